What follows belongs to an exercise in optimizing a design on an open flow for small area; a production flow would make more cautious choices. RTL that was checked went through simulation tests only; none was proved equivalent to the original. Runs are listed by start time; runs that overlapped did not see each other's results, and the first one shown may already differ from the original design. Some runs may be left out. An edit can pass the tests and still lose a function that they never use. For runs 2 to 6, 16, 17, 19 to 21, 25, 26, 28, 29, 33, 36 and 42, only the layout was checked, not whether the RTL still works. No activity file was given, so power comes from the tool's default toggle rates.

==> design/flow/design.v <==
package riscv_pkg;
  localparam int ALU     = 0;
  localparam int SFT     = 1;
  localparam int BU      = 2;
  localparam int LSU     = 3;
  localparam int NB_UNIT = 4;
  localparam int ADD  = 0;
  localparam int SUB  = 1;
  localparam int AND  = 2;
  localparam int OR   = 3;
  localparam int XOR  = 4;
  localparam int SLT  = 5;
  localparam int SLTU = 6;
  localparam int SLL  = 7;
  localparam int SRL  = 8;
  localparam int SRA  = 9;
  localparam int BEQ  = 10;
  localparam int BNE  = 11;
  localparam int BLT  = 12;
  localparam int BGE  = 13;
  localparam int JAL  = 14;
  localparam int JALR = 15;
  localparam int LD   = 16;
  localparam int ST   = 17;
  localparam int NB_OPERATION = 18;
  localparam int SZ_B = 0;
  localparam int SZ_H = 1;
  localparam int SZ_W = 2;
  typedef struct packed {
    logic [32-1:0]        pc;
    logic                    rd_v;
    logic [5-1:0]     rd_adr;
    logic [32:0]          rs1_data;
    logic [32:0]          rs2_data;
    logic [32-1:0]        immediat;
    logic [2:0]              access_size;
    logic                    unsign_extension;
    logic [NB_UNIT-1:0]      unit;
    logic [NB_OPERATION-1:0] operation;
  } dec_exe_t;
  typedef struct packed {
    logic             adr_v;
    logic [32-1:0] adr;
    logic             is_store;
    logic [32-1:0] store_data;
    logic [2:0]       access_size;
  } mem_req_t;
  typedef struct packed {
    logic                v;
    logic [5-1:0] adr;
    logic [32-1:0]    data;
  } wbk_t;
  typedef struct packed {
    logic [32-1:0] pc;
    logic             branch_instr;
    logic             feedback;
    logic             success;
    logic             failed;
  } pred_fb_t;
endpackage
`timescale 1ns/1ps
import riscv_pkg::*;
module alu (
  input  logic [32:0]           rs1_data_i,
  input  logic [32:0]           rs2_data_i,
  input  logic                     alu_en_i,
  input  logic [NB_OPERATION-1:0]  cmd_i,
  output logic [32-1:0]         data_o
);
  logic [32-1:0] sum;
  logic [32-1:0] diff;
  logic             less;
  logic [32-1:0] res;
  assign sum  = rs1_data_i[32-1:0] + rs2_data_i[32-1:0];
  assign diff = rs1_data_i[32-1:0] - rs2_data_i[32-1:0];
  assign less = $signed(rs1_data_i) < $signed(rs2_data_i);
  always_comb begin
    res = '0;
    if (cmd_i[ADD]) begin
      res = sum;
    end else if (cmd_i[SUB]) begin
      res = diff;
    end else if (cmd_i[AND]) begin
      res = rs1_data_i[32-1:0] & rs2_data_i[32-1:0];
    end else if (cmd_i[OR]) begin
      res = rs1_data_i[32-1:0] | rs2_data_i[32-1:0];
    end else if (cmd_i[XOR]) begin
      res = rs1_data_i[32-1:0] ^ rs2_data_i[32-1:0];
    end else if (cmd_i[SLT] | cmd_i[SLTU]) begin
      res = {{(32-1){1'b0}}, less};
    end
  end
  assign data_o = alu_en_i ? res : '0;
endmodule
`timescale 1ns/1ps
import riscv_pkg::*;
module shifter (
  input  logic [32-1:0]         rs1_data_i,
  input  logic [32-1:0]         rs2_data_i,
  input  logic                     shifter_en_i,
  input  logic [NB_OPERATION-1:0]  cmd_i,
  output logic [32-1:0]         data_o
);
  logic [$clog2(32)-1:0] shamt;
  logic [32-1:0]         res;
  assign shamt = rs2_data_i[$clog2(32)-1:0];
  always_comb begin
    res = '0;
    if (cmd_i[SLL]) begin
      res = rs1_data_i << shamt;
    end else if (cmd_i[SRL]) begin
      res = rs1_data_i >> shamt;
    end else if (cmd_i[SRA]) begin
      res = $signed(rs1_data_i) >>> shamt;
    end
  end
  assign data_o = shifter_en_i ? res : '0;
endmodule
`timescale 1ns/1ps
import riscv_pkg::*;
module bu (
  input  logic [32:0]           rs1_data_i,
  input  logic [32:0]           rs2_data_i,
  input  logic [32-1:0]         immediat_i,
  input  logic [32-1:0]         pc_data_i,
  input  logic                     bu_en_i,
  input  logic [NB_OPERATION-1:0]  cmd_i,
  input  logic                     pred_v_i,
  input  logic                     pred_is_taken_i,
  output logic                     branch_v_o,
  output logic [32-1:0]         pc_nxt_o,
  output logic [32-1:0]         data_o,
  output logic                     pred_feedback_o,
  output logic                     pred_success_o,
  output logic                     pred_failed_o
);
  logic             equal;
  logic             less;
  logic             jump;
  logic             taken;
  logic [32-1:0] pc_plus4;
  logic [32-1:0] jalr_sum;
  logic [32-1:0] target;
  logic             pred_ok;
  assign equal = rs1_data_i[32-1:0] == rs2_data_i[32-1:0];
  assign less  = $signed(rs1_data_i) < $signed(rs2_data_i);
  assign jump  = cmd_i[JAL] | cmd_i[JALR];
  assign taken = (cmd_i[BEQ] & equal)
               | (cmd_i[BNE] & ~equal)
               | (cmd_i[BLT] & less)
               | (cmd_i[BGE] & ~less)
               | jump;
  assign pc_plus4 = pc_data_i + 32'd4;
  assign jalr_sum = rs1_data_i[32-1:0] + immediat_i;
  assign target   = cmd_i[JALR] ? {jalr_sum[32-1:1], 1'b0} : pc_data_i + immediat_i;
  assign pc_nxt_o = taken ? target : pc_plus4;
  assign data_o   = (bu_en_i & jump) ? pc_plus4 : '0;
  assign pred_ok = pred_v_i & (pred_is_taken_i == taken);
  assign branch_v_o = bu_en_i & ~pred_ok;
  assign pred_feedback_o = bu_en_i & pred_v_i;
  assign pred_success_o  = bu_en_i & pred_ok;
  assign pred_failed_o   = bu_en_i & ((pred_v_i & ~pred_ok) | (~pred_v_i & taken));
endmodule
`timescale 1ns/1ps
import riscv_pkg::*;
module lsu (
  input  logic [32-1:0]  rs1_data_i,
  input  logic [32-1:0]  immediat_i,
  input  logic              lsu_en_i,
  input  logic [2:0]        access_size_i,
  input  logic              unsign_extension_i,
  input  logic [32-1:0]  load_data_i,
  output logic [32-1:0]  adr_o,
  output logic [32-1:0]  lsu_data_o
);
  logic             byte_sign;
  logic             half_sign;
  logic [32-1:0] ext_data;
  assign adr_o = rs1_data_i + immediat_i;
  assign byte_sign = ~unsign_extension_i & load_data_i[7];
  assign half_sign = ~unsign_extension_i & load_data_i[15];
  always_comb begin
    ext_data = '0;
    if (access_size_i[SZ_B]) begin
      ext_data = {{(32-8){byte_sign}}, load_data_i[7:0]};
    end else if (access_size_i[SZ_H]) begin
      ext_data = {{(32-16){half_sign}}, load_data_i[15:0]};
    end else if (access_size_i[SZ_W]) begin
      ext_data = load_data_i;
    end
  end
  assign lsu_data_o = lsu_en_i ? ext_data : '0;
endmodule
`timescale 1ns/1ps
import riscv_pkg::*;
module exe (
  input  logic              clk,
  input  logic              reset_n,
  input  riscv_pkg::dec_exe_t          dec_i,
  input  logic              pred_v_i,
  input  logic              pred_is_taken_i,
  input  logic [32-1:0]  load_data_i,
  output riscv_pkg::mem_req_t mem_req_o,
  output riscv_pkg::wbk_t exe_fwd_o,
  output riscv_pkg::wbk_t wbk_o,
  output logic              flush_v_q_o,
  output logic [32-1:0]  pc_data_q_o,
  output riscv_pkg::pred_fb_t pred_fb_q_o
);
  logic             cancel;
  logic             alu_en;
  logic             shifter_en;
  logic             bu_en;
  logic             lsu_en;
  logic [32-1:0] alu_res;
  logic [32-1:0] shifter_res;
  logic [32-1:0] bu_res;
  logic [32-1:0] lsu_res;
  logic [32-1:0] lsu_adr;
  logic             branch_v;
  logic [32-1:0] bu_pc_nxt;
  logic             bu_pred_feedback;
  logic             bu_pred_success;
  logic             bu_pred_failed;
  logic             rd_v_nxt;
  logic [32-1:0] res_data_nxt;
  riscv_pkg::wbk_t wbk_q;
  logic             flush_v_q;
  logic             flush_v_dly1_q;
  logic [32-1:0] pc_data_q;
  logic [32-1:0] fb_pc_q;
  logic             branch_instr_q;
  logic             pred_feedback_q;
  logic             pred_success_q;
  logic             pred_failed_q;
  alu u_alu (
    .rs1_data_i (dec_i.rs1_data),
    .rs2_data_i (dec_i.rs2_data),
    .alu_en_i   (alu_en),
    .cmd_i      (dec_i.operation),
    .data_o     (alu_res)
  );
  shifter u_shifter (
    .rs1_data_i   (dec_i.rs1_data[32-1:0]),
    .rs2_data_i   (dec_i.rs2_data[32-1:0]),
    .shifter_en_i (shifter_en),
    .cmd_i        (dec_i.operation),
    .data_o       (shifter_res)
  );
  bu u_bu (
    .rs1_data_i      (dec_i.rs1_data),
    .rs2_data_i      (dec_i.rs2_data),
    .immediat_i      (dec_i.immediat),
    .pc_data_i       (dec_i.pc),
    .bu_en_i         (bu_en),
    .cmd_i           (dec_i.operation),
    .pred_v_i        (pred_v_i),
    .pred_is_taken_i (pred_is_taken_i),
    .branch_v_o      (branch_v),
    .pc_nxt_o        (bu_pc_nxt),
    .data_o          (bu_res),
    .pred_feedback_o (bu_pred_feedback),
    .pred_success_o  (bu_pred_success),
    .pred_failed_o   (bu_pred_failed)
  );
  lsu u_lsu (
    .rs1_data_i         (dec_i.rs1_data[32-1:0]),
    .immediat_i         (dec_i.immediat),
    .lsu_en_i           (lsu_en),
    .access_size_i      (dec_i.access_size),
    .unsign_extension_i (dec_i.unsign_extension),
    .load_data_i        (load_data_i),
    .adr_o              (lsu_adr),
    .lsu_data_o         (lsu_res)
  );
  assign cancel     = flush_v_q | flush_v_dly1_q;
  assign alu_en     = dec_i.unit[ALU] & ~cancel;
  assign shifter_en = dec_i.unit[SFT] & ~cancel;
  assign bu_en      = dec_i.unit[BU]  & ~cancel;
  assign lsu_en     = dec_i.unit[LSU] & ~cancel;
  assign mem_req_o.adr_v       = lsu_en;
  assign mem_req_o.adr         = lsu_adr;
  assign mem_req_o.is_store    = lsu_en & dec_i.operation[ST];
  assign mem_req_o.store_data  = {32{lsu_en}} & dec_i.rs2_data[32-1:0];
  assign mem_req_o.access_size = dec_i.access_size;
  assign rd_v_nxt = dec_i.rd_v & ~cancel;
  assign res_data_nxt = alu_res
                      | shifter_res
                      | bu_res
                      | ({32{~dec_i.operation[ST]}} & lsu_res);
  assign exe_fwd_o.v    = rd_v_nxt;
  assign exe_fwd_o.adr  = dec_i.rd_adr;
  assign exe_fwd_o.data = res_data_nxt;
  always_ff @(posedge clk or negedge reset_n) begin
    if (!reset_n) begin
      wbk_q           <= '0;
      flush_v_q       <= 1'b0;
      flush_v_dly1_q  <= 1'b0;
      branch_instr_q  <= 1'b0;
      pred_feedback_q <= 1'b0;
      pred_success_q  <= 1'b0;
      pred_failed_q   <= 1'b0;
    end else begin
      wbk_q           <= exe_fwd_o;
      flush_v_q       <= branch_v;
      flush_v_dly1_q  <= flush_v_q;
      branch_instr_q  <= bu_en;
      pred_feedback_q <= bu_pred_feedback;
      pred_success_q  <= bu_pred_success;
      pred_failed_q   <= bu_pred_failed;
    end
  end
  always_ff @(posedge clk) begin
    pc_data_q <= bu_pc_nxt;
    fb_pc_q   <= dec_i.pc;
  end
  assign wbk_o       = wbk_q;
  assign flush_v_q_o = flush_v_q;
  assign pc_data_q_o = pc_data_q;
  assign pred_fb_q_o.pc           = fb_pc_q;
  assign pred_fb_q_o.branch_instr = branch_instr_q;
  assign pred_fb_q_o.feedback     = pred_feedback_q;
  assign pred_fb_q_o.success      = pred_success_q;
  assign pred_fb_q_o.failed       = pred_failed_q;
endmodule
`timescale 1ns/1ps
import riscv_pkg::*;
module exe_top (
  input  logic                     clk,
  input  logic                     reset_n,
  input  logic [32-1:0]         dec_pc_i,
  input  logic                     dec_rd_v_i,
  input  logic [5-1:0]      dec_rd_adr_i,
  input  logic [32:0]           dec_rs1_data_i,
  input  logic [32:0]           dec_rs2_data_i,
  input  logic [32-1:0]         dec_immediat_i,
  input  logic [2:0]               dec_access_size_i,
  input  logic                     dec_unsign_extension_i,
  input  logic [NB_UNIT-1:0]       dec_unit_i,
  input  logic [NB_OPERATION-1:0]  dec_operation_i,
  input  logic                     pred_v_i,
  input  logic                     pred_is_taken_i,
  input  logic [32-1:0]         load_data_i,
  output logic                     mem_adr_v_o,
  output logic [32-1:0]         mem_adr_o,
  output logic                     mem_is_store_o,
  output logic [32-1:0]         mem_store_data_o,
  output logic [2:0]               mem_access_size_o,
  output logic                     exe_fwd_v_o,
  output logic [5-1:0]      exe_fwd_adr_o,
  output logic [32-1:0]         exe_fwd_data_o,
  output logic                     wbk_v_o,
  output logic [5-1:0]      wbk_adr_o,
  output logic [32-1:0]         wbk_data_o,
  output logic                     flush_v_q_o,
  output logic [32-1:0]         pc_data_q_o,
  output logic [32-1:0]         pred_fb_pc_o,
  output logic                     pred_fb_branch_instr_o,
  output logic                     pred_fb_feedback_o,
  output logic                     pred_fb_success_o,
  output logic                     pred_fb_failed_o
);
  riscv_pkg::dec_exe_t dec;
  riscv_pkg::mem_req_t mem_req;
  riscv_pkg::wbk_t exe_fwd;
  riscv_pkg::wbk_t wbk;
  riscv_pkg::pred_fb_t pred_fb;
  assign dec.pc               = dec_pc_i;
  assign dec.rd_v             = dec_rd_v_i;
  assign dec.rd_adr           = dec_rd_adr_i;
  assign dec.rs1_data         = dec_rs1_data_i;
  assign dec.rs2_data         = dec_rs2_data_i;
  assign dec.immediat         = dec_immediat_i;
  assign dec.access_size      = dec_access_size_i;
  assign dec.unsign_extension = dec_unsign_extension_i;
  assign dec.unit             = dec_unit_i;
  assign dec.operation        = dec_operation_i;
  exe u_exe (
    .clk             (clk),
    .reset_n         (reset_n),
    .dec_i           (dec),
    .pred_v_i        (pred_v_i),
    .pred_is_taken_i (pred_is_taken_i),
    .load_data_i     (load_data_i),
    .mem_req_o       (mem_req),
    .exe_fwd_o       (exe_fwd),
    .wbk_o           (wbk),
    .flush_v_q_o     (flush_v_q_o),
    .pc_data_q_o     (pc_data_q_o),
    .pred_fb_q_o     (pred_fb)
  );
  assign mem_adr_v_o            = mem_req.adr_v;
  assign mem_adr_o              = mem_req.adr;
  assign mem_is_store_o         = mem_req.is_store;
  assign mem_store_data_o       = mem_req.store_data;
  assign mem_access_size_o      = mem_req.access_size;
  assign exe_fwd_v_o            = exe_fwd.v;
  assign exe_fwd_adr_o          = exe_fwd.adr;
  assign exe_fwd_data_o         = exe_fwd.data;
  assign wbk_v_o                = wbk.v;
  assign wbk_adr_o              = wbk.adr;
  assign wbk_data_o             = wbk.data;
  assign pred_fb_pc_o           = pred_fb.pc;
  assign pred_fb_branch_instr_o = pred_fb.branch_instr;
  assign pred_fb_feedback_o     = pred_fb.feedback;
  assign pred_fb_success_o      = pred_fb.success;
  assign pred_fb_failed_o       = pred_fb.failed;
endmodule
==> design/flow/run.sh <==
#!/bin/bash
# synth_recipe.tcl (not shown) runs the flow's synth.tcl, then flattens the netlist and writes it again
# the make line also repeats each setting of config.mk as NAME=value (left out here)
make -C /OpenROAD-flow-scripts/flow DESIGN_CONFIG=/design/flow/config.mk WORK_HOME=/design/flow/orfs CLKGATE_MAP_FILE= SYNTH_SCRIPT=/design/flow/synth_recipe.tcl finish
==> design/flow/config.mk <==
export PLATFORM = sky130hd
export DESIGN_NAME = exe_top
export DESIGN_NICKNAME = exe_top
export VERILOG_FILES = /design/flow/design.v
export SDC_FILE = /design/flow/constraint.sdc
export NUM_CORES = 4
export LEC_CHECK = 0
export CAP_MARGIN = 20
export CORE_AREA = 5 5 245 245
export DIE_AREA = 0 0 250 250
export SLEW_MARGIN = 20
==> design/flow/constraint.sdc <==
create_clock -name core_clock -period 8.0 [get_ports {clk}]
set_input_delay 1.6000 -clock core_clock [delete_from_list [all_inputs] [get_ports {clk}]]
set_output_delay 1.6000 -clock core_clock [all_outputs]
set_load 0.01 [all_outputs]
==> flow_metrics.env, run 1 <==
export IMPL_number_of_synthesis_warnings=4
export IMPL_fp_dieArea_um2=62500
export IMPL_post_drt_wl_per_cell_um=27.57
export IMPL_post_route_util_pct=39.43
export IMPL_total_switching_power_uw=1402
export IMPL_post_synth_instance_area_um2=16800
export IMPL_cpPeakStageDelay_ps=510
export IMPL_num_rows=88
export IMPL_internal_power_summed_over_all_cells_uw=1693
export IMPL_antenna_left=0
export IMPL_cts_made_buffers=9
export IMPL_multi_input_area_um2=13310
export IMPL_critical_path_arrival_ps=6130
export IMPL_seq_area_um2=2382
export IMPL_final_setup_tns_ps=0
export IMPL_ios=412
export IMPL_min_delay_path_class="reg -> reg"
export IMPL_initial_antenna_violation_count=3
export IMPL_number_of_global_route_vias_before_repair=19790
export IMPL_firstDrtPassIters=6
export IMPL_vdd_drop_max_v=0.0001290
export IMPL_routed_wl_um=96270
export IMPL_final_fill_count=5928
export IMPL_place_ws_ps=177.9
export IMPL_routed_via_density=5.911
export IMPL_synth_comb_area_leader="compound AO/OA/AOI/OAI gates"
export IMPL_synth_xor_area_share_pct=5.264
export IMPL_final_setup_worst_slack_ps=267.9
export IMPL_p_leak_uw=0.009477
export IMPL_initial_cell_density_of_the_core_pct=29.29
export IMPL_hold_path_cell_count=0
export IMPL_muxShareOfSynthArea_pct=11.65
export IMPL_fin_total_pwr_uw=3095
export IMPL_synth_edff_count=0
export IMPL_drt_first_iter_violations=2583
export IMPL_worst_path_max_fanout=5
export IMPL_layout_cells_most_common="sky130_fd_sc_hd__clkdlybuf4s50_1"
export IMPL_worst_setup_path_end_kind="primary output"
export IMPL_synth_distinct_cells=88
export IMPL_finish_net_count=3082
export IMPL_fraction_of_the_mapped_netlist_area_in_adder_cells_pct=12.46
export IMPL_share_of_post_route_cells_with_drive_strength_above_1_pct=9.802
export IMPL_yosys_register_bits=108
export IMPL_tritoncts="done"
export IMPL_fmaxAchievable_mhz=129.3
export IMPL_cts_root_buf="sky130_fd_sc_hd__clkbuf_16"
export IMPL_tightest_slew_ps=1018
export IMPL_synth_avg_cell_area_um2=7.290
export IMPL_slew_headroom_pct=31.98
export IMPL_area_growth_syn_to_layout_pct=34.62
export IMPL_io_buffers=410
export IMPL_routabilityCongestion=1.017
export IMPL_timing_final_setup_violations=0
export IMPL_final_hold_viol_count=0
export IMPL_ys_seq_area_share_pct=14.18
export IMPL_worst_setup_hold_path_clk_slew_ps=80
export IMPL_critical_path_startpoint_type="input pin"
export IMPL_logic_pwr_share_pct=62.9
export IMPL_die_h_um=250
export IMPL_cp_slowest_cell="sky130_fd_sc_hd__clkdlybuf4s50_1"
export IMPL_reg2regPathDepth=9
export IMPL_hpwl_dp_um=78060
export IMPL_final_cell_mix="403 x sky130_fd_sc_hd__clkdlybuf4s50_1, 294 x sky130_fd_sc_hd__nor2_1, 290 x sky130_fd_sc_hd__a21oi_1"
export IMPL_num_vias=20640
export IMPL_synthesized_instance_count=2305
export IMPL_finalCriticalPeriod_ps=7732
export IMPL_setup_fix_bufs_post_cts=0
export IMPL_global_route_usage_total_pct=29.16
export IMPL_cts_num_sinks=108
export IMPL_grt_setup_unrepaired="false"
export IMPL_fraction_of_registers_with_async_set_reset_pct=40.74
export IMPL_synth_compound_area_share_pct=30.57
export IMPL_finalClockSkew_ps=18.48
export IMPL_maxCapViolations=0
export IMPL_detail_route_drc_violations=0
export IMPL_maximum_clock_insertion_buffer_count=2
export IMPL_synthSimpleGateAreaFrac_pct=19.17
export IMPL_htreeDepth=3
export IMPL_timing_final_max_slew_violations=0
export IMPL_switching_share_pct=45.31
export IMPL_status="complete, no violations"
export IMPL_crit_path_cell_trace="clkdlybuf4s50_1, inv_1, ha_1, inv_1, fa_1, nor2b_1, o21ai_1, a311oi_1, buf_4, nor4_1, buf_4, o21bai_1, a211o_1, o211ai_1, mux2_2, a211oi_1, o21ai_0, buf_4, clkdlybuf4s50_1"
export IMPL_critical_path_top_cell_by_count="sky130_fd_sc_hd__buf_4"
export IMPL_grt_pass1_wl_um=137300
export IMPL_cp_required_ps=6400
export IMPL_proportion_of_power_drawn_by_the_clock_network_pct=16.3
export IMPL_grt_max_degree=64
export IMPL_horiz_die_dim_um=250
export IMPL_latest_clock_arrival_within_the_worst_skew_pair_ps=410
export IMPL_power_density_nw_per_um2=136.8
export IMPL_final_period_utilization_pct=96.65
export IMPL_criticalPathCategory="in -> out"
export IMPL_seq_power_share_pct=20.8
export IMPL_placeable_core_area_um2=57370
export IMPL_dominantRegCellSynth="sky130_fd_sc_hd__dfxtp_1"
export IMPL_globalRouteOverflowTotal=0
## cell families after synthesis
family          after synthesis
fa+ha+maj                   165
simple gates                704
mux                         134
buf+inv                     281
xor+xnor                    101
compound gates              812
flops                       108
## sequential cells by signal, indices dropped and copies added, names as in the netlist
signal,flops
u_exe.pc_data_q,32
u_exe.fb_pc_q,32
u_exe.flush_v_q,1
u_exe.wbk_q,38
u_exe.pred_success_q,1
u_exe.flush_v_dly1_q,1
u_exe.pred_feedback_q,1
u_exe.branch_instr_q,1
u_exe.pred_failed_q,1
## worst paths after layout
path	end	from	slack, ps
setup / recovery	exe_fwd_data_o[30]	dec_rs1_data_i[0]	270
setup reg to reg	u_exe.wbk_q[31]	u_exe.flush_v_q	4890
hold reg to reg	u_exe.flush_v_dly1_q	u_exe.flush_v_q	420
max in group asynchronous	u_exe.pred_success_q	reset_n	6160
min in group asynchronous	u_exe.wbk_q[1]	reset_n	1340
hold / removal	u_exe.flush_v_dly1_q	u_exe.flush_v_q	420
## power groups by stage
stage / combinational, uW / sequential (uW) / clock [uW]
after floorplan: 897 / 698 / 0
after global routing: 2050 / 652 / 535
after CTS: 1920 / 645 / 519
after detailed placement: 1900 / 655 / 0
after global placement: 1910 / 654 / 0
final: 1950 / 644 / 504
## routing by layer
metal | track usage [%] | part of all wire (%)
met3 | 5.950 | 9.2
met2 | 46.81 | 45
met1 | 38.56 | 42
met5 | 0 | 0.045
met4 | 11.46 | 4.4
## synth_stat cells, types with 45 or more instances
cell / number / share of area, %
sky130_fd_sc_hd__nand2_1: 161 / 3.6
sky130_fd_sc_hd__dfxtp_1: 64 / 7.6
sky130_fd_sc_hd__clkbuf_1: 104 / 2.3
sky130_fd_sc_hd__o21ai_0: 165 / 4.9
sky130_fd_sc_hd__xnor2_1: 64 / 3.3
sky130_fd_sc_hd__nor2_1: 294 / 6.6
sky130_fd_sc_hd__ha_1: 161 / 12
sky130_fd_sc_hd__mux4_2: 48 / 6.4
sky130_fd_sc_hd__a21oi_1: 290 / 8.6
sky130_fd_sc_hd__nand3_1: 45 / 1.3
sky130_fd_sc_hd__mux2i_1: 74 / 4.4
sky130_fd_sc_hd__inv_1: 127 / 2.8
## critical path: cells and delay by family
family	cells	cell delay (ps)
and+or+nand+nor	2	450
adders and majority gates	2	580
buffers and inverters	7	1730
AOI/OAI and AO/OA	7	1390
muxes	1	370
## what timing repair did
action                     4_1_cts  5_1_grt
hold buffers                     0        0
setup endpoints to repair        0        2
resized for setup                0        2
## final cells by class
class | count | area share (%)
Timing Repair Buffer | 554 | 22.84
Inverter | 130 | 2.157
Antenna cell | 3 | 0.03319
Sequential cell | 108 | 10.53
Multi-Input combinational cell | 1916 | 58.85
Tap cell | 765 | 4.231
Clock buffer | 11 | 1.123
Clock inverter | 5 | 0.2323
## stage by stage
| step | hold WS [ps] | std cells | instance area [um2] |
|---|---|---|---|
| 2_1_floorplan | 435.4 | 2305 | 16800 |
| 3_3_place_gp | 392.6 | 3473 | 22300 |
| 3_5_place_dp | 401.9 | 3473 | 22300 |
| 4_1_cts | 425.4 | 3489 | 22610 |
| 5_1_grt | 452.6 | 3489 | 22610 |
| 6_report | 421.5 | 3492 | 22620 |
==> inputs of run 2 (changes only) <==
==> design/flow/design.v (replaced) <==
package riscv_pkg;
  localparam int ALU     = 0;
  localparam int SFT     = 1;
  localparam int BU      = 2;
  localparam int LSU     = 3;
  localparam int NB_UNIT = 4;
  localparam int ADD  = 0;
  localparam int SUB  = 1;
  localparam int AND  = 2;
  localparam int OR   = 3;
  localparam int XOR  = 4;
  localparam int SLT  = 5;
  localparam int SLTU = 6;
  localparam int SLL  = 7;
  localparam int SRL  = 8;
  localparam int SRA  = 9;
  localparam int BEQ  = 10;
  localparam int BNE  = 11;
  localparam int BLT  = 12;
  localparam int BGE  = 13;
  localparam int JAL  = 14;
  localparam int JALR = 15;
  localparam int LD   = 16;
  localparam int ST   = 17;
  localparam int NB_OPERATION = 18;
  localparam int SZ_B = 0;
  localparam int SZ_H = 1;
  localparam int SZ_W = 2;
  typedef struct packed {
    logic [32-1:0]        pc;
    logic                    rd_v;
    logic [5-1:0]     rd_adr;
    logic [32:0]          rs1_data;
    logic [32:0]          rs2_data;
    logic [32-1:0]        immediat;
    logic [2:0]              access_size;
    logic                    unsign_extension;
    logic [NB_UNIT-1:0]      unit;
    logic [NB_OPERATION-1:0] operation;
  } dec_exe_t;
  typedef struct packed {
    logic             adr_v;
    logic [32-1:0] adr;
    logic             is_store;
    logic [32-1:0] store_data;
    logic [2:0]       access_size;
  } mem_req_t;
  typedef struct packed {
    logic                v;
    logic [5-1:0] adr;
    logic [32-1:0]    data;
  } wbk_t;
  typedef struct packed {
    logic [32-1:0] pc;
    logic             branch_instr;
    logic             feedback;
    logic             success;
    logic             failed;
  } pred_fb_t;
endpackage
`timescale 1ns/1ps
import riscv_pkg::*;
module exe_top (
  input  logic                     clk,
  input  logic                     reset_n,
  input  logic [32-1:0]         dec_pc_i,
  input  logic                     dec_rd_v_i,
  input  logic [5-1:0]      dec_rd_adr_i,
  input  logic [32:0]           dec_rs1_data_i,
  input  logic [32:0]           dec_rs2_data_i,
  input  logic [32-1:0]         dec_immediat_i,
  input  logic [2:0]               dec_access_size_i,
  input  logic                     dec_unsign_extension_i,
  input  logic [NB_UNIT-1:0]       dec_unit_i,
  input  logic [NB_OPERATION-1:0]  dec_operation_i,
  input  logic                     pred_v_i,
  input  logic                     pred_is_taken_i,
  input  logic [32-1:0]         load_data_i,
  output logic                     mem_adr_v_o,
  output logic [32-1:0]         mem_adr_o,
  output logic                     mem_is_store_o,
  output logic [32-1:0]         mem_store_data_o,
  output logic [2:0]               mem_access_size_o,
  output logic                     exe_fwd_v_o,
  output logic [5-1:0]      exe_fwd_adr_o,
  output logic [32-1:0]         exe_fwd_data_o,
  output logic                     wbk_v_o,
  output logic [5-1:0]      wbk_adr_o,
  output logic [32-1:0]         wbk_data_o,
  output logic                     flush_v_q_o,
  output logic [32-1:0]         pc_data_q_o,
  output logic [32-1:0]         pred_fb_pc_o,
  output logic                     pred_fb_branch_instr_o,
  output logic                     pred_fb_feedback_o,
  output logic                     pred_fb_success_o,
  output logic                     pred_fb_failed_o
);
  logic [32-1:0] rs1, rs2, imm, pc;
  logic [NB_OPERATION-1:0] op;
  assign rs1 = dec_rs1_data_i[32-1:0];
  assign rs2 = dec_rs2_data_i[32-1:0];
  assign imm = dec_immediat_i;
  assign pc  = dec_pc_i;
  assign op  = dec_operation_i;
  logic             flush_q;
  logic             flush_dly_q;
  logic             wbk_v_q;
  logic [5-1:0] wbk_adr_q;
  logic [32-1:0] wbk_data_q;
  logic [32-1:0] pc_data_q;
  logic [32-1:0] fb_pc_q;
  logic             bi_q, fb_q, ok_q, ko_q;
  logic cancel;
  assign cancel = flush_q | flush_dly_q;
  logic             use_imm, sub, jal, jalr, jump;
  logic [32-1:0] opb;
  logic [32:0]   sum;
  assign jal     = op[JAL];
  assign jalr    = op[JALR];
  assign jump    = jal | jalr;
  assign use_imm = dec_unit_i[LSU] | jalr;
  assign sub     = op[SUB] | op[SLT] | op[SLTU] | op[BEQ] | op[BNE] | op[BLT] | op[BGE];
  assign opb = use_imm ? imm : (rs2 ^ {32{sub}});
  assign sum = {1'b0, rs1} + {1'b0, opb} + {{32{1'b0}}, sub};
  logic less, equal, taken;
  assign less  = (dec_rs1_data_i[32] ^ dec_rs2_data_i[32]) ? dec_rs1_data_i[32] : ~sum[32];
  assign equal = sum[32-1:0] == '0;
  assign taken = (op[BEQ] & equal) | (op[BNE] & ~equal) | (op[BLT] & less) | (op[BGE] & ~less);
  logic [32-1:0] pc_imm, pc_inc;
  assign pc_imm = pc + imm;
  assign pc_inc = pc + 32'd4;
  logic [32-1:0] sh_in, sh_out, sh_rev;
  logic             sh_fill;
  always_comb begin
    for (int i = 0; i < 32; i++) sh_in[i] = op[SLL] ? rs1[32-1-i] : rs1[i];
  end
  assign sh_fill = op[SRA] & rs1[32-1];
  logic [32:0] sh_tmp;
  assign sh_tmp = $signed({sh_fill, sh_in}) >>> rs2[4:0];
  assign sh_out = sh_tmp[32-1:0];
  always_comb begin
    for (int i = 0; i < 32; i++) sh_rev[i] = sh_out[32-1-i];
  end
  logic [32-1:0] ld;
  logic             ld_fill;
  assign ld_fill = ~dec_unsign_extension_i
                 & (dec_access_size_i[SZ_B] ? load_data_i[7] : load_data_i[15]);
  assign ld[7:0]   = load_data_i[7:0];
  assign ld[15:8]  = dec_access_size_i[SZ_B] ? {8{ld_fill}} : load_data_i[15:8];
  assign ld[31:16] = dec_access_size_i[SZ_W] ? load_data_i[31:16] : {16{ld_fill}};
  logic [32-1:0] res;
  assign res = ({32{op[ADD] | op[SUB]}} & sum[32-1:0])
             | ({32{op[AND]}} & (rs1 & rs2))
             | ({32{op[OR]}}  & (rs1 | rs2))
             | ({32{op[XOR]}} & (rs1 ^ rs2))
             | {{(32-1){1'b0}}, (op[SLT] | op[SLTU]) & less}
             | ({32{op[SLL]}} & sh_rev)
             | ({32{op[SRL] | op[SRA]}} & sh_out)
             | ({32{jump}} & pc_inc)
             | ({32{op[LD]}} & ld);
  logic bu_en, pred_ok, fwd_v;
  assign bu_en   = dec_unit_i[BU] & ~cancel;
  assign pred_ok = pred_v_i & (pred_is_taken_i == (taken | jump));
  assign fwd_v   = dec_rd_v_i & ~cancel;
  assign mem_adr_v_o       = dec_unit_i[LSU] & ~cancel;
  assign mem_is_store_o    = op[ST] & ~cancel;
  assign mem_adr_o         = sum[32-1:0];
  assign mem_store_data_o  = rs2;
  assign mem_access_size_o = dec_access_size_i;
  assign exe_fwd_v_o    = fwd_v;
  assign exe_fwd_adr_o  = dec_rd_adr_i;
  assign exe_fwd_data_o = res;
  always_ff @(posedge clk or negedge reset_n) begin
    if (!reset_n) begin
      wbk_v_q     <= 1'b0;
      flush_q     <= 1'b0;
      flush_dly_q <= 1'b0;
      bi_q        <= 1'b0;
      fb_q        <= 1'b0;
      ok_q        <= 1'b0;
      ko_q        <= 1'b0;
    end else begin
      wbk_v_q     <= fwd_v;
      flush_q     <= bu_en & ~pred_ok;
      flush_dly_q <= flush_q;
      bi_q        <= bu_en;
      fb_q        <= bu_en & pred_v_i;
      ok_q        <= bu_en & pred_ok;
      ko_q        <= bu_en & (pred_v_i ? ~pred_ok : (taken | jump));
    end
  end
  always_ff @(posedge clk) begin
    wbk_adr_q  <= dec_rd_adr_i;
    wbk_data_q <= res;
    pc_data_q  <= jalr ? {sum[32-1:1], 1'b0} : ((taken | jal) ? pc_imm : pc_inc);
    fb_pc_q    <= pc;
  end
  assign wbk_v_o                = wbk_v_q;
  assign wbk_adr_o              = wbk_adr_q;
  assign wbk_data_o             = wbk_data_q;
  assign flush_v_q_o            = flush_q;
  assign pc_data_q_o            = pc_data_q;
  assign pred_fb_pc_o           = fb_pc_q;
  assign pred_fb_branch_instr_o = bi_q;
  assign pred_fb_feedback_o     = fb_q;
  assign pred_fb_success_o      = ok_q;
  assign pred_fb_failed_o       = ko_q;
endmodule
==> run 2 against run 1 <==
Still clean. Flip-flop and latch count did not move. Global-route usage down 6.3 points. Power fell by 14%. Die area did not move. Clock power is 5.0% lower. Synthesized cell count decreased by 27%. Sequential power down 4.0%. First-iteration DRC count shrank 52%. Final cell count decreased by 18%. Clock skew decreased by 13 ps. Design area down 18%. Via count is 28% lower. Critical path type unchanged.
==> flow_metrics.env, run 2 <==
export IMPL_status="complete, no violations"
export IMPL_finalClockSkew_ps=5.215
export IMPL_internal_power_summed_over_all_cells_uw=1543
export IMPL_reg2regPathDepth=3
export IMPL_synth_edff_count=0
export IMPL_criticalPathCategory="in -> out"
export IMPL_placeable_core_area_um2=57370
export IMPL_reg_largest_list="fb_pc_q: 32 flops, pc_data_q: 32 flops, wbk_data_q: 32 flops"
export IMPL_synth_top_cells_by_area="sky130_fd_sc_hd__dfxtp_1 16%, sky130_fd_sc_hd__ha_1 12%, sky130_fd_sc_hd__nand2_1 7.1%"
export IMPL_fmaxAchievable_mhz=127.6
export IMPL_share_of_the_synthesized_area_in_the_top_cell_type_pct=15.88
export IMPL_yosys_register_bits=108
export IMPL_ys_seq_area_share_pct=17.25
export IMPL_timing_final_setup_violations=0
export IMPL_latest_clock_arrival_within_the_worst_skew_pair_ps=370
export IMPL_crit_start="dec_operation_i[13]"
export IMPL_finalCriticalPeriod_ps=7838
export IMPL_switching_share_pct=41.91
export IMPL_global_route_usage_total_pct=22.86
export IMPL_grt_setup_unrepaired="false"
export IMPL_critical_path_arrival_ps=6240
export IMPL_post_synth_most_frequent_cells="240 x sky130_fd_sc_hd__nand2_1, 173 x sky130_fd_sc_hd__o21ai_0, 127 x sky130_fd_sc_hd__ha_1"
export IMPL_grt_pass1_wl_um=105800
export IMPL_fp_dieArea_um2=62500
export IMPL_grt_max_degree=76
export IMPL_worst_setup_path_end_kind="primary output"
export IMPL_final_hold_viol_count=0
export IMPL_rr_endpoint="ok_q"
export IMPL_min_delay_path_class="reg -> reg"
export IMPL_maximum_clock_insertion_buffer_count=2
export IMPL_worst_path_max_fanout=20
export IMPL_initial_antenna_violation_count=7
export IMPL_slew_headroom_pct=26.87
export IMPL_synth_most_common_cell="sky130_fd_sc_hd__nand2_1"
export IMPL_horiz_die_dim_um=250
export IMPL_cts_hold_fix_buffers=0
export IMPL_drt_first_iter_violations=1228
export IMPL_synth_distinct_cells=76
export IMPL_min_to="flush_dly_q"
export IMPL_dominantRegCellSynth="sky130_fd_sc_hd__dfxtp_1"
export IMPL_io_buffers=407
export IMPL_num_rows=88
export IMPL_share_of_post_route_cells_with_drive_strength_above_1_pct=9.905
export IMPL_cp_required_ps=6400
export IMPL_setup_fix_bufs_post_cts=0
export IMPL_fraction_of_registers_with_async_set_reset_pct=6.481
export IMPL_cts_made_buffers=9
export IMPL_routed_wl_um=75270
export IMPL_cts_num_sinks=108
export IMPL_post_drt_wl_per_cell_um=26.15
export IMPL_cts_root_buf="sky130_fd_sc_hd__clkbuf_16"
export IMPL_tritoncts="done"
export IMPL_worst_setup_hold_path_clk_slew_ps=70
export IMPL_detail_route_drc_violations=0
export IMPL_final_setup_tns_ps=0
export IMPL_proportion_of_power_drawn_by_the_clock_network_pct=18.0
export IMPL_final_period_utilization_pct=97.97
export IMPL_logic_pwr_share_pct=58.7
export IMPL_reg2reg_setup_slack_ps=6900
export IMPL_antenna_left=0
export IMPL_final_cell_mix="402 x sky130_fd_sc_hd__clkdlybuf4s50_1, 239 x sky130_fd_sc_hd__nand2_1, 171 x sky130_fd_sc_hd__o21ai_0"
export IMPL_maxCapViolations=0
export IMPL_total_switching_power_uw=1114
export IMPL_synth_avg_cell_area_um2=7.545
export IMPL_area_growth_syn_to_layout_pct=44.85
export IMPL_vdd_drop_max_v=0.0001362
export IMPL_timing_final_max_slew_violations=0
export IMPL_final_area_um2=18450
export IMPL_routabilityCongestion=0.9882
export IMPL_min_from="flush_q"
export IMPL_hpwl_dp_um=64850
export IMPL_synth_top_cell_by_area="sky130_fd_sc_hd__dfxtp_1"
export IMPL_seq_power_share_pct=23.3
export IMPL_post_cts_resize_count=0
export IMPL_power_density_nw_per_um2=144.0
export IMPL_layout_cells_most_common="sky130_fd_sc_hd__clkdlybuf4s50_1"
export IMPL_p_leak_uw=0.007785
export IMPL_globalRouteOverflowTotal=0
export IMPL_finish_net_count=2433
export IMPL_r2r_start="flush_q"
export IMPL_post_synth_instance_area_um2=12740
export IMPL_tightest_slew_ps=1094
export IMPL_initial_cell_density_of_the_core_pct=22.20
export IMPL_die_h_um=250
export IMPL_number_of_global_route_vias_before_repair=14380
export IMPL_htreeDepth=3
export IMPL_routed_via_density=5.159
export IMPL_hold_path_cell_count=0
export IMPL_num_vias=14850
export IMPL_number_of_synthesis_warnings=1
export IMPL_synthesized_instance_count=1688
export IMPL_critical_path_startpoint_type="input pin"
export IMPL_ios=412
export IMPL_place_area_um2=18090
export IMPL_firstDrtPassIters=5
==> run 2: per-stage QoR <==
step	std cells	util (%)	power, uW	setup slack, ps	hold slack, ps
6_report	2878	32.16	2657	162.1	425.2
5_1_grt	2876	32.15	2796	9.889	444.2
4_1_cts	2875	32.08	2672	81.50	419.4
3_5_place_dp	2859	31.53	2176	95.89	392.9
3_3_place_gp	2859	31.53	2171	112.6	385.5
2_1_floorplan	1688	-	1333	1377	435.4
==> run 2: worst max-delay path by stage <==
stage / endpoint / slack [ps] / cells after the start
2_1_floorplan: exe_fwd_data_o[24] / 1380 / 15
3_3_place_gp: exe_fwd_data_o[25] / 110 / 15
3_5_place_dp: exe_fwd_data_o[25] / 100 / 15
4_1_cts: exe_fwd_data_o[25] / 80 / 15
5_1_grt: exe_fwd_data_o[27] / 10 / 16
6_report: exe_fwd_data_o[27] / 160 / 16
==> run 2: critical path: stages <==
cell and delay, ps:
sky130_fd_sc_hd__clkdlybuf4s50_1 480, sky130_fd_sc_hd__nor4_2 320, sky130_fd_sc_hd__nand2_2 150, sky130_fd_sc_hd__buf_6 220
sky130_fd_sc_hd__xnor2_1 150, sky130_fd_sc_hd__mux2_2 290, sky130_fd_sc_hd__ha_1 300, sky130_fd_sc_hd__a211o_1 160
sky130_fd_sc_hd__a21oi_1 130, sky130_fd_sc_hd__a2111oi_4 740, sky130_fd_sc_hd__o21ai_2 170, sky130_fd_sc_hd__a21o_1 220
sky130_fd_sc_hd__a211o_1 340, sky130_fd_sc_hd__o21ai_0 240, sky130_fd_sc_hd__buf_4 150, sky130_fd_sc_hd__clkdlybuf4s50_1 540
==> run 2: power groups by stage <==
stage | logic (uW) | clock network, uW | registers [uW]
2_1_floorplan | 672 | 0 | 661
4_1_cts | 1550 | 502 | 619
3_5_place_dp | 1540 | 0 | 632
6_report | 1560 | 479 | 618
5_1_grt | 1660 | 514 | 624
3_3_place_gp | 1540 | 0 | 630
==> run 2: cell type report <==
type                       instances  area [um2]
multi-input combinational       1362        9584
inverter                          89       334.1
fill                            6063       38920
clock buffer                       9       225.2
antenna                            3       7.507
timing repair buffer             535        5051
clock inverter                     7       91.34
tap                              765       957.2
sequential                       108        2197
==> run 2: kinds of logic after synthesis <==
family          share of synthesized area [%]
mux                                     8.940
simple gates                            18.83
fa+ha+maj                               12.95
xor+xnor                                7.014
compound gates                          27.11
flops                                   17.25
buf+inv                                 7.899
==> run 2: metal layers <==
metal	vias to the layer above	GRT usage (%)	wire length [um]
li1	6930	-	-
met1	7175	31.25	33750
met2	670	37.09	33840
met3	68	3.752	5291
met4	4	6.908	2369
met5	-	0	27
==> inputs of run 3 (changes only) <==
==> design/flow/flow/run.sh (new file) <==
#!/bin/bash
bash standard.sh BUFFER_PORTS_ARGS="-buffer_cell sky130_fd_sc_hd__buf_1" SYNTH_INSBUF=0 finish > standard.log 2>&1
==> design/flow/standard.sh (new file) <==
#!/bin/bash
# synth_recipe.tcl (not shown) runs the flow's synth.tcl, then flattens the netlist and writes it again
# the make line also repeats each setting of config.mk as NAME=value (left out here)
make -C /OpenROAD-flow-scripts/flow DESIGN_CONFIG=/design/flow/config.mk WORK_HOME=/design/flow/orfs CLKGATE_MAP_FILE= SYNTH_SCRIPT=/design/flow/synth_recipe.tcl "${@:-finish}"
removed: design/flow/run.sh
==> run 3 against run 2 <==
Count of clock-buffer cells in the layout rose by 1. Design area fell by 18%. Core utilization fell by 5.7 points. Via count fell by 2.3%. Critical path depth rose by 1. Combinational power fell by 22%. Routed wire length fell by 6.4%. Die area did not move. Flip-flop and latch count did not move. Final cell count fell by 3.1%. Setup slack improved by 180 ps. Global-route usage fell by 1.5 points. Critical path type unchanged. Largest power group unchanged.
==> flow_metrics.env, run 3 <==
export IMPL_routed_wl_um=70470
export IMPL_tightest_slew_ps=1130
export IMPL_stdcell_count=2788
export IMPL_final_cell_mix="404 x sky130_fd_sc_hd__buf_1, 239 x sky130_fd_sc_hd__nand2_1, 173 x sky130_fd_sc_hd__o21ai_0"
export IMPL_reg_largest_list="fb_pc_q: 32 flops, pc_data_q: 32 flops, wbk_data_q: 32 flops"
export IMPL_critical_path_startpoint_type="input pin"
export IMPL_cp_required_ps=6400
export IMPL_crit_path_cell_trace="buf_1, nor4_1, nand2_2, xnor2_1, o21ai_0, fa_1, inv_1, fa_1, nor2b_1, o31a_1, o21ai_1, a31oi_1, a31o_2, a21oi_1, o22ai_1, o2111ai_1, buf_1"
export IMPL_timing_final_setup_violations=0
export IMPL_worst_setup_path_end_kind="primary output"
export IMPL_r2r_start="flush_q"
export IMPL_detail_route_drc_violations=0
export IMPL_io_buffers=407
export IMPL_routabilityCongestion=1.006
export IMPL_final_hold_viol_count=0
export IMPL_post_drt_wl_per_cell_um=25.28
export IMPL_status="complete, no violations"
export IMPL_final_setup_tns_ps=0
export IMPL_die_h_um=250
export IMPL_finalCriticalPeriod_ps=7661
export IMPL_htreeDepth=3
export IMPL_cpPeakStageDelay_ps=480
export IMPL_layout_cells_most_common="sky130_fd_sc_hd__buf_1"
export IMPL_maximum_clock_insertion_buffer_count=2
export IMPL_ys_seq_area_share_pct=17.67
export IMPL_cp_slowest_cell="sky130_fd_sc_hd__a31oi_1"
export IMPL_global_route_usage_total_pct=21.34
export IMPL_globalRouteOverflowTotal=0
export IMPL_worst_setup_hold_path_clk_slew_ps=80
export IMPL_yosys_register_bits=108
export IMPL_multi_input_area_um2=9554
export IMPL_synthesized_instance_count=1648
export IMPL_grt_max_degree=76
export IMPL_finish_net_count=2340
export IMPL_fraction_of_registers_with_async_set_reset_pct=6.481
export IMPL_hpwl_dp_um=60050
export IMPL_share_of_post_route_cells_with_drive_strength_above_1_pct=5.404
export IMPL_synth_avg_cell_area_um2=7.546
export IMPL_worst_path_buf_inv=3
export IMPL_power_density_nw_per_um2=153.0
export IMPL_firstDrtPassIters=5
export IMPL_num_vias=14500
export IMPL_reg2reg_setup_slack_ps=6800
export IMPL_drt_first_iter_violations=1573
export IMPL_hold_worst_slack_ps=411.4
export IMPL_cpLargestDelayFamily="compound AO/OA/AOI/OAI gates"
export IMPL_post_synth_instance_area_um2=12440
export IMPL_synth_most_common_cell="sky130_fd_sc_hd__nand2_1"
export IMPL_grt_pass1_wl_um=98600
export IMPL_rr_endpoint="ok_q"
export IMPL_synth_distinct_cells=76
export IMPL_place_detailed_instances=2766
export IMPL_number_of_global_route_vias_before_repair=13600
export IMPL_post_synth_most_frequent_cells="240 x sky130_fd_sc_hd__nand2_1, 173 x sky130_fd_sc_hd__o21ai_0, 127 x sky130_fd_sc_hd__ha_1"
export IMPL_tritoncts="done"
export IMPL_min_delay_path_class="reg -> reg"
export IMPL_placeable_core_area_um2=57370
export IMPL_worst_path_max_fanout=9
export IMPL_initial_antenna_violation_count=21
export IMPL_share_of_the_synthesized_area_in_the_top_cell_type_pct=16.26
export IMPL_area_growth_syn_to_layout_pct=22.03
export IMPL_routed_via_density=5.202
export IMPL_number_of_synthesis_warnings=1
export IMPL_min_to="flush_dly_q"
export IMPL_vdd_drop_max_v=0.0001129
export IMPL_horiz_die_dim_um=250
export IMPL_synth_edff_count=0
export IMPL_cts_root_buf="sky130_fd_sc_hd__clkbuf_16"
export IMPL_fin_total_pwr_uw=2321
export IMPL_synth_top_cells_by_area="sky130_fd_sc_hd__dfxtp_1 16%, sky130_fd_sc_hd__ha_1 13%, sky130_fd_sc_hd__nand2_1 7.2%"
export IMPL_hold_path_cell_count=0
export IMPL_ios=412
export IMPL_critical_path_arrival_ps=6060
export IMPL_criticalPathCategory="in -> out"
export IMPL_maxCapViolations=0
export IMPL_p_leak_uw=0.006184
export IMPL_final_fill_count=6457
export IMPL_latest_clock_arrival_within_the_worst_skew_pair_ps=380
export IMPL_finalClockSkew_ps=6.954
export IMPL_final_period_utilization_pct=95.77
export IMPL_cts_hold_fix_buffers=0
export IMPL_min_from="flush_q"
export IMPL_cts_made_buffers=9
export IMPL_slew_headroom_pct=24.66
export IMPL_synth_top_cell_by_area="sky130_fd_sc_hd__dfxtp_1"
export IMPL_fmaxAchievable_mhz=130.5
export IMPL_grt_setup_unrepaired="false"
export IMPL_cts_num_sinks=108
export IMPL_fp_dieArea_um2=62500
export IMPL_timing_final_max_slew_violations=0
export IMPL_antenna_left=0
export IMPL_initial_cell_density_of_the_core_pct=21.68
export IMPL_dominantRegCellSynth="sky130_fd_sc_hd__dfxtp_1"
export IMPL_reg2regPathDepth=3
export IMPL_num_rows=88
export IMPL_seq_area_um2=2197
[run 3: how the worst max path moves through the flow]
stage	startpoint	to	slack, ps	cells past startpoint
after floorplan	dec_operation_i[13]	exe_fwd_data_o[24]	1380	15
final	dec_operation_i[13]	exe_fwd_data_o[0]	340	17
after CTS	dec_operation_i[11]	exe_fwd_data_o[0]	380	16
after detailed placement	dec_operation_i[11]	pc_data_q[7]	380	19
after global routing	dec_operation_i[11]	exe_fwd_data_o[0]	50	17
after global placement	dec_operation_i[11]	pc_data_q[0]	440	19
[run 3: kinds of logic after synthesis]
family / after synthesis / share of synthesized area [%]
AO/OA/AOI/OAI: 524 / 27.77
XOR/XNOR: 102 / 7.184
adder cells (fa/ha/maj): 130 / 13.26
buffers and inverters: 178 / 5.675
flip-flops: 108 / 17.67
multiplexers: 85 / 9.156
AND/OR/NAND/NOR: 521 / 19.29
[run 3: stage by stage]
stage	area (um2)	utilization (%)	setup WS (ps)
3_5_place_dp	14850	25.88	383.9
2_1_floorplan	12440	-	1377
6_report	15180	26.45	338.6
4_1_cts	15160	26.42	384.2
5_1_grt	15160	26.43	45.59
3_3_place_gp	14850	25.88	439.9
[run 3: worst register-to-register path, cell delays in order, from the launching register on]
cell and delay (ps):
sky130_fd_sc_hd__dfrtp_1 400, sky130_fd_sc_hd__nor2_1 300, sky130_fd_sc_hd__and3_1 250, sky130_fd_sc_hd__a21boi_1 180
[run 3: final cells by class]
cell class / instances / share of cell area, %
inverter: 89 / 2.201
sequential: 108 / 14.48
multi-input combinational: 1362 / 62.96
timing repair buffer: 442 / 11.91
tap: 765 / 6.307
clock inverter: 6 / 0.5442
antenna: 6 / 0.09894
clock buffer: 10 / 1.509
[run 3: report_power, final]
group / switching [uW] / total (uW) / internal (uW)
Sequential: 23.0 / 623 / 600
Clock: 234 / 484 / 250
Combinational: 815 / 1210 / 399
[run 3: metal layers]
layer  global-route usage [%]  up-vias  routed length, um
li1                         -     6743                  -
met1                    29.06     6830              30750
met2                    33.52      792              30570
met3                    5.502      106               6978
met4                    5.925       32               1958
met5                        0        -                206
[run 3: timing repair]
action,4_1_cts,5_1_grt
endpoints found under the hold margin,0,0
gates resized for setup,0,1
setup buffers,0,0
setup endpoints to repair,0,1
==> inputs of run 4 (changes only) <==
==> design/flow/flow/run.sh (replaced) <==
#!/bin/bash
bash standard.sh BUFFER_PORTS_ARGS="-buffer_cell sky130_fd_sc_hd__buf_1" finish > standard.log 2>&1
==> run 4 against run 3 <==
Routed wire length is 1.1% lower. Fmax rose by 0.83%. Design area decreased by 0.40%. Sequential power is essentially flat. Largest cell class unchanged. Still clean. Highest routed layer unchanged. Flip-flop and latch count is the same. Critical path type unchanged. Via count shrank 0.14%. First-iteration DRC count fell by 3.6%. Count of clock-buffer cells in the layout unchanged. Clock skew down 5.5 ps. Critical path depth fell by 1. Register-to-register slack better by 160 ps.
==> flow_metrics.env, run 4 <==
export IMPL_cpPeakStageDelay_ps=530
export IMPL_reg_largest_list="fb_pc_q: 32 flops, pc_data_q: 32 flops, wbk_data_q: 32 flops"
export IMPL_latest_clock_arrival_within_the_worst_skew_pair_ps=370
export IMPL_maxCapViolations=0
export IMPL_criticalPathCategory="in -> out"
export IMPL_share_of_the_synthesized_area_in_the_top_cell_type_pct=15.88
export IMPL_cts_hold_fix_buffers=0
export IMPL_routed_via_density=5.202
export IMPL_crit_path_cell_trace="buf_1, nor4_1, nand2_2, xnor2_1, o21ai_0, fa_1, inv_1, fa_1, nor2b_1, o31a_1, o21ai_1, a31oi_1, xor2_1, a221oi_1, o211ai_1, buf_1"
export IMPL_worst_setup_path_end_kind="primary output"
export IMPL_finalCriticalPeriod_ps=7599
export IMPL_power_density_nw_per_um2=151.1
export IMPL_synth_avg_cell_area_um2=7.545
export IMPL_vdd_drop_max_v=0.0001393
export IMPL_drt_first_iter_violations=1517
export IMPL_initial_cell_density_of_the_core_pct=22.20
export IMPL_slew_headroom_pct=33.73
export IMPL_globalRouteOverflowTotal=0
export IMPL_horiz_die_dim_um=250
export IMPL_io_buffers=407
export IMPL_post_cts_resize_count=0
export IMPL_cp_required_ps=6400
export IMPL_post_synth_most_frequent_cells="240 x sky130_fd_sc_hd__nand2_1, 173 x sky130_fd_sc_hd__o21ai_0, 127 x sky130_fd_sc_hd__ha_1"
export IMPL_worst_path_max_fanout=11
export IMPL_setup_fix_bufs_post_cts=0
export IMPL_post_synth_instance_area_um2=12740
export IMPL_die_h_um=250
export IMPL_global_route_usage_total_pct=21.01
export IMPL_synth_comb_area_leader="compound AO/OA/AOI/OAI gates"
export IMPL_muxShareOfSynthArea_pct=8.940
export IMPL_firstDrtPassIters=8
export IMPL_final_setup_tns_ps=0
export IMPL_timing_final_setup_violations=0
export IMPL_tightest_slew_ps=994.0
export IMPL_synth_compound_area_share_pct=27.11
export IMPL_placeable_core_area_um2=57370
export IMPL_cts_made_buffers=9
export IMPL_synth_edff_count=0
export IMPL_number_of_global_route_vias_before_repair=13380
export IMPL_finalClockSkew_ps=1.440
export IMPL_min_delay_path_class="reg -> reg"
export IMPL_synth_most_common_cell="sky130_fd_sc_hd__nand2_1"
export IMPL_ys_seq_area_share_pct=17.25
export IMPL_cp_slowest_cell="sky130_fd_sc_hd__xor2_1"
export IMPL_p_leak_uw=0.006161
export IMPL_maximum_clock_insertion_buffer_count=2
export IMPL_grt_setup_unrepaired="false"
export IMPL_hpwl_dp_um=59490
export IMPL_routed_wl_um=69710
export IMPL_synthesized_instance_count=1688
export IMPL_fin_total_pwr_uw=2283
export IMPL_num_rows=88
export IMPL_area_growth_syn_to_layout_pct=18.68
export IMPL_timing_final_max_slew_violations=0
export IMPL_finish_net_count=2335
export IMPL_detail_route_drc_violations=0
export IMPL_antenna_left=0
export IMPL_htreeDepth=3
export IMPL_final_period_utilization_pct=94.98
export IMPL_synth_top_cell_by_area="sky130_fd_sc_hd__dfxtp_1"
export IMPL_ios=412
export IMPL_fraction_of_the_mapped_netlist_area_in_adder_cells_pct=12.95
export IMPL_cts_root_buf="sky130_fd_sc_hd__clkbuf_16"
export IMPL_synth_top_cells_by_area="sky130_fd_sc_hd__dfxtp_1 16%, sky130_fd_sc_hd__ha_1 12%, sky130_fd_sc_hd__nand2_1 7.1%"
export IMPL_place_ws_ps=471.6
export IMPL_synth_distinct_cells=76
export IMPL_yosys_register_bits=108
export IMPL_fmaxAchievable_mhz=131.6
export IMPL_critical_path_arrival_ps=6000
export IMPL_grt_max_degree=76
export IMPL_num_vias=14480
export IMPL_layout_cells_most_common="sky130_fd_sc_hd__buf_1"
export IMPL_fp_dieArea_um2=62500
export IMPL_dominantRegCellSynth="sky130_fd_sc_hd__dfxtp_1"
export IMPL_critical_path_startpoint_type="input pin"
export IMPL_synth_xor_area_share_pct=7.014
export IMPL_grt_pass1_wl_um=96870
export IMPL_final_cell_mix="403 x sky130_fd_sc_hd__buf_1, 239 x sky130_fd_sc_hd__nand2_1, 173 x sky130_fd_sc_hd__o21ai_0"
export IMPL_initial_antenna_violation_count=12
export IMPL_post_drt_wl_per_cell_um=25.04
export IMPL_routabilityCongestion=0.9973
export IMPL_number_of_synthesis_warnings=1
export IMPL_status="complete, no violations"
export IMPL_worst_setup_hold_path_clk_slew_ps=70
export IMPL_tritoncts="done"
export IMPL_post_route_util_pct=26.35
export IMPL_synthSimpleGateAreaFrac_pct=18.83
export IMPL_share_of_post_route_cells_with_drive_strength_above_1_pct=5.169
export IMPL_cts_num_sinks=108
export IMPL_final_setup_worst_slack_ps=401.4
export IMPL_final_hold_viol_count=0
export IMPL_fraction_of_registers_with_async_set_reset_pct=6.481
==> run 4: path summary, 6_finish.rpt <==
check / cells after the start / endpoint / startpoint / slack (ps)
setup / recovery: 16 / exe_fwd_data_o[22] / dec_operation_i[13] / 400
hold / removal: 0 / flush_dly_q / flush_q / 410
setup reg to reg: 3 / flush_q / flush_q / 6960
hold reg to reg: 0 / flush_dly_q / flush_q / 410
max in group asynchronous: 1 / wbk_v_q / reset_n / 6620
min in group asynchronous: 1 / flush_q / reset_n / 1110
==> run 4: where the power goes <==
part | switching (uW) | total, uW | internal, uW
logic | 811 | 1200 | 390
clock network | 216 | 463 | 247
registers | 20.0 | 620 | 600
total | 1050 | 2280 | 1240
==> run 4: cell families (layout without fill, tap and decap cells) <==
group	after synthesis	after routing
AOI/OAI and AO/OA	524	524
and+or+nand+nor	521	521
buffers and inverters	218	542
adders and majority gates	130	130
DFF	108	108
xor gates and xnor gates	102	102
muxes	85	85
other	0	7
==> run 4: worst max-delay path: cells and delay by family <==
kind | cells | cell delay [ps]
adders and majority gates | 2 | 690
AOI/OAI and AO/OA | 6 | 1570
buffers and inverters | 3 | 410
xor gates and xnor gates | 2 | 750
and+or+nand+nor | 3 | 980
==> run 4: layout make-up <==
| cell class | instances | area, um2 |
|---|---|---|
| multi-input cells | 1362 | 9552 |
| diodes | 7 | 17.52 |
| repair buffers | 437 | 1758 |
| clock inverters | 6 | 70.07 |
| fillers | 6490 | 42250 |
| well taps | 765 | 957.2 |
| flip-flops and latches | 108 | 2197 |
| inverters | 89 | 334.1 |
| clock buffers | 10 | 229.0 |
==> run 4: routing by layer <==
metal	vias to the layer above	global-route usage, %	share of wire (%)
li1	6731	-	-
met1	6876	28.31	42
met2	777	33.44	44
met3	89	5.200	10
met4	10	6.050	3.1
met5	-	0	0.082
==> run 4: stage by stage <==
step                      hold slack [ps]  std cells  area (um2)
final                               412.7       2784       15110
after global routing                432.0       2780       15100
after floorplan                     435.4       1688       12740
after global placement              386.7       2761       14800
after detailed placement            402.4       2761       14800
after CTS                           419.2       2777       15100
==> inputs of run 5 (changes only) <==
--- a/design/flow/design.v
+++ b/design/flow/design.v
@@ -110,6 +110,29 @@
   logic [32-1:0] pc_data_q;
   logic [32-1:0] fb_pc_q;
   logic             bi_q, fb_q, ok_q, ko_q;
+  function automatic logic [32:0] add_cla(input logic [32-1:0] a,
+                                             input logic [32-1:0] b,
+                                             input logic cin);
+    logic [32-1:0] p, g, s;
+    logic [32/4:0] bc;
+    logic             c, gk, pk;
+    p = a ^ b;
+    g = a & b;
+    bc[0] = cin;
+    for (int k = 0; k < 32/4; k++) begin
+      gk = 1'b0;
+      pk = 1'b1;
+      c  = bc[k];
+      for (int i = 4*k; i < 4*k+4; i++) begin
+        s[i] = p[i] ^ c;
+        c    = g[i] | (p[i] & c);
+        gk   = g[i] | (p[i] & gk);
+        pk   = pk & p[i];
+      end
+      bc[k+1] = gk | (pk & bc[k]);
+    end
+    add_cla = {bc[32/4], s};
+  endfunction
   logic cancel;
   assign cancel = flush_q | flush_dly_q;
   logic             use_imm, sub, jal, jalr, jump;
@@ -121,13 +144,13 @@
   assign use_imm = dec_unit_i[LSU] | jalr;
   assign sub     = op[SUB] | op[SLT] | op[SLTU] | op[BEQ] | op[BNE] | op[BLT] | op[BGE];
   assign opb = use_imm ? imm : (rs2 ^ {32{sub}});
-  assign sum = {1'b0, rs1} + {1'b0, opb} + {{32{1'b0}}, sub};
+  assign sum = add_cla(rs1, opb, sub);
   logic less, equal, taken;
   assign less  = (dec_rs1_data_i[32] ^ dec_rs2_data_i[32]) ? dec_rs1_data_i[32] : ~sum[32];
   assign equal = sum[32-1:0] == '0;
   assign taken = (op[BEQ] & equal) | (op[BNE] & ~equal) | (op[BLT] & less) | (op[BGE] & ~less);
   logic [32-1:0] pc_imm, pc_inc;
-  assign pc_imm = pc + imm;
+  assign pc_imm = add_cla(pc, imm, 1'b0);
   assign pc_inc = pc + 32'd4;
   logic [32-1:0] sh_in, sh_out, sh_rev;
   logic             sh_fill;
==> design/flow/flow/run.sh (replaced) <==
#!/bin/bash
# Standard ORFS layout (standard.sh), with the port buffers and the
# synthesis pass-through buffers made from the smallest buffer cell.
bash standard.sh \
  BUFFER_PORTS_ARGS="-buffer_cell sky130_fd_sc_hd__buf_1" \
  MIN_BUF_CELL_AND_PORTS="sky130_fd_sc_hd__buf_1 A X" \
  finish > standard.log 2>&1
==> run 5 against run 4 <==
The layout now fails its checks (negative setup slack). Worst hold slack improved by 3.2 ps. Clock power grew 3%. Non-clock buffer count increased by 166. Synthesized cell count is 13% lower. Register-to-register slack got worse by 100 ps. Largest cell class unchanged.
==> flow_metrics.env, run 5 <==
export IMPL_status="failed layout checks"
export IMPL_checkFailReasons="negative setup slack"
export IMPL_fp_dieArea_um2=62500
export IMPL_vdd_drop_max_v=0.0001238
export IMPL_place_detailed_instances=2691
export IMPL_multi_input_area_um2=9074
export IMPL_synthesized_instance_count=1465
export IMPL_final_setup_worst_slack_ps=-440.7
export IMPL_maximum_clock_insertion_buffer_count=2
export IMPL_place_area_um2=15180
export IMPL_slew_headroom_pct=35.16
export IMPL_layout_cells_most_common="sky130_fd_sc_hd__buf_1"
export IMPL_cp_required_ps=6400
export IMPL_reg_largest_list="fb_pc_q: 32 flops, pc_data_q: 32 flops, wbk_data_q: 32 flops"
export IMPL_muxShareOfSynthArea_pct=9.507
export IMPL_placeable_core_area_um2=57370
export IMPL_post_drt_wl_per_cell_um=24.94
export IMPL_cts_hold_fix_buffers=0
export IMPL_criticalPathCategory="in -> out"
export IMPL_final_period_utilization_pct=105.5
export IMPL_timing_final_setup_violations=12
export IMPL_critical_path_startpoint_type="input pin"
export IMPL_grt_setup_unrepaired="true"
export IMPL_synth_comb_area_leader="adder cells"
export IMPL_horiz_die_dim_um=250
export IMPL_antenna_left=0
export IMPL_stdcell_count=2737
export IMPL_final_setup_tns_ps=-3045
export IMPL_routabilityCongestion=1.023
export IMPL_power_density_nw_per_um2=149.3
export IMPL_fraction_of_registers_with_async_set_reset_pct=6.481
export IMPL_synth_top_cells_by_area="sky130_fd_sc_hd__dfxtp_1 17%, sky130_fd_sc_hd__ha_1 13%, sky130_fd_sc_hd__fa_1 8.1%"
export IMPL_firstDrtPassIters=6
export IMPL_proportion_of_power_drawn_by_the_clock_network_pct=19.8
export IMPL_number_of_synthesis_warnings=1
export IMPL_tightest_slew_ps=972.5
export IMPL_synth_most_common_cell="sky130_fd_sc_hd__nand2_1"
export IMPL_htreeDepth=3
export IMPL_grt_pass1_wl_um=95140
export IMPL_final_fill_count=6312
export IMPL_synthSimpleGateAreaFrac_pct=15.65
export IMPL_die_h_um=250
export IMPL_synth_compound_area_share_pct=20.89
export IMPL_hold_worst_slack_ps=415.9
export IMPL_synth_xor_area_share_pct=5.690
export IMPL_p_leak_uw=0.006859
export IMPL_area_growth_syn_to_layout_pct=36.94
export IMPL_worst_path_max_fanout=6
export IMPL_switching_share_pct=44.46
export IMPL_ys_seq_area_share_pct=18.57
export IMPL_synth_top_cell_by_area="sky130_fd_sc_hd__dfxtp_1"
export IMPL_seq_area_um2=2197
export IMPL_detail_route_drc_violations=0
export IMPL_synth_edff_count=0
export IMPL_cts_num_sinks=108
export IMPL_routed_wl_um=68250
export IMPL_min_from="flush_q"
export IMPL_post_synth_instance_area_um2=11830
export IMPL_seq_power_share_pct=25.5
export IMPL_total_switching_power_uw=1076
export IMPL_io_buffers=407
export IMPL_crit_start="dec_operation_i[5]"
export IMPL_final_hold_viol_count=0
export IMPL_number_of_global_route_vias_before_repair=13190
export IMPL_num_rows=88
export IMPL_final_area_um2=16200
export IMPL_worst_setup_hold_path_clk_slew_ps=80
export IMPL_grt_max_degree=49
export IMPL_finalClockSkew_ps=15.56
export IMPL_tritoncts="done"
export IMPL_share_of_the_synthesized_area_in_the_top_cell_type_pct=17.09
export IMPL_fraction_of_the_mapped_netlist_area_in_adder_cells_pct=21.11
export IMPL_global_route_usage_total_pct=20.90
export IMPL_critical_path_arrival_ps=6840
export IMPL_post_synth_most_frequent_cells="214 x sky130_fd_sc_hd__nand2_1, 132 x sky130_fd_sc_hd__inv_1, 124 x sky130_fd_sc_hd__o21ai_0"
export IMPL_initial_cell_density_of_the_core_pct=20.62
export IMPL_logic_pwr_share_pct=54.7
export IMPL_internal_power_summed_over_all_cells_uw=1344
export IMPL_finalCriticalPeriod_ps=8441
export IMPL_cts_root_buf="sky130_fd_sc_hd__clkbuf_16"
export IMPL_latest_clock_arrival_within_the_worst_skew_pair_ps=410
export IMPL_share_of_post_route_cells_with_drive_strength_above_1_pct=19.41
export IMPL_maxCapViolations=0
export IMPL_globalRouteOverflowTotal=0
export IMPL_cts_made_buffers=9
export IMPL_r2r_start="flush_q"
export IMPL_num_vias=13720
export IMPL_timing_final_max_slew_violations=0
export IMPL_post_route_util_pct=28.24
export IMPL_drt_first_iter_violations=1437
export IMPL_yosys_register_bits=108
export IMPL_fmaxAchievable_mhz=118.5
export IMPL_final_cell_mix="384 x sky130_fd_sc_hd__buf_1, 207 x sky130_fd_sc_hd__nand2_1, 188 x sky130_fd_sc_hd__buf_4"
export IMPL_synth_avg_cell_area_um2=8.076
export IMPL_dominantRegCellSynth="sky130_fd_sc_hd__dfxtp_1"
export IMPL_min_delay_path_class="reg -> reg"
export IMPL_finish_net_count=2326
export IMPL_hpwl_dp_um=57540
export IMPL_initial_antenna_violation_count=17
export IMPL_ios=412
export IMPL_synth_distinct_cells=74
export IMPL_worst_setup_path_end_kind="primary output"
export IMPL_routed_via_density=5.012
[run 5: cell types whose count changed after synthesis, sizes merged, moves of 28 or more]
cell,before,now
o21ai,177,126
fa,3,48
inv,87,132
a21oi,96,65
nor2b,32,4
[run 5: repair_timing]
action                                 in CTS  in global routing
setup endpoints to repair                  63                 68
pin swaps                                  42                 34
endpoints found under the hold margin       0                  0
gates resized for setup                    75                 64
setup buffers                              16                  6
[run 5: final timing paths]
kind | to | slack (ps) | depth (start not counted)
hold / removal | flush_dly_q | 420 | 0
setup / recovery | exe_fwd_data_o[22] | -440 | 25
hold reg to reg | flush_dly_q | 420 | 0
setup reg to reg | flush_q | 6860 | 3
min in group asynchronous | bi_q | 1070 | 1
max in group asynchronous | wbk_v_q | 6640 | 1
[run 5: power groups by stage]
stage,clock network (uW),logic (uW),registers (uW)
after global placement,0,1220,629
after global routing,517,1420,624
after floorplan,0,567,664
final,478,1320,617
after CTS,502,1270,618
after detailed placement,0,1220,630
[run 5: worst max-delay path: stages]
cell and delay (ps):
sky130_fd_sc_hd__buf_6 90, sky130_fd_sc_hd__or4_4 540, sky130_fd_sc_hd__or4_4 460, sky130_fd_sc_hd__buf_12 170, sky130_fd_sc_hd__buf_12 140, sky130_fd_sc_hd__xnor2_2 130, sky130_fd_sc_hd__nand2_1 80, sky130_fd_sc_hd__nand2_2 70
sky130_fd_sc_hd__ha_4 270, sky130_fd_sc_hd__a21o_1 130, sky130_fd_sc_hd__a21oi_2 70, sky130_fd_sc_hd__nand4b_1 140, sky130_fd_sc_hd__a311oi_2 160, sky130_fd_sc_hd__or2_4 300, sky130_fd_sc_hd__buf_6 130, sky130_fd_sc_hd__o21a_1 180
sky130_fd_sc_hd__fa_2 350, sky130_fd_sc_hd__fa_2 350, sky130_fd_sc_hd__fa_2 550, sky130_fd_sc_hd__o221ai_2 110, sky130_fd_sc_hd__a21oi_1 150, sky130_fd_sc_hd__buf_4 160, sky130_fd_sc_hd__o221ai_2 90, sky130_fd_sc_hd__a21o_1 240
sky130_fd_sc_hd__buf_2 160
[run 5: layer usage]
metal  GRT usage [%]  vias up  share of wire, %
li1                -     6151                 -
met1           26.80     6482                39
met2           33.76      907                45
met3           5.930      162                11
met4           7.344       16               4.2
met5               0        -              0.14
[run 5: cells by family after synthesis]
kind of cell	Yosys count
buffers and inverters	254
AOI/OAI and AO/OA	371
muxes	72
adders and majority gates	171
and+or+nand+nor	413
DFF	108
xor gates and xnor gates	76
[run 5: stage by stage]
step                worst slack, ps  power (uW)
floorplan                     2.851        1230
global placement             -825.1        1844
detailed placement           -812.8        1852
CTS                          -461.0        2389
global route                 -549.4        2558
finish                       -440.7        2419
[run 5: layout make-up]
cell class              count  share of cell area, %
inverters                 133                  3.097
clock inverters             7                 0.4634
clock buffers               9                  1.390
flip-flops and latches    108                  13.56
multi-input cells        1103                  56.00
well taps                 765                  5.908
repair buffers            603                  19.44
diodes                      9                 0.1390
==> inputs of run 6 (changes only) <==
--- a/design/flow/design.v
+++ b/design/flow/design.v
@@ -110,14 +110,12 @@
   logic [32-1:0] pc_data_q;
   logic [32-1:0] fb_pc_q;
   logic             bi_q, fb_q, ok_q, ko_q;
-  function automatic logic [32:0] add_cla(input logic [32-1:0] a,
-                                             input logic [32-1:0] b,
+  function automatic logic [32:0] add_cla(input logic [32-1:0] p,
+                                             input logic [32-1:0] g,
                                              input logic cin);
-    logic [32-1:0] p, g, s;
+    logic [32-1:0] s;
     logic [32/4:0] bc;
     logic             c, gk, pk;
-    p = a ^ b;
-    g = a & b;
     bc[0] = cin;
     for (int k = 0; k < 32/4; k++) begin
       gk = 1'b0;
@@ -133,6 +131,38 @@
     end
     add_cla = {bc[32/4], s};
   endfunction
+  function automatic logic [32:0] add_cla_fast(input logic [32-1:0] p,
+                                                  input logic [32-1:0] g,
+                                                  input logic cin);
+    logic [32-1:0] s;
+    logic [32/4:0] bc;
+    logic             gk, pk;
+    bc[0] = cin;
+    for (int k = 0; k < 32/4; k++) begin
+      gk = 1'b0;
+      pk = 1'b1;
+      for (int i = 4*k; i < 4*k+4; i++) begin
+        s[i] = p[i] ^ (gk | (pk & bc[k]));
+        gk   = g[i] | (p[i] & gk);
+        pk   = pk & p[i];
+      end
+      bc[k+1] = gk | (pk & bc[k]);
+    end
+    add_cla_fast = {bc[32/4], s};
+  endfunction
+  function automatic logic [32-1:0] inc4(input logic [32-1:0] a);
+    logic bc, pk;
+    bc = 1'b1;
+    inc4[1:0] = a[1:0];
+    for (int k = 0; k < 8; k++) begin
+      pk = 1'b1;
+      for (int i = 2 + 4*k; i < 6 + 4*k && i < 32; i++) begin
+        inc4[i] = a[i] ^ (bc & pk);
+        pk      = pk & a[i];
+      end
+      bc = bc & pk;
+    end
+  endfunction
   logic cancel;
   assign cancel = flush_q | flush_dly_q;
   logic             use_imm, sub, jal, jalr, jump;
@@ -142,16 +172,19 @@
   assign jalr    = op[JALR];
   assign jump    = jal | jalr;
   assign use_imm = dec_unit_i[LSU] | jalr;
-  assign sub     = op[SUB] | op[SLT] | op[SLTU] | op[BEQ] | op[BNE] | op[BLT] | op[BGE];
+  assign sub     = op[SUB] | op[SLT] | op[SLTU] | dec_unit_i[BU];
   assign opb = use_imm ? imm : (rs2 ^ {32{sub}});
-  assign sum = add_cla(rs1, opb, sub);
+  logic [32-1:0] ap, ag;
+  assign ap  = rs1 ^ opb;
+  assign ag  = rs1 & opb;
+  assign sum = add_cla_fast(ap, ag, sub & ~jalr);
   logic less, equal, taken;
   assign less  = (dec_rs1_data_i[32] ^ dec_rs2_data_i[32]) ? dec_rs1_data_i[32] : ~sum[32];
   assign equal = sum[32-1:0] == '0;
   assign taken = (op[BEQ] & equal) | (op[BNE] & ~equal) | (op[BLT] & less) | (op[BGE] & ~less);
   logic [32-1:0] pc_imm, pc_inc;
-  assign pc_imm = add_cla(pc, imm, 1'b0);
-  assign pc_inc = pc + 32'd4;
+  assign pc_imm = add_cla(pc ^ imm, pc & imm, 1'b0);
+  assign pc_inc = inc4(pc);
   logic [32-1:0] sh_in, sh_out, sh_rev;
   logic             sh_fill;
   always_comb begin
@@ -173,9 +206,8 @@
   assign ld[31:16] = dec_access_size_i[SZ_W] ? load_data_i[31:16] : {16{ld_fill}};
   logic [32-1:0] res;
   assign res = ({32{op[ADD] | op[SUB]}} & sum[32-1:0])
-             | ({32{op[AND]}} & (rs1 & rs2))
-             | ({32{op[OR]}}  & (rs1 | rs2))
-             | ({32{op[XOR]}} & (rs1 ^ rs2))
+             | ({32{op[AND] | op[OR]}} & ag)
+             | ({32{op[XOR] | op[OR]}} & ap)
              | {{(32-1){1'b0}}, (op[SLT] | op[SLTU]) & less}
              | ({32{op[SLL]}} & sh_rev)
              | ({32{op[SRL] | op[SRA]}} & sh_out)
==> run 6 against run 5 <==
Now clean on timing, DRC and antenna. Register-to-register slack worse by 270 ps. First-iteration DRC count up 4.4%. Core utilization down 3.0 points. Worst hold slack better by 3.3 ps. Setup slack better by 650 ps. Sequential share of layout area up 1.6 points. Die area unchanged. Power down 1.4%. Count of clock-buffer cells in the layout up 1. Via count down 4.8%. Largest cell class unchanged.
==> flow_metrics.env, run 6 <==
export IMPL_cp_required_ps=6400
export IMPL_slew_headroom_pct=32.90
export IMPL_final_hold_viol_count=0
export IMPL_worst_path_buf_inv=6
export IMPL_post_synth_instance_area_um2=10970
export IMPL_io_buffers=407
export IMPL_critical_path_arrival_ps=6190
export IMPL_cts_made_buffers=9
export IMPL_antenna_left=0
export IMPL_critical_path_depth=19
export IMPL_final_setup_worst_slack_ps=213.6
export IMPL_finalCriticalPeriod_ps=7786
export IMPL_grt_max_degree=49
export IMPL_proportion_of_power_drawn_by_the_clock_network_pct=19.6
export IMPL_synthesized_instance_count=1388
export IMPL_number_of_synthesis_warnings=1
export IMPL_synthSimpleGateAreaFrac_pct=17.70
export IMPL_initial_cell_density_of_the_core_pct=19.12
export IMPL_reg2reg_setup_slack_ps=6590
export IMPL_logic_pwr_share_pct=53.9
export IMPL_ys_seq_area_share_pct=20.03
export IMPL_synth_comb_area_leader="compound AO/OA/AOI/OAI gates"
export IMPL_fmaxAchievable_mhz=128.4
export IMPL_share_of_the_synthesized_area_in_the_top_cell_type_pct=18.43
export IMPL_cpLargestDelayFamily="compound AO/OA/AOI/OAI gates"
export IMPL_placeable_core_area_um2=57370
export IMPL_fin_total_pwr_uw=2386
export IMPL_yosys_register_bits=108
export IMPL_hpwl_dp_um=55520
export IMPL_share_of_post_route_cells_with_drive_strength_above_1_pct=12.74
export IMPL_tritoncts="done"
export IMPL_fraction_of_registers_with_async_set_reset_pct=6.481
export IMPL_status="complete, no violations"
export IMPL_worst_setup_hold_path_clk_slew_ps=70
export IMPL_reg_largest_list="fb_pc_q: 32 flops, pc_data_q: 32 flops, wbk_data_q: 32 flops"
export IMPL_post_route_util_pct=25.21
export IMPL_finish_net_count=2113
export IMPL_area_growth_syn_to_layout_pct=31.81
export IMPL_maxCapViolations=0
export IMPL_initial_antenna_violation_count=15
export IMPL_die_h_um=250
export IMPL_hold_path_cell_count=0
export IMPL_num_rows=88
export IMPL_seq_power_share_pct=26.5
export IMPL_layout_cells_most_common="sky130_fd_sc_hd__buf_1"
export IMPL_num_vias=13060
export IMPL_internal_power_summed_over_all_cells_uw=1298
export IMPL_critical_path_startpoint_type="input pin"
export IMPL_synth_top_cells_by_area="sky130_fd_sc_hd__dfxtp_1 18%, sky130_fd_sc_hd__ha_1 7.6%, sky130_fd_sc_hd__nand2_1 5.9%"
export IMPL_cts_root_buf="sky130_fd_sc_hd__clkbuf_16"
export IMPL_cp_slowest_cell="sky130_fd_sc_hd__fa_1"
export IMPL_min_delay_path_class="reg -> reg"
export IMPL_muxShareOfSynthArea_pct=9.957
export IMPL_ios=412
export IMPL_horiz_die_dim_um=250
export IMPL_drt_first_iter_violations=1500
export IMPL_global_route_usage_total_pct=19.83
export IMPL_fraction_of_the_mapped_netlist_area_in_adder_cells_pct=13.57
export IMPL_worst_path_max_fanout=14
export IMPL_number_of_global_route_vias_before_repair=12380
export IMPL_tightest_slew_ps=1003
export IMPL_globalRouteOverflowTotal=0
export IMPL_routed_wl_um=65340
export IMPL_final_period_utilization_pct=97.33
export IMPL_synth_edff_count=0
export IMPL_switching_share_pct=45.57
export IMPL_post_synth_most_frequent_cells="173 x sky130_fd_sc_hd__nand2_1, 125 x sky130_fd_sc_hd__o21ai_0, 101 x sky130_fd_sc_hd__dfxtp_1"
export IMPL_routed_via_density=5.031
export IMPL_htreeDepth=3
export IMPL_latest_clock_arrival_within_the_worst_skew_pair_ps=380
export IMPL_synth_compound_area_share_pct=25.90
export IMPL_reg2regPathDepth=5
export IMPL_vdd_drop_max_v=0.0001341
export IMPL_fp_dieArea_um2=62500
export IMPL_timing_final_max_slew_violations=0
export IMPL_post_drt_wl_per_cell_um=25.18
export IMPL_detail_route_drc_violations=0
export IMPL_place_ws_ps=184.4
export IMPL_routabilityCongestion=0.9910
export IMPL_maximum_clock_insertion_buffer_count=2
export IMPL_dominantRegCellSynth="sky130_fd_sc_hd__dfxtp_1"
export IMPL_power_density_nw_per_um2=165.0
export IMPL_grt_pass1_wl_um=90460
export IMPL_crit_path_cell_trace="buf_1, nor4_4, buf_12, xor2_1, o21ai_0, ha_1, inv_1, nor3_1, a32oi_1, buf_4, a211oi_2, nor2_1, fa_1, inv_1, a222oi_1, o21ai_0, a21oi_1, o221ai_1, buf_1"
export IMPL_total_switching_power_uw=1087
export IMPL_synth_distinct_cells=75
export IMPL_criticalPathCategory="in -> out"
export IMPL_synth_top_cell_by_area="sky130_fd_sc_hd__dfxtp_1"
export IMPL_synth_avg_cell_area_um2=7.904
export IMPL_cts_num_sinks=108
export IMPL_finalClockSkew_ps=0.4473
export IMPL_p_leak_uw=0.005668
export IMPL_synth_most_common_cell="sky130_fd_sc_hd__nand2_1"
export IMPL_firstDrtPassIters=7
export IMPL_worst_setup_path_end_kind="primary output"
export IMPL_cpPeakStageDelay_ps=550
export IMPL_synth_xor_area_share_pct=5.988
export IMPL_timing_final_setup_violations=0
export IMPL_final_cell_mix="402 x sky130_fd_sc_hd__buf_1, 173 x sky130_fd_sc_hd__nand2_1, 146 x sky130_fd_sc_hd__buf_4"
-- run 6: cell types whose count changed in the layout (fill, tap and decap cells not counted), moves of 17 or more --
cell / delta
sky130_fd_sc_hd__inv_1: -76
sky130_fd_sc_hd__ha_1: -51
sky130_fd_sc_hd__buf_4: -42
sky130_fd_sc_hd__nand2_1: -34
sky130_fd_sc_hd__a22oi_1: +25
sky130_fd_sc_hd__o311ai_0: +23
sky130_fd_sc_hd__a222oi_1: +19
sky130_fd_sc_hd__buf_1: +18
sky130_fd_sc_hd__fa_2: -18
sky130_fd_sc_hd__mux2i_1: +17
-- run 6: cell families (layout without fill, tap and decap cells) --
group                    after synthesis  in the layout
AO/OA/AOI/OAI                        413            413
XOR/XNOR                              75             75
adder cells (fa/ha/maj)              100            100
buffers and inverters                196            629
flip-flops                           108            108
multiplexers                          82             82
other                                  0              9
AND/OR/NAND/NOR                      414            414
-- run 6: power by group through the flow --
stage	Combinational, uW	Clock (uW)	Sequential (uW)
2_1_floorplan	611	0	674
3_3_place_gp	1260	0	643
3_5_place_dp	1260	0	644
4_1_cts	1270	493	632
5_1_grt	1380	508	638
6_report	1290	468	631
-- run 6: layout make-up --
class	instances	area, um2
Fill cell	6443	42900
Inverter	58	217.7
Clock inverter	6	53.80
Tap cell	765	957.2
Antenna cell	9	22.52
Sequential cell	108	2197
Multi-Input combinational cell	1084	8073
Clock buffer	10	239.0
Timing Repair Buffer	555	2700
-- run 6: metrics by stage --
| step | TNS, ps | area (um2) | cells | hold slack, ps |
|---|---|---|---|---|
| floorplan | 0 | 10970 | 1388 | 435.4 |
| global placement | 0 | 14100 | 2568 | 388.7 |
| detailed placement | 0 | 14100 | 2568 | 400.9 |
| CTS | 0 | 14400 | 2584 | 416.8 |
| global route | -0.3584 | 14450 | 2591 | 438.0 |
| finish | 0 | 14460 | 2595 | 419.3 |
-- run 6: path summary, 6_finish.rpt --
kind	from	endpoint
setup / recovery	dec_operation_i[1]	exe_fwd_data_o[28]
hold / removal	flush_q	flush_dly_q
setup reg to reg	flush_q	flush_q
hold reg to reg	flush_q	flush_dly_q
max in group asynchronous	reset_n	bi_q
min in group asynchronous	reset_n	flush_q
-- run 6: repair_timing --
action                                 in CTS  in global routing
resized for setup                           0                  5
endpoints found under the hold margin       0                  0
hold buffers                                0                  0
setup buffers                               0                  2
setup endpoints to repair                   0                  6
-- run 6: worst register-to-register path: cells and delay by family (launching register included) --
family                 cells  cell delay, ps
AND/OR/NAND/NOR            3             700
buffers and inverters      1             150
flip-flops                 1             400
AO/OA/AOI/OAI              1             110
-- run 6: metal layers --
metal | part of all wire, % | global-route usage, % | routed length (um) | up-vias
met1 | 41 | 25.37 | 27000 | 6201
met5 | 0.083 | 0 | 54 | -
met4 | 4.2 | 7.812 | 2714 | 8
met3 | 8.8 | 5.138 | 5774 | 121
met2 | 46 | 32.00 | 29800 | 741
li1 | - | - | - | 5984
==> inputs of run 7 (changes only) <==
--- a/design/flow/design.v
+++ b/design/flow/design.v
@@ -177,7 +177,7 @@
   logic [32-1:0] ap, ag;
   assign ap  = rs1 ^ opb;
   assign ag  = rs1 & opb;
-  assign sum = add_cla_fast(ap, ag, sub & ~jalr);
+  assign sum = add_cla(ap, ag, sub & ~jalr);
   logic less, equal, taken;
   assign less  = (dec_rs1_data_i[32] ^ dec_rs2_data_i[32]) ? dec_rs1_data_i[32] : ~sum[32];
   assign equal = sum[32-1:0] == '0;
==> run 7 against run 6 <==
Still clean. Die area stayed put. Sequential share of layout area is 0.090 points higher. Fmax is 0.81% lower. Worst hold slack worse by 2.1 ps. Power is 1.6% lower. Area after synthesis is 5.1% lower. Clock power is 1% higher. Design area is 0.59% lower.
==> flow_metrics.env, run 7 <==
export IMPL_route_met3_wl_um=5375
export IMPL_tritoncts="done"
export IMPL_seq_area_um2=2197
export IMPL_latest_clock_arrival_within_the_worst_skew_pair_ps=390
export IMPL_timing_final_max_slew_violations=0
export IMPL_die_h_um=250
export IMPL_num_vias=11650
export IMPL_cts_root_buf="sky130_fd_sc_hd__clkbuf_16"
export IMPL_area_growth_syn_to_layout_pct=38.06
export IMPL_synthesized_instance_count=1252
export IMPL_share_of_the_synthesized_area_in_the_top_cell_type_pct=19.42
export IMPL_share_of_post_route_cells_with_drive_strength_above_1_pct=15.89
export IMPL_route_layer_met1_wl_um=25190
export IMPL_final_setup_worst_slack_ps=149.8
export IMPL_number_of_synthesis_warnings=1
export IMPL_placeable_core_area_um2=57370
export IMPL_final_cell_mix="399 x sky130_fd_sc_hd__buf_1, 204 x sky130_fd_sc_hd__nand2_1, 158 x sky130_fd_sc_hd__buf_4"
export IMPL_fmaxAchievable_mhz=127.4
export IMPL_cts_num_sinks=108
export IMPL_criticalPathCategory="in -> out"
export IMPL_num_rows=88
export IMPL_critical_path_startpoint_type="input pin"
export IMPL_dominantRegCellSynth="sky130_fd_sc_hd__dfxtp_1"
export IMPL_grt_max_degree=49
export IMPL_final_hold_viol_count=0
export IMPL_htreeDepth=3
export IMPL_maximum_clock_insertion_buffer_count=2
export IMPL_cts_made_buffers=9
export IMPL_number_of_global_route_vias_before_repair=11220
export IMPL_timing_final_setup_violations=0
export IMPL_routabilityCongestion=0.9693
export IMPL_fraction_of_registers_with_async_set_reset_pct=6.481
export IMPL_worst_setup_hold_path_clk_slew_ps=80
export IMPL_hpwl_dp_um=50820
export IMPL_globalRouteOverflowTotal=0
export IMPL_fp_dieArea_um2=62500
export IMPL_synth_avg_cell_area_um2=8.317
export IMPL_routed_via_density=4.650
export IMPL_critical_path_arrival_ps=6250
export IMPL_status="complete, no violations"
export IMPL_reg2reg_setup_slack_ps=6820
export IMPL_initial_cell_density_of_the_core_pct=18.15
export IMPL_finalClockSkew_ps=1.709
export IMPL_cts_hold_fix_buffers=0
export IMPL_yosys_register_bits=108
export IMPL_firstDrtPassIters=7
export IMPL_antenna_left=0
export IMPL_routed_wl_um=59600
export IMPL_maxCapViolations=0
export IMPL_synth_top_cell_by_area="sky130_fd_sc_hd__dfxtp_1"
export IMPL_finish_net_count=2039
export IMPL_post_synth_instance_area_um2=10410
export IMPL_finalCriticalPeriod_ps=7850
export IMPL_io_buffers=407
export IMPL_final_area_um2=14380
export IMPL_multi_input_area_um2=7656
export IMPL_horiz_die_dim_um=250
export IMPL_final_period_utilization_pct=98.13
export IMPL_power_density_nw_per_um2=163.3
export IMPL_grt_pass1_wl_um=82110
export IMPL_grt_setup_unrepaired="true"
export IMPL_place_ws_ps=-331.0
export IMPL_drt_first_iter_violations=1212
export IMPL_tightest_slew_ps=1047
export IMPL_synth_top_cells_by_area="sky130_fd_sc_hd__dfxtp_1 19%, sky130_fd_sc_hd__fa_1 9.2%, sky130_fd_sc_hd__ha_1 8.1%"
export IMPL_final_fill_count=6428
export IMPL_detailroute_wirelength_met2_um=27520
export IMPL_global_route_usage_total_pct=18.11
export IMPL_cp_required_ps=6400
export IMPL_ys_seq_area_share_pct=21.10
export IMPL_layout_cells_most_common="sky130_fd_sc_hd__buf_1"
export IMPL_post_drt_wl_per_cell_um=23.79
export IMPL_synth_edff_count=0
export IMPL_synth_most_common_cell="sky130_fd_sc_hd__nand2_1"
export IMPL_slew_headroom_pct=30.21
export IMPL_hold_worst_slack_ps=417.2
export IMPL_highest_signal_layer="met5"
export IMPL_initial_antenna_violation_count=14
export IMPL_worst_path_max_fanout=5
export IMPL_final_setup_tns_ps=0
export IMPL_fin_total_pwr_uw=2347
export IMPL_p_leak_uw=0.006179
export IMPL_ios=412
export IMPL_min_delay_path_class="reg -> reg"
export IMPL_detail_route_drc_violations=0
export IMPL_worst_setup_path_end_kind="primary output"
export IMPL_synth_distinct_cells=61
export IMPL_place_area_um2=13680
export IMPL_post_synth_most_frequent_cells="208 x sky130_fd_sc_hd__nand2_1, 101 x sky130_fd_sc_hd__dfxtp_1, 85 x sky130_fd_sc_hd__inv_1"
export IMPL_reg_largest_list="fb_pc_q: 32 flops, pc_data_q: 32 flops, wbk_data_q: 32 flops"
export IMPL_vdd_drop_max_v=0.0001408
-- run 7: cell count changes after synthesis, sizes merged, moves of 23 or more --
| cell | previous run | this run |
|---|---|---|
| nor2 | 77 | 48 |
| inv | 55 | 88 |
| nand2 | 173 | 208 |
| o311ai | 23 | 0 |
| clkbuf | 81 | 56 |
| mux2i | 45 | 73 |
-- run 7: timing repair --
action                                  CTS  global route
setup buffers                             7             9
cloned                                    0             1
pin swaps                                 4            22
resized for setup                        13            34
endpoints found under the setup margin    9            10
-- run 7: kinds of logic (layout without fill, tap and decap cells) --
logic type                 count (synthesis)  count (layout)  share of synthesized area [%]
adders and majority gates                115             115                          17.28
other                                      0               9                              0
DFF                                      108             108                          21.10
xor gates and xnor gates                  69              69                          5.804
AOI/OAI and AO/OA                        298             298                          18.81
buffers and inverters                    198             677                          7.246
and+or+nand+nor                          347             347                          14.74
muxes                                    117             117                          15.02
-- run 7: metal layers --
layer	vias up	global-route usage, %
met4	8	4.678
met3	76	4.950
met1	5536	23.61
met2	667	29.75
met5	-	0
li1	5362	-
-- run 7: through the flow --
stage,std cells,util [%]
CTS,2486,24.58
floorplan,1252,-
finish,2505,25.06
global placement,2463,23.85
global route,2498,25.03
detailed placement,2463,23.85
-- run 7: power by group --
part           internal, uW  total, uW  switching [uW]
Combinational           489       1240             755
Sequential              610        630            19.6
Clock                   223        474             251
-- run 7: worst max-delay path, stage by stage --
cell,delay (ps)
sky130_fd_sc_hd__buf_1,110
sky130_fd_sc_hd__nor4_4,290
sky130_fd_sc_hd__buf_6,200
sky130_fd_sc_hd__xor2_1,160
sky130_fd_sc_hd__o21ai_1,100
sky130_fd_sc_hd__ha_1,320
sky130_fd_sc_hd__nand3b_1,80
sky130_fd_sc_hd__o21ai_1,160
sky130_fd_sc_hd__a21o_1,140
sky130_fd_sc_hd__a21o_1,200
sky130_fd_sc_hd__a21oi_4,110
sky130_fd_sc_hd__buf_4,160
sky130_fd_sc_hd__o21a_1,220
sky130_fd_sc_hd__fa_1,430
sky130_fd_sc_hd__fa_1,450
sky130_fd_sc_hd__fa_1,470
sky130_fd_sc_hd__nor2_1,120
sky130_fd_sc_hd__a222oi_1,90
sky130_fd_sc_hd__nand2_1,180
sky130_fd_sc_hd__a21oi_4,60
sky130_fd_sc_hd__buf_4,150
sky130_fd_sc_hd__o221ai_2,90
sky130_fd_sc_hd__buf_4,180
sky130_fd_sc_hd__buf_1,150
-- run 7: worst paths after layout --
path / end / cells after the start / startpoint
min: flush_dly_q / 0 / flush_q
max reg2reg: flush_q / 3 / flush_q
max: exe_fwd_data_o[15] / 24 / dec_operation_i[5]
max in group asynchronous: bi_q / 1 / reset_n
min reg2reg: flush_dly_q / 0 / flush_q
min in group asynchronous: flush_q / 1 / reset_n
-- run 7: cell type report --
| type | instances | area share (%) |
|---|---|---|
| Clock buffer | 9 | 1.567 |
| Timing Repair Buffer | 573 | 20.23 |
| Inverter | 88 | 2.298 |
| Sequential cell | 108 | 15.28 |
| Multi-Input combinational cell | 946 | 53.26 |
| Clock inverter | 7 | 0.5484 |
| Tap cell | 765 | 6.659 |
| Antenna cell | 9 | 0.1567 |
==> inputs of run 8 (changes only) <==
--- a/design/flow/config.mk
+++ b/design/flow/config.mk
@@ -5,7 +5,8 @@
 export SDC_FILE = /design/flow/constraint.sdc
 export NUM_CORES = 4
 export LEC_CHECK = 0
-export CAP_MARGIN = 20
+export CAP_MARGIN = 0
 export CORE_AREA = 5 5 245 245
 export DIE_AREA = 0 0 250 250
-export SLEW_MARGIN = 20
+export GPL_TIMING_DRIVEN = 0
+export SLEW_MARGIN = 0
==> run 8 against run 7 <==
Global-route usage grew 1.4 points. Area after synthesis is the same. Power shrank 1.9%. Clock skew is essentially flat. First-iteration DRC count shrank 2.1%. Now fails the layout checks on negative setup slack. Worst hold slack lost 0.77 ps. Core utilization shrank 1.2 points. Synthesized cell count is the same. Sequential share of layout area grew 0.75 points. Routed wire length grew 7.0%.
==> flow_metrics.env, run 8 <==
export IMPL_grt_max_degree=23
export IMPL_cts_hold_fix_buffers=0
export IMPL_area_growth_syn_to_layout_pct=31.62
export IMPL_p_leak_uw=0.005635
export IMPL_synth_most_common_cell="sky130_fd_sc_hd__nand2_1"
export IMPL_hpwl_dp_um=54980
export IMPL_power_density_nw_per_um2=168.0
export IMPL_dominantRegCellSynth="sky130_fd_sc_hd__dfxtp_1"
export IMPL_fraction_of_the_mapped_netlist_area_in_adder_cells_pct=17.28
export IMPL_synth_top_cells_by_area="sky130_fd_sc_hd__dfxtp_1 19%, sky130_fd_sc_hd__fa_1 9.2%, sky130_fd_sc_hd__ha_1 8.1%"
export IMPL_synth_compound_area_share_pct=18.81
export IMPL_routed_via_density=4.760
export IMPL_cp_required_ps=6400
export IMPL_initial_cell_density_of_the_core_pct=18.15
export IMPL_synthesized_instance_count=1252
export IMPL_latest_clock_arrival_within_the_worst_skew_pair_ps=390
export IMPL_vdd_drop_max_v=0.0001215
export IMPL_fraction_of_registers_with_async_set_reset_pct=6.481
export IMPL_timing_final_max_slew_violations=0
export IMPL_initial_antenna_violation_count=11
export IMPL_cpPeakStageDelay_ps=660
export IMPL_tritoncts="done"
export IMPL_synthSimpleGateAreaFrac_pct=14.74
export IMPL_layout_cells_most_common="sky130_fd_sc_hd__buf_1"
export IMPL_detail_route_drc_violations=0
export IMPL_placeable_core_area_um2=57370
export IMPL_routed_wl_um=63780
export IMPL_ys_seq_area_share_pct=21.10
export IMPL_final_hold_viol_count=0
export IMPL_cts_num_sinks=108
export IMPL_routabilityCongestion=0.9941
export IMPL_slew_headroom_pct=27.61
export IMPL_yosys_register_bits=108
export IMPL_fp_dieArea_um2=62500
export IMPL_cpLargestDelayFamily="compound AO/OA/AOI/OAI gates"
export IMPL_finalClockSkew_ps=1.626
export IMPL_post_drt_wl_per_cell_um=25.89
export IMPL_logic_pwr_share_pct=51.4
export IMPL_final_setup_worst_slack_ps=-77.28
export IMPL_maximum_clock_insertion_buffer_count=2
export IMPL_critical_path_arrival_ps=6480
export IMPL_final_period_utilization_pct=101.0
export IMPL_synth_edff_count=0
export IMPL_worst_path_max_fanout=10
export IMPL_total_switching_power_uw=1062
export IMPL_finalCriticalPeriod_ps=8077
export IMPL_final_cell_mix="442 x sky130_fd_sc_hd__buf_1, 207 x sky130_fd_sc_hd__nand2_1, 101 x sky130_fd_sc_hd__dfxtp_1"
export IMPL_worst_setup_hold_path_clk_slew_ps=80
export IMPL_place_ws_ps=-2003
export IMPL_cts_root_buf="sky130_fd_sc_hd__clkbuf_16"
export IMPL_num_vias=11730
export IMPL_multi_input_area_um2=7692
export IMPL_timing_final_setup_violations=1
export IMPL_hold_path_cell_count=0
export IMPL_number_of_synthesis_warnings=1
export IMPL_checkFailReasons="negative setup slack"
export IMPL_min_to="flush_dly_q"
export IMPL_grt_setup_unrepaired="true"
export IMPL_fin_total_pwr_uw=2303
export IMPL_muxShareOfSynthArea_pct=15.02
export IMPL_post_synth_most_frequent_cells="208 x sky130_fd_sc_hd__nand2_1, 101 x sky130_fd_sc_hd__dfxtp_1, 85 x sky130_fd_sc_hd__inv_1"
export IMPL_min_from="flush_q"
export IMPL_die_h_um=250
export IMPL_fmaxAchievable_mhz=123.8
export IMPL_cts_made_buffers=9
export IMPL_worst_path_buf_inv=5
export IMPL_synth_distinct_cells=61
export IMPL_critical_path_depth=23
export IMPL_worst_setup_path_end_kind="primary output"
export IMPL_synth_avg_cell_area_um2=8.317
export IMPL_grt_pass1_wl_um=87110
export IMPL_final_area_um2=13700
export IMPL_proportion_of_power_drawn_by_the_clock_network_pct=21.3
export IMPL_antenna_left=0
export IMPL_rr_endpoint="flush_q"
export IMPL_synth_xor_area_share_pct=5.804
export IMPL_place_area_um2=12890
export IMPL_r2r_start="flush_q"
export IMPL_globalRouteOverflowTotal=0
export IMPL_critical_path_startpoint_type="input pin"
export IMPL_reg2reg_setup_slack_ps=6800
export IMPL_number_of_global_route_vias_before_repair=11360
export IMPL_horiz_die_dim_um=250
export IMPL_final_setup_tns_ps=-77.28
export IMPL_seq_area_um2=2197
export IMPL_cp_slowest_cell="sky130_fd_sc_hd__a222oi_1"
export IMPL_crit_path_cell_trace="buf_1, or2_1, clkbuf_1, clkbuf_8, nand2_1, o21ai_2, ha_1, nand3b_1, o21ai_1, a21o_1, a21o_1, a21oi_4, nand2_1, a21oi_2, o21a_2, o21ba_4, fa_2, fa_2, inv_2, a222oi_1, o211ai_1, a221o_1, buf_2"
export IMPL_firstDrtPassIters=7
export IMPL_status="failed layout checks"
export IMPL_io_buffers=405
export IMPL_switching_share_pct=46.14
export IMPL_share_of_post_route_cells_with_drive_strength_above_1_pct=8.876
export IMPL_num_rows=88
export IMPL_internal_power_summed_over_all_cells_uw=1240
export IMPL_reg_largest_list="fb_pc_q: 32 flops, pc_data_q: 32 flops, wbk_data_q: 32 flops"
export IMPL_maxCapViolations=0
export IMPL_global_route_usage_total_pct=19.46
export IMPL_min_delay_path_class="reg -> reg"
export IMPL_finish_net_count=1998
export IMPL_final_fill_count=6457
export IMPL_drt_first_iter_violations=1187
export IMPL_share_of_the_synthesized_area_in_the_top_cell_type_pct=19.42
export IMPL_seq_power_share_pct=27.4
export IMPL_tightest_slew_ps=1086
export IMPL_synth_top_cell_by_area="sky130_fd_sc_hd__dfxtp_1"
export IMPL_synth_comb_area_leader="compound AO/OA/AOI/OAI gates"
export IMPL_reg2regPathDepth=3
export IMPL_criticalPathCategory="in -> out"
export IMPL_post_route_util_pct=23.89
export IMPL_post_synth_instance_area_um2=10410
export IMPL_htreeDepth=3
export IMPL_ios=412
-- run 8: worst max path at each step --
stage | startpoint | end | slack, ps
after detailed placement | dec_operation_i[1] | pc_data_q[14] | -2000
final | dec_operation_i[15] | exe_fwd_data_o[25] | -80
after global routing | dec_operation_i[5] | exe_fwd_data_o[25] | -90
after CTS | dec_operation_i[5] | exe_fwd_data_o[25] | -6
after global placement | dec_operation_i[1] | pc_data_q[11] | -2020
after floorplan | dec_operation_i[1] | exe_fwd_data_o[27] | 200
-- run 8: layer usage --
metal	routed length (um)	vias up	GRT usage [%]
met4	1771	8	5.411
met2	28040	673	30.35
met3	6522	79	5.971
li1	-	5286	-
met5	55	-	0
met1	27390	5682	26.13
-- run 8: cell families (layout without fill, tap and decap cells) --
| logic type | Yosys count | after routing |
|---|---|---|
| muxes | 117 | 117 |
| AOI/OAI and AO/OA | 298 | 298 |
| buffers and inverters | 198 | 636 |
| DFF | 108 | 108 |
| and+or+nand+nor | 347 | 347 |
| adders and majority gates | 115 | 115 |
| xor gates and xnor gates | 69 | 69 |
| other | 0 | 9 |
-- run 8: area by class of cell --
class	instances	area share, %
clock inverters	7	0.6482
plain buffers	109	3.597
repair buffers	423	12.39
diodes	9	0.1643
well taps	765	6.984
multi-input cells	946	56.13
inverters	88	2.410
clock buffers	9	1.643
flip-flops and latches	108	16.03
-- run 8: through the flow --
stage	std cells	hold WS [ps]
after floorplan	1252	435.4
after global placement	2422	396.2
after detailed placement	2422	408.6
after CTS	2452	428.6
after global routing	2458	435.3
final	2464	416.4
-- run 8: power by group through the flow --
stage,sequential [uW],clock [uW],combinational (uW)
detailed placement,643,0,1120
global route,638,533,1270
floorplan,679,0,570
global placement,642,0,1120
CTS,632,515,1150
finish,630,489,1180
-- run 8: what timing repair did --
action | CTS | global route
pin swaps | 19 | 16
hold endpoints to repair | 0 | 0
setup buffers | 15 | 3
endpoints found under the setup margin | 84 | 40
resized for setup | 68 | 33
-- run 8: worst reg2reg max path: stages (launching register included) --
cell	delay [ps]
sky130_fd_sc_hd__dfrtp_1	400
sky130_fd_sc_hd__nor2_1	330
sky130_fd_sc_hd__nand2_1	170
sky130_fd_sc_hd__a21oi_1	210
==> inputs of run 9 (changes only) <==
--- a/design/flow/config.mk
+++ b/design/flow/config.mk
@@ -6,7 +6,6 @@
 export NUM_CORES = 4
 export LEC_CHECK = 0
 export CAP_MARGIN = 0
-export CORE_AREA = 5 5 245 245
-export DIE_AREA = 0 0 250 250
-export GPL_TIMING_DRIVEN = 0
+export CORE_AREA = 5 5 175 175
+export DIE_AREA = 0 0 180 180
 export SLEW_MARGIN = 0
==> run 9 against run 8 <==
Design area down 0.50%. Synthesized cell count unchanged. Area after synthesis stayed put. Sequential power hardly changed. Highest routed layer unchanged. The run now finishes clean. Critical path type unchanged. Fmax is 2.7% higher. Clock power up 4%. Routed wire length shrank 21%. Sequential share of layout area up 0.081 points.
==> flow_metrics.env, run 9 <==
export IMPL_status="complete, no violations"
export IMPL_p_leak_uw=0.006049
export IMPL_tritoncts="done"
export IMPL_global_route_usage_total_pct=29.75
export IMPL_maxCapViolations=0
export IMPL_detail_route_drc_violations=0
export IMPL_post_drt_wl_per_cell_um=24.14
export IMPL_power_density_nw_per_um2=169.9
export IMPL_cts_num_sinks=108
export IMPL_die_h_um=180
export IMPL_number_of_global_route_vias_before_repair=11370
export IMPL_min_to="flush_dly_q"
export IMPL_synth_most_common_cell="sky130_fd_sc_hd__nand2_1"
export IMPL_horiz_die_dim_um=180
export IMPL_finalClockSkew_ps=11.20
export IMPL_number_of_synthesis_warnings=1
export IMPL_share_of_post_route_cells_with_drive_strength_above_1_pct=14.61
export IMPL_worst_setup_hold_path_clk_slew_ps=80
export IMPL_fmaxAchievable_mhz=127.1
export IMPL_hpwl_dp_um=42220
export IMPL_grt_setup_unrepaired="true"
export IMPL_ios=412
export IMPL_worst_setup_path_end_kind="primary output"
export IMPL_grt_pass1_wl_um=73370
export IMPL_criticalPathCategory="in -> out"
export IMPL_min_delay_path_class="reg -> reg"
export IMPL_layout_cells_most_common="sky130_fd_sc_hd__buf_1"
export IMPL_htreeDepth=3
export IMPL_post_synth_instance_area_um2=10410
export IMPL_ys_seq_area_share_pct=21.10
export IMPL_synthesized_instance_count=1252
export IMPL_routed_wl_um=50410
export IMPL_slew_headroom_pct=35.09
export IMPL_placeable_core_area_um2=28630
export IMPL_final_setup_tns_ps=0
export IMPL_min_from="flush_q"
export IMPL_fraction_of_registers_with_async_set_reset_pct=6.481
export IMPL_r2r_start="flush_q"
export IMPL_timing_final_max_slew_violations=0
export IMPL_synth_top_cell_by_area="sky130_fd_sc_hd__dfxtp_1"
export IMPL_finish_net_count=2012
export IMPL_drt_first_iter_violations=1012
export IMPL_tightest_slew_ps=973.7
export IMPL_rr_endpoint="ok_q"
export IMPL_antennaDiodeCount=0
export IMPL_post_synth_most_frequent_cells="208 x sky130_fd_sc_hd__nand2_1, 101 x sky130_fd_sc_hd__dfxtp_1, 85 x sky130_fd_sc_hd__inv_1"
export IMPL_synth_edff_count=0
export IMPL_reg_largest_list="fb_pc_q: 32 flops, pc_data_q: 32 flops, wbk_data_q: 32 flops"
export IMPL_maximum_clock_insertion_buffer_count=2
export IMPL_firstDrtPassIters=8
export IMPL_initial_cell_density_of_the_core_pct=36.38
export IMPL_routed_via_density=5.528
export IMPL_critical_path_startpoint_type="input pin"
export IMPL_cts_hold_fix_buffers=0
export IMPL_reg2regPathDepth=3
export IMPL_final_hold_viol_count=0
export IMPL_num_vias=11540
export IMPL_globalRouteOverflowTotal=0
export IMPL_hold_path_cell_count=0
export IMPL_timing_final_setup_violations=0
export IMPL_io_buffers=407
export IMPL_cts_made_buffers=9
export IMPL_cp_required_ps=6400
export IMPL_routabilityCongestion=0.9509
export IMPL_cts_root_buf="sky130_fd_sc_hd__clkbuf_16"
export IMPL_dominantRegCellSynth="sky130_fd_sc_hd__dfxtp_1"
export IMPL_final_period_utilization_pct=98.35
export IMPL_area_growth_syn_to_layout_pct=30.95
export IMPL_finalCriticalPeriod_ps=7868
export IMPL_share_of_the_synthesized_area_in_the_top_cell_type_pct=19.42
export IMPL_initial_antenna_violation_count=1
export IMPL_fin_total_pwr_uw=2317
export IMPL_vdd_drop_max_v=0.0001171
export IMPL_num_rows=62
export IMPL_yosys_register_bits=108
export IMPL_synth_avg_cell_area_um2=8.317
export IMPL_final_cell_mix="397 x sky130_fd_sc_hd__buf_1, 207 x sky130_fd_sc_hd__nand2_1, 134 x sky130_fd_sc_hd__buf_4"
export IMPL_worst_path_max_fanout=9
export IMPL_critical_path_arrival_ps=6270
export IMPL_synth_top_cells_by_area="sky130_fd_sc_hd__dfxtp_1 19%, sky130_fd_sc_hd__fa_1 9.2%, sky130_fd_sc_hd__ha_1 8.1%"
export IMPL_reg2reg_setup_slack_ps=7020
export IMPL_latest_clock_arrival_within_the_worst_skew_pair_ps=380
export IMPL_fp_dieArea_um2=32400
export IMPL_grt_max_degree=49
export IMPL_antenna_left=0
export IMPL_synth_distinct_cells=61
[run 9: critical path: stages]
cell	delay, ps
sky130_fd_sc_hd__buf_8	100
sky130_fd_sc_hd__nor4_4	330
sky130_fd_sc_hd__buf_12	190
sky130_fd_sc_hd__buf_12	150
sky130_fd_sc_hd__buf_4	120
sky130_fd_sc_hd__xnor2_1	50
sky130_fd_sc_hd__nand2_1	60
sky130_fd_sc_hd__nand2_1	110
sky130_fd_sc_hd__ha_4	300
sky130_fd_sc_hd__a21o_1	110
sky130_fd_sc_hd__a21o_1	130
sky130_fd_sc_hd__a21o_1	190
sky130_fd_sc_hd__buf_4	140
sky130_fd_sc_hd__nor3_1	60
sky130_fd_sc_hd__a31oi_2	270
sky130_fd_sc_hd__nand2_1	130
sky130_fd_sc_hd__fa_2	380
sky130_fd_sc_hd__fa_2	380
sky130_fd_sc_hd__fa_1	540
sky130_fd_sc_hd__inv_1	60
sky130_fd_sc_hd__a22oi_1	150
sky130_fd_sc_hd__buf_4	160
sky130_fd_sc_hd__o2111ai_1	130
sky130_fd_sc_hd__o21bai_2	240
sky130_fd_sc_hd__buf_4	180
[run 9: layout make-up]
cell class                      instances  area, um2
Inverter                               88      330.3
Tap cell                              384      480.5
Timing Repair Buffer                  546       2678
Fill cell                            2942      14990
Clock buffer                            9      225.2
Clock inverter                          7      93.84
Multi-Input combinational cell        946       7631
Sequential cell                       108       2197
[run 9: what timing repair did]
item,4_1_cts,5_1_grt
pin swaps,3,26
setup endpoints to repair,4,10
gates cloned,0,0
setup buffers,2,6
resized for setup,8,47
[run 9: report_power, final]
part	leakage [uW]	switching (uW)	internal, uW	total [uW]
clock	0.000153	255	253	508
combinational	0.00496	714	464	1180
sequential	0.000936	21.1	610	631
[run 9: cell families (layout without fill, tap and decap cells)]
| logic type | after synthesis | in the layout | synth area share [%] |
|---|---|---|---|
| simple gates | 347 | 347 | 14.74 |
| buf+inv | 198 | 650 | 7.246 |
| xor+xnor | 69 | 69 | 5.804 |
| fa+ha+maj | 115 | 115 | 17.28 |
| flops | 108 | 108 | 21.10 |
| mux | 117 | 117 | 15.02 |
| compound gates | 298 | 298 | 18.81 |
[run 9: worst max-delay path by stage]
stage | startpoint | endpoint | slack (ps) | depth (start not counted)
global placement | dec_operation_i[1] | exe_fwd_data_o[27] | -120 | 25
finish | dec_operation_i[1] | exe_fwd_data_o[30] | 130 | 25
floorplan | dec_operation_i[1] | exe_fwd_data_o[27] | 200 | 22
global route | dec_operation_i[1] | exe_fwd_data_o[27] | -70 | 25
detailed placement | dec_operation_i[1] | exe_fwd_data_o[27] | -210 | 26
CTS | dec_operation_i[5] | exe_fwd_data_o[30] | 7 | 23
[run 9: metrics by stage]
stage	setup WS, ps	instance area (um2)	hold slack (ps)	utilization, %	cells
after floorplan	199.9	10410	435.4	-	1252
after global placement	-119.6	13060	388.6	45.63	2064
after detailed placement	-212.1	13060	396.3	45.63	2064
after CTS	7.113	13430	414.4	46.91	2082
after global routing	-68.37	13640	424.8	47.64	2088
final	132.3	13640	415.5	47.64	2088
[run 9: per-layer routing]
layer  global-route usage [%]  vias to the layer above  share of wire [%]
met4                    11.22                        2                4.2
met5                        0                        -              0.014
met1                    38.25                     5531                 41
met3                    5.315                       86                7.9
met2                    50.00                      616                 47
li1                         -                     5308                  -
==> inputs of run 10 (changes only) <==
--- a/design/flow/design.v
+++ b/design/flow/design.v
@@ -108,7 +108,6 @@
   logic [5-1:0] wbk_adr_q;
   logic [32-1:0] wbk_data_q;
   logic [32-1:0] pc_data_q;
-  logic [32-1:0] fb_pc_q;
   logic             bi_q, fb_q, ok_q, ko_q;
   function automatic logic [32:0] add_cla(input logic [32-1:0] p,
                                              input logic [32-1:0] g,
@@ -161,6 +160,19 @@
         pk      = pk & a[i];
       end
       bc = bc & pk;
+    end
+  endfunction
+  function automatic logic [32-1:0] dec4(input logic [32-1:0] a);
+    logic bb, zk;
+    bb = 1'b1;
+    dec4[1:0] = a[1:0];
+    for (int k = 0; k < 8; k++) begin
+      zk = 1'b1;
+      for (int i = 2 + 4*k; i < 6 + 4*k && i < 32; i++) begin
+        dec4[i] = a[i] ^ (bb & zk);
+        zk      = zk & ~a[i];
+      end
+      bb = bb & zk;
     end
   endfunction
   logic cancel;
@@ -211,7 +223,7 @@
              | {{(32-1){1'b0}}, (op[SLT] | op[SLTU]) & less}
              | ({32{op[SLL]}} & sh_rev)
              | ({32{op[SRL] | op[SRA]}} & sh_out)
-             | ({32{jump}} & pc_inc)
+             | ({32{dec_unit_i[BU]}} & pc_inc)
              | ({32{op[LD]}} & ld);
   logic bu_en, pred_ok, fwd_v;
   assign bu_en   = dec_unit_i[BU] & ~cancel;
@@ -248,14 +260,13 @@
     wbk_adr_q  <= dec_rd_adr_i;
     wbk_data_q <= res;
     pc_data_q  <= jalr ? {sum[32-1:1], 1'b0} : ((taken | jal) ? pc_imm : pc_inc);
-    fb_pc_q    <= pc;
   end
   assign wbk_v_o                = wbk_v_q;
   assign wbk_adr_o              = wbk_adr_q;
   assign wbk_data_o             = wbk_data_q;
   assign flush_v_q_o            = flush_q;
   assign pc_data_q_o            = pc_data_q;
-  assign pred_fb_pc_o           = fb_pc_q;
+  assign pred_fb_pc_o           = dec4(wbk_data_q);
   assign pred_fb_branch_instr_o = bi_q;
   assign pred_fb_feedback_o     = fb_q;
   assign pred_fb_success_o      = ok_q;
--- a/design/flow/config.mk
+++ b/design/flow/config.mk
@@ -8,4 +8,6 @@
 export CAP_MARGIN = 0
 export CORE_AREA = 5 5 175 175
 export DIE_AREA = 0 0 180 180
+export GPL_TIMING_DRIVEN = 0
+export SETUP_SLACK_MARGIN = 0.3
 export SLEW_MARGIN = 0
==> run 10 against run 9 <==
First-iteration DRC count up 38%. Sequential power down 25%. Synthesized cell count up 0.64%. Routed wire length up 12%. Final cell count up 1.2%. Sequential share of layout area down 4.6 points. Flip-flop and latch count down 32. Register-to-register slack worse by 170 ps. Power down 5.5%. Global-route usage up 3.5 points. Via count up 5.8%. Non-clock buffer count up 15. Largest cell class unchanged.
==> flow_metrics.env, run 10 <==
export IMPL_status="complete, no violations"
export IMPL_final_period_utilization_pct=97.60
export IMPL_drt_first_iter_violations=1392
export IMPL_cts_num_sinks=76
export IMPL_layout_cells_most_common="sky130_fd_sc_hd__buf_1"
export IMPL_fmaxAchievable_mhz=128.1
export IMPL_tightest_slew_ps=1165
export IMPL_tritoncts="done"
export IMPL_min_from="flush_q"
export IMPL_grt_pass1_wl_um=81120
export IMPL_final_hold_viol_count=0
export IMPL_maxCapViolations=0
export IMPL_timing_final_setup_violations=0
export IMPL_synth_most_common_cell="sky130_fd_sc_hd__nand2_1"
export IMPL_maximum_clock_insertion_buffer_count=2
export IMPL_cts_made_buffers=9
export IMPL_final_fill_count=3027
export IMPL_latest_clock_arrival_within_the_worst_skew_pair_ps=360
export IMPL_htreeDepth=3
export IMPL_synthesized_instance_count=1260
export IMPL_synth_top_cell_by_area="sky130_fd_sc_hd__dfxtp_1"
export IMPL_routed_via_density=5.781
export IMPL_power_density_nw_per_um2=161.6
export IMPL_seq_area_um2=1556
export IMPL_initial_antenna_violation_count=1
export IMPL_number_of_synthesis_warnings=1
export IMPL_reg2regPathDepth=4
export IMPL_post_synth_most_frequent_cells="163 x sky130_fd_sc_hd__nand2_1, 114 x sky130_fd_sc_hd__inv_1, 81 x sky130_fd_sc_hd__o21ai_0"
export IMPL_area_growth_syn_to_layout_pct=32.39
export IMPL_criticalPathCategory="in -> out"
export IMPL_critical_path_arrival_ps=6210
export IMPL_cts_root_buf="sky130_fd_sc_hd__clkbuf_16"
export IMPL_detail_route_drc_violations=0
export IMPL_critical_path_startpoint_type="input pin"
export IMPL_finish_net_count=2046
export IMPL_cp_required_ps=6400
export IMPL_share_of_post_route_cells_with_drive_strength_above_1_pct=15.10
export IMPL_routabilityCongestion=1.010
export IMPL_hold_worst_slack_ps=437.0
export IMPL_r2r_start="flush_q"
export IMPL_num_vias=12220
export IMPL_rr_endpoint="ok_q"
export IMPL_horiz_die_dim_um=180
export IMPL_min_to="flush_dly_q"
export IMPL_globalRouteOverflowTotal=0
export IMPL_reg_largest_list="pc_data_q: 32 flops, wbk_data_q: 32 flops, wbk_adr_q: 5 flops"
export IMPL_multi_input_area_um2=8228
export IMPL_p_leak_uw=0.005637
export IMPL_synth_distinct_cells=66
export IMPL_synth_avg_cell_area_um2=8.119
export IMPL_timing_final_max_slew_violations=0
export IMPL_yosys_register_bits=76
export IMPL_reg2reg_setup_slack_ps=6850
export IMPL_die_h_um=180
export IMPL_placeable_core_area_um2=28630
export IMPL_hold_path_cell_count=0
export IMPL_slew_headroom_pct=22.02
export IMPL_firstDrtPassIters=7
export IMPL_place_detailed_instances=2048
export IMPL_grt_setup_unrepaired="true"
export IMPL_post_synth_instance_area_um2=10230
export IMPL_worst_setup_hold_path_clk_slew_ps=70
export IMPL_share_of_the_synthesized_area_in_the_top_cell_type_pct=13.50
export IMPL_hpwl_dp_um=47090
export IMPL_ios=412
export IMPL_antenna_left=0
export IMPL_worst_path_max_fanout=7
export IMPL_final_cell_mix="442 x sky130_fd_sc_hd__buf_1, 156 x sky130_fd_sc_hd__nand2_1, 107 x sky130_fd_sc_hd__inv_1"
export IMPL_finalClockSkew_ps=0.6745
export IMPL_vdd_drop_max_v=0.00009531
export IMPL_grt_max_degree=14
export IMPL_min_delay_path_class="reg -> reg"
export IMPL_dominantRegCellSynth="sky130_fd_sc_hd__dfxtp_1"
export IMPL_num_rows=62
export IMPL_initial_cell_density_of_the_core_pct=35.74
export IMPL_stdcell_count=2113
export IMPL_number_of_global_route_vias_before_repair=12170
export IMPL_routed_wl_um=56480
export IMPL_io_buffers=403
export IMPL_final_setup_tns_ps=0
export IMPL_worst_setup_path_end_kind="primary output"
export IMPL_synth_edff_count=0
export IMPL_fp_dieArea_um2=32400
export IMPL_ys_seq_area_share_pct=15.22
export IMPL_cts_hold_fix_buffers=0
export IMPL_synth_top_cells_by_area="sky130_fd_sc_hd__dfxtp_1 14%, sky130_fd_sc_hd__ha_1 9.4%, sky130_fd_sc_hd__fa_1 9.4%"
export IMPL_post_drt_wl_per_cell_um=26.73
export IMPL_global_route_usage_total_pct=33.26
export IMPL_fraction_of_registers_with_async_set_reset_pct=9.211
export IMPL_finalCriticalPeriod_ps=7808
[run 10: changes by cell type after synthesis, moves of 29 or more]
cell / change
sky130_fd_sc_hd__dfxtp_1: -32
sky130_fd_sc_hd__inv_1: +29
sky130_fd_sc_hd__mux2i_1: -39
sky130_fd_sc_hd__nand2_1: -45
sky130_fd_sc_hd__o21ai_0: +40
sky130_fd_sc_hd__o21ai_1: -63
[run 10: per-stage QoR]
step | cell area (um2) | util (%) | setup slack (ps) | total power [uW]
final | 13540 | 47.31 | 192.4 | 2189
after detailed placement | 12240 | 42.77 | -1852 | 1575
after CTS | 13190 | 46.07 | 278.6 | 2118
after floorplan | 10240 | - | 415.4 | 1102
after global placement | 12240 | 42.75 | -2386 | 1577
after global routing | 13540 | 47.30 | 81.94 | 2293
[run 10: worst max-delay path, stage by stage]
cell and delay (ps):
sky130_fd_sc_hd__clkbuf_16 150, sky130_fd_sc_hd__nor4_4 310, sky130_fd_sc_hd__buf_4 180, sky130_fd_sc_hd__clkbuf_16 170, sky130_fd_sc_hd__xor2_1 140, sky130_fd_sc_hd__o21ai_1 100
sky130_fd_sc_hd__ha_1 350, sky130_fd_sc_hd__a21oi_2 160, sky130_fd_sc_hd__o21a_1 170, sky130_fd_sc_hd__or4bb_4 490, sky130_fd_sc_hd__o211ai_1 310, sky130_fd_sc_hd__nand2_1 190
sky130_fd_sc_hd__a21oi_4 210, sky130_fd_sc_hd__fa_2 270, sky130_fd_sc_hd__inv_1 90, sky130_fd_sc_hd__a222oi_1 320, sky130_fd_sc_hd__nand2_1 190, sky130_fd_sc_hd__a221oi_1 310
sky130_fd_sc_hd__o21ai_0 280, sky130_fd_sc_hd__buf_1 210
[run 10: layer usage]
| metal | wire length, um | up-vias | part of all wire (%) | global-route usage (%) |
|---|---|---|---|---|
| li1 | - | 5452 | - | - |
| met1 | 22610 | 5815 | 40 | 42.68 |
| met2 | 25400 | 810 | 45 | 53.77 |
| met3 | 5864 | 138 | 10 | 7.801 |
| met4 | 2598 | 0 | 4.6 | 13.99 |
| met5 | 0 | - | 0 | 0.5926 |
[run 10: cells by family (layout without fill, tap and decap cells)]
logic type / count (synthesis) / in the layout / synth area share (%)
AND/OR/NAND/NOR: 352 / 352 / 16.24
buffers and inverters: 228 / 696 / 8.439
XOR/XNOR: 81 / 81 / 7.008
adder cells (fa/ha/maj): 125 / 125 / 18.81
other: 0 / 1 / 0
AO/OA/AOI/OAI: 310 / 310 / 21.60
flip-flops: 76 / 76 / 15.22
multiplexers: 88 / 88 / 12.68
[run 10: cell type report]
cell class | instances | area share (%)
Multi-Input combinational cell | 956 | 60.75
Timing Repair Buffer | 452 | 14.49
Sequential cell | 76 | 11.49
Buffer | 109 | 3.890
Tap cell | 384 | 3.548
Inverter | 119 | 3.335
Clock buffer | 11 | 1.866
Clock inverter | 5 | 0.6098
Antenna cell | 1 | 0.01848
[run 10: report_power, final]
group,total [uW],internal [uW],switching [uW]
sequential,474,441,32.6
combinational,1240,466,770
clock,479,292,188
[run 10: timing repair]
action / 4_1_cts / 5_1_grt
gates cloned: 1 / 0
setup buffers: 24 / 23
pin swaps: 32 / 41
hold endpoints to repair: 0 / 0
endpoints found under the setup margin: 83 / 44
resized for setup: 111 / 54
[run 10: worst max path at each step]
| stage | startpoint | end | slack (ps) | cells after the start |
|---|---|---|---|---|
| after floorplan | dec_unit_i[2] | exe_fwd_data_o[23] | 420 | 18 |
| after global placement | dec_unit_i[2] | exe_fwd_data_o[23] | -2390 | 19 |
| after detailed placement | dec_unit_i[2] | pc_data_q[23] | -1850 | 23 |
| after CTS | dec_operation_i[1] | exe_fwd_data_o[27] | 280 | 24 |
| after global routing | dec_unit_i[2] | exe_fwd_data_o[29] | 80 | 21 |
| final | dec_unit_i[2] | exe_fwd_data_o[28] | 190 | 20 |
==> inputs of run 11 (changes only) <==
--- a/design/flow/config.mk
+++ b/design/flow/config.mk
@@ -6,8 +6,9 @@
 export NUM_CORES = 4
 export LEC_CHECK = 0
 export CAP_MARGIN = 0
-export CORE_AREA = 5 5 175 175
-export DIE_AREA = 0 0 180 180
+export CORE_AREA = 5 5 145 145
+export CTS_BUF_LIST = sky130_fd_sc_hd__clkbuf_8
+export DIE_AREA = 0 0 150 150
 export GPL_TIMING_DRIVEN = 0
-export SETUP_SLACK_MARGIN = 0.3
+export SETUP_SLACK_MARGIN = 0.2
 export SLEW_MARGIN = 0
==> run 11 against run 10 <==
Still clean. Worst hold slack got worse by 2.7 ps. Fmax decreased by 0.59%. Final cell count decreased by 6.0%. Area after synthesis unchanged. Via count increased by 4.1%. Critical path depth increased by 4. First-iteration DRC count increased by 17%. Combinational power about the same. Critical endpoint is now exe_fwd_data_o[27]. Largest cell class unchanged. Largest power group unchanged.
==> flow_metrics.env, run 11 <==
export IMPL_num_vias=12720
export IMPL_maxCapViolations=0
export IMPL_finalClockSkew_ps=13.69
export IMPL_routed_wl_um=51210
export IMPL_ys_seq_area_share_pct=15.22
export IMPL_fmaxAchievable_mhz=127.3
export IMPL_synth_avg_cell_area_um2=8.119
export IMPL_final_cell_mix="443 x sky130_fd_sc_hd__buf_1, 154 x sky130_fd_sc_hd__nand2_1, 109 x sky130_fd_sc_hd__inv_1"
export IMPL_hold_worst_slack_ps=434.3
export IMPL_timing_final_setup_violations=0
export IMPL_status="complete, no violations"
export IMPL_maximum_clock_insertion_buffer_count=2
export IMPL_hpwl_dp_um=41830
export IMPL_number_of_synthesis_warnings=1
export IMPL_placeable_core_area_um2=19400
export IMPL_detail_route_drc_violations=0
export IMPL_cts_num_sinks=76
export IMPL_die_h_um=150
export IMPL_htreeDepth=3
export IMPL_synthesized_instance_count=1260
export IMPL_reg_largest_list="pc_data_q: 32 flops, wbk_data_q: 32 flops, wbk_adr_q: 5 flops"
export IMPL_critical_path_startpoint_type="input pin"
export IMPL_fp_dieArea_um2=22500
export IMPL_finish_net_count=2038
export IMPL_synth_most_common_cell="sky130_fd_sc_hd__nand2_1"
export IMPL_routed_via_density=6.402
export IMPL_grt_setup_unrepaired="true"
export IMPL_number_of_global_route_vias_before_repair=11830
export IMPL_min_delay_path_class="reg -> reg"
export IMPL_firstDrtPassIters=6
export IMPL_horiz_die_dim_um=150
export IMPL_power_density_nw_per_um2=154.5
export IMPL_cts_hold_fix_buffers=0
export IMPL_area_growth_syn_to_layout_pct=28.74
export IMPL_final_hold_viol_count=0
export IMPL_cts_root_buf="sky130_fd_sc_hd__clkbuf_8"
export IMPL_stdcell_count=1986
export IMPL_global_route_usage_total_pct=42.71
export IMPL_dominantRegCellSynth="sky130_fd_sc_hd__dfxtp_1"
export IMPL_share_of_the_synthesized_area_in_the_top_cell_type_pct=13.50
export IMPL_share_of_post_route_cells_with_drive_strength_above_1_pct=14.13
export IMPL_initial_antenna_violation_count=1
export IMPL_critical_path_arrival_ps=6250
export IMPL_post_synth_instance_area_um2=10230
export IMPL_final_period_utilization_pct=98.17
export IMPL_grt_pass1_wl_um=71440
export IMPL_latest_clock_arrival_within_the_worst_skew_pair_ps=390
export IMPL_final_setup_worst_slack_ps=146.1
export IMPL_crit_path_cell_trace="clkbuf_16, nor4_4, buf_6, buf_6, xnor2_1, nand2_1, nand2_1, ha_1, o21a_1, nor2_1, nor3b_4, o211ai_1, buf_4, nand2_4, inv_1, fa_2, fa_2, fa_2, a21oi_2, nand2_1, o21ai_2, o2111ai_2, a221o_1, buf_2"
export IMPL_post_route_util_pct=67.89
export IMPL_p_leak_uw=0.005505
export IMPL_routabilityCongestion=1.094
export IMPL_worst_setup_hold_path_clk_slew_ps=100
export IMPL_slew_headroom_pct=17.57
export IMPL_tightest_slew_ps=1232
export IMPL_yosys_register_bits=76
export IMPL_final_fill_count=1699
export IMPL_initial_cell_density_of_the_core_pct=52.73
export IMPL_criticalPathCategory="in -> out"
export IMPL_ios=412
export IMPL_layout_cells_most_common="sky130_fd_sc_hd__buf_1"
export IMPL_timing_final_max_slew_violations=0
export IMPL_synth_edff_count=0
export IMPL_antenna_left=0
export IMPL_vdd_drop_max_v=0.00008174
export IMPL_grt_max_degree=15
export IMPL_drt_first_iter_violations=1631
export IMPL_num_rows=51
export IMPL_cts_made_buffers=9
export IMPL_tritoncts="done"
export IMPL_synth_top_cells_by_area="sky130_fd_sc_hd__dfxtp_1 14%, sky130_fd_sc_hd__ha_1 9.4%, sky130_fd_sc_hd__fa_1 9.4%"
export IMPL_finalCriticalPeriod_ps=7854
export IMPL_fraction_of_registers_with_async_set_reset_pct=9.211
export IMPL_io_buffers=403
export IMPL_post_synth_most_frequent_cells="163 x sky130_fd_sc_hd__nand2_1, 114 x sky130_fd_sc_hd__inv_1, 81 x sky130_fd_sc_hd__o21ai_0"
export IMPL_cpPeakStageDelay_ps=410
export IMPL_globalRouteOverflowTotal=0
export IMPL_worst_path_max_fanout=6
export IMPL_worst_setup_path_end_kind="primary output"
export IMPL_fin_total_pwr_uw=2035
export IMPL_post_drt_wl_per_cell_um=25.79
export IMPL_place_ws_ps=-2188
export IMPL_cp_required_ps=6400
export IMPL_cp_slowest_cell="sky130_fd_sc_hd__fa_2"
export IMPL_synth_top_cell_by_area="sky130_fd_sc_hd__dfxtp_1"
export IMPL_place_detailed_instances=1928
export IMPL_synth_distinct_cells=66
==> run 11: cell count changes in the layout (fill, tap and decap cells not counted), sizes merged <==
cell	change
clkinv	-1
inv	+1
buf	-6
clkbuf	-4
clkinvlp	+2
==> run 11: what timing repair did <==
action                                  4_1_cts  5_1_grt
gates resized for setup                      65       87
pin swaps                                    19       57
setup buffers                                17       24
endpoints found under the setup margin       86       42
==> run 11: path summary, 6_finish.rpt <==
check | start | end | slack [ps] | cells after the start
setup / recovery | dec_unit_i[2] | exe_fwd_data_o[27] | 150 | 24
hold / removal | flush_q | flush_dly_q | 430 | 0
setup reg to reg | flush_dly_q | flush_q | 6830 | 3
hold reg to reg | flush_q | flush_dly_q | 430 | 0
max in group asynchronous | reset_n | wbk_v_q | 6640 | 1
min in group asynchronous | reset_n | flush_q | 1080 | 1
==> run 11: cells by family (layout without fill, tap and decap cells) <==
group           after synthesis  count (layout)  share of synthesized area, %
compound gates              310             310                         21.60
flops                        76              76                         15.22
other cells                   0               1                             0
simple gates                352             352                         16.24
buf+inv                     228             688                         8.439
xor+xnor                     81              81                         7.008
mux                          88              88                         12.68
fa+ha+maj                   125             125                         18.81
==> run 11: area by class of cell <==
type | count | area, um2 | area share (%)
Antenna cell | 1 | 2.502 | 0.01900
Buffer | 109 | 499.2 | 3.791
Clock buffer | 9 | 123.9 | 0.9405
Clock inverter | 7 | 92.59 | 0.7030
Inverter | 119 | 449.2 | 3.411
Multi-Input combinational cell | 956 | 8237 | 62.54
Sequential cell | 76 | 1556 | 11.82
Tap cell | 265 | 331.6 | 2.518
Timing Repair Buffer | 444 | 1878 | 14.26
==> run 11: worst max-delay path: cells and delay by family <==
family,cells,cell delay (ps)
compound gates,6,1070
xor+xnor,1,70
fa+ha+maj,4,1440
buf+inv,6,870
simple gates,7,1170
==> run 11: power breakdown <==
group          leakage, uW  switching (uW)  internal [uW]
clock             0.000107             179            175
combinational      0.00473             749            461
sequential        0.000666            29.5            440
total              0.00551             958           1080
==> run 11: stage by stage <==
step                cell area [um2]  TNS (ps)
finish                        13170         0
global route                  13170         0
CTS                           12670         0
detailed placement            12090    -86060
global placement              12090    -76190
floorplan                     10240         0
==> run 11: routing by layer <==
layer,GRT usage [%],vias up,wire length (um)
met5,0,-,0
met4,25.57,0,3805
met3,9.328,256,6865
met2,67.36,1108,22440
met1,53.51,5911,18100
li1,-,5440,-
==> inputs of run 12 (changes only) <==
--- a/design/flow/design.v
+++ b/design/flow/design.v
@@ -177,25 +177,29 @@
   endfunction
   logic cancel;
   assign cancel = flush_q | flush_dly_q;
-  logic             use_imm, sub, jal, jalr, jump;
-  logic [32-1:0] opb;
+  logic             use_imm, use_pc, jal, jalr, jump;
+  logic [32-1:0] opa, opb;
   logic [32:0]   sum;
   assign jal     = op[JAL];
   assign jalr    = op[JALR];
   assign jump    = jal | jalr;
-  assign use_imm = dec_unit_i[LSU] | jalr;
-  assign sub     = op[SUB] | op[SLT] | op[SLTU] | dec_unit_i[BU];
-  assign opb = use_imm ? imm : (rs2 ^ {32{sub}});
+  assign use_imm = dec_unit_i[LSU] | dec_unit_i[BU];
+  assign use_pc  = dec_unit_i[BU] & ~jalr;
+  assign opa = use_pc ? pc : rs1;
+  assign opb = use_imm ? imm : (rs2 ^ {32{op[SUB]}});
   logic [32-1:0] ap, ag;
-  assign ap  = rs1 ^ opb;
-  assign ag  = rs1 & opb;
-  assign sum = add_cla(ap, ag, sub & ~jalr);
+  assign ap  = opa ^ opb;
+  assign ag  = opa & opb;
+  assign sum = add_cla(ap, ag, op[SUB]);
+  logic [32-1:0] cx;
+  logic [32:0]   cdiff;
   logic less, equal, taken;
-  assign less  = (dec_rs1_data_i[32] ^ dec_rs2_data_i[32]) ? dec_rs1_data_i[32] : ~sum[32];
-  assign equal = sum[32-1:0] == '0;
+  assign cx    = rs1 ^ rs2;
+  assign cdiff = add_cla(~cx, rs1 & ~rs2, 1'b1);
+  assign less  = (dec_rs1_data_i[32] ^ dec_rs2_data_i[32]) ? dec_rs1_data_i[32] : ~cdiff[32];
+  assign equal = cx == '0;
   assign taken = (op[BEQ] & equal) | (op[BNE] & ~equal) | (op[BLT] & less) | (op[BGE] & ~less);
-  logic [32-1:0] pc_imm, pc_inc;
-  assign pc_imm = add_cla(pc ^ imm, pc & imm, 1'b0);
+  logic [32-1:0] pc_inc;
   assign pc_inc = inc4(pc);
   logic [32-1:0] sh_in, sh_out, sh_rev;
   logic             sh_fill;
@@ -259,7 +263,7 @@
   always_ff @(posedge clk) begin
     wbk_adr_q  <= dec_rd_adr_i;
     wbk_data_q <= res;
-    pc_data_q  <= jalr ? {sum[32-1:1], 1'b0} : ((taken | jal) ? pc_imm : pc_inc);
+    pc_data_q  <= (taken | jump) ? {sum[32-1:1], sum[0] & ~jalr} : pc_inc;
   end
   assign wbk_v_o                = wbk_v_q;
   assign wbk_adr_o              = wbk_adr_q;
==> design/flow/flow/run.sh (replaced) <==
#!/bin/bash
# Standard ORFS layout (standard.sh), with the port buffers and the
# synthesis pass-through buffers made from the smallest buffer cell, and the
# buffers ABC inserts removed at floorplan (repair_design re-buffers).
bash standard.sh \
  BUFFER_PORTS_ARGS="-buffer_cell sky130_fd_sc_hd__buf_1" \
  MIN_BUF_CELL_AND_PORTS="sky130_fd_sc_hd__buf_1 A X" \
  REMOVE_ABC_BUFFERS=1 \
  finish > standard.log 2>&1
==> run 12 against run 11 <==
Routed wire length shrank 17%. Clock power fell by 3%. Highest routed layer is now met5. Combinational power decreased by 7%. Die area stayed put. Worst hold slack better by 30 ps. Final cell count fell by 6.4%. Synthesized cell count is 0.48% lower. Flip-flop and latch count stayed put. Setup slack improved by 160 ps. Critical path type unchanged. Largest power group unchanged. Fmax rose by 2.0%. Register-to-register slack hardly changed. Via count shrank 11%.
==> flow_metrics.env, run 12 <==
export IMPL_synth_edff_count=0
export IMPL_latest_clock_arrival_within_the_worst_skew_pair_ps=400
export IMPL_worst_path_buf_inv=5
export IMPL_placeable_core_area_um2=19400
export IMPL_drt_first_iter_violations=1184
export IMPL_detail_route_drc_violations=0
export IMPL_cp_required_ps=6400
export IMPL_cts_num_sinks=76
export IMPL_ios=412
export IMPL_worst_setup_hold_path_clk_slew_ps=110
export IMPL_synth_top_cell_by_area="sky130_fd_sc_hd__dfxtp_1"
export IMPL_globalRouteOverflowTotal=0
export IMPL_fp_dieArea_um2=22500
export IMPL_synth_most_common_cell="sky130_fd_sc_hd__inv_1"
export IMPL_criticalPathCategory="in -> out"
export IMPL_crit_path_cell_trace="clkbuf_2, nand2b_4, buf_12, buf_4, mux2_2, ha_4, nand4_1, nor2_1, o2bb2ai_1, a211o_1, a21oi_4, o21ai_4, buf_6, a221oi_4, fa_2, fa_2, fa_2, a21oi_2, nand2_1, o21ai_2, nand3_1, a211o_1, buf_2"
export IMPL_place_ws_ps=-1040
export IMPL_critical_path_startpoint_type="input pin"
export IMPL_power_density_nw_per_um2=157.1
export IMPL_final_hold_viol_count=0
export IMPL_rr_endpoint="ok_q"
export IMPL_fraction_of_registers_with_async_set_reset_pct=9.211
export IMPL_r2r_start="flush_q"
export IMPL_layout_cells_most_common="sky130_fd_sc_hd__buf_1"
export IMPL_final_cell_mix="394 x sky130_fd_sc_hd__buf_1, 122 x sky130_fd_sc_hd__inv_1, 97 x sky130_fd_sc_hd__nand2_1"
export IMPL_post_drt_wl_per_cell_um=22.94
export IMPL_post_synth_most_frequent_cells="122 x sky130_fd_sc_hd__inv_1, 99 x sky130_fd_sc_hd__nor2_1, 98 x sky130_fd_sc_hd__nand2_1"
export IMPL_critical_path_arrival_ps=6100
export IMPL_cts_root_buf="sky130_fd_sc_hd__clkbuf_8"
export IMPL_synthesized_instance_count=1254
export IMPL_maximum_clock_insertion_buffer_count=2
export IMPL_initial_antenna_violation_count=1
export IMPL_num_rows=51
export IMPL_vdd_drop_max_v=0.0001033
export IMPL_slew_headroom_pct=16.56
export IMPL_routed_wl_um=42650
export IMPL_cpPeakStageDelay_ps=400
export IMPL_horiz_die_dim_um=150
export IMPL_fmaxAchievable_mhz=129.9
export IMPL_reg2regPathDepth=4
export IMPL_grt_setup_unrepaired="false"
export IMPL_global_route_usage_total_pct=35.46
export IMPL_tritoncts="done"
export IMPL_htreeDepth=3
export IMPL_area_growth_syn_to_layout_pct=24.01
export IMPL_cpLargestDelayFamily="adder cells"
export IMPL_hold_path_cell_count=0
export IMPL_share_of_post_route_cells_with_drive_strength_above_1_pct=11.79
export IMPL_min_to="flush_dly_q"
export IMPL_synth_top_cells_by_area="sky130_fd_sc_hd__dfxtp_1 14%, sky130_fd_sc_hd__ha_1 10%, sky130_fd_sc_hd__mux2i_1 5.7%"
export IMPL_synth_avg_cell_area_um2=8.020
export IMPL_antennaDiodeCount=0
export IMPL_p_leak_uw=0.005232
export IMPL_yosys_register_bits=76
export IMPL_grt_pass1_wl_um=60920
export IMPL_initial_cell_density_of_the_core_pct=51.84
export IMPL_hpwl_dp_um=32700
export IMPL_tightest_slew_ps=1247
export IMPL_status="complete, no violations"
export IMPL_reg2reg_setup_slack_ps=6820
export IMPL_finish_net_count=1895
export IMPL_routabilityCongestion=0.9744
export IMPL_firstDrtPassIters=9
export IMPL_share_of_the_synthesized_area_in_the_top_cell_type_pct=13.73
export IMPL_critical_path_top_cell_by_count="sky130_fd_sc_hd__fa_2"
export IMPL_timing_final_setup_violations=0
export IMPL_post_synth_instance_area_um2=10060
export IMPL_hold_worst_slack_ps=464.2
export IMPL_grt_max_degree=49
export IMPL_ys_seq_area_share_pct=15.48
export IMPL_final_setup_tns_ps=0
export IMPL_routed_via_density=6.072
export IMPL_critical_path_depth=23
export IMPL_final_period_utilization_pct=96.20
export IMPL_number_of_global_route_vias_before_repair=10700
export IMPL_cp_slowest_cell="sky130_fd_sc_hd__fa_2"
export IMPL_worst_path_max_fanout=6
export IMPL_finalCriticalPeriod_ps=7696
export IMPL_num_vias=11290
export IMPL_timing_final_max_slew_violations=0
export IMPL_finalClockSkew_ps=2.662
export IMPL_min_from="flush_q"
export IMPL_reg_largest_list="pc_data_q: 32 flops, wbk_data_q: 32 flops, wbk_adr_q: 5 flops"
export IMPL_die_h_um=150
export IMPL_io_buffers=407
export IMPL_antenna_left=0
export IMPL_cts_hold_fix_buffers=0
export IMPL_cts_made_buffers=9
export IMPL_number_of_synthesis_warnings=1
export IMPL_min_delay_path_class="reg -> reg"
export IMPL_synth_distinct_cells=75
export IMPL_final_setup_worst_slack_ps=303.8
export IMPL_dominantRegCellSynth="sky130_fd_sc_hd__dfxtp_1"
export IMPL_worst_setup_path_end_kind="primary output"
export IMPL_maxCapViolations=0
run 12: cell types whose count changed after synthesis, sizes merged, moves of 9 or more:
cell	change
fa	-24
nand4	-9
mux2i	+23
nand2	-65
a21oi	+38
o221a	-11
nor2	+28
buf	+11
a221o	-16
mux2	+25
o2111ai	+14
run 12: metrics by stage:
| stage | total power (uW) | cells | utilization (%) | cell area [um2] |
|---|---|---|---|---|
| finish | 1960 | 1859 | 64.29 | 12470 |
| floorplan | 1103 | 1140 | - | 9567 |
| detailed placement | 1525 | 1819 | 59.77 | 11590 |
| CTS | 1894 | 1844 | 62.02 | 12030 |
| global placement | 1514 | 1812 | 58.90 | 11430 |
| global route | 2082 | 1859 | 64.29 | 12470 |
run 12: worst max path at each step:
stage                             start                  to  slack (ps)
CTS                       dec_unit_i[2]  exe_fwd_data_o[27]         180
finish              dec_operation_i[15]  exe_fwd_data_o[31]         300
floorplan                 dec_unit_i[2]  exe_fwd_data_o[27]       -1160
global route          dec_rs2_data_i[1]  exe_fwd_data_o[19]         170
global placement          dec_unit_i[2]  exe_fwd_data_o[27]       -4180
detailed placement        dec_unit_i[2]  exe_fwd_data_o[27]       -1040
run 12: logic make-up after synthesis:
kind of cell	after synthesis	share of synthesized area, %
and+or+nand+nor	311	14.68
DFF	76	15.48
adders and majority gates	108	15.23
xor gates and xnor gates	77	6.706
buffers and inverters	238	9.505
AOI/OAI and AO/OA	308	20.00
muxes	136	18.40
run 12: repair_timing:
action / in CTS / in global routing
resized for setup: 35 / 54
pin swaps: 6 / 26
setup buffers: 7 / 11
endpoints found under the setup margin: 29 / 10
gates cloned: 2 / 4
run 12: where the power goes:
part	switching, uW	total [uW]	internal (uW)
Clock	192	343	150
Combinational	691	1120	430
Sequential	36.4	496	460
run 12: layout make-up:
cell class | count | area, um2
multi-input cells | 941 | 7884
flip-flops and latches | 76 | 1556
inverters | 124 | 465.4
repair buffers | 437 | 2029
clock buffers | 9 | 123.9
well taps | 265 | 331.6
clock inverters | 7 | 81.33
fillers | 1803 | 6927
run 12: per-layer routing:
layer  routed length, um  track usage, %  up-vias
met2               19150           55.51      718
met1               16500           46.05     5328
met4                1472           11.16        2
met3                5506           12.33       99
met5                  13               0        -
li1                    -               -     5140
run 12: worst reg2reg max path, cell delays in order, from the launching register on:
cell and delay [ps]:
sky130_fd_sc_hd__dfrtp_1 430, sky130_fd_sc_hd__nor2_1 210, sky130_fd_sc_hd__and3_1 250, sky130_fd_sc_hd__nand2_1 80
sky130_fd_sc_hd__mux2i_1 140
==> inputs of run 13 (changes only) <==
==> design/flow/flow/run.sh (replaced) <==
#!/bin/bash
# Standard ORFS layout (standard.sh), with the port buffers and the
# synthesis pass-through buffers made from the smallest buffer cell.
bash standard.sh \
  BUFFER_PORTS_ARGS="-buffer_cell sky130_fd_sc_hd__buf_1" \
  MIN_BUF_CELL_AND_PORTS="sky130_fd_sc_hd__buf_1 A X" \
  finish > standard.log 2>&1
==> run 13 against run 12 <==
Critical path depth decreased by 3. Flip-flop and latch count unchanged. Clock power decreased by 7.0%. Still clean. Highest routed layer unchanged. Largest power group unchanged.
==> flow_metrics.env, run 13 <==
export IMPL_critical_path_depth=20
export IMPL_num_rows=51
export IMPL_die_h_um=150
export IMPL_final_period_utilization_pct=97.44
export IMPL_latest_clock_arrival_within_the_worst_skew_pair_ps=380
export IMPL_reg2regPathDepth=4
export IMPL_timing_final_setup_violations=0
export IMPL_total_switching_power_uw=984.2
export IMPL_power_density_nw_per_um2=157.4
export IMPL_area_growth_syn_to_layout_pct=26.37
export IMPL_antenna_left=0
export IMPL_cts_num_sinks=76
export IMPL_fmaxAchievable_mhz=128.3
export IMPL_final_area_um2=12710
export IMPL_global_route_usage_total_pct=42.47
export IMPL_cts_made_buffers=9
export IMPL_globalRouteOverflowTotal=0
export IMPL_dominantRegCellSynth="sky130_fd_sc_hd__dfxtp_1"
export IMPL_proportion_of_power_drawn_by_the_clock_network_pct=16.0
export IMPL_yosys_register_bits=76
export IMPL_status="complete, no violations"
export IMPL_critical_path_arrival_ps=6200
export IMPL_post_drt_wl_per_cell_um=25.65
export IMPL_stdcell_count=1960
export IMPL_share_of_post_route_cells_with_drive_strength_above_1_pct=12.17
export IMPL_p_leak_uw=0.005359
export IMPL_synth_most_common_cell="sky130_fd_sc_hd__inv_1"
export IMPL_vdd_drop_max_v=0.0001133
export IMPL_worst_path_max_fanout=10
export IMPL_seq_power_share_pct=24.9
export IMPL_maximum_clock_insertion_buffer_count=2
export IMPL_min_delay_path_class="reg -> reg"
export IMPL_finalClockSkew_ps=1.239
export IMPL_internal_power_summed_over_all_cells_uw=1016
export IMPL_cp_required_ps=6400
export IMPL_tritoncts="done"
export IMPL_tightest_slew_ps=1290
export IMPL_timing_final_max_slew_violations=0
export IMPL_horiz_die_dim_um=150
export IMPL_maxCapViolations=0
export IMPL_slew_headroom_pct=13.22
export IMPL_fin_total_pwr_uw=2000
export IMPL_cp_slowest_cell="sky130_fd_sc_hd__a211oi_1"
export IMPL_synth_top_cells_by_area="sky130_fd_sc_hd__dfxtp_1 14%, sky130_fd_sc_hd__ha_1 10%, sky130_fd_sc_hd__mux2i_1 5.7%"
export IMPL_worst_setup_hold_path_clk_slew_ps=90
export IMPL_synth_avg_cell_area_um2=8.020
export IMPL_synth_edff_count=0
export IMPL_io_buffers=405
export IMPL_crit_path_cell_trace="clkbuf_2, clkbuf_8, clkbuf_8, buf_6, xnor2_1, a21oi_2, ha_1, a21o_1, a21oi_2, a31o_2, nand2_2, buf_4, fa_1, fa_1, inv_1, fa_1, nor2_1, a211oi_1, o2111ai_1, buf_1"
export IMPL_final_fill_count=1778
export IMPL_cpPeakStageDelay_ps=690
export IMPL_reg_largest_list="pc_data_q: 32 flops, wbk_data_q: 32 flops, wbk_adr_q: 5 flops"
export IMPL_place_area_um2=11910
export IMPL_ios=412
export IMPL_number_of_synthesis_warnings=1
export IMPL_initial_cell_density_of_the_core_pct=51.84
export IMPL_worst_path_buf_inv=7
export IMPL_num_vias=12290
export IMPL_routed_via_density=6.270
export IMPL_grt_pass1_wl_um=70920
export IMPL_final_cell_mix="444 x sky130_fd_sc_hd__buf_1, 122 x sky130_fd_sc_hd__inv_1, 98 x sky130_fd_sc_hd__nor2_1"
export IMPL_firstDrtPassIters=9
export IMPL_share_of_the_synthesized_area_in_the_top_cell_type_pct=13.73
export IMPL_final_hold_viol_count=0
export IMPL_synth_distinct_cells=75
export IMPL_switching_share_pct=49.21
export IMPL_post_synth_most_frequent_cells="122 x sky130_fd_sc_hd__inv_1, 99 x sky130_fd_sc_hd__nor2_1, 98 x sky130_fd_sc_hd__nand2_1"
export IMPL_htreeDepth=3
export IMPL_place_detailed_instances=1925
export IMPL_worst_setup_path_end_kind="primary output"
export IMPL_hold_path_cell_count=0
export IMPL_placeable_core_area_um2=19400
export IMPL_synthesized_instance_count=1254
export IMPL_cts_hold_fix_buffers=0
export IMPL_finalCriticalPeriod_ps=7795
export IMPL_finish_net_count=1994
export IMPL_synth_top_cell_by_area="sky130_fd_sc_hd__dfxtp_1"
export IMPL_detail_route_drc_violations=0
export IMPL_criticalPathCategory="in -> out"
export IMPL_drt_first_iter_violations=1444
export IMPL_cpLargestDelayFamily="compound AO/OA/AOI/OAI gates"
export IMPL_logic_pwr_share_pct=59.1
export IMPL_ys_seq_area_share_pct=15.48
export IMPL_grt_max_degree=17
export IMPL_critical_path_startpoint_type="input pin"
export IMPL_cts_root_buf="sky130_fd_sc_hd__clkbuf_8"
export IMPL_routed_wl_um=50280
export IMPL_grt_setup_unrepaired="true"
export IMPL_layout_cells_most_common="sky130_fd_sc_hd__buf_1"
export IMPL_routabilityCongestion=1.052
export IMPL_fp_dieArea_um2=22500
export IMPL_critical_path_top_cell_by_count="sky130_fd_sc_hd__fa_1"
export IMPL_hpwl_dp_um=41260
export IMPL_initial_antenna_violation_count=3
export IMPL_number_of_global_route_vias_before_repair=11710
export IMPL_fraction_of_registers_with_async_set_reset_pct=9.211
export IMPL_post_synth_instance_area_um2=10060
-- run 13: worst paths after layout --
kind,from,end,slack [ps]
setup / recovery,dec_rs2_data_i[2],exe_fwd_data_o[10],200
hold / removal,flush_q,flush_dly_q,460
setup reg to reg,flush_q,ko_q,6840
hold reg to reg,flush_q,flush_dly_q,460
max in group asynchronous,reset_n,flush_q,6640
min in group asynchronous,reset_n,wbk_v_q,1100
-- run 13: per-layer routing --
| metal | track usage [%] | part of all wire (%) |
|---|---|---|
| met1 | 51.28 | 35 |
| met2 | 68.78 | 45 |
| met3 | 10.57 | 12 |
| met4 | 24.38 | 7.1 |
| met5 | 0 | 0.044 |
-- run 13: area by class of cell --
class | count | area (um2) | share of cell area (%)
Multi-Input combinational cell | 940 | 7823 | 61.55
Timing Repair Buffer | 424 | 1672 | 13.15
Sequential cell | 76 | 1556 | 12.25
Buffer | 113 | 668.1 | 5.257
Inverter | 124 | 465.4 | 3.662
Tap cell | 265 | 331.6 | 2.609
Clock buffer | 9 | 123.9 | 0.9746
Clock inverter | 7 | 65.06 | 0.5119
Antenna cell | 2 | 5.005 | 0.03938
-- run 13: kinds of logic (layout without fill, tap and decap cells) --
| kind of cell | count (synthesis) | in the layout | share of synthesized area (%) |
|---|---|---|---|
| AO/OA/AOI/OAI | 308 | 308 | 20.00 |
| other | 0 | 2 | 0 |
| adder cells (fa/ha/maj) | 108 | 108 | 15.23 |
| AND/OR/NAND/NOR | 311 | 311 | 14.68 |
| buffers and inverters | 238 | 677 | 9.505 |
| XOR/XNOR | 77 | 77 | 6.706 |
| multiplexers | 136 | 136 | 18.40 |
| flip-flops | 76 | 76 | 15.48 |
-- run 13: power groups by stage --
stage	Sequential [uW]	Combinational, uW	Clock (uW)
after global routing	505	1260	332
after global placement	502	1070	0
after floorplan	542	602	0
after CTS	497	1120	319
after detailed placement	505	1080	0
final	499	1180	319
-- run 13: through the flow --
stage	setup TNS, ps	util [%]	setup slack (ps)	hold slack (ps)
final	0	65.52	204.8	457.9
after detailed placement	-16220	61.42	-1252	414.6
after floorplan	0	-	225.6	431.9
after global routing	0	65.52	120.5	463.4
after CTS	0	64.13	218.2	447.0
after global placement	-16810	61.39	-1246	419.5
-- run 13: what timing repair did --
| action | in CTS | in global routing |
|---|---|---|
| setup buffers | 7 | 10 |
| pin swaps | 9 | 23 |
| resized for setup | 89 | 56 |
| endpoints found under the hold margin | 0 | 0 |
| cloned | 1 | 0 |
| setup endpoints to repair | 40 | 14 |
==> inputs of run 14 (changes only) <==
==> design/flow/flow/run.sh (replaced) <==
#!/bin/bash
# Standard ORFS layout (standard.sh), with the port buffers and the
# synthesis pass-through buffers made from the smallest buffer cell, and the
# buffers ABC inserts removed at floorplan (repair_design re-buffers).
bash standard.sh \
  BUFFER_PORTS_ARGS="-buffer_cell sky130_fd_sc_hd__buf_1" \
  MIN_BUF_CELL_AND_PORTS="sky130_fd_sc_hd__buf_1 A X" \
  REMOVE_ABC_BUFFERS=1 \
  finish > standard.log 2>&1
==> design/flow/config.mk (replaced) <==
export PLATFORM = sky130hd
export DESIGN_NAME = exe_top
export DESIGN_NICKNAME = exe_top
export VERILOG_FILES = /design/flow/design.v
export SDC_FILE = /design/flow/constraint.sdc
export NUM_CORES = 4
export LEC_CHECK = 0
export ABC_AREA = 1
export CAP_MARGIN = 0
export CORE_AREA = 5 5 135 135
export CTS_BUF_LIST = sky130_fd_sc_hd__clkbuf_8
export DIE_AREA = 0 0 140 140
export GPL_TIMING_DRIVEN = 0
export SETUP_SLACK_MARGIN = 0.2
export SLEW_MARGIN = 0
==> run 14 against run 13 <==
Now fails the layout checks on max-slew violations. Worst hold slack got worse by 45 ps. Combinational power fell by 12%. Design area fell by 6.6%. Fmax rose by 1.9%. Critical endpoint is now exe_fwd_data_o[31]. Highest routed layer is now met4.
==> flow_metrics.env, run 14 <==
export IMPL_ys_seq_area_share_pct=15.87
export IMPL_final_hold_viol_count=0
export IMPL_io_buffers=407
export IMPL_routed_via_density=5.874
export IMPL_firstDrtPassIters=9
export IMPL_post_route_util_pct=71.62
export IMPL_worst_setup_path_end_kind="primary output"
export IMPL_criticalPathCategory="in -> out"
export IMPL_fin_total_pwr_uw=1860
export IMPL_post_drt_wl_per_cell_um=19.68
export IMPL_worst_setup_hold_path_clk_slew_ps=90
export IMPL_cts_num_sinks=76
export IMPL_worst_path_max_fanout=4
export IMPL_num_vias=12540
export IMPL_synth_comb_area_leader="simple AND/OR/NAND/NOR gates"
export IMPL_slew_headroom_pct=-1.805
export IMPL_status="failed layout checks"
export IMPL_drt_first_iter_violations=1385
export IMPL_maximum_clock_insertion_buffer_count=2
export IMPL_min_delay_path_class="reg -> reg"
export IMPL_fp_dieArea_um2=19600
export IMPL_grt_max_degree=51
export IMPL_critical_path_arrival_ps=6050
export IMPL_synth_top_cells_by_area="sky130_fd_sc_hd__nand2_1 15%, sky130_fd_sc_hd__dfxtp_1 14%, sky130_fd_sc_hd__ha_1 11%"
export IMPL_hpwl_dp_um=32420
export IMPL_fraction_of_the_mapped_netlist_area_in_adder_cells_pct=15.61
export IMPL_yosys_register_bits=76
export IMPL_number_of_global_route_vias_before_repair=11810
export IMPL_tritoncts="done"
export IMPL_htreeDepth=3
export IMPL_initial_cell_density_of_the_core_pct=59.16
export IMPL_final_area_um2=11880
export IMPL_antennaDiodeCount=0
export IMPL_post_synth_most_frequent_cells="391 x sky130_fd_sc_hd__nand2_1, 220 x sky130_fd_sc_hd__inv_1, 203 x sky130_fd_sc_hd__o21ai_0"
export IMPL_synth_compound_area_share_pct=22.33
export IMPL_detail_route_drc_violations=0
export IMPL_cp_required_ps=6400
export IMPL_number_of_synthesis_warnings=1
export IMPL_latest_clock_arrival_within_the_worst_skew_pair_ps=380
export IMPL_p_leak_uw=0.005713
export IMPL_finish_net_count=2216
export IMPL_power_density_nw_per_um2=156.6
export IMPL_place_area_um2=11280
export IMPL_final_cell_mix="394 x sky130_fd_sc_hd__buf_1, 387 x sky130_fd_sc_hd__nand2_1, 220 x sky130_fd_sc_hd__inv_1"
export IMPL_finalCriticalPeriod_ps=7651
export IMPL_synth_avg_cell_area_um2=6.201
export IMPL_grt_pass1_wl_um=62470
export IMPL_cts_made_buffers=9
export IMPL_synth_most_common_cell="sky130_fd_sc_hd__nand2_1"
export IMPL_cts_hold_fix_buffers=0
export IMPL_initial_antenna_violation_count=0
export IMPL_routed_wl_um=42030
export IMPL_dominantRegCellSynth="sky130_fd_sc_hd__dfxtp_1"
export IMPL_final_setup_tns_ps=0
export IMPL_muxShareOfSynthArea_pct=2.270
export IMPL_global_route_usage_total_pct=39.85
export IMPL_cpPeakStageDelay_ps=460
export IMPL_routabilityCongestion=1.018
export IMPL_critical_path_top_cell_by_count="sky130_fd_sc_hd__nand2_1"
export IMPL_reg_largest_list="pc_data_q: 32 flops, wbk_data_q: 32 flops, wbk_adr_q: 5 flops"
export IMPL_fmaxAchievable_mhz=130.7
export IMPL_timing_final_setup_violations=0
export IMPL_crit_start="dec_operation_i[15]"
export IMPL_synth_edff_count=0
export IMPL_horiz_die_dim_um=140
export IMPL_die_h_um=140
export IMPL_critical_path_startpoint_type="input pin"
export IMPL_synthesized_instance_count=1582
export IMPL_tightest_slew_ps=1527
export IMPL_grt_setup_unrepaired="true"
export IMPL_synth_distinct_cells=46
export IMPL_fraction_of_registers_with_async_set_reset_pct=9.211
export IMPL_post_synth_instance_area_um2=9811
export IMPL_hold_worst_slack_ps=412.6
export IMPL_placeable_core_area_um2=16580
export IMPL_min_from="flush_q"
export IMPL_cts_root_buf="sky130_fd_sc_hd__clkbuf_8"
export IMPL_num_rows=47
export IMPL_final_period_utilization_pct=95.63
export IMPL_share_of_the_synthesized_area_in_the_top_cell_type_pct=14.96
export IMPL_layout_cells_most_common="sky130_fd_sc_hd__buf_1"
export IMPL_finalClockSkew_ps=1.732
export IMPL_area_growth_syn_to_layout_pct=21.06
export IMPL_antenna_left=0
export IMPL_synth_top_cell_by_area="sky130_fd_sc_hd__nand2_1"
export IMPL_synthSimpleGateAreaFrac_pct=25.04
export IMPL_cp_slowest_cell="sky130_fd_sc_hd__fa_1"
export IMPL_timing_final_max_slew_violations=8
export IMPL_synth_xor_area_share_pct=5.535
export IMPL_r2r_start="flush_q"
export IMPL_globalRouteOverflowTotal=0
export IMPL_reg2reg_setup_slack_ps=6970
export IMPL_checkFailReasons="max-slew violations"
export IMPL_vdd_drop_max_v=0.0001258
export IMPL_ios=412
export IMPL_maxCapViolations=0
export IMPL_share_of_post_route_cells_with_drive_strength_above_1_pct=6.005
-- run 14: cell count changes in the layout (fill, tap and decap cells not counted), moves of 15 or more --
cell                       delta
sky130_fd_sc_hd__mux2_2      -31
sky130_fd_sc_hd__o21ai_0    +118
sky130_fd_sc_hd__mux4_2      -20
sky130_fd_sc_hd__nand2_1    +291
sky130_fd_sc_hd__mux2i_1     -33
sky130_fd_sc_hd__a22oi_1     -17
sky130_fd_sc_hd__inv_1       +98
sky130_fd_sc_hd__o21a_1      +15
sky130_fd_sc_hd__buf_1       -50
sky130_fd_sc_hd__clkbuf_1    -31
sky130_fd_sc_hd__a21oi_1     +15
-- run 14: cells by family (layout without fill, tap and decap cells) --
family | after synthesis | in the layout
AND/OR/NAND/NOR | 584 | 586
AO/OA/AOI/OAI | 385 | 385
buffers and inverters | 345 | 676
adder cells (fa/ha/maj) | 108 | 108
flip-flops | 76 | 76
XOR/XNOR | 62 | 62
multiplexers | 22 | 22
-- run 14: timing repair --
item / CTS / global route
setup buffers: 6 / 13
pin swaps: 6 / 13
endpoints found under the setup margin: 46 / 9
gates cloned: 3 / 1
resized for setup: 42 / 30
-- run 14: metal layers --
metal  GRT usage (%)  up-vias  share of wire [%]
li1                -     5822                  -
met1           47.70     5630                 37
met2           67.11      899                 46
met3           8.316      189                 11
met4           21.16        0                6.4
met5               0        -                  0
-- run 14: stage by stage --
stage | cells | setup slack (ps)
2_1_floorplan | 1464 | -1157
3_3_place_gp | 2091 | -3780
3_5_place_dp | 2096 | -1434
4_1_cts | 2121 | 202.7
5_1_grt | 2135 | 59.58
6_report | 2135 | 349.2
-- run 14: worst max-delay path: cells and delay by family --
family | cells | cell delay [ps]
adder cells (fa/ha/maj) | 4 | 1580
AO/OA/AOI/OAI | 6 | 830
buffers and inverters | 5 | 640
AND/OR/NAND/NOR | 14 | 1220
XOR/XNOR | 1 | 180
-- run 14: power breakdown --
| part | switching [uW] | leakage (uW) | internal (uW) |
|---|---|---|---|
| Sequential | 36.6 | 0.000666 | 460 |
| Clock | 168 | 0.000108 | 153 |
| Combinational | 673 | 0.00494 | 369 |
-- run 14: area by class of cell --
type | count | area [um2]
inverters | 227 | 857.1
repair buffers | 433 | 1899
clock inverters | 6 | 61.31
flip-flops and latches | 76 | 1556
well taps | 220 | 275.3
fillers | 1500 | 4707
clock buffers | 10 | 137.6
multi-input cells | 1163 | 7089
-- run 14: worst paths after layout --
check                                     endpoint  cells past startpoint
max in group asynchronous                  wbk_v_q                      1
worst max-delay path            exe_fwd_data_o[31]                     30
worst min-delay path                   flush_dly_q                      0
worst max register to register                ok_q                      5
worst min register to register         flush_dly_q                      0
min in group asynchronous                     ko_q                      1
==> inputs of run 15 (changes only) <==
--- a/design/flow/config.mk
+++ b/design/flow/config.mk
@@ -7,9 +7,9 @@
 export LEC_CHECK = 0
 export ABC_AREA = 1
 export CAP_MARGIN = 0
-export CORE_AREA = 5 5 135 135
+export CORE_AREA = 5 5 145 145
 export CTS_BUF_LIST = sky130_fd_sc_hd__clkbuf_8
-export DIE_AREA = 0 0 140 140
+export DIE_AREA = 0 0 150 150
 export GPL_TIMING_DRIVEN = 0
 export SETUP_SLACK_MARGIN = 0.2
 export SLEW_MARGIN = 0
==> run 15 against run 14 <==
Sequential share of layout area is 0.11 points higher. Now clean on timing, DRC and antenna. Setup slack worse by 13 ps. Final cell count rose by 1.5%. Design area shrank 0.83%. Sequential power about the same.
==> flow_metrics.env, run 15 <==
export IMPL_status="complete, no violations"
export IMPL_layout_cells_most_common="sky130_fd_sc_hd__buf_1"
export IMPL_min_delay_path_class="reg -> reg"
export IMPL_final_fill_count=1971
export IMPL_final_period_utilization_pct=95.80
export IMPL_area_growth_syn_to_layout_pct=20.05
export IMPL_horiz_die_dim_um=150
export IMPL_rr_endpoint="ok_q"
export IMPL_multi_input_area_um2=7063
export IMPL_crit_start="dec_operation_i[15]"
export IMPL_globalRouteMet1Util_pct=42.03
export IMPL_initial_antenna_violation_count=1
export IMPL_final_hold_viol_count=0
export IMPL_ys_seq_area_share_pct=15.87
export IMPL_synth_comb_area_leader="simple AND/OR/NAND/NOR gates"
export IMPL_grtUsageMet2_pct=59.63
export IMPL_num_vias=12000
export IMPL_reg2regPathDepth=5
export IMPL_tightest_slew_ps=1179
export IMPL_die_h_um=150
export IMPL_number_of_global_route_vias_before_repair=11110
export IMPL_place_ws_ps=-1383
export IMPL_cts_root_buf="sky130_fd_sc_hd__clkbuf_8"
export IMPL_seq_area_um2=1556
export IMPL_globalRouteOverflowTotal=0
export IMPL_muxShareOfSynthArea_pct=2.270
export IMPL_timing_final_setup_violations=0
export IMPL_synth_top_cells_by_area="sky130_fd_sc_hd__nand2_1 15%, sky130_fd_sc_hd__dfxtp_1 14%, sky130_fd_sc_hd__ha_1 11%"
export IMPL_grt_max_degree=48
export IMPL_post_drt_wl_per_cell_um=18.89
export IMPL_fp_dieArea_um2=22500
export IMPL_synth_xor_area_share_pct=5.535
export IMPL_hold_worst_slack_ps=410.4
export IMPL_critical_path_startpoint_type="input pin"
export IMPL_synthSimpleGateAreaFrac_pct=25.04
export IMPL_num_rows=51
export IMPL_tritoncts="done"
export IMPL_finalClockSkew_ps=0.2430
export IMPL_routed_wl_um=40930
export IMPL_maxCapViolations=0
export IMPL_cts_made_buffers=9
export IMPL_worst_path_max_fanout=14
export IMPL_grt_pass1_wl_um=60090
export IMPL_post_synth_most_frequent_cells="391 x sky130_fd_sc_hd__nand2_1, 220 x sky130_fd_sc_hd__inv_1, 203 x sky130_fd_sc_hd__o21ai_0"
export IMPL_fraction_of_the_mapped_netlist_area_in_adder_cells_pct=15.61
export IMPL_drt_first_iter_violations=930
export IMPL_critical_path_arrival_ps=6060
export IMPL_synthesized_instance_count=1582
export IMPL_vdd_drop_max_v=0.0001059
export IMPL_finalCriticalPeriod_ps=7664
export IMPL_cts_hold_fix_buffers=0
export IMPL_p_leak_uw=0.005621
export IMPL_worst_setup_path_end_kind="primary output"
export IMPL_finish_net_count=2202
export IMPL_final_setup_worst_slack_ps=336.1
export IMPL_top_usage_layer="met2"
export IMPL_cp_required_ps=6400
export IMPL_placeable_core_area_um2=19400
export IMPL_routed_via_density=5.538
export IMPL_grt_setup_unrepaired="false"
export IMPL_synth_most_common_cell="sky130_fd_sc_hd__nand2_1"
export IMPL_synth_compound_area_share_pct=22.33
export IMPL_timing_final_max_slew_violations=0
export IMPL_reg_largest_list="pc_data_q: 32 flops, wbk_data_q: 32 flops, wbk_adr_q: 5 flops"
export IMPL_r2r_start="flush_q"
export IMPL_fraction_of_registers_with_async_set_reset_pct=9.211
export IMPL_reg2reg_setup_slack_ps=6990
export IMPL_maximum_clock_insertion_buffer_count=2
export IMPL_final_setup_tns_ps=0
export IMPL_min_from="flush_q"
export IMPL_share_of_the_synthesized_area_in_the_top_cell_type_pct=14.96
export IMPL_firstDrtPassIters=5
export IMPL_latest_clock_arrival_within_the_worst_skew_pair_ps=390
export IMPL_fmaxAchievable_mhz=130.5
export IMPL_antenna_left=0
export IMPL_post_synth_instance_area_um2=9811
export IMPL_synth_edff_count=0
export IMPL_slew_headroom_pct=21.43
export IMPL_detail_route_drc_violations=0
export IMPL_final_cell_mix="394 x sky130_fd_sc_hd__buf_1, 388 x sky130_fd_sc_hd__nand2_1, 220 x sky130_fd_sc_hd__inv_1"
export IMPL_dominantRegCellSynth="sky130_fd_sc_hd__dfxtp_1"
export IMPL_htreeDepth=3
export IMPL_criticalPathCategory="in -> out"
export IMPL_initial_cell_density_of_the_core_pct=50.57
export IMPL_power_density_nw_per_um2=158.3
export IMPL_ios=412
export IMPL_share_of_post_route_cells_with_drive_strength_above_1_pct=5.050
export IMPL_global_route_usage_total_pct=34.52
export IMPL_number_of_synthesis_warnings=1
export IMPL_hpwl_dp_um=32850
export IMPL_synth_distinct_cells=46
export IMPL_yosys_register_bits=76
export IMPL_worst_setup_path_endpoint="exe_fwd_data_o[26]"
export IMPL_synth_top_cell_by_area="sky130_fd_sc_hd__nand2_1"
export IMPL_routabilityCongestion=0.9859
export IMPL_worst_setup_hold_path_clk_slew_ps=90
export IMPL_gr_usage_met3_pct=5.572
export IMPL_cts_num_sinks=76
export IMPL_io_buffers=407
export IMPL_synth_avg_cell_area_um2=6.201
-- run 15: routing by layer --
metal / wire length (um) / vias to the layer above
met3: 3742 / 99
met1: 15830 / 5487
met2: 19510 / 628
li1: - / 5787
met5: 0 / -
met4: 1850 / 0
-- run 15: layout make-up --
cell class / count / area share (%)
flip-flops and latches: 76 / 13.22
well taps: 265 / 2.815
repair buffers: 419 / 14.87
clock buffers: 9 / 1.052
inverters: 227 / 7.277
multi-input cells: 1163 / 59.97
diodes: 1 / 0.02125
clock inverters: 7 / 0.7755
-- run 15: stage by stage --
stage               area (um2)  total power [uW]  utilization [%]  cells
global route             11780              2001            60.71   2167
finish                   11780              1864            60.71   2167
floorplan                 9353              1090                -   1464
CTS                      11700              1847            60.29   2162
detailed placement       11330              1478            58.42   2141
global placement         11210              1463            57.80   2136
-- run 15: power by group --
part           leakage [uW]  switching [uW]  total [uW]  internal [uW]
registers          0.000666            34.8         495            460
logic               0.00484             657        1010            356
clock network      0.000115             181         356            176
total               0.00562             873        1860            991
-- run 15: repair_timing --
action                     in CTS  in global routing
cloned                          2                  1
setup endpoints to repair      43                  7
pin swaps                       5                  9
resized for setup              43                 18
setup buffers                   3                  3
-- run 15: how the worst min path moves through the flow --
stage,slack [ps],cells past startpoint,endpoint
detailed placement,390,0,flush_dly_q
floorplan,440,0,flush_dly_q
finish,410,0,flush_dly_q
global placement,390,0,flush_dly_q
global route,430,0,flush_dly_q
CTS,410,0,flush_dly_q
-- run 15: cell families (layout without fill, tap and decap cells) --
family,count (synthesis),after routing
flip-flops,76,76
other,0,1
XOR/XNOR,62,62
adder cells (fa/ha/maj),108,108
AO/OA/AOI/OAI,385,385
AND/OR/NAND/NOR,584,586
buffers and inverters,345,662
multiplexers,22,22
-- run 15: critical path, stage by stage --
cell and delay, ps:
sky130_fd_sc_hd__buf_2 140, sky130_fd_sc_hd__inv_6 110, sky130_fd_sc_hd__nand2_8 100, sky130_fd_sc_hd__mux2_4 330, sky130_fd_sc_hd__ha_1 300, sky130_fd_sc_hd__inv_1 60
sky130_fd_sc_hd__nor2_1 120, sky130_fd_sc_hd__nand3_1 100, sky130_fd_sc_hd__nand3_2 120, sky130_fd_sc_hd__nand2_1 90, sky130_fd_sc_hd__nand2_2 100, sky130_fd_sc_hd__nand4_1 110
sky130_fd_sc_hd__nand3_2 100, sky130_fd_sc_hd__nand3_1 80, sky130_fd_sc_hd__nand3_2 90, sky130_fd_sc_hd__nand3_1 80, sky130_fd_sc_hd__nand2_1 100, sky130_fd_sc_hd__nand2_1 70
sky130_fd_sc_hd__nand2_2 110, sky130_fd_sc_hd__inv_1 80, sky130_fd_sc_hd__fa_2 400, sky130_fd_sc_hd__fa_2 400, sky130_fd_sc_hd__fa_1 530, sky130_fd_sc_hd__o21ai_0 90
sky130_fd_sc_hd__a221oi_1 270, sky130_fd_sc_hd__nand4_1 190, sky130_fd_sc_hd__buf_2 180
==> inputs of run 16 (changes only) <==
--- a/design/flow/design.v
+++ b/design/flow/design.v
@@ -113,14 +113,14 @@
                                              input logic [32-1:0] g,
                                              input logic cin);
     logic [32-1:0] s;
-    logic [32/4:0] bc;
+    logic [32/2:0] bc;
     logic             c, gk, pk;
     bc[0] = cin;
-    for (int k = 0; k < 32/4; k++) begin
+    for (int k = 0; k < 32/2; k++) begin
       gk = 1'b0;
       pk = 1'b1;
       c  = bc[k];
-      for (int i = 4*k; i < 4*k+4; i++) begin
+      for (int i = 2*k; i < 2*k+2; i++) begin
         s[i] = p[i] ^ c;
         c    = g[i] | (p[i] & c);
         gk   = g[i] | (p[i] & gk);
@@ -128,26 +128,7 @@
       end
       bc[k+1] = gk | (pk & bc[k]);
     end
-    add_cla = {bc[32/4], s};
-  endfunction
-  function automatic logic [32:0] add_cla_fast(input logic [32-1:0] p,
-                                                  input logic [32-1:0] g,
-                                                  input logic cin);
-    logic [32-1:0] s;
-    logic [32/4:0] bc;
-    logic             gk, pk;
-    bc[0] = cin;
-    for (int k = 0; k < 32/4; k++) begin
-      gk = 1'b0;
-      pk = 1'b1;
-      for (int i = 4*k; i < 4*k+4; i++) begin
-        s[i] = p[i] ^ (gk | (pk & bc[k]));
-        gk   = g[i] | (p[i] & gk);
-        pk   = pk & p[i];
-      end
-      bc[k+1] = gk | (pk & bc[k]);
-    end
-    add_cla_fast = {bc[32/4], s};
+    add_cla = {bc[32/2], s};
   endfunction
   function automatic logic [32-1:0] inc4(input logic [32-1:0] a);
     logic bc, pk;
@@ -185,8 +166,13 @@
   assign jump    = jal | jalr;
   assign use_imm = dec_unit_i[LSU] | dec_unit_i[BU];
   assign use_pc  = dec_unit_i[BU] & ~jalr;
-  assign opa = use_pc ? pc : rs1;
-  assign opb = use_imm ? imm : (rs2 ^ {32{op[SUB]}});
+  logic [32-1:0] rs1_rev;
+  always_comb begin
+    for (int i = 0; i < 32; i++) rs1_rev[i] = rs1[32-1-i];
+  end
+  assign opa = ({32{use_pc}} & pc) | ({32{op[SLL]}} & rs1_rev) | ({32{~use_pc & ~op[SLL]}} & rs1);
+  assign opb = ({32{use_imm}} & imm) | ({32{~use_imm & ~op[SUB]}} & rs2)
+             | ({32{~use_imm & op[SUB]}} & ~rs2);
   logic [32-1:0] ap, ag;
   assign ap  = opa ^ opb;
   assign ag  = opa & opb;
@@ -203,9 +189,7 @@
   assign pc_inc = inc4(pc);
   logic [32-1:0] sh_in, sh_out, sh_rev;
   logic             sh_fill;
-  always_comb begin
-    for (int i = 0; i < 32; i++) sh_in[i] = op[SLL] ? rs1[32-1-i] : rs1[i];
-  end
+  assign sh_in = opa;
   assign sh_fill = op[SRA] & rs1[32-1];
   logic [32:0] sh_tmp;
   assign sh_tmp = $signed({sh_fill, sh_in}) >>> rs2[4:0];
==> run 16 against run 15 <==
Now fails the layout checks on negative setup slack. Core utilization rose by 2.7 points. Via count is 2.0% higher. Largest power group unchanged. Count of clock-buffer cells in the layout is the same. Clock power decreased by 19%. First-iteration DRC count is 35% higher. Combinational power up 18%. Register-to-register slack got worse by 110 ps. Setup slack got worse by 380 ps. Area after synthesis is 4.7% lower. Flip-flop and latch count is the same. Synthesized cell count down 5.4%.
==> flow_metrics.env, run 16 <==
export IMPL_hpwl_dp_um=32680
export IMPL_final_period_utilization_pct=100.6
export IMPL_synth_top_cells_by_area="sky130_fd_sc_hd__nand2_1 17%, sky130_fd_sc_hd__dfxtp_1 15%, sky130_fd_sc_hd__ha_1 11%"
export IMPL_fraction_of_registers_with_async_set_reset_pct=9.211
export IMPL_num_rows=51
export IMPL_routabilityCongestion=1.005
export IMPL_layout_cells_most_common="sky130_fd_sc_hd__buf_1"
export IMPL_cts_root_buf="sky130_fd_sc_hd__clkbuf_8"
export IMPL_reg_largest_list="pc_data_q: 32 flops, wbk_data_q: 32 flops, wbk_adr_q: 5 flops"
export IMPL_synth_distinct_cells=51
export IMPL_min_delay_path_class="reg -> reg"
export IMPL_drt_first_iter_violations=1253
export IMPL_grt_setup_unrepaired="true"
export IMPL_globalRouteOverflowTotal=0
export IMPL_finalCriticalPeriod_ps=8047
export IMPL_final_hold_viol_count=0
export IMPL_hold_worst_slack_ps=425.1
export IMPL_latest_clock_arrival_within_the_worst_skew_pair_ps=390
export IMPL_status="failed layout checks"
export IMPL_post_synth_instance_area_um2=9348
export IMPL_power_density_nw_per_um2=160.7
export IMPL_criticalPathCategory="in -> out"
export IMPL_grt_max_degree=41
export IMPL_num_vias=12240
export IMPL_fp_dieArea_um2=22500
export IMPL_synth_edff_count=0
export IMPL_timing_final_setup_violations=3
export IMPL_maximum_clock_insertion_buffer_count=2
export IMPL_final_setup_worst_slack_ps=-46.50
export IMPL_fmaxAchievable_mhz=124.3
export IMPL_number_of_global_route_vias_before_repair=11200
export IMPL_ios=412
export IMPL_die_h_um=150
export IMPL_worst_setup_hold_path_clk_slew_ps=100
export IMPL_vdd_drop_max_v=0.00009436
export IMPL_horiz_die_dim_um=150
export IMPL_share_of_the_synthesized_area_in_the_top_cell_type_pct=16.66
export IMPL_synthesized_instance_count=1497
export IMPL_routed_wl_um=44720
export IMPL_tritoncts="done"
export IMPL_grt_pass1_wl_um=62970
export IMPL_cp_required_ps=6400
export IMPL_cts_num_sinks=76
export IMPL_critical_path_startpoint_type="input pin"
export IMPL_tightest_slew_ps=1326
export IMPL_synth_most_common_cell="sky130_fd_sc_hd__nand2_1"
export IMPL_synth_top_cell_by_area="sky130_fd_sc_hd__nand2_1"
export IMPL_worst_setup_path_end_kind="primary output"
export IMPL_placeable_core_area_um2=19400
export IMPL_antenna_left=0
export IMPL_post_drt_wl_per_cell_um=20.74
export IMPL_routed_via_density=5.678
export IMPL_slew_headroom_pct=11.50
export IMPL_final_cell_mix="390 x sky130_fd_sc_hd__buf_1, 388 x sky130_fd_sc_hd__nand2_1, 193 x sky130_fd_sc_hd__inv_1"
export IMPL_critical_path_arrival_ps=6450
export IMPL_share_of_post_route_cells_with_drive_strength_above_1_pct=12.32
export IMPL_finish_net_count=2184
export IMPL_maxCapViolations=0
export IMPL_post_synth_most_frequent_cells="415 x sky130_fd_sc_hd__nand2_1, 196 x sky130_fd_sc_hd__inv_1, 187 x sky130_fd_sc_hd__o21ai_0"
export IMPL_initial_cell_density_of_the_core_pct=48.19
export IMPL_synth_avg_cell_area_um2=6.244
export IMPL_global_route_usage_total_pct=36.71
export IMPL_timing_final_max_slew_violations=0
export IMPL_finalClockSkew_ps=2.907
export IMPL_antennaDiodeCount=0
export IMPL_dominantRegCellSynth="sky130_fd_sc_hd__dfxtp_1"
export IMPL_place_ws_ps=-2743
export IMPL_critical_path_top_cell_by_count="sky130_fd_sc_hd__buf_6"
export IMPL_htreeDepth=3
export IMPL_checkFailReasons="negative setup slack"
export IMPL_cts_hold_fix_buffers=0
export IMPL_p_leak_uw=0.005902
export IMPL_yosys_register_bits=76
export IMPL_worst_path_max_fanout=6
export IMPL_initial_antenna_violation_count=1
export IMPL_cpPeakStageDelay_ps=420
export IMPL_cp_slowest_cell="sky130_fd_sc_hd__fa_2"
export IMPL_detail_route_drc_violations=0
export IMPL_io_buffers=407
export IMPL_number_of_synthesis_warnings=1
export IMPL_cts_made_buffers=9
export IMPL_area_growth_syn_to_layout_pct=31.64
export IMPL_firstDrtPassIters=6
export IMPL_ys_seq_area_share_pct=16.65
export IMPL_final_setup_tns_ps=-106.0
==> run 16: cells by family after synthesis <==
logic type,count (synthesis),synth area share [%]
compound gates,401,25.18
buf+inv,327,13.30
simple gates,535,24.52
flops,76,16.65
mux,18,1.927
xor+xnor,40,3.748
fa+ha+maj,100,14.67
==> run 16: worst max-delay path, delay by kind of cell <==
family	cells	cell delay [ps]
xor gates and xnor gates	1	200
AOI/OAI and AO/OA	3	570
and+or+nand+nor	2	170
buffers and inverters	31	3450
adders and majority gates	1	420
==> run 16: final timing paths <==
check                              start                end  depth (start not counted)  slack (ps)
max in group asynchronous        reset_n               ok_q                          1        6660
max                        dec_unit_i[2]  exe_fwd_data_o[1]                         38         -50
min reg2reg                      flush_q        flush_dly_q                          0         430
min in group asynchronous        reset_n               bi_q                          1        1080
max reg2reg                      flush_q               fb_q                          5        6880
min                              flush_q        flush_dly_q                          0         430
==> run 16: where the power goes <==
part | switching [uW] | total [uW] | internal (uW)
clock | 177 | 289 | 112
sequential | 33.2 | 496 | 463
combinational | 759 | 1190 | 432
total | 970 | 1980 | 1010
==> run 16: metal layers <==
metal	wire length, um	GRT usage (%)	part of all wire, %
met4	1377	11.85	3.1
met2	20460	58.77	46
met1	17490	48.89	39
met5	13	0	0.029
met3	5375	8.510	12
==> run 16: metrics by stage <==
stage / std cells / utilization, % / total power [uW] / area [um2]
after floorplan: 1380 / - / 1098 / 8892
after global placement: 2052 / 55.42 / 1488 / 10750
after detailed placement: 2055 / 55.80 / 1498 / 10820
after CTS: 2139 / 61.54 / 1884 / 11940
after global routing: 2156 / 63.44 / 2099 / 12310
final: 2156 / 63.44 / 1977 / 12310
==> run 16: what timing repair did <==
action | in CTS | in global routing
hold endpoints to repair | 0 | 0
cloned | 3 | 1
setup buffers | 65 | 16
endpoints found under the setup margin | 69 | 23
resized for setup | 116 | 55
pin swaps | 42 | 46
==> run 16: area by class of cell <==
class	count	area [um2]
timing repair inverter	1	5.005
fill	1880	7093
tap	265	331.6
inverter	210	812.0
multi-input combinational	1096	6950
clock buffer	9	123.9
sequential	76	1556
clock inverter	7	46.29
timing repair buffer	492	2480
==> inputs of run 17 (changes only) <==
--- a/design/flow/design.v
+++ b/design/flow/design.v
@@ -166,13 +166,8 @@
   assign jump    = jal | jalr;
   assign use_imm = dec_unit_i[LSU] | dec_unit_i[BU];
   assign use_pc  = dec_unit_i[BU] & ~jalr;
-  logic [32-1:0] rs1_rev;
-  always_comb begin
-    for (int i = 0; i < 32; i++) rs1_rev[i] = rs1[32-1-i];
-  end
-  assign opa = ({32{use_pc}} & pc) | ({32{op[SLL]}} & rs1_rev) | ({32{~use_pc & ~op[SLL]}} & rs1);
-  assign opb = ({32{use_imm}} & imm) | ({32{~use_imm & ~op[SUB]}} & rs2)
-             | ({32{~use_imm & op[SUB]}} & ~rs2);
+  assign opa = use_pc ? pc : rs1;
+  assign opb = use_imm ? imm : (rs2 ^ {32{op[SUB]}});
   logic [32-1:0] ap, ag;
   assign ap  = opa ^ opb;
   assign ag  = opa & opb;
@@ -189,7 +184,9 @@
   assign pc_inc = inc4(pc);
   logic [32-1:0] sh_in, sh_out, sh_rev;
   logic             sh_fill;
-  assign sh_in = opa;
+  always_comb begin
+    for (int i = 0; i < 32; i++) sh_in[i] = op[SLL] ? rs1[32-1-i] : rs1[i];
+  end
   assign sh_fill = op[SRA] & rs1[32-1];
   logic [32:0] sh_tmp;
   assign sh_tmp = $signed({sh_fill, sh_in}) >>> rs2[4:0];
==> run 17 against run 16 <==
Now clean on timing, DRC and antenna. Largest cell class unchanged. Global-route usage down 1.9 points. Register-to-register slack better by 80 ps. First-iteration DRC count down 21%. Clock power up 18%. Setup slack better by 430 ps. Flip-flop and latch count unchanged. Area after synthesis up 3.8%. Core utilization down 1.1 points. Non-clock buffer count down 49. Critical path depth up 1. Critical path type unchanged. Combinational power down 9%.
==> flow_metrics.env, run 17 <==
export IMPL_timing_final_setup_violations=0
export IMPL_synth_top_cells_by_area="sky130_fd_sc_hd__nand2_1 15%, sky130_fd_sc_hd__dfxtp_1 14%, sky130_fd_sc_hd__ha_1 11%"
export IMPL_synthesized_instance_count=1556
export IMPL_critical_path_arrival_ps=6020
export IMPL_reg_largest_list="pc_data_q: 32 flops, wbk_data_q: 32 flops, wbk_adr_q: 5 flops"
export IMPL_synth_compound_area_share_pct=22.73
export IMPL_synth_avg_cell_area_um2=6.236
export IMPL_critical_path_startpoint_type="input pin"
export IMPL_io_buffers=407
export IMPL_number_of_synthesis_warnings=1
export IMPL_antennaDiodeCount=0
export IMPL_cts_root_buf="sky130_fd_sc_hd__clkbuf_8"
export IMPL_finalCriticalPeriod_ps=7615
export IMPL_htreeDepth=3
export IMPL_cts_num_sinks=76
export IMPL_place_area_um2=11230
export IMPL_maximum_clock_insertion_buffer_count=2
export IMPL_finish_net_count=2190
export IMPL_latest_clock_arrival_within_the_worst_skew_pair_ps=390
export IMPL_worst_setup_path_end_kind="primary output"
export IMPL_slew_headroom_pct=11.99
export IMPL_post_synth_instance_area_um2=9703
export IMPL_post_synth_most_frequent_cells="382 x sky130_fd_sc_hd__nand2_1, 222 x sky130_fd_sc_hd__inv_1, 204 x sky130_fd_sc_hd__o21ai_0"
export IMPL_layout_cells_most_common="sky130_fd_sc_hd__buf_1"
export IMPL_grt_max_degree=50
export IMPL_ios=412
export IMPL_number_of_global_route_vias_before_repair=10910
export IMPL_synth_comb_area_leader="simple AND/OR/NAND/NOR gates"
export IMPL_yosys_register_bits=76
export IMPL_finalClockSkew_ps=10.75
export IMPL_initial_cell_density_of_the_core_pct=50.02
export IMPL_cpPeakStageDelay_ps=420
export IMPL_cts_hold_fix_buffers=0
export IMPL_routabilityCongestion=0.9283
export IMPL_fraction_of_the_mapped_netlist_area_in_adder_cells_pct=14.13
export IMPL_grt_setup_unrepaired="false"
export IMPL_final_area_um2=12090
export IMPL_global_route_usage_total_pct=34.79
export IMPL_synth_edff_count=0
export IMPL_hpwl_dp_um=31530
export IMPL_final_setup_tns_ps=0
export IMPL_cts_made_buffers=9
export IMPL_synthSimpleGateAreaFrac_pct=23.82
export IMPL_final_fill_count=1989
export IMPL_muxShareOfSynthArea_pct=2.901
export IMPL_synth_distinct_cells=52
export IMPL_antenna_left=0
export IMPL_criticalPathCategory="in -> out"
export IMPL_seq_area_um2=1556
export IMPL_cp_slowest_cell="sky130_fd_sc_hd__fa_2"
export IMPL_ys_seq_area_share_pct=16.04
export IMPL_power_density_nw_per_um2=159.0
export IMPL_dominantRegCellSynth="sky130_fd_sc_hd__dfxtp_1"
export IMPL_final_hold_viol_count=0
export IMPL_synth_xor_area_share_pct=6.589
export IMPL_synth_most_common_cell="sky130_fd_sc_hd__nand2_1"
export IMPL_horiz_die_dim_um=150
export IMPL_hold_worst_slack_ps=422.1
export IMPL_post_drt_wl_per_cell_um=18.99
export IMPL_maxCapViolations=0
export IMPL_globalRouteOverflowTotal=0
export IMPL_tightest_slew_ps=1319
export IMPL_routed_via_density=5.487
export IMPL_share_of_post_route_cells_with_drive_strength_above_1_pct=8.276
export IMPL_share_of_the_synthesized_area_in_the_top_cell_type_pct=14.78
export IMPL_num_vias=11860
export IMPL_timing_final_max_slew_violations=0
export IMPL_drt_first_iter_violations=993
export IMPL_tritoncts="done"
export IMPL_place_detailed_instances=2114
export IMPL_vdd_drop_max_v=0.0001095
export IMPL_firstDrtPassIters=6
export IMPL_routed_wl_um=41060
export IMPL_fraction_of_registers_with_async_set_reset_pct=9.211
export IMPL_cp_required_ps=6400
export IMPL_initial_antenna_violation_count=0
export IMPL_fmaxAchievable_mhz=131.3
export IMPL_num_rows=51
export IMPL_final_period_utilization_pct=95.19
export IMPL_critical_path_top_cell_by_count="sky130_fd_sc_hd__nand2_2"
export IMPL_area_growth_syn_to_layout_pct=24.62
export IMPL_worst_path_max_fanout=3
export IMPL_p_leak_uw=0.005748
export IMPL_detail_route_drc_violations=0
export IMPL_synth_top_cell_by_area="sky130_fd_sc_hd__nand2_1"
export IMPL_die_h_um=150
export IMPL_min_delay_path_class="reg -> reg"
export IMPL_stdcell_count=2162
export IMPL_worst_setup_hold_path_clk_slew_ps=110
export IMPL_fp_dieArea_um2=22500
export IMPL_grt_pass1_wl_um=60240
export IMPL_final_cell_mix="395 x sky130_fd_sc_hd__buf_1, 361 x sky130_fd_sc_hd__nand2_1, 219 x sky130_fd_sc_hd__inv_1"
export IMPL_multi_input_area_um2=7132
export IMPL_status="complete, no violations"
export IMPL_placeable_core_area_um2=19400
run 17: cell count changes after synthesis, sizes merged, moves of 12 or more:
cell	previous run	this run
o21a	1	15
nand2	420	383
inv	207	232
a21oi	92	74
nand3	22	35
nor2	61	95
o211ai	42	16
xnor2	12	57
xor2	28	16
o21ai	196	213
run 17: through the flow:
stage | total power, uW | util [%] | worst slack, ps
floorplan | 1099 | - | -946.7
global placement | 1479 | 57.22 | -4416
detailed placement | 1494 | 57.90 | -1450
CTS | 1864 | 60.38 | 204.5
global route | 2062 | 62.33 | 131.7
finish | 1923 | 62.33 | 384.6
run 17: path summary, 6_finish.rpt:
| check | from | to | slack (ps) | cells past startpoint |
|---|---|---|---|---|
| max in group asynchronous | reset_n | fb_q | 6630 | 1 |
| min in group asynchronous | reset_n | wbk_v_q | 1080 | 1 |
| hold reg to reg | flush_q | flush_dly_q | 420 | 0 |
| setup / recovery | dec_operation_i[1] | exe_fwd_data_o[29] | 380 | 39 |
| setup reg to reg | flush_q | ko_q | 6960 | 5 |
| hold / removal | flush_q | flush_dly_q | 420 | 0 |
run 17: layout make-up:
| class | instances | share of cell area (%) |
|---|---|---|
| Tap cell | 265 | 2.742 |
| Clock buffer | 9 | 1.024 |
| Sequential cell | 76 | 12.87 |
| Timing Repair Buffer | 443 | 16.46 |
| Clock inverter | 7 | 0.6623 |
| Multi-Input combinational cell | 1129 | 58.98 |
| Inverter | 233 | 7.254 |
run 17: logic make-up after synthesis:
logic type                 after synthesis
and+or+nand+nor                        544
AOI/OAI and AO/OA                      382
buffers and inverters                  353
DFF                                     76
muxes                                   28
xor gates and xnor gates                73
adders and majority gates              100
run 17: critical path, delay by kind of cell:
kind | cells | cell delay [ps]
AND/OR/NAND/NOR | 23 | 1730
AO/OA/AOI/OAI | 7 | 1080
adder cells (fa/ha/maj) | 2 | 710
buffers and inverters | 5 | 530
XOR/XNOR | 2 | 360
run 17: power by group:
group	total [uW]	internal [uW]	switching [uW]
clock	342	150	192
combinational	1080	392	692
sequential	497	462	35.0
run 17: what timing repair did:
action                                  in CTS  in global routing
pin swaps                                   11                 23
gates resized for setup                     57                 56
endpoints found under the setup margin      37                 10
setup buffers                                9                 20
cloned                                       3                  0
run 17: routing by layer:
layer | track usage [%] | share of wire [%] | vias to the layer above
li1 | - | - | 5736
met1 | 45.62 | 40 | 5377
met2 | 57.72 | 47 | 661
met3 | 6.299 | 10 | 88
met4 | 11.53 | 2.7 | 0
met5 | 0 | 0 | -
==> inputs of run 18 (changes only) <==
--- a/design/flow/design.v
+++ b/design/flow/design.v
@@ -113,14 +113,14 @@
                                              input logic [32-1:0] g,
                                              input logic cin);
     logic [32-1:0] s;
-    logic [32/2:0] bc;
+    logic [32/4:0] bc;
     logic             c, gk, pk;
     bc[0] = cin;
-    for (int k = 0; k < 32/2; k++) begin
+    for (int k = 0; k < 32/4; k++) begin
       gk = 1'b0;
       pk = 1'b1;
       c  = bc[k];
-      for (int i = 2*k; i < 2*k+2; i++) begin
+      for (int i = 4*k; i < 4*k+4; i++) begin
         s[i] = p[i] ^ c;
         c    = g[i] | (p[i] & c);
         gk   = g[i] | (p[i] & gk);
@@ -128,7 +128,26 @@
       end
       bc[k+1] = gk | (pk & bc[k]);
     end
-    add_cla = {bc[32/2], s};
+    add_cla = {bc[32/4], s};
+  endfunction
+  function automatic logic [32:0] add_cla_fast(input logic [32-1:0] p,
+                                                  input logic [32-1:0] g,
+                                                  input logic cin);
+    logic [32-1:0] s;
+    logic [32/4:0] bc;
+    logic             gk, pk;
+    bc[0] = cin;
+    for (int k = 0; k < 32/4; k++) begin
+      gk = 1'b0;
+      pk = 1'b1;
+      for (int i = 4*k; i < 4*k+4; i++) begin
+        s[i] = p[i] ^ (gk | (pk & bc[k]));
+        gk   = g[i] | (p[i] & gk);
+        pk   = pk & p[i];
+      end
+      bc[k+1] = gk | (pk & bc[k]);
+    end
+    add_cla_fast = {bc[32/4], s};
   endfunction
   function automatic logic [32-1:0] inc4(input logic [32-1:0] a);
     logic bc, pk;
--- a/design/flow/config.mk
+++ b/design/flow/config.mk
@@ -11,5 +11,6 @@
 export CTS_BUF_LIST = sky130_fd_sc_hd__clkbuf_8
 export DIE_AREA = 0 0 150 150
 export GPL_TIMING_DRIVEN = 0
-export SETUP_SLACK_MARGIN = 0.2
+export SETUP_SLACK_MARGIN = 0.15
 export SLEW_MARGIN = 0
+export TNS_END_PERCENT = 5
==> run 18 against run 17 <==
Still clean. Setup slack got worse by 70 ps. Worst hold slack worse by 11 ps. Via count is 1.4% higher. Count of clock-buffer cells in the layout did not move. Non-clock buffer count decreased by 25. Power shrank 3.2%. Combinational power shrank 6%. Die area is the same. Area after synthesis is 1.1% higher.
==> flow_metrics.env, run 18 <==
export IMPL_status="complete, no violations"
export IMPL_initial_antenna_violation_count=1
export IMPL_slew_headroom_pct=22.44
export IMPL_synth_distinct_cells=46
export IMPL_highest_signal_layer="met4"
export IMPL_maxCapViolations=0
export IMPL_criticalPathCategory="in -> out"
export IMPL_final_setup_tns_ps=0
export IMPL_number_of_global_route_vias_before_repair=11110
export IMPL_finish_net_count=2201
export IMPL_finalCriticalPeriod_ps=7685
export IMPL_num_rows=51
export IMPL_yosys_register_bits=76
export IMPL_hpwl_dp_um=32850
export IMPL_hold_worst_slack_ps=411.5
export IMPL_grt_pass1_wl_um=60060
export IMPL_cts_hold_fix_buffers=0
export IMPL_cts_root_buf="sky130_fd_sc_hd__clkbuf_8"
export IMPL_vdd_drop_max_v=0.0001054
export IMPL_tightest_slew_ps=1163
export IMPL_post_synth_most_frequent_cells="391 x sky130_fd_sc_hd__nand2_1, 220 x sky130_fd_sc_hd__inv_1, 203 x sky130_fd_sc_hd__o21ai_0"
export IMPL_firstDrtPassIters=5
export IMPL_reg_largest_list="pc_data_q: 32 flops, wbk_data_q: 32 flops, wbk_adr_q: 5 flops"
export IMPL_synth_top_cell_by_area="sky130_fd_sc_hd__nand2_1"
export IMPL_place_detailed_instances=2141
export IMPL_horiz_die_dim_um=150
export IMPL_p_leak_uw=0.005615
export IMPL_latest_clock_arrival_within_the_worst_skew_pair_ps=390
export IMPL_grt_setup_unrepaired="true"
export IMPL_share_of_the_synthesized_area_in_the_top_cell_type_pct=14.96
export IMPL_grt_max_degree=48
export IMPL_detailroute_wirelength_met2_um=19600
export IMPL_min_delay_path_class="reg -> reg"
export IMPL_cpLargestDelayFamily="adder cells"
export IMPL_ys_seq_area_share_pct=15.87
export IMPL_fmaxAchievable_mhz=130.1
export IMPL_placeable_core_area_um2=19400
export IMPL_fin_total_pwr_uw=1861
export IMPL_power_density_nw_per_um2=158.2
export IMPL_proportion_of_power_drawn_by_the_clock_network_pct=19.1
export IMPL_global_route_usage_total_pct=34.50
export IMPL_worst_setup_path_end_kind="primary output"
export IMPL_antenna_left=0
export IMPL_final_period_utilization_pct=96.06
export IMPL_routabilityCongestion=0.9859
export IMPL_total_switching_power_uw=871.0
export IMPL_critical_path_startpoint_type="input pin"
export IMPL_area_growth_syn_to_layout_pct=19.90
export IMPL_seq_power_share_pct=26.6
export IMPL_cp_slowest_cell="sky130_fd_sc_hd__fa_1"
export IMPL_detail_route_drc_violations=0
export IMPL_critical_path_top_cell_by_count="sky130_fd_sc_hd__nand2_1"
export IMPL_cp_required_ps=6400
export IMPL_cts_num_sinks=76
export IMPL_routed_wl_um=40930
export IMPL_worst_path_max_fanout=14
export IMPL_timing_final_setup_violations=0
export IMPL_drt_first_iter_violations=873
export IMPL_dominantRegCellSynth="sky130_fd_sc_hd__dfxtp_1"
export IMPL_synth_edff_count=0
export IMPL_cts_made_buffers=9
export IMPL_finalClockSkew_ps=1.036
export IMPL_globalRouteOverflowTotal=0
export IMPL_post_drt_wl_per_cell_um=18.90
export IMPL_synth_avg_cell_area_um2=6.201
export IMPL_synth_top_cells_by_area="sky130_fd_sc_hd__nand2_1 15%, sky130_fd_sc_hd__dfxtp_1 14%, sky130_fd_sc_hd__ha_1 11%"
export IMPL_place_area_um2=11330
export IMPL_internal_power_summed_over_all_cells_uw=989.8
export IMPL_route_layer_met1_wl_um=15660
export IMPL_io_buffers=407
export IMPL_die_h_um=150
export IMPL_worst_setup_hold_path_clk_slew_ps=90
export IMPL_final_cell_mix="395 x sky130_fd_sc_hd__buf_1, 388 x sky130_fd_sc_hd__nand2_1, 220 x sky130_fd_sc_hd__inv_1"
export IMPL_tritoncts="done"
export IMPL_num_vias=12030
export IMPL_cpPeakStageDelay_ps=530
export IMPL_share_of_post_route_cells_with_drive_strength_above_1_pct=4.842
export IMPL_layout_cells_most_common="sky130_fd_sc_hd__buf_1"
export IMPL_htreeDepth=3
export IMPL_final_fill_count=1971
export IMPL_maximum_clock_insertion_buffer_count=2
export IMPL_synth_most_common_cell="sky130_fd_sc_hd__nand2_1"
export IMPL_final_area_um2=11760
export IMPL_fraction_of_registers_with_async_set_reset_pct=9.211
export IMPL_ios=412
export IMPL_initial_cell_density_of_the_core_pct=50.57
export IMPL_synthesized_instance_count=1582
export IMPL_post_synth_instance_area_um2=9811
export IMPL_routed_via_density=5.553
export IMPL_timing_final_max_slew_violations=0
export IMPL_logic_pwr_share_pct=54.3
export IMPL_final_hold_viol_count=0
export IMPL_route_met3_wl_um=3824
export IMPL_worst_path_buf_inv=5
export IMPL_number_of_synthesis_warnings=1
export IMPL_switching_share_pct=46.81
export IMPL_fp_dieArea_um2=22500
export IMPL_stdcell_count=2166
export IMPL_critical_path_arrival_ps=6080
-- run 18: metrics by stage --
step           setup WS [ps]  utilization [%]
6_report               315.0            60.64
5_1_grt                62.22            60.64
4_1_cts                151.3            60.24
3_5_place_dp           -1383            58.42
3_3_place_gp           -3960            57.80
2_1_floorplan          -1157                -
-- run 18: area by class of cell --
type	count	area (um2)	share of cell area [%]
inverter	227	857.1	7.286
clock buffer	9	123.9	1.053
clock inverter	7	91.34	0.7765
antenna	1	2.502	0.02127
tap	265	331.6	2.819
timing repair buffer	418	1743	14.82
sequential	76	1556	13.23
multi-input combinational	1163	7057	59.99
-- run 18: kinds of logic after synthesis --
kind of cell,share of synthesized area (%)
AOI/OAI and AO/OA,22.33
buffers and inverters,13.35
DFF,15.87
xor gates and xnor gates,5.535
and+or+nand+nor,25.04
muxes,2.270
adders and majority gates,15.61
-- run 18: power groups by stage --
stage | combinational [uW] | clock, uW | sequential [uW]
2_1_floorplan | 546 | 0 | 544
3_3_place_gp | 961 | 0 | 502
3_5_place_dp | 975 | 0 | 503
4_1_cts | 991 | 359 | 495
5_1_grt | 1120 | 376 | 503
6_report | 1010 | 356 | 495
-- run 18: path summary, 6_finish.rpt --
path	start	endpoint	slack, ps	depth (start not counted)
max	dec_operation_i[15]	exe_fwd_data_o[26]	320	27
min	flush_q	flush_dly_q	410	0
max reg2reg	flush_q	ok_q	6990	5
min reg2reg	flush_q	flush_dly_q	410	0
max in group asynchronous	reset_n	ok_q	6680	1
min in group asynchronous	reset_n	wbk_v_q	1070	1
-- run 18: timing repair --
action                                  4_1_cts  5_1_grt
pin swaps                                     5        7
resized for setup                            40       16
endpoints found under the setup margin       42        7
gates cloned                                  2        1
setup buffers                                 3        2
-- run 18: metal layers --
layer / global-route usage (%) / vias up
met5: 0 / -
met4: 15.65 / 0
met3: 5.542 / 100
met2: 59.68 / 630
met1: 41.97 / 5515
li1: - / 5782
==> inputs of run 19 (changes only) <==
--- a/design/flow/design.v
+++ b/design/flow/design.v
@@ -113,14 +113,14 @@
                                              input logic [32-1:0] g,
                                              input logic cin);
     logic [32-1:0] s;
-    logic [32/4:0] bc;
+    logic [32/2:0] bc;
     logic             c, gk, pk;
     bc[0] = cin;
-    for (int k = 0; k < 32/4; k++) begin
+    for (int k = 0; k < 32/2; k++) begin
       gk = 1'b0;
       pk = 1'b1;
       c  = bc[k];
-      for (int i = 4*k; i < 4*k+4; i++) begin
+      for (int i = 2*k; i < 2*k+2; i++) begin
         s[i] = p[i] ^ c;
         c    = g[i] | (p[i] & c);
         gk   = g[i] | (p[i] & gk);
@@ -128,26 +128,7 @@
       end
       bc[k+1] = gk | (pk & bc[k]);
     end
-    add_cla = {bc[32/4], s};
-  endfunction
-  function automatic logic [32:0] add_cla_fast(input logic [32-1:0] p,
-                                                  input logic [32-1:0] g,
-                                                  input logic cin);
-    logic [32-1:0] s;
-    logic [32/4:0] bc;
-    logic             gk, pk;
-    bc[0] = cin;
-    for (int k = 0; k < 32/4; k++) begin
-      gk = 1'b0;
-      pk = 1'b1;
-      for (int i = 4*k; i < 4*k+4; i++) begin
-        s[i] = p[i] ^ (gk | (pk & bc[k]));
-        gk   = g[i] | (p[i] & gk);
-        pk   = pk & p[i];
-      end
-      bc[k+1] = gk | (pk & bc[k]);
-    end
-    add_cla_fast = {bc[32/4], s};
+    add_cla = {bc[32/2], s};
   endfunction
   function automatic logic [32-1:0] inc4(input logic [32-1:0] a);
     logic bc, pk;
==> run 19 against run 18 <==
Still clean. Flip-flop and latch count unchanged. Setup slack got worse by 86 ps. Via count is 1.7% lower. Critical path depth is 12 higher. Core utilization rose by 0.66 points. Design area is 1.1% higher. First-iteration DRC count grew 7.9%. Largest cell class unchanged.
==> flow_metrics.env, run 19 <==
export IMPL_routed_wl_um=40780
export IMPL_htreeDepth=3
export IMPL_synth_most_common_cell="sky130_fd_sc_hd__nand2_1"
export IMPL_power_density_nw_per_um2=160.0
export IMPL_final_hold_viol_count=0
export IMPL_maxCapViolations=0
export IMPL_hold_path_cell_count=0
export IMPL_reg2reg_setup_slack_ps=6970
export IMPL_critical_path_top_cell_by_count="sky130_fd_sc_hd__nand2_2"
export IMPL_fmaxAchievable_mhz=128.7
export IMPL_p_leak_uw=0.005681
export IMPL_multi_input_area_um2=7028
export IMPL_synthesized_instance_count=1556
export IMPL_horiz_die_dim_um=150
export IMPL_placeable_core_area_um2=19400
export IMPL_dominantRegCellSynth="sky130_fd_sc_hd__dfxtp_1"
export IMPL_cts_hold_fix_buffers=0
export IMPL_hold_worst_slack_ps=415.9
export IMPL_cp_slowest_cell="sky130_fd_sc_hd__fa_2"
export IMPL_rr_endpoint="ko_q"
export IMPL_final_fill_count=2023
export IMPL_cts_made_buffers=9
export IMPL_worst_path_max_fanout=17
export IMPL_ys_seq_area_share_pct=16.04
export IMPL_worst_setup_path_end_kind="primary output"
export IMPL_place_ws_ps=-1450
export IMPL_area_growth_syn_to_layout_pct=22.55
export IMPL_number_of_global_route_vias_before_repair=10890
export IMPL_globalRouteOverflowTotal=0
export IMPL_min_to="flush_dly_q"
export IMPL_slew_headroom_pct=14.35
export IMPL_grt_pass1_wl_um=60170
export IMPL_critical_path_arrival_ps=6170
export IMPL_reg_largest_list="pc_data_q: 32 flops, wbk_data_q: 32 flops, wbk_adr_q: 5 flops"
export IMPL_timing_final_setup_violations=0
export IMPL_criticalPathCategory="in -> out"
export IMPL_synth_avg_cell_area_um2=6.236
export IMPL_synth_edff_count=0
export IMPL_initial_cell_density_of_the_core_pct=50.02
export IMPL_antenna_left=0
export IMPL_timing_final_max_slew_violations=0
export IMPL_min_delay_path_class="reg -> reg"
export IMPL_tritoncts="done"
export IMPL_io_buffers=407
export IMPL_finalClockSkew_ps=9.370
export IMPL_status="complete, no violations"
export IMPL_cpPeakStageDelay_ps=400
export IMPL_num_vias=11820
export IMPL_cts_num_sinks=76
export IMPL_min_from="flush_q"
export IMPL_internal_power_summed_over_all_cells_uw=993.7
export IMPL_total_switching_power_uw=908.5
export IMPL_share_of_post_route_cells_with_drive_strength_above_1_pct=7.101
export IMPL_num_rows=51
export IMPL_drt_first_iter_violations=942
export IMPL_final_cell_mix="396 x sky130_fd_sc_hd__buf_1, 366 x sky130_fd_sc_hd__nand2_1, 219 x sky130_fd_sc_hd__inv_1"
export IMPL_detail_route_drc_violations=0
export IMPL_layout_cells_most_common="sky130_fd_sc_hd__buf_1"
export IMPL_seq_power_share_pct=26.1
export IMPL_cpLargestDelayFamily="simple AND/OR/NAND/NOR gates"
export IMPL_final_setup_worst_slack_ps=229.0
export IMPL_global_route_usage_total_pct=34.74
export IMPL_maximum_clock_insertion_buffer_count=2
export IMPL_critical_path_startpoint_type="input pin"
export IMPL_tightest_slew_ps=1283
export IMPL_grt_setup_unrepaired="true"
export IMPL_post_drt_wl_per_cell_um=18.95
export IMPL_post_synth_most_frequent_cells="382 x sky130_fd_sc_hd__nand2_1, 222 x sky130_fd_sc_hd__inv_1, 204 x sky130_fd_sc_hd__o21ai_0"
export IMPL_cp_required_ps=6400
export IMPL_worst_path_buf_inv=4
export IMPL_worst_setup_hold_path_clk_slew_ps=100
export IMPL_yosys_register_bits=76
export IMPL_initial_antenna_violation_count=0
export IMPL_firstDrtPassIters=8
export IMPL_number_of_synthesis_warnings=1
export IMPL_die_h_um=150
export IMPL_cts_root_buf="sky130_fd_sc_hd__clkbuf_8"
export IMPL_synth_distinct_cells=52
export IMPL_finish_net_count=2180
export IMPL_finalCriticalPeriod_ps=7771
export IMPL_routed_via_density=5.493
export IMPL_share_of_the_synthesized_area_in_the_top_cell_type_pct=14.78
export IMPL_vdd_drop_max_v=0.0001098
export IMPL_final_period_utilization_pct=97.14
export IMPL_final_setup_tns_ps=0
export IMPL_hpwl_dp_um=31530
export IMPL_proportion_of_power_drawn_by_the_clock_network_pct=17.9
export IMPL_grt_max_degree=50
export IMPL_routabilityCongestion=0.9283
export IMPL_r2r_start="flush_q"
export IMPL_latest_clock_arrival_within_the_worst_skew_pair_ps=390
export IMPL_reg2regPathDepth=5
export IMPL_fp_dieArea_um2=22500
export IMPL_antennaDiodeCount=0
export IMPL_logic_pwr_share_pct=56.0
export IMPL_switching_share_pct=47.76
export IMPL_fraction_of_registers_with_async_set_reset_pct=9.211
export IMPL_ios=412
export IMPL_post_synth_instance_area_um2=9703
export IMPL_seq_area_um2=1556
export IMPL_synth_top_cells_by_area="sky130_fd_sc_hd__nand2_1 15%, sky130_fd_sc_hd__dfxtp_1 14%, sky130_fd_sc_hd__ha_1 11%"
export IMPL_synth_top_cell_by_area="sky130_fd_sc_hd__nand2_1"
-- run 19: changes by cell type in the layout (fill, tap and decap cells not counted), sizes merged, moves of 11 or more --
cell / before / now
a21oi: 86 / 74
a221oi: 13 / 28
buf: 417 / 428
nand2: 397 / 384
xnor2: 46 / 57
-- run 19: power groups by stage --
stage | registers, uW | logic [uW] | clock network, uW
after global routing | 506 | 1180 | 361
after global placement | 504 | 975 | 0
after detailed placement | 505 | 989 | 0
after CTS | 496 | 1020 | 344
after floorplan | 547 | 553 | 0
final | 497 | 1060 | 341
-- run 19: worst max path at each step --
| stage | startpoint | endpoint | slack (ps) | cells after the start |
|---|---|---|---|---|
| final | dec_operation_i[1] | exe_fwd_data_o[29] | 230 | 39 |
| after global routing | dec_operation_i[1] | exe_fwd_data_o[29] | -9 | 39 |
| after CTS | dec_unit_i[2] | exe_fwd_data_o[31] | 160 | 39 |
| after detailed placement | dec_unit_i[2] | exe_fwd_data_o[31] | -1450 | 39 |
| after global placement | dec_unit_i[2] | exe_fwd_data_o[31] | -4420 | 37 |
| after floorplan | dec_unit_i[2] | exe_fwd_data_o[29] | -950 | 36 |
-- run 19: layer usage --
layer / vias up / track usage, % / share of wire, %
met2: 660 / 57.76 / 47
li1: 5722 / - / -
met1: 5355 / 45.44 / 40
met4: 0 / 11.07 / 2.9
met5: - / 0 / 0
met3: 85 / 6.632 / 10
-- run 19: cell type report --
type | instances | share of cell area (%)
tap | 265 | 2.788
sequential | 76 | 13.09
clock buffer | 9 | 1.042
multi-input combinational | 1129 | 59.10
inverter | 233 | 7.376
timing repair buffer | 433 | 15.93
clock inverter | 7 | 0.6734
-- run 19: metrics by stage --
| stage | total power, uW | utilization (%) | instances | instance area, um2 |
|---|---|---|---|---|
| 2_1_floorplan | 1099 | - | 1436 | 9240 |
| 3_3_place_gp | 1479 | 57.22 | 2108 | 11100 |
| 3_5_place_dp | 1494 | 57.90 | 2114 | 11230 |
| 4_1_cts | 1863 | 60.32 | 2142 | 11700 |
| 5_1_grt | 2043 | 61.30 | 2152 | 11890 |
| 6_report | 1902 | 61.30 | 2152 | 11890 |
-- run 19: cell families after synthesis --
logic type | synth area share (%)
AO/OA/AOI/OAI | 22.73
flip-flops | 16.04
XOR/XNOR | 6.589
multiplexers | 2.901
buffers and inverters | 13.78
AND/OR/NAND/NOR | 23.82
adder cells (fa/ha/maj) | 14.13
-- run 19: worst reg2reg max path: cells and delay by family, from the launching register on --
kind                   cells  cell delay (ps)
AND/OR/NAND/NOR            4              470
buffers and inverters      1               80
flip-flops                 1              410
-- run 19: timing repair --
action | 4_1_cts | 5_1_grt
endpoints found under the setup margin | 34 | 10
pin swaps | 8 | 19
resized for setup | 54 | 31
gates cloned | 3 | 0
setup buffers | 9 | 10
==> inputs of run 20 (changes only) <==
--- a/design/flow/design.v
+++ b/design/flow/design.v
@@ -113,14 +113,14 @@
                                              input logic [32-1:0] g,
                                              input logic cin);
     logic [32-1:0] s;
-    logic [32/2:0] bc;
+    logic [32/4:0] bc;
     logic             c, gk, pk;
     bc[0] = cin;
-    for (int k = 0; k < 32/2; k++) begin
+    for (int k = 0; k < 32/4; k++) begin
       gk = 1'b0;
       pk = 1'b1;
       c  = bc[k];
-      for (int i = 2*k; i < 2*k+2; i++) begin
+      for (int i = 4*k; i < 4*k+4; i++) begin
         s[i] = p[i] ^ c;
         c    = g[i] | (p[i] & c);
         gk   = g[i] | (p[i] & gk);
@@ -128,7 +128,26 @@
       end
       bc[k+1] = gk | (pk & bc[k]);
     end
-    add_cla = {bc[32/2], s};
+    add_cla = {bc[32/4], s};
+  endfunction
+  function automatic logic [32:0] add_cla_fast(input logic [32-1:0] p,
+                                                  input logic [32-1:0] g,
+                                                  input logic cin);
+    logic [32-1:0] s;
+    logic [32/4:0] bc;
+    logic             gk, pk;
+    bc[0] = cin;
+    for (int k = 0; k < 32/4; k++) begin
+      gk = 1'b0;
+      pk = 1'b1;
+      for (int i = 4*k; i < 4*k+4; i++) begin
+        s[i] = p[i] ^ (gk | (pk & bc[k]));
+        gk   = g[i] | (p[i] & gk);
+        pk   = pk & p[i];
+      end
+      bc[k+1] = gk | (pk & bc[k]);
+    end
+    add_cla_fast = {bc[32/4], s};
   endfunction
   function automatic logic [32-1:0] inc4(input logic [32-1:0] a);
     logic bc, pk;
@@ -167,7 +186,8 @@
   assign use_imm = dec_unit_i[LSU] | dec_unit_i[BU];
   assign use_pc  = dec_unit_i[BU] & ~jalr;
   assign opa = use_pc ? pc : rs1;
-  assign opb = use_imm ? imm : (rs2 ^ {32{op[SUB]}});
+  assign opb = ({32{use_imm}} & imm) | ({32{~use_imm & ~op[SUB]}} & rs2)
+             | ({32{~use_imm & op[SUB]}} & ~rs2);
   logic [32-1:0] ap, ag;
   assign ap  = opa ^ opb;
   assign ag  = opa & opb;
==> run 20 against run 19 <==
Fmax down 0.47%. Synthesized cell count increased by 1.6%. Global-route usage grew 1.1 points. Clock power grew 4%. Count of clock-buffer cells in the layout stayed put. Largest cell class unchanged. Largest power group unchanged.
==> flow_metrics.env, run 20 <==
export IMPL_status="complete, no violations"
export IMPL_r2r_start="flush_q"
export IMPL_number_of_synthesis_warnings=1
export IMPL_cts_num_sinks=76
export IMPL_detail_route_drc_violations=0
export IMPL_worst_path_max_fanout=5
export IMPL_post_synth_most_frequent_cells="408 x sky130_fd_sc_hd__nand2_1, 230 x sky130_fd_sc_hd__inv_1, 127 x sky130_fd_sc_hd__o21ai_0"
export IMPL_place_ws_ps=-2331
export IMPL_routed_via_density=5.614
export IMPL_antenna_left=0
export IMPL_criticalPathCategory="in -> out"
export IMPL_critical_path_top_cell_by_count="sky130_fd_sc_hd__nand2_2"
export IMPL_finish_net_count=2212
export IMPL_initial_antenna_violation_count=0
export IMPL_global_route_usage_total_pct=35.79
export IMPL_min_to="flush_dly_q"
export IMPL_finalClockSkew_ps=16.99
export IMPL_firstDrtPassIters=6
export IMPL_htreeDepth=3
export IMPL_final_hold_viol_count=0
export IMPL_hpwl_dp_um=32780
export IMPL_timing_final_max_slew_violations=0
export IMPL_power_density_nw_per_um2=158.1
export IMPL_fmaxAchievable_mhz=128.1
export IMPL_fp_dieArea_um2=22500
export IMPL_cts_hold_fix_buffers=0
export IMPL_worst_setup_hold_path_clk_slew_ps=110
export IMPL_area_growth_syn_to_layout_pct=22.97
export IMPL_grt_setup_unrepaired="true"
export IMPL_placeable_core_area_um2=19400
export IMPL_share_of_post_route_cells_with_drive_strength_above_1_pct=7.064
export IMPL_maximum_clock_insertion_buffer_count=2
export IMPL_num_vias=12220
export IMPL_number_of_global_route_vias_before_repair=11470
export IMPL_final_setup_worst_slack_ps=192.1
export IMPL_grt_max_degree=57
export IMPL_reg_largest_list="pc_data_q: 32 flops, wbk_data_q: 32 flops, wbk_adr_q: 5 flops"
export IMPL_ios=412
export IMPL_fin_total_pwr_uw=1891
export IMPL_critical_path_arrival_ps=6210
export IMPL_io_buffers=407
export IMPL_synth_top_cell_by_area="sky130_fd_sc_hd__nand2_1"
export IMPL_timing_final_setup_violations=0
export IMPL_routabilityCongestion=0.9384
export IMPL_synth_avg_cell_area_um2=6.153
export IMPL_globalRouteOverflowTotal=0
export IMPL_place_detailed_instances=2136
export IMPL_yosys_register_bits=76
export IMPL_place_area_um2=11210
export IMPL_cts_root_buf="sky130_fd_sc_hd__clkbuf_8"
export IMPL_post_synth_instance_area_um2=9728
export IMPL_cts_made_buffers=9
export IMPL_share_of_the_synthesized_area_in_the_top_cell_type_pct=15.74
export IMPL_synth_distinct_cells=48
export IMPL_final_cell_mix="400 x sky130_fd_sc_hd__nand2_1, 392 x sky130_fd_sc_hd__buf_1, 228 x sky130_fd_sc_hd__inv_1"
export IMPL_tightest_slew_ps=1400
export IMPL_post_route_util_pct=61.67
export IMPL_slew_headroom_pct=6.591
export IMPL_cp_slowest_cell="sky130_fd_sc_hd__fa_2"
export IMPL_synth_edff_count=0
export IMPL_finalCriticalPeriod_ps=7808
export IMPL_routed_wl_um=42140
export IMPL_grt_pass1_wl_um=62620
export IMPL_maxCapViolations=0
export IMPL_post_drt_wl_per_cell_um=19.37
export IMPL_num_rows=51
export IMPL_horiz_die_dim_um=150
export IMPL_final_area_um2=11960
export IMPL_rr_endpoint="ko_q"
export IMPL_hold_path_cell_count=0
export IMPL_cpPeakStageDelay_ps=600
export IMPL_stdcell_count=2176
export IMPL_min_from="flush_q"
export IMPL_reg2regPathDepth=5
export IMPL_cp_required_ps=6400
export IMPL_dominantRegCellSynth="sky130_fd_sc_hd__dfxtp_1"
export IMPL_fraction_of_registers_with_async_set_reset_pct=9.211
export IMPL_synth_top_cells_by_area="sky130_fd_sc_hd__nand2_1 16%, sky130_fd_sc_hd__dfxtp_1 14%, sky130_fd_sc_hd__ha_1 11%"
export IMPL_antennaDiodeCount=0
export IMPL_critical_path_startpoint_type="input pin"
export IMPL_synth_most_common_cell="sky130_fd_sc_hd__nand2_1"
export IMPL_worst_setup_path_end_kind="primary output"
export IMPL_die_h_um=150
export IMPL_final_period_utilization_pct=97.60
export IMPL_layout_cells_most_common="sky130_fd_sc_hd__nand2_1"
export IMPL_ys_seq_area_share_pct=16.00
export IMPL_tritoncts="done"
export IMPL_vdd_drop_max_v=0.00009844
export IMPL_drt_first_iter_violations=1032
export IMPL_min_delay_path_class="reg -> reg"
export IMPL_p_leak_uw=0.005773
export IMPL_reg2reg_setup_slack_ps=6950
export IMPL_initial_cell_density_of_the_core_pct=50.15
export IMPL_synthesized_instance_count=1581
export IMPL_latest_clock_arrival_within_the_worst_skew_pair_ps=400
==> run 20: cell count changes in the layout (fill, tap and decap cells not counted), moves of 7 or more <==
| cell | before | now |
|---|---|---|
| sky130_fd_sc_hd__a21oi_1 | 70 | 89 |
| sky130_fd_sc_hd__a221oi_1 | 26 | 7 |
| sky130_fd_sc_hd__fa_2 | 2 | 9 |
| sky130_fd_sc_hd__inv_1 | 219 | 228 |
| sky130_fd_sc_hd__nand2_1 | 366 | 400 |
| sky130_fd_sc_hd__nand2_2 | 16 | 7 |
| sky130_fd_sc_hd__nor2_1 | 79 | 68 |
| sky130_fd_sc_hd__o21a_1 | 15 | 6 |
| sky130_fd_sc_hd__o21ai_0 | 203 | 123 |
| sky130_fd_sc_hd__o21ai_1 | 7 | 98 |
| sky130_fd_sc_hd__xnor2_1 | 55 | 16 |
==> run 20: logic make-up after synthesis <==
| family | share of synthesized area, % |
|---|---|
| xor+xnor | 3.048 |
| simple gates | 25.03 |
| mux | 2.791 |
| buf+inv | 13.92 |
| flops | 16.00 |
| fa+ha+maj | 15.74 |
| compound gates | 23.47 |
==> run 20: worst max path at each step <==
stage	start	endpoint	slack [ps]
after CTS	dec_unit_i[2]	exe_fwd_data_o[26]	160
final	dec_unit_i[2]	exe_fwd_data_o[26]	190
after floorplan	dec_unit_i[2]	exe_fwd_data_o[31]	-250
after detailed placement	dec_unit_i[2]	exe_fwd_data_o[26]	-2330
after global routing	dec_unit_i[2]	exe_fwd_data_o[31]	-1
after global placement	dec_unit_i[2]	exe_fwd_data_o[26]	-3320
==> run 20: critical path, delay by kind of cell <==
| kind | cells | cell delay (ps) |
|---|---|---|
| AO/OA/AOI/OAI | 5 | 690 |
| buffers and inverters | 7 | 850 |
| adder cells (fa/ha/maj) | 4 | 1600 |
| AND/OR/NAND/NOR | 15 | 1480 |
==> run 20: timing repair <==
action | CTS | global route
setup buffers | 11 | 9
gates cloned | 3 | 1
endpoints found under the setup margin | 67 | 12
resized for setup | 45 | 51
pin swaps | 9 | 32
==> run 20: layer usage <==
layer  global-route usage, %  vias to the layer above  part of all wire [%]
li1                        -                     5836                     -
met1                   44.66                     5577                    38
met2                   61.39                      691                    48
met3                   5.451                      111                   9.4
met4                   15.00                        0                   4.1
met5                       0                        -                     0
==> run 20: report_power, final <==
part	internal, uW	leakage (uW)	switching [uW]
clock	176	0.000115	180
combinational	368	0.00499	676
sequential	460	0.000667	32.5
==> run 20: final cells by class <==
class | count | area, um2
clock buffers | 9 | 123.9
clock inverters | 7 | 91.34
fillers | 2025 | 7436
inverters | 236 | 889.6
multi-input cells | 1150 | 7101
flip-flops and latches | 76 | 1556
well taps | 265 | 331.6
repair buffers | 432 | 1862
repair inverters | 1 | 7.507
==> run 20: through the flow <==
step / TNS [ps] / hold slack, ps
6_report: 0 / 423.9
5_1_grt: -1.215 / 446.2
4_1_cts: 0 / 428.5
3_5_place_dp: -75220 / 402.5
3_3_place_gp: -172160 / 387.5
2_1_floorplan: -807.0 / 435.4
==> inputs of run 21 (changes only) <==
--- a/design/flow/design.v
+++ b/design/flow/design.v
@@ -113,14 +113,14 @@
                                              input logic [32-1:0] g,
                                              input logic cin);
     logic [32-1:0] s;
-    logic [32/4:0] bc;
+    logic [32/2:0] bc;
     logic             c, gk, pk;
     bc[0] = cin;
-    for (int k = 0; k < 32/4; k++) begin
+    for (int k = 0; k < 32/2; k++) begin
       gk = 1'b0;
       pk = 1'b1;
       c  = bc[k];
-      for (int i = 4*k; i < 4*k+4; i++) begin
+      for (int i = 2*k; i < 2*k+2; i++) begin
         s[i] = p[i] ^ c;
         c    = g[i] | (p[i] & c);
         gk   = g[i] | (p[i] & gk);
@@ -128,26 +128,36 @@
       end
       bc[k+1] = gk | (pk & bc[k]);
     end
-    add_cla = {bc[32/4], s};
-  endfunction
-  function automatic logic [32:0] add_cla_fast(input logic [32-1:0] p,
-                                                  input logic [32-1:0] g,
-                                                  input logic cin);
+    add_cla = {bc[32/2], s};
+  endfunction
+  function automatic logic [32:0] add_cla3(input logic [32-1:0] p,
+                                             input logic [32-1:0] g,
+                                             input logic cin);
     logic [32-1:0] s;
-    logic [32/4:0] bc;
-    logic             gk, pk;
-    bc[0] = cin;
-    for (int k = 0; k < 32/4; k++) begin
-      gk = 1'b0;
-      pk = 1'b1;
-      for (int i = 4*k; i < 4*k+4; i++) begin
-        s[i] = p[i] ^ (gk | (pk & bc[k]));
-        gk   = g[i] | (p[i] & gk);
-        pk   = pk & p[i];
-      end
-      bc[k+1] = gk | (pk & bc[k]);
-    end
-    add_cla_fast = {bc[32/4], s};
+    logic [32/2-1:0] gb, pb;
+    logic [32/8:0] sc;
+    logic             gs, ps, bc, c;
+    for (int b = 0; b < 32/2; b++) begin
+      gb[b] = g[2*b+1] | (p[2*b+1] & g[2*b]);
+      pb[b] = p[2*b+1] & p[2*b];
+    end
+    sc[0] = cin;
+    for (int k = 0; k < 32/8; k++) begin
+      gs = 1'b0;
+      ps = 1'b1;
+      bc = sc[k];
+      for (int b = 4*k; b < 4*k+4; b++) begin
+        c        = bc;
+        s[2*b]   = p[2*b] ^ c;
+        c        = g[2*b] | (p[2*b] & c);
+        s[2*b+1] = p[2*b+1] ^ c;
+        bc       = gb[b] | (pb[b] & bc);
+        gs       = gb[b] | (pb[b] & gs);
+        ps       = ps & pb[b];
+      end
+      sc[k+1] = gs | (ps & sc[k]);
+    end
+    add_cla3 = {sc[32/8], s};
   endfunction
   function automatic logic [32-1:0] inc4(input logic [32-1:0] a);
     logic bc, pk;
@@ -186,12 +196,11 @@
   assign use_imm = dec_unit_i[LSU] | dec_unit_i[BU];
   assign use_pc  = dec_unit_i[BU] & ~jalr;
   assign opa = use_pc ? pc : rs1;
-  assign opb = ({32{use_imm}} & imm) | ({32{~use_imm & ~op[SUB]}} & rs2)
-             | ({32{~use_imm & op[SUB]}} & ~rs2);
+  assign opb = use_imm ? imm : (rs2 ^ {32{op[SUB]}});
   logic [32-1:0] ap, ag;
   assign ap  = opa ^ opb;
   assign ag  = opa & opb;
-  assign sum = add_cla(ap, ag, op[SUB]);
+  assign sum = add_cla3(ap, ag, op[SUB]);
   logic [32-1:0] cx;
   logic [32:0]   cdiff;
   logic less, equal, taken;
==> run 21 against run 20 <==
Still clean. Design area down 0.54%. Non-clock buffer count shrank 3. Global-route usage is 2.4 points lower. Setup slack improved by 27 ps. First-iteration DRC count fell by 6.1%. Worst hold slack lost 6.8 ps. Clock power rose by 3%. Power increased by 2.2%. Critical path type unchanged. Critical endpoint is now exe_fwd_data_o[29]. Largest cell class unchanged. Largest power group unchanged.
==> flow_metrics.env, run 21 <==
export IMPL_power_density_nw_per_um2=162.4
export IMPL_worst_path_max_fanout=19
export IMPL_total_switching_power_uw=901.4
export IMPL_io_buffers=407
export IMPL_cts_hold_fix_buffers=0
export IMPL_grt_setup_unrepaired="true"
export IMPL_logic_pwr_share_pct=55.3
export IMPL_hpwl_dp_um=31540
export IMPL_number_of_global_route_vias_before_repair=10850
export IMPL_final_cell_mix="392 x sky130_fd_sc_hd__buf_1, 356 x sky130_fd_sc_hd__nand2_1, 222 x sky130_fd_sc_hd__inv_1"
export IMPL_critical_path_arrival_ps=6180
export IMPL_reg2reg_setup_slack_ps=7000
export IMPL_tightest_slew_ps=1161
export IMPL_synth_top_cell_by_area="sky130_fd_sc_hd__dfxtp_1"
export IMPL_criticalPathCategory="in -> out"
export IMPL_initial_antenna_violation_count=1
export IMPL_latest_clock_arrival_within_the_worst_skew_pair_ps=370
export IMPL_share_of_post_route_cells_with_drive_strength_above_1_pct=7.368
export IMPL_tritoncts="done"
export IMPL_cp_required_ps=6400
export IMPL_synthesized_instance_count=1543
export IMPL_synth_most_common_cell="sky130_fd_sc_hd__nand2_1"
export IMPL_worst_path_buf_inv=6
export IMPL_worst_setup_path_end_kind="primary output"
export IMPL_stdcell_count=2139
export IMPL_area_growth_syn_to_layout_pct=21.66
export IMPL_internal_power_summed_over_all_cells_uw=1030
export IMPL_critical_path_top_cell_by_count="sky130_fd_sc_hd__nand2_1"
export IMPL_reg2regPathDepth=5
export IMPL_htreeDepth=3
export IMPL_cts_made_buffers=9
export IMPL_status="complete, no violations"
export IMPL_fp_dieArea_um2=22500
export IMPL_layout_cells_most_common="sky130_fd_sc_hd__buf_1"
export IMPL_finish_net_count=2166
export IMPL_num_rows=51
export IMPL_globalRouteOverflowTotal=0
export IMPL_cts_num_sinks=76
export IMPL_seq_power_share_pct=25.8
export IMPL_post_drt_wl_per_cell_um=18.42
export IMPL_synth_top_cells_by_area="sky130_fd_sc_hd__dfxtp_1 14%, sky130_fd_sc_hd__nand2_1 14%, sky130_fd_sc_hd__ha_1 11%"
export IMPL_synth_avg_cell_area_um2=6.338
export IMPL_min_from="flush_q"
export IMPL_grt_pass1_wl_um=58450
export IMPL_final_period_utilization_pct=97.27
export IMPL_vdd_drop_max_v=0.0001056
export IMPL_ys_seq_area_share_pct=15.92
export IMPL_min_delay_path_class="reg -> reg"
export IMPL_ios=412
export IMPL_place_detailed_instances=2104
export IMPL_synth_edff_count=0
export IMPL_proportion_of_power_drawn_by_the_clock_network_pct=18.9
export IMPL_fmaxAchievable_mhz=128.5
export IMPL_critical_path_startpoint_type="input pin"
export IMPL_global_route_usage_total_pct=33.43
export IMPL_r2r_start="flush_q"
export IMPL_number_of_synthesis_warnings=1
export IMPL_p_leak_uw=0.005700
export IMPL_antenna_left=0
export IMPL_grt_max_degree=52
export IMPL_firstDrtPassIters=7
export IMPL_switching_share_pct=46.66
export IMPL_reg_largest_list="pc_data_q: 32 flops, wbk_data_q: 32 flops, wbk_adr_q: 5 flops"
export IMPL_final_hold_viol_count=0
export IMPL_routed_wl_um=39410
export IMPL_hold_path_cell_count=0
export IMPL_cpLargestDelayFamily="compound AO/OA/AOI/OAI gates"
export IMPL_timing_final_setup_violations=0
export IMPL_cts_root_buf="sky130_fd_sc_hd__clkbuf_8"
export IMPL_initial_cell_density_of_the_core_pct=50.41
export IMPL_cpPeakStageDelay_ps=370
export IMPL_post_route_util_pct=61.33
export IMPL_fraction_of_registers_with_async_set_reset_pct=9.211
export IMPL_drt_first_iter_violations=969
export IMPL_routabilityCongestion=0.9731
export IMPL_worst_setup_hold_path_clk_slew_ps=90
export IMPL_share_of_the_synthesized_area_in_the_top_cell_type_pct=14.12
export IMPL_horiz_die_dim_um=150
export IMPL_slew_headroom_pct=22.10
export IMPL_post_synth_instance_area_um2=9779
export IMPL_min_to="flush_dly_q"
export IMPL_post_synth_most_frequent_cells="360 x sky130_fd_sc_hd__nand2_1, 225 x sky130_fd_sc_hd__inv_1, 205 x sky130_fd_sc_hd__o21ai_0"
export IMPL_die_h_um=150
export IMPL_timing_final_max_slew_violations=0
export IMPL_detail_route_drc_violations=0
export IMPL_placeable_core_area_um2=19400
export IMPL_maximum_clock_insertion_buffer_count=2
export IMPL_yosys_register_bits=76
export IMPL_num_vias=11570
export IMPL_synth_distinct_cells=50
export IMPL_finalCriticalPeriod_ps=7781
export IMPL_cp_slowest_cell="sky130_fd_sc_hd__fa_2"
export IMPL_dominantRegCellSynth="sky130_fd_sc_hd__dfxtp_1"
export IMPL_final_fill_count=2016
export IMPL_maxCapViolations=0
export IMPL_finalClockSkew_ps=3.952
export IMPL_rr_endpoint="ko_q"
export IMPL_routed_via_density=5.411
-- run 21: cell count changes after synthesis, moves of 13 or more --
cell / previous run / this run
sky130_fd_sc_hd__o21a_1: 6 / 19
sky130_fd_sc_hd__a21oi_1: 93 / 70
sky130_fd_sc_hd__nand3_1: 43 / 22
sky130_fd_sc_hd__o21ai_0: 127 / 205
sky130_fd_sc_hd__nand2_1: 408 / 360
sky130_fd_sc_hd__o21ai_1: 95 / 5
sky130_fd_sc_hd__a221oi_1: 15 / 29
sky130_fd_sc_hd__xnor2_1: 18 / 56
-- run 21: worst reg2reg max path: cells and delay by family (launching register included) --
family                 cells  cell delay [ps]
buffers and inverters      1               80
DFF                        1              400
and+or+nand+nor            4              460
-- run 21: per-stage QoR --
step	area (um2)	setup TNS, ps	worst slack [ps]	hold slack (ps)	power [uW]
2_1_floorplan	9268	-17970	-972.0	435.4	1105
3_3_place_gp	11130	-261850	-4180	393.3	1489
3_5_place_dp	11270	-27690	-1417	393.9	1504
4_1_cts	11730	0	105.4	415.5	1900
5_1_grt	11900	-6.280	-6.280	459.4	2076
6_report	11900	0	218.7	417.1	1932
-- run 21: logic make-up (layout without fill, tap and decap cells) --
group / Yosys count / in the layout / share of synthesized area (%)
flops: 76 / 76 / 15.92
xor+xnor: 70 / 70 / 6.269
simple gates: 514 / 516 / 22.43
compound gates: 390 / 390 / 23.29
mux: 35 / 35 / 3.595
fa+ha+maj: 100 / 100 / 14.02
buf+inv: 358 / 686 / 14.48
other cells: 0 / 1 / 0
-- run 21: cell type report --
class	count	area, um2	area share (%)
Antenna cell	1	2.502	0.02103
Multi-Input combinational cell	1111	7022	59.02
Inverter	241	908.4	7.635
Timing Repair Buffer	429	1847	15.52
Tap cell	265	331.6	2.787
Clock buffer	10	137.6	1.157
Sequential cell	76	1556	13.08
Clock inverter	6	92.59	0.7782
-- run 21: worst max path at each step --
| stage | cells after the start | endpoint | slack (ps) | start |
|---|---|---|---|---|
| 2_1_floorplan | 31 | exe_fwd_data_o[29] | -970 | dec_unit_i[2] |
| 3_3_place_gp | 29 | exe_fwd_data_o[26] | -4180 | dec_unit_i[2] |
| 3_5_place_dp | 30 | exe_fwd_data_o[26] | -1420 | dec_unit_i[2] |
| 4_1_cts | 32 | exe_fwd_data_o[28] | 110 | dec_operation_i[1] |
| 5_1_grt | 34 | exe_fwd_data_o[29] | -6 | dec_operation_i[1] |
| 6_report | 34 | exe_fwd_data_o[29] | 220 | dec_operation_i[1] |
-- run 21: power by group through the flow --
stage	Combinational [uW]	Clock, uW	Sequential (uW)
final	1070	366	498
after global routing	1180	390	505
after CTS	1030	372	498
after detailed placement	998	0	506
after global placement	984	0	505
after floorplan	557	0	548
-- run 21: what timing repair did --
item                       in CTS  in global routing
pin swaps                      10                 30
setup endpoints to repair      41                 17
resized for setup              48                 32
cloned                          2                  0
setup buffers                  11                  5
hold endpoints to repair        0                  0
-- run 21: routing by layer --
| metal | vias up | GRT usage [%] | wire length (um) |
|---|---|---|---|
| li1 | 5682 | - | - |
| met5 | - | 0 | 0 |
| met1 | 5204 | 43.45 | 16020 |
| met4 | 0 | 11.34 | 1294 |
| met3 | 83 | 8.813 | 4410 |
| met2 | 605 | 53.75 | 17680 |
==> inputs of run 22 (changes only) <==
--- a/design/flow/design.v
+++ b/design/flow/design.v
@@ -113,14 +113,14 @@
                                              input logic [32-1:0] g,
                                              input logic cin);
     logic [32-1:0] s;
-    logic [32/2:0] bc;
+    logic [32/4:0] bc;
     logic             c, gk, pk;
     bc[0] = cin;
-    for (int k = 0; k < 32/2; k++) begin
+    for (int k = 0; k < 32/4; k++) begin
       gk = 1'b0;
       pk = 1'b1;
       c  = bc[k];
-      for (int i = 2*k; i < 2*k+2; i++) begin
+      for (int i = 4*k; i < 4*k+4; i++) begin
         s[i] = p[i] ^ c;
         c    = g[i] | (p[i] & c);
         gk   = g[i] | (p[i] & gk);
@@ -128,36 +128,26 @@
       end
       bc[k+1] = gk | (pk & bc[k]);
     end
-    add_cla = {bc[32/2], s};
-  endfunction
-  function automatic logic [32:0] add_cla3(input logic [32-1:0] p,
-                                             input logic [32-1:0] g,
-                                             input logic cin);
+    add_cla = {bc[32/4], s};
+  endfunction
+  function automatic logic [32:0] add_cla_fast(input logic [32-1:0] p,
+                                                  input logic [32-1:0] g,
+                                                  input logic cin);
     logic [32-1:0] s;
-    logic [32/2-1:0] gb, pb;
-    logic [32/8:0] sc;
-    logic             gs, ps, bc, c;
-    for (int b = 0; b < 32/2; b++) begin
-      gb[b] = g[2*b+1] | (p[2*b+1] & g[2*b]);
-      pb[b] = p[2*b+1] & p[2*b];
-    end
-    sc[0] = cin;
-    for (int k = 0; k < 32/8; k++) begin
-      gs = 1'b0;
-      ps = 1'b1;
-      bc = sc[k];
-      for (int b = 4*k; b < 4*k+4; b++) begin
-        c        = bc;
-        s[2*b]   = p[2*b] ^ c;
-        c        = g[2*b] | (p[2*b] & c);
-        s[2*b+1] = p[2*b+1] ^ c;
-        bc       = gb[b] | (pb[b] & bc);
-        gs       = gb[b] | (pb[b] & gs);
-        ps       = ps & pb[b];
-      end
-      sc[k+1] = gs | (ps & sc[k]);
-    end
-    add_cla3 = {sc[32/8], s};
+    logic [32/4:0] bc;
+    logic             gk, pk;
+    bc[0] = cin;
+    for (int k = 0; k < 32/4; k++) begin
+      gk = 1'b0;
+      pk = 1'b1;
+      for (int i = 4*k; i < 4*k+4; i++) begin
+        s[i] = p[i] ^ (gk | (pk & bc[k]));
+        gk   = g[i] | (p[i] & gk);
+        pk   = pk & p[i];
+      end
+      bc[k+1] = gk | (pk & bc[k]);
+    end
+    add_cla_fast = {bc[32/4], s};
   endfunction
   function automatic logic [32-1:0] inc4(input logic [32-1:0] a);
     logic bc, pk;
@@ -200,7 +190,7 @@
   logic [32-1:0] ap, ag;
   assign ap  = opa ^ opb;
   assign ag  = opa & opb;
-  assign sum = add_cla3(ap, ag, op[SUB]);
+  assign sum = add_cla_fast(ap, ag, op[SUB]);
   logic [32-1:0] cx;
   logic [32:0]   cdiff;
   logic less, equal, taken;
==> run 22 against run 21 <==
Largest cell class unchanged. Area after synthesis is 0.23% higher. Setup slack better by 150 ps. Synthesized cell count is 4.5% higher. Highest routed layer unchanged. Via count is 5.6% higher. Non-clock buffer count is 14 lower. Final cell count is 2.5% higher. Sequential share of layout area is 0.32 points higher. Count of clock-buffer cells in the layout is 1 lower.
==> flow_metrics.env, run 22 <==
export IMPL_min_delay_path_class="reg -> reg"
export IMPL_post_synth_most_frequent_cells="407 x sky130_fd_sc_hd__nand2_1, 200 x sky130_fd_sc_hd__o21ai_0, 197 x sky130_fd_sc_hd__inv_1"
export IMPL_layout_cells_most_common="sky130_fd_sc_hd__nand2_1"
export IMPL_status="complete, no violations"
export IMPL_cts_made_buffers=9
export IMPL_final_period_utilization_pct=95.36
export IMPL_finish_net_count=2211
export IMPL_synth_top_cells_by_area="sky130_fd_sc_hd__nand2_1 16%, sky130_fd_sc_hd__dfxtp_1 14%, sky130_fd_sc_hd__ha_1 11%"
export IMPL_highest_signal_layer="met4"
export IMPL_cts_root_buf="sky130_fd_sc_hd__clkbuf_8"
export IMPL_post_drt_wl_per_cell_um=19.86
export IMPL_fp_dieArea_um2=22500
export IMPL_ios=412
export IMPL_synth_xor_area_share_pct=6.880
export IMPL_horiz_die_dim_um=150
export IMPL_timing_final_max_slew_violations=0
export IMPL_route_layer_met1_wl_um=17760
export IMPL_detailroute_wirelength_met2_um=19420
export IMPL_number_of_synthesis_warnings=1
export IMPL_worst_setup_hold_path_clk_slew_ps=90
export IMPL_routed_wl_um=43530
export IMPL_post_route_util_pct=59.89
export IMPL_io_buffers=407
export IMPL_detail_route_drc_violations=0
export IMPL_yosys_register_bits=76
export IMPL_synth_comb_area_leader="simple AND/OR/NAND/NOR gates"
export IMPL_fraction_of_registers_with_async_set_reset_pct=9.211
export IMPL_synthSimpleGateAreaFrac_pct=28.43
export IMPL_number_of_global_route_vias_before_repair=10970
export IMPL_hpwl_dp_um=35480
export IMPL_cp_slowest_cell="sky130_fd_sc_hd__fa_1"
export IMPL_criticalPathCategory="in -> out"
export IMPL_final_fill_count=2069
export IMPL_critical_path_startpoint_type="input pin"
export IMPL_finalCriticalPeriod_ps=7629
export IMPL_min_from="flush_q"
export IMPL_cpLargestDelayFamily="simple AND/OR/NAND/NOR gates"
export IMPL_timing_final_setup_violations=0
export IMPL_antenna_left=0
export IMPL_synthesized_instance_count=1613
export IMPL_drt_first_iter_violations=1201
export IMPL_post_synth_instance_area_um2=9802
export IMPL_share_of_post_route_cells_with_drive_strength_above_1_pct=3.894
export IMPL_slew_headroom_pct=13.76
export IMPL_routed_via_density=5.577
export IMPL_critical_path_top_cell_by_count="sky130_fd_sc_hd__nand2_1"
export IMPL_cts_hold_fix_buffers=0
export IMPL_worst_path_buf_inv=4
export IMPL_route_met3_wl_um=4538
export IMPL_reg_largest_list="pc_data_q: 32 flops, wbk_data_q: 32 flops, wbk_adr_q: 5 flops"
export IMPL_worst_path_max_fanout=17
export IMPL_die_h_um=150
export IMPL_muxShareOfSynthArea_pct=1.149
export IMPL_htreeDepth=3
export IMPL_tritoncts="done"
export IMPL_p_leak_uw=0.005501
export IMPL_synth_edff_count=0
export IMPL_power_density_nw_per_um2=163.4
export IMPL_tightest_slew_ps=1289
export IMPL_share_of_the_synthesized_area_in_the_top_cell_type_pct=15.59
export IMPL_latest_clock_arrival_within_the_worst_skew_pair_ps=380
export IMPL_dominantRegCellSynth="sky130_fd_sc_hd__dfxtp_1"
export IMPL_area_growth_syn_to_layout_pct=18.52
export IMPL_final_cell_mix="406 x sky130_fd_sc_hd__nand2_1, 400 x sky130_fd_sc_hd__buf_1, 199 x sky130_fd_sc_hd__o21ai_0"
export IMPL_globalRouteOverflowTotal=0
export IMPL_grt_pass1_wl_um=62490
export IMPL_cp_required_ps=6400
export IMPL_crit_start="dec_unit_i[2]"
export IMPL_initial_antenna_violation_count=1
export IMPL_num_rows=51
export IMPL_synth_most_common_cell="sky130_fd_sc_hd__nand2_1"
export IMPL_r2r_start="flush_q"
export IMPL_finalClockSkew_ps=0.4770
export IMPL_synth_compound_area_share_pct=22.96
export IMPL_fraction_of_the_mapped_netlist_area_in_adder_cells_pct=12.36
export IMPL_worst_setup_path_end_kind="primary output"
export IMPL_grt_setup_unrepaired="false"
export IMPL_maximum_clock_insertion_buffer_count=2
export IMPL_ys_seq_area_share_pct=15.88
export IMPL_cpPeakStageDelay_ps=580
export IMPL_synth_distinct_cells=50
export IMPL_num_vias=12230
export IMPL_synth_avg_cell_area_um2=6.077
export IMPL_initial_cell_density_of_the_core_pct=50.53
export IMPL_placeable_core_area_um2=19400
export IMPL_global_route_usage_total_pct=36.34
export IMPL_fmaxAchievable_mhz=131.1
export IMPL_maxCapViolations=0
export IMPL_final_setup_tns_ps=0
export IMPL_cts_num_sinks=76
export IMPL_vdd_drop_max_v=0.00007921
export IMPL_final_hold_viol_count=0
export IMPL_grt_max_degree=48
export IMPL_synth_top_cell_by_area="sky130_fd_sc_hd__nand2_1"
export IMPL_critical_path_arrival_ps=6030
export IMPL_routabilityCongestion=0.9804
export IMPL_hold_worst_slack_ps=408.9
export IMPL_firstDrtPassIters=5
run 22: changes by cell type in the layout (fill, tap and decap cells not counted), sizes merged, moves of 24 or more:
cell   previous run  this run
a21oi            70       108
nand2           365       412
inv             241       202
nor2             94       118
mux2i            34         9
nand3            27        63
run 22: final timing paths:
check,end,slack [ps],cells past startpoint
max,exe_fwd_data_o[28],370,26
min,flush_dly_q,410,0
max reg2reg,ok_q,6940,5
min reg2reg,flush_dly_q,410,0
max in group asynchronous,bi_q,6660,1
min in group asynchronous,wbk_v_q,1090,1
run 22: area by class of cell:
type | count | area [um2] | share of cell area, %
Antenna cell | 1 | 2.502 | 0.02154
Clock buffer | 9 | 123.9 | 1.066
Clock inverter | 7 | 98.84 | 0.8508
Inverter | 200 | 750.7 | 6.462
Multi-Input combinational cell | 1219 | 7082 | 60.96
Sequential cell | 76 | 1556 | 13.40
Tap cell | 265 | 331.6 | 2.854
Timing Repair Buffer | 415 | 1672 | 14.39
run 22: per-layer routing:
layer | track usage (%) | vias to the layer above
li1 | - | 5910
met1 | 48.03 | 5566
met2 | 58.64 | 644
met3 | 7.662 | 105
met4 | 12.81 | 0
met5 | 0 | -
run 22: cell families (layout without fill, tap and decap cells):
kind of cell	after synthesis	after routing
compound gates	399	399
xor+xnor	77	77
fa+ha+maj	92	92
buf+inv	320	631
flops	76	76
mux	11	11
other cells	0	1
simple gates	638	640
run 22: timing repair:
action	CTS	global route
pin swaps	1	1
cloned	1	1
setup buffers	3	0
endpoints found under the setup margin	22	5
resized for setup	5	10
run 22: power by group:
part / total [uW] / internal, uW / switching, uW
combinational: 1050 / 341 / 710
clock: 348 / 178 / 171
sequential: 498 / 461 / 37.4
total: 1900 / 980 / 918
run 22: stage by stage:
stage | total power (uW) | cell area, um2 | setup WS [ps] | std cells
after floorplan | 1103 | 9343 | -135.0 | 1493
after global placement | 1517 | 11200 | -3081 | 2165
after detailed placement | 1532 | 11330 | -635.7 | 2170
after CTS | 1881 | 11600 | 158.1 | 2190
after global routing | 2022 | 11620 | 180.7 | 2192
final | 1898 | 11620 | 370.9 | 2192
==> inputs of run 23 (changes only) <==
--- a/design/flow/design.v
+++ b/design/flow/design.v
@@ -113,14 +113,14 @@
                                              input logic [32-1:0] g,
                                              input logic cin);
     logic [32-1:0] s;
-    logic [32/4:0] bc;
+    logic [32/2:0] bc;
     logic             c, gk, pk;
     bc[0] = cin;
-    for (int k = 0; k < 32/4; k++) begin
+    for (int k = 0; k < 32/2; k++) begin
       gk = 1'b0;
       pk = 1'b1;
       c  = bc[k];
-      for (int i = 4*k; i < 4*k+4; i++) begin
+      for (int i = 2*k; i < 2*k+2; i++) begin
         s[i] = p[i] ^ c;
         c    = g[i] | (p[i] & c);
         gk   = g[i] | (p[i] & gk);
@@ -128,26 +128,26 @@
       end
       bc[k+1] = gk | (pk & bc[k]);
     end
-    add_cla = {bc[32/4], s};
+    add_cla = {bc[32/2], s};
   endfunction
   function automatic logic [32:0] add_cla_fast(input logic [32-1:0] p,
                                                   input logic [32-1:0] g,
                                                   input logic cin);
     logic [32-1:0] s;
-    logic [32/4:0] bc;
+    logic [32/8:0] bc;
     logic             gk, pk;
     bc[0] = cin;
-    for (int k = 0; k < 32/4; k++) begin
+    for (int k = 0; k < 32/8; k++) begin
       gk = 1'b0;
       pk = 1'b1;
-      for (int i = 4*k; i < 4*k+4; i++) begin
+      for (int i = 8*k; i < 8*k+8; i++) begin
         s[i] = p[i] ^ (gk | (pk & bc[k]));
         gk   = g[i] | (p[i] & gk);
         pk   = pk & p[i];
       end
       bc[k+1] = gk | (pk & bc[k]);
     end
-    add_cla_fast = {bc[32/4], s};
+    add_cla_fast = {bc[32/8], s};
   endfunction
   function automatic logic [32-1:0] inc4(input logic [32-1:0] a);
     logic bc, pk;
--- a/design/flow/config.mk
+++ b/design/flow/config.mk
@@ -9,6 +9,8 @@
 export CAP_MARGIN = 0
 export CORE_AREA = 5 5 145 145
 export CTS_BUF_LIST = sky130_fd_sc_hd__clkbuf_8
+export CTS_CLUSTER_DIAMETER = 150
+export CTS_CLUSTER_SIZE = 30
 export DIE_AREA = 0 0 150 150
 export GPL_TIMING_DRIVEN = 0
 export SETUP_SLACK_MARGIN = 0.15
==> run 23 against run 22 <==
Setup slack worse by 170 ps. Sequential power grew 0.8%. Design area shrank 1.6%. Via count shrank 3.1%. First-iteration DRC count down 19%. Critical endpoint is now exe_fwd_data_o[17]. Still clean on timing, DRC and antenna. Clock skew barely moved. Largest cell class unchanged. Fmax is 2.2% lower. Global-route usage grew 0.46 points.
==> flow_metrics.env, run 23 <==
export IMPL_status="complete, no violations"
export IMPL_share_of_the_synthesized_area_in_the_top_cell_type_pct=14.34
export IMPL_finalClockSkew_ps=0.2819
export IMPL_worst_setup_path_end_kind="primary output"
export IMPL_criticalPathCategory="in -> out"
export IMPL_maxCapViolations=0
export IMPL_cpPeakStageDelay_ps=450
export IMPL_finish_net_count=2140
export IMPL_vdd_drop_max_v=0.0001362
export IMPL_final_fill_count=2007
export IMPL_grt_max_degree=45
export IMPL_synth_top_cells_by_area="sky130_fd_sc_hd__dfxtp_1 14%, sky130_fd_sc_hd__nand2_1 14%, sky130_fd_sc_hd__ha_1 11%"
export IMPL_final_hold_viol_count=0
export IMPL_post_route_util_pct=58.93
export IMPL_final_setup_tns_ps=0
export IMPL_share_of_post_route_cells_with_drive_strength_above_1_pct=4.841
export IMPL_synth_edff_count=0
export IMPL_grt_pass1_wl_um=63390
export IMPL_htreeDepth=3
export IMPL_post_synth_most_frequent_cells="358 x sky130_fd_sc_hd__nand2_1, 201 x sky130_fd_sc_hd__inv_1, 183 x sky130_fd_sc_hd__o21ai_0"
export IMPL_fmaxAchievable_mhz=128.2
export IMPL_yosys_register_bits=76
export IMPL_horiz_die_dim_um=150
export IMPL_timing_final_setup_violations=0
export IMPL_maximum_clock_insertion_buffer_count=2
export IMPL_cp_required_ps=6400
export IMPL_tritoncts="done"
export IMPL_fp_dieArea_um2=22500
export IMPL_reg_largest_list="pc_data_q: 32 flops, wbk_data_q: 32 flops, wbk_adr_q: 5 flops"
export IMPL_io_buffers=407
export IMPL_cts_num_sinks=76
export IMPL_synth_most_common_cell="sky130_fd_sc_hd__nand2_1"
export IMPL_finalCriticalPeriod_ps=7799
export IMPL_number_of_global_route_vias_before_repair=11050
export IMPL_hpwl_dp_um=35130
export IMPL_num_vias=11850
export IMPL_critical_path_arrival_ps=6200
export IMPL_post_synth_instance_area_um2=9633
export IMPL_worst_setup_hold_path_clk_slew_ps=90
export IMPL_num_rows=51
export IMPL_cts_root_buf="sky130_fd_sc_hd__clkbuf_8"
export IMPL_ios=412
export IMPL_cp_slowest_cell="sky130_fd_sc_hd__nor2_4"
export IMPL_initial_antenna_violation_count=2
export IMPL_grt_setup_unrepaired="true"
export IMPL_number_of_synthesis_warnings=1
export IMPL_slew_headroom_pct=10.26
export IMPL_routed_wl_um=43100
export IMPL_globalRouteOverflowTotal=0
export IMPL_routed_via_density=5.576
export IMPL_synth_avg_cell_area_um2=6.219
export IMPL_multi_input_area_um2=6862
export IMPL_fraction_of_registers_with_async_set_reset_pct=9.211
export IMPL_post_drt_wl_per_cell_um=20.28
export IMPL_cts_hold_fix_buffers=0
export IMPL_placeable_core_area_um2=19400
export IMPL_initial_cell_density_of_the_core_pct=49.66
export IMPL_ys_seq_area_share_pct=16.16
export IMPL_detail_route_drc_violations=0
export IMPL_p_leak_uw=0.005447
export IMPL_antenna_left=0
export IMPL_timing_final_max_slew_violations=0
export IMPL_layout_cells_most_common="sky130_fd_sc_hd__buf_1"
export IMPL_final_cell_mix="401 x sky130_fd_sc_hd__buf_1, 357 x sky130_fd_sc_hd__nand2_1, 201 x sky130_fd_sc_hd__inv_1"
export IMPL_synthesized_instance_count=1549
export IMPL_drt_first_iter_violations=968
export IMPL_final_period_utilization_pct=97.49
export IMPL_critical_path_startpoint_type="input pin"
export IMPL_power_density_nw_per_um2=162.6
export IMPL_die_h_um=150
export IMPL_seq_area_um2=1556
export IMPL_synth_top_cell_by_area="sky130_fd_sc_hd__dfxtp_1"
export IMPL_min_delay_path_class="reg -> reg"
export IMPL_firstDrtPassIters=6
export IMPL_cts_made_buffers=9
export IMPL_area_growth_syn_to_layout_pct=18.67
export IMPL_latest_clock_arrival_within_the_worst_skew_pair_ps=380
export IMPL_routabilityCongestion=0.9730
export IMPL_hold_worst_slack_ps=416.2
export IMPL_global_route_usage_total_pct=36.80
export IMPL_dominantRegCellSynth="sky130_fd_sc_hd__dfxtp_1"
export IMPL_synth_distinct_cells=56
export IMPL_worst_path_max_fanout=15
export IMPL_tightest_slew_ps=1341
export IMPL_critical_path_top_cell_by_count="sky130_fd_sc_hd__nand2_1"
-- run 23: changes by cell type in the layout (fill, tap and decap cells not counted), sizes merged, moves of 10 or more --
cell and change:
nand2 -43, mux2i +23, nand3 -15, o21a -14, inv +13, xor2 +12, nand4 -11, nor2 -10
-- run 23: path summary, 6_finish.rpt --
check / slack [ps] / start / depth (start not counted) / end
worst max-delay path: 200 / dec_unit_i[3] / 31 / exe_fwd_data_o[17]
worst min-delay path: 420 / flush_q / 0 / flush_dly_q
worst max register to register: 6960 / flush_q / 5 / ko_q
worst min register to register: 420 / flush_q / 0 / flush_dly_q
max in group asynchronous: 6660 / reset_n / 1 / flush_q
min in group asynchronous: 1090 / reset_n / 1 / wbk_v_q
-- run 23: cell type report --
| type | instances | share of cell area, % |
|---|---|---|
| Antenna cell | 1 | 0.02189 |
| Clock buffer | 9 | 1.084 |
| Clock inverter | 7 | 0.7224 |
| Inverter | 214 | 7.082 |
| Multi-Input combinational cell | 1141 | 60.03 |
| Sequential cell | 76 | 13.62 |
| Tap cell | 265 | 2.901 |
| Timing Repair Buffer | 412 | 14.55 |
-- run 23: through the flow --
stage / instance area, um2 / setup WS, ps / std cells / total power (uW)
finish: 11430 / 201.1 / 2125 / 1859
global route: 11430 / -46.33 / 2125 / 1985
CTS: 11410 / 72.53 / 2124 / 1842
detailed placement: 11160 / -1019 / 2107 / 1524
global placement: 11040 / -3825 / 2102 / 1513
floorplan: 9176 / -480.3 / 1430 / 1104
-- run 23: cells by family (layout without fill, tap and decap cells) --
logic type	Yosys count	in the layout	share of synthesized area (%)
DFF	76	76	16.16
xor gates and xnor gates	84	84	7.793
buffers and inverters	333	642	13.08
muxes	34	34	3.559
adders and majority gates	88	88	11.74
and+or+nand+nor	547	548	24.30
AOI/OAI and AO/OA	387	387	23.37
other	0	1	0
-- run 23: report_power, final --
group	total, uW	switching [uW]	internal (uW)	leakage [uW]
registers	502	39.9	462	0.000666
logic	1040	702	339	0.00468
clock network	317	168	149	0.0000984
total	1860	909	950	0.00545
-- run 23: worst max-delay path, delay by kind of cell --
| family | cells | cell delay [ps] |
|---|---|---|
| AO/OA/AOI/OAI | 5 | 1180 |
| XOR/XNOR | 1 | 210 |
| adder cells (fa/ha/maj) | 2 | 750 |
| buffers and inverters | 3 | 440 |
| AND/OR/NAND/NOR | 20 | 2000 |
-- run 23: metal layers --
layer	wire (um)	GRT usage [%]
met4	1792	15.51
met5	11	0
met1	16320	45.76
met3	4333	7.026
met2	20640	62.15
-- run 23: what timing repair did --
action | CTS | global route
gates resized for setup | 14 | 10
cloned | 1 | 0
setup buffers | 0 | 0
endpoints found under the setup margin | 39 | 6
pin swaps | 1 | 3
==> inputs of run 24 (changes only) <==
--- a/design/flow/config.mk
+++ b/design/flow/config.mk
@@ -9,8 +9,6 @@
 export CAP_MARGIN = 0
 export CORE_AREA = 5 5 145 145
 export CTS_BUF_LIST = sky130_fd_sc_hd__clkbuf_8
-export CTS_CLUSTER_DIAMETER = 150
-export CTS_CLUSTER_SIZE = 30
 export DIE_AREA = 0 0 150 150
 export GPL_TIMING_DRIVEN = 0
 export SETUP_SLACK_MARGIN = 0.15
==> run 24 against run 23 <==
Still clean. Worst hold slack unchanged. Register-to-register slack barely moved. Flip-flop and latch count unchanged. Core utilization unchanged. Sequential share of layout area stayed put. Combinational power barely moved. Global-route usage is the same. Sequential power is essentially flat. Non-clock buffer count unchanged. Die area stayed put. Critical endpoint unchanged. Largest cell class unchanged.
==> flow_metrics.env, run 24 <==
export IMPL_worst_setup_hold_path_clk_slew_ps=90
export IMPL_num_vias=11850
export IMPL_hold_path_cell_count=0
export IMPL_place_area_um2=11160
export IMPL_tritoncts="done"
export IMPL_io_buffers=407
export IMPL_number_of_synthesis_warnings=1
export IMPL_synth_distinct_cells=56
export IMPL_tightest_slew_ps=1341
export IMPL_htreeDepth=3
export IMPL_hpwl_dp_um=35130
export IMPL_grt_pass1_wl_um=63390
export IMPL_final_fill_count=2007
export IMPL_synth_comb_area_leader="simple AND/OR/NAND/NOR gates"
export IMPL_synth_most_common_cell="sky130_fd_sc_hd__nand2_1"
export IMPL_critical_path_arrival_ps=6200
export IMPL_grt_max_degree=45
export IMPL_fmaxAchievable_mhz=128.2
export IMPL_synthesized_instance_count=1549
export IMPL_synthSimpleGateAreaFrac_pct=24.30
export IMPL_number_of_global_route_vias_before_repair=11050
export IMPL_multi_input_area_um2=6862
export IMPL_share_of_the_synthesized_area_in_the_top_cell_type_pct=14.34
export IMPL_maxCapViolations=0
export IMPL_finalClockSkew_ps=0.2819
export IMPL_min_from="flush_q"
export IMPL_hold_worst_slack_ps=416.2
export IMPL_min_to="flush_dly_q"
export IMPL_vdd_drop_max_v=0.0001362
export IMPL_fp_dieArea_um2=22500
export IMPL_synth_top_cell_by_area="sky130_fd_sc_hd__dfxtp_1"
export IMPL_reg_largest_list="pc_data_q: 32 flops, wbk_data_q: 32 flops, wbk_adr_q: 5 flops"
export IMPL_globalRouteOverflowTotal=0
export IMPL_antenna_left=0
export IMPL_seq_area_um2=1556
export IMPL_synth_avg_cell_area_um2=6.219
export IMPL_criticalPathCategory="in -> out"
export IMPL_slew_headroom_pct=10.26
export IMPL_cts_root_buf="sky130_fd_sc_hd__clkbuf_8"
export IMPL_num_rows=51
export IMPL_final_hold_viol_count=0
export IMPL_setup_fix_bufs_post_cts=0
export IMPL_die_h_um=150
export IMPL_critical_path_startpoint_type="input pin"
export IMPL_timing_final_max_slew_violations=0
export IMPL_initial_antenna_violation_count=2
export IMPL_worst_setup_path_end_kind="primary output"
export IMPL_placeable_core_area_um2=19400
export IMPL_timing_final_setup_violations=0
export IMPL_critical_path_top_cell_by_count="sky130_fd_sc_hd__nand2_1"
export IMPL_cts_made_buffers=9
export IMPL_finish_net_count=2140
export IMPL_worst_path_max_fanout=15
export IMPL_final_cell_mix="401 x sky130_fd_sc_hd__buf_1, 357 x sky130_fd_sc_hd__nand2_1, 201 x sky130_fd_sc_hd__inv_1"
export IMPL_synth_compound_area_share_pct=23.37
export IMPL_drt_first_iter_violations=968
export IMPL_dominantRegCellSynth="sky130_fd_sc_hd__dfxtp_1"
export IMPL_post_route_util_pct=58.93
export IMPL_routed_wl_um=43100
export IMPL_r2r_start="flush_q"
export IMPL_latest_clock_arrival_within_the_worst_skew_pair_ps=380
export IMPL_fraction_of_registers_with_async_set_reset_pct=9.211
export IMPL_cp_required_ps=6400
export IMPL_detail_route_drc_violations=0
export IMPL_power_density_nw_per_um2=162.6
export IMPL_post_drt_wl_per_cell_um=20.28
export IMPL_global_route_usage_total_pct=36.80
export IMPL_synth_top_cells_by_area="sky130_fd_sc_hd__dfxtp_1 14%, sky130_fd_sc_hd__nand2_1 14%, sky130_fd_sc_hd__ha_1 11%"
export IMPL_final_area_um2=11430
export IMPL_horiz_die_dim_um=150
export IMPL_yosys_register_bits=76
export IMPL_status="complete, no violations"
export IMPL_cts_num_sinks=76
export IMPL_detailroute_wirelength_met2_um=20640
export IMPL_area_growth_syn_to_layout_pct=18.67
export IMPL_routabilityCongestion=0.9730
export IMPL_highest_signal_layer="met5"
export IMPL_cp_slowest_cell="sky130_fd_sc_hd__nor2_4"
export IMPL_cpPeakStageDelay_ps=450
export IMPL_p_leak_uw=0.005447
export IMPL_reg2reg_setup_slack_ps=6960
export IMPL_muxShareOfSynthArea_pct=3.559
export IMPL_final_period_utilization_pct=97.49
export IMPL_synth_edff_count=0
export IMPL_finalCriticalPeriod_ps=7799
export IMPL_share_of_post_route_cells_with_drive_strength_above_1_pct=4.841
export IMPL_synth_xor_area_share_pct=7.793
export IMPL_ios=412
export IMPL_route_layer_met1_wl_um=16320
export IMPL_firstDrtPassIters=6
export IMPL_rr_endpoint="ko_q"
export IMPL_ys_seq_area_share_pct=16.16
export IMPL_initial_cell_density_of_the_core_pct=49.66
export IMPL_fraction_of_the_mapped_netlist_area_in_adder_cells_pct=11.74
export IMPL_min_delay_path_class="reg -> reg"
export IMPL_routed_via_density=5.576
export IMPL_layout_cells_most_common="sky130_fd_sc_hd__buf_1"
export IMPL_post_synth_most_frequent_cells="358 x sky130_fd_sc_hd__nand2_1, 201 x sky130_fd_sc_hd__inv_1, 183 x sky130_fd_sc_hd__o21ai_0"
export IMPL_grt_setup_unrepaired="true"
export IMPL_reg2regPathDepth=5
export IMPL_post_synth_instance_area_um2=9633
export IMPL_route_met3_wl_um=4333
export IMPL_maximum_clock_insertion_buffer_count=2
==> run 24: logic make-up after synthesis <==
logic type                 Yosys count
muxes                               34
and+or+nand+nor                    547
buffers and inverters              333
AOI/OAI and AO/OA                  387
DFF                                 76
adders and majority gates           88
xor gates and xnor gates            84
==> run 24: layout make-up <==
type	count	area share (%)
antenna	1	0.02189
timing repair buffer	412	14.55
sequential	76	13.62
inverter	214	7.082
tap	265	2.901
clock inverter	7	0.7224
clock buffer	9	1.084
multi-input combinational	1141	60.03
==> run 24: worst max path at each step <==
stage	depth (start not counted)	startpoint	slack, ps	endpoint
6_report	31	dec_unit_i[3]	200	exe_fwd_data_o[17]
4_1_cts	33	dec_unit_i[2]	70	exe_fwd_data_o[24]
3_5_place_dp	33	dec_unit_i[2]	-1020	exe_fwd_data_o[24]
3_3_place_gp	31	dec_unit_i[2]	-3820	exe_fwd_data_o[24]
5_1_grt	32	dec_unit_i[3]	-50	exe_fwd_data_o[24]
2_1_floorplan	29	dec_unit_i[2]	-480	exe_fwd_data_o[24]
==> run 24: stage by stage <==
step	setup slack (ps)	power, uW	TNS, ps	std cells
after CTS	72.53	1842	0	2124
after global routing	-46.33	1985	-46.33	2125
after floorplan	-480.3	1104	-1832	1430
after detailed placement	-1019	1524	-8812	2107
final	201.1	1859	0	2125
after global placement	-3825	1513	-233430	2102
==> run 24: worst max-delay path, delay by kind of cell <==
family,cells,cell delay (ps)
adder cells (fa/ha/maj),2,750
AO/OA/AOI/OAI,5,1180
buffers and inverters,3,440
XOR/XNOR,1,210
AND/OR/NAND/NOR,20,2000
==> run 24: layer usage <==
layer	track usage, %	vias up
met5	0	-
met4	15.51	2
met3	7.026	98
met2	62.15	697
met1	45.76	5380
li1	-	5673
==> run 24: where the power goes <==
group / switching [uW] / internal [uW] / leakage (uW) / total, uW
Clock: 168 / 149 / 0.0000984 / 317
Combinational: 702 / 339 / 0.00468 / 1040
Sequential: 39.9 / 462 / 0.000666 / 502
==> run 24: what timing repair did <==
action	in CTS	in global routing
gates cloned	1	0
hold buffers	0	0
endpoints found under the setup margin	39	6
resized for setup	14	10
pin swaps	1	3
==> inputs of run 25 (changes only) <==
--- a/design/flow/design.v
+++ b/design/flow/design.v
@@ -153,9 +153,9 @@
     logic bc, pk;
     bc = 1'b1;
     inc4[1:0] = a[1:0];
-    for (int k = 0; k < 8; k++) begin
+    for (int k = 0; k < 4; k++) begin
       pk = 1'b1;
-      for (int i = 2 + 4*k; i < 6 + 4*k && i < 32; i++) begin
+      for (int i = 2 + 8*k; i < 10 + 8*k && i < 32; i++) begin
         inc4[i] = a[i] ^ (bc & pk);
         pk      = pk & a[i];
       end
@@ -166,9 +166,9 @@
     logic bb, zk;
     bb = 1'b1;
     dec4[1:0] = a[1:0];
-    for (int k = 0; k < 8; k++) begin
+    for (int k = 0; k < 4; k++) begin
       zk = 1'b1;
-      for (int i = 2 + 4*k; i < 6 + 4*k && i < 32; i++) begin
+      for (int i = 2 + 8*k; i < 10 + 8*k && i < 32; i++) begin
         dec4[i] = a[i] ^ (bb & zk);
         zk      = zk & ~a[i];
       end
@@ -185,8 +185,13 @@
   assign jump    = jal | jalr;
   assign use_imm = dec_unit_i[LSU] | dec_unit_i[BU];
   assign use_pc  = dec_unit_i[BU] & ~jalr;
-  assign opa = use_pc ? pc : rs1;
-  assign opb = use_imm ? imm : (rs2 ^ {32{op[SUB]}});
+  logic [32-1:0] rs1_rev;
+  always_comb begin
+    for (int i = 0; i < 32; i++) rs1_rev[i] = rs1[32-1-i];
+  end
+  assign opa = ({32{use_pc}} & pc) | ({32{op[SLL]}} & rs1_rev) | ({32{~use_pc & ~op[SLL]}} & rs1);
+  assign opb = ({32{use_imm}} & imm) | ({32{~use_imm & ~op[SUB]}} & rs2)
+             | ({32{~use_imm & op[SUB]}} & ~rs2);
   logic [32-1:0] ap, ag;
   assign ap  = opa ^ opb;
   assign ag  = opa & opb;
@@ -203,9 +208,7 @@
   assign pc_inc = inc4(pc);
   logic [32-1:0] sh_in, sh_out, sh_rev;
   logic             sh_fill;
-  always_comb begin
-    for (int i = 0; i < 32; i++) sh_in[i] = op[SLL] ? rs1[32-1-i] : rs1[i];
-  end
+  assign sh_in = opa;
   assign sh_fill = op[SRA] & rs1[32-1];
   logic [32:0] sh_tmp;
   assign sh_tmp = $signed({sh_fill, sh_in}) >>> rs2[4:0];
==> run 25 against run 24 <==
Worst hold slack worse by 1.9 ps. Clock skew is 12 ps higher. Count of clock-buffer cells in the layout stayed put. Die area stayed put. First-iteration DRC count is 28% higher. Still clean on timing, DRC and antenna. Sequential power is 1% lower. Power is 2.0% higher. Final cell count is 1.6% higher. Design area is 2.9% higher. Global-route usage is 0.74 points higher. Setup slack better by 130 ps.
==> flow_metrics.env, run 25 <==
export IMPL_cp_slowest_cell="sky130_fd_sc_hd__buf_4"
export IMPL_htreeDepth=3
export IMPL_worst_setup_path_end_kind="primary output"
export IMPL_timing_final_setup_violations=0
export IMPL_synth_most_common_cell="sky130_fd_sc_hd__nand2_1"
export IMPL_tightest_slew_ps=1393
export IMPL_number_of_synthesis_warnings=1
export IMPL_proportion_of_power_drawn_by_the_clock_network_pct=16.0
export IMPL_criticalPathCategory="in -> out"
export IMPL_min_from="flush_q"
export IMPL_timing_final_max_slew_violations=0
export IMPL_final_setup_tns_ps=0
export IMPL_yosys_register_bits=76
export IMPL_fmaxAchievable_mhz=130.4
export IMPL_finish_net_count=2175
export IMPL_reg_largest_list="pc_data_q: 32 flops, wbk_data_q: 32 flops, wbk_adr_q: 5 flops"
export IMPL_post_drt_wl_per_cell_um=20.68
export IMPL_post_route_util_pct=60.64
export IMPL_critical_path_arrival_ps=6070
export IMPL_latest_clock_arrival_within_the_worst_skew_pair_ps=400
export IMPL_fraction_of_registers_with_async_set_reset_pct=9.211
export IMPL_antenna_left=0
export IMPL_detail_route_drc_violations=0
export IMPL_routed_via_density=5.635
export IMPL_final_period_utilization_pct=95.87
export IMPL_critical_path_startpoint_type="input pin"
export IMPL_placeable_core_area_um2=19400
export IMPL_final_cell_mix="408 x sky130_fd_sc_hd__nand2_1, 394 x sky130_fd_sc_hd__buf_1, 208 x sky130_fd_sc_hd__o21ai_0"
export IMPL_dominantRegCellSynth="sky130_fd_sc_hd__dfxtp_1"
export IMPL_reg2regPathDepth=5
export IMPL_place_area_um2=10880
export IMPL_layout_cells_most_common="sky130_fd_sc_hd__nand2_1"
export IMPL_min_to="flush_dly_q"
export IMPL_fp_dieArea_um2=22500
export IMPL_vdd_drop_max_v=0.0001029
export IMPL_io_buffers=407
export IMPL_hold_path_cell_count=0
export IMPL_initial_cell_density_of_the_core_pct=48.36
export IMPL_number_of_global_route_vias_before_repair=11230
export IMPL_rr_endpoint="ok_q"
export IMPL_drt_first_iter_violations=1237
export IMPL_grt_pass1_wl_um=64080
export IMPL_maximum_clock_insertion_buffer_count=2
export IMPL_global_route_usage_total_pct=37.53
export IMPL_post_synth_most_frequent_cells="420 x sky130_fd_sc_hd__nand2_1, 209 x sky130_fd_sc_hd__o21ai_0, 197 x sky130_fd_sc_hd__inv_1"
export IMPL_critical_path_top_cell_by_count="sky130_fd_sc_hd__nand2_2"
export IMPL_maxCapViolations=0
export IMPL_cpPeakStageDelay_ps=500
export IMPL_share_of_post_route_cells_with_drive_strength_above_1_pct=8.765
export IMPL_r2r_start="flush_q"
export IMPL_synthesized_instance_count=1549
export IMPL_synth_edff_count=0
export IMPL_worst_setup_hold_path_clk_slew_ps=120
export IMPL_status="complete, no violations"
export IMPL_reg2reg_setup_slack_ps=6990
export IMPL_internal_power_summed_over_all_cells_uw=943.2
export IMPL_tritoncts="done"
export IMPL_min_delay_path_class="reg -> reg"
export IMPL_slew_headroom_pct=7.109
export IMPL_switching_share_pct=50.26
export IMPL_synth_top_cell_by_area="sky130_fd_sc_hd__nand2_1"
export IMPL_logic_pwr_share_pct=57.8
export IMPL_hpwl_dp_um=33880
export IMPL_worst_path_max_fanout=48
export IMPL_ios=412
export IMPL_final_area_um2=11760
export IMPL_routed_wl_um=44650
export IMPL_grt_max_degree=55
export IMPL_cts_root_buf="sky130_fd_sc_hd__clkbuf_8"
export IMPL_ys_seq_area_share_pct=16.59
export IMPL_horiz_die_dim_um=150
export IMPL_synth_distinct_cells=48
export IMPL_cts_num_sinks=76
export IMPL_cp_required_ps=6400
export IMPL_final_hold_viol_count=0
export IMPL_cts_made_buffers=9
export IMPL_num_vias=12170
export IMPL_seq_power_share_pct=26.1
export IMPL_share_of_the_synthesized_area_in_the_top_cell_type_pct=16.81
export IMPL_final_fill_count=2018
export IMPL_synth_top_cells_by_area="sky130_fd_sc_hd__nand2_1 17%, sky130_fd_sc_hd__dfxtp_1 15%, sky130_fd_sc_hd__ha_1 11%"
export IMPL_post_synth_instance_area_um2=9380
export IMPL_initial_antenna_violation_count=0
export IMPL_total_switching_power_uw=952.9
export IMPL_firstDrtPassIters=6
export IMPL_finalClockSkew_ps=12.12
export IMPL_area_growth_syn_to_layout_pct=25.41
export IMPL_die_h_um=150
export IMPL_finalCriticalPeriod_ps=7670
export IMPL_p_leak_uw=0.005494
export IMPL_grt_setup_unrepaired="true"
export IMPL_routabilityCongestion=0.9596
export IMPL_num_rows=51
export IMPL_power_density_nw_per_um2=161.2
export IMPL_antennaDiodeCount=0
export IMPL_globalRouteOverflowTotal=0
export IMPL_synth_avg_cell_area_um2=6.056
## run 25: cell count changes in the layout (fill, tap and decap cells not counted), moves of 12 or more
cell and delta:
sky130_fd_sc_hd__nand2_1 +51, sky130_fd_sc_hd__inv_1 -16, sky130_fd_sc_hd__a21oi_1 -21, sky130_fd_sc_hd__o211ai_1 +30, sky130_fd_sc_hd__buf_4 +28, sky130_fd_sc_hd__o21ai_0 +25
sky130_fd_sc_hd__nand3_1 -21, sky130_fd_sc_hd__mux2i_1 -12, sky130_fd_sc_hd__nor2_1 -28, sky130_fd_sc_hd__xnor2_1 -41
## run 25: worst max-delay path: cells and delay by family
kind                     cells  cell delay [ps]
adder cells (fa/ha/maj)      2              580
buffers and inverters        4              910
AND/OR/NAND/NOR             25             2040
AO/OA/AOI/OAI                4              720
XOR/XNOR                     1              160
## run 25: routing by layer
layer | global-route usage, % | share of wire (%) | vias to the layer above
li1 | - | - | 5840
met4 | 10.38 | 2.7 | 0
met5 | 0 | 0 | -
met3 | 10.93 | 12 | 81
met2 | 60.15 | 45 | 717
met1 | 49.24 | 40 | 5527
## run 25: how the worst max path moves through the flow
stage                  startpoint                  to  slack (ps)  cells after the start
3_3_place_gp        dec_unit_i[2]  exe_fwd_data_o[25]       -4580                     37
2_1_floorplan       dec_unit_i[2]  exe_fwd_data_o[25]        -480                     35
3_5_place_dp        dec_unit_i[2]  exe_fwd_data_o[25]       -3120                     36
6_report       dec_operation_i[7]  exe_fwd_data_o[25]         330                     36
4_1_cts         dec_rs2_data_i[2]  exe_fwd_data_o[25]         150                     33
5_1_grt             dec_unit_i[2]  exe_fwd_data_o[25]          80                     39
## run 25: repair_timing
| item | 4_1_cts | 5_1_grt |
|---|---|---|
| endpoints found under the setup margin | 104 | 13 |
| pin swaps | 5 | 19 |
| hold endpoints to repair | 0 | 0 |
| cloned | 6 | 1 |
| hold buffers | 0 | 0 |
| setup buffers | 14 | 15 |
| gates resized for setup | 54 | 53 |
## run 25: logic make-up (layout without fill, tap and decap cells)
group | Yosys count | in the layout | synth area share, %
xor+xnor | 38 | 38 | 3.628
simple gates | 560 | 561 | 24.30
mux | 20 | 20 | 2.134
fa+ha+maj | 88 | 88 | 12.06
flops | 76 | 76 | 16.59
buf+inv | 333 | 677 | 13.33
compound gates | 434 | 434 | 27.96
## run 25: area by class of cell
type | instances | area, um2 | share of cell area [%]
tap | 265 | 331.6 | 2.819
inverter | 215 | 847.1 | 7.201
clock buffer | 9 | 123.9 | 1.053
timing repair inverter | 3 | 15.01 | 0.1276
sequential | 76 | 1556 | 13.23
multi-input combinational | 1141 | 6834 | 58.09
clock inverter | 7 | 53.80 | 0.4573
timing repair buffer | 443 | 2002 | 17.02
## run 25: per-stage QoR
step                      instances  hold slack, ps  setup WS (ps)  power (uW)
after floorplan                1431           435.4         -478.4        1097
after global placement         2103           389.7          -4577        1503
after detailed placement       2107           398.2          -3123        1513
after CTS                      2143           409.7          151.6        1848
after global routing           2159           441.5          84.80        2027
final                          2159           414.3          330.3        1896
## run 25: power groups by stage
stage / logic, uW / clock network (uW) / registers [uW]
final: 1100 / 304 / 496
after global routing: 1200 / 325 / 505
after CTS: 1040 / 308 / 495
after detailed placement: 1010 / 0 / 504
after global placement: 1000 / 0 / 502
after floorplan: 550 / 0 / 547
==> inputs of run 26 (changes only) <==
--- a/design/flow/design.v
+++ b/design/flow/design.v
@@ -185,11 +185,7 @@
   assign jump    = jal | jalr;
   assign use_imm = dec_unit_i[LSU] | dec_unit_i[BU];
   assign use_pc  = dec_unit_i[BU] & ~jalr;
-  logic [32-1:0] rs1_rev;
-  always_comb begin
-    for (int i = 0; i < 32; i++) rs1_rev[i] = rs1[32-1-i];
-  end
-  assign opa = ({32{use_pc}} & pc) | ({32{op[SLL]}} & rs1_rev) | ({32{~use_pc & ~op[SLL]}} & rs1);
+  assign opa = use_pc ? pc : rs1;
   assign opb = ({32{use_imm}} & imm) | ({32{~use_imm & ~op[SUB]}} & rs2)
              | ({32{~use_imm & op[SUB]}} & ~rs2);
   logic [32-1:0] ap, ag;
@@ -208,7 +204,9 @@
   assign pc_inc = inc4(pc);
   logic [32-1:0] sh_in, sh_out, sh_rev;
   logic             sh_fill;
-  assign sh_in = opa;
+  always_comb begin
+    for (int i = 0; i < 32; i++) sh_in[i] = op[SLL] ? rs1[32-1-i] : rs1[i];
+  end
   assign sh_fill = op[SRA] & rs1[32-1];
   logic [32:0] sh_tmp;
   assign sh_tmp = $signed({sh_fill, sh_in}) >>> rs2[4:0];
--- a/design/flow/config.mk
+++ b/design/flow/config.mk
@@ -11,6 +11,6 @@
 export CTS_BUF_LIST = sky130_fd_sc_hd__clkbuf_8
 export DIE_AREA = 0 0 150 150
 export GPL_TIMING_DRIVEN = 0
-export SETUP_SLACK_MARGIN = 0.15
+export SETUP_SLACK_MARGIN = 0.25
 export SLEW_MARGIN = 0
 export TNS_END_PERCENT = 5
==> run 26 against run 25 <==
Design area decreased by 0.86%. Count of clock-buffer cells in the layout unchanged. Area after synthesis increased by 0.64%. Clock skew decreased by 12 ps. Final cell count increased by 0.56%. Non-clock buffer count decreased by 6. Sequential power about the same.
==> flow_metrics.env, run 26 <==
export IMPL_maximum_clock_insertion_buffer_count=2
export IMPL_worst_setup_path_end_kind="primary output"
export IMPL_stdcell_count=2171
export IMPL_final_area_um2=11660
export IMPL_tritoncts="done"
export IMPL_latest_clock_arrival_within_the_worst_skew_pair_ps=380
export IMPL_initial_cell_density_of_the_core_pct=48.66
export IMPL_p_leak_uw=0.005568
export IMPL_area_growth_syn_to_layout_pct=23.54
export IMPL_fmaxAchievable_mhz=130.8
export IMPL_rr_endpoint="ko_q"
export IMPL_synth_compound_area_share_pct=24.52
export IMPL_final_period_utilization_pct=95.57
export IMPL_number_of_synthesis_warnings=1
export IMPL_slew_headroom_pct=18.98
export IMPL_min_delay_path_class="reg -> reg"
export IMPL_fraction_of_registers_with_async_set_reset_pct=9.211
export IMPL_route_met3_wl_um=4796
export IMPL_cts_root_buf="sky130_fd_sc_hd__clkbuf_8"
export IMPL_share_of_post_route_cells_with_drive_strength_above_1_pct=9.134
export IMPL_critical_path_depth=37
export IMPL_status="complete, no violations"
export IMPL_ios=412
export IMPL_htreeDepth=3
export IMPL_routed_wl_um=43160
export IMPL_reg2reg_setup_slack_ps=6980
export IMPL_min_from="flush_q"
export IMPL_post_synth_most_frequent_cells="448 x sky130_fd_sc_hd__nand2_1, 179 x sky130_fd_sc_hd__inv_1, 119 x sky130_fd_sc_hd__o21ai_0"
export IMPL_seq_area_um2=1556
export IMPL_global_route_usage_total_pct=35.84
export IMPL_synth_most_common_cell="sky130_fd_sc_hd__nand2_1"
export IMPL_antenna_left=0
export IMPL_grt_setup_unrepaired="true"
export IMPL_yosys_register_bits=76
export IMPL_place_detailed_instances=2124
export IMPL_timing_final_setup_violations=0
export IMPL_cp_required_ps=6400
export IMPL_firstDrtPassIters=8
export IMPL_muxShareOfSynthArea_pct=3.300
export IMPL_min_to="flush_dly_q"
export IMPL_detail_route_drc_violations=0
export IMPL_synthesized_instance_count=1567
export IMPL_worst_path_buf_inv=6
export IMPL_reg_largest_list="pc_data_q: 32 flops, wbk_data_q: 32 flops, wbk_adr_q: 5 flops"
export IMPL_hold_worst_slack_ps=416.2
export IMPL_synth_comb_area_leader="simple AND/OR/NAND/NOR gates"
export IMPL_synth_top_cell_by_area="sky130_fd_sc_hd__nand2_1"
export IMPL_place_area_um2=10960
export IMPL_criticalPathCategory="in -> out"
export IMPL_final_setup_worst_slack_ps=354.7
export IMPL_routabilityCongestion=1.003
export IMPL_critical_path_arrival_ps=6050
export IMPL_synthSimpleGateAreaFrac_pct=26.55
export IMPL_num_rows=51
export IMPL_horiz_die_dim_um=150
export IMPL_grt_pass1_wl_um=61650
export IMPL_post_synth_instance_area_um2=9440
export IMPL_post_route_util_pct=60.12
export IMPL_finish_net_count=2186
export IMPL_timing_final_max_slew_violations=0
export IMPL_routed_via_density=5.596
export IMPL_ys_seq_area_share_pct=16.49
export IMPL_globalRouteOverflowTotal=0
export IMPL_worst_setup_hold_path_clk_slew_ps=100
export IMPL_initial_antenna_violation_count=1
export IMPL_r2r_start="flush_q"
export IMPL_worst_path_max_fanout=4
export IMPL_synth_avg_cell_area_um2=6.024
export IMPL_power_density_nw_per_um2=160.8
export IMPL_post_drt_wl_per_cell_um=19.88
export IMPL_cts_hold_fix_buffers=0
export IMPL_fraction_of_the_mapped_netlist_area_in_adder_cells_pct=11.98
export IMPL_final_fill_count=1982
export IMPL_placeable_core_area_um2=19400
export IMPL_final_hold_viol_count=0
export IMPL_highest_signal_layer="met4"
export IMPL_io_buffers=407
export IMPL_critical_path_startpoint_type="input pin"
export IMPL_detailroute_wirelength_met2_um=19800
export IMPL_cts_num_sinks=76
export IMPL_finalClockSkew_ps=0.4817
export IMPL_synth_top_cells_by_area="sky130_fd_sc_hd__nand2_1 18%, sky130_fd_sc_hd__dfxtp_1 15%, sky130_fd_sc_hd__ha_1 11%"
export IMPL_drt_first_iter_violations=1208
export IMPL_finalCriticalPeriod_ps=7645
export IMPL_synth_distinct_cells=48
export IMPL_place_ws_ps=-1896
export IMPL_route_layer_met1_wl_um=17470
export IMPL_tightest_slew_ps=1214
export IMPL_number_of_global_route_vias_before_repair=10620
export IMPL_die_h_um=150
export IMPL_share_of_the_synthesized_area_in_the_top_cell_type_pct=17.81
export IMPL_num_vias=12150
export IMPL_grt_max_degree=42
export IMPL_reg2regPathDepth=5
export IMPL_synth_edff_count=0
export IMPL_synth_xor_area_share_pct=3.791
export IMPL_vdd_drop_max_v=0.00007145
export IMPL_multi_input_area_um2=6840
export IMPL_cp_slowest_cell="sky130_fd_sc_hd__fa_2"
export IMPL_layout_cells_most_common="sky130_fd_sc_hd__nand2_1"
export IMPL_hold_path_cell_count=0
export IMPL_hpwl_dp_um=34090
export IMPL_fp_dieArea_um2=22500
export IMPL_cts_made_buffers=9
export IMPL_cpLargestDelayFamily="simple AND/OR/NAND/NOR gates"
export IMPL_dominantRegCellSynth="sky130_fd_sc_hd__dfxtp_1"
export IMPL_maxCapViolations=0
export IMPL_final_cell_mix="436 x sky130_fd_sc_hd__nand2_1, 395 x sky130_fd_sc_hd__buf_1, 175 x sky130_fd_sc_hd__inv_1"
export IMPL_cpPeakStageDelay_ps=570
==> run 26: how the worst max path moves through the flow <==
stage / startpoint / end / slack [ps]
floorplan: dec_unit_i[2] / exe_fwd_data_o[24] / -100
global placement: dec_unit_i[2] / exe_fwd_data_o[25] / -2820
detailed placement: dec_unit_i[2] / exe_fwd_data_o[25] / -1900
CTS: dec_unit_i[2] / exe_fwd_data_o[25] / 260
global route: dec_unit_i[2] / exe_fwd_data_o[25] / 100
finish: dec_unit_i[2] / exe_fwd_data_o[24] / 350
==> run 26: final cells by class <==
type	instances	area share (%)
multi-input combinational	1158	58.65
timing repair buffer	437	16.18
sequential	76	13.35
inverter	215	7.049
tap	265	2.843
clock buffer	9	1.062
clock inverter	7	0.6974
timing repair inverter	3	0.1502
antenna	1	0.02146
==> run 26: cells by family after synthesis <==
family | after synthesis
adders and majority gates | 88
xor gates and xnor gates | 40
and+or+nand+nor | 607
muxes | 31
buffers and inverters | 335
DFF | 76
AOI/OAI and AO/OA | 390
==> run 26: stage by stage <==
step	total power, uW	TNS, ps
CTS	1835	0
detailed placement	1489	-36260
finish	1876	0
global route	1993	0
floorplan	1082	-194.0
global placement	1474	-99100
==> run 26: where the power goes <==
| group | switching [uW] | leakage (uW) | internal (uW) |
|---|---|---|---|
| logic | 704 | 0.00480 | 350 |
| clock network | 178 | 0.000103 | 149 |
| registers | 33.1 | 0.000667 | 461 |
==> run 26: layer usage <==
layer	GRT usage, %	vias to the layer above
met2	57.92	712
met5	0	-
li1	-	5814
met4	9.744	0
met3	7.480	90
met1	48.53	5533
==> run 26: timing repair <==
item / 4_1_cts / 5_1_grt
setup endpoints to repair: 52 / 13
cloned: 3 / 2
setup buffers: 15 / 10
endpoints found under the hold margin: 0 / 0
pin swaps: 7 / 12
resized for setup: 42 / 43
==> inputs of run 27 (changes only) <==
--- a/design/flow/design.v
+++ b/design/flow/design.v
@@ -153,9 +153,9 @@
     logic bc, pk;
     bc = 1'b1;
     inc4[1:0] = a[1:0];
-    for (int k = 0; k < 4; k++) begin
+    for (int k = 0; k < 8; k++) begin
       pk = 1'b1;
-      for (int i = 2 + 8*k; i < 10 + 8*k && i < 32; i++) begin
+      for (int i = 2 + 4*k; i < 6 + 4*k && i < 32; i++) begin
         inc4[i] = a[i] ^ (bc & pk);
         pk      = pk & a[i];
       end
@@ -166,9 +166,9 @@
     logic bb, zk;
     bb = 1'b1;
     dec4[1:0] = a[1:0];
-    for (int k = 0; k < 4; k++) begin
+    for (int k = 0; k < 8; k++) begin
       zk = 1'b1;
-      for (int i = 2 + 8*k; i < 10 + 8*k && i < 32; i++) begin
+      for (int i = 2 + 4*k; i < 6 + 4*k && i < 32; i++) begin
         dec4[i] = a[i] ^ (bb & zk);
         zk      = zk & ~a[i];
       end
@@ -186,8 +186,7 @@
   assign use_imm = dec_unit_i[LSU] | dec_unit_i[BU];
   assign use_pc  = dec_unit_i[BU] & ~jalr;
   assign opa = use_pc ? pc : rs1;
-  assign opb = ({32{use_imm}} & imm) | ({32{~use_imm & ~op[SUB]}} & rs2)
-             | ({32{~use_imm & op[SUB]}} & ~rs2);
+  assign opb = use_imm ? imm : (rs2 ^ {32{op[SUB]}});
   logic [32-1:0] ap, ag;
   assign ap  = opa ^ opb;
   assign ag  = opa & opb;
--- a/design/flow/config.mk
+++ b/design/flow/config.mk
@@ -11,6 +11,7 @@
 export CTS_BUF_LIST = sky130_fd_sc_hd__clkbuf_8
 export DIE_AREA = 0 0 150 150
 export GPL_TIMING_DRIVEN = 0
-export SETUP_SLACK_MARGIN = 0.25
+export PLACE_DENSITY = 0.75
+export SETUP_SLACK_MARGIN = 0.15
 export SLEW_MARGIN = 0
 export TNS_END_PERCENT = 5
==> run 27 against run 26 <==
Non-clock buffer count is 20 lower. Global-route usage rose by 0.53 points. Power increased by 2.1%. Clock skew up 11 ps. Routed wire length hardly changed. Design area is 1.4% lower. Critical path type unchanged. Largest cell class unchanged. Highest routed layer is now met5.
==> flow_metrics.env, run 27 <==
export IMPL_share_of_post_route_cells_with_drive_strength_above_1_pct=5.097
export IMPL_htreeDepth=3
export IMPL_num_rows=51
export IMPL_cpPeakStageDelay_ps=440
export IMPL_post_synth_instance_area_um2=9633
export IMPL_critical_path_startpoint_type="input pin"
export IMPL_area_growth_syn_to_layout_pct=19.42
export IMPL_synthesized_instance_count=1549
export IMPL_horiz_die_dim_um=150
export IMPL_post_drt_wl_per_cell_um=20.28
export IMPL_worst_setup_hold_path_clk_slew_ps=100
export IMPL_p_leak_uw=0.005497
export IMPL_yosys_register_bits=76
export IMPL_die_h_um=150
export IMPL_grt_pass1_wl_um=62620
export IMPL_timing_final_setup_violations=0
export IMPL_ys_seq_area_share_pct=16.16
export IMPL_fp_dieArea_um2=22500
export IMPL_post_synth_most_frequent_cells="358 x sky130_fd_sc_hd__nand2_1, 201 x sky130_fd_sc_hd__inv_1, 183 x sky130_fd_sc_hd__o21ai_0"
export IMPL_routed_wl_um=43170
export IMPL_hpwl_dp_um=34830
export IMPL_fraction_of_registers_with_async_set_reset_pct=9.211
export IMPL_cts_made_buffers=9
export IMPL_antennaDiodeCount=0
export IMPL_cts_root_buf="sky130_fd_sc_hd__clkbuf_8"
export IMPL_dominantRegCellSynth="sky130_fd_sc_hd__dfxtp_1"
export IMPL_worst_setup_path_end_kind="primary output"
export IMPL_final_setup_worst_slack_ps=290.9
export IMPL_post_route_util_pct=59.30
export IMPL_latest_clock_arrival_within_the_worst_skew_pair_ps=390
export IMPL_maximum_clock_insertion_buffer_count=2
export IMPL_routed_via_density=5.663
export IMPL_synth_most_common_cell="sky130_fd_sc_hd__nand2_1"
export IMPL_fmaxAchievable_mhz=129.7
export IMPL_io_buffers=407
export IMPL_initial_cell_density_of_the_core_pct=49.66
export IMPL_drt_first_iter_violations=1326
export IMPL_synth_avg_cell_area_um2=6.219
export IMPL_ios=412
export IMPL_grt_setup_unrepaired="true"
export IMPL_number_of_global_route_vias_before_repair=11230
export IMPL_critical_path_top_cell_by_count="sky130_fd_sc_hd__nand2_1"
export IMPL_maxCapViolations=0
export IMPL_slew_headroom_pct=13.53
export IMPL_globalRouteOverflowTotal=0
export IMPL_final_hold_viol_count=0
export IMPL_routabilityCongestion=0.9613
export IMPL_cts_num_sinks=76
export IMPL_criticalPathCategory="in -> out"
export IMPL_firstDrtPassIters=5
export IMPL_finish_net_count=2145
export IMPL_place_ws_ps=-979.2
export IMPL_finalCriticalPeriod_ps=7709
export IMPL_detail_route_drc_violations=0
export IMPL_final_fill_count=2027
export IMPL_synth_distinct_cells=56
export IMPL_status="complete, no violations"
export IMPL_min_delay_path_class="reg -> reg"
export IMPL_cp_slowest_cell="sky130_fd_sc_hd__fa_1"
export IMPL_worst_path_max_fanout=11
export IMPL_placeable_core_area_um2=19400
export IMPL_critical_path_arrival_ps=6110
export IMPL_timing_final_max_slew_violations=0
export IMPL_number_of_synthesis_warnings=1
export IMPL_synth_top_cells_by_area="sky130_fd_sc_hd__dfxtp_1 14%, sky130_fd_sc_hd__nand2_1 14%, sky130_fd_sc_hd__ha_1 11%"
export IMPL_share_of_the_synthesized_area_in_the_top_cell_type_pct=14.34
export IMPL_finalClockSkew_ps=11.92
export IMPL_final_period_utilization_pct=96.36
export IMPL_power_density_nw_per_um2=166.4
export IMPL_tritoncts="done"
export IMPL_initial_antenna_violation_count=1
export IMPL_reg_largest_list="pc_data_q: 32 flops, wbk_data_q: 32 flops, wbk_adr_q: 5 flops"
export IMPL_layout_cells_most_common="sky130_fd_sc_hd__buf_1"
export IMPL_synth_edff_count=0
export IMPL_tightest_slew_ps=1292
export IMPL_cts_hold_fix_buffers=0
export IMPL_final_cell_mix="400 x sky130_fd_sc_hd__buf_1, 357 x sky130_fd_sc_hd__nand2_1, 200 x sky130_fd_sc_hd__inv_1"
export IMPL_vdd_drop_max_v=0.0001371
export IMPL_antenna_left=0
export IMPL_synth_top_cell_by_area="sky130_fd_sc_hd__dfxtp_1"
export IMPL_num_vias=12060
export IMPL_cp_required_ps=6400
export IMPL_grt_max_degree=57
export IMPL_global_route_usage_total_pct=36.37
-- run 27: cells by family (layout without fill, tap and decap cells) --
| family | after synthesis | after routing | synth area share (%) |
|---|---|---|---|
| buffers and inverters | 333 | 647 | 13.08 |
| xor gates and xnor gates | 84 | 84 | 7.793 |
| and+or+nand+nor | 547 | 548 | 24.30 |
| adders and majority gates | 88 | 88 | 11.74 |
| muxes | 34 | 34 | 3.559 |
| AOI/OAI and AO/OA | 387 | 387 | 23.37 |
| DFF | 76 | 76 | 16.16 |
-- run 27: worst max-delay path: cells and delay by family --
kind	cells	cell delay (ps)
simple gates	19	1530
compound gates	5	1170
xor+xnor	1	170
buf+inv	5	850
fa+ha+maj	2	760
-- run 27: area by class of cell --
type	count	area, um2	share of cell area, %
clock buffer	10	137.6	1.196
clock inverter	6	93.84	0.8158
inverter	214	805.8	7.005
multi-input combinational	1141	6858	59.62
sequential	76	1556	13.53
tap	265	331.6	2.882
timing repair buffer	417	1720	14.96
-- run 27: power breakdown --
| group | switching (uW) | internal [uW] | leakage, uW |
|---|---|---|---|
| logic | 708 | 342 | 0.00472 |
| registers | 40.1 | 462 | 0.000666 |
| clock network | 176 | 187 | 0.000113 |
| total | 924 | 991 | 0.00550 |
-- run 27: timing repair --
action / in CTS / in global routing
cloned: 1 / 0
gates resized for setup: 18 / 11
setup buffers: 0 / 5
endpoints found under the setup margin: 40 / 7
pin swaps: 1 / 3
-- run 27: layer usage --
metal | GRT usage (%) | share of wire (%)
met2 | 61.52 | 47
met4 | 20.40 | 6.0
met3 | 6.784 | 10
met1 | 43.21 | 36
met5 | 0 | 0.016
-- run 27: metrics by stage --
stage                     instance area (um2)  cells  hold slack [ps]  TNS (ps)  total power [uW]
after floorplan                          9176   1430            435.4     -1832              1104
after global placement                  11040   2102            382.1   -212890              1514
after detailed placement                11150   2107            400.2     -8649              1529
after CTS                               11440   2124            415.8         0              1893
after global routing                    11500   2129            426.2         0              2029
final                                   11500   2129            401.5         0              1915
-- run 27: path summary, 6_finish.rpt --
check | depth (start not counted) | to | slack [ps] | startpoint
worst min register to register | 0 | flush_dly_q | 400 | flush_q
min in group asynchronous | 1 | flush_dly_q | 1080 | reset_n
worst max-delay path | 32 | exe_fwd_data_o[17] | 290 | dec_unit_i[3]
max in group asynchronous | 1 | fb_q | 6650 | reset_n
worst min-delay path | 0 | flush_dly_q | 400 | flush_q
worst max register to register | 5 | fb_q | 6940 | flush_q
==> inputs of run 28 (changes only) <==
--- a/design/flow/design.v
+++ b/design/flow/design.v
@@ -153,9 +153,9 @@
     logic bc, pk;
     bc = 1'b1;
     inc4[1:0] = a[1:0];
-    for (int k = 0; k < 8; k++) begin
+    for (int k = 0; k < 4; k++) begin
       pk = 1'b1;
-      for (int i = 2 + 4*k; i < 6 + 4*k && i < 32; i++) begin
+      for (int i = 2 + 8*k; i < 10 + 8*k && i < 32; i++) begin
         inc4[i] = a[i] ^ (bc & pk);
         pk      = pk & a[i];
       end
@@ -166,9 +166,9 @@
     logic bb, zk;
     bb = 1'b1;
     dec4[1:0] = a[1:0];
-    for (int k = 0; k < 8; k++) begin
+    for (int k = 0; k < 4; k++) begin
       zk = 1'b1;
-      for (int i = 2 + 4*k; i < 6 + 4*k && i < 32; i++) begin
+      for (int i = 2 + 8*k; i < 10 + 8*k && i < 32; i++) begin
         dec4[i] = a[i] ^ (bb & zk);
         zk      = zk & ~a[i];
       end
@@ -185,8 +185,13 @@
   assign jump    = jal | jalr;
   assign use_imm = dec_unit_i[LSU] | dec_unit_i[BU];
   assign use_pc  = dec_unit_i[BU] & ~jalr;
-  assign opa = use_pc ? pc : rs1;
-  assign opb = use_imm ? imm : (rs2 ^ {32{op[SUB]}});
+  logic [32-1:0] rs1_rev;
+  always_comb begin
+    for (int i = 0; i < 32; i++) rs1_rev[i] = rs1[32-1-i];
+  end
+  assign opa = ({32{use_pc}} & pc) | ({32{op[SLL]}} & rs1_rev) | ({32{~use_pc & ~op[SLL]}} & rs1);
+  assign opb = ({32{use_imm}} & imm) | ({32{~use_imm & ~op[SUB]}} & rs2)
+             | ({32{~use_imm & op[SUB]}} & ~rs2);
   logic [32-1:0] ap, ag;
   assign ap  = opa ^ opb;
   assign ag  = opa & opb;
@@ -203,9 +208,7 @@
   assign pc_inc = inc4(pc);
   logic [32-1:0] sh_in, sh_out, sh_rev;
   logic             sh_fill;
-  always_comb begin
-    for (int i = 0; i < 32; i++) sh_in[i] = op[SLL] ? rs1[32-1-i] : rs1[i];
-  end
+  assign sh_in = opa;
   assign sh_fill = op[SRA] & rs1[32-1];
   logic [32:0] sh_tmp;
   assign sh_tmp = $signed({sh_fill, sh_in}) >>> rs2[4:0];
--- a/design/flow/config.mk
+++ b/design/flow/config.mk
@@ -11,7 +11,6 @@
 export CTS_BUF_LIST = sky130_fd_sc_hd__clkbuf_8
 export DIE_AREA = 0 0 150 150
 export GPL_TIMING_DRIVEN = 0
-export PLACE_DENSITY = 0.75
-export SETUP_SLACK_MARGIN = 0.15
+export SETUP_SLACK_MARGIN = 0.0
 export SLEW_MARGIN = 0
 export TNS_END_PERCENT = 5
==> run 28 against run 27 <==
Power is 1.3% lower. Count of clock-buffer cells in the layout shrank 1. Highest routed layer is now met4. Largest power group unchanged. Critical path type unchanged. Core utilization up 0.94 points. Critical path depth increased by 7. Area after synthesis decreased by 2.6%. Clock power down 16%. Design area grew 1.6%. Routed wire length is 3.2% higher. Synthesized cell count unchanged. Setup slack worse by 74 ps. Via count up 1.3%. Flip-flop and latch count unchanged.
==> flow_metrics.env, run 28 <==
export IMPL_horiz_die_dim_um=150
export IMPL_cts_root_buf="sky130_fd_sc_hd__clkbuf_8"
export IMPL_global_route_usage_total_pct=37.34
export IMPL_reg_largest_list="pc_data_q: 32 flops, wbk_data_q: 32 flops, wbk_adr_q: 5 flops"
export IMPL_antenna_left=0
export IMPL_reg2regPathDepth=5
export IMPL_share_of_the_synthesized_area_in_the_top_cell_type_pct=16.81
export IMPL_final_setup_tns_ps=0
export IMPL_ys_seq_area_share_pct=16.59
export IMPL_routed_wl_um=44560
export IMPL_number_of_synthesis_warnings=1
export IMPL_post_synth_most_frequent_cells="420 x sky130_fd_sc_hd__nand2_1, 209 x sky130_fd_sc_hd__o21ai_0, 197 x sky130_fd_sc_hd__inv_1"
export IMPL_worst_path_max_fanout=12
export IMPL_die_h_um=150
export IMPL_maximum_clock_insertion_buffer_count=2
export IMPL_finalCriticalPeriod_ps=7783
export IMPL_synth_edff_count=0
export IMPL_finish_net_count=2173
export IMPL_post_drt_wl_per_cell_um=20.66
export IMPL_grt_max_degree=55
export IMPL_worst_setup_path_end_kind="primary output"
export IMPL_final_setup_worst_slack_ps=217.0
export IMPL_criticalPathCategory="in -> out"
export IMPL_vdd_drop_max_v=0.00009703
export IMPL_firstDrtPassIters=8
export IMPL_ios=412
export IMPL_synth_most_common_cell="sky130_fd_sc_hd__nand2_1"
export IMPL_yosys_register_bits=76
export IMPL_reg2reg_setup_slack_ps=7000
export IMPL_final_hold_viol_count=0
export IMPL_detail_route_drc_violations=0
export IMPL_timing_final_max_slew_violations=0
export IMPL_final_cell_mix="410 x sky130_fd_sc_hd__nand2_1, 394 x sky130_fd_sc_hd__buf_1, 208 x sky130_fd_sc_hd__o21ai_0"
export IMPL_power_density_nw_per_um2=161.7
export IMPL_fraction_of_registers_with_async_set_reset_pct=9.211
export IMPL_place_detailed_instances=2107
export IMPL_area_growth_syn_to_layout_pct=24.58
export IMPL_status="complete, no violations"
export IMPL_drt_first_iter_violations=1161
export IMPL_fmaxAchievable_mhz=128.5
export IMPL_cts_made_buffers=9
export IMPL_stdcell_count=2157
export IMPL_cpPeakStageDelay_ps=400
export IMPL_timing_final_setup_violations=0
export IMPL_critical_path_arrival_ps=6180
export IMPL_maxCapViolations=0
export IMPL_place_ws_ps=-3123
export IMPL_num_vias=12210
export IMPL_synthesized_instance_count=1549
export IMPL_latest_clock_arrival_within_the_worst_skew_pair_ps=390
export IMPL_cts_hold_fix_buffers=0
export IMPL_slew_headroom_pct=5.733
export IMPL_initial_cell_density_of_the_core_pct=48.36
export IMPL_routed_via_density=5.661
export IMPL_initial_antenna_violation_count=0
export IMPL_tritoncts="done"
export IMPL_synth_distinct_cells=48
export IMPL_critical_path_startpoint_type="input pin"
export IMPL_hold_worst_slack_ps=409.1
export IMPL_post_synth_instance_area_um2=9380
export IMPL_dominantRegCellSynth="sky130_fd_sc_hd__dfxtp_1"
export IMPL_fp_dieArea_um2=22500
export IMPL_num_rows=51
export IMPL_post_route_util_pct=60.24
export IMPL_rr_endpoint="ok_q"
export IMPL_p_leak_uw=0.005477
export IMPL_tightest_slew_ps=1409
export IMPL_min_delay_path_class="reg -> reg"
export IMPL_finalClockSkew_ps=12.07
export IMPL_worst_setup_path_endpoint="exe_fwd_data_o[25]"
export IMPL_placeable_core_area_um2=19400
export IMPL_worst_setup_hold_path_clk_slew_ps=120
export IMPL_critical_path_top_cell_by_count="sky130_fd_sc_hd__nand2_1"
export IMPL_crit_start="dec_unit_i[2]"
export IMPL_globalRouteOverflowTotal=0
export IMPL_cp_slowest_cell="sky130_fd_sc_hd__fa_2"
export IMPL_r2r_start="flush_q"
export IMPL_routabilityCongestion=0.9596
export IMPL_hpwl_dp_um=33880
export IMPL_io_buffers=407
export IMPL_grt_pass1_wl_um=63800
export IMPL_cp_required_ps=6400
export IMPL_antennaDiodeCount=0
export IMPL_number_of_global_route_vias_before_repair=11190
export IMPL_synth_top_cells_by_area="sky130_fd_sc_hd__nand2_1 17%, sky130_fd_sc_hd__dfxtp_1 15%, sky130_fd_sc_hd__ha_1 11%"
export IMPL_htreeDepth=3
export IMPL_final_period_utilization_pct=97.29
export IMPL_cts_num_sinks=76
export IMPL_synth_top_cell_by_area="sky130_fd_sc_hd__nand2_1"
export IMPL_layout_cells_most_common="sky130_fd_sc_hd__nand2_1"
export IMPL_synth_avg_cell_area_um2=6.056
export IMPL_share_of_post_route_cells_with_drive_strength_above_1_pct=8.245
[run 28: cell count changes after synthesis, moves of 16 or more]
cell,delta
sky130_fd_sc_hd__nand2_1,+62
sky130_fd_sc_hd__xnor2_1,-41
sky130_fd_sc_hd__o211ai_1,+30
sky130_fd_sc_hd__o21ai_0,+26
sky130_fd_sc_hd__nor2_1,-25
sky130_fd_sc_hd__a21oi_1,-22
sky130_fd_sc_hd__nand3_1,-16
[run 28: kinds of logic after synthesis]
logic type | after synthesis | synth area share, %
buffers and inverters | 333 | 13.33
AO/OA/AOI/OAI | 434 | 27.96
AND/OR/NAND/NOR | 560 | 24.30
adder cells (fa/ha/maj) | 88 | 12.06
multiplexers | 20 | 2.134
XOR/XNOR | 38 | 3.628
flip-flops | 76 | 16.59
[run 28: layout make-up]
cell class / instances / area (um2)
flip-flops and latches: 76 / 1556
repair inverters: 3 / 15.01
repair buffers: 441 / 1974
multi-input cells: 1141 / 6784
clock inverters: 7 / 53.80
well taps: 265 / 331.6
fillers: 2034 / 7712
clock buffers: 9 / 123.9
inverters: 215 / 847.1
[run 28: routing by layer]
| layer | global-route usage, % | up-vias | part of all wire, % |
|---|---|---|---|
| met1 | 48.85 | 5538 | 40 |
| met5 | 0 | - | 0 |
| met3 | 11.33 | 82 | 12 |
| met4 | 10.48 | 0 | 2.8 |
| li1 | - | 5828 | - |
| met2 | 59.61 | 762 | 45 |
[run 28: how the worst min path moves through the flow]
stage | startpoint | end | depth (start not counted)
after floorplan | flush_q | flush_dly_q | 0
after global placement | flush_q | flush_dly_q | 0
after detailed placement | flush_q | flush_dly_q | 0
after CTS | flush_q | flush_dly_q | 0
after global routing | flush_q | flush_dly_q | 0
final | flush_q | flush_dly_q | 0
[run 28: what timing repair did]
item / CTS / global route
setup buffers: 11 / 16
pin swaps: 4 / 14
resized for setup: 48 / 49
cloned: 5 / 2
endpoints found under the setup margin: 94 / 9
[run 28: power by group]
part	internal, uW	switching [uW]
logic	357	732
clock network	117	188
registers	463	32.5
total	937	953
[run 28: through the flow]
step           area [um2]  total power (uW)
3_5_place_dp        10880              1513
3_3_place_gp        10800              1503
6_report            11690              1890
2_1_floorplan        8937              1097
4_1_cts             11380              1842
5_1_grt             11690              2018
[run 28: worst max-delay path, delay by kind of cell]
family	cells	cell delay, ps
AND/OR/NAND/NOR	26	2180
AO/OA/AOI/OAI	4	830
buffers and inverters	6	750
adder cells (fa/ha/maj)	2	640
XOR/XNOR	1	170
==> inputs of run 29 (changes only) <==
==> design/flow/flow/run.sh (replaced) <==
#!/bin/bash
# Standard ORFS layout (standard.sh), with the port buffers and the
# synthesis pass-through buffers made from the smallest buffer cell.
bash standard.sh \
  BUFFER_PORTS_ARGS="-buffer_cell sky130_fd_sc_hd__buf_1" \
  MIN_BUF_CELL_AND_PORTS="sky130_fd_sc_hd__buf_1 A X" \
  finish > standard.log 2>&1
--- a/design/flow/config.mk
+++ b/design/flow/config.mk
@@ -11,6 +11,6 @@
 export CTS_BUF_LIST = sky130_fd_sc_hd__clkbuf_8
 export DIE_AREA = 0 0 150 150
 export GPL_TIMING_DRIVEN = 0
-export SETUP_SLACK_MARGIN = 0.0
+export SETUP_SLACK_MARGIN = 0.15
 export SLEW_MARGIN = 0
 export TNS_END_PERCENT = 5
==> run 29 against run 28 <==
Non-clock buffer count rose by 110. Power rose by 4.7%. Clock skew fell by 3.6 ps. Combinational power rose by 8%. Setup slack got worse by 18 ps. Worst hold slack got worse by 4.3 ps. Critical endpoint unchanged. Fmax fell by 0.23%. First-iteration DRC count rose by 56%. Still clean. Core utilization rose by 1.7 points.
==> flow_metrics.env, run 29 <==
export IMPL_cts_root_buf="sky130_fd_sc_hd__clkbuf_8"
export IMPL_min_delay_path_class="reg -> reg"
export IMPL_grt_max_degree=18
export IMPL_antenna_left=0
export IMPL_cts_num_sinks=76
export IMPL_fmaxAchievable_mhz=128.2
export IMPL_layout_cells_most_common="sky130_fd_sc_hd__buf_1"
export IMPL_tritoncts="done"
export IMPL_cts_made_buffers=9
export IMPL_critical_path_arrival_ps=6200
export IMPL_io_buffers=404
export IMPL_critical_path_startpoint_type="input pin"
export IMPL_criticalPathCategory="in -> out"
export IMPL_stdcell_count=2263
export IMPL_num_vias=13470
export IMPL_area_growth_syn_to_layout_pct=28.16
export IMPL_yosys_register_bits=76
export IMPL_routabilityCongestion=1.110
export IMPL_placeable_core_area_um2=19400
export IMPL_grt_pass1_wl_um=72880
export IMPL_cts_hold_fix_buffers=0
export IMPL_ios=412
export IMPL_finalCriticalPeriod_ps=7801
export IMPL_antennaDiodeCount=0
export IMPL_worst_path_max_fanout=10
export IMPL_cp_slowest_cell="sky130_fd_sc_hd__fa_2"
export IMPL_fin_total_pwr_uw=1980
export IMPL_synthesized_instance_count=1549
export IMPL_post_drt_wl_per_cell_um=22.95
export IMPL_firstDrtPassIters=7
export IMPL_number_of_synthesis_warnings=1
export IMPL_maximum_clock_insertion_buffer_count=2
export IMPL_drt_first_iter_violations=1806
export IMPL_post_route_util_pct=61.97
export IMPL_share_of_the_synthesized_area_in_the_top_cell_type_pct=16.81
export IMPL_initial_antenna_violation_count=1
export IMPL_hpwl_dp_um=43770
export IMPL_timing_final_setup_violations=0
export IMPL_timing_final_max_slew_violations=0
export IMPL_grt_setup_unrepaired="true"
export IMPL_place_detailed_instances=2218
export IMPL_synth_edff_count=0
export IMPL_synth_distinct_cells=48
export IMPL_maxCapViolations=0
export IMPL_finalClockSkew_ps=8.458
export IMPL_horiz_die_dim_um=150
export IMPL_final_cell_mix="438 x sky130_fd_sc_hd__buf_1, 416 x sky130_fd_sc_hd__nand2_1, 207 x sky130_fd_sc_hd__o21ai_0"
export IMPL_final_fill_count=1976
export IMPL_fp_dieArea_um2=22500
export IMPL_cp_required_ps=6400
export IMPL_power_density_nw_per_um2=164.7
export IMPL_latest_clock_arrival_within_the_worst_skew_pair_ps=380
export IMPL_global_route_usage_total_pct=43.30
export IMPL_synth_top_cell_by_area="sky130_fd_sc_hd__nand2_1"
export IMPL_num_rows=51
export IMPL_synth_top_cells_by_area="sky130_fd_sc_hd__nand2_1 17%, sky130_fd_sc_hd__dfxtp_1 15%, sky130_fd_sc_hd__ha_1 11%"
export IMPL_routed_wl_um=51930
export IMPL_detail_route_drc_violations=0
export IMPL_dominantRegCellSynth="sky130_fd_sc_hd__dfxtp_1"
export IMPL_die_h_um=150
export IMPL_hold_worst_slack_ps=404.9
export IMPL_p_leak_uw=0.005645
export IMPL_share_of_post_route_cells_with_drive_strength_above_1_pct=8.358
export IMPL_critical_path_top_cell_by_count="sky130_fd_sc_hd__nand2_1"
export IMPL_finish_net_count=2279
export IMPL_worst_setup_path_end_kind="primary output"
export IMPL_globalRouteOverflowTotal=0
export IMPL_final_period_utilization_pct=97.51
export IMPL_initial_cell_density_of_the_core_pct=48.36
export IMPL_routed_via_density=5.952
export IMPL_vdd_drop_max_v=0.00007318
export IMPL_post_synth_most_frequent_cells="420 x sky130_fd_sc_hd__nand2_1, 209 x sky130_fd_sc_hd__o21ai_0, 197 x sky130_fd_sc_hd__inv_1"
export IMPL_reg2reg_setup_slack_ps=6950
export IMPL_slew_headroom_pct=42.84
export IMPL_final_setup_tns_ps=0
export IMPL_status="complete, no violations"
export IMPL_post_synth_instance_area_um2=9380
export IMPL_tightest_slew_ps=857.4
export IMPL_synth_avg_cell_area_um2=6.056
export IMPL_reg_largest_list="pc_data_q: 32 flops, wbk_data_q: 32 flops, wbk_adr_q: 5 flops"
export IMPL_worst_setup_hold_path_clk_slew_ps=100
export IMPL_number_of_global_route_vias_before_repair=12340
export IMPL_cpPeakStageDelay_ps=390
export IMPL_final_hold_viol_count=0
export IMPL_htreeDepth=3
export IMPL_synth_most_common_cell="sky130_fd_sc_hd__nand2_1"
export IMPL_fraction_of_registers_with_async_set_reset_pct=9.211
export IMPL_ys_seq_area_share_pct=16.59
[run 29: cell counts after synthesis]
No cell type changed its count.
[run 29: area by class of cell]
class / instances / area [um2] / area share [%]
multi-input cells: 1140 / 6787 / 56.45
repair buffers: 433 / 1749 / 14.55
flip-flops and latches: 76 / 1556 / 12.95
inverters: 215 / 818.3 / 6.807
plain buffers: 118 / 579.3 / 4.819
well taps: 265 / 331.6 / 2.758
clock buffers: 9 / 123.9 / 1.030
clock inverters: 7 / 76.32 / 0.6349
[run 29: report_power, final]
| part | internal [uW] | switching [uW] |
|---|---|---|
| sequential | 463 | 35.2 |
| clock | 125 | 180 |
| combinational | 371 | 805 |
| total | 959 | 1020 |
[run 29: kinds of logic (layout without fill, tap and decap cells)]
| family | Yosys count | after routing | synth area share [%] |
|---|---|---|---|
| AO/OA/AOI/OAI | 434 | 434 | 27.96 |
| XOR/XNOR | 38 | 38 | 3.628 |
| adder cells (fa/ha/maj) | 88 | 88 | 12.06 |
| buffers and inverters | 333 | 782 | 13.33 |
| flip-flops | 76 | 76 | 16.59 |
| multiplexers | 20 | 20 | 2.134 |
| AND/OR/NAND/NOR | 560 | 560 | 24.30 |
[run 29: through the flow]
step,worst slack [ps],instance area (um2)
6_report,199.1,12020
3_5_place_dp,-1443,11230
4_1_cts,149.3,11730
3_3_place_gp,-1400,11230
5_1_grt,-16.39,12020
2_1_floorplan,489.2,9380
[run 29: critical path, delay by kind of cell]
kind                       cells  cell delay (ps)
buffers and inverters          5              680
xor gates and xnor gates       1              190
and+or+nand+nor               24             2000
AOI/OAI and AO/OA              4              980
adders and majority gates      2              730
[run 29: timing repair]
action	CTS	global route
resized for setup	64	70
pin swaps	5	19
endpoints found under the setup margin	44	8
hold endpoints to repair	0	0
setup buffers	12	16
[run 29: final timing paths]
check / startpoint / end / cells after the start
min in group asynchronous: reset_n / fb_q / 1
max in group asynchronous: reset_n / ko_q / 1
worst max-delay path: dec_unit_i[2] / exe_fwd_data_o[25] / 36
worst max register to register: flush_q / ok_q / 5
worst min register to register: flush_q / flush_dly_q / 0
worst min-delay path: flush_q / flush_dly_q / 0
[run 29: routing by layer]
| layer | track usage [%] | up-vias | share of wire [%] |
|---|---|---|---|
| met3 | 11.24 | 233 | 14 |
| met1 | 53.97 | 6073 | 37 |
| met4 | 23.42 | 2 | 6.5 |
| met5 | 0 | - | 0.013 |
| li1 | - | 6036 | - |
| met2 | 68.21 | 1126 | 43 |
==> inputs of run 30 (changes only) <==
--- a/design/flow/design.v
+++ b/design/flow/design.v
@@ -153,9 +153,9 @@
     logic bc, pk;
     bc = 1'b1;
     inc4[1:0] = a[1:0];
-    for (int k = 0; k < 4; k++) begin
+    for (int k = 0; k < 8; k++) begin
       pk = 1'b1;
-      for (int i = 2 + 8*k; i < 10 + 8*k && i < 32; i++) begin
+      for (int i = 2 + 4*k; i < 6 + 4*k && i < 32; i++) begin
         inc4[i] = a[i] ^ (bc & pk);
         pk      = pk & a[i];
       end
@@ -166,9 +166,9 @@
     logic bb, zk;
     bb = 1'b1;
     dec4[1:0] = a[1:0];
-    for (int k = 0; k < 4; k++) begin
+    for (int k = 0; k < 8; k++) begin
       zk = 1'b1;
-      for (int i = 2 + 8*k; i < 10 + 8*k && i < 32; i++) begin
+      for (int i = 2 + 4*k; i < 6 + 4*k && i < 32; i++) begin
         dec4[i] = a[i] ^ (bb & zk);
         zk      = zk & ~a[i];
       end
@@ -185,13 +185,8 @@
   assign jump    = jal | jalr;
   assign use_imm = dec_unit_i[LSU] | dec_unit_i[BU];
   assign use_pc  = dec_unit_i[BU] & ~jalr;
-  logic [32-1:0] rs1_rev;
-  always_comb begin
-    for (int i = 0; i < 32; i++) rs1_rev[i] = rs1[32-1-i];
-  end
-  assign opa = ({32{use_pc}} & pc) | ({32{op[SLL]}} & rs1_rev) | ({32{~use_pc & ~op[SLL]}} & rs1);
-  assign opb = ({32{use_imm}} & imm) | ({32{~use_imm & ~op[SUB]}} & rs2)
-             | ({32{~use_imm & op[SUB]}} & ~rs2);
+  assign opa = use_pc ? pc : rs1;
+  assign opb = use_imm ? imm : (rs2 ^ {32{op[SUB]}});
   logic [32-1:0] ap, ag;
   assign ap  = opa ^ opb;
   assign ag  = opa & opb;
@@ -208,7 +203,9 @@
   assign pc_inc = inc4(pc);
   logic [32-1:0] sh_in, sh_out, sh_rev;
   logic             sh_fill;
-  assign sh_in = opa;
+  always_comb begin
+    for (int i = 0; i < 32; i++) sh_in[i] = op[SLL] ? rs1[32-1-i] : rs1[i];
+  end
   assign sh_fill = op[SRA] & rs1[32-1];
   logic [32:0] sh_tmp;
   assign sh_tmp = $signed({sh_fill, sh_in}) >>> rs2[4:0];
==> design/flow/flow/run.sh (replaced) <==
#!/bin/bash
# Standard ORFS layout (standard.sh), with the port buffers and the
# synthesis pass-through buffers made from the smallest buffer cell, and the
# buffers ABC inserts removed at floorplan (repair_design re-buffers).
bash standard.sh \
  BUFFER_PORTS_ARGS="-buffer_cell sky130_fd_sc_hd__buf_1" \
  MIN_BUF_CELL_AND_PORTS="sky130_fd_sc_hd__buf_1 A X" \
  REMOVE_ABC_BUFFERS=1 \
  finish > standard.log 2>&1
--- a/design/flow/config.mk
+++ b/design/flow/config.mk
@@ -11,6 +11,6 @@
 export CTS_BUF_LIST = sky130_fd_sc_hd__clkbuf_8
 export DIE_AREA = 0 0 150 150
 export GPL_TIMING_DRIVEN = 0
-export SETUP_SLACK_MARGIN = 0.15
+export SETUP_SLACK_MARGIN = 0.0
 export SLEW_MARGIN = 0
 export TNS_END_PERCENT = 5
==> run 30 against run 29 <==
Flip-flop and latch count unchanged. Register-to-register slack about the same. Die area unchanged. Power down 6.1%. Global-route usage down 6.5 points. Critical path depth down 3.
==> flow_metrics.env, run 30 <==
export IMPL_initial_antenna_violation_count=2
export IMPL_final_cell_mix="401 x sky130_fd_sc_hd__buf_1, 357 x sky130_fd_sc_hd__nand2_1, 201 x sky130_fd_sc_hd__inv_1"
export IMPL_ios=412
export IMPL_area_growth_syn_to_layout_pct=18.59
export IMPL_latest_clock_arrival_within_the_worst_skew_pair_ps=380
export IMPL_synth_avg_cell_area_um2=6.219
export IMPL_status="complete, no violations"
export IMPL_reg2regPathDepth=5
export IMPL_tightest_slew_ps=1357
export IMPL_vdd_drop_max_v=0.0001354
export IMPL_r2r_start="flush_q"
export IMPL_num_rows=51
export IMPL_timing_final_max_slew_violations=0
export IMPL_antenna_left=0
export IMPL_number_of_global_route_vias_before_repair=11050
export IMPL_share_of_post_route_cells_with_drive_strength_above_1_pct=4.841
export IMPL_drt_first_iter_violations=1036
export IMPL_globalRouteOverflowTotal=0
export IMPL_critical_path_top_cell_by_count="sky130_fd_sc_hd__nand2_1"
export IMPL_routed_via_density=5.591
export IMPL_placeable_core_area_um2=19400
export IMPL_initial_cell_density_of_the_core_pct=49.66
export IMPL_worst_setup_hold_path_clk_slew_ps=90
export IMPL_routed_wl_um=43220
export IMPL_num_vias=11880
export IMPL_global_route_usage_total_pct=36.80
export IMPL_fp_dieArea_um2=22500
export IMPL_criticalPathCategory="in -> out"
export IMPL_final_setup_worst_slack_ps=175.5
export IMPL_timing_final_setup_violations=0
export IMPL_cp_required_ps=6400
export IMPL_grt_pass1_wl_um=63390
export IMPL_hpwl_dp_um=35130
export IMPL_worst_path_max_fanout=42
export IMPL_fmaxAchievable_mhz=127.8
export IMPL_yosys_register_bits=76
export IMPL_synth_top_cells_by_area="sky130_fd_sc_hd__dfxtp_1 14%, sky130_fd_sc_hd__nand2_1 14%, sky130_fd_sc_hd__ha_1 11%"
export IMPL_crit_start="dec_unit_i[2]"
export IMPL_cpPeakStageDelay_ps=600
export IMPL_layout_cells_most_common="sky130_fd_sc_hd__buf_1"
export IMPL_ys_seq_area_share_pct=16.16
export IMPL_post_synth_most_frequent_cells="358 x sky130_fd_sc_hd__nand2_1, 201 x sky130_fd_sc_hd__inv_1, 183 x sky130_fd_sc_hd__o21ai_0"
export IMPL_final_period_utilization_pct=97.81
export IMPL_rr_endpoint="ko_q"
export IMPL_post_synth_instance_area_um2=9633
export IMPL_cts_root_buf="sky130_fd_sc_hd__clkbuf_8"
export IMPL_synth_edff_count=0
export IMPL_routabilityCongestion=0.9730
export IMPL_slew_headroom_pct=9.216
export IMPL_finalCriticalPeriod_ps=7824
export IMPL_finish_net_count=2140
export IMPL_maximum_clock_insertion_buffer_count=2
export IMPL_final_hold_viol_count=0
export IMPL_cp_slowest_cell="sky130_fd_sc_hd__fa_1"
export IMPL_power_density_nw_per_um2=162.8
export IMPL_cts_num_sinks=76
export IMPL_critical_path_arrival_ps=6220
export IMPL_firstDrtPassIters=6
export IMPL_place_ws_ps=-1019
export IMPL_worst_setup_path_end_kind="primary output"
export IMPL_grt_max_degree=45
export IMPL_maxCapViolations=0
export IMPL_grt_setup_unrepaired="true"
export IMPL_detail_route_drc_violations=0
export IMPL_htreeDepth=3
export IMPL_p_leak_uw=0.005449
export IMPL_io_buffers=407
export IMPL_cts_hold_fix_buffers=0
export IMPL_worst_setup_path_endpoint="exe_fwd_data_o[24]"
export IMPL_cts_made_buffers=9
export IMPL_synth_top_cell_by_area="sky130_fd_sc_hd__dfxtp_1"
export IMPL_number_of_synthesis_warnings=1
export IMPL_critical_path_startpoint_type="input pin"
export IMPL_dominantRegCellSynth="sky130_fd_sc_hd__dfxtp_1"
export IMPL_final_setup_tns_ps=0
export IMPL_min_delay_path_class="reg -> reg"
export IMPL_seq_area_um2=1556
export IMPL_tritoncts="done"
export IMPL_reg_largest_list="pc_data_q: 32 flops, wbk_data_q: 32 flops, wbk_adr_q: 5 flops"
export IMPL_multi_input_area_um2=6853
export IMPL_horiz_die_dim_um=150
export IMPL_final_fill_count=2005
export IMPL_share_of_the_synthesized_area_in_the_top_cell_type_pct=14.34
export IMPL_synth_most_common_cell="sky130_fd_sc_hd__nand2_1"
export IMPL_post_route_util_pct=58.89
export IMPL_fraction_of_registers_with_async_set_reset_pct=9.211
export IMPL_synth_distinct_cells=56
export IMPL_finalClockSkew_ps=0.4213
export IMPL_die_h_um=150
export IMPL_reg2reg_setup_slack_ps=6960
export IMPL_post_drt_wl_per_cell_um=20.34
export IMPL_synthesized_instance_count=1549
## run 30: worst max-delay path, delay by kind of cell
family | cells | cell delay (ps)
AND/OR/NAND/NOR | 23 | 2090
adder cells (fa/ha/maj) | 2 | 970
AO/OA/AOI/OAI | 5 | 900
buffers and inverters | 3 | 640
## run 30: layer usage
| metal | routed length [um] | GRT usage (%) | share of wire, % | vias to the layer above |
|---|---|---|---|---|
| li1 | - | - | - | 5669 |
| met1 | 16430 | 45.76 | 38 | 5388 |
| met2 | 20630 | 62.15 | 48 | 721 |
| met3 | 4230 | 7.026 | 9.8 | 100 |
| met4 | 1915 | 15.51 | 4.4 | 2 |
| met5 | 11 | 0 | 0.025 | - |
## run 30: area by class of cell
class / instances / area share [%]
diodes: 1 / 0.02191
clock buffers: 9 / 1.084
clock inverters: 7 / 0.7229
inverters: 214 / 7.086
multi-input cells: 1141 / 59.99
flip-flops and latches: 76 / 13.63
well taps: 265 / 2.903
repair buffers: 412 / 14.57
## run 30: kinds of logic after synthesis
kind of cell    Yosys count  share of synthesized area, %
flops                    76                         16.16
compound gates          387                         23.37
mux                      34                         3.559
xor+xnor                 84                         7.793
fa+ha+maj                88                         11.74
simple gates            547                         24.30
buf+inv                 333                         13.08
## run 30: worst min-delay path by stage
stage	startpoint	endpoint	slack, ps	cells after the start
4_1_cts	flush_q	flush_dly_q	420	0
2_1_floorplan	flush_q	flush_dly_q	440	0
3_5_place_dp	flush_q	flush_dly_q	390	0
6_report	flush_q	flush_dly_q	420	0
5_1_grt	flush_q	flush_dly_q	440	0
3_3_place_gp	flush_q	flush_dly_q	390	0
## run 30: repair_timing
item	in CTS	in global routing
pin swaps	1	1
endpoints found under the setup margin	35	3
setup buffers	0	0
cloned	1	0
resized for setup	14	8
## run 30: power by group
group	total (uW)	internal, uW	switching, uW
registers	502	462	40.2
clock network	318	149	169
logic	1040	339	701
total	1860	950	910
## run 30: per-stage QoR
stage | hold WS [ps] | instances | total power, uW | area, um2
6_report | 416.7 | 2125 | 1859 | 11420
5_1_grt | 443.4 | 2125 | 1985 | 11420
4_1_cts | 415.4 | 2124 | 1842 | 11410
3_5_place_dp | 394.6 | 2107 | 1524 | 11160
3_3_place_gp | 385.5 | 2102 | 1513 | 11040
2_1_floorplan | 435.4 | 1430 | 1104 | 9176
==> inputs of run 31 (changes only) <==
--- a/design/flow/config.mk
+++ b/design/flow/config.mk
@@ -8,9 +8,9 @@
 export ABC_AREA = 1
 export CAP_MARGIN = 0
 export CORE_AREA = 5 5 145 145
-export CTS_BUF_LIST = sky130_fd_sc_hd__clkbuf_8
+export CTS_BUF_LIST = sky130_fd_sc_hd__clkbuf_4 sky130_fd_sc_hd__clkbuf_8
 export DIE_AREA = 0 0 150 150
 export GPL_TIMING_DRIVEN = 0
-export SETUP_SLACK_MARGIN = 0.0
+export SETUP_SLACK_MARGIN = 0.15
 export SLEW_MARGIN = 0
 export TNS_END_PERCENT = 5
==> run 31 against run 30 <==
Still clean. Routed wire length shrank 0.26%. Clock skew about the same. Core utilization hardly changed. Final cell count stayed put. Flip-flop and latch count unchanged. Global-route usage did not move. Via count shrank 0.25%. Critical path type unchanged. Largest power group unchanged.
==> flow_metrics.env, run 31 <==
export IMPL_status="complete, no violations"
export IMPL_min_delay_path_class="reg -> reg"
export IMPL_die_h_um=150
export IMPL_num_vias=11850
export IMPL_cts_hold_fix_buffers=0
export IMPL_placeable_core_area_um2=19400
export IMPL_post_synth_instance_area_um2=9633
export IMPL_criticalPathCategory="in -> out"
export IMPL_stdcell_count=2125
export IMPL_grt_setup_unrepaired="true"
export IMPL_slew_headroom_pct=10.26
export IMPL_share_of_the_synthesized_area_in_the_top_cell_type_pct=14.34
export IMPL_finalCriticalPeriod_ps=7799
export IMPL_cp_slowest_cell="sky130_fd_sc_hd__nor2_4"
export IMPL_hold_path_cell_count=0
export IMPL_cpLargestDelayFamily="simple AND/OR/NAND/NOR gates"
export IMPL_detail_route_drc_violations=0
export IMPL_synthesized_instance_count=1549
export IMPL_vdd_drop_max_v=0.0001362
export IMPL_fraction_of_registers_with_async_set_reset_pct=9.211
export IMPL_post_route_util_pct=58.93
export IMPL_routabilityCongestion=0.9730
export IMPL_critical_path_depth=31
export IMPL_share_of_post_route_cells_with_drive_strength_above_1_pct=4.841
export IMPL_grt_max_degree=45
export IMPL_initial_cell_density_of_the_core_pct=49.66
export IMPL_worst_path_buf_inv=3
export IMPL_initial_antenna_violation_count=2
export IMPL_ys_seq_area_share_pct=16.16
export IMPL_final_setup_tns_ps=0
export IMPL_final_cell_mix="401 x sky130_fd_sc_hd__buf_1, 357 x sky130_fd_sc_hd__nand2_1, 201 x sky130_fd_sc_hd__inv_1"
export IMPL_final_area_um2=11430
export IMPL_tightest_slew_ps=1341
export IMPL_maxCapViolations=0
export IMPL_cts_num_sinks=76
export IMPL_num_rows=51
export IMPL_dominantRegCellSynth="sky130_fd_sc_hd__dfxtp_1"
export IMPL_firstDrtPassIters=6
export IMPL_drt_first_iter_violations=968
export IMPL_global_route_usage_total_pct=36.80
export IMPL_latest_clock_arrival_within_the_worst_skew_pair_ps=380
export IMPL_number_of_synthesis_warnings=1
export IMPL_grt_pass1_wl_um=63390
export IMPL_synth_edff_count=0
export IMPL_critical_path_startpoint_type="input pin"
export IMPL_finalClockSkew_ps=0.2819
export IMPL_yosys_register_bits=76
export IMPL_antenna_left=0
export IMPL_post_synth_most_frequent_cells="358 x sky130_fd_sc_hd__nand2_1, 201 x sky130_fd_sc_hd__inv_1, 183 x sky130_fd_sc_hd__o21ai_0"
export IMPL_synth_avg_cell_area_um2=6.219
export IMPL_htreeDepth=3
export IMPL_io_buffers=407
export IMPL_synth_top_cell_by_area="sky130_fd_sc_hd__dfxtp_1"
export IMPL_place_detailed_instances=2107
export IMPL_final_hold_viol_count=0
export IMPL_area_growth_syn_to_layout_pct=18.67
export IMPL_timing_final_max_slew_violations=0
export IMPL_final_fill_count=2007
export IMPL_hpwl_dp_um=35130
export IMPL_cpPeakStageDelay_ps=450
export IMPL_worst_setup_path_end_kind="primary output"
export IMPL_number_of_global_route_vias_before_repair=11050
export IMPL_synth_top_cells_by_area="sky130_fd_sc_hd__dfxtp_1 14%, sky130_fd_sc_hd__nand2_1 14%, sky130_fd_sc_hd__ha_1 11%"
export IMPL_finish_net_count=2140
export IMPL_cts_made_buffers=9
export IMPL_layout_cells_most_common="sky130_fd_sc_hd__buf_1"
export IMPL_routed_via_density=5.576
export IMPL_critical_path_arrival_ps=6200
export IMPL_cts_root_buf="sky130_fd_sc_hd__clkbuf_8"
export IMPL_ios=412
export IMPL_worst_setup_hold_path_clk_slew_ps=90
export IMPL_worst_path_max_fanout=15
export IMPL_place_area_um2=11160
export IMPL_synth_most_common_cell="sky130_fd_sc_hd__nand2_1"
export IMPL_maximum_clock_insertion_buffer_count=2
export IMPL_fmaxAchievable_mhz=128.2
export IMPL_routed_wl_um=43100
export IMPL_cp_required_ps=6400
export IMPL_reg2regPathDepth=5
export IMPL_post_drt_wl_per_cell_um=20.28
export IMPL_reg_largest_list="pc_data_q: 32 flops, wbk_data_q: 32 flops, wbk_adr_q: 5 flops"
export IMPL_tritoncts="done"
export IMPL_horiz_die_dim_um=150
export IMPL_final_period_utilization_pct=97.49
export IMPL_synth_distinct_cells=56
export IMPL_fin_total_pwr_uw=1859
export IMPL_power_density_nw_per_um2=162.6
export IMPL_p_leak_uw=0.005447
export IMPL_setup_fix_bufs_post_cts=0
export IMPL_globalRouteOverflowTotal=0
export IMPL_fp_dieArea_um2=22500
export IMPL_timing_final_setup_violations=0
export IMPL_critical_path_top_cell_by_count="sky130_fd_sc_hd__nand2_1"
-- run 31: logic make-up (layout without fill, tap and decap cells) --
logic type	count (synthesis)	after routing	synth area share [%]
compound gates	387	387	23.37
xor+xnor	84	84	7.793
fa+ha+maj	88	88	11.74
buf+inv	333	642	13.08
flops	76	76	16.16
mux	34	34	3.559
other cells	0	1	0
simple gates	547	548	24.30
-- run 31: final timing paths --
| kind | startpoint | endpoint | slack (ps) |
|---|---|---|---|
| worst max register to register | flush_q | ko_q | 6960 |
| worst min-delay path | flush_q | flush_dly_q | 420 |
| worst max-delay path | dec_unit_i[3] | exe_fwd_data_o[17] | 200 |
| worst min register to register | flush_q | flush_dly_q | 420 |
| min in group asynchronous | reset_n | wbk_v_q | 1090 |
| max in group asynchronous | reset_n | flush_q | 6660 |
-- run 31: power by group --
| part | switching, uW | internal, uW | total (uW) | leakage [uW] |
|---|---|---|---|---|
| logic | 702 | 339 | 1040 | 0.00468 |
| clock network | 168 | 149 | 317 | 0.0000984 |
| registers | 39.9 | 462 | 502 | 0.000666 |
-- run 31: stage by stage --
step | hold slack (ps) | worst slack, ps
4_1_cts | 415.4 | 72.53
6_report | 416.2 | 201.1
3_3_place_gp | 385.5 | -3825
3_5_place_dp | 394.6 | -1019
5_1_grt | 443.4 | -46.33
2_1_floorplan | 435.4 | -480.3
-- run 31: metal layers --
| metal | routed length (um) | part of all wire (%) | vias up | GRT usage (%) |
|---|---|---|---|---|
| met4 | 1792 | 4.2 | 2 | 15.51 |
| met3 | 4333 | 10 | 98 | 7.026 |
| met1 | 16320 | 38 | 5380 | 45.76 |
| li1 | - | - | 5673 | - |
| met2 | 20640 | 48 | 697 | 62.15 |
| met5 | 11 | 0.026 | - | 0 |
-- run 31: area by class of cell --
class                   count  area, um2  share of cell area (%)
multi-input cells        1141       6862                   60.03
clock inverters             7      82.58                  0.7224
inverters                 214      809.5                   7.082
well taps                 265      331.6                   2.901
diodes                      1      2.502                 0.02189
clock buffers               9      123.9                   1.084
flip-flops and latches     76       1556                   13.62
repair buffers            412       1663                   14.55
-- run 31: repair_timing --
| action | in CTS | in global routing |
|---|---|---|
| resized for setup | 14 | 10 |
| endpoints found under the setup margin | 39 | 6 |
| pin swaps | 1 | 3 |
| cloned | 1 | 0 |
==> inputs of run 32 (changes only) <==
--- a/design/flow/config.mk
+++ b/design/flow/config.mk
@@ -8,7 +8,7 @@
 export ABC_AREA = 1
 export CAP_MARGIN = 0
 export CORE_AREA = 5 5 145 145
-export CTS_BUF_LIST = sky130_fd_sc_hd__clkbuf_4 sky130_fd_sc_hd__clkbuf_8
+export CTS_BUF_LIST = sky130_fd_sc_hd__clkbuf_16
 export DIE_AREA = 0 0 150 150
 export GPL_TIMING_DRIVEN = 0
 export SETUP_SLACK_MARGIN = 0.15
==> run 32 against run 31 <==
Still clean on timing, DRC and antenna. Clock power increased by 34%. Area after synthesis unchanged. Clock skew about the same. Largest cell class unchanged.
==> flow_metrics.env, run 32 <==
export IMPL_yosys_register_bits=76
export IMPL_seq_area_um2=1556
export IMPL_post_drt_wl_per_cell_um=20.33
export IMPL_place_ws_ps=-1019
export IMPL_latest_clock_arrival_within_the_worst_skew_pair_ps=340
export IMPL_critical_path_startpoint_type="input pin"
export IMPL_final_hold_viol_count=0
export IMPL_tritoncts="done"
export IMPL_number_of_synthesis_warnings=1
export IMPL_multi_input_area_um2=6872
export IMPL_layout_cells_most_common="sky130_fd_sc_hd__buf_1"
export IMPL_detail_route_drc_violations=0
export IMPL_post_synth_most_frequent_cells="358 x sky130_fd_sc_hd__nand2_1, 201 x sky130_fd_sc_hd__inv_1, 183 x sky130_fd_sc_hd__o21ai_0"
export IMPL_synth_top_cell_by_area="sky130_fd_sc_hd__dfxtp_1"
export IMPL_htreeDepth=3
export IMPL_timing_final_max_slew_violations=0
export IMPL_grt_setup_unrepaired="true"
export IMPL_vdd_drop_max_v=0.0001490
export IMPL_share_of_the_synthesized_area_in_the_top_cell_type_pct=14.34
export IMPL_cp_required_ps=6400
export IMPL_final_setup_worst_slack_ps=247.3
export IMPL_fmaxAchievable_mhz=129.0
export IMPL_globalRouteOverflowTotal=0
export IMPL_timing_final_setup_violations=0
export IMPL_fraction_of_registers_with_async_set_reset_pct=9.211
export IMPL_cts_made_buffers=9
export IMPL_cts_num_sinks=76
export IMPL_setup_fix_bufs_post_cts=0
export IMPL_placeable_core_area_um2=19400
export IMPL_initial_cell_density_of_the_core_pct=49.66
export IMPL_finish_net_count=2140
export IMPL_routed_via_density=5.581
export IMPL_slew_headroom_pct=6.870
export IMPL_internal_power_summed_over_all_cells_uw=1049
export IMPL_post_synth_instance_area_um2=9633
export IMPL_worst_setup_hold_path_clk_slew_ps=70
export IMPL_seq_power_share_pct=25.5
export IMPL_proportion_of_power_drawn_by_the_clock_network_pct=21.5
export IMPL_maxCapViolations=0
export IMPL_power_density_nw_per_um2=170.7
export IMPL_firstDrtPassIters=6
export IMPL_share_of_post_route_cells_with_drive_strength_above_1_pct=5.003
export IMPL_area_growth_syn_to_layout_pct=19.81
export IMPL_antenna_left=0
export IMPL_synth_distinct_cells=56
export IMPL_global_route_usage_total_pct=36.66
export IMPL_reg_largest_list="pc_data_q: 32 flops, wbk_data_q: 32 flops, wbk_adr_q: 5 flops"
export IMPL_min_delay_path_class="reg -> reg"
export IMPL_num_rows=51
export IMPL_status="complete, no violations"
export IMPL_cp_slowest_cell="sky130_fd_sc_hd__fa_1"
export IMPL_drt_first_iter_violations=1001
export IMPL_critical_path_arrival_ps=6150
export IMPL_final_fill_count=1995
export IMPL_final_period_utilization_pct=96.91
export IMPL_horiz_die_dim_um=150
export IMPL_num_vias=11870
export IMPL_total_switching_power_uw=920.4
export IMPL_p_leak_uw=0.005501
export IMPL_routabilityCongestion=0.9730
export IMPL_io_buffers=407
export IMPL_grt_pass1_wl_um=63490
export IMPL_dominantRegCellSynth="sky130_fd_sc_hd__dfxtp_1"
export IMPL_final_cell_mix="400 x sky130_fd_sc_hd__buf_1, 356 x sky130_fd_sc_hd__nand2_1, 201 x sky130_fd_sc_hd__inv_1"
export IMPL_logic_pwr_share_pct=53.0
export IMPL_cts_root_buf="sky130_fd_sc_hd__clkbuf_16"
export IMPL_initial_antenna_violation_count=3
export IMPL_cpPeakStageDelay_ps=470
export IMPL_finalCriticalPeriod_ps=7753
export IMPL_hpwl_dp_um=35130
export IMPL_die_h_um=150
export IMPL_ios=412
export IMPL_switching_share_pct=46.72
export IMPL_worst_path_max_fanout=26
export IMPL_maximum_clock_insertion_buffer_count=2
export IMPL_number_of_global_route_vias_before_repair=11150
export IMPL_fp_dieArea_um2=22500
export IMPL_criticalPathCategory="in -> out"
export IMPL_critical_path_top_cell_by_count="sky130_fd_sc_hd__nand2_1"
export IMPL_synth_top_cells_by_area="sky130_fd_sc_hd__dfxtp_1 14%, sky130_fd_sc_hd__nand2_1 14%, sky130_fd_sc_hd__ha_1 11%"
export IMPL_finalClockSkew_ps=0.4545
export IMPL_tightest_slew_ps=1392
export IMPL_synth_avg_cell_area_um2=6.219
export IMPL_grt_max_degree=45
export IMPL_hold_worst_slack_ps=412.5
export IMPL_synth_most_common_cell="sky130_fd_sc_hd__nand2_1"
export IMPL_synth_edff_count=0
export IMPL_synthesized_instance_count=1549
export IMPL_routed_wl_um=43220
export IMPL_worst_setup_path_end_kind="primary output"
export IMPL_ys_seq_area_share_pct=16.16
## run 32: cell counts after synthesis
Identical to the previous run, type by type.
## run 32: layout make-up
type	instances	area share (%)
Sequential cell	76	13.49
Tap cell	265	2.873
Clock inverter	7	0.7155
Multi-Input combinational cell	1141	59.54
Timing Repair Buffer	412	14.38
Clock buffer	9	1.951
Antenna cell	2	0.04337
Inverter	214	7.014
## run 32: power by group through the flow
stage,Combinational (uW),Sequential (uW),Clock [uW]
floorplan,557,547,0
finish,1040,503,424
global route,1140,510,442
CTS,1020,501,425
detailed placement,1020,508,0
global placement,1010,507,0
## run 32: logic make-up (layout without fill, tap and decap cells)
group                      Yosys count  after routing  share of synthesized area, %
other                                0              2                             0
muxes                               34             34                         3.559
DFF                                 76             76                         16.16
buffers and inverters              333            642                         13.08
and+or+nand+nor                    547            548                         24.30
xor gates and xnor gates            84             84                         7.793
AOI/OAI and AO/OA                  387            387                         23.37
adders and majority gates           88             88                         11.74
## run 32: final timing paths
kind | slack [ps] | cells after the start | start | end
max | 250 | 32 | dec_operation_i[1] | exe_fwd_data_o[17]
min | 410 | 0 | flush_q | flush_dly_q
min in group asynchronous | 1140 | 1 | reset_n | wbk_v_q
max in group asynchronous | 6600 | 1 | reset_n | fb_q
max reg2reg | 6970 | 5 | flush_q | ko_q
min reg2reg | 410 | 0 | flush_q | flush_dly_q
## run 32: metal layers
layer,vias up,global-route usage (%),wire [um]
met3,105,6.693,4146
li1,5677,-,-
met1,5412,45.49,16510
met5,-,0,11
met2,670,61.70,20620
met4,2,16.61,1940
## run 32: critical path: cells and delay by family
kind	cells	cell delay [ps]
compound gates	5	1170
xor+xnor	2	340
fa+ha+maj	2	790
buf+inv	4	740
simple gates	19	1470
## run 32: through the flow
step                setup TNS (ps)  instances  utilization (%)  cell area [um2]  power (uW)
global route                     0       2126            59.49            11540        2096
global placement           -233430       2102            56.89            11040        1513
CTS                              0       2124            59.33            11510        1950
detailed placement           -8812       2107            57.53            11160        1524
floorplan                    -1832       1430                -             9176        1104
finish                           0       2126            59.49            11540        1970
## run 32: timing repair
action                                  CTS  global route
pin swaps                                 1             4
hold buffers                              0             0
endpoints found under the setup margin   39             6
gates cloned                              1             0
gates resized for setup                  14            14
==> inputs of run 33 (changes only) <==
--- a/design/flow/design.v
+++ b/design/flow/design.v
@@ -102,13 +102,12 @@
   assign imm = dec_immediat_i;
   assign pc  = dec_pc_i;
   assign op  = dec_operation_i;
-  logic             flush_q;
   logic             flush_dly_q;
   logic             wbk_v_q;
   logic [5-1:0] wbk_adr_q;
   logic [32-1:0] wbk_data_q;
   logic [32-1:0] pc_data_q;
-  logic             bi_q, fb_q, ok_q, ko_q;
+  logic             bi_q, pv_q, pt_q, tk_q;
   function automatic logic [32:0] add_cla(input logic [32-1:0] p,
                                              input logic [32-1:0] g,
                                              input logic cin);
@@ -175,8 +174,13 @@
       bb = bb & zk;
     end
   endfunction
+  logic fb, ok, ko, flush;
+  assign fb    = bi_q & pv_q;
+  assign ok    = fb & (pt_q == tk_q);
+  assign ko    = bi_q & (pv_q ? (pt_q != tk_q) : tk_q);
+  assign flush = bi_q & ~ok;
   logic cancel;
-  assign cancel = flush_q | flush_dly_q;
+  assign cancel = flush | flush_dly_q;
   logic             use_imm, use_pc, jal, jalr, jump;
   logic [32-1:0] opa, opb;
   logic [32:0]   sum;
@@ -229,9 +233,8 @@
              | ({32{op[SRL] | op[SRA]}} & sh_out)
              | ({32{dec_unit_i[BU]}} & pc_inc)
              | ({32{op[LD]}} & ld);
-  logic bu_en, pred_ok, fwd_v;
+  logic bu_en, fwd_v;
   assign bu_en   = dec_unit_i[BU] & ~cancel;
-  assign pred_ok = pred_v_i & (pred_is_taken_i == (taken | jump));
   assign fwd_v   = dec_rd_v_i & ~cancel;
   assign mem_adr_v_o       = dec_unit_i[LSU] & ~cancel;
   assign mem_is_store_o    = op[ST] & ~cancel;
@@ -244,35 +247,30 @@
   always_ff @(posedge clk or negedge reset_n) begin
     if (!reset_n) begin
       wbk_v_q     <= 1'b0;
-      flush_q     <= 1'b0;
       flush_dly_q <= 1'b0;
       bi_q        <= 1'b0;
-      fb_q        <= 1'b0;
-      ok_q        <= 1'b0;
-      ko_q        <= 1'b0;
     end else begin
       wbk_v_q     <= fwd_v;
-      flush_q     <= bu_en & ~pred_ok;
-      flush_dly_q <= flush_q;
+      flush_dly_q <= flush;
       bi_q        <= bu_en;
-      fb_q        <= bu_en & pred_v_i;
-      ok_q        <= bu_en & pred_ok;
-      ko_q        <= bu_en & (pred_v_i ? ~pred_ok : (taken | jump));
     end
   end
   always_ff @(posedge clk) begin
     wbk_adr_q  <= dec_rd_adr_i;
     wbk_data_q <= res;
     pc_data_q  <= (taken | jump) ? {sum[32-1:1], sum[0] & ~jalr} : pc_inc;
+    pv_q       <= pred_v_i;
+    pt_q       <= pred_is_taken_i;
+    tk_q       <= taken | jump;
   end
   assign wbk_v_o                = wbk_v_q;
   assign wbk_adr_o              = wbk_adr_q;
   assign wbk_data_o             = wbk_data_q;
-  assign flush_v_q_o            = flush_q;
+  assign flush_v_q_o            = flush;
   assign pc_data_q_o            = pc_data_q;
   assign pred_fb_pc_o           = dec4(wbk_data_q);
   assign pred_fb_branch_instr_o = bi_q;
-  assign pred_fb_feedback_o     = fb_q;
-  assign pred_fb_success_o      = ok_q;
-  assign pred_fb_failed_o       = ko_q;
+  assign pred_fb_feedback_o     = fb;
+  assign pred_fb_success_o      = ok;
+  assign pred_fb_failed_o       = ko;
 endmodule
--- a/design/flow/config.mk
+++ b/design/flow/config.mk
@@ -8,7 +8,7 @@
 export ABC_AREA = 1
 export CAP_MARGIN = 0
 export CORE_AREA = 5 5 145 145
-export CTS_BUF_LIST = sky130_fd_sc_hd__clkbuf_16
+export CTS_BUF_LIST = sky130_fd_sc_hd__clkbuf_8
 export DIE_AREA = 0 0 150 150
 export GPL_TIMING_DRIVEN = 0
 export SETUP_SLACK_MARGIN = 0.15
==> run 33 against run 32 <==
Sequential power fell by 2%. Core utilization grew 1.3 points. Register-to-register slack got worse by 320 ps. Area after synthesis grew 1.6%. Critical path type unchanged. Final cell count grew 2.7%. Still clean on timing, DRC and antenna. Non-clock buffer count rose by 17. Worst hold slack improved by 130 ps. Flip-flop and latch count fell by 1. Highest routed layer unchanged.
==> flow_metrics.env, run 33 <==
export IMPL_final_period_utilization_pct=96.73
export IMPL_grtUsageMet2_pct=60.17
export IMPL_timing_final_setup_violations=0
export IMPL_vdd_drop_max_v=0.0001127
export IMPL_maxCapViolations=0
export IMPL_antenna_left=0
export IMPL_synth_most_common_cell="sky130_fd_sc_hd__nand2_1"
export IMPL_slew_headroom_pct=4.624
export IMPL_post_synth_most_frequent_cells="403 x sky130_fd_sc_hd__nand2_1, 200 x sky130_fd_sc_hd__inv_1, 170 x sky130_fd_sc_hd__o21ai_0"
export IMPL_share_of_the_synthesized_area_in_the_top_cell_type_pct=15.46
export IMPL_io_buffers=407
export IMPL_worst_setup_path_end_kind="primary output"
export IMPL_synth_distinct_cells=53
export IMPL_critical_path_startpoint_type="input pin"
export IMPL_fin_total_pwr_uw=1951
export IMPL_cp_required_ps=6400
export IMPL_detail_route_drc_violations=0
export IMPL_routed_via_density=5.682
export IMPL_tightest_slew_ps=1425
export IMPL_seq_area_um2=1516
export IMPL_die_h_um=150
export IMPL_crit_start="dec_unit_i[2]"
export IMPL_post_synth_instance_area_um2=9787
export IMPL_ios=412
export IMPL_hpwl_dp_um=35770
export IMPL_cts_root_buf="sky130_fd_sc_hd__clkbuf_8"
export IMPL_grt_setup_unrepaired="true"
export IMPL_htreeDepth=3
export IMPL_number_of_synthesis_warnings=1
export IMPL_cts_hold_fix_buffers=0
export IMPL_routed_wl_um=44790
export IMPL_final_fill_count=1942
export IMPL_firstDrtPassIters=8
export IMPL_yosys_register_bits=75
export IMPL_share_of_post_route_cells_with_drive_strength_above_1_pct=6.722
export IMPL_placeable_core_area_um2=19400
export IMPL_grt_max_degree=45
export IMPL_post_drt_wl_per_cell_um=20.51
export IMPL_horiz_die_dim_um=150
export IMPL_status="complete, no violations"
export IMPL_p_leak_uw=0.005725
export IMPL_initial_cell_density_of_the_core_pct=50.45
export IMPL_globalRouteMet1Util_pct=48.56
export IMPL_timing_final_max_slew_violations=0
export IMPL_num_vias=12410
export IMPL_criticalPathCategory="in -> out"
export IMPL_final_cell_mix="397 x sky130_fd_sc_hd__buf_1, 391 x sky130_fd_sc_hd__nand2_1, 199 x sky130_fd_sc_hd__inv_1"
export IMPL_initial_antenna_violation_count=3
export IMPL_ys_seq_area_share_pct=15.49
export IMPL_number_of_global_route_vias_before_repair=11410
export IMPL_fraction_of_registers_with_async_set_reset_pct=4.000
export IMPL_finalCriticalPeriod_ps=7738
export IMPL_synth_edff_count=0
export IMPL_finalClockSkew_ps=1.831
export IMPL_finish_net_count=2200
export IMPL_worst_setup_path_endpoint="exe_fwd_data_o[16]"
export IMPL_top_usage_layer="met2"
export IMPL_cts_made_buffers=9
export IMPL_reg2regPathDepth=6
export IMPL_gr_usage_met3_pct=9.297
export IMPL_maximum_clock_insertion_buffer_count=2
export IMPL_min_from="flush_dly_q"
export IMPL_antennaDiodeCount=0
export IMPL_reg2reg_setup_slack_ps=6650
export IMPL_reg_largest_list="pc_data_q: 32 flops, wbk_data_q: 32 flops, wbk_adr_q: 5 flops"
export IMPL_worst_setup_hold_path_clk_slew_ps=80
export IMPL_routabilityCongestion=0.9822
export IMPL_cpPeakStageDelay_ps=570
export IMPL_drt_first_iter_violations=1024
export IMPL_synth_top_cell_by_area="sky130_fd_sc_hd__nand2_1"
export IMPL_rr_endpoint="wbk_v_q"
export IMPL_area_growth_syn_to_layout_pct=20.52
export IMPL_fp_dieArea_um2=22500
export IMPL_synthesized_instance_count=1596
export IMPL_fmaxAchievable_mhz=129.2
export IMPL_globalRouteOverflowTotal=0
export IMPL_final_hold_viol_count=0
export IMPL_stdcell_count=2184
export IMPL_r2r_start="tk_q"
export IMPL_critical_path_arrival_ps=6140
export IMPL_latest_clock_arrival_within_the_worst_skew_pair_ps=350
export IMPL_tritoncts="done"
export IMPL_dominantRegCellSynth="sky130_fd_sc_hd__dfxtp_1"
export IMPL_synth_top_cells_by_area="sky130_fd_sc_hd__nand2_1 15%, sky130_fd_sc_hd__dfxtp_1 15%, sky130_fd_sc_hd__ha_1 11%"
export IMPL_cts_num_sinks=75
export IMPL_synth_avg_cell_area_um2=6.132
export IMPL_layout_cells_most_common="sky130_fd_sc_hd__buf_1"
export IMPL_global_route_usage_total_pct=37.66
export IMPL_multi_input_area_um2=7096
export IMPL_min_delay_path_class="reg -> reg"
export IMPL_place_detailed_instances=2149
export IMPL_worst_path_max_fanout=14
export IMPL_cp_slowest_cell="sky130_fd_sc_hd__fa_1"
export IMPL_num_rows=51
export IMPL_power_density_nw_per_um2=165.4
export IMPL_grt_pass1_wl_um=65030
-- run 33: cell count changes after synthesis, moves of 5 or more --
cell	before	now
sky130_fd_sc_hd__nor2_1	94	101
sky130_fd_sc_hd__nand2_1	358	403
sky130_fd_sc_hd__buf_2	5	0
sky130_fd_sc_hd__o221ai_1	6	1
sky130_fd_sc_hd__clkbuf_1	60	71
sky130_fd_sc_hd__a21oi_1	103	92
sky130_fd_sc_hd__nand3_1	44	35
sky130_fd_sc_hd__nand4_1	9	41
sky130_fd_sc_hd__o21ai_1	8	0
sky130_fd_sc_hd__o21ai_0	183	170
-- run 33: repair_timing --
item | CTS | global route
pin swaps | 7 | 9
gates cloned | 4 | 1
gates resized for setup | 21 | 33
setup buffers | 9 | 5
endpoints found under the setup margin | 50 | 41
-- run 33: kinds of logic after synthesis --
logic type | count (synthesis) | synth area share (%)
muxes | 31 | 3.196
DFF | 75 | 15.49
AOI/OAI and AO/OA | 358 | 21.27
and+or+nand+nor | 621 | 27.33
buffers and inverters | 340 | 13.49
adders and majority gates | 88 | 11.56
xor gates and xnor gates | 83 | 7.658
-- run 33: layout make-up --
type | instances | share of cell area [%]
Inverter | 214 | 6.874
Sequential cell | 75 | 12.86
Tap cell | 265 | 2.811
Timing Repair inverter | 1 | 0.04243
Clock buffer | 9 | 1.050
Timing Repair Buffer | 429 | 15.22
Clock inverter | 7 | 0.9865
Multi-Input combinational cell | 1184 | 60.16
-- run 33: power by group --
| part | leakage, uW | switching [uW] | total, uW | internal [uW] |
|---|---|---|---|---|
| logic | 0.00496 | 740 | 1100 | 356 |
| clock network | 0.000125 | 154 | 361 | 207 |
| registers | 0.000638 | 38.5 | 494 | 456 |
-- run 33: worst min-delay path by stage --
| stage | endpoint | slack (ps) | depth (start not counted) |
|---|---|---|---|
| 3_3_place_gp | bi_q | 520 | 2 |
| 2_1_floorplan | bi_q | 490 | 2 |
| 3_5_place_dp | bi_q | 530 | 2 |
| 6_report | bi_q | 540 | 2 |
| 4_1_cts | bi_q | 540 | 2 |
| 5_1_grt | bi_q | 570 | 2 |
-- run 33: metrics by stage --
stage / util (%) / instance area [um2] / hold slack, ps / setup slack [ps] / setup TNS (ps)
floorplan: - / 9270 / 491.7 / -634.1 / -2187
global placement: 57.37 / 11130 / 519.7 / -4723 / -329290
detailed placement: 57.99 / 11250 / 527.2 / -1490 / -29110
CTS: 60.29 / 11700 / 538.9 / 162.0 / 0
global route: 60.80 / 11800 / 568.2 / 85.83 / 0
finish: 60.80 / 11800 / 540.0 / 262.0 / 0
-- run 33: metal layers --
| metal | wire (um) | vias to the layer above | share of wire (%) |
|---|---|---|---|
| li1 | - | 5853 | - |
| met1 | 17580 | 5657 | 39 |
| met2 | 19990 | 769 | 45 |
| met3 | 5103 | 125 | 11 |
| met4 | 2062 | 6 | 4.6 |
| met5 | 50 | - | 0.11 |
-- run 33: critical path, delay by kind of cell --
family	cells	cell delay, ps
buffers and inverters	5	700
AO/OA/AOI/OAI	5	980
adder cells (fa/ha/maj)	2	890
AND/OR/NAND/NOR	23	1940
==> inputs of run 34 (changes only) <==
==> design/flow/design.v: back to that of run 23 <==
--- a/design/flow/config.mk
+++ b/design/flow/config.mk
@@ -7,9 +7,9 @@
 export LEC_CHECK = 0
 export ABC_AREA = 1
 export CAP_MARGIN = 0
-export CORE_AREA = 5 5 145 145
+export CORE_AREA = 5 5 140 140
 export CTS_BUF_LIST = sky130_fd_sc_hd__clkbuf_8
-export DIE_AREA = 0 0 150 150
+export DIE_AREA = 0 0 145 145
 export GPL_TIMING_DRIVEN = 0
 export SETUP_SLACK_MARGIN = 0.15
 export SLEW_MARGIN = 0
==> run 34 against run 33 <==
Still clean on timing, DRC and antenna. Final cell count shrank 3.9%. Sequential power up 1%. Register-to-register slack better by 340 ps. Non-clock buffer count down 9. Area after synthesis down 1.6%. Via count down 3.2%. Routed wire length decreased by 4.5%. Flip-flop and latch count grew 1. Power decreased by 2.9%. Fmax increased by 1.1%. Worst hold slack got worse by 130 ps. First-iteration DRC count grew 2.1%. Largest cell class unchanged. Highest routed layer unchanged.
==> flow_metrics.env, run 34 <==
export IMPL_synth_top_cell_by_area="sky130_fd_sc_hd__dfxtp_1"
export IMPL_final_area_um2=11490
export IMPL_routed_via_density=5.724
export IMPL_post_drt_wl_per_cell_um=20.39
export IMPL_tightest_slew_ps=1324
export IMPL_drt_first_iter_violations=1046
export IMPL_final_hold_viol_count=0
export IMPL_grt_max_degree=45
export IMPL_fin_total_pwr_uw=1895
export IMPL_synth_top_cells_by_area="sky130_fd_sc_hd__dfxtp_1 14%, sky130_fd_sc_hd__nand2_1 14%, sky130_fd_sc_hd__ha_1 11%"
export IMPL_ios=412
export IMPL_worst_setup_path_end_kind="primary output"
export IMPL_critical_path_startpoint_type="input pin"
export IMPL_fmaxAchievable_mhz=130.7
export IMPL_power_density_nw_per_um2=164.8
export IMPL_dominantRegCellSynth="sky130_fd_sc_hd__dfxtp_1"
export IMPL_post_synth_most_frequent_cells="358 x sky130_fd_sc_hd__nand2_1, 201 x sky130_fd_sc_hd__inv_1, 183 x sky130_fd_sc_hd__o21ai_0"
export IMPL_layout_cells_most_common="sky130_fd_sc_hd__buf_1"
export IMPL_maximum_clock_insertion_buffer_count=2
export IMPL_min_from="flush_q"
export IMPL_detail_route_drc_violations=0
export IMPL_global_route_usage_total_pct=37.76
export IMPL_cts_hold_fix_buffers=0
export IMPL_cts_root_buf="sky130_fd_sc_hd__clkbuf_8"
export IMPL_fraction_of_registers_with_async_set_reset_pct=9.211
export IMPL_die_h_um=145
export IMPL_critical_path_top_cell_by_count="sky130_fd_sc_hd__nand2_1"
export IMPL_cts_num_sinks=76
export IMPL_num_rows=49
export IMPL_synth_most_common_cell="sky130_fd_sc_hd__nand2_1"
export IMPL_grt_setup_unrepaired="true"
export IMPL_reg2regPathDepth=5
export IMPL_synthesized_instance_count=1549
export IMPL_timing_final_setup_violations=0
export IMPL_tritoncts="done"
export IMPL_seq_area_um2=1556
export IMPL_stdcell_count=2098
export IMPL_cts_made_buffers=9
export IMPL_final_setup_tns_ps=0
export IMPL_place_detailed_instances=2071
export IMPL_slew_headroom_pct=11.42
export IMPL_synth_edff_count=0
export IMPL_share_of_the_synthesized_area_in_the_top_cell_type_pct=14.34
export IMPL_area_growth_syn_to_layout_pct=19.33
export IMPL_horiz_die_dim_um=145
export IMPL_vdd_drop_max_v=0.0001513
export IMPL_antenna_left=0
export IMPL_hpwl_dp_um=34500
export IMPL_final_period_utilization_pct=95.65
export IMPL_critical_path_arrival_ps=6050
export IMPL_placeable_core_area_um2=17960
export IMPL_status="complete, no violations"
export IMPL_finalCriticalPeriod_ps=7652
export IMPL_r2r_start="flush_q"
export IMPL_cp_required_ps=6400
export IMPL_reg2reg_setup_slack_ps=6990
export IMPL_min_delay_path_class="reg -> reg"
export IMPL_share_of_post_route_cells_with_drive_strength_above_1_pct=5.353
export IMPL_criticalPathCategory="in -> out"
export IMPL_finalClockSkew_ps=1.697
export IMPL_routabilityCongestion=0.9918
export IMPL_hold_worst_slack_ps=408.3
export IMPL_final_fill_count=1819
export IMPL_timing_final_max_slew_violations=0
export IMPL_routed_wl_um=42780
export IMPL_cpPeakStageDelay_ps=430
export IMPL_yosys_register_bits=76
export IMPL_number_of_synthesis_warnings=1
export IMPL_final_cell_mix="400 x sky130_fd_sc_hd__buf_1, 357 x sky130_fd_sc_hd__nand2_1, 200 x sky130_fd_sc_hd__inv_1"
export IMPL_grt_pass1_wl_um=63620
export IMPL_firstDrtPassIters=5
export IMPL_num_vias=12010
export IMPL_globalRouteOverflowTotal=0
export IMPL_latest_clock_arrival_within_the_worst_skew_pair_ps=380
export IMPL_multi_input_area_um2=6869
export IMPL_io_buffers=407
export IMPL_post_synth_instance_area_um2=9633
export IMPL_synth_distinct_cells=56
export IMPL_worst_setup_hold_path_clk_slew_ps=100
export IMPL_synth_avg_cell_area_um2=6.219
export IMPL_initial_cell_density_of_the_core_pct=53.63
export IMPL_place_area_um2=11120
export IMPL_hold_path_cell_count=0
export IMPL_htreeDepth=3
export IMPL_min_to="flush_dly_q"
export IMPL_cp_slowest_cell="sky130_fd_sc_hd__fa_1"
export IMPL_maxCapViolations=0
export IMPL_p_leak_uw=0.005517
export IMPL_worst_path_max_fanout=35
export IMPL_reg_largest_list="pc_data_q: 32 flops, wbk_data_q: 32 flops, wbk_adr_q: 5 flops"
export IMPL_rr_endpoint="ko_q"
export IMPL_number_of_global_route_vias_before_repair=11340
export IMPL_finish_net_count=2149
export IMPL_fp_dieArea_um2=21030
export IMPL_ys_seq_area_share_pct=16.16
export IMPL_initial_antenna_violation_count=1
-- run 34: changes by cell type in the layout (fill, tap and decap cells not counted), moves of 5 or more --
cell                       before  now
sky130_fd_sc_hd__nand3_1       31   43
sky130_fd_sc_hd__buf_2          7    1
sky130_fd_sc_hd__nand4_1       41    9
sky130_fd_sc_hd__nand2_2       18   11
sky130_fd_sc_hd__o221ai_1       1    6
sky130_fd_sc_hd__nand2_1      391  357
sky130_fd_sc_hd__nor2_1       100   93
sky130_fd_sc_hd__buf_4         16    7
sky130_fd_sc_hd__o21ai_0      166  183
sky130_fd_sc_hd__a21oi_1       92  103
sky130_fd_sc_hd__xnor2_1       42   48
-- run 34: what timing repair did --
item / in CTS / in global routing
pin swaps: 1 / 4
gates resized for setup: 15 / 16
gates cloned: 1 / 2
endpoints found under the setup margin: 43 / 7
setup buffers: 0 / 7
-- run 34: cells by family (layout without fill, tap and decap cells) --
logic type / after synthesis / after routing / share of synthesized area (%)
adders and majority gates: 88 / 88 / 11.74
xor gates and xnor gates: 84 / 84 / 7.793
and+or+nand+nor: 547 / 549 / 24.30
DFF: 76 / 76 / 16.16
AOI/OAI and AO/OA: 387 / 387 / 23.37
buffers and inverters: 333 / 650 / 13.08
muxes: 34 / 34 / 3.559
other: 0 / 1 / 0
-- run 34: critical path: cells and delay by family --
family / cells / cell delay (ps)
buffers and inverters: 4 / 650
xor gates and xnor gates: 1 / 190
adders and majority gates: 2 / 790
AOI/OAI and AO/OA: 5 / 1070
and+or+nand+nor: 20 / 1700
-- run 34: final cells by class --
cell class	count	area share (%)
diodes	1	0.02177
clock inverters	7	0.8599
clock buffers	9	1.078
well taps	229	2.493
inverters	214	7.032
multi-input cells	1142	59.76
repair buffers	420	15.22
flip-flops and latches	76	13.54
-- run 34: metrics by stage --
stage / worst slack, ps / utilization, %
finish: 347.8 / 63.99
global route: 128.9 / 63.98
CTS: 126.9 / 63.37
detailed placement: -1108 / 61.88
global placement: -3491 / 61.18
floorplan: -480.3 / -
-- run 34: routing by layer --
layer	vias up	wire, um	global-route usage [%]
li1	5701	-	-
met1	5404	15960	44.69
met2	756	19720	62.64
met3	146	4267	8.513
met4	2	2817	21.94
met5	-	12	0
-- run 34: worst max path at each step --
stage                   from            endpoint  slack, ps  cells past startpoint
2_1_floorplan  dec_unit_i[2]  exe_fwd_data_o[24]       -480                     29
3_3_place_gp   dec_unit_i[2]  exe_fwd_data_o[24]      -3490                     31
3_5_place_dp   dec_unit_i[2]  exe_fwd_data_o[24]      -1110                     33
4_1_cts        dec_unit_i[2]  exe_fwd_data_o[24]        130                     33
5_1_grt        dec_unit_i[2]  exe_fwd_data_o[17]        130                     32
6_report       dec_unit_i[2]  exe_fwd_data_o[17]        350                     32
-- run 34: power by group --
group	internal (uW)	switching (uW)
clock	178	166
sequential	462	39.1
combinational	344	706
==> inputs of run 35 (changes only) <==
--- a/design/flow/config.mk
+++ b/design/flow/config.mk
@@ -7,9 +7,9 @@
 export LEC_CHECK = 0
 export ABC_AREA = 1
 export CAP_MARGIN = 0
-export CORE_AREA = 5 5 140 140
+export CORE_AREA = 5 5 155 155
 export CTS_BUF_LIST = sky130_fd_sc_hd__clkbuf_8
-export DIE_AREA = 0 0 145 145
+export DIE_AREA = 0 0 160 160
 export GPL_TIMING_DRIVEN = 0
 export SETUP_SLACK_MARGIN = 0.15
 export SLEW_MARGIN = 0
==> run 35 against run 34 <==
Final cell count is 2.3% higher. Via count is 2.5% lower. Largest power group unchanged. Design area is 0.60% higher. Fmax is 0.32% lower. First-iteration DRC count is 11% lower. Routed wire length is 4.8% higher. Setup slack worse by 24 ps. Global-route usage is 4.8 points lower.
==> flow_metrics.env, run 35 <==
export IMPL_fmaxAchievable_mhz=130.3
export IMPL_tightest_slew_ps=1296
export IMPL_detail_route_drc_violations=0
export IMPL_latest_clock_arrival_within_the_worst_skew_pair_ps=380
export IMPL_fin_total_pwr_uw=1894
export IMPL_synth_most_common_cell="sky130_fd_sc_hd__nand2_1"
export IMPL_maxCapViolations=0
export IMPL_power_density_nw_per_um2=163.8
export IMPL_worst_setup_hold_path_clk_slew_ps=90
export IMPL_globalRouteOverflowTotal=0
export IMPL_timing_final_max_slew_violations=0
export IMPL_critical_path_startpoint_type="input pin"
export IMPL_htreeDepth=3
export IMPL_timing_final_setup_violations=0
export IMPL_routabilityCongestion=0.9436
export IMPL_grt_pass1_wl_um=65730
export IMPL_synthesized_instance_count=1549
export IMPL_io_buffers=407
export IMPL_cts_hold_fix_buffers=0
export IMPL_reg2regPathDepth=5
export IMPL_finalCriticalPeriod_ps=7677
export IMPL_final_cell_mix="400 x sky130_fd_sc_hd__buf_1, 357 x sky130_fd_sc_hd__nand2_1, 200 x sky130_fd_sc_hd__inv_1"
export IMPL_share_of_the_synthesized_area_in_the_top_cell_type_pct=14.34
export IMPL_worst_setup_path_endpoint="exe_fwd_data_o[17]"
export IMPL_yosys_register_bits=76
export IMPL_reg2reg_setup_slack_ps=7010
export IMPL_number_of_global_route_vias_before_repair=11290
export IMPL_global_route_usage_total_pct=32.94
export IMPL_min_delay_path_class="reg -> reg"
export IMPL_num_rows=54
export IMPL_rr_endpoint="ko_q"
export IMPL_finish_net_count=2146
export IMPL_die_h_um=160
export IMPL_initial_antenna_violation_count=1
export IMPL_synth_distinct_cells=56
export IMPL_finalClockSkew_ps=1.688
export IMPL_cts_num_sinks=76
export IMPL_initial_cell_density_of_the_core_pct=43.87
export IMPL_critical_path_arrival_ps=6080
export IMPL_worst_setup_path_end_kind="primary output"
export IMPL_status="complete, no violations"
export IMPL_post_synth_instance_area_um2=9633
export IMPL_hpwl_dp_um=36430
export IMPL_worst_path_max_fanout=37
export IMPL_vdd_drop_max_v=0.0001193
export IMPL_final_period_utilization_pct=95.96
export IMPL_grt_max_degree=47
export IMPL_critical_path_top_cell_by_count="sky130_fd_sc_hd__nand2_1"
export IMPL_tritoncts="done"
export IMPL_area_growth_syn_to_layout_pct=20.04
export IMPL_criticalPathCategory="in -> out"
export IMPL_antenna_left=0
export IMPL_synth_top_cell_by_area="sky130_fd_sc_hd__dfxtp_1"
export IMPL_share_of_post_route_cells_with_drive_strength_above_1_pct=5.255
export IMPL_slew_headroom_pct=13.30
export IMPL_grt_setup_unrepaired="true"
export IMPL_drt_first_iter_violations=934
export IMPL_firstDrtPassIters=8
export IMPL_dominantRegCellSynth="sky130_fd_sc_hd__dfxtp_1"
export IMPL_number_of_synthesis_warnings=1
export IMPL_post_drt_wl_per_cell_um=20.90
export IMPL_ys_seq_area_share_pct=16.16
export IMPL_reg_largest_list="pc_data_q: 32 flops, wbk_data_q: 32 flops, wbk_adr_q: 5 flops"
export IMPL_hold_worst_slack_ps=416.1
export IMPL_place_ws_ps=-1076
export IMPL_synth_top_cells_by_area="sky130_fd_sc_hd__dfxtp_1 14%, sky130_fd_sc_hd__nand2_1 14%, sky130_fd_sc_hd__ha_1 11%"
export IMPL_layout_cells_most_common="sky130_fd_sc_hd__buf_1"
export IMPL_p_leak_uw=0.005507
export IMPL_cp_required_ps=6400
export IMPL_routed_wl_um=44850
export IMPL_cp_slowest_cell="sky130_fd_sc_hd__fa_1"
export IMPL_placeable_core_area_um2=21960
export IMPL_fp_dieArea_um2=25600
export IMPL_final_hold_viol_count=0
export IMPL_maximum_clock_insertion_buffer_count=2
export IMPL_num_vias=11710
export IMPL_fraction_of_registers_with_async_set_reset_pct=9.211
export IMPL_cts_made_buffers=9
export IMPL_cpPeakStageDelay_ps=430
export IMPL_post_synth_most_frequent_cells="358 x sky130_fd_sc_hd__nand2_1, 201 x sky130_fd_sc_hd__inv_1, 183 x sky130_fd_sc_hd__o21ai_0"
export IMPL_ios=412
export IMPL_crit_start="dec_unit_i[2]"
export IMPL_synth_avg_cell_area_um2=6.219
export IMPL_horiz_die_dim_um=160
export IMPL_cts_root_buf="sky130_fd_sc_hd__clkbuf_8"
export IMPL_routed_via_density=5.458
export IMPL_r2r_start="flush_q"
export IMPL_place_area_um2=11200
export IMPL_synth_edff_count=0
export IMPL_final_setup_worst_slack_ps=323.5
export IMPL_final_area_um2=11560
## run 35: cell counts after synthesis
Identical to the previous run, type by type.
## run 35: kinds of logic after synthesis
group / count (synthesis) / synth area share, %
adder cells (fa/ha/maj): 88 / 11.74
flip-flops: 76 / 16.16
XOR/XNOR: 84 / 7.793
multiplexers: 34 / 3.559
buffers and inverters: 333 / 13.08
AO/OA/AOI/OAI: 387 / 23.37
AND/OR/NAND/NOR: 547 / 24.30
## run 35: cell type report
type | count | area [um2]
Fill cell | 2452 | 10400
Multi-Input combinational cell | 1140 | 6858
Timing Repair Buffer | 418 | 1758
Sequential cell | 76 | 1556
Inverter | 214 | 810.8
Tap cell | 280 | 350.3
Clock buffer | 9 | 123.9
Clock inverter | 7 | 98.84
Timing Repair inverter | 1 | 5.005
Antenna cell | 1 | 2.502
## run 35: worst max-delay path: cells and delay by family
family                     cells  cell delay, ps
AOI/OAI and AO/OA              4             920
and+or+nand+nor               17            1510
xor gates and xnor gates       1             190
adders and majority gates      2             750
buffers and inverters          4             700
muxes                          1             360
## run 35: through the flow
step,util [%],cells,setup TNS (ps)
2_1_floorplan,-,1430,-1832
3_3_place_gp,50.34,2117,-218240
3_5_place_dp,51.00,2123,-9416
4_1_cts,52.23,2139,0
5_1_grt,52.66,2146,0
6_report,52.66,2146,0
## run 35: worst min path at each step
stage | from | cells after the start | slack [ps] | to
2_1_floorplan | flush_q | 0 | 440 | flush_dly_q
3_3_place_gp | flush_q | 0 | 390 | flush_dly_q
3_5_place_dp | flush_q | 0 | 400 | flush_dly_q
4_1_cts | flush_q | 0 | 410 | flush_dly_q
5_1_grt | flush_q | 0 | 430 | flush_dly_q
6_report | flush_q | 0 | 420 | flush_dly_q
## run 35: report_power, final
part	internal [uW]	switching, uW	leakage [uW]	total (uW)
Clock	177	169	0.000110	346
Sequential	462	37.1	0.000666	499
Combinational	343	706	0.00473	1050
Total	982	912	0.00551	1890
## run 35: repair_timing
action                     CTS  global route
pin swaps                    0             2
resized for setup           18            10
setup endpoints to repair   40             7
setup buffers                0             3
gates cloned                 0             3
## run 35: metal layers
layer	GRT usage (%)	part of all wire, %	wire length, um	vias up
li1	-	-	-	5682
met1	39.76	39	17550	5313
met2	57.36	47	21280	625
met3	6.082	8.7	3903	93
met4	14.00	4.7	2118	0
met5	0	0	0	-
==> inputs of run 36 (changes only) <==
--- a/design/flow/design.v
+++ b/design/flow/design.v
@@ -153,9 +153,9 @@
     logic bc, pk;
     bc = 1'b1;
     inc4[1:0] = a[1:0];
-    for (int k = 0; k < 8; k++) begin
+    for (int k = 0; k < 4; k++) begin
       pk = 1'b1;
-      for (int i = 2 + 4*k; i < 6 + 4*k && i < 32; i++) begin
+      for (int i = 2 + 8*k; i < 10 + 8*k && i < 32; i++) begin
         inc4[i] = a[i] ^ (bc & pk);
         pk      = pk & a[i];
       end
@@ -166,9 +166,9 @@
     logic bb, zk;
     bb = 1'b1;
     dec4[1:0] = a[1:0];
-    for (int k = 0; k < 8; k++) begin
+    for (int k = 0; k < 4; k++) begin
       zk = 1'b1;
-      for (int i = 2 + 4*k; i < 6 + 4*k && i < 32; i++) begin
+      for (int i = 2 + 8*k; i < 10 + 8*k && i < 32; i++) begin
         dec4[i] = a[i] ^ (bb & zk);
         zk      = zk & ~a[i];
       end
--- a/design/flow/config.mk
+++ b/design/flow/config.mk
@@ -7,9 +7,9 @@
 export LEC_CHECK = 0
 export ABC_AREA = 1
 export CAP_MARGIN = 0
-export CORE_AREA = 5 5 155 155
+export CORE_AREA = 5 5 145 145
 export CTS_BUF_LIST = sky130_fd_sc_hd__clkbuf_8
-export DIE_AREA = 0 0 160 160
+export DIE_AREA = 0 0 150 150
 export GPL_TIMING_DRIVEN = 0
 export SETUP_SLACK_MARGIN = 0.15
 export SLEW_MARGIN = 0
==> run 36 against run 35 <==
Still clean on timing, DRC and antenna. Final cell count is 0.79% higher. Routed wire length is 1.9% lower. Power is 0.85% lower. Sequential power hardly changed. Clock power is 8.7% lower. Register-to-register slack worse by 40 ps. Area after synthesis is 1.4% lower. Via count is 4.2% higher. Synthesized cell count is 1.9% higher. Design area is 0.92% lower. Core utilization is 6.4 points higher. Critical path type unchanged. Critical endpoint is now exe_fwd_data_o[25]. Largest cell class unchanged. Highest routed layer unchanged.
==> flow_metrics.env, run 36 <==
export IMPL_crit_start="dec_operation_i[15]"
export IMPL_place_detailed_instances=2138
export IMPL_reg_largest_list="pc_data_q: 32 flops, wbk_data_q: 32 flops, wbk_adr_q: 5 flops"
export IMPL_area_growth_syn_to_layout_pct=20.68
export IMPL_vdd_drop_max_v=0.00009483
export IMPL_min_delay_path_class="reg -> reg"
export IMPL_initial_cell_density_of_the_core_pct=48.94
export IMPL_cp_required_ps=6400
export IMPL_switching_share_pct=48.80
export IMPL_slew_headroom_pct=18.45
export IMPL_grt_max_degree=45
export IMPL_post_synth_most_frequent_cells="402 x sky130_fd_sc_hd__nand2_1, 204 x sky130_fd_sc_hd__o21ai_0, 200 x sky130_fd_sc_hd__inv_1"
export IMPL_p_leak_uw=0.005511
export IMPL_layout_cells_most_common="sky130_fd_sc_hd__nand2_1"
export IMPL_place_area_um2=11060
export IMPL_fmaxAchievable_mhz=129.8
export IMPL_maximum_clock_insertion_buffer_count=2
export IMPL_hpwl_dp_um=35890
export IMPL_finish_net_count=2177
export IMPL_cts_root_buf="sky130_fd_sc_hd__clkbuf_8"
export IMPL_stdcell_count=2163
export IMPL_status="complete, no violations"
export IMPL_tritoncts="done"
export IMPL_final_area_um2=11460
export IMPL_post_drt_wl_per_cell_um=20.35
export IMPL_worst_setup_path_end_kind="primary output"
export IMPL_routed_via_density=5.644
export IMPL_worst_path_buf_inv=4
export IMPL_fp_dieArea_um2=22500
export IMPL_min_to="flush_dly_q"
export IMPL_final_cell_mix="399 x sky130_fd_sc_hd__nand2_1, 397 x sky130_fd_sc_hd__buf_1, 203 x sky130_fd_sc_hd__o21ai_0"
export IMPL_final_setup_tns_ps=0
export IMPL_yosys_register_bits=76
export IMPL_synth_distinct_cells=50
export IMPL_final_fill_count=2040
export IMPL_drt_first_iter_violations=1407
export IMPL_criticalPathCategory="in -> out"
export IMPL_hold_worst_slack_ps=406.7
export IMPL_die_h_um=150
export IMPL_ios=412
export IMPL_io_buffers=407
export IMPL_num_vias=12210
export IMPL_num_rows=51
export IMPL_worst_path_max_fanout=22
export IMPL_routed_wl_um=44020
export IMPL_logic_pwr_share_pct=56.5
export IMPL_cpPeakStageDelay_ps=470
export IMPL_reg2regPathDepth=5
export IMPL_cts_made_buffers=9
export IMPL_maxCapViolations=0
export IMPL_number_of_global_route_vias_before_repair=11140
export IMPL_htreeDepth=3
export IMPL_power_density_nw_per_um2=163.9
export IMPL_reg2reg_setup_slack_ps=6970
export IMPL_seq_power_share_pct=26.6
export IMPL_globalRouteOverflowTotal=0
export IMPL_initial_antenna_violation_count=2
export IMPL_final_hold_viol_count=0
export IMPL_tightest_slew_ps=1222
export IMPL_hold_path_cell_count=0
export IMPL_global_route_usage_total_pct=36.69
export IMPL_routabilityCongestion=0.9927
export IMPL_critical_path_top_cell_by_count="sky130_fd_sc_hd__nand2_1"
export IMPL_synth_most_common_cell="sky130_fd_sc_hd__nand2_1"
export IMPL_latest_clock_arrival_within_the_worst_skew_pair_ps=360
export IMPL_horiz_die_dim_um=150
export IMPL_timing_final_max_slew_violations=0
export IMPL_worst_setup_hold_path_clk_slew_ps=90
export IMPL_synth_top_cells_by_area="sky130_fd_sc_hd__nand2_1 16%, sky130_fd_sc_hd__dfxtp_1 15%, sky130_fd_sc_hd__ha_1 11%"
export IMPL_finalClockSkew_ps=5.331
export IMPL_synth_edff_count=0
export IMPL_antenna_left=0
export IMPL_placeable_core_area_um2=19400
export IMPL_post_synth_instance_area_um2=9494
export IMPL_synth_avg_cell_area_um2=6.013
export IMPL_fraction_of_registers_with_async_set_reset_pct=9.211
export IMPL_cpLargestDelayFamily="simple AND/OR/NAND/NOR gates"
export IMPL_share_of_the_synthesized_area_in_the_top_cell_type_pct=15.89
export IMPL_critical_path_arrival_ps=6100
export IMPL_fin_total_pwr_uw=1878
export IMPL_min_from="flush_q"
export IMPL_finalCriticalPeriod_ps=7701
export IMPL_final_period_utilization_pct=96.27
export IMPL_cp_slowest_cell="sky130_fd_sc_hd__fa_1"
export IMPL_synthesized_instance_count=1579
export IMPL_proportion_of_power_drawn_by_the_clock_network_pct=16.9
export IMPL_cts_hold_fix_buffers=0
export IMPL_critical_path_startpoint_type="input pin"
export IMPL_timing_final_setup_violations=0
export IMPL_rr_endpoint="ko_q"
export IMPL_cts_num_sinks=76
export IMPL_share_of_post_route_cells_with_drive_strength_above_1_pct=4.694
export IMPL_number_of_synthesis_warnings=1
export IMPL_grt_setup_unrepaired="true"
export IMPL_detail_route_drc_violations=0
export IMPL_grt_pass1_wl_um=63830
export IMPL_firstDrtPassIters=7
export IMPL_ys_seq_area_share_pct=16.39
export IMPL_internal_power_summed_over_all_cells_uw=961.6
export IMPL_dominantRegCellSynth="sky130_fd_sc_hd__dfxtp_1"
export IMPL_r2r_start="flush_q"
export IMPL_total_switching_power_uw=916.6
export IMPL_synth_top_cell_by_area="sky130_fd_sc_hd__nand2_1"
## run 36: layout make-up
cell class	instances	area (um2)	area share (%)
inverter	212	803.3	7.011
multi-input combinational	1173	6795	59.31
tap	265	331.6	2.894
timing repair buffer	418	1753	15.30
antenna	2	5.005	0.04368
clock inverter	6	70.07	0.6116
clock buffer	10	137.6	1.201
sequential	76	1556	13.59
timing repair inverter	1	5.005	0.04368
## run 36: worst max-delay path by stage
stage / slack, ps / endpoint / cells past startpoint
5_1_grt: -30 / exe_fwd_data_o[31] / 29
6_report: 300 / exe_fwd_data_o[25] / 37
3_3_place_gp: -3250 / exe_fwd_data_o[25] / 34
3_5_place_dp: -370 / exe_fwd_data_o[25] / 34
4_1_cts: -120 / exe_fwd_data_o[25] / 35
2_1_floorplan: -540 / exe_fwd_data_o[25] / 32
## run 36: power groups by stage
stage	sequential, uW	clock, uW	combinational (uW)
floorplan	546	0	544
finish	500	316	1060
CTS	499	316	1020
global route	507	331	1160
global placement	507	0	1000
detailed placement	508	0	1020
## run 36: routing by layer
layer	wire [um]	share of wire [%]	GRT usage [%]
met5	0	0	0
met4	1763	4.0	12.99
met3	4749	11	5.512
met2	19970	45	59.97
met1	17530	40	49.17
## run 36: cell families after synthesis
logic type	synth area share, %
buffers and inverters	13.10
flip-flops	16.39
multiplexers	2.543
XOR/XNOR	6.629
adder cells (fa/ha/maj)	11.91
AND/OR/NAND/NOR	25.83
AO/OA/AOI/OAI	23.59
## run 36: repair_timing
| item | in CTS | in global routing |
|---|---|---|
| setup buffers | 0 | 3 |
| pin swaps | 0 | 5 |
| resized for setup | 7 | 36 |
| gates cloned | 0 | 4 |
| setup endpoints to repair | 13 | 24 |
| endpoints found under the hold margin | 0 | 0 |
## run 36: per-stage QoR
step	setup WS [ps]	utilization [%]
final	298.8	59.06
after global routing	-31.25	59.06
after CTS	-121.0	58.19
after detailed placement	-368.3	57.00
after global placement	-3255	56.22
after floorplan	-541.8	-
==> inputs of run 37 (changes only) <==
--- a/design/flow/design.v
+++ b/design/flow/design.v
@@ -153,9 +153,9 @@
     logic bc, pk;
     bc = 1'b1;
     inc4[1:0] = a[1:0];
-    for (int k = 0; k < 4; k++) begin
+    for (int k = 0; k < 8; k++) begin
       pk = 1'b1;
-      for (int i = 2 + 8*k; i < 10 + 8*k && i < 32; i++) begin
+      for (int i = 2 + 4*k; i < 6 + 4*k && i < 32; i++) begin
         inc4[i] = a[i] ^ (bc & pk);
         pk      = pk & a[i];
       end
@@ -166,9 +166,9 @@
     logic bb, zk;
     bb = 1'b1;
     dec4[1:0] = a[1:0];
-    for (int k = 0; k < 4; k++) begin
+    for (int k = 0; k < 8; k++) begin
       zk = 1'b1;
-      for (int i = 2 + 8*k; i < 10 + 8*k && i < 32; i++) begin
+      for (int i = 2 + 4*k; i < 6 + 4*k && i < 32; i++) begin
         dec4[i] = a[i] ^ (bb & zk);
         zk      = zk & ~a[i];
       end
@@ -186,7 +186,8 @@
   assign use_imm = dec_unit_i[LSU] | dec_unit_i[BU];
   assign use_pc  = dec_unit_i[BU] & ~jalr;
   assign opa = use_pc ? pc : rs1;
-  assign opb = use_imm ? imm : (rs2 ^ {32{op[SUB]}});
+  assign opb = ({32{use_imm}} & imm) | ({32{~use_imm & ~op[SUB]}} & rs2)
+             | ({32{~use_imm & op[SUB]}} & ~rs2);
   logic [32-1:0] ap, ag;
   assign ap  = opa ^ opb;
   assign ag  = opa & opb;
--- a/design/flow/config.mk
+++ b/design/flow/config.mk
@@ -6,7 +6,7 @@
 export NUM_CORES = 4
 export LEC_CHECK = 0
 export ABC_AREA = 1
-export CAP_MARGIN = 0
+export CAP_MARGIN = 5
 export CORE_AREA = 5 5 145 145
 export CTS_BUF_LIST = sky130_fd_sc_hd__clkbuf_8
 export DIE_AREA = 0 0 150 150
==> run 37 against run 36 <==
Now fails the layout checks on max-capacitance violations, max-slew violations. Critical path type unchanged. Clock skew is 4.6 ps lower. Via count shrank 2.4%. Clock power increased by 12%. Flip-flop and latch count stayed put.
==> flow_metrics.env, run 37 <==
export IMPL_synth_avg_cell_area_um2=6.169
export IMPL_latest_clock_arrival_within_the_worst_skew_pair_ps=380
export IMPL_final_area_um2=11400
export IMPL_share_of_post_route_cells_with_drive_strength_above_1_pct=5.636
export IMPL_hpwl_dp_um=33370
export IMPL_cp_slowest_cell="sky130_fd_sc_hd__fa_1"
export IMPL_place_area_um2=10960
export IMPL_share_of_the_synthesized_area_in_the_top_cell_type_pct=16.62
export IMPL_cpPeakStageDelay_ps=610
export IMPL_area_growth_syn_to_layout_pct=19.95
export IMPL_placeable_core_area_um2=19400
export IMPL_final_period_utilization_pct=95.10
export IMPL_routabilityCongestion=0.9729
export IMPL_timing_final_max_slew_violations=15
export IMPL_p_leak_uw=0.005433
export IMPL_final_cell_mix="418 x sky130_fd_sc_hd__nand2_1, 398 x sky130_fd_sc_hd__buf_1, 190 x sky130_fd_sc_hd__o21ai_0"
export IMPL_finish_net_count=2144
export IMPL_initial_cell_density_of_the_core_pct=49.01
export IMPL_critical_path_arrival_ps=6010
export IMPL_place_ws_ps=-1693
export IMPL_fin_total_pwr_uw=1865
export IMPL_final_setup_worst_slack_ps=391.8
export IMPL_stdcell_count=2128
export IMPL_tritoncts="done"
export IMPL_worst_setup_hold_path_clk_slew_ps=90
export IMPL_ys_seq_area_share_pct=16.37
export IMPL_post_synth_instance_area_um2=9507
export IMPL_cts_num_sinks=76
export IMPL_final_hold_viol_count=0
export IMPL_grt_setup_unrepaired="true"
export IMPL_layout_cells_most_common="sky130_fd_sc_hd__nand2_1"
export IMPL_synth_top_cells_by_area="sky130_fd_sc_hd__nand2_1 17%, sky130_fd_sc_hd__dfxtp_1 15%, sky130_fd_sc_hd__ha_1 11%"
export IMPL_cts_made_buffers=9
export IMPL_antennaDiodeCount=0
export IMPL_worst_path_max_fanout=17
export IMPL_ios=412
export IMPL_fp_dieArea_um2=22500
export IMPL_multi_input_area_um2=6787
export IMPL_synth_distinct_cells=62
export IMPL_routed_via_density=5.601
export IMPL_final_fill_count=2023
export IMPL_grt_pass1_wl_um=60150
export IMPL_criticalPathCategory="in -> out"
export IMPL_finalClockSkew_ps=0.7794
export IMPL_routed_wl_um=41690
export IMPL_synth_most_common_cell="sky130_fd_sc_hd__nand2_1"
export IMPL_reg2reg_setup_slack_ps=6900
export IMPL_number_of_global_route_vias_before_repair=10650
export IMPL_post_drt_wl_per_cell_um=19.59
export IMPL_worst_setup_path_end_kind="primary output"
export IMPL_worst_path_buf_inv=5
export IMPL_grt_max_degree=55
export IMPL_critical_path_startpoint_type="input pin"
export IMPL_global_route_usage_total_pct=34.59
export IMPL_detail_route_drc_violations=0
export IMPL_maximum_clock_insertion_buffer_count=2
export IMPL_synthesized_instance_count=1541
export IMPL_vdd_drop_max_v=0.00007711
export IMPL_yosys_register_bits=76
export IMPL_checkFailReasons="max-capacitance violations, max-slew violations"
export IMPL_synth_edff_count=0
export IMPL_die_h_um=150
export IMPL_synth_top_cell_by_area="sky130_fd_sc_hd__nand2_1"
export IMPL_dominantRegCellSynth="sky130_fd_sc_hd__dfxtp_1"
export IMPL_firstDrtPassIters=5
export IMPL_fmaxAchievable_mhz=131.4
export IMPL_htreeDepth=3
export IMPL_number_of_synthesis_warnings=1
export IMPL_timing_final_setup_violations=0
export IMPL_cp_required_ps=6400
export IMPL_num_vias=11920
export IMPL_min_delay_path_class="reg -> reg"
export IMPL_num_rows=51
export IMPL_cts_hold_fix_buffers=0
export IMPL_seq_area_um2=1556
export IMPL_globalRouteOverflowTotal=0
export IMPL_initial_antenna_violation_count=0
export IMPL_status="failed layout checks"
export IMPL_cts_root_buf="sky130_fd_sc_hd__clkbuf_8"
export IMPL_io_buffers=407
export IMPL_hold_worst_slack_ps=410.2
export IMPL_finalCriticalPeriod_ps=7608
export IMPL_fraction_of_registers_with_async_set_reset_pct=9.211
export IMPL_horiz_die_dim_um=150
export IMPL_drt_first_iter_violations=1032
export IMPL_antenna_left=0
export IMPL_cpLargestDelayFamily="simple AND/OR/NAND/NOR gates"
export IMPL_post_synth_most_frequent_cells="421 x sky130_fd_sc_hd__nand2_1, 191 x sky130_fd_sc_hd__o21ai_0, 189 x sky130_fd_sc_hd__inv_1"
export IMPL_power_density_nw_per_um2=163.5
export IMPL_tightest_slew_ps=1526
export IMPL_slew_headroom_pct=-2.122
export IMPL_place_detailed_instances=2099
export IMPL_maxCapViolations=1
export IMPL_critical_path_top_cell_by_count="sky130_fd_sc_hd__nand2_2"
export IMPL_reg_largest_list="pc_data_q: 32 flops, wbk_data_q: 32 flops, wbk_adr_q: 5 flops"
run 37: changes by cell type in the layout (fill, tap and decap cells not counted), moves of 7 or more:
cell,before,now
sky130_fd_sc_hd__inv_1,199,188
sky130_fd_sc_hd__nor2_1,95,69
sky130_fd_sc_hd__o21ai_0,203,190
sky130_fd_sc_hd__nand4_1,16,9
sky130_fd_sc_hd__nand2_2,5,12
sky130_fd_sc_hd__nand2_1,399,418
sky130_fd_sc_hd__o2111ai_1,9,19
sky130_fd_sc_hd__o211ai_1,20,41
sky130_fd_sc_hd__a21oi_1,90,72
sky130_fd_sc_hd__xnor2_1,38,17
sky130_fd_sc_hd__nand3_1,49,39
run 37: layout make-up:
class / count / share of cell area (%)
Multi-Input combinational cell: 1143 / 59.51
Timing Repair Buffer: 421 / 15.02
Sequential cell: 76 / 13.65
Inverter: 205 / 6.825
Tap cell: 265 / 2.908
Clock buffer: 9 / 1.086
Clock inverter: 7 / 0.9107
Timing Repair inverter: 2 / 0.08778
run 37: worst paths after layout:
kind	from	endpoint	cells past startpoint
min reg2reg	flush_q	flush_dly_q	0
min	flush_q	flush_dly_q	0
max	dec_unit_i[2]	exe_fwd_data_o[24]	33
max reg2reg	flush_q	fb_q	5
min in group asynchronous	reset_n	ok_q	1
max in group asynchronous	reset_n	wbk_v_q	1
run 37: report_power, final:
part / internal [uW] / switching [uW]
Clock: 181 / 173
Combinational: 333 / 683
Sequential: 461 / 33.4
Total: 976 / 889
run 37: cells by family (layout without fill, tap and decap cells):
family / count (synthesis) / in the layout / synth area share, %
xor+xnor: 51 / 51 / 4.857
buf+inv: 323 / 644 / 13.14
flops: 76 / 76 / 16.37
fa+ha+maj: 88 / 88 / 11.90
compound gates: 394 / 394 / 25.05
mux: 31 / 31 / 3.290
simple gates: 578 / 579 / 25.40
run 37: repair_timing:
| action | 4_1_cts | 5_1_grt |
|---|---|---|
| resized for setup | 16 | 23 |
| setup buffers | 5 | 5 |
| gates cloned | 1 | 2 |
| hold endpoints to repair | 0 | 0 |
| endpoints found under the setup margin | 55 | 22 |
| pin swaps | 2 | 9 |
run 37: per-layer routing:
layer | global-route usage [%] | vias up | wire, um
met4 | 8.875 | 0 | 980
met2 | 56.79 | 720 | 19290
met5 | 0 | - | 0
met1 | 46.96 | 5394 | 17160
met3 | 6.148 | 83 | 4256
li1 | - | 5721 | -
run 37: stage by stage:
step	setup TNS [ps]	utilization [%]
after CTS	0	58.17
after detailed placement	-44530	56.51
final	0	58.78
after global placement	-94920	56.12
after global routing	0	58.78
after floorplan	0	-
==> inputs of run 38 (changes only) <==
--- a/design/flow/design.v
+++ b/design/flow/design.v
@@ -186,8 +186,7 @@
   assign use_imm = dec_unit_i[LSU] | dec_unit_i[BU];
   assign use_pc  = dec_unit_i[BU] & ~jalr;
   assign opa = use_pc ? pc : rs1;
-  assign opb = ({32{use_imm}} & imm) | ({32{~use_imm & ~op[SUB]}} & rs2)
-             | ({32{~use_imm & op[SUB]}} & ~rs2);
+  assign opb = use_imm ? imm : (rs2 ^ {32{op[SUB]}});
   logic [32-1:0] ap, ag;
   assign ap  = opa ^ opb;
   assign ag  = opa & opb;
==> design/flow/flow/run.sh (replaced) <==
#!/bin/bash
# Standard ORFS layout (standard.sh), with the port buffers and the
# synthesis pass-through buffers made from the smallest buffer cell, the
# buffers ABC inserts removed at floorplan (repair_design re-buffers), and
# no full/half-adder cell extraction before ABC (ABC maps the adders).
bash standard.sh \
  BUFFER_PORTS_ARGS="-buffer_cell sky130_fd_sc_hd__buf_1" \
  MIN_BUF_CELL_AND_PORTS="sky130_fd_sc_hd__buf_1 A X" \
  REMOVE_ABC_BUFFERS=1 \
  ADDER_MAP_FILE= \
  finish > standard.log 2>&1
--- a/design/flow/config.mk
+++ b/design/flow/config.mk
@@ -6,7 +6,7 @@
 export NUM_CORES = 4
 export LEC_CHECK = 0
 export ABC_AREA = 1
-export CAP_MARGIN = 5
+export CAP_MARGIN = 0
 export CORE_AREA = 5 5 145 145
 export CTS_BUF_LIST = sky130_fd_sc_hd__clkbuf_8
 export DIE_AREA = 0 0 150 150
==> run 38 against run 37 <==
The run now finishes clean. Non-clock buffer count fell by 6. Count of clock-buffer cells in the layout rose by 2. First-iteration DRC count increased by 7.6%. Final cell count rose by 6.9%. Fmax rose by 1.8%. Core utilization fell by 1.1 points. Register-to-register slack gained 20 ps. Flip-flop and latch count stayed put. Routed wire length shrank 0.33%. Critical path type unchanged. Largest cell class unchanged. Highest routed layer unchanged.
==> flow_metrics.env, run 38 <==
export IMPL_ys_seq_area_share_pct=16.59
export IMPL_timing_final_setup_violations=0
export IMPL_cp_required_ps=6400
export IMPL_grt_max_degree=49
export IMPL_dominantRegCellSynth="sky130_fd_sc_hd__dfxtp_1"
export IMPL_fin_total_pwr_uw=1745
export IMPL_firstDrtPassIters=6
export IMPL_horiz_die_dim_um=150
export IMPL_number_of_synthesis_warnings=1
export IMPL_fraction_of_registers_with_async_set_reset_pct=9.211
export IMPL_status="complete, no violations"
export IMPL_min_to="flush_dly_q"
export IMPL_global_route_usage_total_pct=34.81
export IMPL_num_rows=51
export IMPL_finalCriticalPeriod_ps=7476
export IMPL_io_buffers=407
export IMPL_final_hold_viol_count=0
export IMPL_die_h_um=150
export IMPL_critical_path_arrival_ps=5880
export IMPL_drt_first_iter_violations=1110
export IMPL_min_delay_path_class="reg -> reg"
export IMPL_p_leak_uw=0.005253
export IMPL_fmaxAchievable_mhz=133.8
export IMPL_slew_headroom_pct=13.27
export IMPL_final_period_utilization_pct=93.45
export IMPL_cp_slowest_cell="sky130_fd_sc_hd__a2111oi_1"
export IMPL_finalClockSkew_ps=0.6631
export IMPL_final_cell_mix="586 x sky130_fd_sc_hd__nand2_1, 400 x sky130_fd_sc_hd__buf_1, 257 x sky130_fd_sc_hd__o21ai_0"
export IMPL_seq_power_share_pct=27.7
export IMPL_crit_start="dec_pc_i[2]"
export IMPL_cpPeakStageDelay_ps=370
export IMPL_worst_setup_hold_path_clk_slew_ps=90
export IMPL_post_synth_instance_area_um2=9381
export IMPL_final_setup_worst_slack_ps=523.7
export IMPL_number_of_global_route_vias_before_repair=10860
export IMPL_synth_distinct_cells=52
export IMPL_grt_pass1_wl_um=60630
export IMPL_hold_path_cell_count=0
export IMPL_yosys_register_bits=76
export IMPL_reg2regPathDepth=5
export IMPL_internal_power_summed_over_all_cells_uw=906.6
export IMPL_worst_path_buf_inv=8
export IMPL_post_drt_wl_per_cell_um=18.27
export IMPL_total_switching_power_uw=838.3
export IMPL_placeable_core_area_um2=19400
export IMPL_latest_clock_arrival_within_the_worst_skew_pair_ps=380
export IMPL_final_area_um2=11190
export IMPL_place_ws_ps=-596.8
export IMPL_rr_endpoint="ok_q"
export IMPL_grt_setup_unrepaired="true"
export IMPL_synthesized_instance_count=1694
export IMPL_critical_path_startpoint_type="input pin"
export IMPL_htreeDepth=3
export IMPL_cts_root_buf="sky130_fd_sc_hd__clkbuf_8"
export IMPL_synth_top_cell_by_area="sky130_fd_sc_hd__nand2_1"
export IMPL_antenna_left=0
export IMPL_share_of_post_route_cells_with_drive_strength_above_1_pct=5.279
export IMPL_reg_largest_list="pc_data_q: 32 flops, wbk_data_q: 32 flops, wbk_adr_q: 5 flops"
export IMPL_cts_num_sinks=76
export IMPL_synth_top_cells_by_area="sky130_fd_sc_hd__nand2_1 23%, sky130_fd_sc_hd__dfxtp_1 15%, sky130_fd_sc_hd__o21ai_0 14%"
export IMPL_num_vias=12220
export IMPL_cts_made_buffers=9
export IMPL_detail_route_drc_violations=0
export IMPL_seq_area_um2=1556
export IMPL_share_of_the_synthesized_area_in_the_top_cell_type_pct=23.49
export IMPL_proportion_of_power_drawn_by_the_clock_network_pct=18.6
export IMPL_min_from="flush_q"
export IMPL_finish_net_count=2201
export IMPL_initial_cell_density_of_the_core_pct=48.36
export IMPL_power_density_nw_per_um2=155.9
export IMPL_multi_input_area_um2=6719
export IMPL_switching_share_pct=48.04
export IMPL_vdd_drop_max_v=0.00007323
export IMPL_routabilityCongestion=0.9506
export IMPL_routed_wl_um=41550
export IMPL_critical_path_top_cell_by_count="sky130_fd_sc_hd__nand2_1"
export IMPL_criticalPathCategory="in -> out"
export IMPL_reg2reg_setup_slack_ps=6920
export IMPL_cpLargestDelayFamily="simple AND/OR/NAND/NOR gates"
export IMPL_globalRouteOverflowTotal=0
export IMPL_r2r_start="flush_q"
export IMPL_synth_avg_cell_area_um2=5.538
export IMPL_logic_pwr_share_pct=53.8
export IMPL_place_area_um2=10880
export IMPL_tightest_slew_ps=1299
export IMPL_maximum_clock_insertion_buffer_count=2
export IMPL_ios=412
export IMPL_tritoncts="done"
export IMPL_routed_via_density=5.372
export IMPL_synth_most_common_cell="sky130_fd_sc_hd__nand2_1"
export IMPL_initial_antenna_violation_count=1
export IMPL_maxCapViolations=0
export IMPL_worst_setup_path_end_kind="primary output"
export IMPL_fp_dieArea_um2=22500
export IMPL_area_growth_syn_to_layout_pct=19.31
export IMPL_post_synth_most_frequent_cells="587 x sky130_fd_sc_hd__nand2_1, 257 x sky130_fd_sc_hd__o21ai_0, 172 x sky130_fd_sc_hd__inv_1"
export IMPL_worst_path_max_fanout=5
export IMPL_timing_final_max_slew_violations=0
export IMPL_final_fill_count=2112
export IMPL_synth_edff_count=0
export IMPL_hpwl_dp_um=33420
export IMPL_layout_cells_most_common="sky130_fd_sc_hd__nand2_1"
[run 38: changes by cell type after synthesis, moves of 17 or more]
cell                       delta
sky130_fd_sc_hd__nand2_1    +166
sky130_fd_sc_hd__ha_1        -84
sky130_fd_sc_hd__o21ai_0     +66
sky130_fd_sc_hd__xnor2_1     +31
sky130_fd_sc_hd__a21oi_1     -28
sky130_fd_sc_hd__nor2_1      +26
sky130_fd_sc_hd__o211ai_1    -23
sky130_fd_sc_hd__inv_1       -17
[run 38: metal layers]
layer / vias to the layer above / share of wire, % / GRT usage, %
li1: 6079 / - / -
met1: 5479 / 42 / 46.42
met4: 0 / 2.2 / 9.286
met5: - / 0 / 0
met3: 64 / 9.7 / 7.662
met2: 594 / 46 / 56.86
[run 38: cell families (layout without fill, tap and decap cells)]
logic type,after synthesis,after routing,synth area share (%)
simple gates,780,783,34.38
compound gates,412,412,24.97
buf+inv,308,619,12.47
xor+xnor,81,81,7.642
flops,76,76,16.59
mux,37,37,3.948
other cells,0,1,0
[run 38: per-stage QoR]
stage               setup TNS (ps)  hold WS [ps]  utilization [%]  std cells
floorplan                        0         435.4                -       1573
global placement            -31630         388.8            55.53       2245
detailed placement           -8183         398.1            56.10       2250
CTS                              0         418.2            57.50       2269
global route                     0         435.6            57.70       2274
finish                           0         418.0            57.70       2274
[run 38: layout make-up]
class	instances	area share (%)
repair inverters	1	0.04471
repair buffers	415	14.84
clock inverters	5	0.5366
diodes	1	0.02236
inverters	187	6.305
clock buffers	11	1.353
multi-input cells	1313	60.03
flip-flops and latches	76	13.91
well taps	265	2.962
[run 38: how the worst max path moves through the flow]
stage / end / depth (start not counted)
5_1_grt: exe_fwd_data_o[30] / 33
4_1_cts: exe_fwd_data_o[31] / 31
3_3_place_gp: exe_fwd_data_o[31] / 30
3_5_place_dp: exe_fwd_data_o[31] / 29
2_1_floorplan: exe_fwd_data_o[24] / 24
6_report: exe_fwd_data_o[30] / 33
[run 38: power groups by stage]
stage | logic (uW) | clock network, uW | registers [uW]
CTS | 921 | 329 | 483
global route | 1030 | 343 | 489
floorplan | 507 | 0 | 525
finish | 938 | 324 | 483
detailed placement | 914 | 0 | 492
global placement | 902 | 0 | 489
[run 38: timing repair]
| item | CTS | global route |
|---|---|---|
| pin swaps | 2 | 1 |
| gates resized for setup | 8 | 15 |
| setup buffers | 0 | 3 |
| hold buffers | 0 | 0 |
| cloned | 3 | 1 |
| setup endpoints to repair | 38 | 21 |
==> inputs of run 39 (changes only) <==
--- a/design/flow/design.v
+++ b/design/flow/design.v
@@ -186,7 +186,8 @@
   assign use_imm = dec_unit_i[LSU] | dec_unit_i[BU];
   assign use_pc  = dec_unit_i[BU] & ~jalr;
   assign opa = use_pc ? pc : rs1;
-  assign opb = use_imm ? imm : (rs2 ^ {32{op[SUB]}});
+  assign opb = ({32{use_imm}} & imm) | ({32{~use_imm & ~op[SUB]}} & rs2)
+             | ({32{~use_imm & op[SUB]}} & ~rs2);
   logic [32-1:0] ap, ag;
   assign ap  = opa ^ opb;
   assign ag  = opa & opb;
==> run 39 against run 38 <==
Global-route usage down 0.90 points. Register-to-register slack hardly changed. Still clean. Clock power up about 10%. Final cell count decreased by 0.31%. Design area decreased by 0.35%. Non-clock buffer count increased by 1.
==> flow_metrics.env, run 39 <==
export IMPL_num_rows=51
export IMPL_synth_distinct_cells=51
export IMPL_global_route_usage_total_pct=33.91
export IMPL_power_density_nw_per_um2=159.3
export IMPL_tritoncts="done"
export IMPL_synth_comb_area_leader="simple AND/OR/NAND/NOR gates"
export IMPL_reg_largest_list="pc_data_q: 32 flops, wbk_data_q: 32 flops, wbk_adr_q: 5 flops"
export IMPL_placeable_core_area_um2=19400
export IMPL_routed_wl_um=40820
export IMPL_io_buffers=407
export IMPL_final_setup_worst_slack_ps=403.0
export IMPL_antennaDiodeCount=0
export IMPL_slew_headroom_pct=10.84
export IMPL_place_area_um2=10820
export IMPL_synth_most_common_cell="sky130_fd_sc_hd__nand2_1"
export IMPL_cts_num_sinks=76
export IMPL_synthSimpleGateAreaFrac_pct=35.99
export IMPL_horiz_die_dim_um=150
export IMPL_hpwl_dp_um=33390
export IMPL_fraction_of_the_mapped_netlist_area_in_adder_cells_pct=0
export IMPL_final_setup_tns_ps=0
export IMPL_layout_cells_most_common="sky130_fd_sc_hd__nand2_1"
export IMPL_cts_made_buffers=9
export IMPL_final_area_um2=11150
export IMPL_ys_seq_area_share_pct=16.78
export IMPL_muxShareOfSynthArea_pct=4.531
export IMPL_die_h_um=150
export IMPL_number_of_synthesis_warnings=1
export IMPL_post_drt_wl_per_cell_um=18.01
export IMPL_synth_top_cell_by_area="sky130_fd_sc_hd__nand2_1"
export IMPL_status="complete, no violations"
export IMPL_initial_cell_density_of_the_core_pct=47.83
export IMPL_finish_net_count=2195
export IMPL_synth_top_cells_by_area="sky130_fd_sc_hd__nand2_1 25%, sky130_fd_sc_hd__dfxtp_1 15%, sky130_fd_sc_hd__o21ai_0 12%"
export IMPL_fp_dieArea_um2=22500
export IMPL_detail_route_drc_violations=0
export IMPL_cp_slowest_cell="sky130_fd_sc_hd__buf_1"
export IMPL_cts_root_buf="sky130_fd_sc_hd__clkbuf_8"
export IMPL_antenna_left=0
export IMPL_worst_setup_path_end_kind="primary output"
export IMPL_fmaxAchievable_mhz=131.6
export IMPL_share_of_the_synthesized_area_in_the_top_cell_type_pct=24.68
export IMPL_crit_start="dec_operation_i[1]"
export IMPL_p_leak_uw=0.005380
export IMPL_initial_antenna_violation_count=0
export IMPL_ios=412
export IMPL_cts_hold_fix_buffers=0
export IMPL_post_synth_most_frequent_cells="610 x sky130_fd_sc_hd__nand2_1, 231 x sky130_fd_sc_hd__o21ai_0, 184 x sky130_fd_sc_hd__inv_1"
export IMPL_criticalPathCategory="in -> out"
export IMPL_r2r_start="flush_q"
export IMPL_grt_setup_unrepaired="true"
export IMPL_final_period_utilization_pct=94.96
export IMPL_routed_via_density=5.378
export IMPL_dominantRegCellSynth="sky130_fd_sc_hd__dfxtp_1"
export IMPL_timing_final_max_slew_violations=0
export IMPL_globalRouteOverflowTotal=0
export IMPL_synthesized_instance_count=1688
export IMPL_final_fill_count=2146
export IMPL_synth_xor_area_share_pct=4.235
export IMPL_final_cell_mix="608 x sky130_fd_sc_hd__nand2_1, 403 x sky130_fd_sc_hd__buf_1, 231 x sky130_fd_sc_hd__o21ai_0"
export IMPL_cp_required_ps=6400
export IMPL_fin_total_pwr_uw=1777
export IMPL_final_hold_viol_count=0
export IMPL_grt_pass1_wl_um=59300
export IMPL_cpPeakStageDelay_ps=470
export IMPL_share_of_post_route_cells_with_drive_strength_above_1_pct=5.794
export IMPL_routabilityCongestion=0.9746
export IMPL_fraction_of_registers_with_async_set_reset_pct=9.211
export IMPL_maximum_clock_insertion_buffer_count=2
export IMPL_maxCapViolations=0
export IMPL_min_delay_path_class="reg -> reg"
export IMPL_synth_edff_count=0
export IMPL_area_growth_syn_to_layout_pct=20.23
export IMPL_yosys_register_bits=76
export IMPL_finalClockSkew_ps=0.7055
export IMPL_number_of_global_route_vias_before_repair=10890
export IMPL_tightest_slew_ps=1337
export IMPL_synth_avg_cell_area_um2=5.496
export IMPL_critical_path_arrival_ps=6000
export IMPL_min_from="flush_q"
export IMPL_finalCriticalPeriod_ps=7597
export IMPL_num_vias=12190
export IMPL_post_synth_instance_area_um2=9278
export IMPL_synth_compound_area_share_pct=25.66
export IMPL_firstDrtPassIters=7
export IMPL_htreeDepth=3
export IMPL_latest_clock_arrival_within_the_worst_skew_pair_ps=390
export IMPL_vdd_drop_max_v=0.00007121
export IMPL_worst_path_max_fanout=32
export IMPL_critical_path_startpoint_type="input pin"
export IMPL_place_ws_ps=-641.7
export IMPL_worst_setup_hold_path_clk_slew_ps=100
export IMPL_critical_path_top_cell_by_count="sky130_fd_sc_hd__nand2_1"
export IMPL_drt_first_iter_violations=1123
export IMPL_grt_max_degree=62
export IMPL_timing_final_setup_violations=0
==> run 39: repair_timing <==
action	in CTS	in global routing
pin swaps	1	1
setup buffers	3	1
resized for setup	6	10
gates cloned	1	1
setup endpoints to repair	43	27
==> run 39: report_power, final <==
group	internal, uW	switching (uW)	total (uW)
Sequential	454	34.7	489
Combinational	294	636	930
Clock	187	171	358
Total	935	842	1780
==> run 39: final timing paths <==
check	to	slack, ps	cells after the start
worst max-delay path	exe_fwd_data_o[28]	400	29
worst min-delay path	flush_dly_q	410	0
worst max register to register	ok_q	6920	5
worst min register to register	flush_dly_q	410	0
max in group asynchronous	wbk_v_q	6640	1
min in group asynchronous	ko_q	1090	1
==> run 39: cells by family after synthesis <==
| kind of cell | count (synthesis) |
|---|---|
| xor gates and xnor gates | 44 |
| and+or+nand+nor | 807 |
| buffers and inverters | 316 |
| muxes | 42 |
| AOI/OAI and AO/OA | 403 |
| DFF | 76 |
==> run 39: cell type report <==
cell class                      count  area (um2)  share of cell area [%]
Multi-Input combinational cell   1297        6590                   59.08
Timing Repair Buffer              416        1693                   15.18
Sequential cell                    76        1556                   13.95
Inverter                          196       747.0                   6.697
Tap cell                          265       331.6                   2.973
Clock buffer                       10       137.6                   1.234
Clock inverter                      6       93.84                  0.8413
Timing Repair inverter              1       5.005                 0.04487
==> run 39: metal layers <==
| layer | part of all wire [%] | vias up | wire [um] | track usage [%] |
|---|---|---|---|---|
| li1 | - | 6087 | - | - |
| met1 | 41 | 5410 | 16790 | 44.96 |
| met2 | 46 | 628 | 18700 | 55.44 |
| met3 | 11 | 66 | 4324 | 7.299 |
| met4 | 2.5 | 0 | 1009 | 9.835 |
| met5 | 0 | - | 0 | 0 |
==> run 39: critical path, delay by kind of cell <==
family	cells	cell delay (ps)
buffers and inverters	2	670
XOR/XNOR	1	250
AO/OA/AOI/OAI	5	1140
AND/OR/NAND/NOR	21	2340
==> run 39: through the flow <==
step                      hold slack [ps]  util, %  instances
final                               406.6    57.50       2267
after global routing                426.7    57.50       2267
after CTS                           412.3    57.19       2265
after detailed placement            390.5    55.76       2245
after global placement              384.3    55.08       2240
after floorplan                     435.4        -       1568
==> inputs of run 40 (changes only) <==
--- a/design/flow/config.mk
+++ b/design/flow/config.mk
@@ -11,6 +11,6 @@
 export CTS_BUF_LIST = sky130_fd_sc_hd__clkbuf_8
 export DIE_AREA = 0 0 150 150
 export GPL_TIMING_DRIVEN = 0
-export SETUP_SLACK_MARGIN = 0.15
+export SETUP_SLACK_MARGIN = 0.05
 export SLEW_MARGIN = 0
 export TNS_END_PERCENT = 5
==> run 40 against run 39 <==
Still clean. Flip-flop and latch count did not move. Critical path depth up 1. Setup slack got worse by 110 ps. Fmax shrank 1.5%. Die area unchanged. Core utilization decreased by 0.24 points. Via count fell by 0.39%. Clock power about the same. Register-to-register slack worse by 20 ps. Area after synthesis unchanged. Largest power group unchanged. Highest routed layer unchanged.
==> flow_metrics.env, run 40 <==
export IMPL_firstDrtPassIters=5
export IMPL_finalClockSkew_ps=0.7130
export IMPL_status="complete, no violations"
export IMPL_worst_path_buf_inv=2
export IMPL_synth_edff_count=0
export IMPL_vdd_drop_max_v=0.00007033
export IMPL_global_route_usage_total_pct=33.89
export IMPL_worst_setup_hold_path_clk_slew_ps=100
export IMPL_synth_top_cells_by_area="sky130_fd_sc_hd__nand2_1 25%, sky130_fd_sc_hd__dfxtp_1 15%, sky130_fd_sc_hd__o21ai_0 12%"
export IMPL_synthesized_instance_count=1688
export IMPL_routabilityCongestion=0.9746
export IMPL_timing_final_max_slew_violations=0
export IMPL_number_of_global_route_vias_before_repair=10880
export IMPL_initial_cell_density_of_the_core_pct=47.83
export IMPL_reg_largest_list="pc_data_q: 32 flops, wbk_data_q: 32 flops, wbk_adr_q: 5 flops"
export IMPL_place_detailed_instances=2245
export IMPL_final_setup_worst_slack_ps=288.7
export IMPL_synth_top_cell_by_area="sky130_fd_sc_hd__nand2_1"
export IMPL_hpwl_dp_um=33390
export IMPL_share_of_the_synthesized_area_in_the_top_cell_type_pct=24.68
export IMPL_antenna_left=0
export IMPL_critical_path_startpoint_type="input pin"
export IMPL_dominantRegCellSynth="sky130_fd_sc_hd__dfxtp_1"
export IMPL_area_growth_syn_to_layout_pct=19.73
export IMPL_cp_slowest_cell="sky130_fd_sc_hd__o211ai_1"
export IMPL_grt_pass1_wl_um=59270
export IMPL_fmaxAchievable_mhz=129.7
export IMPL_fraction_of_registers_with_async_set_reset_pct=9.211
export IMPL_synth_most_common_cell="sky130_fd_sc_hd__nand2_1"
export IMPL_min_delay_path_class="reg -> reg"
export IMPL_cts_made_buffers=9
export IMPL_finish_net_count=2193
export IMPL_share_of_post_route_cells_with_drive_strength_above_1_pct=5.600
export IMPL_antennaDiodeCount=0
export IMPL_tritoncts="done"
export IMPL_maxCapViolations=0
export IMPL_horiz_die_dim_um=150
export IMPL_number_of_synthesis_warnings=1
export IMPL_critical_path_top_cell_by_count="sky130_fd_sc_hd__nand2_1"
export IMPL_place_ws_ps=-641.7
export IMPL_htreeDepth=3
export IMPL_post_synth_most_frequent_cells="610 x sky130_fd_sc_hd__nand2_1, 231 x sky130_fd_sc_hd__o21ai_0, 184 x sky130_fd_sc_hd__inv_1"
export IMPL_stdcell_count=2265
export IMPL_final_cell_mix="608 x sky130_fd_sc_hd__nand2_1, 403 x sky130_fd_sc_hd__buf_1, 231 x sky130_fd_sc_hd__o21ai_0"
export IMPL_final_period_utilization_pct=96.39
export IMPL_grt_max_degree=62
export IMPL_ios=412
export IMPL_initial_antenna_violation_count=0
export IMPL_finalCriticalPeriod_ps=7711
export IMPL_ys_seq_area_share_pct=16.78
export IMPL_globalRouteOverflowTotal=0
export IMPL_detail_route_drc_violations=0
export IMPL_post_synth_instance_area_um2=9278
export IMPL_tightest_slew_ps=1326
export IMPL_critical_path_arrival_ps=6110
export IMPL_criticalPathCategory="in -> out"
export IMPL_worst_path_max_fanout=32
export IMPL_timing_final_setup_violations=0
export IMPL_cpLargestDelayFamily="simple AND/OR/NAND/NOR gates"
export IMPL_die_h_um=150
export IMPL_maximum_clock_insertion_buffer_count=2
export IMPL_io_buffers=407
export IMPL_final_fill_count=2149
export IMPL_slew_headroom_pct=11.59
export IMPL_drt_first_iter_violations=1137
export IMPL_cts_num_sinks=76
export IMPL_placeable_core_area_um2=19400
export IMPL_p_leak_uw=0.005380
export IMPL_worst_setup_path_end_kind="primary output"
export IMPL_routed_wl_um=40620
export IMPL_cpPeakStageDelay_ps=360
export IMPL_cp_required_ps=6400
export IMPL_cts_root_buf="sky130_fd_sc_hd__clkbuf_8"
export IMPL_yosys_register_bits=76
export IMPL_synth_avg_cell_area_um2=5.496
export IMPL_num_rows=51
export IMPL_routed_via_density=5.362
export IMPL_grt_setup_unrepaired="true"
export IMPL_power_density_nw_per_um2=159.9
export IMPL_latest_clock_arrival_within_the_worst_skew_pair_ps=390
export IMPL_final_hold_viol_count=0
export IMPL_synth_distinct_cells=51
export IMPL_fp_dieArea_um2=22500
export IMPL_layout_cells_most_common="sky130_fd_sc_hd__nand2_1"
export IMPL_post_drt_wl_per_cell_um=17.93
export IMPL_num_vias=12140
run 40: cell counts after synthesis:
No cell type changed its count.
run 40: final timing paths:
kind	to	cells past startpoint	from	slack, ps
max	exe_fwd_data_o[28]	30	dec_unit_i[2]	290
min	flush_dly_q	0	flush_q	410
max reg2reg	ok_q	5	flush_q	6900
min reg2reg	flush_dly_q	0	flush_q	410
max in group asynchronous	wbk_v_q	1	reset_n	6640
min in group asynchronous	ko_q	1	reset_n	1090
run 40: area by class of cell:
type | count | area, um2 | area share, %
Inverter | 196 | 743.2 | 6.691
Timing Repair Buffer | 415 | 1673 | 15.06
Clock buffer | 10 | 137.6 | 1.239
Multi-Input combinational cell | 1297 | 6573 | 59.17
Sequential cell | 76 | 1556 | 14.01
Tap cell | 265 | 331.6 | 2.985
Clock inverter | 6 | 93.84 | 0.8448
run 40: logic make-up (layout without fill, tap and decap cells):
logic type | Yosys count | after routing | share of synthesized area (%)
AND/OR/NAND/NOR | 807 | 808 | 35.99
multiplexers | 42 | 42 | 4.531
flip-flops | 76 | 76 | 16.78
XOR/XNOR | 44 | 44 | 4.235
buffers and inverters | 316 | 627 | 12.80
AO/OA/AOI/OAI | 403 | 403 | 25.66
run 40: per-layer routing:
layer,global-route usage (%),vias to the layer above,wire length [um]
li1,-,6085,-
met1,44.97,5376,16900
met2,55.44,612,18570
met3,7.299,71,4044
met4,9.698,0,1101
met5,0,-,0
run 40: stage by stage:
| stage | utilization (%) | total power [uW] | hold slack, ps | cell area, um2 | TNS, ps |
|---|---|---|---|---|---|
| finish | 57.26 | 1776 | 406.7 | 11110 | 0 |
| floorplan | - | 1035 | 435.4 | 8826 | 0 |
| detailed placement | 55.76 | 1407 | 390.5 | 10820 | -13470 |
| global route | 57.26 | 1892 | 426.7 | 11110 | -138.7 |
| CTS | 57.17 | 1767 | 412.3 | 11090 | 0 |
| global placement | 55.08 | 1394 | 384.3 | 10690 | -37120 |
run 40: timing repair:
action	in CTS	in global routing
hold buffers	0	0
resized for setup	5	7
pin swaps	1	0
cloned	1	0
endpoints found under the setup margin	42	27
setup buffers	3	0
run 40: worst register-to-register path, stage by stage, from the launching register on:
cell	delay (ps)
sky130_fd_sc_hd__dfrtp_1	400
sky130_fd_sc_hd__nor2_1	100
sky130_fd_sc_hd__inv_1	100
sky130_fd_sc_hd__nor2_1	220
sky130_fd_sc_hd__nand2_1	110
sky130_fd_sc_hd__nor2_1	110
run 40: power by group:
part,switching [uW],internal [uW],total [uW]
clock,173,187,360
sequential,34.9,454,489
combinational,634,292,926
total,842,934,1780
==> inputs of run 41 (changes only) <==
--- a/design/flow/config.mk
+++ b/design/flow/config.mk
@@ -11,6 +11,6 @@
 export CTS_BUF_LIST = sky130_fd_sc_hd__clkbuf_8
 export DIE_AREA = 0 0 150 150
 export GPL_TIMING_DRIVEN = 0
-export SETUP_SLACK_MARGIN = 0.05
+export SETUP_SLACK_MARGIN = 0.0
 export SLEW_MARGIN = 0
 export TNS_END_PERCENT = 5
==> run 41 against run 40 <==
Non-clock buffer count shrank 1. Count of clock-buffer cells in the layout is the same. Clock power is essentially flat. Core utilization shrank 0.052 points. Design area is essentially flat. Power shrank 0.23%. Area after synthesis is the same. Sequential power is essentially flat. Sequential share of layout area is essentially flat. Setup slack gained 72 ps. Critical path type unchanged.
==> flow_metrics.env, run 41 <==
export IMPL_synth_top_cells_by_area="sky130_fd_sc_hd__nand2_1 25%, sky130_fd_sc_hd__dfxtp_1 15%, sky130_fd_sc_hd__o21ai_0 12%"
export IMPL_synthesized_instance_count=1688
export IMPL_num_rows=51
export IMPL_tightest_slew_ps=1299
export IMPL_fraction_of_registers_with_async_set_reset_pct=9.211
export IMPL_layout_cells_most_common="sky130_fd_sc_hd__nand2_1"
export IMPL_latest_clock_arrival_within_the_worst_skew_pair_ps=380
export IMPL_io_buffers=407
export IMPL_reg_largest_list="pc_data_q: 32 flops, wbk_data_q: 32 flops, wbk_adr_q: 5 flops"
export IMPL_global_route_usage_total_pct=33.89
export IMPL_area_growth_syn_to_layout_pct=19.62
export IMPL_final_setup_tns_ps=0
export IMPL_final_cell_mix="608 x sky130_fd_sc_hd__nand2_1, 403 x sky130_fd_sc_hd__buf_1, 231 x sky130_fd_sc_hd__o21ai_0"
export IMPL_synth_xor_area_share_pct=4.235
export IMPL_muxShareOfSynthArea_pct=4.531
export IMPL_fraction_of_the_mapped_netlist_area_in_adder_cells_pct=0
export IMPL_cts_num_sinks=76
export IMPL_grt_setup_unrepaired="true"
export IMPL_firstDrtPassIters=6
export IMPL_fmaxAchievable_mhz=130.9
export IMPL_final_period_utilization_pct=95.49
export IMPL_horiz_die_dim_um=150
export IMPL_grt_pass1_wl_um=59260
export IMPL_maximum_clock_insertion_buffer_count=2
export IMPL_synth_most_common_cell="sky130_fd_sc_hd__nand2_1"
export IMPL_share_of_the_synthesized_area_in_the_top_cell_type_pct=24.68
export IMPL_slew_headroom_pct=13.42
export IMPL_critical_path_startpoint_type="input pin"
export IMPL_synth_top_cell_by_area="sky130_fd_sc_hd__nand2_1"
export IMPL_post_synth_instance_area_um2=9278
export IMPL_htreeDepth=3
export IMPL_finish_net_count=2192
export IMPL_vdd_drop_max_v=0.00006998
export IMPL_finalClockSkew_ps=0.7075
export IMPL_cp_slowest_cell="sky130_fd_sc_hd__o211ai_1"
export IMPL_routed_wl_um=40590
export IMPL_synth_distinct_cells=51
export IMPL_placeable_core_area_um2=19400
export IMPL_maxCapViolations=0
export IMPL_timing_final_max_slew_violations=0
export IMPL_globalRouteOverflowTotal=0
export IMPL_finalCriticalPeriod_ps=7639
export IMPL_post_drt_wl_per_cell_um=17.93
export IMPL_number_of_synthesis_warnings=1
export IMPL_synth_comb_area_leader="simple AND/OR/NAND/NOR gates"
export IMPL_p_leak_uw=0.005374
export IMPL_ios=412
export IMPL_number_of_global_route_vias_before_repair=10880
export IMPL_ys_seq_area_share_pct=16.78
export IMPL_status="complete, no violations"
export IMPL_worst_setup_hold_path_clk_slew_ps=100
export IMPL_cts_root_buf="sky130_fd_sc_hd__clkbuf_8"
export IMPL_criticalPathCategory="in -> out"
export IMPL_num_vias=12140
export IMPL_drt_first_iter_violations=1055
export IMPL_tritoncts="done"
export IMPL_initial_antenna_violation_count=0
export IMPL_timing_final_setup_violations=0
export IMPL_critical_path_top_cell_by_count="sky130_fd_sc_hd__nand2_1"
export IMPL_hpwl_dp_um=33390
export IMPL_detail_route_drc_violations=0
export IMPL_synth_avg_cell_area_um2=5.496
export IMPL_reg2reg_setup_slack_ps=6910
export IMPL_routabilityCongestion=0.9746
export IMPL_share_of_post_route_cells_with_drive_strength_above_1_pct=5.553
export IMPL_synthSimpleGateAreaFrac_pct=35.99
export IMPL_cp_required_ps=6400
export IMPL_die_h_um=150
export IMPL_cpPeakStageDelay_ps=360
export IMPL_worst_path_max_fanout=32
export IMPL_power_density_nw_per_um2=159.7
export IMPL_dominantRegCellSynth="sky130_fd_sc_hd__dfxtp_1"
export IMPL_fp_dieArea_um2=22500
export IMPL_yosys_register_bits=76
export IMPL_antenna_left=0
export IMPL_critical_path_arrival_ps=6040
export IMPL_final_hold_viol_count=0
export IMPL_post_synth_most_frequent_cells="610 x sky130_fd_sc_hd__nand2_1, 231 x sky130_fd_sc_hd__o21ai_0, 184 x sky130_fd_sc_hd__inv_1"
export IMPL_grt_max_degree=62
export IMPL_synth_compound_area_share_pct=25.66
export IMPL_worst_setup_path_end_kind="primary output"
export IMPL_fin_total_pwr_uw=1772
export IMPL_synth_edff_count=0
export IMPL_cts_hold_fix_buffers=0
export IMPL_initial_cell_density_of_the_core_pct=47.83
export IMPL_min_delay_path_class="reg -> reg"
export IMPL_routed_via_density=5.363
export IMPL_cts_made_buffers=9
export IMPL_antennaDiodeCount=0
run 41: cell counts after synthesis:
No cell type changed its count.
run 41: worst max-delay path: cells and delay by family:
family | cells | cell delay [ps]
xor gates and xnor gates | 1 | 250
and+or+nand+nor | 22 | 2580
buffers and inverters | 2 | 380
AOI/OAI and AO/OA | 5 | 1200
run 41: power by group:
group          switching, uW  leakage, uW  total, uW  internal, uW
Sequential              34.9     0.000667        489           454
Combinational            632      0.00459        924           292
Clock                    171     0.000113        358           187
run 41: per-stage QoR:
stage	hold slack [ps]	cells	setup slack [ps]	area (um2)	util, %
global placement	384.3	2240	-1059	10690	55.08
global route	426.7	2264	-29.58	11100	57.21
CTS	412.3	2262	89.39	11070	57.06
floorplan	435.4	1568	1015	8826	-
finish	406.3	2264	360.8	11100	57.21
detailed placement	390.5	2245	-641.7	10820	55.76
run 41: layer usage:
| layer | share of wire (%) | vias to the layer above | wire, um | track usage (%) |
|---|---|---|---|---|
| li1 | - | 6081 | - | - |
| met1 | 41 | 5363 | 16820 | 44.97 |
| met2 | 45 | 631 | 18440 | 55.42 |
| met3 | 10 | 66 | 4226 | 7.299 |
| met4 | 2.7 | 0 | 1100 | 9.698 |
| met5 | 0 | - | 0 | 0 |
run 41: what timing repair did:
action,in CTS,in global routing
cloned,1,0
pin swaps,1,1
setup buffers,0,2
endpoints found under the hold margin,0,0
endpoints found under the setup margin,41,27
gates resized for setup,6,5
run 41: final cells by class:
class	instances	area, um2
clock inverter	6	93.84
sequential	76	1556
tap	265	331.6
timing repair buffer	414	1665
clock buffer	10	137.6
fill	2153	8300
multi-input combinational	1297	6573
inverter	196	740.7
run 41: cells by family (layout without fill, tap and decap cells):
kind of cell,count (synthesis),in the layout
compound gates,403,403
xor+xnor,44,44
buf+inv,316,626
flops,76,76
mux,42,42
simple gates,807,808
run 41: worst paths after layout:
check,to,cells past startpoint,startpoint
min in group asynchronous,ko_q,1,reset_n
max reg2reg,ok_q,5,flush_q
min,flush_dly_q,0,flush_q
min reg2reg,flush_dly_q,0,flush_q
max in group asynchronous,flush_dly_q,1,reset_n
max,exe_fwd_data_o[28],30,dec_unit_i[2]
==> inputs of run 42 (changes only) <==
--- a/design/flow/design.v
+++ b/design/flow/design.v
@@ -185,7 +185,11 @@
   assign jump    = jal | jalr;
   assign use_imm = dec_unit_i[LSU] | dec_unit_i[BU];
   assign use_pc  = dec_unit_i[BU] & ~jalr;
-  assign opa = use_pc ? pc : rs1;
+  logic [32-1:0] rs1_rev;
+  always_comb begin
+    for (int i = 0; i < 32; i++) rs1_rev[i] = rs1[32-1-i];
+  end
+  assign opa = ({32{use_pc}} & pc) | ({32{op[SLL]}} & rs1_rev) | ({32{~use_pc & ~op[SLL]}} & rs1);
   assign opb = ({32{use_imm}} & imm) | ({32{~use_imm & ~op[SUB]}} & rs2)
              | ({32{~use_imm & op[SUB]}} & ~rs2);
   logic [32-1:0] ap, ag;
@@ -204,9 +208,7 @@
   assign pc_inc = inc4(pc);
   logic [32-1:0] sh_in, sh_out, sh_rev;
   logic             sh_fill;
-  always_comb begin
-    for (int i = 0; i < 32; i++) sh_in[i] = op[SLL] ? rs1[32-1-i] : rs1[i];
-  end
+  assign sh_in = opa;
   assign sh_fill = op[SRA] & rs1[32-1];
   logic [32:0] sh_tmp;
   assign sh_tmp = $signed({sh_fill, sh_in}) >>> rs2[4:0];
==> run 42 against run 41 <==
Still clean. Area after synthesis fell by 0.12%. Sequential power fell by 0.8%. Critical path depth rose by 3. Critical endpoint is now exe_fwd_data_o[26].
==> flow_metrics.env, run 42 <==
export IMPL_synth_distinct_cells=48
export IMPL_finalCriticalPeriod_ps=7559
export IMPL_io_buffers=407
export IMPL_final_area_um2=11160
export IMPL_detail_route_drc_violations=0
export IMPL_switching_share_pct=48.00
export IMPL_cpPeakStageDelay_ps=260
export IMPL_criticalPathCategory="in -> out"
export IMPL_htreeDepth=3
export IMPL_global_route_usage_total_pct=36.94
export IMPL_slew_headroom_pct=30.58
export IMPL_worst_path_buf_inv=3
export IMPL_worst_setup_path_end_kind="primary output"
export IMPL_tightest_slew_ps=1038
export IMPL_reg_largest_list="pc_data_q: 32 flops, wbk_data_q: 32 flops, wbk_adr_q: 5 flops"
export IMPL_ys_seq_area_share_pct=16.80
export IMPL_fmaxAchievable_mhz=132.3
export IMPL_cp_slowest_cell="sky130_fd_sc_hd__nor2_4"
export IMPL_cts_hold_fix_buffers=0
export IMPL_status="complete, no violations"
export IMPL_dominantRegCellSynth="sky130_fd_sc_hd__dfxtp_1"
export IMPL_cp_required_ps=6400
export IMPL_synth_most_common_cell="sky130_fd_sc_hd__nand2_1"
export IMPL_num_rows=51
export IMPL_synth_top_cells_by_area="sky130_fd_sc_hd__nand2_1 21%, sky130_fd_sc_hd__dfxtp_1 15%, sky130_fd_sc_hd__inv_1 10%"
export IMPL_final_hold_viol_count=0
export IMPL_post_synth_most_frequent_cells="530 x sky130_fd_sc_hd__nand2_1, 246 x sky130_fd_sc_hd__inv_1, 166 x sky130_fd_sc_hd__nor2_1, 166 x sky130_fd_sc_hd__o21ai_0, 90 x sky130_fd_sc_hd__a21oi_1"
export IMPL_p_leak_uw=0.005570
export IMPL_synth_avg_cell_area_um2=5.359
export IMPL_timing_final_max_slew_violations=0
export IMPL_globalRouteOverflowTotal=0
export IMPL_gr_usage_met3_pct=6.602
export IMPL_proportion_of_power_drawn_by_the_clock_network_pct=19.9
export IMPL_vdd_drop_max_v=0.00009388
export IMPL_final_period_utilization_pct=94.48
export IMPL_horiz_die_dim_um=150
export IMPL_fin_total_pwr_uw=1835
export IMPL_timing_final_setup_violations=0
export IMPL_fp_dieArea_um2=22500
export IMPL_antennaDiodeCount=0
export IMPL_initial_cell_density_of_the_core_pct=47.77
export IMPL_hpwl_dp_um=35700
export IMPL_finish_net_count=2242
export IMPL_stdcell_count=2314
export IMPL_internal_power_summed_over_all_cells_uw=954.4
export IMPL_critical_path_startpoint_type="input pin"
export IMPL_placeable_core_area_um2=19400
export IMPL_ios=412
export IMPL_cts_made_buffers=9
export IMPL_total_switching_power_uw=880.9
export IMPL_area_growth_syn_to_layout_pct=20.46
export IMPL_maximum_clock_insertion_buffer_count=2
export IMPL_die_h_um=150
export IMPL_worst_setup_hold_path_clk_slew_ps=80
export IMPL_worst_path_max_fanout=21
export IMPL_place_detailed_instances=2287
export IMPL_latest_clock_arrival_within_the_worst_skew_pair_ps=360
export IMPL_logic_pwr_share_pct=53.6
export IMPL_routabilityCongestion=0.9836
export IMPL_synth_edff_count=0
export IMPL_share_of_post_route_cells_with_drive_strength_above_1_pct=4.734
export IMPL_number_of_synthesis_warnings=1
export IMPL_fraction_of_registers_with_async_set_reset_pct=9.211
export IMPL_place_area_um2=10750
export IMPL_number_of_global_route_vias_before_repair=11170
export IMPL_cpLargestDelayFamily="simple AND/OR/NAND/NOR gates"
export IMPL_synth_top_cell_by_area="sky130_fd_sc_hd__nand2_1"
export IMPL_routed_via_density=5.529
export IMPL_drt_first_iter_violations=1365
export IMPL_top_usage_layer="met2"
export IMPL_post_drt_wl_per_cell_um=18.98
export IMPL_finalClockSkew_ps=4.212
export IMPL_grtUsageMet2_pct=57.42
export IMPL_layout_cells_most_common="sky130_fd_sc_hd__nand2_1"
export IMPL_yosys_register_bits=76
export IMPL_grt_max_degree=62
export IMPL_globalRouteMet1Util_pct=52.63
export IMPL_final_cell_mix="527 x sky130_fd_sc_hd__nand2_1, 399 x sky130_fd_sc_hd__buf_1, 243 x sky130_fd_sc_hd__inv_1"
export IMPL_num_vias=12800
export IMPL_firstDrtPassIters=6
export IMPL_maxCapViolations=0
export IMPL_seq_power_share_pct=26.4
export IMPL_critical_path_top_cell_by_count="sky130_fd_sc_hd__nand2_1"
export IMPL_power_density_nw_per_um2=164.4
export IMPL_final_setup_tns_ps=0
export IMPL_cts_num_sinks=76
export IMPL_cts_root_buf="sky130_fd_sc_hd__clkbuf_8"
export IMPL_initial_antenna_violation_count=0
export IMPL_antenna_left=0
export IMPL_post_synth_instance_area_um2=9266
export IMPL_synthesized_instance_count=1729
export IMPL_share_of_the_synthesized_area_in_the_top_cell_type_pct=21.47
export IMPL_routed_wl_um=43910
export IMPL_grt_pass1_wl_um=63910
export IMPL_critical_path_arrival_ps=5960
export IMPL_min_delay_path_class="reg -> reg"
export IMPL_tritoncts="done"
-- run 42: cell types whose count changed after synthesis, moves of 26 or more --
cell                      before  now
sky130_fd_sc_hd__nand2_1     610  530
sky130_fd_sc_hd__nor2_1       90  166
sky130_fd_sc_hd__o21ai_0     231  166
sky130_fd_sc_hd__inv_1       184  246
sky130_fd_sc_hd__a21oi_1      35   90
sky130_fd_sc_hd__o22ai_1      18   44
-- run 42: worst paths after layout --
path	to	slack (ps)	from	depth (start not counted)
setup / recovery	exe_fwd_data_o[26]	440	dec_unit_i[2]	33
hold / removal	flush_dly_q	410	flush_q	0
setup reg to reg	ko_q	6940	flush_q	5
hold reg to reg	flush_dly_q	410	flush_q	0
max in group asynchronous	ko_q	6610	reset_n	1
min in group asynchronous	fb_q	1110	reset_n	1
-- run 42: logic make-up (layout without fill, tap and decap cells) --
family,after synthesis,count (layout),share of synthesized area (%)
AO/OA/AOI/OAI,418,418,26.82
XOR/XNOR,33,33,3.200
buffers and inverters,375,694,15.22
flip-flops,76,76,16.80
multiplexers,22,22,2.376
AND/OR/NAND/NOR,805,806,35.59
-- run 42: area by class of cell --
cell class                      count  area, um2
Clock buffer                        9      123.9
Timing Repair Buffer              416       1658
Fill cell                        2079       8237
Inverter                          259      992.2
Clock inverter                      7      116.4
Timing Repair inverter              3      15.01
Multi-Input combinational cell   1279       6369
Sequential cell                    76       1556
Tap cell                          265      331.6
-- run 42: through the flow --
step           hold slack (ps)  utilization (%)  worst slack [ps]
3_3_place_gp             385.9            55.10             -1314
6_report                 415.0            57.54             441.5
4_1_cts                  414.2            57.04             43.71
5_1_grt                  440.2            57.54            -17.38
3_5_place_dp             395.8            55.39             -1441
2_1_floorplan            435.4                -             852.6
-- run 42: power by group through the flow --
stage          logic, uW  clock network [uW]  registers [uW]
3_3_place_gp         935                   0             492
6_report             984                 366             485
5_1_grt             1080                 382             492
2_1_floorplan        521                   0             528
3_5_place_dp         946                   0             494
4_1_cts              955                 369             485
-- run 42: what timing repair did --
item,CTS,global route
resized for setup,19,18
setup buffers,3,4
pin swaps,1,2
setup endpoints to repair,54,28
cloned,3,1
-- run 42: per-layer routing --
| layer | wire length, um | up-vias |
|---|---|---|
| li1 | - | 6215 |
| met1 | 18580 | 5724 |
| met2 | 19080 | 773 |
| met4 | 1205 | 0 |
| met5 | 0 | - |
| met3 | 5045 | 83 |
==> inputs of run 43 (changes only) <==
--- a/design/flow/design.v
+++ b/design/flow/design.v
@@ -185,11 +185,7 @@
   assign jump    = jal | jalr;
   assign use_imm = dec_unit_i[LSU] | dec_unit_i[BU];
   assign use_pc  = dec_unit_i[BU] & ~jalr;
-  logic [32-1:0] rs1_rev;
-  always_comb begin
-    for (int i = 0; i < 32; i++) rs1_rev[i] = rs1[32-1-i];
-  end
-  assign opa = ({32{use_pc}} & pc) | ({32{op[SLL]}} & rs1_rev) | ({32{~use_pc & ~op[SLL]}} & rs1);
+  assign opa = use_pc ? pc : rs1;
   assign opb = ({32{use_imm}} & imm) | ({32{~use_imm & ~op[SUB]}} & rs2)
              | ({32{~use_imm & op[SUB]}} & ~rs2);
   logic [32-1:0] ap, ag;
@@ -208,7 +204,9 @@
   assign pc_inc = inc4(pc);
   logic [32-1:0] sh_in, sh_out, sh_rev;
   logic             sh_fill;
-  assign sh_in = opa;
+  always_comb begin
+    for (int i = 0; i < 32; i++) sh_in[i] = op[SLL] ? rs1[32-1-i] : rs1[i];
+  end
   assign sh_fill = op[SRA] & rs1[32-1];
   logic [32:0] sh_tmp;
   assign sh_tmp = $signed({sh_fill, sh_in}) >>> rs2[4:0];
--- a/design/flow/config.mk
+++ b/design/flow/config.mk
@@ -13,4 +13,4 @@
 export GPL_TIMING_DRIVEN = 0
 export SETUP_SLACK_MARGIN = 0.0
 export SLEW_MARGIN = 0
-export TNS_END_PERCENT = 5
+export TNS_END_PERCENT = 0
==> run 43 against run 42 <==
Still clean on timing, DRC and antenna. Clock skew fell by 3.5 ps. Via count fell by 5.1%. Synthesized cell count fell by 2.4%. Clock power fell by 2%. Die area did not move. Sequential power rose by 0.8%. Count of clock-buffer cells in the layout rose by 1. First-iteration DRC count fell by 23%. Core utilization fell by 0.33 points. Combinational power fell by 6.1%. Power fell by 3.4%. Largest power group unchanged. Highest routed layer unchanged.
==> flow_metrics.env, run 43 <==
export IMPL_initial_antenna_violation_count=0
export IMPL_ys_seq_area_share_pct=16.78
export IMPL_post_synth_most_frequent_cells="610 x sky130_fd_sc_hd__nand2_1, 231 x sky130_fd_sc_hd__o21ai_0, 184 x sky130_fd_sc_hd__inv_1"
export IMPL_status="complete, no violations"
export IMPL_htreeDepth=3
export IMPL_critical_path_arrival_ps=6040
export IMPL_grt_pass1_wl_um=59260
export IMPL_placeable_core_area_um2=19400
export IMPL_final_hold_viol_count=0
export IMPL_worst_path_buf_inv=2
export IMPL_antenna_left=0
export IMPL_crit_start="dec_unit_i[2]"
export IMPL_number_of_synthesis_warnings=1
export IMPL_synth_edff_count=0
export IMPL_horiz_die_dim_um=150
export IMPL_worst_path_max_fanout=32
export IMPL_post_route_util_pct=57.21
export IMPL_latest_clock_arrival_within_the_worst_skew_pair_ps=380
export IMPL_worst_setup_path_endpoint="exe_fwd_data_o[28]"
export IMPL_routabilityCongestion=0.9746
export IMPL_reg2regPathDepth=5
export IMPL_number_of_global_route_vias_before_repair=10880
export IMPL_routed_via_density=5.363
export IMPL_global_route_usage_total_pct=33.89
export IMPL_synth_most_common_cell="sky130_fd_sc_hd__nand2_1"
export IMPL_power_density_nw_per_um2=159.7
export IMPL_yosys_register_bits=76
export IMPL_fin_total_pwr_uw=1772
export IMPL_num_vias=12140
export IMPL_finish_net_count=2192
export IMPL_firstDrtPassIters=6
export IMPL_cpPeakStageDelay_ps=360
export IMPL_critical_path_depth=30
export IMPL_globalRouteOverflowTotal=0
export IMPL_antennaDiodeCount=0
export IMPL_r2r_start="flush_q"
export IMPL_area_growth_syn_to_layout_pct=19.62
export IMPL_vdd_drop_max_v=0.00006998
export IMPL_detail_route_drc_violations=0
export IMPL_final_period_utilization_pct=95.49
export IMPL_synth_avg_cell_area_um2=5.496
export IMPL_reg_largest_list="pc_data_q: 32 flops, wbk_data_q: 32 flops, wbk_adr_q: 5 flops"
export IMPL_cts_made_buffers=9
export IMPL_fmaxAchievable_mhz=130.9
export IMPL_stdcell_count=2264
export IMPL_die_h_um=150
export IMPL_io_buffers=407
export IMPL_critical_path_top_cell_by_count="sky130_fd_sc_hd__nand2_1"
export IMPL_finalCriticalPeriod_ps=7639
export IMPL_drt_first_iter_violations=1055
export IMPL_maximum_clock_insertion_buffer_count=2
export IMPL_cts_root_buf="sky130_fd_sc_hd__clkbuf_8"
export IMPL_post_drt_wl_per_cell_um=17.93
export IMPL_rr_endpoint="ok_q"
export IMPL_synth_distinct_cells=51
export IMPL_p_leak_uw=0.005374
export IMPL_maxCapViolations=0
export IMPL_share_of_the_synthesized_area_in_the_top_cell_type_pct=24.68
export IMPL_cts_num_sinks=76
export IMPL_finalClockSkew_ps=0.7075
export IMPL_timing_final_max_slew_violations=0
export IMPL_final_setup_tns_ps=0
export IMPL_cts_hold_fix_buffers=0
export IMPL_num_rows=51
export IMPL_worst_setup_path_end_kind="primary output"
export IMPL_final_cell_mix="608 x sky130_fd_sc_hd__nand2_1, 403 x sky130_fd_sc_hd__buf_1, 231 x sky130_fd_sc_hd__o21ai_0"
export IMPL_min_delay_path_class="reg -> reg"
export IMPL_grt_max_degree=62
export IMPL_tightest_slew_ps=1299
export IMPL_tritoncts="done"
export IMPL_synth_top_cells_by_area="sky130_fd_sc_hd__nand2_1 25%, sky130_fd_sc_hd__dfxtp_1 15%, sky130_fd_sc_hd__o21ai_0 12%"
export IMPL_worst_setup_hold_path_clk_slew_ps=100
export IMPL_cp_slowest_cell="sky130_fd_sc_hd__o211ai_1"
export IMPL_cp_required_ps=6400
export IMPL_critical_path_startpoint_type="input pin"
export IMPL_dominantRegCellSynth="sky130_fd_sc_hd__dfxtp_1"
export IMPL_share_of_post_route_cells_with_drive_strength_above_1_pct=5.553
export IMPL_place_detailed_instances=2245
export IMPL_cpLargestDelayFamily="simple AND/OR/NAND/NOR gates"
export IMPL_initial_cell_density_of_the_core_pct=47.83
export IMPL_fp_dieArea_um2=22500
export IMPL_ios=412
export IMPL_hpwl_dp_um=33390
export IMPL_final_fill_count=2153
export IMPL_slew_headroom_pct=13.42
export IMPL_post_synth_instance_area_um2=9278
export IMPL_reg2reg_setup_slack_ps=6910
export IMPL_criticalPathCategory="in -> out"
export IMPL_synthesized_instance_count=1688
export IMPL_layout_cells_most_common="sky130_fd_sc_hd__nand2_1"
export IMPL_fraction_of_registers_with_async_set_reset_pct=9.211
export IMPL_grt_setup_unrepaired="true"
export IMPL_synth_top_cell_by_area="sky130_fd_sc_hd__nand2_1"
export IMPL_routed_wl_um=40590
export IMPL_timing_final_setup_violations=0
run 43: area by class of cell:
cell class              count  area [um2]  share of cell area, %
multi-input cells        1297        6573                  59.22
repair buffers            414        1665                  15.01
flip-flops and latches     76        1556                  14.02
inverters                 196       740.7                  6.674
well taps                 265       331.6                  2.988
clock buffers              10       137.6                  1.240
clock inverters             6       93.84                 0.8456
run 43: timing repair:
item / CTS / global route
gates cloned: 1 / 0
pin swaps: 1 / 1
setup buffers: 0 / 2
resized for setup: 6 / 5
setup endpoints to repair: 41 / 27
run 43: stage by stage:
stage               hold WS, ps  cell area [um2]  setup slack, ps
finish                    406.3            11100            360.8
global route              426.7            11100           -29.58
CTS                       412.3            11070            89.39
detailed placement        390.5            10820           -641.7
global placement          384.3            10690            -1059
floorplan                 435.4             8826             1015
run 43: cells by family (layout without fill, tap and decap cells):
| kind of cell | after synthesis | after routing | share of synthesized area [%] |
|---|---|---|---|
| AND/OR/NAND/NOR | 807 | 808 | 35.99 |
| AO/OA/AOI/OAI | 403 | 403 | 25.66 |
| buffers and inverters | 316 | 626 | 12.80 |
| flip-flops | 76 | 76 | 16.78 |
| XOR/XNOR | 44 | 44 | 4.235 |
| multiplexers | 42 | 42 | 4.531 |
run 43: worst min path at each step:
| stage | start | endpoint | slack (ps) | depth (start not counted) |
|---|---|---|---|---|
| 3_3_place_gp | flush_q | flush_dly_q | 380 | 0 |
| 2_1_floorplan | flush_q | flush_dly_q | 440 | 0 |
| 6_report | flush_q | flush_dly_q | 410 | 0 |
| 4_1_cts | flush_q | flush_dly_q | 410 | 0 |
| 5_1_grt | flush_q | flush_dly_q | 430 | 0 |
| 3_5_place_dp | flush_q | flush_dly_q | 390 | 0 |
run 43: power by group:
group | leakage (uW) | internal (uW) | switching (uW)
combinational | 0.00459 | 292 | 632
clock | 0.000113 | 187 | 171
sequential | 0.000667 | 454 | 34.9
run 43: metal layers:
layer | vias to the layer above | part of all wire, % | track usage, %
li1 | 6081 | - | -
met1 | 5363 | 41 | 44.97
met2 | 631 | 45 | 55.42
met3 | 66 | 10 | 7.299
met4 | 0 | 2.7 | 9.698
met5 | - | 0 | 0
==> inputs of run 44 (changes only) <==
--- a/design/flow/config.mk
+++ b/design/flow/config.mk
@@ -11,6 +11,7 @@
 export CTS_BUF_LIST = sky130_fd_sc_hd__clkbuf_8
 export DIE_AREA = 0 0 150 150
 export GPL_TIMING_DRIVEN = 0
+export PLACE_DENSITY = 0.7
 export SETUP_SLACK_MARGIN = 0.0
 export SLEW_MARGIN = 0
-export TNS_END_PERCENT = 0
+export TNS_END_PERCENT = 5
==> run 44 against run 43 <==
Sequential share of layout area decreased by 0.054 points. Register-to-register slack worse by 40 ps. Clock power shrank 7.8%. Fmax is 0.40% higher. Sequential power is essentially flat. Non-clock buffer count is 2 higher. Count of clock-buffer cells in the layout unchanged. Combinational power is 1% higher. Still clean. First-iteration DRC count up 17%. Critical path type unchanged.
==> flow_metrics.env, run 44 <==
export IMPL_hpwl_dp_um=34240
export IMPL_worst_path_max_fanout=33
export IMPL_critical_path_top_cell_by_count="sky130_fd_sc_hd__nand2_1"
export IMPL_top_usage_layer="met2"
export IMPL_synth_edff_count=0
export IMPL_timing_final_setup_violations=0
export IMPL_fraction_of_registers_with_async_set_reset_pct=9.211
export IMPL_critical_path_startpoint_type="input pin"
export IMPL_initial_antenna_violation_count=1
export IMPL_reg2regPathDepth=5
export IMPL_fmaxAchievable_mhz=131.4
export IMPL_maxCapViolations=0
export IMPL_finalClockSkew_ps=1.019
export IMPL_initial_cell_density_of_the_core_pct=47.83
export IMPL_slew_headroom_pct=14.40
export IMPL_tightest_slew_ps=1283
export IMPL_cpPeakStageDelay_ps=830
export IMPL_dominantRegCellSynth="sky130_fd_sc_hd__dfxtp_1"
export IMPL_final_setup_worst_slack_ps=391.1
export IMPL_timing_final_max_slew_violations=0
export IMPL_finalCriticalPeriod_ps=7609
export IMPL_horiz_die_dim_um=150
export IMPL_cts_made_buffers=9
export IMPL_place_ws_ps=-645.1
export IMPL_synth_most_common_cell="sky130_fd_sc_hd__nand2_1"
export IMPL_synth_top_cells_by_area="sky130_fd_sc_hd__nand2_1 25%, sky130_fd_sc_hd__dfxtp_1 15%, sky130_fd_sc_hd__o21ai_0 12%"
export IMPL_ios=412
export IMPL_vdd_drop_max_v=0.00007125
export IMPL_num_vias=12360
export IMPL_gr_usage_met3_pct=4.603
export IMPL_ys_seq_area_share_pct=16.78
export IMPL_fp_dieArea_um2=22500
export IMPL_area_growth_syn_to_layout_pct=20.08
export IMPL_post_synth_most_frequent_cells="610 x sky130_fd_sc_hd__nand2_1, 231 x sky130_fd_sc_hd__o21ai_0, 184 x sky130_fd_sc_hd__inv_1"
export IMPL_critical_path_arrival_ps=6010
export IMPL_tritoncts="done"
export IMPL_cts_num_sinks=76
export IMPL_crit_start="dec_rs2_data_i[4]"
export IMPL_yosys_register_bits=76
export IMPL_p_leak_uw=0.005383
export IMPL_cp_required_ps=6400
export IMPL_routabilityCongestion=0.9667
export IMPL_placeable_core_area_um2=19400
export IMPL_grtUsageMet2_pct=56.93
export IMPL_rr_endpoint="ok_q"
export IMPL_grt_pass1_wl_um=61270
export IMPL_synth_compound_area_share_pct=25.66
export IMPL_htreeDepth=3
export IMPL_final_period_utilization_pct=95.11
export IMPL_global_route_usage_total_pct=35.26
export IMPL_cts_root_buf="sky130_fd_sc_hd__clkbuf_8"
export IMPL_io_buffers=407
export IMPL_layout_cells_most_common="sky130_fd_sc_hd__nand2_1"
export IMPL_drt_first_iter_violations=1237
export IMPL_muxShareOfSynthArea_pct=4.531
export IMPL_min_delay_path_class="reg -> reg"
export IMPL_finish_net_count=2194
export IMPL_die_h_um=150
export IMPL_synth_top_cell_by_area="sky130_fd_sc_hd__nand2_1"
export IMPL_seq_area_um2=1556
export IMPL_globalRouteMet1Util_pct=49.30
export IMPL_post_route_util_pct=57.43
export IMPL_reg2reg_setup_slack_ps=6870
export IMPL_share_of_post_route_cells_with_drive_strength_above_1_pct=5.697
export IMPL_status="complete, no violations"
export IMPL_synth_avg_cell_area_um2=5.496
export IMPL_num_rows=51
export IMPL_post_drt_wl_per_cell_um=18.54
export IMPL_worst_setup_path_endpoint="exe_fwd_data_o[0]"
export IMPL_fraction_of_the_mapped_netlist_area_in_adder_cells_pct=0
export IMPL_worst_setup_path_end_kind="primary output"
export IMPL_number_of_global_route_vias_before_repair=10810
export IMPL_synth_comb_area_leader="simple AND/OR/NAND/NOR gates"
export IMPL_detail_route_drc_violations=0
export IMPL_grt_max_degree=51
export IMPL_worst_setup_hold_path_clk_slew_ps=90
export IMPL_power_density_nw_per_um2=157.7
export IMPL_r2r_start="flush_q"
export IMPL_multi_input_area_um2=6590
export IMPL_reg_largest_list="pc_data_q: 32 flops, wbk_data_q: 32 flops, wbk_adr_q: 5 flops"
export IMPL_synth_xor_area_share_pct=4.235
export IMPL_share_of_the_synthesized_area_in_the_top_cell_type_pct=24.68
export IMPL_maximum_clock_insertion_buffer_count=2
export IMPL_globalRouteOverflowTotal=0
export IMPL_final_cell_mix="608 x sky130_fd_sc_hd__nand2_1, 402 x sky130_fd_sc_hd__buf_1, 231 x sky130_fd_sc_hd__o21ai_0"
export IMPL_final_hold_viol_count=0
export IMPL_synth_distinct_cells=51
export IMPL_routed_wl_um=42050
export IMPL_cp_slowest_cell="sky130_fd_sc_hd__buf_1"
export IMPL_post_synth_instance_area_um2=9278
export IMPL_final_setup_tns_ps=0
export IMPL_latest_clock_arrival_within_the_worst_skew_pair_ps=390
export IMPL_routed_via_density=5.448
export IMPL_synthSimpleGateAreaFrac_pct=35.99
export IMPL_number_of_synthesis_warnings=1
export IMPL_grt_setup_unrepaired="false"
export IMPL_criticalPathCategory="in -> out"
export IMPL_final_fill_count=2160
export IMPL_firstDrtPassIters=6
export IMPL_synthesized_instance_count=1688
export IMPL_antenna_left=0
## run 44: through the flow
step	total power [uW]	instance area (um2)	std cells	hold WS [ps]
6_report	1757	11140	2268	441.0
5_1_grt	1876	11140	2267	454.1
4_1_cts	1743	11070	2263	444.0
3_5_place_dp	1414	10840	2246	422.8
2_1_floorplan	1035	8826	1568	435.4
3_3_place_gp	1399	10690	2240	396.8
## run 44: worst min path at each step
| stage | startpoint | endpoint | cells past startpoint |
|---|---|---|---|
| floorplan | flush_q | flush_dly_q | 0 |
| global placement | flush_q | flush_dly_q | 0 |
| detailed placement | flush_q | flush_dly_q | 0 |
| CTS | flush_q | flush_dly_q | 0 |
| global route | flush_q | flush_dly_q | 0 |
| finish | flush_q | flush_dly_q | 0 |
## run 44: critical path: cells and delay by family
family	cells	cell delay (ps)
AO/OA/AOI/OAI	3	580
AND/OR/NAND/NOR	32	1990
buffers and inverters	3	1810
## run 44: layout make-up
| class | instances | share of cell area (%) |
|---|---|---|
| antenna | 2 | 0.04492 |
| clock buffer | 10 | 1.235 |
| clock inverter | 6 | 0.6289 |
| inverter | 196 | 6.671 |
| multi-input combinational | 1297 | 59.15 |
| sequential | 76 | 13.97 |
| tap | 265 | 2.976 |
| timing repair buffer | 416 | 15.32 |
## run 44: cell families (layout without fill, tap and decap cells)
kind of cell           after synthesis  in the layout
AND/OR/NAND/NOR                    807            808
other                                0              2
XOR/XNOR                            44             44
multiplexers                        42             42
flip-flops                          76             76
AO/OA/AOI/OAI                      403            403
buffers and inverters              316            628
## run 44: timing repair
item | 4_1_cts | 5_1_grt
setup buffers | 0 | 3
gates resized for setup | 6 | 10
pin swaps | 1 | 1
setup endpoints to repair | 42 | 26
cloned | 1 | 0
hold buffers | 0 | 0
## run 44: per-layer routing
layer	vias to the layer above	part of all wire, %
li1	6078	-
met1	5560	42
met2	646	46
met3	73	9.6
met4	0	2.4
met5	-	0
## run 44: power by group
group	switching (uW)	leakage, uW	total (uW)	internal (uW)
sequential	35.6	0.000667	490	454
combinational	642	0.00461	936	294
clock	174	0.000104	330	156
total	852	0.00538	1760	904
==> inputs of run 45 (changes only) <==
--- a/design/flow/config.mk
+++ b/design/flow/config.mk
@@ -7,11 +7,10 @@
 export LEC_CHECK = 0
 export ABC_AREA = 1
 export CAP_MARGIN = 0
-export CORE_AREA = 5 5 145 145
+export CORE_AREA = 5 5 150 150
 export CTS_BUF_LIST = sky130_fd_sc_hd__clkbuf_8
-export DIE_AREA = 0 0 150 150
+export DIE_AREA = 0 0 155 155
 export GPL_TIMING_DRIVEN = 0
-export PLACE_DENSITY = 0.7
 export SETUP_SLACK_MARGIN = 0.0
 export SLEW_MARGIN = 0
 export TNS_END_PERCENT = 5
==> run 45 against run 44 <==
Global-route usage is 2.7 points lower. Design area down 0.26%. Non-clock buffer count shrank 1. Still clean. Routed wire length fell by 0.31%. Die area increased by 6.8%. Combinational power is 0.5% lower. Highest routed layer unchanged. Power rose by 1.3%. Flip-flop and latch count did not move. Clock skew barely moved.
==> flow_metrics.env, run 45 <==
export IMPL_status="complete, no violations"
export IMPL_ios=412
export IMPL_synth_distinct_cells=51
export IMPL_final_area_um2=11110
export IMPL_initial_cell_density_of_the_core_pct=44.41
export IMPL_placeable_core_area_um2=20890
export IMPL_number_of_global_route_vias_before_repair=10900
export IMPL_grt_setup_unrepaired="true"
export IMPL_synth_edff_count=0
export IMPL_min_from="flush_q"
export IMPL_maximum_clock_insertion_buffer_count=2
export IMPL_top_usage_layer="met2"
export IMPL_muxShareOfSynthArea_pct=4.531
export IMPL_yosys_register_bits=76
export IMPL_io_buffers=407
export IMPL_timing_final_setup_violations=0
export IMPL_fmaxAchievable_mhz=128.3
export IMPL_place_area_um2=10820
export IMPL_maxCapViolations=0
export IMPL_worst_setup_path_end_kind="primary output"
export IMPL_synth_top_cell_by_area="sky130_fd_sc_hd__nand2_1"
export IMPL_synthSimpleGateAreaFrac_pct=35.99
export IMPL_cts_root_buf="sky130_fd_sc_hd__clkbuf_8"
export IMPL_grt_max_degree=65
export IMPL_worst_path_max_fanout=34
export IMPL_finalClockSkew_ps=0.6252
export IMPL_vdd_drop_max_v=0.00008344
export IMPL_total_switching_power_uw=845.6
export IMPL_globalRouteMet1Util_pct=45.31
export IMPL_r2r_start="flush_q"
export IMPL_worst_setup_hold_path_clk_slew_ps=90
export IMPL_place_ws_ps=-594.1
export IMPL_fin_total_pwr_uw=1779
export IMPL_fraction_of_registers_with_async_set_reset_pct=9.211
export IMPL_min_delay_path_class="reg -> reg"
export IMPL_number_of_synthesis_warnings=1
export IMPL_post_synth_instance_area_um2=9278
export IMPL_switching_share_pct=47.54
export IMPL_final_setup_worst_slack_ps=208.2
export IMPL_globalRouteOverflowTotal=0
export IMPL_share_of_the_synthesized_area_in_the_top_cell_type_pct=24.68
export IMPL_num_vias=12240
export IMPL_global_route_usage_total_pct=32.53
export IMPL_layout_cells_most_common="sky130_fd_sc_hd__nand2_1"
export IMPL_drt_first_iter_violations=1274
export IMPL_grtUsageMet2_pct=51.65
export IMPL_firstDrtPassIters=5
export IMPL_cpPeakStageDelay_ps=350
export IMPL_synth_xor_area_share_pct=4.235
export IMPL_cts_made_buffers=9
export IMPL_criticalPathCategory="in -> out"
export IMPL_critical_path_arrival_ps=6190
export IMPL_routed_wl_um=41920
export IMPL_grt_pass1_wl_um=61480
export IMPL_tightest_slew_ps=1303
export IMPL_reg_largest_list="pc_data_q: 32 flops, wbk_data_q: 32 flops, wbk_adr_q: 5 flops"
export IMPL_synth_avg_cell_area_um2=5.496
export IMPL_die_h_um=155
export IMPL_gr_usage_met3_pct=5.063
export IMPL_power_density_nw_per_um2=160.1
export IMPL_area_growth_syn_to_layout_pct=19.77
export IMPL_final_period_utilization_pct=97.40
export IMPL_final_hold_viol_count=0
export IMPL_critical_path_top_cell_by_count="sky130_fd_sc_hd__nand2_1"
export IMPL_num_rows=53
export IMPL_tritoncts="done"
export IMPL_horiz_die_dim_um=155
export IMPL_post_synth_most_frequent_cells="610 x sky130_fd_sc_hd__nand2_1, 231 x sky130_fd_sc_hd__o21ai_0, 184 x sky130_fd_sc_hd__inv_1"
export IMPL_synth_top_cells_by_area="sky130_fd_sc_hd__nand2_1 25%, sky130_fd_sc_hd__dfxtp_1 15%, sky130_fd_sc_hd__o21ai_0 12%"
export IMPL_antenna_left=0
export IMPL_detail_route_drc_violations=0
export IMPL_synthesized_instance_count=1688
export IMPL_ys_seq_area_share_pct=16.78
export IMPL_fp_dieArea_um2=24030
export IMPL_synth_most_common_cell="sky130_fd_sc_hd__nand2_1"
export IMPL_cts_num_sinks=76
export IMPL_dominantRegCellSynth="sky130_fd_sc_hd__dfxtp_1"
export IMPL_slew_headroom_pct=13.17
export IMPL_routed_via_density=5.369
export IMPL_critical_path_startpoint_type="input pin"
export IMPL_seq_power_share_pct=27.6
export IMPL_synth_comb_area_leader="simple AND/OR/NAND/NOR gates"
export IMPL_timing_final_max_slew_violations=0
export IMPL_htreeDepth=3
export IMPL_final_cell_mix="608 x sky130_fd_sc_hd__nand2_1, 404 x sky130_fd_sc_hd__buf_1, 231 x sky130_fd_sc_hd__o21ai_0"
export IMPL_cp_required_ps=6400
export IMPL_routabilityCongestion=0.9740
export IMPL_internal_power_summed_over_all_cells_uw=933.2
export IMPL_synth_compound_area_share_pct=25.66
export IMPL_latest_clock_arrival_within_the_worst_skew_pair_ps=370
export IMPL_finalCriticalPeriod_ps=7792
export IMPL_finish_net_count=2193
export IMPL_fraction_of_the_mapped_netlist_area_in_adder_cells_pct=0
export IMPL_final_fill_count=2330
export IMPL_p_leak_uw=0.005369
export IMPL_crit_start="dec_unit_i[2]"
export IMPL_initial_antenna_violation_count=3
export IMPL_hpwl_dp_um=34300
export IMPL_share_of_post_route_cells_with_drive_strength_above_1_pct=5.500
export IMPL_proportion_of_power_drawn_by_the_clock_network_pct=20.1
export IMPL_cp_slowest_cell="sky130_fd_sc_hd__inv_4"
export IMPL_post_drt_wl_per_cell_um=18.39
export IMPL_logic_pwr_share_pct=52.3
-- run 45: final cells by class --
type / count / area (um2) / share of cell area [%]
inverter: 196 / 740.7 / 6.666
sequential: 76 / 1556 / 14.01
clock buffer: 10 / 137.6 / 1.239
timing repair buffer: 415 / 1664 / 14.98
tap: 275 / 344.1 / 3.097
antenna: 4 / 10.01 / 0.09008
clock inverter: 6 / 93.84 / 0.8445
multi-input combinational: 1297 / 6565 / 59.08
-- run 45: logic make-up (layout without fill, tap and decap cells) --
| kind of cell | count (synthesis) | count (layout) |
|---|---|---|
| AND/OR/NAND/NOR | 807 | 808 |
| AO/OA/AOI/OAI | 403 | 403 |
| buffers and inverters | 316 | 627 |
| flip-flops | 76 | 76 |
| XOR/XNOR | 44 | 44 |
| multiplexers | 42 | 42 |
| other | 0 | 4 |
-- run 45: power groups by stage --
| stage | combinational, uW | sequential, uW | clock [uW] |
|---|---|---|---|
| after floorplan | 502 | 533 | 0 |
| after global placement | 905 | 497 | 0 |
| after detailed placement | 915 | 499 | 0 |
| after CTS | 919 | 490 | 362 |
| after global routing | 1030 | 496 | 376 |
| final | 931 | 490 | 358 |
-- run 45: worst max-delay path: cells and delay by family --
| family | cells | cell delay [ps] |
|---|---|---|
| xor+xnor | 1 | 260 |
| simple gates | 23 | 2460 |
| compound gates | 5 | 900 |
| buf+inv | 4 | 960 |
-- run 45: path summary, 6_finish.rpt --
| kind | cells after the start | to | slack, ps |
|---|---|---|---|
| max in group asynchronous | 1 | bi_q | 6580 |
| worst min register to register | 0 | flush_dly_q | 440 |
| worst min-delay path | 0 | flush_dly_q | 440 |
| min in group asynchronous | 1 | ko_q | 1130 |
| worst max-delay path | 33 | exe_fwd_data_o[28] | 210 |
| worst max register to register | 5 | ok_q | 6850 |
-- run 45: per-stage QoR --
| step | TNS, ps | hold WS, ps | util (%) | cells |
|---|---|---|---|---|
| floorplan | 0 | 435.4 | - | 1568 |
| global placement | -40670 | 412.8 | 51.21 | 2250 |
| detailed placement | -11400 | 418.6 | 51.81 | 2255 |
| CTS | 0 | 439.7 | 53.00 | 2272 |
| global route | -558.1 | 459.0 | 53.18 | 2278 |
| finish | 0 | 437.9 | 53.20 | 2279 |
-- run 45: per-layer routing --
metal  vias to the layer above  wire [um]
li1                       6082          -
met4                         0       1263
met5                         -          0
met1                      5479      17690
met2                       613      18950
met3                        63       4024
-- run 45: repair_timing --
| action | 4_1_cts | 5_1_grt |
|---|---|---|
| setup buffers | 0 | 3 |
| cloned | 1 | 0 |
| setup endpoints to repair | 41 | 26 |
| hold buffers | 0 | 0 |
| resized for setup | 5 | 3 |
| pin swaps | 1 | 1 |

[static timing again, ports no longer ideal]
In the flow no input, the clock included, has a driving cell. The finished layouts below were timed again as built, in two steps. Step 1, drivers: a clkbuf_16 drives clk and a buf_2 each remaining input, both assumed. Step 2, shift: input delay + t, output delay - t, t = (earliest + latest rising clock arrival at the registers) / 2. This alone moves slack from input paths to output paths. a / b / c = ideal / step 1 / step 2; a / b = the first two.
run | t (ns) | setup slack, ns | hold slack, ns | clock arrival spread, ns | worst register clock-pin slew, ns
run 1 | 0.452 | 0.268 / 0.232 / 0.232 | 0.422 / 0.422 / 0.422 | 0.021 / 0.020 | 0.10 / 0.10
run 2 | 0.421 | 0.162 / 0.135 / 0.135 | 0.425 / 0.425 / 0.425 | 0.018 / 0.018 | 0.08 / 0.08
run 3 | 0.424 | 0.339 / 0.299 / 0.254 | 0.411 / 0.411 / 0.411 | 0.017 / 0.016 | 0.09 / 0.09
run 4 | 0.417 | 0.401 / 0.374 / 0.374 | 0.413 / 0.413 / 0.413 | 0.018 / 0.018 | 0.08 / 0.08
run 5 | 0.456 | -0.441 / -0.475 / -0.475 | 0.416 / 0.416 / 0.416 | 0.025 / 0.025 | 0.10 / 0.10
run 6 | 0.444 | 0.214 / 0.185 / 0.185 | 0.419 / 0.419 / 0.419 | 0.031 / 0.031 | 0.10 / 0.10
run 7 | 0.443 | 0.150 / 0.126 / 0.079 | 0.417 / 0.417 / 0.417 | 0.017 / 0.018 | 0.09 / 0.09
run 8 | 0.442 | -0.077 / -0.170 / -0.253 | 0.416 / 0.416 / 0.416 | 0.017 / 0.017 | 0.09 / 0.09
run 9 | 0.423 | 0.132 / 0.085 / 0.085 | 0.416 / 0.416 / 0.416 | 0.027 / 0.027 | 0.10 / 0.10
run 10 | 0.409 | 0.192 / 0.140 / -0.015 | 0.437 / 0.437 / 0.437 | 0.023 / 0.023 | 0.08 / 0.08
run 11 | 0.422 | 0.146 / 0.096 / -0.113 | 0.434 / 0.434 / 0.434 | 0.024 / 0.024 | 0.11 / 0.11
run 12 | 0.428 | 0.304 / 0.183 / 0.183 | 0.464 / 0.464 / 0.464 | 0.022 / 0.023 | 0.11 / 0.11
run 13 | 0.427 | 0.205 / 0.180 / 0.180 | 0.458 / 0.458 / 0.458 | 0.025 / 0.025 | 0.12 / 0.12
run 14 | 0.416 | 0.349 / 0.303 / 0.303 | 0.413 / 0.413 / 0.413 | 0.015 / 0.015 | 0.09 / 0.09
run 15 | 0.429 | 0.336 / 0.314 / 0.314 | 0.410 / 0.410 / 0.410 | 0.016 / 0.016 | 0.10 / 0.10
run 16 | 0.420 | -0.047 / -0.128 / -0.128 | 0.425 / 0.425 / 0.425 | 0.023 / 0.024 | 0.10 / 0.10
run 17 | 0.431 | 0.385 / 0.325 / 0.325 | 0.422 / 0.422 / 0.422 | 0.022 / 0.022 | 0.11 / 0.11
run 18 | 0.429 | 0.315 / 0.291 / 0.291 | 0.411 / 0.411 / 0.411 | 0.018 / 0.018 | 0.10 / 0.10
run 19 | 0.431 | 0.229 / 0.182 / 0.182 | 0.416 / 0.416 / 0.416 | 0.022 / 0.023 | 0.11 / 0.11
run 20 | 0.427 | 0.192 / 0.132 / 0.132 | 0.424 / 0.424 / 0.424 | 0.028 / 0.028 | 0.11 / 0.11
run 21 | 0.420 | 0.219 / 0.159 / 0.159 | 0.417 / 0.417 / 0.417 | 0.025 / 0.024 | 0.11 / 0.11
run 22 | 0.419 | 0.371 / 0.343 / 0.343 | 0.409 / 0.409 / 0.409 | 0.014 / 0.015 | 0.09 / 0.09
run 23 | 0.414 | 0.201 / 0.172 / 0.172 | 0.416 / 0.416 / 0.416 | 0.012 / 0.012 | 0.09 / 0.09
run 24 | 0.414 | 0.201 / 0.172 / 0.172 | 0.416 / 0.416 / 0.416 | 0.012 / 0.012 | 0.09 / 0.09
run 25 | 0.426 | 0.330 / 0.111 / 0.111 | 0.414 / 0.414 / 0.414 | 0.027 / 0.028 | 0.12 / 0.12
run 26 | 0.415 | 0.355 / 0.287 / 0.287 | 0.416 / 0.416 / 0.416 | 0.016 / 0.016 | 0.10 / 0.10
run 27 | 0.420 | 0.291 / 0.257 / 0.257 | 0.402 / 0.402 / 0.402 | 0.017 / 0.017 | 0.10 / 0.10
run 28 | 0.423 | 0.217 / -0.006 / -0.006 | 0.409 / 0.409 / 0.409 | 0.030 / 0.031 | 0.12 / 0.12
run 29 | 0.413 | 0.199 / 0.176 / 0.176 | 0.405 / 0.405 / 0.405 | 0.018 / 0.018 | 0.11 / 0.11
run 30 | 0.416 | 0.176 / 0.135 / 0.135 | 0.417 / 0.417 / 0.417 | 0.013 / 0.013 | 0.09 / 0.09
run 31 | 0.414 | 0.201 / 0.172 / 0.172 | 0.416 / 0.416 / 0.416 | 0.012 / 0.012 | 0.09 / 0.09
run 32 | 0.382 | 0.247 / 0.217 / 0.217 | 0.412 / 0.412 / 0.412 | 0.011 / 0.012 | 0.07 / 0.07
run 33 | 0.388 | 0.262 / 0.106 / 0.106 | 0.540 / 0.540 / 0.540 | 0.016 / 0.016 | 0.09 / 0.09
run 34 | 0.407 | 0.348 / 0.290 / 0.290 | 0.408 / 0.408 / 0.408 | 0.019 / 0.018 | 0.10 / 0.10
run 35 | 0.419 | 0.323 / 0.292 / 0.292 | 0.416 / 0.416 / 0.416 | 0.014 / 0.014 | 0.10 / 0.10
run 36 | 0.385 | 0.299 / 0.263 / 0.263 | 0.407 / 0.407 / 0.407 | 0.018 / 0.018 | 0.09 / 0.09
run 37 | 0.417 | 0.392 / 0.356 / 0.356 | 0.410 / 0.410 / 0.410 | 0.013 / 0.012 | 0.10 / 0.10
run 38 | 0.414 | 0.524 / 0.495 / 0.495 | 0.418 / 0.418 / 0.418 | 0.015 / 0.015 | 0.09 / 0.09
run 39 | 0.418 | 0.403 / 0.367 / 0.367 | 0.407 / 0.407 / 0.407 | 0.022 / 0.021 | 0.10 / 0.10
run 40 | 0.417 | 0.289 / 0.264 / 0.264 | 0.407 / 0.407 / 0.407 | 0.019 / 0.019 | 0.10 / 0.10
run 41 | 0.417 | 0.361 / 0.334 / 0.334 | 0.406 / 0.406 / 0.406 | 0.020 / 0.019 | 0.10 / 0.10
run 42 | 0.399 | 0.441 / 0.408 / 0.408 | 0.415 / 0.415 / 0.415 | 0.018 / 0.018 | 0.09 / 0.09
run 43 | 0.417 | 0.361 / 0.334 / 0.334 | 0.406 / 0.406 / 0.406 | 0.020 / 0.019 | 0.10 / 0.10
run 44 | 0.427 | 0.391 / 0.359 / 0.359 | 0.441 / 0.441 / 0.441 | 0.014 / 0.014 | 0.10 / 0.10
run 45 | 0.403 | 0.208 / 0.181 / 0.181 | 0.438 / 0.438 / 0.438 | 0.018 / 0.018 | 0.10 / 0.10
With both steps, setup timing fails in run 10, run 11 and run 28, where it was met with ideal ports. For run 11, which loses most, drivers alone change the setup slack by -0.050 ns; drivers and shift together by -0.259 ns.
